Source: an optimization exercise on an open RTL-to-GDS flow (aim: small area). Production flows keep margins and buffers that such runs may drop. At most, simulation tests tie the RTL to the original design; equivalence was not proved. The runs stand in the order in which they began. Some may have run side by side, so a run need not build on the results above it, and the first need not be the original design. Not every run is shown, and edits may drop behaviour that the tests do not exercise. Function not checked in runs 4 to 7, 19 and 27 to 29: the RTL went through the layout flow alone.

`design/flow/config.mk`:
```
export PLATFORM = sky130hd
export DESIGN_NAME = dual_wheel_incremental_pid_drive
export DESIGN_NICKNAME = dual_wheel_incremental_pid_drive
export VERILOG_FILES = /design/flow/design.v
export SDC_FILE = /design/flow/constraint.sdc
export NUM_CORES = 4
export LEC_CHECK = 0
export CAP_MARGIN = 20
export CORE_MARGIN = 2
export CORE_UTILIZATION = 40
export SLEW_MARGIN = 20
```
`design/flow/constraint.sdc`:
```
create_clock -name core_clock -period 12.0 [get_ports {clk}]
set_input_delay 2.4000 -clock core_clock [delete_from_list [all_inputs] [get_ports {clk}]]
set_output_delay 2.4000 -clock core_clock [all_outputs]
set_load 0.01 [all_outputs]
```
`design/flow/design.v`:
```
package dwpid_pkg;
	localparam int TICK_BITS = 16;
	localparam int DIV_NUM_BITS = 32;
	localparam int DIV_DEN_BITS = 16;
	localparam logic [2:0] CMD_FORWARD  = 3'd0;
	localparam logic [2:0] CMD_BACKWARD = 3'd1;
	localparam logic [2:0] CMD_LEFT     = 3'd2;
	localparam logic [2:0] CMD_RIGHT    = 3'd3;
	localparam logic [2:0] CMD_STOP     = 3'd4;
	localparam logic [1:0] DIR_STOP     = 2'd0;
	localparam logic [1:0] DIR_FORWARD  = 2'd1;
	localparam logic [1:0] DIR_BACKWARD = 2'd2;
	localparam logic [2:0] REG_KP    = 3'd0;
	localparam logic [2:0] REG_KI    = 3'd1;
	localparam logic [2:0] REG_KD    = 3'd2;
	localparam logic [2:0] REG_SCALE = 3'd3;
	localparam logic [2:0] REG_PWM   = 3'd4;
	localparam logic [2:0] REG_LIMIT = 3'd5;
	localparam logic [15:0] KP_RESET    = 16'd410;
	localparam logic [15:0] KI_RESET    = 16'd15;
	localparam logic [15:0] KD_RESET    = 16'd0;
	localparam logic [15:0] SCALE_RESET = 16'd256;
	localparam logic [15:0] PWM_RESET   = 16'd1000;
	localparam logic [14:0] LIMIT_RESET = 15'd670;
	typedef struct packed {
		logic [15:0] kp_centi;
		logic [15:0] ki_centi;
		logic [15:0] kd_centi;
		logic [15:0] velocity_scale;
		logic [15:0] pwm_max;
		logic [14:0] full_speed_limit;
	} cfg_t;
	typedef struct packed {
		logic [15:0]        duty;
		logic [1:0]         dir;
		logic signed [15:0] speed;
		logic signed [31:0] odometry;
	} lane_res_t;
endpackage
module dwpid_lane #(
	parameter bit LEFT = 1'b0
) (
	input  logic        clk,
	input  logic        arst_n,
	input  logic        c_load,
	input  logic        c_neg,
	input  logic        c_mul1,
	input  logic        c_meas,
	input  logic        c_pid,
	input  logic        c_clip,
	input  logic        c_div1,
	input  logic        c_mul2,
	input  logic        c_div2,
	input  logic        c_done,
	input  logic [5:0]  k,
	input  logic [1:0]  sub,
	input  logic        step,
	input  logic        last,
	input  logic [15:0] km,
	input  logic        p_bit,
	input  logic        n_bit,
	input  logic        spd_bit,
	input  logic        spd_min,
	input  logic [15:0] ticks,
	input  logic        tgtneg,
	input  logic        run,
	output logic [15:0] duty,
	output logic [1:0]  dir,
	output logic [15:0] speed,
	output logic [31:0] odometry
);
	logic [19:0] s_q;
	logic [15:0] q_q;
	logic [15:0] sp_q;
	logic [31:0] od_q;
	logic [22:0] acc_q;
	logic [16:0] e1_q, e2_q;
	logic [1:0]  dir_q;
	logic tsign, qseen, oc, ovf, mseen, tseen, ec, e16;
	logic ca, cu, cc, s1, s2, ct, accs, c_a, c_b, hi, lo, sf, fseen, qnz;
	logic k_lt16;
	assign k_lt16 = (k[5:4] == 2'b00);
	logic        div;
	logic        x, xneg;
	logic [19:0] a_in, b_in, sum;
	logic        cin;
	logic        sneg;
	assign div  = c_div1 | c_div2;
	assign sneg = s_q[19];
	logic eb, e1b, e2b, sa, su, sc;
	assign eb  = q_q[0];
	assign e1b = (k >= 6'd17) ? s1 : e1_q[0];
	assign e2b = (k >= 6'd17) ? s2 : e2_q[0];
	assign sa  = eb ^ ~e1b ^ ca;
	assign su  = e1b ^ ~e2b ^ cu;
	assign sc  = sa ^ ~su ^ cc;
	always_comb begin
		x = 1'b0;
		xneg = 1'b0;
		if (c_mul1) x = k_lt16 & q_q[0];
		if (c_mul2) x = q_q[0];
		if (c_pid && k <= 6'd18) begin
			x = (sub == 2'd0) ? sa : (sub == 2'd1) ? eb : sc;
			xneg = (k == 6'd18);
		end
	end
	always_comb begin
		if (div) begin
			a_in = {s_q[18:0], q_q[15]};
			b_in = sneg ? {4'b0000, km} : {4'b1111, ~km};
			cin  = ~sneg;
		end else begin
			a_in = s_q;
			b_in = x ? (xneg ? {4'b1111, ~km} : {4'b0000, km}) : 20'd0;
			cin  = x & xneg;
		end
	end
	assign sum = a_in + b_in + {19'd0, cin};
	logic od_en, dsrc, db, od_s;
	assign od_en = c_neg | (c_mul1 & k_lt16);
	assign dsrc  = c_neg ? q_q[0] : tsign;
	assign db    = LEFT ? ~dsrc : dsrc;
	assign od_s  = od_q[0] ^ db ^ oc;
	logic negbit;
	assign negbit = tsign ? (q_q[0] ^ qseen) : q_q[0];
	logic dneg, v, m, t, eraw, eclip, ebit;
	assign dneg  = LEFT ? ~tsign : tsign;
	assign v     = ovf ? (k == 6'd15) : q_q[0];
	assign m     = (k == 6'd16) ? sp_q[15] :
	               dneg ? (v ^ mseen) : (ovf ? (k != 6'd15) : q_q[0]);
	assign t     = tgtneg ? (spd_bit ^ tseen) : spd_bit;
	assign eraw  = t ^ ~m ^ ec;
	assign eclip = tgtneg & spd_min & dneg & ovf;
	assign ebit  = eclip ? k_lt16 : eraw;
	logic dd, accb, tb, za, zb;
	assign dd   = sum[0];
	assign accb = (k >= 6'd23) ? accs : acc_q[0];
	assign tb   = accb ^ dd ^ ct;
	assign za   = p_bit ^ ~tb ^ c_a;
	assign zb   = tb ^ p_bit ^ c_b;
	logic f, g;
	assign f = hi ? p_bit : lo ? n_bit : acc_q[0];
	assign g = sf ? (f ^ fseen) : f;
	function automatic logic maj(input logic a, input logic b, input logic c);
		maj = (a & b) | (a & c) | (b & c);
	endfunction
	always_ff @(posedge clk or negedge arst_n) begin
		if (!arst_n) begin
			od_q  <= '0;
			acc_q <= '0;
			e1_q  <= '0;
			e2_q  <= '0;
		end else begin
			if (od_en) od_q <= {od_s, od_q[31:1]};
			if (c_pid && step) begin
				if (k <= 6'd22) acc_q <= {tb, acc_q[22:1]};
				if (k <= 6'd16) begin
					e1_q <= {eb, e1_q[16:1]};
					e2_q <= {e1_q[0], e2_q[16:1]};
				end
			end
			if (c_clip) acc_q <= {f, acc_q[22:1]};
		end
	end
	always_ff @(posedge clk) begin
		if (c_mul1 || c_mul2) s_q <= {sum[19], sum[19:1]};
		else if (c_meas && k == 6'd16) s_q <= '0;
		else if (c_pid) begin
			if (step) s_q <= (k == 6'd40) ? 20'd0 : {sum[19], sum[19:1]};
			else s_q <= sum;
		end else if (c_clip) begin
			s_q <= {s_q[19], s_q[19:8], s_q[7] | g, s_q[6:1]};
		end else if (div) s_q <= (c_div1 && last) ? 20'd0 : sum;
		else if (c_load) s_q <= '0;
		if (c_load) q_q <= ticks;
		else if (c_neg) q_q <= {negbit, q_q[15:1]};
		else if (c_mul1 || c_mul2) q_q <= {sum[0], q_q[15:1]};
		else if (c_meas && k_lt16) q_q <= {ebit & run, q_q[15:1]};
		else if (c_pid && step) q_q <= {e16, q_q[15:1]};
		else if (c_clip) q_q <= {s_q[0], q_q[15:1]};
		else if (div) q_q <= {q_q[14:0], ~sum[19]};
		if (c_meas && k_lt16) sp_q <= {m, sp_q[15:1]};
		if (c_done) dir_q <= (run && qnz) ? (sf ? 2'd2 : 2'd1) : 2'd0;
		if (c_load) begin
			tsign <= ticks[15];
			qseen <= 1'b0;
			oc    <= LEFT;
			qnz   <= 1'b0;
		end
		if (c_neg) qseen <= qseen | q_q[0];
		if (od_en) oc <= maj(od_q[0], db, oc);
		if (c_mul1 && k == 6'd23) begin
			ovf   <= |s_q;
			mseen <= 1'b0;
			tseen <= 1'b0;
			ec    <= 1'b1;
		end
		if (c_meas) begin
			mseen <= mseen | v;
			tseen <= tseen | spd_bit;
			ec    <= maj(t, ~m, ec);
			if (k == 6'd16) begin
				e16 <= ebit;
				ca  <= 1'b1;
				cu  <= 1'b1;
				cc  <= 1'b1;
				ct  <= 1'b0;
				c_a <= 1'b1;
				c_b <= 1'b0;
			end
		end
		if (c_pid && step) begin
			ca  <= maj(eb, ~e1b, ca);
			cu  <= maj(e1b, ~e2b, cu);
			cc  <= maj(sa, ~su, cc);
			ct  <= maj(accb, dd, ct);
			c_a <= maj(p_bit, ~tb, c_a);
			c_b <= maj(tb, p_bit, c_b);
			if (k == 6'd16) begin
				s1 <= e1_q[0];
				s2 <= e2_q[0];
			end
			if (k == 6'd22) accs <= acc_q[0];
			if (k == 6'd40) begin
				hi    <= za;
				lo    <= zb;
				sf    <= za ? 1'b0 : zb ? 1'b1 : acc_q[22];
				fseen <= 1'b0;
			end
		end
		if (c_clip) fseen <= fseen | f;
		if (c_div2) qnz <= qnz | ~sum[19];
	end
	assign duty     = q_q;
	assign dir      = dir_q;
	assign speed    = sp_q;
	assign odometry = od_q;
endmodule
module dual_wheel_incremental_pid_drive #(
	parameter int TICK_BITS = dwpid_pkg::TICK_BITS
) (
	input  logic                        clk,
	input  logic                        arst_n,
	input  logic                        psel,
	input  logic                        penable,
	input  logic                        pwrite,
	input  logic [4:0]                  paddr,
	input  logic [31:0]                 pwdata,
	output logic [31:0]                 prdata,
	output logic                        pready,
	input  logic                        in_valid,
	output logic                        in_stall,
	input  logic [2:0]                  cmd,
	input  logic signed [15:0]          speed,
	input  logic signed [TICK_BITS-1:0] left_ticks,
	input  logic signed [TICK_BITS-1:0] right_ticks,
	output logic                        out_valid,
	input  logic                        out_stall,
	output logic [15:0]                 left_duty,
	output logic [1:0]                  left_dir,
	output logic [15:0]                 right_duty,
	output logic [1:0]                  right_dir,
	output logic signed [15:0]          left_speed,
	output logic signed [15:0]          right_speed,
	output logic signed [31:0]          left_odometry,
	output logic signed [31:0]          right_odometry
);
	dwpid_pkg::cfg_t cfg_q;
	assign pready = 1'b1;
	always_ff @(posedge clk or negedge arst_n) begin
		if (!arst_n) begin
			cfg_q.kp_centi         <= dwpid_pkg::KP_RESET;
			cfg_q.ki_centi         <= dwpid_pkg::KI_RESET;
			cfg_q.kd_centi         <= dwpid_pkg::KD_RESET;
			cfg_q.velocity_scale   <= dwpid_pkg::SCALE_RESET;
			cfg_q.pwm_max          <= dwpid_pkg::PWM_RESET;
			cfg_q.full_speed_limit <= dwpid_pkg::LIMIT_RESET;
		end else if (psel && penable && pwrite) begin
			unique case (paddr[4:2])
				dwpid_pkg::REG_KP:    cfg_q.kp_centi         <= pwdata[15:0];
				dwpid_pkg::REG_KI:    cfg_q.ki_centi         <= pwdata[15:0];
				dwpid_pkg::REG_KD:    cfg_q.kd_centi         <= pwdata[15:0];
				dwpid_pkg::REG_SCALE: cfg_q.velocity_scale   <= pwdata[15:0];
				dwpid_pkg::REG_PWM:   cfg_q.pwm_max          <= pwdata[15:0];
				dwpid_pkg::REG_LIMIT: cfg_q.full_speed_limit <= pwdata[14:0];
				default: ;
			endcase
		end
	end
	always_comb begin
		unique case (paddr[4:2])
			dwpid_pkg::REG_KP:    prdata = 32'(cfg_q.kp_centi);
			dwpid_pkg::REG_KI:    prdata = 32'(cfg_q.ki_centi);
			dwpid_pkg::REG_KD:    prdata = 32'(cfg_q.kd_centi);
			dwpid_pkg::REG_SCALE: prdata = 32'(cfg_q.velocity_scale);
			dwpid_pkg::REG_PWM:   prdata = 32'(cfg_q.pwm_max);
			dwpid_pkg::REG_LIMIT: prdata = 32'(cfg_q.full_speed_limit);
			default:              prdata = '0;
		endcase
	end
	typedef enum logic [3:0] {
		PH_IDLE, PH_NEG, PH_MUL1, PH_MEAS, PH_PID, PH_CLIP, PH_DIV1, PH_MUL2, PH_DIV2, PH_DONE
	} ph_t;
	ph_t        ph_q;
	logic [5:0] k_q;
	logic [1:0] sub_q;
	logic       out_valid_q;
	logic       start, step, last, run;
	assign start = (ph_q == PH_IDLE) && in_valid && (!out_valid_q || !out_stall);
	assign run   = (cmd <= dwpid_pkg::CMD_RIGHT);
	assign step  = (ph_q == PH_PID) ? ((k_q > 6'd18) || (sub_q == 2'd2)) : 1'b1;
	assign last  = (k_q == 6'd15);
	always_ff @(posedge clk or negedge arst_n) begin
		if (!arst_n) begin
			ph_q        <= PH_IDLE;
			k_q         <= '0;
			sub_q       <= '0;
			out_valid_q <= 1'b0;
		end else begin
			if (out_valid_q && !out_stall) out_valid_q <= 1'b0;
			k_q <= k_q + 6'd1;
			unique case (ph_q)
				PH_IDLE: begin
					k_q <= '0;
					if (start) ph_q <= PH_NEG;
				end
				PH_NEG: if (k_q == 6'd15) begin ph_q <= PH_MUL1; k_q <= '0; end
				PH_MUL1: if (k_q == 6'd23) begin ph_q <= PH_MEAS; k_q <= '0; end
				PH_MEAS: if (k_q == 6'd16) begin
					ph_q <= run ? PH_PID : PH_DONE;
					k_q  <= '0;
					sub_q <= '0;
				end
				PH_PID: begin
					if (!step) begin
						k_q   <= k_q;
						sub_q <= sub_q + 2'd1;
					end else begin
						sub_q <= '0;
						if (k_q == 6'd40) begin ph_q <= PH_CLIP; k_q <= '0; end
					end
				end
				PH_CLIP: if (k_q == 6'd22) begin ph_q <= PH_DIV1; k_q <= '0; end
				PH_DIV1: if (k_q == 6'd15) begin ph_q <= PH_MUL2; k_q <= '0; end
				PH_MUL2: if (k_q == 6'd15) begin ph_q <= PH_DIV2; k_q <= '0; end
				PH_DIV2: if (k_q == 6'd15) begin ph_q <= PH_DONE; k_q <= '0; end
				PH_DONE: begin
					ph_q        <= PH_IDLE;
					out_valid_q <= 1'b1;
				end
				default: ph_q <= PH_IDLE;
			endcase
		end
	end
	assign in_stall  = (ph_q != PH_DONE);
	assign out_valid = out_valid_q;
	logic [14:0] lim;
	assign lim = {cfg_q.full_speed_limit[14:1],
	              cfg_q.full_speed_limit[0] | (cfg_q.full_speed_limit == 15'd0)};
	logic [15:0] km;
	always_comb begin
		unique case (ph_q)
			PH_MUL1: km = cfg_q.velocity_scale;
			PH_PID:  km = (sub_q == 2'd0) ? cfg_q.kp_centi :
			              (sub_q == 2'd1) ? cfg_q.ki_centi : cfg_q.kd_centi;
			PH_DIV1: km = 16'd100;
			PH_MUL2: km = cfg_q.pwm_max;
			PH_DIV2: km = {1'b0, lim};
			default: km = '0;
		endcase
	end
	logic       gbit, p_bit, n_bit, nseen;
	logic [3:0] dl;
	logic [1:0] pc;
	logic [2:0] ptot;
	logic [5:0] li;
	assign li   = k_q - 6'd2;
	assign gbit = (k_q >= 6'd2 && li < 6'd15) ? lim[li[3:0]] : 1'b0;
	assign ptot = {2'b00, gbit} + {2'b00, dl[2]} + {2'b00, dl[3]} + {1'b0, pc};
	assign p_bit = ptot[0];
	assign n_bit = p_bit ^ nseen;
	always_ff @(posedge clk) begin
		if ((ph_q == PH_MEAS && k_q == 6'd16) || (ph_q == PH_PID && k_q == 6'd40 && step)) begin
			dl    <= '0;
			pc    <= '0;
			nseen <= 1'b0;
		end else if ((ph_q == PH_PID || ph_q == PH_CLIP) && step) begin
			dl    <= {dl[2:0], gbit};
			pc    <= ptot[2:1];
			nseen <= nseen | p_bit;
		end
	end
	logic spd_bit, spd_min;
	assign spd_bit = speed[(k_q[4]) ? 4'd15 : k_q[3:0]];
	assign spd_min = (speed == 16'sh8000);
	logic ltn, rtn;
	assign ltn = (cmd == dwpid_pkg::CMD_BACKWARD) || (cmd == dwpid_pkg::CMD_LEFT);
	assign rtn = (cmd == dwpid_pkg::CMD_BACKWARD) || (cmd == dwpid_pkg::CMD_RIGHT);
	logic c_load, c_neg, c_mul1, c_meas, c_pid, c_clip, c_div1, c_mul2, c_div2, c_done;
	assign c_load = start;
	assign c_neg  = (ph_q == PH_NEG);
	assign c_mul1 = (ph_q == PH_MUL1);
	assign c_meas = (ph_q == PH_MEAS);
	assign c_pid  = (ph_q == PH_PID);
	assign c_clip = (ph_q == PH_CLIP);
	assign c_div1 = (ph_q == PH_DIV1);
	assign c_mul2 = (ph_q == PH_MUL2);
	assign c_div2 = (ph_q == PH_DIV2);
	assign c_done = (ph_q == PH_DONE);
	dwpid_lane #(.LEFT(1'b1)) u_left (
		.clk, .arst_n, .c_load, .c_neg, .c_mul1, .c_meas, .c_pid, .c_clip, .c_div1, .c_mul2,
		.c_div2, .c_done, .k(k_q), .sub(sub_q), .step, .last, .km, .p_bit, .n_bit, .spd_bit,
		.spd_min, .ticks(left_ticks), .tgtneg(ltn), .run,
		.duty(left_duty), .dir(left_dir), .speed(left_speed), .odometry(left_odometry)
	);
	dwpid_lane #(.LEFT(1'b0)) u_right (
		.clk, .arst_n, .c_load, .c_neg, .c_mul1, .c_meas, .c_pid, .c_clip, .c_div1, .c_mul2,
		.c_div2, .c_done, .k(k_q), .sub(sub_q), .step, .last, .km, .p_bit, .n_bit, .spd_bit,
		.spd_min, .ticks(right_ticks), .tgtneg(rtn), .run,
		.duty(right_duty), .dir(right_dir), .speed(right_speed), .odometry(right_odometry)
	);
endmodule
```
`design/flow/run.sh`:
```
#!/bin/bash
# synth_recipe.tcl (not shown) runs the flow's synth.tcl, then flattens the netlist and writes it again
# the make line also repeats each setting of config.mk as NAME=value (left out here)
make -C /OpenROAD-flow-scripts/flow DESIGN_CONFIG=/design/flow/config.mk WORK_HOME=/design/flow/orfs CLKGATE_MAP_FILE= SYNTH_SCRIPT=/design/flow/synth_recipe.tcl finish
```
==> impl_metrics.toml, run 1 <==
[min_path]
min_path_type = "reg2reg"

[drt]
detail_route.wl_per_cell_um = 21.5
drtIter0Drc = 1581
drcViolationCount = 0
num_vias = 19239
drtPass1Iterations = 5
ant_nets = 0
routed_wl_um = 72200
vias_per_cell = 5.72

[floorplanning]
core_area_mm2 = 0.0619
num_rows = 91
die_w_um = 255
die_h_um = 255
die-area_mm2 = 0.0649
start_util = 0.406
ios = 262

[worst_setup_path]
cp.required_ns = 12.35
worst_setup_path_start_kind = "flop"
crit_arrival_ns = 8.38
crit_path_end_kind = "flop"
cp_max_fo = 18
crit_type = "reg2reg"

[clock_network]
clockRootBuffer = "clkbuf_16"
cts-buffers-inserted = 50
cts_max_path_buffers = 3
hold_buffers = 0
clkSinkCount = 445
insertion_delay_ns = 0.59
cts_resized = 0
cts_tree = "built"
cts_setup_buffers = 0
clk_transition_reported_paths_ns = 0.06
cts-htree-levels = 2

[final_layout]
n_fill_cell = 5717
layout.nets = 2657
drive_gt1_frac = 0.179
final_cell_mix = "264 x dfrtp_1, 258 x nand2_1, 238 x mux2_2"
syn_to_final_growth_pct = 18.8
final_common_cell = "dfrtp_1"

[timing]
rsz0062_at_grt = "no"
setup_viol = 0
relSlewSlack = 0.217
min_period_over_period = 0.669
tightestPinTransition_ns = 1.16
fin_skew_ns = 0.0219
min_period_ns = 8.03
finalHoldViolations = 0
maxSlewViolCount = 0
finalSetupTns_ns = 0
fmax_ghz = 0.124

[logic_synthesis]
syn_inst = 2312
synth.avg_cell_area_um2 = 10.9
synth-seq-cells = 445
ys_async_sr_fraction = 0.643
yosysWarningCount = 3
ys_seq_area_frac = 0.473
synth-edff-count = 152
synth_area_mm2 = 0.0251
yosys_most_used_dff = "dfrtp_1"
ys_types = 102

[global_route]
grt_max_degree = 166
grt_pass1_wl_um = 111000
grt_pass1_vias = 19220
track_usage = 0.220
grt-ovfl-total = 0
antenna_found_initial = 4

[placed_design]
portBuffers = 226
dp_hpwl_um = 49500
gp_congestion = 0.955

[status]
outcome = "finished clean"

[run]
cap_violations = 0
[critical path, stage by stage, from the launching register on]
cell and delay [ns]:
dfrtp_1 0.78, inv_1 0.32, ha_1 0.28, nor2_1 0.10, nand2_1 0.07, a21oi_1 0.49, mux2_2 0.45, fa_1 0.52
inv_1 0.06, fa_1 0.47, nor2b_1 0.12, a211oi_1 0.06, a21oi_1 0.21, a22oi_2 0.08, buf_4 0.24, o22ai_1 0.43
o21ai_0 0.20, fa_1 0.50, fa_1 0.52, nor2b_1 0.18, o31a_1 0.20, o21a_1 0.20, nand2_1 0.13, o41ai_1 0.46
xnor2_1 0.27, o221ai_1 0.18, a21o_1 0.24
[kinds of logic (layout without fill, tap and decap cells)]
kind of cell,Yosys count,count (layout),share of synthesized area
multiplexers,378,378,0.171
flip-flops,445,445,0.473
XOR/XNOR,74,74,0.0258
buffers and inverters,229,428,0.0424
adder cells (fa/ha/maj),78,78,0.0454
other,2,19,0.000299
AND/OR/NAND/NOR,581,581,0.107
AO/OA/AOI/OAI,525,525,0.135
[layer usage]
metal	GRT usage	up-vias	wire, um	share of wire
li1	-	8764	-	-
met1	0.291	9580	30800	0.43
met2	0.348	737	33200	0.46
met3	0.0561	156	5830	0.081
met4	0.0802	2	2300	0.032
met5	0	-	13	0.00018
[cell type report]
cell class | count | area, um2 | area share
antenna | 2 | 5.00 | 0.000168
sequential | 445 | 11900 | 0.398
tap | 837 | 1050 | 0.0351
inverter | 71 | 267 | 0.00893
multi-input combinational | 1653 | 12300 | 0.414
clock buffer | 76 | 1600 | 0.0534
timing repair buffer | 263 | 2560 | 0.0857
clock inverter | 18 | 148 | 0.00494
[Yosys cell counts, types with 24 or more instances]
cell type	count	area, um2
buf_4	24	180
dfrtp_1	264	6610
nand3_1	35	175
nand2_1	259	972
xor2_1	39	342
nor2_1	128	480
mux2i_1	83	831
o21ai_1	49	245
buf_2	30	150
nor3_1	29	145
a21oi_1	126	631
edfxtp_1	152	4560
mux2_1	44	495
inv_1	70	263
o21a_1	24	180
o21ai_0	90	450
mux2_2	238	2680
clkbuf_1	84	315
xnor2_1	35	307
o22ai_1	48	300
ha_1	56	701
[path summary, 6_finish.rpt]
path                               endpoint  cells after the start             start  slack [ns]
min                        u_right.sp_q[13]                      0  u_right.sp_q[14]        0.44
min reg2reg                u_right.sp_q[13]                      0  u_right.sp_q[14]        0.44
max reg2reg                  u_left.s_q[18]                     26            k_q[1]        3.97
max                          u_left.s_q[18]                     26            k_q[1]        3.97
max in group asynchronous    u_left.e1_q[4]                      2            arst_n        8.64
min in group asynchronous         cfg_q[76]                      1            arst_n        1.92
[flip-flops by register name (all words and copies together), names as in the netlist, 4 cells and up]
| register | flops |
|---|---|
| cfg_q | 95 |
| dl | 4 |
| k_q | 6 |
| ph_q | 4 |
| u_left.acc_q | 23 |
| u_left.e1_q | 17 |
| u_left.e2_q | 17 |
| u_left.od_q | 32 |
| u_left.q_q | 16 |
| u_left.s_q | 20 |
| u_left.sp_q | 16 |
| u_right.acc_q | 23 |
| u_right.e1_q | 17 |
| u_right.e2_q | 17 |
| u_right.od_q | 32 |
| u_right.q_q | 16 |
| u_right.s_q | 20 |
| u_right.sp_q | 16 |
[metrics by stage]
step	hold WS (ns)	std cells	utilization	cell area, um2	setup WS [ns]
floorplan	0.432	2327	-	25200	5.56
global placement	0.428	3268	0.453	28100	4.19
detailed placement	0.436	3268	0.454	28100	4.07
CTS	0.447	3362	0.482	29800	4.06
global route	0.462	3363	0.482	29900	3.53
finish	0.444	3365	0.482	29900	3.97
Power of run 1 is not shown: the default activity estimate is doubtful for this run.
==> inputs of run 2 (changes only) <==
--- a/design/flow/config.mk
+++ b/design/flow/config.mk
@@ -5,6 +5,7 @@
 export SDC_FILE = /design/flow/constraint.sdc
 export NUM_CORES = 4
 export LEC_CHECK = 0
+export ABC_AREA = 1
 export CAP_MARGIN = 20
 export CORE_MARGIN = 2
 export CORE_UTILIZATION = 40
==> impl_metrics.toml, run 2 <==
[timing]
finalSetupTns_ns = 0
relSlewSlack = 0.309
tightestPinTransition_ns = 1.03
fin_skew_ns = 0.0361
fmax_ghz = 0.135
maxSlewViolCount = 0
layout_setup_ws_ns = 4.59
setup_viol = 0
rsz0062_at_grt = "no"
min_period_ns = 7.41
finalHoldViolations = 0
min_period_over_period = 0.618

[clock_network]
clkSinkCount = 445
cts-buffers-inserted = 51
hold_buffers = 0
cts-htree-levels = 2
clk_transition_reported_paths_ns = 0.06
cts_setup_buffers = 0
cts_max_path_buffers = 3
cts_resized = 0
clockRootBuffer = "clkbuf_16"
cts_tree = "built"
insertion_delay_ns = 0.62

[logic_synthesis]
synth-edff-count = 152
synth.avg_cell_area_um2 = 8.13
synth_area_mm2 = 0.0253
synth_top_area_cell = "dfrtp_1"
yosys-top-cells-count = "803 x nand2_1, 355 x o21ai_0, 331 x inv_1"
ys_top_cells_by_area = "dfrtp_1 26%, edfxtp_1 18%, nand2_1 12%"
synth_top_area_share = 0.261
synth-seq-cells = 445
yosysWarningCount = 3
ys_types = 64
yosys.cell_count.top_type = "nand2_1"
ys_async_sr_fraction = 0.643
syn_inst = 3111
yosys_most_used_dff = "dfrtp_1"
ys_seq_area_frac = 0.470

[floorplanning]
start_util = 0.403
die_w_um = 255
die_h_um = 255
num_rows = 92
core_area_mm2 = 0.0627
ios = 262
die-area_mm2 = 0.0652

[worst_setup_path]
cp.required_ns = 9.60
crit_path_end_kind = "output pin"
crit_arrival_ns = 5.01
cp_max_fo = 17
crit_type = "in2out"
worst_setup_path_start_kind = "input port"

[drt]
vias_per_cell = 5.21
drtPass1Iterations = 6
drtIter0Drc = 1890
routed_wl_um = 74300
ant_nets = 0
detail_route.wl_per_cell_um = 17.9
num_vias = 21664
drcViolationCount = 0

[final_layout]
regMostFlops = "cfg_q"
fin_cells = 4157
final_common_cell = "nand2_1"
final_cell_mix = "799 x nand2_1, 354 x o21ai_0, 330 x inv_1"
final_util = 0.475
largestRegisters = "cfg_q (95), u_left.od_q (32), u_right.od_q (32)"
n_fill_cell = 6201
layout.nets = 3440
seq_area_mm2 = 0.0119
drive_gt1_frac = 0.0728
syn_to_final_growth_pct = 17.9
multi_input_area_mm2 = 0.0113
largest_reg_flops = 95

[min_path]
min_path_type = "reg2reg"

[global_route]
grt_pass1_wl_um = 118000
antenna_found_initial = 2
grt-ovfl-total = 0
grt_max_degree = 180
grt_pass1_vias = 20651
track_usage = 0.226

[placed_design]
placed_cells = 4059
dp_hpwl_um = 49800
dp_slack_ns = 4.66
gp_congestion = 0.906
portBuffers = 226

[status]
outcome = "finished clean"

[run]
cap_violations = 0
## run 2: cell count changes in the layout (fill, tap and decap cells not counted), sizes merged, moves of 81 or more
cell	delta
a21oi	+87
inv	+277
mux2	-282
mux2i	-81
nand2	+561
nor2	+152
o21ai	+255
## run 2: kinds of logic after synthesis
family,count (synthesis),share of synthesized area
XOR/XNOR,43,0.0149
adder cells (fa/ha/maj),78,0.0451
multiplexers,2,0.000792
AO/OA/AOI/OAI,752,0.170
other,2,0.000297
AND/OR/NAND/NOR,1279,0.212
buffers and inverters,510,0.0864
flip-flops,445,0.470
## run 2: per-layer routing
layer	vias to the layer above	GRT usage	routed length, um
met5	-	0	0
met2	702	0.356	33800
li1	10573	-	-
met3	132	0.0332	4850
met1	10257	0.317	33300
met4	0	0.0784	2300
## run 2: critical path, stage by stage
cell	delay (ns)
clkdlybuf4s50_1	0.57
inv_1	0.14
nor3_4	0.85
a22oi_1	0.17
o211ai_1	0.27
clkdlybuf4s50_1	0.62
## run 2: final cells by class
class,count,area share
tap,846,0.0355
timing repair buffer,249,0.0838
clock inverter,15,0.00378
multi-input combinational,2171,0.381
clock buffer,80,0.0526
inverter,349,0.0444
antenna,2,0.000168
sequential,445,0.399
## run 2: path summary, 6_finish.rpt
| check | from | to | slack [ns] | depth (start not counted) |
|---|---|---|---|---|
| setup reg to reg | k_q[0] | u_left.s_q[8] | 5.13 | 30 |
| setup / recovery | paddr[3] | prdata[2] | 4.59 | 6 |
| max in group asynchronous | arst_n | cfg_q[28] | 8.54 | 3 |
| min in group asynchronous | arst_n | u_right.acc_q[7] | 1.81 | 1 |
| hold / removal | u_left.sp_q[12] | u_left.sp_q[11] | 0.44 | 0 |
| hold reg to reg | u_left.sp_q[12] | u_left.sp_q[11] | 0.44 | 0 |
## run 2: through the flow
step	instance area, um2	hold WS, ns
after detailed placement	28100	0.430
final	29800	0.444
after CTS	29800	0.445
after global placement	28000	0.429
after global routing	29800	0.458
after floorplan	25300	0.425
Power of run 2 is not shown: the default activity estimate is doubtful for this run.
==> inputs of run 3 (changes only) <==
--- a/design/flow/config.mk
+++ b/design/flow/config.mk
@@ -9,4 +9,6 @@
 export CAP_MARGIN = 20
 export CORE_MARGIN = 2
 export CORE_UTILIZATION = 40
+export CTS_BUF_LIST = sky130_fd_sc_hd__clkbuf_2
+export CTS_CLUSTER_SIZE = 20
 export SLEW_MARGIN = 20
==> impl_metrics.toml, run 3 <==
[status]
outcome = "finished clean"

[clock_network]
cts-htree-levels = 4
cts_resized = 0
clkSinkCount = 445
cts_tree = "built"
clk_transition_reported_paths_ns = 0.11
cts_setup_buffers = 0
insertion_delay_ns = 1.31
hold_buffers = 0
cts_max_path_buffers = 3
cts-buffers-inserted = 130
clockRootBuffer = "clkbuf_2"

[placed_design]
portBuffers = 226
dp_hpwl_um = 49800
placedInstanceArea_mm2 = 0.0281
gp_congestion = 0.906

[global_route]
gr-usage-met1 = 0.316
gr-usage-met3 = 0.0448
grt_max_degree = 180
grt_pass1_wl_um = 119000
grt_busiest_layer = "met2"
grt-ovfl-total = 0
grt_pass1_vias = 21283
track_usage = 0.231
antenna_found_initial = 3
gr-usage-met2 = 0.357

[worst_setup_path]
crit_chain = "clkdlybuf4s50_1, inv_1, nor3_4, a22oi_1, o211ai_1, clkdlybuf4s50_1"
cp_max_fo = 17
cp_top_family = "buffers and inverters"
crit_arrival_ns = 5.03
crit_path_end_kind = "output pin"
slowest_delay_ns = 0.86
path_buf_inv = 3
crit_type = "in2out"
cp.required_ns = 9.60
cpMaxStageDelayCell = "nor3_4"
worst_setup_path_start_kind = "input port"
critPathMostFrequentCell = "clkdlybuf4s50_1"

[timing]
tightestPinTransition_ns = 1.05
fmax_ghz = 0.135
relSlewSlack = 0.301
maxSlewViolCount = 0
finalSetupTns_ns = 0
min_period_over_period = 0.619
setup_viol = 0
rsz0062_at_grt = "no"
min_period_ns = 7.43
fin_skew_ns = 0.115
finalHoldViolations = 0

[logic_synthesis]
synth_area_mm2 = 0.0253
ys_seq_area_frac = 0.470
synth-edff-count = 152
ys_types = 64
yosys.cell_count.top_type = "nand2_1"
yosys_most_used_dff = "dfrtp_1"
synth_top_area_cell = "dfrtp_1"
synth.avg_cell_area_um2 = 8.13
yosys-top-cells-count = "803 x nand2_1, 355 x o21ai_0, 331 x inv_1"
synth-seq-cells = 445
syn_inst = 3111
ys_async_sr_fraction = 0.643
yosysWarningCount = 3
ys_top_cells_by_area = "dfrtp_1 26%, edfxtp_1 18%, nand2_1 12%"
synth_top_area_share = 0.261

[final_layout]
largestRegisters = "cfg_q (95), u_left.od_q (32), u_right.od_q (32)"
regMostFlops = "cfg_q"
n_fill_cell = 6331
drive_gt1_frac = 0.108
final_common_cell = "nand2_1"
largest_reg_flops = 95
syn_to_final_growth_pct = 16.2
final_area_mm2 = 0.0294
layout.nets = 3519
final_cell_mix = "799 x nand2_1, 354 x o21ai_0, 330 x inv_1"

[floorplanning]
core_area_mm2 = 0.0627
die_w_um = 255
start_util = 0.403
die_h_um = 255
die-area_mm2 = 0.0652
num_rows = 92
ios = 262

[drt]
num_vias = 22111
drcViolationCount = 0
vias_per_cell = 5.14
detail_route.wl_per_cell_um = 17.5
routed_wl_um = 75300
drtPass1Iterations = 8
ant_nets = 0
drtIter0Drc = 2007

[min_path]
min_path_type = "reg2reg"

[run]
cap_violations = 0
## run 3: logic make-up (layout without fill, tap and decap cells)
group / Yosys count / in the layout / share of synthesized area
and+or+nand+nor: 1279 / 1279 / 0.212
AOI/OAI and AO/OA: 752 / 752 / 0.170
buffers and inverters: 510 / 838 / 0.0864
DFF: 445 / 445 / 0.470
adders and majority gates: 78 / 78 / 0.0451
xor gates and xnor gates: 43 / 43 / 0.0149
other: 2 / 21 / 0.000297
muxes: 2 / 2 / 0.000792
## run 3: final cells by class
class / instances / area, um2 / share of cell area
Clock buffer: 189 / 946 / 0.0322
Timing Repair Buffer: 249 / 2500 / 0.0850
Inverter: 349 / 1320 / 0.0450
Clock inverter: 51 / 298 / 0.0101
Tap cell: 846 / 1060 / 0.0360
Antenna cell: 4 / 10.0 / 0.000341
Multi-Input combinational cell: 2171 / 11300 / 0.386
Sequential cell: 445 / 11900 / 0.405
## run 3: metrics by stage
step                      instances  utilization  setup slack (ns)  hold WS, ns
final                          4304        0.468              4.57        0.415
after global routing           4303        0.468              4.38        0.416
after CTS                      4299        0.467              4.64        0.420
after detailed placement       4059        0.447              4.66        0.430
after global placement         4058        0.447              4.67        0.429
after floorplan                3126            -              5.99        0.425
## run 3: layer usage
metal,up-vias,share of wire
met5,-,0
met4,0,0.031
met3,156,0.071
met2,812,0.45
met1,10336,0.44
li1,10807,-
## run 3: worst paths after layout
| check | start | to | slack (ns) | cells past startpoint |
|---|---|---|---|---|
| hold reg to reg | u_right.sp_q[14] | u_right.sp_q[13] | 0.42 | 0 |
| setup / recovery | paddr[3] | prdata[2] | 4.57 | 6 |
| setup reg to reg | k_q[0] | u_left.s_q[8] | 5.16 | 30 |
| min in group asynchronous | arst_n | u_right.acc_q[10] | 1.17 | 1 |
| hold / removal | u_right.sp_q[14] | u_right.sp_q[13] | 0.42 | 0 |
| max in group asynchronous | arst_n | cfg_q[48] | 9.21 | 3 |
Power of run 3 is not shown: the default activity estimate is doubtful for this run.
==> inputs of run 4 (changes only) <==
--- a/design/flow/design.v
+++ b/design/flow/design.v
@@ -64,6 +64,9 @@
 	input  logic [15:0] ticks,
 	input  logic        tgtneg,
 	input  logic        run,
+	input  logic        fresh_od,
+	input  logic        fresh_pid,
+	input  logic        tseen,
 	output logic [15:0] duty,
 	output logic [1:0]  dir,
 	output logic [15:0] speed,
@@ -76,8 +79,20 @@
 	logic [22:0] acc_q;
 	logic [16:0] e1_q, e2_q;
 	logic [1:0]  dir_q;
-	logic tsign, qseen, oc, ovf, mseen, tseen, ec, e16;
-	logic ca, cu, cc, s1, s2, ct, accs, c_a, c_b, hi, lo, sf, fseen, qnz;
+	logic tsign_nz, seen, c1, ovf_hi, e16_lo;
+	logic ca, cu, cc, s1, s2, ct, accs, c_a, c_b, sf;
+	logic tsign, ovf, e16, hi, lo, qnz, qseen, mseen, fseen, oc, ec;
+	assign tsign = tsign_nz;
+	assign qnz   = tsign_nz;
+	assign ovf   = ovf_hi;
+	assign hi    = ovf_hi;
+	assign e16   = e16_lo;
+	assign lo    = e16_lo;
+	assign qseen = seen;
+	assign mseen = seen;
+	assign fseen = seen;
+	assign oc    = c1;
+	assign ec    = c1;
 	logic k_lt16;
 	assign k_lt16 = (k[5:4] == 2'b00);
 	logic        div;
@@ -89,8 +104,8 @@
 	assign sneg = s_q[19];
 	logic eb, e1b, e2b, sa, su, sc;
 	assign eb  = q_q[0];
-	assign e1b = (k >= 6'd17) ? s1 : e1_q[0];
-	assign e2b = (k >= 6'd17) ? s2 : e2_q[0];
+	assign e1b = (k >= 6'd17) ? s1 : (e1_q[0] & ~fresh_pid);
+	assign e2b = (k >= 6'd17) ? s2 : (e2_q[0] & ~fresh_pid);
 	assign sa  = eb ^ ~e1b ^ ca;
 	assign su  = e1b ^ ~e2b ^ cu;
 	assign sc  = sa ^ ~su ^ cc;
@@ -120,7 +135,9 @@
 	assign od_en = c_neg | (c_mul1 & k_lt16);
 	assign dsrc  = c_neg ? q_q[0] : tsign;
 	assign db    = LEFT ? ~dsrc : dsrc;
-	assign od_s  = od_q[0] ^ db ^ oc;
+	logic od0;
+	assign od0   = od_q[0] & ~fresh_od;
+	assign od_s  = od0 ^ db ^ oc;
 	logic negbit;
 	assign negbit = tsign ? (q_q[0] ^ qseen) : q_q[0];
 	logic dneg, v, m, t, eraw, eclip, ebit;
@@ -134,7 +151,7 @@
 	assign ebit  = eclip ? k_lt16 : eraw;
 	logic dd, accb, tb, za, zb;
 	assign dd   = sum[0];
-	assign accb = (k >= 6'd23) ? accs : acc_q[0];
+	assign accb = (k >= 6'd23) ? accs : (acc_q[0] & ~fresh_pid);
 	assign tb   = accb ^ dd ^ ct;
 	assign za   = p_bit ^ ~tb ^ c_a;
 	assign zb   = tb ^ p_bit ^ c_b;
@@ -144,23 +161,16 @@
 	function automatic logic maj(input logic a, input logic b, input logic c);
 		maj = (a & b) | (a & c) | (b & c);
 	endfunction
-	always_ff @(posedge clk or negedge arst_n) begin
-		if (!arst_n) begin
-			od_q  <= '0;
-			acc_q <= '0;
-			e1_q  <= '0;
-			e2_q  <= '0;
-		end else begin
-			if (od_en) od_q <= {od_s, od_q[31:1]};
-			if (c_pid && step) begin
-				if (k <= 6'd22) acc_q <= {tb, acc_q[22:1]};
-				if (k <= 6'd16) begin
-					e1_q <= {eb, e1_q[16:1]};
-					e2_q <= {e1_q[0], e2_q[16:1]};
-				end
+	always_ff @(posedge clk) begin
+		if (od_en) od_q <= {od_s, od_q[31:1]};
+		if (c_pid && step) begin
+			if (k <= 6'd22) acc_q <= {tb, acc_q[22:1]};
+			if (k <= 6'd16) begin
+				e1_q <= {eb, e1_q[16:1]};
+				e2_q <= {e1b, e2_q[16:1]};
 			end
-			if (c_clip) acc_q <= {f, acc_q[22:1]};
 		end
+		if (c_clip) acc_q <= {f, acc_q[22:1]};
 	end
 	always_ff @(posedge clk) begin
 		if (c_mul1 || c_mul2) s_q <= {sum[19], sum[19:1]};
@@ -182,25 +192,22 @@
 		if (c_meas && k_lt16) sp_q <= {m, sp_q[15:1]};
 		if (c_done) dir_q <= (run && qnz) ? (sf ? 2'd2 : 2'd1) : 2'd0;
 		if (c_load) begin
-			tsign <= ticks[15];
-			qseen <= 1'b0;
-			oc    <= LEFT;
-			qnz   <= 1'b0;
+			tsign_nz <= ticks[15];
+			seen     <= 1'b0;
+			c1       <= LEFT;
 		end
-		if (c_neg) qseen <= qseen | q_q[0];
-		if (od_en) oc <= maj(od_q[0], db, oc);
+		if (c_neg) seen <= seen | q_q[0];
+		if (od_en) c1 <= maj(od0, db, oc);
 		if (c_mul1 && k == 6'd23) begin
-			ovf   <= |s_q;
-			mseen <= 1'b0;
-			tseen <= 1'b0;
-			ec    <= 1'b1;
+			ovf_hi <= |s_q;
+			seen   <= 1'b0;
+			c1     <= 1'b1;
 		end
 		if (c_meas) begin
-			mseen <= mseen | v;
-			tseen <= tseen | spd_bit;
-			ec    <= maj(t, ~m, ec);
+			seen <= seen | v;
+			c1   <= maj(t, ~m, ec);
 			if (k == 6'd16) begin
-				e16 <= ebit;
+				e16_lo <= ebit;
 				ca  <= 1'b1;
 				cu  <= 1'b1;
 				cc  <= 1'b1;
@@ -217,19 +224,20 @@
 			c_a <= maj(p_bit, ~tb, c_a);
 			c_b <= maj(tb, p_bit, c_b);
 			if (k == 6'd16) begin
-				s1 <= e1_q[0];
-				s2 <= e2_q[0];
+				s1 <= e1b;
+				s2 <= e2b;
 			end
-			if (k == 6'd22) accs <= acc_q[0];
+			if (k == 6'd22) accs <= accb;
 			if (k == 6'd40) begin
-				hi    <= za;
-				lo    <= zb;
-				sf    <= za ? 1'b0 : zb ? 1'b1 : acc_q[22];
-				fseen <= 1'b0;
+				ovf_hi <= za;
+				e16_lo <= zb;
+				sf     <= za ? 1'b0 : zb ? 1'b1 : acc_q[22];
+				seen   <= 1'b0;
 			end
 		end
-		if (c_clip) fseen <= fseen | f;
-		if (c_div2) qnz <= qnz | ~sum[19];
+		if (c_clip) seen <= seen | f;
+		if (c_mul2) tsign_nz <= 1'b0;
+		if (c_div2) tsign_nz <= qnz | ~sum[19];
 	end
 	assign duty     = q_q;
 	assign dir      = dir_q;
@@ -390,6 +398,20 @@
 			nseen <= nseen | p_bit;
 		end
 	end
+	logic fresh_od, fresh_pid, tseen;
+	always_ff @(posedge clk or negedge arst_n) begin
+		if (!arst_n) begin
+			fresh_od  <= 1'b1;
+			fresh_pid <= 1'b1;
+		end else begin
+			if (ph_q == PH_MUL1 && k_q == 6'd15) fresh_od <= 1'b0;
+			if (ph_q == PH_PID && k_q == 6'd40 && step) fresh_pid <= 1'b0;
+		end
+	end
+	always_ff @(posedge clk) begin
+		if (ph_q == PH_MEAS) tseen <= tseen | spd_bit;
+		else tseen <= 1'b0;
+	end
 	logic spd_bit, spd_min;
 	assign spd_bit = speed[(k_q[4]) ? 4'd15 : k_q[3:0]];
 	assign spd_min = (speed == 16'sh8000);
@@ -410,13 +432,13 @@
 	dwpid_lane #(.LEFT(1'b1)) u_left (
 		.clk, .arst_n, .c_load, .c_neg, .c_mul1, .c_meas, .c_pid, .c_clip, .c_div1, .c_mul2,
 		.c_div2, .c_done, .k(k_q), .sub(sub_q), .step, .last, .km, .p_bit, .n_bit, .spd_bit,
-		.spd_min, .ticks(left_ticks), .tgtneg(ltn), .run,
+		.spd_min, .ticks(left_ticks), .tgtneg(ltn), .run, .fresh_od, .fresh_pid, .tseen,
 		.duty(left_duty), .dir(left_dir), .speed(left_speed), .odometry(left_odometry)
 	);
 	dwpid_lane #(.LEFT(1'b0)) u_right (
 		.clk, .arst_n, .c_load, .c_neg, .c_mul1, .c_meas, .c_pid, .c_clip, .c_div1, .c_mul2,
 		.c_div2, .c_done, .k(k_q), .sub(sub_q), .step, .last, .km, .p_bit, .n_bit, .spd_bit,
-		.spd_min, .ticks(right_ticks), .tgtneg(rtn), .run,
+		.spd_min, .ticks(right_ticks), .tgtneg(rtn), .run, .fresh_od, .fresh_pid, .tseen,
 		.duty(right_duty), .dir(right_dir), .speed(right_speed), .odometry(right_odometry)
 	);
 endmodule
--- a/design/flow/config.mk
+++ b/design/flow/config.mk
@@ -5,10 +5,7 @@
 export SDC_FILE = /design/flow/constraint.sdc
 export NUM_CORES = 4
 export LEC_CHECK = 0
-export ABC_AREA = 1
 export CAP_MARGIN = 20
 export CORE_MARGIN = 2
 export CORE_UTILIZATION = 40
-export CTS_BUF_LIST = sky130_fd_sc_hd__clkbuf_2
-export CTS_CLUSTER_SIZE = 20
 export SLEW_MARGIN = 20
==> impl_metrics.toml, run 4 <==
[worst_setup_path]
worst_setup_path_start_kind = "flop"
crit_cells = 23
crit_path_end_kind = "flop"
reg2reg_from = "k_q[1]"
cp_max_fo = 18
slowest_delay_ns = 0.81
crit_type = "reg2reg"
cp_top_family = "compound AO/OA/AOI/OAI gates"
path_buf_inv = 2
r2r-end = "u_right.q_q[0]"
reg2regPathDepth = 23
cp.required_ns = 12.34
crit_arrival_ns = 8.23
crit_chain = "clkinv_1, ha_1, nand3b_1, a21oi_1, nand3b_1, o21ai_0, fa_1, inv_1, fa_1, mux2i_1, nor2_1, a21oi_1, a2bb2oi_2, o22ai_1, ha_1, and2_1, nand4_1, a211o_1, and2_1, o21ai_1, a31oi_1, xnor2_1, o21ai_0"
cpMaxStageDelayCell = "a2bb2oi_2"
r2r_slack_ns = 4.10

[logic_synthesis]
ys_seq_area_frac = 0.529
yosys_most_used_dff = "edfxtp_1"
syn_inst = 2105
yosysWarningCount = 3
synth-seq-cells = 434
synth.avg_cell_area_um2 = 11.1
synth_top_area_share = 0.398
yosys-top-cells-count = "310 x edfxtp_1, 246 x nand2_1, 142 x a21oi_1"
synth_top_area_cell = "edfxtp_1"
ys_async_sr_fraction = 0.253
synth-edff-count = 310
ys_types = 91
synth_area_mm2 = 0.0234
ys_top_cells_by_area = "edfxtp_1 40%, dfrtp_1 9.2%, mux2_2 5.1%"
yosys.cell_count.top_type = "edfxtp_1"

[global_route]
grt_pass1_vias = 17058
track_usage = 0.221
antenna_found_initial = 2
grt-ovfl-total = 0
grt_pass1_wl_um = 103000
grt_max_degree = 73

[drt]
detail_route.wl_per_cell_um = 22.0
drtIter0Drc = 1696
num_vias = 17733
drcViolationCount = 0
ant_nets = 0
vias_per_cell = 5.73
routed_wl_um = 68100
drtPass1Iterations = 6

[timing]
min_period_over_period = 0.658
finalHoldViolations = 0
fin_skew_ns = 0.0541
relSlewSlack = 0.265
finalSetupTns_ns = 0
setup_viol = 0
maxSlewViolCount = 0
tightestPinTransition_ns = 1.08
fmax_ghz = 0.127
rsz0062_at_grt = "no"
min_period_ns = 7.90

[floorplanning]
start_util = 0.405
die_w_um = 246
num_rows = 88
core_area_mm2 = 0.0577
ios = 262
die-area_mm2 = 0.0604
die_h_um = 246

[final_layout]
layout.nets = 2458
multi_input_area_mm2 = 0.0103
final_cell_mix = "310 x edfxtp_1, 244 x nand2_1, 224 x clkdlybuf4s50_1"
drive_gt1_frac = 0.121
seq_area_mm2 = 0.0124
regMostFlops = "cfg_q"
syn_to_final_growth_pct = 20.0
largestRegisters = "cfg_q (95), u_left.od_q (32), u_right.od_q (32)"
largest_reg_flops = 95
n_fill_cell = 5185
final_util = 0.486
final_common_cell = "edfxtp_1"

[clock_network]
cts_setup_buffers = 0
clk_transition_reported_paths_ns = 0.06
clkSinkCount = 434
cts-htree-levels = 2
cts_max_path_buffers = 3
hold_buffers = 0
insertion_delay_ns = 0.63
clockRootBuffer = "clkbuf_16"
cts_tree = "built"
cts_resized = 0
cts-buffers-inserted = 49

[placed_design]
gp_congestion = 0.877
portBuffers = 226
dp_hpwl_um = 46900

[run]
cap_violations = 0

[min_path]
hold_depth = 0
hp-start = "u_right.acc_q[4]"
hold_end = "u_right.acc_q[3]"
min_path_type = "reg2reg"

[status]
outcome = "finished clean"
[run 4: cell types whose count changed after synthesis, sizes merged, moves of 22 or more]
cell	delta
nand3	-85
o21a	+22
a21oi	-71
dfrtp	-178
o211ai	-25
mux2	+105
edfxtp	+158
inv	-271
nand2	-573
mux2i	+79
xnor2	+39
o21ai	-259
buf	-37
nor2	-148
[run 4: routing by layer]
metal / GRT usage / vias to the layer above / share of wire
li1: - / 8156 / -
met1: 0.301 / 8691 / 0.43
met2: 0.349 / 741 / 0.46
met3: 0.0417 / 143 / 0.077
met4: 0.0845 / 2 / 0.035
met5: 0 / - / 0.00026
[run 4: how the worst max path moves through the flow]
stage           start         endpoint
6_report       k_q[1]   u_right.q_q[0]
5_1_grt        k_q[0]   u_left.s_q[10]
4_1_cts        k_q[1]  u_right.s_q[18]
3_5_place_dp   k_q[1]   u_right.q_q[0]
3_3_place_gp   k_q[1]   u_right.q_q[0]
2_1_floorplan  k_q[2]   u_left.e1_q[0]
[run 4: through the flow]
stage                     cells  instance area, um2  hold WS [ns]  setup WS (ns)
after global placement     2999               26300         0.401           4.36
after CTS                  3092               28000         0.365           4.18
after floorplan            2120               23400         0.400           4.22
after detailed placement   3000               26300         0.405           4.24
after global routing       3093               28100         0.389           3.55
final                      3093               28100         0.375           4.10
[run 4: kinds of logic (layout without fill, tap and decap cells)]
family	count (synthesis)	in the layout	share of synthesized area
AOI/OAI and AO/OA	534	534	0.148
DFF	434	434	0.529
xor gates and xnor gates	78	78	0.0292
other	2	18	0.000321
muxes	194	194	0.0930
buffers and inverters	212	419	0.0387
and+or+nand+nor	574	574	0.113
adders and majority gates	77	77	0.0483
[run 4: layout make-up]
type,instances,share of cell area
diodes,1,0.0000892
clock buffers,70,0.0494
clock inverters,22,0.0116
inverters,76,0.0102
multi-input cells,1474,0.366
flip-flops and latches,434,0.441
well taps,765,0.0341
repair buffers,251,0.0877
[run 4: worst register-to-register path, cell delays in order (launching register included)]
cell       delay (ns)
dfrtp_1          0.53
clkinv_1         0.41
ha_1             0.36
nand3b_1         0.16
a21oi_1          0.40
nand3b_1         0.12
o21ai_0          0.30
fa_1             0.53
inv_1            0.09
fa_1             0.41
mux2i_1          0.14
nor2_1           0.05
a21oi_1          0.21
a2bb2oi_2        0.81
o22ai_1          0.37
ha_1             0.45
and2_1           0.25
nand4_1          0.14
a211o_1          0.29
and2_1           0.22
o21ai_1          0.24
a31oi_1          0.16
xnor2_1          0.77
o21ai_0          0.19
Power of run 4 is not shown: the default activity estimate is doubtful for this run.
==> inputs of run 5 (changes only) <==
--- a/design/flow/config.mk
+++ b/design/flow/config.mk
@@ -8,4 +8,6 @@
 export CAP_MARGIN = 20
 export CORE_MARGIN = 2
 export CORE_UTILIZATION = 40
+export CTS_BUF_LIST = sky130_fd_sc_hd__clkbuf_8
+export CTS_CLUSTER_SIZE = 30
 export SLEW_MARGIN = 20
==> impl_metrics.toml, run 5 <==
[worst_setup_path]
cp_max_fo = 18
worst_setup_path_start_kind = "flop"
crit_path_end_kind = "flop"
crit_arrival_ns = 8.34
cp.required_ns = 12.41
crit_type = "reg2reg"

[final_layout]
drive_gt1_frac = 0.130
final_common_cell = "edfxtp_1"
largest_reg_flops = 95
final_cell_mix = "310 x edfxtp_1, 244 x nand2_1, 224 x clkdlybuf4s50_1"
layout.nets = 2488
syn_to_final_growth_pct = 19.1
largestRegisters = "cfg_q (95), u_left.od_q (32), u_right.od_q (32)"
regMostFlops = "cfg_q"

[clock_network]
clk_transition_reported_paths_ns = 0.07
insertion_delay_ns = 0.70
cts_setup_buffers = 0
cts_max_path_buffers = 3
cts_resized = 0
hold_buffers = 0
cts-htree-levels = 3
cts-buffers-inserted = 79
clockRootBuffer = "clkbuf_8"
cts_tree = "built"
clkSinkCount = 434

[drt]
routed_wl_um = 68800
detail_route.wl_per_cell_um = 21.9
drtPass1Iterations = 6
num_vias = 17943
ant_nets = 0
drcViolationCount = 0
vias_per_cell = 5.71
drtIter0Drc = 1738

[logic_synthesis]
yosysWarningCount = 3
ys_types = 91
ys_seq_area_frac = 0.529
ys_async_sr_fraction = 0.253
yosys-top-cells-count = "310 x edfxtp_1, 246 x nand2_1, 142 x a21oi_1"
yosys.cell_count.top_type = "edfxtp_1"
ys_top_cells_by_area = "edfxtp_1 40%, dfrtp_1 9.2%, mux2_2 5.1%"
yosys_most_used_dff = "edfxtp_1"
synth-seq-cells = 434
synth_top_area_share = 0.398
synth_top_area_cell = "edfxtp_1"
synth-edff-count = 310
synth.avg_cell_area_um2 = 11.1
synth_area_mm2 = 0.0234
syn_inst = 2105

[global_route]
grt_pass1_wl_um = 104000
track_usage = 0.224
grt_pass1_vias = 17299
grt_max_degree = 73
antenna_found_initial = 4
grt-ovfl-total = 0

[floorplanning]
die_w_um = 246
die-area_mm2 = 0.0604
die_h_um = 246
start_util = 0.405
num_rows = 88
ios = 262
core_area_mm2 = 0.0577

[timing]
rsz0062_at_grt = "no"
fin_skew_ns = 0.0512
fmax_ghz = 0.126
finalHoldViolations = 0
relSlewSlack = 0.228
maxSlewViolCount = 0
min_period_over_period = 0.662
tightestPinTransition_ns = 1.13
finalSetupTns_ns = 0
min_period_ns = 7.94
setup_viol = 0

[placed_design]
dp_hpwl_um = 46900
portBuffers = 226
gp_congestion = 0.877

[status]
outcome = "finished clean"

[run]
cap_violations = 0

[min_path]
min_path_type = "reg2reg"
-- run 5: cell counts after synthesis --
No cell type changed its count.
-- run 5: per-layer routing --
metal / routed length (um) / share of wire / up-vias / global-route usage
met1: 29600 / 0.43 / 8773 / 0.304
met4: 2310 / 0.034 / 2 / 0.0889
met2: 31400 / 0.46 / 806 / 0.350
met5: 13 / 0.00019 / - / 0
li1: - / - / 8220 / -
met3: 5470 / 0.079 / 142 / 0.0473
-- run 5: worst paths after layout --
check / from / cells after the start / slack, ns / to
max: k_q[1] / 23 / 4.06 / u_right.q_q[0]
max reg2reg: k_q[1] / 23 / 4.06 / u_right.q_q[0]
min reg2reg: u_left.acc_q[7] / 0 / 0.39 / u_left.acc_q[6]
min in group asynchronous: arst_n / 1 / 1.70 / cfg_q[40]
max in group asynchronous: arst_n / 2 / 8.91 / out_valid_q
min: u_left.acc_q[7] / 0 / 0.39 / u_left.acc_q[6]
-- run 5: through the flow --
stage,worst slack [ns],util,hold WS [ns],cells,area [um2]
floorplan,4.22,-,0.400,2120,23400
global route,3.53,0.482,0.394,3145,27800
finish,4.06,0.482,0.394,3145,27800
detailed placement,4.24,0.456,0.405,3000,26300
global placement,4.36,0.456,0.401,2999,26300
CTS,4.20,0.482,0.395,3142,27800
-- run 5: cell families after synthesis --
| kind of cell | synth area share |
|---|---|
| DFF | 0.529 |
| muxes | 0.0930 |
| xor gates and xnor gates | 0.0292 |
| other | 0.000321 |
| adders and majority gates | 0.0483 |
| and+or+nand+nor | 0.113 |
| AOI/OAI and AO/OA | 0.148 |
| buffers and inverters | 0.0387 |
-- run 5: layout make-up --
cell class                      instances  area (um2)
Fill cell                            5203       29900
Sequential cell                       434       12400
Multi-Input combinational cell       1474       10300
Timing Repair Buffer                  251        2460
Clock buffer                           86        1180
Tap cell                              765         957
Clock inverter                         56         295
Inverter                               76         285
Antenna cell                            3        7.51
-- run 5: critical path, stage by stage, from the launching register on --
cell       delay [ns]
dfrtp_1          0.53
clkinv_1         0.40
ha_1             0.36
nand3b_1         0.16
a21oi_1          0.40
nand3b_1         0.12
o21ai_0          0.30
fa_1             0.54
inv_1            0.09
fa_1             0.41
mux2i_1          0.14
nor2_1           0.05
a21oi_1          0.18
a2bb2oi_2        0.84
o22ai_1          0.37
ha_1             0.44
and2_1           0.25
nand4_1          0.14
a211o_1          0.29
and2_1           0.22
o21ai_1          0.24
a31oi_1          0.16
xnor2_1          0.79
o21ai_0          0.19
Power of run 5 is not shown: the default activity estimate is doubtful for this run.
==> inputs of run 6 (changes only) <==
--- a/design/flow/design.v
+++ b/design/flow/design.v
@@ -72,18 +72,16 @@
 	output logic [15:0] speed,
 	output logic [31:0] odometry
 );
-	logic [19:0] s_q;
+	logic [18:0] s_q;
 	logic [15:0] q_q;
 	logic [15:0] sp_q;
 	logic [31:0] od_q;
 	logic [22:0] acc_q;
 	logic [16:0] e1_q, e2_q;
-	logic [1:0]  dir_q;
 	logic tsign_nz, seen, c1, ovf_hi, e16_lo;
-	logic ca, cu, cc, s1, s2, ct, accs, c_a, c_b, sf;
-	logic tsign, ovf, e16, hi, lo, qnz, qseen, mseen, fseen, oc, ec;
+	logic ca, cu, cc, s2, ct, accs, c_a, c_b, sf;
+	logic tsign, ovf, e16, hi, lo, qseen, mseen, fseen, oc, ec;
 	assign tsign = tsign_nz;
-	assign qnz   = tsign_nz;
 	assign ovf   = ovf_hi;
 	assign hi    = ovf_hi;
 	assign e16   = e16_lo;
@@ -97,14 +95,14 @@
 	assign k_lt16 = (k[5:4] == 2'b00);
 	logic        div;
 	logic        x, xneg;
-	logic [19:0] a_in, b_in, sum;
+	logic [18:0] a_in, b_in, sum;
 	logic        cin;
 	logic        sneg;
 	assign div  = c_div1 | c_div2;
-	assign sneg = s_q[19];
+	assign sneg = s_q[18];
 	logic eb, e1b, e2b, sa, su, sc;
 	assign eb  = q_q[0];
-	assign e1b = (k >= 6'd17) ? s1 : (e1_q[0] & ~fresh_pid);
+	assign e1b = (k >= 6'd17) ? e2_q[16] : (e1_q[0] & ~fresh_pid);
 	assign e2b = (k >= 6'd17) ? s2 : (e2_q[0] & ~fresh_pid);
 	assign sa  = eb ^ ~e1b ^ ca;
 	assign su  = e1b ^ ~e2b ^ cu;
@@ -121,16 +119,20 @@
 	end
 	always_comb begin
 		if (div) begin
-			a_in = {s_q[18:0], q_q[15]};
-			b_in = sneg ? {4'b0000, km} : {4'b1111, ~km};
+			a_in = {s_q[17:0], q_q[15]};
+			b_in = sneg ? {3'b000, km} : {3'b111, ~km};
 			cin  = ~sneg;
 		end else begin
 			a_in = s_q;
-			b_in = x ? (xneg ? {4'b1111, ~km} : {4'b0000, km}) : 20'd0;
+			b_in = x ? (xneg ? {3'b111, ~km} : {3'b000, km}) : 19'd0;
 			cin  = x & xneg;
 		end
 	end
-	assign sum = a_in + b_in + {19'd0, cin};
+	assign sum = a_in + b_in + {18'd0, cin};
+	logic        sgn_sh;
+	logic [18:0] sr;
+	assign sgn_sh = c_pid & (k >= 6'd18);
+	assign sr     = {sgn_sh & sum[18], sum[18:1]};
 	logic od_en, dsrc, db, od_s;
 	assign od_en = c_neg | (c_mul1 & k_lt16);
 	assign dsrc  = c_neg ? q_q[0] : tsign;
@@ -173,24 +175,19 @@
 		if (c_clip) acc_q <= {f, acc_q[22:1]};
 	end
 	always_ff @(posedge clk) begin
-		if (c_mul1 || c_mul2) s_q <= {sum[19], sum[19:1]};
-		else if (c_meas && k == 6'd16) s_q <= '0;
-		else if (c_pid) begin
-			if (step) s_q <= (k == 6'd40) ? 20'd0 : {sum[19], sum[19:1]};
-			else s_q <= sum;
-		end else if (c_clip) begin
-			s_q <= {s_q[19], s_q[19:8], s_q[7] | g, s_q[6:1]};
-		end else if (div) s_q <= (c_div1 && last) ? 20'd0 : sum;
-		else if (c_load) s_q <= '0;
+		if (c_load || (c_pid && step && k == 6'd40) || (c_div1 && last))
+			s_q <= '0;
+		else if (c_clip) s_q <= {1'b0, s_q[18:8], s_q[7] | g, s_q[6:1]};
+		else if (div || (c_pid && !step)) s_q <= sum;
+		else s_q <= sr;
 		if (c_load) q_q <= ticks;
 		else if (c_neg) q_q <= {negbit, q_q[15:1]};
 		else if (c_mul1 || c_mul2) q_q <= {sum[0], q_q[15:1]};
 		else if (c_meas && k_lt16) q_q <= {ebit & run, q_q[15:1]};
 		else if (c_pid && step) q_q <= {e16, q_q[15:1]};
 		else if (c_clip) q_q <= {s_q[0], q_q[15:1]};
-		else if (div) q_q <= {q_q[14:0], ~sum[19]};
+		else if (div) q_q <= {q_q[14:0], ~sum[18]};
 		if (c_meas && k_lt16) sp_q <= {m, sp_q[15:1]};
-		if (c_done) dir_q <= (run && qnz) ? (sf ? 2'd2 : 2'd1) : 2'd0;
 		if (c_load) begin
 			tsign_nz <= ticks[15];
 			seen     <= 1'b0;
@@ -223,10 +220,7 @@
 			ct  <= maj(accb, dd, ct);
 			c_a <= maj(p_bit, ~tb, c_a);
 			c_b <= maj(tb, p_bit, c_b);
-			if (k == 6'd16) begin
-				s1 <= e1b;
-				s2 <= e2b;
-			end
+			if (k == 6'd16) s2 <= e2b;
 			if (k == 6'd22) accs <= accb;
 			if (k == 6'd40) begin
 				ovf_hi <= za;
@@ -236,11 +230,11 @@
 			end
 		end
 		if (c_clip) seen <= seen | f;
-		if (c_mul2) tsign_nz <= 1'b0;
-		if (c_div2) tsign_nz <= qnz | ~sum[19];
 	end
 	assign duty     = q_q;
-	assign dir      = dir_q;
+	logic nz;
+	assign nz       = |q_q;
+	assign dir      = {nz & sf, nz & ~sf};
 	assign speed    = sp_q;
 	assign odometry = od_q;
 endmodule
--- a/design/flow/config.mk
+++ b/design/flow/config.mk
@@ -8,6 +8,7 @@
 export CAP_MARGIN = 20
 export CORE_MARGIN = 2
 export CORE_UTILIZATION = 40
-export CTS_BUF_LIST = sky130_fd_sc_hd__clkbuf_8
-export CTS_CLUSTER_SIZE = 30
+export CTS_BUF_LIST = sky130_fd_sc_hd__clkbuf_16
+export CTS_CLUSTER_DIAMETER = 120
+export CTS_CLUSTER_SIZE = 24
 export SLEW_MARGIN = 20
==> impl_metrics.toml, run 6 <==
[status]
outcome = "finished clean"

[clock_network]
cts-buffers-inserted = 22
hold_buffers = 0
clk_transition_reported_paths_ns = 0.10
cts_resized = 0
cts-htree-levels = 1
clkSinkCount = 426
cts_tree = "built"
cts_setup_buffers = 0
insertion_delay_ns = 0.57
cts_max_path_buffers = 3
clockRootBuffer = "clkbuf_16"

[global_route]
grt-ovfl-total = 0
gr-usage-met1 = 0.276
gr-usage-met3 = 0.0265
antenna_found_initial = 1
grt_max_degree = 71
track_usage = 0.200
grt_pass1_vias = 15103
grt_pass1_wl_um = 88500
grt_busiest_layer = "met2"
gr-usage-met2 = 0.330

[logic_synthesis]
synth_top_area_cell = "edfxtp_1"
ys_top_cells_by_area = "edfxtp_1 37%, dfrtp_1 9.9%, mux2_2 5.3%"
yosys.cell_count.top_type = "edfxtp_1"
yosys_most_used_dff = "edfxtp_1"
ys_async_sr_fraction = 0.258
synth_area_mm2 = 0.0217
ys_seq_area_frac = 0.542
synth.avg_cell_area_um2 = 11.4
ys_types = 81
yosys-top-cells-count = "264 x edfxtp_1, 248 x nand2_1, 118 x nor2_1"
synth-edff-count = 264
synth_top_area_share = 0.366
syn_inst = 1898
yosysWarningCount = 3
synth-seq-cells = 426

[worst_setup_path]
reg2regPathDepth = 25
cp.required_ns = 12.32
reg2reg_from = "k_q[0]"
r2r_slack_ns = 4.12
crit_path_end_kind = "flop"
r2r-end = "u_left.q_q[0]"
crit_arrival_ns = 8.20
cp_max_fo = 18
worst_setup_path_start_kind = "flop"
crit_type = "reg2reg"
endpoint = "u_left.q_q[0]"
setup.worst_path.start = "k_q[0]"

[floorplanning]
core_area_mm2 = 0.0537
start_util = 0.404
ios = 262
die_h_um = 237
num_rows = 85
die_w_um = 237
die-area_mm2 = 0.0561

[min_path]
min_path_type = "reg2reg"
hold_depth = 0

[timing]
min_period_ns = 7.88
finalSetupTns_ns = 0
maxSlewViolCount = 0
finalHoldViolations = 0
relSlewSlack = 0.235
tightestPinTransition_ns = 1.14
setup_viol = 0
min_period_over_period = 0.656
fmax_ghz = 0.127
fin_skew_ns = 0.0182
rsz0062_at_grt = "no"

[final_layout]
largest_reg_flops = 95
final_util = 0.470
multi_input_area_mm2 = 0.00931
regMostFlops = "cfg_q"
final_common_cell = "edfxtp_1"
seq_area_mm2 = 0.0118
layout.nets = 2239
n_antenna_cell = 0
largestRegisters = "cfg_q (95), u_left.od_q (32), u_right.od_q (32)"
final_cell_mix = "264 x edfxtp_1, 248 x nand2_1, 224 x clkdlybuf4s50_1"
n_fill_cell = 4874
drive_gt1_frac = 0.105
syn_to_final_growth_pct = 16.5

[placed_design]
dp_hpwl_um = 40000
gp_congestion = 0.838
portBuffers = 226

[drt]
routed_wl_um = 57000
ant_nets = 0
drtPass1Iterations = 6
num_vias = 15553
detail_route.wl_per_cell_um = 20.5
drtIter0Drc = 1336
drcViolationCount = 0
vias_per_cell = 5.59

[run]
cap_violations = 0
-- run 6: cell families after synthesis --
group,Yosys count,share of synthesized area
AO/OA/AOI/OAI,402,0.119
XOR/XNOR,80,0.0323
adder cells (fa/ha/maj),74,0.0503
buffers and inverters,171,0.0342
flip-flops,426,0.542
multiplexers,215,0.111
other,2,0.000346
AND/OR/NAND/NOR,528,0.111
-- run 6: worst max-delay path: stages (launching register included) --
cell and delay, ns:
dfrtp_1 0.71, clkinv_1 0.47, ha_1 0.34, nor2b_1 0.19, nand2_1 0.09, a21oi_1 0.15
nand3b_1 0.16, o21ai_0 0.24, fa_1 0.64, inv_1 0.07, fa_1 0.53, mux2_2 0.13
o21ai_0 0.08, o32a_1 0.67, o22a_1 0.37, fa_1 0.47, inv_1 0.09, fa_1 0.23
a211oi_1 0.11, o21a_1 0.23, or4_1 0.56, a211oi_1 0.37, o211ai_1 0.21, and3_4 0.20
nor3b_1 0.20, o21ai_1 0.10
-- run 6: stage by stage --
stage	instances	worst slack, ns	hold WS [ns]	cell area (um2)
after floorplan	1913	5.27	0.400	21700
after global placement	2741	4.14	0.402	24600
after detailed placement	2742	4.10	0.405	24600
after CTS	2781	4.04	0.419	25200
after global routing	2781	3.54	0.426	25300
final	2781	4.12	0.422	25300
-- run 6: layer usage --
metal	wire length, um	vias to the layer above
met2	27100	462
met4	1650	2
met5	11	-
met1	25300	7746
li1	-	7269
met3	2970	74
-- run 6: how the worst min path moves through the flow --
stage | startpoint | endpoint | slack [ns]
after floorplan | u_left.acc_q[1] | u_left.acc_q[0] | 0.40
after CTS | u_right.e2_q[15] | u_right.e2_q[14] | 0.42
after global routing | u_right.e2_q[15] | u_right.e2_q[14] | 0.43
final | u_left.acc_q[3] | u_left.acc_q[2] | 0.42
after detailed placement | u_left.acc_q[18] | u_left.acc_q[17] | 0.41
after global placement | u_left.e1_q[16] | u_left.e1_q[15] | 0.40
-- run 6: layout make-up --
type,instances,area share
Inverter,53,0.00788
Sequential cell,426,0.465
Clock inverter,17,0.00421
Clock buffer,22,0.0218
Timing Repair Buffer,251,0.0975
Multi-Input combinational cell,1316,0.369
Tap cell,696,0.0345
Power of run 6 is not shown: the default activity estimate is doubtful for this run.
==> inputs of run 7 (changes only) <==
--- a/design/flow/config.mk
+++ b/design/flow/config.mk
@@ -8,7 +8,7 @@
 export CAP_MARGIN = 20
 export CORE_MARGIN = 2
 export CORE_UTILIZATION = 40
-export CTS_BUF_LIST = sky130_fd_sc_hd__clkbuf_16
-export CTS_CLUSTER_DIAMETER = 120
-export CTS_CLUSTER_SIZE = 24
+export CTS_BUF_LIST = sky130_fd_sc_hd__clkbuf_8
+export CTS_CLUSTER_DIAMETER = 100
+export CTS_CLUSTER_SIZE = 14
 export SLEW_MARGIN = 20
==> impl_metrics.toml, run 7 <==
[status]
outcome = "finished clean"

[timing]
min_period_ns = 7.91
setup_viol = 0
fmax_ghz = 0.126
min_period_over_period = 0.660
rsz0062_at_grt = "no"
tightestPinTransition_ns = 1.14
fin_skew_ns = 0.0402
maxSlewViolCount = 0
finalSetupTns_ns = 0
relSlewSlack = 0.241
finalHoldViolations = 0

[placed_design]
gp_congestion = 0.838
portBuffers = 226
placed_cells = 2742
dp_hpwl_um = 40000

[global_route]
grt-ovfl-total = 0
grt_pass1_wl_um = 89200
grt_max_degree = 71
antenna_found_initial = 1
track_usage = 0.203
grt_pass1_vias = 15229

[floorplanning]
core_area_mm2 = 0.0537
die_w_um = 237
die-area_mm2 = 0.0561
start_util = 0.404
num_rows = 85
die_h_um = 237
ios = 262

[clock_network]
clockRootBuffer = "clkbuf_8"
clkSinkCount = 426
cts-htree-levels = 2
cts_setup_buffers = 0
cts_tree = "built"
cts-buffers-inserted = 36
hold_buffers = 0
clk_transition_reported_paths_ns = 0.10
cts_resized = 0
cts_max_path_buffers = 3
insertion_delay_ns = 0.63

[worst_setup_path]
crit_arrival_ns = 8.29
cp.required_ns = 12.37
cp_max_fo = 18
crit_type = "reg2reg"
worst_setup_path_start_kind = "flop"
crit_path_end_kind = "flop"

[final_layout]
drive_gt1_frac = 0.110
n_antenna_cell = 0
fin_cells = 2808
syn_to_final_growth_pct = 16.5
largestRegisters = "cfg_q (95), u_left.od_q (32), u_right.od_q (32)"
layout.nets = 2253
regMostFlops = "cfg_q"
largest_reg_flops = 95
final_cell_mix = "264 x edfxtp_1, 248 x nand2_1, 224 x clkdlybuf4s50_1"
n_fill_cell = 4878
final_common_cell = "edfxtp_1"

[logic_synthesis]
synth_area_mm2 = 0.0217
synth-seq-cells = 426
ys_async_sr_fraction = 0.258
ys_types = 81
yosysWarningCount = 3
synth-edff-count = 264
syn_inst = 1898
synth.avg_cell_area_um2 = 11.4
yosys.cell_count.top_type = "edfxtp_1"
yosys-top-cells-count = "264 x edfxtp_1, 248 x nand2_1, 118 x nor2_1"
synth_top_area_share = 0.366
ys_top_cells_by_area = "edfxtp_1 37%, dfrtp_1 9.9%, mux2_2 5.3%"
synth_top_area_cell = "edfxtp_1"
yosys_most_used_dff = "edfxtp_1"
ys_seq_area_frac = 0.542

[drt]
detail_route.wl_per_cell_um = 20.5
ant_nets = 0
drtIter0Drc = 1238
routed_wl_um = 57600
drtPass1Iterations = 6
num_vias = 15591
vias_per_cell = 5.55
drcViolationCount = 0

[run]
cap_violations = 0

[min_path]
min_path_type = "reg2reg"
## run 7: layer usage
layer  global-route usage  share of wire  vias to the layer above
met3               0.0314          0.058                       98
met1                0.277           0.44                     7733
li1                     -              -                     7306
met2                0.331           0.47                      452
met5                    0        0.00023                        -
met4               0.0706          0.032                        2
## run 7: area by class of cell
| type | count | area, um2 | share of cell area |
|---|---|---|---|
| sequential | 426 | 11800 | 0.465 |
| multi-input combinational | 1316 | 9310 | 0.369 |
| timing repair buffer | 251 | 2460 | 0.0975 |
| tap | 696 | 871 | 0.0345 |
| clock buffer | 36 | 495 | 0.0196 |
| inverter | 53 | 199 | 0.00788 |
| clock inverter | 30 | 160 | 0.00634 |
## run 7: kinds of logic after synthesis
| logic type | after synthesis | synth area share |
|---|---|---|
| other | 2 | 0.000346 |
| flip-flops | 426 | 0.542 |
| adder cells (fa/ha/maj) | 74 | 0.0503 |
| XOR/XNOR | 80 | 0.0323 |
| AO/OA/AOI/OAI | 402 | 0.119 |
| buffers and inverters | 171 | 0.0342 |
| multiplexers | 215 | 0.111 |
| AND/OR/NAND/NOR | 528 | 0.111 |
## run 7: final timing paths
path,from,endpoint,slack [ns],depth (start not counted)
worst max-delay path,k_q[0],u_left.q_q[0],4.09,25
worst min-delay path,u_right.acc_q[2],u_right.acc_q[1],0.42,0
worst max register to register,k_q[0],u_left.q_q[0],4.09,25
worst min register to register,u_right.acc_q[2],u_right.acc_q[1],0.42,0
max in group asynchronous,arst_n,k_q[4],8.88,2
min in group asynchronous,arst_n,cfg_q[88],1.74,1
## run 7: worst max-delay path, stage by stage, from the launching register on
cell and delay, ns:
dfrtp_1 0.72, clkinv_1 0.48, ha_1 0.34, nor2b_1 0.19, nand2_1 0.09, a21oi_1 0.15, nand3b_1 0.15, o21ai_0 0.25
fa_1 0.64, inv_1 0.07, fa_1 0.53, mux2_2 0.13, o21ai_0 0.09, o32a_1 0.67, o22a_1 0.37, fa_1 0.47
inv_1 0.09, fa_1 0.24, a211oi_1 0.11, o21a_1 0.22, or4_1 0.56, a211oi_1 0.37, o211ai_1 0.21, and3_4 0.20
nor3b_1 0.20, o21ai_1 0.10
## run 7: through the flow
| stage | worst slack (ns) | area, um2 | util | hold slack, ns |
|---|---|---|---|---|
| after floorplan | 5.27 | 21700 | - | 0.400 |
| after global placement | 4.14 | 24600 | 0.457 | 0.402 |
| after detailed placement | 4.10 | 24600 | 0.458 | 0.405 |
| after CTS | 4.04 | 25200 | 0.470 | 0.424 |
| after global routing | 3.55 | 25200 | 0.470 | 0.430 |
| final | 4.09 | 25200 | 0.470 | 0.425 |
Power of run 7 is not shown: the default activity estimate is doubtful for this run.
==> inputs of run 8 (changes only) <==
--- a/design/flow/design.v
+++ b/design/flow/design.v
@@ -53,6 +53,10 @@
 	input  logic        c_div2,
 	input  logic        c_done,
 	input  logic [5:0]  k,
+	input  logic        ge17,
+	input  logic        ge18,
+	input  logic        ge19,
+	input  logic        ge23,
 	input  logic [1:0]  sub,
 	input  logic        step,
 	input  logic        last,
@@ -102,8 +106,8 @@
 	assign sneg = s_q[18];
 	logic eb, e1b, e2b, sa, su, sc;
 	assign eb  = q_q[0];
-	assign e1b = (k >= 6'd17) ? e2_q[16] : (e1_q[0] & ~fresh_pid);
-	assign e2b = (k >= 6'd17) ? s2 : (e2_q[0] & ~fresh_pid);
+	assign e1b = ge17 ? e2_q[16] : (e1_q[0] & ~fresh_pid);
+	assign e2b = ge17 ? s2 : (e2_q[0] & ~fresh_pid);
 	assign sa  = eb ^ ~e1b ^ ca;
 	assign su  = e1b ^ ~e2b ^ cu;
 	assign sc  = sa ^ ~su ^ cc;
@@ -112,7 +116,7 @@
 		xneg = 1'b0;
 		if (c_mul1) x = k_lt16 & q_q[0];
 		if (c_mul2) x = q_q[0];
-		if (c_pid && k <= 6'd18) begin
+		if (c_pid && !ge19) begin
 			x = (sub == 2'd0) ? sa : (sub == 2'd1) ? eb : sc;
 			xneg = (k == 6'd18);
 		end
@@ -128,10 +132,15 @@
 			cin  = x & xneg;
 		end
 	end
-	assign sum = a_in + b_in + {18'd0, cin};
+	logic [19:0] cy;
+	assign cy[0] = cin;
+	for (genvar i = 0; i < 19; i++) begin : g_add
+		assign sum[i]  = a_in[i] ^ b_in[i] ^ cy[i];
+		assign cy[i+1] = (a_in[i] & b_in[i]) | (cy[i] & (a_in[i] ^ b_in[i]));
+	end
 	logic        sgn_sh;
 	logic [18:0] sr;
-	assign sgn_sh = c_pid & (k >= 6'd18);
+	assign sgn_sh = c_pid & ge18;
 	assign sr     = {sgn_sh & sum[18], sum[18:1]};
 	logic od_en, dsrc, db, od_s;
 	assign od_en = c_neg | (c_mul1 & k_lt16);
@@ -153,7 +162,7 @@
 	assign ebit  = eclip ? k_lt16 : eraw;
 	logic dd, accb, tb, za, zb;
 	assign dd   = sum[0];
-	assign accb = (k >= 6'd23) ? accs : (acc_q[0] & ~fresh_pid);
+	assign accb = ge23 ? accs : (acc_q[0] & ~fresh_pid);
 	assign tb   = accb ^ dd ^ ct;
 	assign za   = p_bit ^ ~tb ^ c_a;
 	assign zb   = tb ^ p_bit ^ c_b;
@@ -166,8 +175,8 @@
 	always_ff @(posedge clk) begin
 		if (od_en) od_q <= {od_s, od_q[31:1]};
 		if (c_pid && step) begin
-			if (k <= 6'd22) acc_q <= {tb, acc_q[22:1]};
-			if (k <= 6'd16) begin
+			if (!ge23) acc_q <= {tb, acc_q[22:1]};
+			if (!ge17) begin
 				e1_q <= {eb, e1_q[16:1]};
 				e2_q <= {e1b, e2_q[16:1]};
 			end
@@ -310,7 +319,12 @@
 	logic       start, step, last, run;
 	assign start = (ph_q == PH_IDLE) && in_valid && (!out_valid_q || !out_stall);
 	assign run   = (cmd <= dwpid_pkg::CMD_RIGHT);
-	assign step  = (ph_q == PH_PID) ? ((k_q > 6'd18) || (sub_q == 2'd2)) : 1'b1;
+	logic ge17, ge18, ge19, ge23;
+	assign ge17 = k_q[5] | (k_q[4] & (|k_q[3:0]));
+	assign ge18 = k_q[5] | (k_q[4] & (|k_q[3:1]));
+	assign ge19 = k_q[5] | (k_q[4] & (k_q[3] | k_q[2] | (k_q[1] & k_q[0])));
+	assign ge23 = k_q[5] | (k_q[4] & (k_q[3] | (k_q[2] & k_q[1] & k_q[0])));
+	assign step  = (ph_q == PH_PID) ? (ge19 || (sub_q == 2'd2)) : 1'b1;
 	assign last  = (k_q == 6'd15);
 	always_ff @(posedge clk or negedge arst_n) begin
 		if (!arst_n) begin
@@ -375,9 +389,9 @@
 	logic [3:0] dl;
 	logic [1:0] pc;
 	logic [2:0] ptot;
-	logic [5:0] li;
-	assign li   = k_q - 6'd2;
-	assign gbit = (k_q >= 6'd2 && li < 6'd15) ? lim[li[3:0]] : 1'b0;
+	logic [16:0] lv;
+	assign lv   = {lim, 2'b00};
+	assign gbit = k_q[5] ? 1'b0 : k_q[4] ? ((k_q[3:0] == 4'd0) & lv[16]) : lv[k_q[3:0]];
 	assign ptot = {2'b00, gbit} + {2'b00, dl[2]} + {2'b00, dl[3]} + {1'b0, pc};
 	assign p_bit = ptot[0];
 	assign n_bit = p_bit ^ nseen;
@@ -425,13 +439,13 @@
 	assign c_done = (ph_q == PH_DONE);
 	dwpid_lane #(.LEFT(1'b1)) u_left (
 		.clk, .arst_n, .c_load, .c_neg, .c_mul1, .c_meas, .c_pid, .c_clip, .c_div1, .c_mul2,
-		.c_div2, .c_done, .k(k_q), .sub(sub_q), .step, .last, .km, .p_bit, .n_bit, .spd_bit,
+		.c_div2, .c_done, .k(k_q), .ge17, .ge18, .ge19, .ge23, .sub(sub_q), .step, .last, .km, .p_bit, .n_bit, .spd_bit,
 		.spd_min, .ticks(left_ticks), .tgtneg(ltn), .run, .fresh_od, .fresh_pid, .tseen,
 		.duty(left_duty), .dir(left_dir), .speed(left_speed), .odometry(left_odometry)
 	);
 	dwpid_lane #(.LEFT(1'b0)) u_right (
 		.clk, .arst_n, .c_load, .c_neg, .c_mul1, .c_meas, .c_pid, .c_clip, .c_div1, .c_mul2,
-		.c_div2, .c_done, .k(k_q), .sub(sub_q), .step, .last, .km, .p_bit, .n_bit, .spd_bit,
+		.c_div2, .c_done, .k(k_q), .ge17, .ge18, .ge19, .ge23, .sub(sub_q), .step, .last, .km, .p_bit, .n_bit, .spd_bit,
 		.spd_min, .ticks(right_ticks), .tgtneg(rtn), .run, .fresh_od, .fresh_pid, .tseen,
 		.duty(right_duty), .dir(right_dir), .speed(right_speed), .odometry(right_odometry)
 	);
--- a/design/flow/config.mk
+++ b/design/flow/config.mk
@@ -8,7 +8,7 @@
 export CAP_MARGIN = 20
 export CORE_MARGIN = 2
 export CORE_UTILIZATION = 40
-export CTS_BUF_LIST = sky130_fd_sc_hd__clkbuf_8
-export CTS_CLUSTER_DIAMETER = 100
-export CTS_CLUSTER_SIZE = 14
+export CTS_BUF_LIST = sky130_fd_sc_hd__clkbuf_16
+export CTS_CLUSTER_DIAMETER = 120
+export CTS_CLUSTER_SIZE = 24
 export SLEW_MARGIN = 20
==> impl_metrics.toml, run 8 <==
[status]
outcome = "finished clean"

[drt]
num_vias = 14257
ant_nets = 0
drtPass1Iterations = 5
detail_route.wl_per_cell_um = 21.1
drtIter0Drc = 1037
routed_wl_um = 54400
vias_per_cell = 5.52
drcViolationCount = 0

[placed_design]
dp_hpwl_um = 38100
portBuffers = 226
placedInstanceArea_mm2 = 0.0240
gp_congestion = 0.848

[timing]
finalHoldViolations = 0
min_period_ns = 11.60
rsz0062_at_grt = "no"
finalSetupTns_ns = 0
min_period_over_period = 0.967
fin_skew_ns = 0.0201
setup_viol = 0
relSlewSlack = 0.193
fmax_ghz = 0.0862
holdWs_ns = 0.412
tightestPinTransition_ns = 1.18
maxSlewViolCount = 0

[logic_synthesis]
ys_async_sr_fraction = 0.258
synth_area_mm2 = 0.0211
synth-edff-count = 264
yosys.cell_count.top_type = "edfxtp_1"
yosysWarningCount = 3
synth-seq-cells = 426
ys_types = 85
yosys_most_used_dff = "edfxtp_1"
synth_top_area_cell = "edfxtp_1"
synth_top_area_share = 0.376
ys_seq_area_frac = 0.557
yosys-top-cells-count = "264 x edfxtp_1, 208 x nand2_1, 125 x mux2i_1"
ys_top_cells_by_area = "edfxtp_1 38%, dfrtp_1 10%, mux2_2 6.5%"
syn_inst = 1695
synth.avg_cell_area_um2 = 12.4

[floorplanning]
core_area_mm2 = 0.0523
die-area_mm2 = 0.0546
num_rows = 84
die_h_um = 234
ios = 262
die_w_um = 234
start_util = 0.403

[final_layout]
final_common_cell = "edfxtp_1"
regMostFlops = "cfg_q"
final_util = 0.472
layout.nets = 2045
n_fill_cell = 4691
final_cell_mix = "264 x edfxtp_1, 224 x clkdlybuf4s50_1, 207 x nand2_1"
syn_to_final_growth_pct = 17.1
largestRegisters = "cfg_q (95), u_left.od_q (32), u_right.od_q (32)"
drive_gt1_frac = 0.136
largest_reg_flops = 95
final_area_mm2 = 0.0247

[clock_network]
cts-htree-levels = 1
cts_max_path_buffers = 3
clk_transition_reported_paths_ns = 0.11
hold_buffers = 0
cts-buffers-inserted = 21
clockRootBuffer = "clkbuf_16"
clkSinkCount = 426
cts_tree = "built"
insertion_delay_ns = 0.57

[global_route]
grt-ovfl-total = 0
antenna_found_initial = 0
track_usage = 0.195
grt_max_degree = 68
grt_pass1_wl_um = 82900
grt_pass1_vias = 13929

[worst_setup_path]
cp_top_family = "adder cells"
reg2reg_from = "k_q[0]"
crit_arrival_ns = 11.92
slowest_delay_ns = 0.47
worst_setup_path_start_kind = "flop"
critPathMostFrequentCell = "fa_1"
crit_path_end_kind = "flop"
cp.required_ns = 12.32
crit_type = "reg2reg"
cp_max_fo = 7
crit_cells = 37
cpMaxStageDelayCell = "or3b_2"
path_buf_inv = 5
reg2regPathDepth = 37
setup.worst_path.start = "k_q[0]"

[min_path]
hp-start = "u_right.e1_q[16]"
hold_depth = 0
min_path_type = "reg2reg"

[run]
cap_violations = 0
run 8: cell count changes after synthesis, moves of 22 or more:
cell / previous run / this run
a21oi_1: 89 / 29
o21ai_0: 113 / 63
clkbuf_1: 71 / 49
nand2_1: 248 / 208
nor2_1: 118 / 87
mux2i_1: 102 / 125
ha_1: 52 / 16
xor2_1: 51 / 29
fa_1: 22 / 54
run 8: kinds of logic after synthesis:
kind of cell               Yosys count  share of synthesized area
AOI/OAI and AO/OA                  295                     0.0982
adders and majority gates           70                     0.0607
other                                2                   0.000356
buffers and inverters              160                     0.0351
and+or+nand+nor                    442                     0.0989
xor gates and xnor gates            49                     0.0203
muxes                              251                      0.129
DFF                                426                      0.557
run 8: stage by stage:
stage	cells	setup slack (ns)
5_1_grt	2583	0.0283
4_1_cts	2583	0.156
2_1_floorplan	1710	0.506
6_report	2584	0.396
3_3_place_gp	2545	0.467
3_5_place_dp	2545	0.235
run 8: path summary, 6_finish.rpt:
kind / slack, ns / to
max in group asynchronous: 8.83 / cfg_q[16]
worst min-delay path: 0.41 / u_right.e1_q[15]
worst min register to register: 0.41 / u_right.e1_q[15]
worst max register to register: 0.40 / u_right.q_q[0]
min in group asynchronous: 1.83 / cfg_q[59]
worst max-delay path: 0.40 / u_right.q_q[0]
run 8: layer usage:
metal / vias to the layer above / global-route usage / routed length (um)
li1: 6583 / - / -
met1: 7080 / 0.274 / 24500
met2: 508 / 0.311 / 24900
met3: 86 / 0.0289 / 3310
met4: 0 / 0.0639 / 1720
met5: - / 0 / 0
run 8: layout make-up:
cell class              count  area (um2)  share of cell area
inverters                  41         154             0.00623
diodes                      1        2.50            0.000101
repair buffers            266        2550               0.103
well taps                 688         861              0.0349
multi-input cells        1124        8750               0.354
clock inverters            17        95.1             0.00385
clock buffers              21         526              0.0213
flip-flops and latches    426       11800               0.476
run 8: what timing repair did:
action | 4_1_cts | 5_1_grt
resized for setup | 0 | 8
endpoints found under the setup margin | 0 | 8
setup buffers | 0 | 0
Power of run 8 is not shown: the default activity estimate is doubtful for this run.
==> inputs of run 9 (changes only) <==
--- a/design/flow/config.mk
+++ b/design/flow/config.mk
@@ -8,7 +8,7 @@
 export CAP_MARGIN = 20
 export CORE_MARGIN = 2
 export CORE_UTILIZATION = 40
-export CTS_BUF_LIST = sky130_fd_sc_hd__clkbuf_16
-export CTS_CLUSTER_DIAMETER = 120
-export CTS_CLUSTER_SIZE = 24
+export CTS_BUF_LIST = sky130_fd_sc_hd__clkbuf_8
+export CTS_CLUSTER_DIAMETER = 100
+export CTS_CLUSTER_SIZE = 18
 export SLEW_MARGIN = 20
==> impl_metrics.toml, run 9 <==
[status]
outcome = "finished clean"

[logic_synthesis]
ys_seq_area_frac = 0.557
yosys_most_used_dff = "edfxtp_1"
synth-seq-cells = 426
synth_area_mm2 = 0.0211
synth_top_area_cell = "edfxtp_1"
synth.avg_cell_area_um2 = 12.4
yosys.cell_count.top_type = "edfxtp_1"
ys_top_cells_by_area = "edfxtp_1 38%, dfrtp_1 10%, mux2_2 6.5%"
synth-edff-count = 264
syn_inst = 1695
ys_async_sr_fraction = 0.258
yosys-top-cells-count = "264 x edfxtp_1, 208 x nand2_1, 125 x mux2i_1"
synth_top_area_share = 0.376
ys_types = 85
yosysWarningCount = 3

[timing]
finalHoldViolations = 0
tightestPinTransition_ns = 1.20
setup_viol = 0
min_period_ns = 11.59
rsz0062_at_grt = "no"
fin_skew_ns = 0.0409
relSlewSlack = 0.180
fmax_ghz = 0.0862
min_period_over_period = 0.966
maxSlewViolCount = 0
finalSetupTns_ns = 0

[floorplanning]
core_area_mm2 = 0.0523
start_util = 0.403
die_w_um = 234
ios = 262
die-area_mm2 = 0.0546
num_rows = 84
die_h_um = 234

[clock_network]
cts_resized = 0
clkSinkCount = 426
cts_tree = "built"
insertion_delay_ns = 0.67
cts-buffers-inserted = 27
cts_max_path_buffers = 3
hold_buffers = 0
cts-htree-levels = 1
cts_setup_buffers = 0
clk_transition_reported_paths_ns = 0.12
clockRootBuffer = "clkbuf_8"

[final_layout]
drive_gt1_frac = 0.138
largestRegisters = "cfg_q (95), u_left.od_q (32), u_right.od_q (32)"
largest_reg_flops = 95
syn_to_final_growth_pct = 16.4
regMostFlops = "cfg_q"
n_fill_cell = 4705
layout.nets = 2051
final_cell_mix = "264 x edfxtp_1, 224 x clkdlybuf4s50_1, 207 x nand2_1"
final_common_cell = "edfxtp_1"

[drt]
vias_per_cell = 5.48
ant_nets = 0
routed_wl_um = 54600
num_vias = 14237
drtIter0Drc = 1114
drcViolationCount = 0
drtPass1Iterations = 5
detail_route.wl_per_cell_um = 21.0

[worst_setup_path]
cp.required_ns = 12.44
endpoint = "u_right.q_q[0]"
critPathMostFrequentCell = "fa_1"
crit_path_end_kind = "flop"
reg2regPathDepth = 37
crit_type = "reg2reg"
crit_arrival_ns = 12.04
slowest_delay_ns = 0.47
setup.worst_path.start = "k_q[0]"
cpMaxStageDelayCell = "or3b_2"
r2r_slack_ns = 0.41
cp_max_fo = 7
worst_setup_path_start_kind = "flop"
crit_cells = 37
reg2reg_from = "k_q[0]"
cp_top_family = "adder cells"
r2r-end = "u_right.q_q[0]"
path_buf_inv = 5

[min_path]
min_path_type = "reg2reg"

[global_route]
grt_pass1_wl_um = 83200
grt-ovfl-total = 0
grt_busiest_layer = "met2"
gr-usage-met1 = 0.274
grt_max_degree = 68
grt_pass1_vias = 13965
track_usage = 0.196
gr-usage-met2 = 0.311
antenna_found_initial = 1
gr-usage-met3 = 0.0295

[run]
cap_violations = 0

[placed_design]
dp_hpwl_um = 38100
gp_congestion = 0.848
portBuffers = 226
run 9: cell type report:
class                           instances  area (um2)  share of cell area
Sequential cell                       426       11800               0.479
Antenna cell                            2        5.00            0.000204
Timing Repair Buffer                  266        2550               0.104
Multi-Input combinational cell       1124        8750               0.357
Clock buffer                           27         372              0.0151
Tap cell                              688         861              0.0351
Clock inverter                         23        97.6             0.00398
Inverter                               41         154             0.00627
run 9: how the worst min path moves through the flow:
| stage | startpoint | endpoint | slack [ns] | depth (start not counted) |
|---|---|---|---|---|
| 3_3_place_gp | u_left.e1_q[16] | u_left.e1_q[15] | 0.40 | 0 |
| 4_1_cts | u_left.e2_q[3] | u_left.e2_q[2] | 0.42 | 0 |
| 2_1_floorplan | u_left.acc_q[1] | u_left.acc_q[0] | 0.40 | 0 |
| 3_5_place_dp | u_right.acc_q[1] | u_right.acc_q[0] | 0.40 | 0 |
| 6_report | u_left.e2_q[3] | u_left.e2_q[2] | 0.41 | 0 |
| 5_1_grt | u_left.acc_q[17] | u_left.acc_q[16] | 0.44 | 0 |
run 9: logic make-up (layout without fill, tap and decap cells):
kind of cell,Yosys count,after routing,share of synthesized area
adders and majority gates,70,70,0.0607
AOI/OAI and AO/OA,295,295,0.0982
and+or+nand+nor,442,442,0.0989
buffers and inverters,160,357,0.0351
DFF,426,426,0.557
xor gates and xnor gates,49,49,0.0203
other,2,19,0.000356
muxes,251,251,0.129
run 9: through the flow:
| stage | cells | area, um2 | utilization | hold WS (ns) | setup WS [ns] |
|---|---|---|---|---|---|
| floorplan | 1710 | 21200 | - | 0.400 | 0.506 |
| global placement | 2545 | 24000 | 0.459 | 0.402 | 0.467 |
| detailed placement | 2545 | 24000 | 0.459 | 0.405 | 0.235 |
| CTS | 2595 | 24500 | 0.468 | 0.422 | 0.150 |
| global route | 2596 | 24500 | 0.469 | 0.435 | 0.0272 |
| finish | 2597 | 24500 | 0.469 | 0.406 | 0.406 |
run 9: metal layers:
| layer | wire length (um) | vias to the layer above |
|---|---|---|
| li1 | - | 6601 |
| met4 | 1820 | 0 |
| met2 | 25000 | 453 |
| met1 | 24600 | 7084 |
| met3 | 3240 | 99 |
| met5 | 0 | - |
Power of run 9 is not shown: the default activity estimate is doubtful for this run.
==> inputs of run 10 (changes only) <==
--- a/design/flow/design.v
+++ b/design/flow/design.v
@@ -83,7 +83,7 @@
 	logic [22:0] acc_q;
 	logic [16:0] e1_q, e2_q;
 	logic tsign_nz, seen, c1, ovf_hi, e16_lo;
-	logic ca, cu, cc, s2, ct, accs, c_a, c_b, sf;
+	logic ca, cu, cc, s1, s2, c_lat, ct, accs, c_a, c_b, sf;
 	logic tsign, ovf, e16, hi, lo, qseen, mseen, fseen, oc, ec;
 	assign tsign = tsign_nz;
 	assign ovf   = ovf_hi;
@@ -106,7 +106,9 @@
 	assign sneg = s_q[18];
 	logic eb, e1b, e2b, sa, su, sc;
 	assign eb  = q_q[0];
-	assign e1b = ge17 ? e2_q[16] : (e1_q[0] & ~fresh_pid);
+	logic wr_e;
+	assign wr_e = c_pid & (sub == 2'd0) & ~ge17;
+	assign e1b = ge17 ? s1 : (e1_q[0] & ~fresh_pid);
 	assign e2b = ge17 ? s2 : (e2_q[0] & ~fresh_pid);
 	assign sa  = eb ^ ~e1b ^ ca;
 	assign su  = e1b ^ ~e2b ^ cu;
@@ -117,7 +119,7 @@
 		if (c_mul1) x = k_lt16 & q_q[0];
 		if (c_mul2) x = q_q[0];
 		if (c_pid && !ge19) begin
-			x = (sub == 2'd0) ? sa : (sub == 2'd1) ? eb : sc;
+			x = (sub == 2'd0) ? sa : (sub == 2'd1) ? eb : c_lat;
 			xneg = (k == 6'd18);
 		end
 	end
@@ -173,22 +175,19 @@
 		maj = (a & b) | (a & c) | (b & c);
 	endfunction
 	always_ff @(posedge clk) begin
+		e1_q <= {wr_e ? eb : e1_q[0], e1_q[16:1]};
+		e2_q <= {wr_e ? e1b : e2_q[0], e2_q[16:1]};
 		if (od_en) od_q <= {od_s, od_q[31:1]};
 		if (c_pid && step) begin
 			if (!ge23) acc_q <= {tb, acc_q[22:1]};
-			if (!ge17) begin
-				e1_q <= {eb, e1_q[16:1]};
-				e2_q <= {e1b, e2_q[16:1]};
-			end
 		end
 		if (c_clip) acc_q <= {f, acc_q[22:1]};
 	end
 	always_ff @(posedge clk) begin
 		if (c_load || (c_pid && step && k == 6'd40) || (c_div1 && last))
 			s_q <= '0;
-		else if (c_clip) s_q <= {1'b0, s_q[18:8], s_q[7] | g, s_q[6:1]};
 		else if (div || (c_pid && !step)) s_q <= sum;
-		else s_q <= sr;
+		else s_q <= sr | {12'd0, c_clip & g, 6'd0};
 		if (c_load) q_q <= ticks;
 		else if (c_neg) q_q <= {negbit, q_q[15:1]};
 		else if (c_mul1 || c_mul2) q_q <= {sum[0], q_q[15:1]};
@@ -222,14 +221,20 @@
 				c_b <= 1'b0;
 			end
 		end
+		if (c_pid && sub == 2'd0 && !ge19) begin
+			ca    <= maj(eb, ~e1b, ca);
+			cu    <= maj(e1b, ~e2b, cu);
+			cc    <= maj(sa, ~su, cc);
+			c_lat <= sc;
+			if (k == 6'd16) begin
+				s1 <= e1b;
+				s2 <= e2b;
+			end
+		end
 		if (c_pid && step) begin
-			ca  <= maj(eb, ~e1b, ca);
-			cu  <= maj(e1b, ~e2b, cu);
-			cc  <= maj(sa, ~su, cc);
 			ct  <= maj(accb, dd, ct);
 			c_a <= maj(p_bit, ~tb, c_a);
 			c_b <= maj(tb, p_bit, c_b);
-			if (k == 6'd16) s2 <= e2b;
 			if (k == 6'd22) accs <= accb;
 			if (k == 6'd40) begin
 				ovf_hi <= za;
@@ -310,12 +315,17 @@
 		endcase
 	end
 	typedef enum logic [3:0] {
-		PH_IDLE, PH_NEG, PH_MUL1, PH_MEAS, PH_PID, PH_CLIP, PH_DIV1, PH_MUL2, PH_DIV2, PH_DONE
+		PH_IDLE, PH_NEG, PH_MUL1, PH_MEAS, PH_WAIT, PH_PID, PH_CLIP, PH_DIV1, PH_MUL2, PH_DIV2, PH_DONE
 	} ph_t;
 	ph_t        ph_q;
 	logic [5:0] k_q;
 	logic [1:0] sub_q;
 	logic       out_valid_q;
+	logic [4:0] r17_q;
+	always_ff @(posedge clk or negedge arst_n) begin
+		if (!arst_n) r17_q <= '0;
+		else r17_q <= (r17_q == 5'd16) ? 5'd0 : r17_q + 5'd1;
+	end
 	logic       start, step, last, run;
 	assign start = (ph_q == PH_IDLE) && in_valid && (!out_valid_q || !out_stall);
 	assign run   = (cmd <= dwpid_pkg::CMD_RIGHT);
@@ -343,10 +353,14 @@
 				PH_NEG: if (k_q == 6'd15) begin ph_q <= PH_MUL1; k_q <= '0; end
 				PH_MUL1: if (k_q == 6'd23) begin ph_q <= PH_MEAS; k_q <= '0; end
 				PH_MEAS: if (k_q == 6'd16) begin
-					ph_q <= run ? PH_PID : PH_DONE;
+					ph_q <= run ? PH_WAIT : PH_DONE;
 					k_q  <= '0;
 					sub_q <= '0;
 				end
+				PH_WAIT: begin
+					k_q <= '0;
+					if (r17_q == 5'd16) ph_q <= PH_PID;
+				end
 				PH_PID: begin
 					if (!step) begin
 						k_q   <= k_q;
==> design/flow/flow/run.sh (new file) <==
#!/bin/bash
# The standard layout (standard.sh, unchanged synthesis) with two placement/CTS options:
# ports are buffered with the smallest buffer, and CTS adds no dummy loads.
set -euo pipefail
export BUFFER_PORTS_ARGS="-buffer_cell sky130_fd_sc_hd__buf_1"
export CTS_ARGS="-sink_clustering_enable -repair_clock_nets -sink_clustering_size 24 -sink_clustering_max_diameter 120 -buf_list sky130_fd_sc_hd__clkbuf_16 -dont_use_dummy_load"
bash standard.sh finish > standard.log 2>&1
==> design/flow/standard.sh (new file) <==
#!/bin/bash
# synth_recipe.tcl (not shown) runs the flow's synth.tcl, then flattens the netlist and writes it again
# the make line also repeats each setting of config.mk as NAME=value (left out here)
make -C /OpenROAD-flow-scripts/flow DESIGN_CONFIG=/design/flow/config.mk WORK_HOME=/design/flow/orfs CLKGATE_MAP_FILE= SYNTH_SCRIPT=/design/flow/synth_recipe.tcl "${@:-finish}"
--- a/design/flow/config.mk
+++ b/design/flow/config.mk
@@ -8,7 +8,7 @@
 export CAP_MARGIN = 20
 export CORE_MARGIN = 2
 export CORE_UTILIZATION = 40
-export CTS_BUF_LIST = sky130_fd_sc_hd__clkbuf_8
-export CTS_CLUSTER_DIAMETER = 100
-export CTS_CLUSTER_SIZE = 18
+export CTS_BUF_LIST = sky130_fd_sc_hd__clkbuf_16
+export CTS_CLUSTER_DIAMETER = 120
+export CTS_CLUSTER_SIZE = 24
 export SLEW_MARGIN = 20
removed: design/flow/run.sh
==> impl_metrics.toml, run 10 <==
[status]
outcome = "finished clean"

[drt]
wl_met2_um = 24600
met1_length_um = 24900
detail_route.wl_per_cell_um = 21.1
drtPass1Iterations = 6
num_vias = 14530
vias_per_cell = 5.57
drcViolationCount = 0
drtIter0Drc = 1377
ant_nets = 0
routed_wl_um = 54900
highest_layer = "met5"
met3_length_um = 4180

[global_route]
track_usage = 0.200
antenna_found_initial = 3
grt_max_degree = 76
grt_pass1_wl_um = 84100
grt_pass1_vias = 13864
grt-ovfl-total = 0

[final_layout]
largestRegisters = "cfg_q (95), u_left.od_q (32), u_right.od_q (32)"
final_cell_mix = "223 x buf_1, 218 x nand2_1, 200 x edfxtp_1"
layout.nets = 2096
regMostFlops = "cfg_q"
drive_gt1_frac = 0.147
syn_to_final_growth_pct = 9.84
final_common_cell = "buf_1"
largest_reg_flops = 95

[run]
cap_violations = 0

[timing]
setup_viol = 0
min_period_ns = 11.50
finalHoldViolations = 0
finalSetupTns_ns = 0
rsz0062_at_grt = "no"
maxSlewViolCount = 0
min_period_over_period = 0.958
fmax_ghz = 0.0870
fin_skew_ns = 0.0719
tightestPinTransition_ns = 1.09
relSlewSlack = 0.275

[clock_network]
cts-htree-levels = 1
cts-buffers-inserted = 22
clkSinkCount = 435
cts_max_path_buffers = 3
clockRootBuffer = "clkbuf_16"
hold_buffers = 0
cts_setup_buffers = 0
cts_tree = "built"
clk_transition_reported_paths_ns = 0.10
insertion_delay_ns = 0.57
cts_resized = 0

[logic_synthesis]
synth_area_mm2 = 0.0207
synth.avg_cell_area_um2 = 11.8
ys_seq_area_frac = 0.547
synth_top_area_share = 0.290
syn_inst = 1753
yosys-top-cells-count = "220 x nand2_1, 200 x edfxtp_1, 127 x mux2_2"
yosys_most_used_dff = "edfxtp_1"
ys_top_cells_by_area = "edfxtp_1 29%, dfxtp_1 12%, dfrtp_1 11%"
synth-seq-cells = 435
synth-edff-count = 200
yosys.cell_count.top_type = "nand2_1"
ys_async_sr_fraction = 0.264
synth_top_area_cell = "edfxtp_1"
yosysWarningCount = 3
ys_types = 86

[min_path]
hp-start = "u_right.e2_q[6]"
min_path_type = "reg2reg"
hold_depth = 0
hold_end = "u_right.e2_q[5]"

[floorplanning]
die_h_um = 232
ios = 262
start_util = 0.404
num_rows = 83
die-area_mm2 = 0.0536
die_w_um = 232
core_area_mm2 = 0.0512

[worst_setup_path]
slowest_delay_ns = 0.66
cpMaxStageDelayCell = "o32ai_1"
r2r-end = "u_right.q_q[0]"
cp_max_fo = 18
cp.required_ns = 12.30
crit_arrival_ns = 11.80
crit_path_end_kind = "flop"
worst_setup_path_start_kind = "flop"
critPathMostFrequentCell = "fa_1"
reg2regPathDepth = 34
reg2reg_from = "k_q[0]"
r2r_slack_ns = 0.50
crit_type = "reg2reg"

[placed_design]
gp_congestion = 0.886
portBuffers = 226
dp_hpwl_um = 38800
-- run 10: changes by cell type after synthesis, sizes merged, moves of 11 or more --
cell and delta:
inv +18, nand2 +13, mux2i -72, edfxtp -64, a21oi +42, nand3 +28
a211oi -12, o221ai -24, a222oi +11, a31oi +25, o22ai +12, dfxtp +68
-- run 10: worst max path at each step --
stage,cells after the start,to,from
6_report,34,u_right.q_q[0],k_q[0]
2_1_floorplan,34,u_right.q_q[0],k_q[1]
3_5_place_dp,34,u_right.q_q[0],k_q[0]
3_3_place_gp,34,u_right.q_q[0],k_q[0]
5_1_grt,34,u_right.q_q[0],k_q[0]
4_1_cts,34,u_right.q_q[0],k_q[0]
-- run 10: kinds of logic (layout without fill, tap and decap cells) --
family          count (synthesis)  count (layout)  synth area share
flops                         435             435             0.547
other cells                     2              18          0.000363
simple gates                  488             488             0.114
xor+xnor                       54              54            0.0228
buf+inv                       190             349            0.0434
compound gates                321             321             0.103
fa+ha+maj                      72              72            0.0631
mux                           191             191             0.106
-- run 10: routing by layer --
layer  global-route usage  up-vias
li1                     -     6630
met1                0.288     7246
met2                0.317      569
met3               0.0338       81
met4               0.0468        4
met5                    0        -
-- run 10: area by class of cell --
class / instances / area, um2
antenna: 1 / 2.50
clock buffer: 22 / 551
fill: 4839 / 28500
inverter: 60 / 225
multi-input combinational: 1143 / 8620
sequential: 435 / 11300
tap: 680 / 851
timing repair buffer: 267 / 1180
-- run 10: per-stage QoR --
stage / std cells / setup slack (ns) / hold slack, ns / utilization / instance area, um2
floorplan: 1768 / 1.31 / 0.310 / - / 20800
global placement: 2583 / 0.788 / 0.310 / 0.433 / 22100
detailed placement: 2585 / 0.633 / 0.312 / 0.433 / 22200
CTS: 2607 / 0.605 / 0.294 / 0.444 / 22700
global route: 2607 / 0.0911 / 0.301 / 0.444 / 22700
finish: 2608 / 0.504 / 0.302 / 0.444 / 22700
-- run 10: critical path: cells and delay by family (launching register included) --
family	cells	cell delay (ns)
simple gates	1	0.09
fa+ha+maj	20	7.89
flops	1	0.37
xor+xnor	1	0.20
buf+inv	5	0.90
compound gates	5	1.27
mux	2	0.51
Power of run 10 is not shown: the default activity estimate is doubtful for this run.
==> inputs of run 11 (changes only) <==
==> design/flow/run.sh (new file) <==
#!/bin/bash
# synth_recipe.tcl (not shown) runs the flow's synth.tcl, then flattens the netlist and writes it again
# the make line also repeats each setting of config.mk as NAME=value (left out here)
make -C /OpenROAD-flow-scripts/flow DESIGN_CONFIG=/design/flow/config.mk WORK_HOME=/design/flow/orfs CLKGATE_MAP_FILE= SYNTH_SCRIPT=/design/flow/synth_recipe.tcl finish
removed: design/flow/flow/run.sh
removed: design/flow/standard.sh
==> impl_metrics.toml, run 11 <==
[status]
outcome = "finished clean"

[clock_network]
cts_tree = "built"
insertion_delay_ns = 0.58
cts-htree-levels = 1
cts_setup_buffers = 0
cts_max_path_buffers = 3
clkSinkCount = 435
cts_resized = 0
clockRootBuffer = "clkbuf_16"
clk_transition_reported_paths_ns = 0.11
hold_buffers = 0
cts-buffers-inserted = 22

[min_path]
hold_end = "u_right.e2_q[5]"
min_path_type = "reg2reg"
hp-start = "u_right.e2_q[6]"
hold_depth = 0

[final_layout]
syn_to_final_growth_pct = 17.1
largest_reg_flops = 95
final_cell_mix = "223 x clkdlybuf4s50_1, 218 x nand2_1, 200 x edfxtp_1"
n_antenna_cell = 0
layout.nets = 2095
drive_gt1_frac = 0.148
final_common_cell = "clkdlybuf4s50_1"
regMostFlops = "cfg_q"
largestRegisters = "cfg_q (95), u_left.od_q (32), u_right.od_q (32)"

[logic_synthesis]
synth_compound_area_frac = 0.103
yosys.area_share.simple = 0.114
ys_seq_area_frac = 0.547
synth_comb_area_leader = "simple AND/OR/NAND/NOR gates"
synth.area.mux_share = 0.106
yosys-top-cells-count = "220 x nand2_1, 200 x edfxtp_1, 127 x mux2_2"
yosys_most_used_dff = "edfxtp_1"
synth.avg_cell_area_um2 = 11.8
synth_top_area_cell = "edfxtp_1"
yosys.cell_count.top_type = "nand2_1"
synth-seq-cells = 435
syn_inst = 1753
ys_top_cells_by_area = "edfxtp_1 29%, dfxtp_1 12%, dfrtp_1 11%"
ys_types = 86
yosysWarningCount = 3
synth_area_mm2 = 0.0207
ys_async_sr_fraction = 0.264
yosys.area_share.adder = 0.0631
yosys.area_share.xor_xnor = 0.0228
synth_top_area_share = 0.290
synth-edff-count = 200

[global_route]
grt-ovfl-total = 0
grt_pass1_wl_um = 85400
track_usage = 0.204
antenna_found_initial = 1
grt_pass1_vias = 14241
grt_max_degree = 81

[drt]
detail_route.wl_per_cell_um = 21.2
drtIter0Drc = 1286
ant_nets = 0
met3_length_um = 4130
drcViolationCount = 0
vias_per_cell = 5.57
highest_layer = "met5"
num_vias = 14618
routed_wl_um = 55500
wl_met2_um = 25400
met1_length_um = 24900
drtPass1Iterations = 7

[floorplanning]
die_w_um = 232
die_h_um = 232
ios = 262
num_rows = 83
core_area_mm2 = 0.0512
start_util = 0.404
die-area_mm2 = 0.0536

[run]
cap_violations = 0

[worst_setup_path]
crit_type = "reg2reg"
path_buf_inv = 4
crit_arrival_ns = 11.60
cp.required_ns = 12.30
reg2regPathDepth = 33
crit_path_end_kind = "flop"
cp_max_fo = 18
critPathMostFrequentCell = "fa_1"
r2r-end = "u_right.q_q[0]"
cp_top_family = "adder cells"
cpMaxStageDelayCell = "o32ai_1"
reg2reg_from = "k_q[3]"
r2r_slack_ns = 0.70
worst_setup_path_start_kind = "flop"
slowest_delay_ns = 0.63

[timing]
finalSetupTns_ns = 0
min_period_over_period = 0.941
finalHoldViolations = 0
min_period_ns = 11.30
rsz0062_at_grt = "no"
fmax_ghz = 0.0885
setup_viol = 0
maxSlewViolCount = 0
fin_skew_ns = 0.0343
tightestPinTransition_ns = 1.11
relSlewSlack = 0.258

[placed_design]
gp_congestion = 0.878
portBuffers = 226
dp_hpwl_um = 39200
## run 11: cell counts after synthesis
Identical to the previous run, type by type.
## run 11: layer usage
| metal | vias up | GRT usage |
|---|---|---|
| met2 | 557 | 0.329 |
| met5 | - | 0 |
| met3 | 71 | 0.0356 |
| li1 | 6639 | - |
| met1 | 7349 | 0.288 |
| met4 | 2 | 0.0395 |
## run 11: worst max-delay path by stage
stage | start | endpoint | slack, ns | depth (start not counted)
3_3_place_gp | k_q[3] | u_right.q_q[0] | 0.88 | 33
3_5_place_dp | k_q[3] | u_right.q_q[0] | 0.77 | 33
5_1_grt | k_q[3] | u_right.q_q[0] | 0.25 | 34
6_report | k_q[3] | u_right.q_q[0] | 0.70 | 33
4_1_cts | k_q[3] | u_right.q_q[0] | 0.76 | 33
2_1_floorplan | k_q[1] | u_right.q_q[0] | 1.31 | 34
## run 11: worst register-to-register path: cells and delay by family (launching register included)
family                     cells  cell delay, ns
buffers and inverters          4            0.56
AOI/OAI and AO/OA              5            1.32
DFF                            1            0.55
xor gates and xnor gates       1            0.20
adders and majority gates     19            7.47
muxes                          2            0.58
and+or+nand+nor                2            0.32
## run 11: logic make-up (layout without fill, tap and decap cells)
logic type      count (synthesis)  count (layout)
fa+ha+maj                      72              72
compound gates                321             321
buf+inv                       190             365
flops                         435             435
simple gates                  488             488
mux                           191             191
other cells                     2              17
xor+xnor                       54              54
## run 11: final cells by class
| type | instances | area (um2) |
|---|---|---|
| Fill cell | 4625 | 27000 |
| Sequential cell | 435 | 11300 |
| Multi-Input combinational cell | 1143 | 8620 |
| Timing Repair Buffer | 266 | 2570 |
| Tap cell | 680 | 851 |
| Clock buffer | 23 | 576 |
| Inverter | 60 | 225 |
| Clock inverter | 16 | 77.6 |
## run 11: stage by stage
step	util	cell area, um2	hold WS, ns	worst slack (ns)	cells
after floorplan	-	20800	0.310	1.31	1768
after global placement	0.460	23500	0.310	0.879	2582
after detailed placement	0.460	23600	0.312	0.767	2583
after CTS	0.473	24200	0.330	0.764	2622
after global routing	0.473	24200	0.334	0.248	2623
final	0.473	24200	0.323	0.703	2623
Power of run 11 is not shown: the default activity estimate is doubtful for this run.
==> inputs of run 12 (changes only) <==
==> design/flow/flow/run.sh (new file) <==
#!/bin/bash
# The standard layout (standard.sh, unchanged synthesis) with two placement/CTS options:
# ports are buffered with the smallest buffer, and CTS adds no dummy loads.
set -euo pipefail
export BUFFER_PORTS_ARGS="-buffer_cell sky130_fd_sc_hd__buf_1"
export CTS_ARGS="-sink_clustering_enable -repair_clock_nets -sink_clustering_size 16 -sink_clustering_max_diameter 100 -buf_list sky130_fd_sc_hd__clkbuf_8 -dont_use_dummy_load"
bash standard.sh finish > standard.log 2>&1
==> design/flow/standard.sh (new file) <==
#!/bin/bash
# synth_recipe.tcl (not shown) runs the flow's synth.tcl, then flattens the netlist and writes it again
# the make line also repeats each setting of config.mk as NAME=value (left out here)
make -C /OpenROAD-flow-scripts/flow DESIGN_CONFIG=/design/flow/config.mk WORK_HOME=/design/flow/orfs CLKGATE_MAP_FILE= SYNTH_SCRIPT=/design/flow/synth_recipe.tcl "${@:-finish}"
removed: design/flow/run.sh
==> impl_metrics.toml, run 12 <==
[floorplanning]
die_h_um = 232
die_w_um = 232
start_util = 0.404
num_rows = 83
die-area_mm2 = 0.0536
ios = 262
core_area_mm2 = 0.0512

[logic_synthesis]
synth.avg_cell_area_um2 = 11.8
yosys.cell_count.top_type = "nand2_1"
ys_seq_area_frac = 0.547
ys_top_cells_by_area = "edfxtp_1 29%, dfxtp_1 12%, dfrtp_1 11%"
yosys-top-cells-count = "220 x nand2_1, 200 x edfxtp_1, 127 x mux2_2"
ys_async_sr_fraction = 0.264
synth_area_mm2 = 0.0207
yosys_most_used_dff = "edfxtp_1"
synth-edff-count = 200
yosysWarningCount = 3
syn_inst = 1753
ys_types = 86
synth-seq-cells = 435
synth_top_area_share = 0.290
synth_top_area_cell = "edfxtp_1"

[global_route]
grt_pass1_wl_um = 84200
grt_pass1_vias = 13931
antenna_found_initial = 3
track_usage = 0.201
grt-ovfl-total = 0
grt_max_degree = 76

[drt]
ant_nets = 0
drtPass1Iterations = 5
drcViolationCount = 0
routed_wl_um = 55100
drtIter0Drc = 1047
num_vias = 14597
detail_route.wl_per_cell_um = 21.1
vias_per_cell = 5.58

[worst_setup_path]
r2r-end = "u_right.q_q[0]"
reg2regPathDepth = 34
critPathMostFrequentCell = "fa_1"
crit_path_end_kind = "flop"
reg2reg_from = "k_q[0]"
cp_max_fo = 18
slowest_delay_ns = 0.68
cp.required_ns = 12.41
r2r_slack_ns = 0.50
worst_setup_path_start_kind = "flop"
crit_type = "reg2reg"
crit_arrival_ns = 11.90
cpMaxStageDelayCell = "o32ai_1"

[timing]
fin_skew_ns = 0.0854
finalSetupTns_ns = 0
maxSlewViolCount = 0
fmax_ghz = 0.0870
min_period_ns = 11.50
finalHoldViolations = 0
rsz0062_at_grt = "no"
relSlewSlack = 0.279
setup_viol = 0
min_period_over_period = 0.958
tightestPinTransition_ns = 1.08

[final_layout]
drive_gt1_frac = 0.151
final_common_cell = "buf_1"
layout.nets = 2105
final_cell_mix = "223 x buf_1, 218 x nand2_1, 200 x edfxtp_1"
regMostFlops = "cfg_q"
syn_to_final_growth_pct = 9.24
largest_reg_flops = 95
largestRegisters = "cfg_q (95), u_left.od_q (32), u_right.od_q (32)"

[min_path]
min_path_type = "reg2reg"
hp-start = "u_right.e2_q[6]"
hold_end = "u_right.e2_q[5]"
hold_depth = 0

[clock_network]
cts_max_path_buffers = 3
cts_tree = "built"
hold_buffers = 0
cts_resized = 0
cts-htree-levels = 1
clkSinkCount = 435
clk_transition_reported_paths_ns = 0.11
clockRootBuffer = "clkbuf_8"
cts_setup_buffers = 0
cts-buffers-inserted = 31
insertion_delay_ns = 0.68

[placed_design]
gp_congestion = 0.886
dp_hpwl_um = 38800
portBuffers = 226

[status]
outcome = "finished clean"

[run]
cap_violations = 0
## run 12: final cells by class
class	count	area, um2
tap	680	851
antenna	1	2.50
multi-input combinational	1143	8620
timing repair buffer	267	1180
sequential	435	11300
clock buffer	31	427
fill	4864	28600
inverter	60	225
## run 12: cells by family (layout without fill, tap and decap cells)
logic type,count (synthesis),after routing,share of synthesized area
simple gates,488,488,0.114
flops,435,435,0.547
compound gates,321,321,0.103
mux,191,191,0.106
buf+inv,190,358,0.0434
fa+ha+maj,72,72,0.0631
xor+xnor,54,54,0.0228
other cells,2,18,0.000363
## run 12: per-stage QoR
step                setup slack [ns]  hold WS [ns]   util  cell area (um2)  std cells
floorplan                       1.31         0.310      -            20800       1768
global placement               0.788         0.310  0.433            22100       2583
detailed placement             0.633         0.312  0.433            22200       2585
CTS                            0.644         0.265  0.442            22600       2616
global route                   0.115         0.285  0.442            22600       2616
finish                         0.504         0.292  0.442            22600       2617
## run 12: critical path, delay by kind of cell (launching register included)
kind / cells / cell delay (ns)
DFF: 1 / 0.37
buffers and inverters: 5 / 0.90
and+or+nand+nor: 1 / 0.09
xor gates and xnor gates: 1 / 0.19
adders and majority gates: 20 / 7.91
AOI/OAI and AO/OA: 5 / 1.30
muxes: 2 / 0.51
## run 12: worst max-delay path by stage
stage,startpoint,slack (ns),to
2_1_floorplan,k_q[1],1.31,u_right.q_q[0]
3_3_place_gp,k_q[0],0.79,u_right.q_q[0]
3_5_place_dp,k_q[0],0.63,u_right.q_q[0]
4_1_cts,k_q[0],0.64,u_right.q_q[0]
5_1_grt,k_q[0],0.12,u_right.q_q[0]
6_report,k_q[0],0.50,u_right.q_q[0]
## run 12: routing by layer
metal,vias up,wire (um),global-route usage
met5,-,26,0
met4,4,1390,0.0498
met3,87,4230,0.0368
met2,569,24400,0.315
met1,7288,25000,0.287
li1,6649,-,-
Power of run 12 is not shown: the default activity estimate is doubtful for this run.
==> inputs of run 13 (changes only) <==
==> design/flow/flow/run.sh (replaced) <==
#!/bin/bash
# The standard layout (standard.sh, unchanged synthesis) with two placement/CTS options:
# ports are buffered with the smallest buffer, and CTS adds no dummy loads.
set -euo pipefail
export BUFFER_PORTS_ARGS="-buffer_cell sky130_fd_sc_hd__buf_1"
export CTS_ARGS="-sink_clustering_enable -repair_clock_nets -sink_clustering_size 24 -sink_clustering_max_diameter 120 -buf_list sky130_fd_sc_hd__clkbuf_16 -dont_use_dummy_load"
bash standard.sh finish > standard.log 2>&1
--- a/design/flow/config.mk
+++ b/design/flow/config.mk
@@ -7,8 +7,5 @@
 export LEC_CHECK = 0
 export CAP_MARGIN = 20
 export CORE_MARGIN = 2
-export CORE_UTILIZATION = 40
-export CTS_BUF_LIST = sky130_fd_sc_hd__clkbuf_16
-export CTS_CLUSTER_DIAMETER = 120
-export CTS_CLUSTER_SIZE = 24
+export CORE_UTILIZATION = 75
 export SLEW_MARGIN = 20
==> impl_metrics.toml, run 13 <==
[status]
outcome = "finished clean"

[final_layout]
n_fill_cell = 1591
multi_input_area_mm2 = 0.00861
syn_to_final_growth_pct = 7.45
layout.nets = 2090
regMostFlops = "cfg_q"
drive_gt1_frac = 0.145
final_cell_mix = "223 x buf_1, 218 x nand2_1, 200 x edfxtp_1"
fin_cells = 2263
final_common_cell = "buf_1"
largest_reg_flops = 95
seq_area_mm2 = 0.0113
largestRegisters = "cfg_q (95), u_left.od_q (32), u_right.od_q (32)"

[worst_setup_path]
cpMaxStageDelayCell = "fa_1"
cp_max_fo = 18
crit_path_end_kind = "flop"
cp.required_ns = 12.28
crit_arrival_ns = 11.53
slowest_delay_ns = 0.59
worst_setup_path_start_kind = "flop"
crit_type = "reg2reg"
reg2reg_from = "k_q[0]"
setup.worst_path.start = "k_q[0]"
critPathMostFrequentCell = "fa_1"

[logic_synthesis]
yosys_most_used_dff = "edfxtp_1"
synth_top_area_share = 0.290
ys_seq_area_frac = 0.547
ys_types = 86
yosys-top-cells-count = "220 x nand2_1, 200 x edfxtp_1, 127 x mux2_2"
synth.avg_cell_area_um2 = 11.8
ys_async_sr_fraction = 0.264
syn_inst = 1753
synth_area_mm2 = 0.0207
yosys.cell_count.top_type = "nand2_1"
ys_top_cells_by_area = "edfxtp_1 29%, dfxtp_1 12%, dfrtp_1 11%"
yosysWarningCount = 3
synth-seq-cells = 435
synth_top_area_cell = "edfxtp_1"
synth-edff-count = 200

[drt]
detail_route.wl_per_cell_um = 22.8
vias_per_cell = 6.64
routed_wl_um = 51500
drtIter0Drc = 1932
drcViolationCount = 0
num_vias = 15016
drtPass1Iterations = 9
ant_nets = 0

[clock_network]
cts_tree = "built"
hold_buffers = 0
clk_transition_reported_paths_ns = 0.09
cts-htree-levels = 1
clockRootBuffer = "clkbuf_16"
cts_resized = 0
insertion_delay_ns = 0.56
cts_max_path_buffers = 3
clkSinkCount = 435
cts_setup_buffers = 0
cts-buffers-inserted = 22

[timing]
min_period_over_period = 0.937
min_period_ns = 11.25
fmax_ghz = 0.0889
finalSetupTns_ns = 0
setup_viol = 0
relSlewSlack = 0.210
maxSlewViolCount = 0
fin_skew_ns = 0.0837
tightestPinTransition_ns = 1.17
rsz0062_at_grt = "no"
finalHoldViolations = 0

[global_route]
antenna_found_initial = 1
grt_pass1_wl_um = 79000
track_usage = 0.353
grt_max_degree = 73
grt_pass1_vias = 14373
grt-ovfl-total = 0

[floorplanning]
die_w_um = 170
num_rows = 60
die-area_mm2 = 0.0290
core_area_mm2 = 0.0270
die_h_um = 170
ios = 262
start_util = 0.766

[min_path]
min_path_type = "reg2reg"
hp-start = "u_right.e2_q[11]"

[placed_design]
placed_cells = 2240
dp_hpwl_um = 36100
gp_congestion = 0.923
portBuffers = 226

[run]
cap_violations = 0
==> run 13: cell count changes in the layout (fill, tap and decap cells not counted), sizes merged <==
cell | before | now
buf | 264 | 258
clkbuf | 34 | 25
==> run 13: critical path: cells and delay by family, from the launching register on <==
kind / cells / cell delay, ns
buffers and inverters: 4 / 0.49
AOI/OAI and AO/OA: 5 / 1.34
DFF: 1 / 0.55
muxes: 2 / 0.55
and+or+nand+nor: 1 / 0.10
xor gates and xnor gates: 1 / 0.19
adders and majority gates: 20 / 7.77
==> run 13: routing by layer <==
metal  wire, um  track usage  vias to the layer above
met5          0            0                        -
met4       2200        0.146                        0
met3       5180       0.0535                      156
met2      24300        0.566                      967
met1      19900        0.490                     7286
li1           -            -                     6607
==> run 13: logic make-up after synthesis <==
| logic type | after synthesis | synth area share |
|---|---|---|
| xor+xnor | 54 | 0.0228 |
| mux | 191 | 0.106 |
| flops | 435 | 0.547 |
| simple gates | 488 | 0.114 |
| fa+ha+maj | 72 | 0.0631 |
| other cells | 2 | 0.000363 |
| compound gates | 321 | 0.103 |
| buf+inv | 190 | 0.0434 |
==> run 13: stage by stage <==
stage	worst slack, ns	utilization	area [um2]	hold slack [ns]
2_1_floorplan	1.31	-	20800	0.310
3_3_place_gp	0.999	0.803	21700	0.311
3_5_place_dp	0.891	0.803	21700	0.312
4_1_cts	0.877	0.823	22200	0.333
5_1_grt	0.373	0.823	22200	0.338
6_report	0.752	0.823	22200	0.334
==> run 13: cell type report <==
class,count,area share
flip-flops and latches,435,0.509
well taps,341,0.0192
inverters,60,0.0101
repair buffers,261,0.0502
clock buffers,22,0.0247
multi-input cells,1143,0.387
diodes,1,0.000112
==> run 13: worst paths after layout <==
kind	to	slack [ns]	cells past startpoint
setup reg to reg	u_right.q_q[0]	0.75	33
setup / recovery	u_right.q_q[0]	0.75	33
min in group asynchronous	cfg_q[60]	1.89	1
max in group asynchronous	cfg_q[34]	8.66	2
hold reg to reg	u_right.e2_q[10]	0.33	0
hold / removal	u_right.e2_q[10]	0.33	0
Power of run 13 is not shown: the default activity estimate is doubtful for this run.
==> inputs of run 14 (changes only) <==
--- a/design/flow/config.mk
+++ b/design/flow/config.mk
@@ -7,5 +7,5 @@
 export LEC_CHECK = 0
 export CAP_MARGIN = 20
 export CORE_MARGIN = 2
-export CORE_UTILIZATION = 75
+export CORE_UTILIZATION = 60
 export SLEW_MARGIN = 20
==> impl_metrics.toml, run 14 <==
[drt]
detail_route.wl_per_cell_um = 21.1
routed_wl_um = 50400
num_vias = 14385
drtPass1Iterations = 5
drcViolationCount = 0
drtIter0Drc = 1177
vias_per_cell = 6.04
ant_nets = 0

[global_route]
grt_pass1_vias = 13657
grt_pass1_wl_um = 77900
track_usage = 0.277
grt-ovfl-total = 0
grt_max_degree = 85
antenna_found_initial = 0

[worst_setup_path]
reg2regPathDepth = 35
crit_arrival_ns = 11.71
crit_path_end_kind = "flop"
slowest_delay_ns = 0.60
cp_max_fo = 14
critPathMostFrequentCell = "fa_1"
cp.required_ns = 12.27
r2r-end = "u_right.q_q[0]"
reg2reg_from = "k_q[1]"
cp_top_family = "adder cells"
cpMaxStageDelayCell = "fa_1"
r2r_slack_ns = 0.56
worst_setup_path_start_kind = "flop"
crit_type = "reg2reg"
path_buf_inv = 6

[final_layout]
regMostFlops = "cfg_q"
n_fill_cell = 2765
seq_area_mm2 = 0.0113
largest_reg_flops = 95
drive_gt1_frac = 0.147
final_common_cell = "buf_1"
syn_to_final_growth_pct = 8.32
multi_input_area_mm2 = 0.00861
layout.nets = 2094
final_cell_mix = "223 x buf_1, 218 x nand2_1, 200 x edfxtp_1"
largestRegisters = "cfg_q (95), u_left.od_q (32), u_right.od_q (32)"

[logic_synthesis]
synth_area_mm2 = 0.0207
synth-seq-cells = 435
yosys-top-cells-count = "220 x nand2_1, 200 x edfxtp_1, 127 x mux2_2"
synth_top_area_share = 0.290
ys_types = 86
ys_async_sr_fraction = 0.264
ys_seq_area_frac = 0.547
yosys_most_used_dff = "edfxtp_1"
synth-edff-count = 200
yosys.cell_count.top_type = "nand2_1"
ys_top_cells_by_area = "edfxtp_1 29%, dfxtp_1 12%, dfrtp_1 11%"
yosysWarningCount = 3
syn_inst = 1753
synth.avg_cell_area_um2 = 11.8
synth_top_area_cell = "edfxtp_1"

[clock_network]
cts-htree-levels = 1
clk_transition_reported_paths_ns = 0.10
cts_resized = 0
clkSinkCount = 435
cts_max_path_buffers = 3
clockRootBuffer = "clkbuf_16"
hold_buffers = 0
cts_tree = "built"
cts_setup_buffers = 0
insertion_delay_ns = 0.56
cts-buffers-inserted = 22

[floorplanning]
core_area_mm2 = 0.0343
num_rows = 68
die_h_um = 190
start_util = 0.604
ios = 262
die_w_um = 190
die-area_mm2 = 0.0360

[timing]
relSlewSlack = 0.239
min_period_ns = 11.44
rsz0062_at_grt = "no"
fmax_ghz = 0.0874
setup_viol = 0
tightestPinTransition_ns = 1.14
finalHoldViolations = 0
finalSetupTns_ns = 0
maxSlewViolCount = 0
min_period_over_period = 0.953
fin_skew_ns = 0.0590

[placed_design]
gp_congestion = 0.909
dp_hpwl_um = 34900
portBuffers = 226

[run]
cap_violations = 0

[min_path]
min_path_type = "reg2reg"
hold_depth = 0
hp-start = "u_right.e2_q[5]"
hold_end = "u_right.e2_q[4]"

[status]
outcome = "finished clean"
-- run 14: cell counts after synthesis --
Identical to the previous run, type by type.
-- run 14: logic make-up (layout without fill, tap and decap cells) --
logic type	Yosys count	count (layout)	share of synthesized area
and+or+nand+nor	488	488	0.114
muxes	191	191	0.106
AOI/OAI and AO/OA	321	321	0.103
xor gates and xnor gates	54	54	0.0228
other	2	18	0.000363
adders and majority gates	72	72	0.0631
DFF	435	435	0.547
buffers and inverters	190	347	0.0434
-- run 14: worst register-to-register path, delay by kind of cell (launching register included) --
kind	cells	cell delay, ns
adders and majority gates	20	7.82
AOI/OAI and AO/OA	5	1.35
buffers and inverters	6	0.73
muxes	2	0.59
DFF	1	0.37
xor gates and xnor gates	1	0.20
and+or+nand+nor	1	0.10
-- run 14: metrics by stage --
| step | worst slack (ns) | hold WS, ns | utilization | cells | cell area, um2 |
|---|---|---|---|---|---|
| 3_5_place_dp | 0.724 | 0.312 | 0.638 | 2358 | 21900 |
| 5_1_grt | 0.135 | 0.338 | 0.654 | 2380 | 22400 |
| 2_1_floorplan | 1.31 | 0.310 | - | 1768 | 20800 |
| 3_3_place_gp | 0.879 | 0.312 | 0.638 | 2358 | 21900 |
| 6_report | 0.564 | 0.332 | 0.654 | 2381 | 22400 |
| 4_1_cts | 0.655 | 0.332 | 0.654 | 2380 | 22400 |
-- run 14: how the worst max path moves through the flow --
stage	start	endpoint	slack, ns	depth (start not counted)
final	k_q[1]	u_right.q_q[0]	0.56	35
after global routing	k_q[1]	u_right.q_q[0]	0.13	36
after CTS	k_q[1]	u_right.q_q[0]	0.65	35
after detailed placement	k_q[1]	u_right.q_q[0]	0.72	35
after global placement	k_q[1]	u_right.q_q[0]	0.88	35
after floorplan	k_q[1]	u_right.q_q[0]	1.31	34
-- run 14: metal layers --
metal	GRT usage	up-vias	wire length (um)
met5	0	-	0
li1	-	6621	-
met1	0.410	7125	22400
met2	0.429	575	22900
met3	0.0496	64	3940
met4	0.0671	0	1110
-- run 14: cell type report --
class                      instances  share of cell area
sequential                       435               0.505
multi-input combinational       1143               0.384
timing repair buffer             265              0.0513
tap                              455              0.0254
clock buffer                      22              0.0245
inverter                          60              0.0100
antenna                            1            0.000112
Power of run 14 is not shown: the default activity estimate is doubtful for this run.
==> inputs of run 15 (changes only) <==
--- a/design/flow/design.v
+++ b/design/flow/design.v
@@ -283,26 +283,44 @@
 );
 	dwpid_pkg::cfg_t cfg_q;
 	assign pready = 1'b1;
+	dwpid_pkg::cfg_t cfg_r;
+	logic [5:0]      rst_f;
+	logic            wr;
+	assign wr = psel && penable && pwrite;
 	always_ff @(posedge clk or negedge arst_n) begin
 		if (!arst_n) begin
-			cfg_q.kp_centi         <= dwpid_pkg::KP_RESET;
-			cfg_q.ki_centi         <= dwpid_pkg::KI_RESET;
-			cfg_q.kd_centi         <= dwpid_pkg::KD_RESET;
-			cfg_q.velocity_scale   <= dwpid_pkg::SCALE_RESET;
-			cfg_q.pwm_max          <= dwpid_pkg::PWM_RESET;
-			cfg_q.full_speed_limit <= dwpid_pkg::LIMIT_RESET;
-		end else if (psel && penable && pwrite) begin
+			rst_f <= '1;
+		end else if (wr) begin
 			unique case (paddr[4:2])
-				dwpid_pkg::REG_KP:    cfg_q.kp_centi         <= pwdata[15:0];
-				dwpid_pkg::REG_KI:    cfg_q.ki_centi         <= pwdata[15:0];
-				dwpid_pkg::REG_KD:    cfg_q.kd_centi         <= pwdata[15:0];
-				dwpid_pkg::REG_SCALE: cfg_q.velocity_scale   <= pwdata[15:0];
-				dwpid_pkg::REG_PWM:   cfg_q.pwm_max          <= pwdata[15:0];
-				dwpid_pkg::REG_LIMIT: cfg_q.full_speed_limit <= pwdata[14:0];
+				dwpid_pkg::REG_KP:    rst_f[0] <= 1'b0;
+				dwpid_pkg::REG_KI:    rst_f[1] <= 1'b0;
+				dwpid_pkg::REG_KD:    rst_f[2] <= 1'b0;
+				dwpid_pkg::REG_SCALE: rst_f[3] <= 1'b0;
+				dwpid_pkg::REG_PWM:   rst_f[4] <= 1'b0;
+				dwpid_pkg::REG_LIMIT: rst_f[5] <= 1'b0;
 				default: ;
 			endcase
 		end
 	end
+	always_ff @(posedge clk) begin
+		if (wr) begin
+			unique case (paddr[4:2])
+				dwpid_pkg::REG_KP:    cfg_r.kp_centi         <= pwdata[15:0];
+				dwpid_pkg::REG_KI:    cfg_r.ki_centi         <= pwdata[15:0];
+				dwpid_pkg::REG_KD:    cfg_r.kd_centi         <= pwdata[15:0];
+				dwpid_pkg::REG_SCALE: cfg_r.velocity_scale   <= pwdata[15:0];
+				dwpid_pkg::REG_PWM:   cfg_r.pwm_max          <= pwdata[15:0];
+				dwpid_pkg::REG_LIMIT: cfg_r.full_speed_limit <= pwdata[14:0];
+				default: ;
+			endcase
+		end
+	end
+	assign cfg_q.kp_centi         = rst_f[0] ? dwpid_pkg::KP_RESET    : cfg_r.kp_centi;
+	assign cfg_q.ki_centi         = rst_f[1] ? dwpid_pkg::KI_RESET    : cfg_r.ki_centi;
+	assign cfg_q.kd_centi         = rst_f[2] ? dwpid_pkg::KD_RESET    : cfg_r.kd_centi;
+	assign cfg_q.velocity_scale   = rst_f[3] ? dwpid_pkg::SCALE_RESET : cfg_r.velocity_scale;
+	assign cfg_q.pwm_max          = rst_f[4] ? dwpid_pkg::PWM_RESET   : cfg_r.pwm_max;
+	assign cfg_q.full_speed_limit = rst_f[5] ? dwpid_pkg::LIMIT_RESET : cfg_r.full_speed_limit;
 	always_comb begin
 		unique case (paddr[4:2])
 			dwpid_pkg::REG_KP:    prdata = 32'(cfg_q.kp_centi);
==> design/flow/flow/run.sh (replaced) <==
#!/bin/bash
# The standard layout (standard.sh, with its synthesis unchanged) with two options changed:
# the port buffers are the smallest buffer cell, and clock tree synthesis uses clkbuf_16
# leaf clusters of up to 24 sinks and adds no dummy loads. All tool output goes to
# standard.log here and to ORFS's per-step logs under orfs/logs.
set -euo pipefail
export BUFFER_PORTS_ARGS="-buffer_cell sky130_fd_sc_hd__buf_1"
export CTS_ARGS="-sink_clustering_enable -repair_clock_nets -sink_clustering_size 24 -sink_clustering_max_diameter 120 -buf_list sky130_fd_sc_hd__clkbuf_16 -dont_use_dummy_load"
bash standard.sh finish > standard.log 2>&1
--- a/design/flow/config.mk
+++ b/design/flow/config.mk
@@ -7,5 +7,5 @@
 export LEC_CHECK = 0
 export CAP_MARGIN = 20
 export CORE_MARGIN = 2
-export CORE_UTILIZATION = 60
+export CORE_UTILIZATION = 40
 export SLEW_MARGIN = 20
==> impl_metrics.toml, run 15 <==
[drt]
ant_nets = 0
drtIter0Drc = 1196
num_vias = 13567
vias_per_cell = 5.44
routed_wl_um = 50900
drtPass1Iterations = 7
drcViolationCount = 0
detail_route.wl_per_cell_um = 20.4

[clock_network]
hold_buffers = 0
clk_transition_reported_paths_ns = 0.10
cts_setup_buffers = 0
insertion_delay_ns = 0.55
cts_resized = 0
cts_max_path_buffers = 3
clockRootBuffer = "clkbuf_16"
cts-htree-levels = 1
cts-buffers-inserted = 22
clkSinkCount = 441
cts_tree = "built"

[final_layout]
syn_to_final_growth_pct = 9.67
layout.nets = 1989
fin_cells = 2494
largest_reg_flops = 95
n_fill_cell = 4735
largestRegisters = "cfg_r (95), u_left.od_q (32), u_right.od_q (32)"
regMostFlops = "cfg_r"
drive_gt1_frac = 0.0852
final_util = 0.443
final_cell_mix = "295 x edfxtp_1, 225 x buf_1, 145 x nand2_1"
final_common_cell = "edfxtp_1"

[global_route]
gr-usage-met2 = 0.314
grt-ovfl-total = 0
grt_pass1_wl_um = 78700
grt_busiest_layer = "met2"
gr-usage-met3 = 0.0337
track_usage = 0.190
gr-usage-met1 = 0.259
antenna_found_initial = 2
grt_pass1_vias = 13426
grt_max_degree = 68

[status]
outcome = "finished clean"

[floorplanning]
num_rows = 82
die_h_um = 229
ios = 262
core_area_mm2 = 0.0501
die-area_mm2 = 0.0524
start_util = 0.404
die_w_um = 229

[logic_synthesis]
yosys.cell_count.top_type = "edfxtp_1"
synth_top_area_share = 0.438
yosysWarningCount = 3
yosys-top-cells-count = "295 x edfxtp_1, 146 x nand2_1, 120 x dfxtp_1"
synth.avg_cell_area_um2 = 12.3
ys_top_cells_by_area = "edfxtp_1 44%, dfxtp_1 12%, fa_1 5.3%"
ys_types = 94
synth_top_area_cell = "edfxtp_1"
ys_async_sr_fraction = 0.0590
syn_inst = 1646
ys_seq_area_frac = 0.589
synth-edff-count = 295
yosys_most_used_dff = "edfxtp_1"
synth_area_mm2 = 0.0202
synth-seq-cells = 441

[worst_setup_path]
critPathMostFrequentCell = "fa_1"
slowest_delay_ns = 0.71
crit_arrival_ns = 11.60
worst_setup_path_start_kind = "flop"
crit_path_end_kind = "flop"
cp_max_fo = 16
crit_type = "reg2reg"
cpMaxStageDelayCell = "a21oi_1"
cp.required_ns = 12.26

[timing]
tightestPinTransition_ns = 1.13
fin_skew_ns = 0.0441
maxSlewViolCount = 0
relSlewSlack = 0.237
min_period_ns = 11.34
finalSetupTns_ns = 0
fmax_ghz = 0.0882
layout_setup_ws_ns = 0.663
rsz0062_at_grt = "no"
setup_viol = 0
finalHoldViolations = 0
min_period_over_period = 0.945

[placed_design]
placed_cells = 2470
gp_congestion = 0.872
dp_hpwl_um = 35600
portBuffers = 226
dp_slack_ns = 0.680

[run]
cap_violations = 0

[min_path]
min_path_type = "reg2reg"
run 15: final timing paths:
path / startpoint / to / slack, ns / depth (start not counted)
max: k_q[2] / u_right.q_q[0] / 0.66 / 32
min: u_right.e2_q[14] / u_right.e2_q[13] / 0.33 / 0
max reg2reg: k_q[2] / u_right.q_q[0] / 0.66 / 32
min reg2reg: u_right.e2_q[14] / u_right.e2_q[13] / 0.33 / 0
max in group asynchronous: arst_n / out_valid_q / 9.58 / 1
min in group asynchronous: arst_n / sub_q[0] / 1.91 / 1
run 15: stage by stage:
| step | hold WS [ns] | instance area, um2 |
|---|---|---|
| global route | 0.320 | 22200 |
| global placement | 0.311 | 21600 |
| finish | 0.326 | 22200 |
| floorplan | 0.310 | 20300 |
| detailed placement | 0.312 | 21600 |
| CTS | 0.325 | 22200 |
run 15: cell type report:
class                      instances  area [um2]  share of cell area
multi-input combinational       1037        7560               0.341
tap                              672         841              0.0379
clock buffer                      22         551              0.0248
antenna                            2        5.00            0.000226
timing repair buffer             253        1050              0.0474
inverter                          67         251              0.0113
sequential                       441       11900               0.537
run 15: logic make-up (layout without fill, tap and decap cells):
| group | after synthesis | count (layout) | share of synthesized area |
|---|---|---|---|
| other | 2 | 19 | 0.000371 |
| and+or+nand+nor | 462 | 462 | 0.115 |
| AOI/OAI and AO/OA | 336 | 336 | 0.112 |
| buffers and inverters | 183 | 342 | 0.0437 |
| xor gates and xnor gates | 56 | 56 | 0.0243 |
| muxes | 94 | 94 | 0.0510 |
| DFF | 441 | 441 | 0.589 |
| adders and majority gates | 72 | 72 | 0.0646 |
run 15: worst max-delay path, delay by kind of cell, from the launching register on:
kind	cells	cell delay (ns)
fa+ha+maj	19	7.47
compound gates	3	1.09
mux	2	0.59
flops	1	0.58
xor+xnor	2	0.46
simple gates	2	0.43
buf+inv	4	0.42
run 15: layer usage:
metal  part of all wire  vias to the layer above
li1                   -                     6307
met1               0.43                     6673
met2               0.47                      518
met3              0.074                       69
met4              0.024                        0
met5                  0                        -
Power of run 15 is not shown: the default activity estimate is doubtful for this run.
==> inputs of run 16 (changes only) <==
--- a/design/flow/design.v
+++ b/design/flow/design.v
@@ -123,17 +123,12 @@
 			xneg = (k == 6'd18);
 		end
 	end
-	always_comb begin
-		if (div) begin
-			a_in = {s_q[17:0], q_q[15]};
-			b_in = sneg ? {3'b000, km} : {3'b111, ~km};
-			cin  = ~sneg;
-		end else begin
-			a_in = s_q;
-			b_in = x ? (xneg ? {3'b111, ~km} : {3'b000, km}) : 19'd0;
-			cin  = x & xneg;
-		end
-	end
+	logic b_en, b_inv;
+	assign b_en  = div | x;
+	assign b_inv = div ? ~sneg : xneg;
+	assign a_in  = div ? {s_q[17:0], q_q[15]} : s_q;
+	assign b_in  = {{3{b_en & b_inv}}, {16{b_en}} & (km ^ {16{b_inv}})};
+	assign cin   = b_en & b_inv;
 	logic [19:0] cy;
 	assign cy[0] = cin;
 	for (genvar i = 0; i < 19; i++) begin : g_add
@@ -171,6 +166,14 @@
 	logic f, g;
 	assign f = hi ? p_bit : lo ? n_bit : acc_q[0];
 	assign g = sf ? (f ^ fseen) : f;
+	logic q_shr, q_top;
+	assign q_shr = c_neg | c_mul1 | c_mul2 | (c_meas & k_lt16) | (c_pid & step) | c_clip;
+	always_comb begin
+		q_top = sum[0];                     
+		if (c_neg) q_top = negbit;
+		if (c_meas) q_top = ebit & run;
+		if (c_pid) q_top = e16;
+	end
 	function automatic logic maj(input logic a, input logic b, input logic c);
 		maj = (a & b) | (a & c) | (b & c);
 	endfunction
@@ -189,12 +192,8 @@
 		else if (div || (c_pid && !step)) s_q <= sum;
 		else s_q <= sr | {12'd0, c_clip & g, 6'd0};
 		if (c_load) q_q <= ticks;
-		else if (c_neg) q_q <= {negbit, q_q[15:1]};
-		else if (c_mul1 || c_mul2) q_q <= {sum[0], q_q[15:1]};
-		else if (c_meas && k_lt16) q_q <= {ebit & run, q_q[15:1]};
-		else if (c_pid && step) q_q <= {e16, q_q[15:1]};
-		else if (c_clip) q_q <= {s_q[0], q_q[15:1]};
 		else if (div) q_q <= {q_q[14:0], ~sum[18]};
+		else if (q_shr) q_q <= {q_top, q_q[15:1]};
 		if (c_meas && k_lt16) sp_q <= {m, sp_q[15:1]};
 		if (c_load) begin
 			tsign_nz <= ticks[15];
@@ -321,17 +320,33 @@
 	assign cfg_q.velocity_scale   = rst_f[3] ? dwpid_pkg::SCALE_RESET : cfg_r.velocity_scale;
 	assign cfg_q.pwm_max          = rst_f[4] ? dwpid_pkg::PWM_RESET   : cfg_r.pwm_max;
 	assign cfg_q.full_speed_limit = rst_f[5] ? dwpid_pkg::LIMIT_RESET : cfg_r.full_speed_limit;
-	always_comb begin
-		unique case (paddr[4:2])
-			dwpid_pkg::REG_KP:    prdata = 32'(cfg_q.kp_centi);
-			dwpid_pkg::REG_KI:    prdata = 32'(cfg_q.ki_centi);
-			dwpid_pkg::REG_KD:    prdata = 32'(cfg_q.kd_centi);
-			dwpid_pkg::REG_SCALE: prdata = 32'(cfg_q.velocity_scale);
-			dwpid_pkg::REG_PWM:   prdata = 32'(cfg_q.pwm_max);
-			dwpid_pkg::REG_LIMIT: prdata = 32'(cfg_q.full_speed_limit);
-			default:              prdata = '0;
-		endcase
+	logic [5:0][15:0] reg_raw;
+	logic [5:0][15:0] reg_rst;
+	assign reg_raw[0] = cfg_r.kp_centi;
+	assign reg_raw[1] = cfg_r.ki_centi;
+	assign reg_raw[2] = cfg_r.kd_centi;
+	assign reg_raw[3] = cfg_r.velocity_scale;
+	assign reg_raw[4] = cfg_r.pwm_max;
+	assign reg_raw[5] = {1'b0, cfg_r.full_speed_limit};
+	assign reg_rst[0] = dwpid_pkg::KP_RESET;
+	assign reg_rst[1] = dwpid_pkg::KI_RESET;
+	assign reg_rst[2] = dwpid_pkg::KD_RESET;
+	assign reg_rst[3] = dwpid_pkg::SCALE_RESET;
+	assign reg_rst[4] = dwpid_pkg::PWM_RESET;
+	assign reg_rst[5] = {1'b0, dwpid_pkg::LIMIT_RESET};
+	function automatic logic [15:0] regsel(input logic [5:0] sel, input logic [5:0] rf,
+	                                       input logic [5:0][15:0] raw,
+	                                       input logic [5:0][15:0] rst);
+		regsel = '0;
+		for (int r = 0; r < 6; r++) begin
+			regsel = regsel | ({16{sel[r] & ~rf[r]}} & raw[r]) | ({16{sel[r] & rf[r]}} & rst[r]);
+		end
+	endfunction
+	logic [5:0] psel_r;
+	for (genvar r = 0; r < 6; r++) begin : g_psel
+		assign psel_r[r] = (paddr[4:2] == 3'(r));
 	end
+	assign prdata = {16'd0, regsel(psel_r, rst_f, reg_raw, reg_rst)};
 	typedef enum logic [3:0] {
 		PH_IDLE, PH_NEG, PH_MUL1, PH_MEAS, PH_WAIT, PH_PID, PH_CLIP, PH_DIV1, PH_MUL2, PH_DIV2, PH_DONE
 	} ph_t;
@@ -402,30 +417,32 @@
 	end
 	assign in_stall  = (ph_q != PH_DONE);
 	assign out_valid = out_valid_q;
-	logic [14:0] lim;
-	assign lim = {cfg_q.full_speed_limit[14:1],
-	              cfg_q.full_speed_limit[0] | (cfg_q.full_speed_limit == 15'd0)};
+	logic        lim_zero;
+	assign lim_zero = rst_f[5] ? 1'b0 : (cfg_r.full_speed_limit == 15'd0);
+	logic [5:0]  ksel;
 	logic [15:0] km;
-	always_comb begin
-		unique case (ph_q)
-			PH_MUL1: km = cfg_q.velocity_scale;
-			PH_PID:  km = (sub_q == 2'd0) ? cfg_q.kp_centi :
-			              (sub_q == 2'd1) ? cfg_q.ki_centi : cfg_q.kd_centi;
-			PH_DIV1: km = 16'd100;
-			PH_MUL2: km = cfg_q.pwm_max;
-			PH_DIV2: km = {1'b0, lim};
-			default: km = '0;
-		endcase
-	end
+	assign ksel[0] = (ph_q == PH_PID) && (sub_q == 2'd0);
+	assign ksel[1] = (ph_q == PH_PID) && (sub_q == 2'd1);
+	assign ksel[2] = (ph_q == PH_PID) && (sub_q == 2'd2);
+	assign ksel[3] = (ph_q == PH_MUL1);
+	assign ksel[4] = (ph_q == PH_MUL2);
+	assign ksel[5] = (ph_q == PH_DIV2);
+	assign km = regsel(ksel, rst_f, reg_raw, reg_rst)
+	          | {15'd0, ksel[5] & lim_zero}
+	          | ((ph_q == PH_DIV1) ? 16'd100 : 16'd0);
 	logic       gbit, p_bit, n_bit, nseen;
 	logic [3:0] dl;
 	logic [1:0] pc;
-	logic [2:0] ptot;
-	logic [16:0] lv;
-	assign lv   = {lim, 2'b00};
-	assign gbit = k_q[5] ? 1'b0 : k_q[4] ? ((k_q[3:0] == 4'd0) & lv[16]) : lv[k_q[3:0]];
-	assign ptot = {2'b00, gbit} + {2'b00, dl[2]} + {2'b00, dl[3]} + {1'b0, pc};
-	assign p_bit = ptot[0];
+	logic        pu;
+	logic [16:0] lvr, lvc;
+	logic        gr, gc;
+	assign lvr  = {cfg_r.full_speed_limit[14:1], cfg_r.full_speed_limit[0] | lim_zero, 2'b00};
+	assign lvc  = {dwpid_pkg::LIMIT_RESET, 2'b00};
+	assign gr   = k_q[5] ? 1'b0 : k_q[4] ? ((k_q[3:0] == 4'd0) & lvr[16]) : lvr[k_q[3:0]];
+	assign gc   = k_q[5] ? 1'b0 : k_q[4] ? ((k_q[3:0] == 4'd0) & lvc[16]) : lvc[k_q[3:0]];
+	assign gbit = rst_f[5] ? gc : gr;
+	assign pu    = gbit ^ dl[2] ^ pc[0];
+	assign p_bit = pu ^ dl[3] ^ pc[1];
 	assign n_bit = p_bit ^ nseen;
 	always_ff @(posedge clk) begin
 		if ((ph_q == PH_MEAS && k_q == 6'd16) || (ph_q == PH_PID && k_q == 6'd40 && step)) begin
@@ -434,7 +451,8 @@
 			nseen <= 1'b0;
 		end else if ((ph_q == PH_PID || ph_q == PH_CLIP) && step) begin
 			dl    <= {dl[2:0], gbit};
-			pc    <= ptot[2:1];
+			pc    <= {(pu & dl[3]) | (pc[1] & (pu ^ dl[3])),
+			          (gbit & dl[2]) | (pc[0] & (gbit ^ dl[2]))};
 			nseen <= nseen | p_bit;
 		end
 	end
==> impl_metrics.toml, run 16 <==
[floorplanning]
num_rows = 81
die-area_mm2 = 0.0507
die_w_um = 225
die_h_um = 225
ios = 262
core_area_mm2 = 0.0486
start_util = 0.402

[logic_synthesis]
synth_top_area_cell = "edfxtp_1"
ys_types = 87
synth.avg_cell_area_um2 = 12.2
synth-edff-count = 295
syn_inst = 1601
synth-seq-cells = 441
synth_top_area_share = 0.453
yosys-top-cells-count = "295 x edfxtp_1, 243 x nand2_1, 120 x dfxtp_1"
ys_async_sr_fraction = 0.0590
ys_top_cells_by_area = "edfxtp_1 45%, dfxtp_1 12%, fa_1 5.5%"
yosysWarningCount = 3
ys_seq_area_frac = 0.610
synth_area_mm2 = 0.0196
yosys.cell_count.top_type = "edfxtp_1"
yosys_most_used_dff = "edfxtp_1"

[global_route]
antenna_found_initial = 1
grt_max_degree = 67
grt-ovfl-total = 0
grt_pass1_vias = 12999
grt_pass1_wl_um = 77800
track_usage = 0.200

[final_layout]
layout.nets = 1965
largestRegisters = "cfg_r (95), u_left.od_q (32), u_right.od_q (32)"
n_fill_cell = 4463
n_antenna_cell = 0
largest_reg_flops = 95
final_common_cell = "edfxtp_1"
syn_to_final_growth_pct = 10.7
final_cell_mix = "295 x edfxtp_1, 240 x nand2_1, 225 x buf_1"
seq_area_mm2 = 0.0119
regMostFlops = "cfg_r"
multi_input_area_mm2 = 0.00706
drive_gt1_frac = 0.0673

[timing]
fmax_ghz = 0.0899
finalSetupTns_ns = 0
finalHoldViolations = 0
fin_skew_ns = 0.0534
min_period_over_period = 0.927
min_period_ns = 11.12
rsz0062_at_grt = "no"
setup_viol = 0
maxSlewViolCount = 0
relSlewSlack = 0.223
tightestPinTransition_ns = 1.16

[drt]
detail_route.wl_per_cell_um = 21.3
vias_per_cell = 5.60
drcViolationCount = 0
routed_wl_um = 51400
ant_nets = 0
drtPass1Iterations = 6
drtIter0Drc = 1462
num_vias = 13552

[clock_network]
cts_max_path_buffers = 3
cts-buffers-inserted = 22
cts_tree = "built"
cts_setup_buffers = 0
cts-htree-levels = 1
cts_resized = 0
insertion_delay_ns = 0.58
clk_transition_reported_paths_ns = 0.10
clockRootBuffer = "clkbuf_16"
hold_buffers = 0
clkSinkCount = 441

[worst_setup_path]
slowest_delay_ns = 0.46
reg2reg_from = "k_q[0]"
worst_setup_path_start_kind = "flop"
cpMaxStageDelayCell = "a21oi_1"
crit_path_end_kind = "flop"
cp_max_fo = 17
critPathMostFrequentCell = "fa_1"
crit_type = "reg2reg"
setup.worst_path.start = "k_q[0]"
cp.required_ns = 12.35
crit_arrival_ns = 11.47

[placed_design]
dp_hpwl_um = 36500
gp_congestion = 0.856
portBuffers = 226

[status]
outcome = "finished clean"

[run]
cap_violations = 0

[min_path]
hp-start = "u_left.e1_q[10]"
min_path_type = "reg2reg"
[run 16: cell types whose count changed after synthesis, sizes merged, moves of 11 or more]
| cell | previous run | this run |
|---|---|---|
| xor2 | 19 | 4 |
| nand2b | 37 | 11 |
| o22ai | 58 | 13 |
| buf | 72 | 61 |
| mux2 | 43 | 16 |
| nor3b | 20 | 6 |
| nand2 | 147 | 244 |
| a31oi | 17 | 2 |
| o21ai | 80 | 67 |
| a222oi | 1 | 32 |
[run 16: stage by stage]
stage	cell area, um2	hold WS [ns]	std cells	util	worst slack, ns
6_report	21700	0.293	2419	0.445	0.879
2_1_floorplan	19600	0.310	1616	-	1.51
5_1_grt	21700	0.295	2419	0.445	0.231
3_3_place_gp	21100	0.312	2396	0.433	0.892
4_1_cts	21600	0.284	2418	0.444	0.812
3_5_place_dp	21100	0.312	2396	0.433	0.844
[run 16: logic make-up after synthesis]
logic type                 after synthesis  synth area share
AOI/OAI and AO/OA                      274            0.0957
xor gates and xnor gates                42            0.0192
adders and majority gates               71            0.0662
buffers and inverters                  160            0.0381
DFF                                    441             0.610
muxes                                   67            0.0385
other                                    2          0.000384
and+or+nand+nor                        544             0.132
[run 16: worst paths after layout]
check / to / slack (ns) / depth (start not counted)
max in group asynchronous: ph_q[1] / 9.53 / 1
min in group asynchronous: k_q[2] / 1.93 / 1
hold reg to reg: u_left.e1_q[9] / 0.29 / 0
hold / removal: u_left.e1_q[9] / 0.29 / 0
setup reg to reg: u_right.q_q[0] / 0.88 / 37
setup / recovery: u_right.q_q[0] / 0.88 / 37
[run 16: metal layers]
metal	up-vias	wire, um	global-route usage
met5	-	13	0
met4	2	1490	0.0620
met3	83	4210	0.0334
met2	616	23500	0.322
met1	6684	22200	0.276
li1	6167	-	-
[run 16: cell type report]
| class | count | area share |
|---|---|---|
| timing repair buffer | 258 | 0.0513 |
| inverter | 61 | 0.0106 |
| sequential | 441 | 0.551 |
| multi-input combinational | 1015 | 0.326 |
| tap | 622 | 0.0359 |
| clock buffer | 22 | 0.0254 |
[run 16: critical path, delay by kind of cell, from the launching register on]
family                     cells  cell delay, ns
and+or+nand+nor                3            0.23
buffers and inverters          6            0.79
adders and majority gates     20            7.43
AOI/OAI and AO/OA              5            1.30
xor gates and xnor gates       2            0.37
muxes                          1            0.41
DFF                            1            0.39
Power of run 16 is not shown: the default activity estimate is doubtful for this run.
==> inputs of run 17 (changes only) <==
==> design/flow/flow/run.sh (replaced) <==
#!/bin/bash
set -euo pipefail
export BUFFER_PORTS_ARGS="-buffer_cell sky130_fd_sc_hd__buf_1"
export CTS_ARGS="-sink_clustering_enable -repair_clock_nets -sink_clustering_size 30 -sink_clustering_max_diameter 80 -buf_list sky130_fd_sc_hd__clkbuf_16 -dont_use_dummy_load"
bash standard.sh finish > standard.log 2>&1
==> impl_metrics.toml, run 17 <==
[drt]
drtIter0Drc = 1448
routed_wl_um = 51400
vias_per_cell = 5.57
detail_route.wl_per_cell_um = 21.2
num_vias = 13509
ant_nets = 0
drtPass1Iterations = 6
drcViolationCount = 0

[floorplanning]
die_h_um = 225
core_area_mm2 = 0.0486
ios = 262
die-area_mm2 = 0.0507
die_w_um = 225
start_util = 0.402
num_rows = 81

[timing]
rsz0062_at_grt = "no"
fmax_ghz = 0.0899
finalSetupTns_ns = 0
min_period_ns = 11.12
setup_viol = 0
fin_skew_ns = 0.0602
finalHoldViolations = 0
holdWs_ns = 0.295
tightestPinTransition_ns = 1.12
min_period_over_period = 0.927
layout_setup_ws_ns = 0.876
relSlewSlack = 0.248
maxSlewViolCount = 0

[logic_synthesis]
yosys-top-cells-count = "295 x edfxtp_1, 243 x nand2_1, 120 x dfxtp_1"
ys_seq_area_frac = 0.610
synth_area_mm2 = 0.0196
synth_top_area_cell = "edfxtp_1"
yosysWarningCount = 3
yosys.cell_count.top_type = "edfxtp_1"
ys_async_sr_fraction = 0.0590
synth_top_area_share = 0.453
yosys_most_used_dff = "edfxtp_1"
synth-seq-cells = 441
ys_top_cells_by_area = "edfxtp_1 45%, dfxtp_1 12%, fa_1 5.5%"
syn_inst = 1601
synth.avg_cell_area_um2 = 12.2
ys_types = 87
synth-edff-count = 295

[final_layout]
final_cell_mix = "295 x edfxtp_1, 240 x nand2_1, 225 x buf_1"
regMostFlops = "cfg_r"
final_area_mm2 = 0.0218
drive_gt1_frac = 0.0704
syn_to_final_growth_pct = 11.5
final_common_cell = "edfxtp_1"
largest_reg_flops = 95
n_antenna_cell = 0
largestRegisters = "cfg_r (95), u_left.od_q (32), u_right.od_q (32)"
layout.nets = 1971

[min_path]
min_path_type = "reg2reg"
hp-start = "u_right.e2_q[12]"
hold_depth = 0
hold_end = "u_right.e2_q[11]"

[worst_setup_path]
critPathMostFrequentCell = "fa_1"
crit_path_end_kind = "flop"
cpMaxStageDelayCell = "a21oi_1"
r2r_slack_ns = 0.88
cp.required_ns = 12.36
reg2reg_from = "k_q[0]"
crit_type = "reg2reg"
r2r-end = "u_right.q_q[0]"
slowest_delay_ns = 0.50
reg2regPathDepth = 37
cp_max_fo = 17
crit_arrival_ns = 11.48
worst_setup_path_start_kind = "flop"

[global_route]
track_usage = 0.199
grt_max_degree = 67
grt_pass1_wl_um = 77900
grt-ovfl-total = 0
grt_pass1_vias = 13044
antenna_found_initial = 1

[clock_network]
hold_buffers = 0
cts_max_path_buffers = 3
cts-buffers-inserted = 28
cts-htree-levels = 1
clkSinkCount = 441
clk_transition_reported_paths_ns = 0.10
cts_tree = "built"
insertion_delay_ns = 0.59
clockRootBuffer = "clkbuf_16"
cts_resized = 0
cts_setup_buffers = 0

[placed_design]
portBuffers = 226
gp_congestion = 0.856
placedInstanceArea_mm2 = 0.0211
dp_slack_ns = 0.844
dp_hpwl_um = 36500

[run]
cap_violations = 0

[status]
outcome = "finished clean"
## run 17: area by class of cell
type	instances	area, um2
Inverter	61	229
Clock buffer	28	701
Tap cell	622	778
Sequential cell	441	11900
Multi-Input combinational cell	1015	7060
Timing Repair Buffer	258	1110
Fill cell	4448	26800
## run 17: worst max path at each step
| stage | startpoint | endpoint | slack (ns) | cells after the start |
|---|---|---|---|---|
| CTS | k_q[0] | u_right.q_q[0] | 0.86 | 37 |
| global placement | k_q[0] | u_right.q_q[0] | 0.89 | 37 |
| floorplan | k_q[1] | u_right.q_q[0] | 1.51 | 37 |
| global route | k_q[0] | u_right.q_q[0] | 0.26 | 37 |
| detailed placement | k_q[0] | u_right.q_q[0] | 0.84 | 37 |
| finish | k_q[0] | u_right.q_q[0] | 0.88 | 37 |
## run 17: critical path: cells and delay by family (launching register included)
kind | cells | cell delay, ns
and+or+nand+nor | 3 | 0.22
xor gates and xnor gates | 2 | 0.38
buffers and inverters | 6 | 0.79
DFF | 1 | 0.37
muxes | 1 | 0.42
AOI/OAI and AO/OA | 5 | 1.34
adders and majority gates | 20 | 7.40
## run 17: logic make-up after synthesis
family                     after synthesis  synth area share
adders and majority gates               71            0.0662
buffers and inverters                  160            0.0381
AOI/OAI and AO/OA                      274            0.0957
xor gates and xnor gates                42            0.0192
and+or+nand+nor                        544             0.132
other                                    2          0.000384
muxes                                   67            0.0385
DFF                                    441             0.610
## run 17: per-layer routing
layer | GRT usage | part of all wire | wire length (um) | vias up
met5 | 0 | 0.00025 | 13 | -
met4 | 0.0551 | 0.027 | 1390 | 2
met3 | 0.0375 | 0.090 | 4630 | 87
met2 | 0.321 | 0.46 | 23600 | 670
met1 | 0.275 | 0.42 | 21800 | 6584
li1 | - | - | - | 6166
## run 17: metrics by stage
stage | utilization | std cells
after floorplan | - | 1616
after global placement | 0.433 | 2396
after detailed placement | 0.433 | 2396
after CTS | 0.447 | 2424
after global routing | 0.448 | 2425
final | 0.448 | 2425
Power of run 17 is not shown: the default activity estimate is doubtful for this run.
==> inputs of run 18 (changes only) <==
==> design/flow/flow/run.sh (replaced) <==
#!/bin/bash
set -euo pipefail
export BUFFER_PORTS_ARGS="-buffer_cell sky130_fd_sc_hd__buf_1"
export CTS_ARGS="-sink_clustering_enable -repair_clock_nets -sink_clustering_size 14 -sink_clustering_max_diameter 80 -buf_list sky130_fd_sc_hd__clkbuf_8 -dont_use_dummy_load"
bash standard.sh finish > standard.log 2>&1
==> impl_metrics.toml, run 18 <==
[drt]
detail_route.wl_per_cell_um = 21.2
num_vias = 13650
drcViolationCount = 0
routed_wl_um = 51700
vias_per_cell = 5.60
drtPass1Iterations = 6
ant_nets = 0
drtIter0Drc = 1442

[worst_setup_path]
crit_path_end_kind = "flop"
crit_arrival_ns = 11.46
reg2regPathDepth = 37
crit_type = "reg2reg"
cp_top_family = "adder cells"
slowest_delay_ns = 0.47
crit_cells = 37
critPathMostFrequentCell = "fa_1"
worst_setup_path_start_kind = "flop"
cpMaxStageDelayCell = "a21oi_1"
path_buf_inv = 6
cp.required_ns = 12.39
cp_max_fo = 17

[clock_network]
insertion_delay_ns = 0.63
clockRootBuffer = "clkbuf_8"
clkSinkCount = 441
cts_setup_buffers = 0
cts_max_path_buffers = 3
cts-htree-levels = 2
clk_transition_reported_paths_ns = 0.10
hold_buffers = 0
cts_tree = "built"
cts_resized = 0
cts-buffers-inserted = 39

[timing]
finalSetupTns_ns = 0
tightestPinTransition_ns = 1.16
finalHoldViolations = 0
fmax_ghz = 0.0903
setup_viol = 0
relSlewSlack = 0.223
fin_skew_ns = 0.100
min_period_ns = 11.08
maxSlewViolCount = 0
rsz0062_at_grt = "no"
min_period_over_period = 0.923

[final_layout]
largest_reg_flops = 95
layout.nets = 1982
regMostFlops = "cfg_r"
drive_gt1_frac = 0.0761
n_antenna_cell = 0
final_cell_mix = "295 x edfxtp_1, 240 x nand2_1, 225 x buf_1"
syn_to_final_growth_pct = 10.6
n_fill_cell = 4488
final_area_mm2 = 0.0216
largestRegisters = "cfg_r (95), u_left.od_q (32), u_right.od_q (32)"
final_common_cell = "edfxtp_1"

[placed_design]
portBuffers = 226
placedInstanceArea_mm2 = 0.0211
gp_congestion = 0.856
dp_hpwl_um = 36500

[logic_synthesis]
yosys.cell_count.top_type = "edfxtp_1"
yosys-top-cells-count = "295 x edfxtp_1, 243 x nand2_1, 120 x dfxtp_1"
yosys_most_used_dff = "edfxtp_1"
ys_types = 87
synth_area_mm2 = 0.0196
synth.avg_cell_area_um2 = 12.2
ys_async_sr_fraction = 0.0590
yosysWarningCount = 3
synth-seq-cells = 441
synth_top_area_cell = "edfxtp_1"
ys_top_cells_by_area = "edfxtp_1 45%, dfxtp_1 12%, fa_1 5.5%"
ys_seq_area_frac = 0.610
synth-edff-count = 295
syn_inst = 1601
synth_top_area_share = 0.453

[global_route]
grt_pass1_wl_um = 78200
grt_max_degree = 67
grt_pass1_vias = 13059
grt-ovfl-total = 0
track_usage = 0.202
antenna_found_initial = 1

[floorplanning]
ios = 262
num_rows = 81
die_h_um = 225
core_area_mm2 = 0.0486
die_w_um = 225
start_util = 0.402
die-area_mm2 = 0.0507

[run]
cap_violations = 0

[min_path]
min_path_type = "reg2reg"
hold_depth = 0

[status]
outcome = "finished clean"
-- run 18: cell types whose count changed in the layout (fill, tap and decap cells not counted) --
cell,delta
clkbuf_8,+39
clkbuf_16,-28
-- run 18: worst register-to-register path: cells and delay by family, from the launching register on --
family                     cells  cell delay, ns
muxes                          1            0.41
AOI/OAI and AO/OA              5            1.32
DFF                            1            0.38
and+or+nand+nor                3            0.23
buffers and inverters          6            0.79
adders and majority gates     20            7.42
xor gates and xnor gates       2            0.37
-- run 18: cells by family after synthesis --
| logic type | count (synthesis) | share of synthesized area |
|---|---|---|
| simple gates | 544 | 0.132 |
| flops | 441 | 0.610 |
| compound gates | 274 | 0.0957 |
| buf+inv | 160 | 0.0381 |
| fa+ha+maj | 71 | 0.0662 |
| mux | 67 | 0.0385 |
| xor+xnor | 42 | 0.0192 |
| other cells | 2 | 0.000384 |
-- run 18: cell type report --
cell class / instances / area [um2] / area share
sequential: 441 / 11900 / 0.551
inverter: 61 / 229 / 0.0106
clock buffer: 39 / 537 / 0.0248
timing repair buffer: 258 / 1110 / 0.0513
tap: 622 / 778 / 0.0360
multi-input combinational: 1015 / 7060 / 0.326
-- run 18: final timing paths --
check / slack (ns) / startpoint / to
worst max-delay path: 0.92 / k_q[0] / u_right.q_q[0]
worst min-delay path: 0.30 / u_right.e1_q[3] / u_right.e1_q[2]
worst max register to register: 0.92 / k_q[0] / u_right.q_q[0]
worst min register to register: 0.30 / u_right.e1_q[3] / u_right.e1_q[2]
max in group asynchronous: 9.51 / arst_n / k_q[4]
min in group asynchronous: 1.85 / arst_n / ph_q[0]
-- run 18: per-layer routing --
metal | track usage | vias to the layer above | part of all wire
met5 | 0 | - | 0.00021
met4 | 0.0684 | 2 | 0.029
met3 | 0.0391 | 99 | 0.093
met2 | 0.321 | 677 | 0.45
met1 | 0.278 | 6691 | 0.43
li1 | - | 6181 | -
-- run 18: through the flow --
| step | util | hold slack (ns) | setup WS, ns | instances |
|---|---|---|---|---|
| after floorplan | - | 0.310 | 1.51 | 1616 |
| after global placement | 0.433 | 0.312 | 0.892 | 2396 |
| after detailed placement | 0.433 | 0.312 | 0.844 | 2396 |
| after CTS | 0.444 | 0.289 | 0.864 | 2435 |
| after global routing | 0.445 | 0.294 | 0.265 | 2436 |
| final | 0.445 | 0.299 | 0.924 | 2436 |
Power of run 18 is not shown: the default activity estimate is doubtful for this run.
==> inputs of run 19 (changes only) <==
--- a/design/flow/design.v
+++ b/design/flow/design.v
@@ -82,14 +82,18 @@
 	logic [31:0] od_q;
 	logic [22:0] acc_q;
 	logic [16:0] e1_q, e2_q;
-	logic tsign_nz, seen, c1, ovf_hi, e16_lo;
-	logic ca, cu, cc, s1, s2, c_lat, ct, accs, c_a, c_b, sf;
-	logic tsign, ovf, e16, hi, lo, qseen, mseen, fseen, oc, ec;
-	assign tsign = tsign_nz;
+	logic tsign_sf, seen, c1, ovf_hi, e16_lo;
+	logic ca, cu, cc, c_lat, ct, c_a, c_b;
+	logic tsign, ovf, e16, hi, lo, qseen, mseen, fseen, oc, ec, s1, s2, accs, sf;
+	assign tsign = tsign_sf;
+	assign sf    = tsign_sf;
 	assign ovf   = ovf_hi;
 	assign hi    = ovf_hi;
+	assign s1    = ovf_hi;
 	assign e16   = e16_lo;
 	assign lo    = e16_lo;
+	assign s2    = e16_lo;
+	assign accs  = c1;
 	assign qseen = seen;
 	assign mseen = seen;
 	assign fseen = seen;
@@ -172,7 +176,7 @@
 		q_top = sum[0];                     
 		if (c_neg) q_top = negbit;
 		if (c_meas) q_top = ebit & run;
-		if (c_pid) q_top = e16;
+		if (c_pid) q_top = (k[5] | k[4]) ? q_q[15] : e16;
 	end
 	function automatic logic maj(input logic a, input logic b, input logic c);
 		maj = (a & b) | (a & c) | (b & c);
@@ -196,7 +200,7 @@
 		else if (q_shr) q_q <= {q_top, q_q[15:1]};
 		if (c_meas && k_lt16) sp_q <= {m, sp_q[15:1]};
 		if (c_load) begin
-			tsign_nz <= ticks[15];
+			tsign_sf <= ticks[15];
 			seen     <= 1'b0;
 			c1       <= LEFT;
 		end
@@ -226,19 +230,19 @@
 			cc    <= maj(sa, ~su, cc);
 			c_lat <= sc;
 			if (k == 6'd16) begin
-				s1 <= e1b;
-				s2 <= e2b;
+				ovf_hi <= e1b;
+				e16_lo <= e2b;
 			end
 		end
 		if (c_pid && step) begin
 			ct  <= maj(accb, dd, ct);
 			c_a <= maj(p_bit, ~tb, c_a);
 			c_b <= maj(tb, p_bit, c_b);
-			if (k == 6'd22) accs <= accb;
+			if (k == 6'd22) c1 <= accb;
 			if (k == 6'd40) begin
 				ovf_hi <= za;
 				e16_lo <= zb;
-				sf     <= za ? 1'b0 : zb ? 1'b1 : acc_q[22];
+				tsign_sf <= za ? 1'b0 : zb ? 1'b1 : acc_q[22];
 				seen   <= 1'b0;
 			end
 		end
==> design/flow/flow/run.sh (replaced) <==
#!/bin/bash
# The standard layout (standard.sh, with its synthesis unchanged) with two options changed:
# the port buffers are the smallest buffer cell, and clock tree synthesis uses clkbuf_16
# leaf clusters of up to 24 sinks and adds no dummy loads. All tool output goes to
# standard.log here and to ORFS's per-step logs under orfs/logs.
set -euo pipefail
export BUFFER_PORTS_ARGS="-buffer_cell sky130_fd_sc_hd__buf_1"
export CTS_ARGS="-sink_clustering_enable -repair_clock_nets -sink_clustering_size 24 -sink_clustering_max_diameter 120 -buf_list sky130_fd_sc_hd__clkbuf_16 -dont_use_dummy_load"
bash standard.sh finish > standard.log 2>&1
==> impl_metrics.toml, run 19 <==
[timing]
finalSetupTns_ns = 0
finalHoldViolations = 0
tightestPinTransition_ns = 1.17
min_period_over_period = 0.959
rsz0062_at_grt = "no"
maxSlewViolCount = 0
relSlewSlack = 0.216
min_period_ns = 11.50
fin_skew_ns = 0.0552
fmax_ghz = 0.0869
setup_viol = 0

[clock_network]
clkSinkCount = 433
cts-buffers-inserted = 22
cts-htree-levels = 1
cts_max_path_buffers = 3
cts_setup_buffers = 0
insertion_delay_ns = 0.57
cts_tree = "built"
clk_transition_reported_paths_ns = 0.10
hold_buffers = 0
clockRootBuffer = "clkbuf_16"

[floorplanning]
start_util = 0.406
die-area_mm2 = 0.0516
ios = 262
die_h_um = 227
core_area_mm2 = 0.0491
num_rows = 81
die_w_um = 227

[logic_synthesis]
yosys.area_share.adder = 0.0649
synth-seq-cells = 433
synth_compound_area_frac = 0.123
ys_top_cells_by_area = "edfxtp_1 43%, dfxtp_1 12%, fa_1 5.4%"
yosys.cell_count.top_type = "edfxtp_1"
yosysWarningCount = 3
synth.area.mux_share = 0.0247
yosys_most_used_dff = "edfxtp_1"
syn_inst = 1720
synth_comb_area_leader = "simple AND/OR/NAND/NOR gates"
synth-edff-count = 283
ys_types = 93
yosys.area_share.xor_xnor = 0.00464
yosys.area_share.simple = 0.158
yosys-top-cells-count = "283 x edfxtp_1, 271 x nand2_1, 124 x dfxtp_1"
ys_seq_area_frac = 0.584
synth_area_mm2 = 0.0199
synth_top_area_cell = "edfxtp_1"
synth.avg_cell_area_um2 = 11.6
ys_async_sr_fraction = 0.0600
synth_top_area_share = 0.426

[final_layout]
largest_reg_flops = 95
drive_gt1_frac = 0.0695
final_common_cell = "edfxtp_1"
regMostFlops = "cfg_r"
layout.nets = 2067
final_cell_mix = "283 x edfxtp_1, 269 x nand2_1, 225 x buf_1"
largestRegisters = "cfg_r (95), u_left.od_q (32), u_right.od_q (32)"
n_antenna_cell = 0
syn_to_final_growth_pct = 10.5
n_fill_cell = 4588

[run]
cap_violations = 0

[placed_design]
gp_congestion = 0.913
portBuffers = 226
dp_hpwl_um = 38700

[global_route]
antenna_found_initial = 1
gr-usage-met2 = 0.342
grt_busiest_layer = "met2"
grt-ovfl-total = 0
grt_pass1_wl_um = 81600
grt_pass1_vias = 13890
gr-usage-met3 = 0.0230
track_usage = 0.206
gr-usage-met1 = 0.279
grt_max_degree = 65

[drt]
ant_nets = 0
vias_per_cell = 5.67
num_vias = 14530
drtIter0Drc = 1567
drcViolationCount = 0
drtPass1Iterations = 6
detail_route.wl_per_cell_um = 21.1
routed_wl_um = 54000

[status]
outcome = "finished clean"

[worst_setup_path]
crit_type = "reg2reg"
worst_setup_path_start_kind = "flop"
cp.required_ns = 12.45
r2r-end = "u_right.s_q[17]"
reg2reg_from = "k_q[0]"
r2r_slack_ns = 0.50
critPathMostFrequentCell = "fa_1"
crit_path_end_kind = "flop"
reg2regPathDepth = 36
slowest_delay_ns = 0.49
cp_max_fo = 7
crit_arrival_ns = 11.96
cpMaxStageDelayCell = "fa_1"

[min_path]
hold_end = "u_left.e1_q[2]"
min_path_type = "reg2reg"
hp-start = "u_left.e1_q[3]"
hold_depth = 0
==> run 19: cell families after synthesis <==
kind of cell	Yosys count
xor+xnor	9
fa+ha+maj	71
compound gates	352
flops	433
other cells	2
mux	40
buf+inv	177
simple gates	636
==> run 19: critical path: cells and delay by family, from the launching register on <==
kind	cells	cell delay, ns
muxes	1	0.36
DFF	1	0.39
buffers and inverters	4	0.57
and+or+nand+nor	6	1.45
AOI/OAI and AO/OA	5	0.95
adders and majority gates	20	7.66
==> run 19: worst max-delay path by stage <==
stage	from	to	slack (ns)	depth (start not counted)
after floorplan	k_q[1]	u_right.s_q[17]	1.13	36
after global placement	k_q[0]	u_right.s_q[17]	0.77	36
after detailed placement	k_q[0]	u_right.s_q[17]	0.48	36
after CTS	k_q[0]	u_right.s_q[17]	0.40	36
after global routing	k_q[0]	u_right.s_q[17]	0.06	36
final	k_q[0]	u_right.s_q[17]	0.50	36
==> run 19: metrics by stage <==
stage               hold WS (ns)  cells  setup WS [ns]  utilization  area (um2)
floorplan                  0.310   1735           1.13            -       20000
global placement           0.310   2537          0.766        0.437       21400
detailed placement         0.312   2538          0.478        0.437       21400
CTS                        0.300   2560          0.405        0.448       22000
global route               0.314   2563         0.0599        0.449       22000
finish                     0.308   2563          0.496        0.449       22000
==> run 19: timing repair <==
action | CTS | global route
endpoints found under the hold margin | 0 | 0
resized for setup | 0 | 1
endpoints found under the setup margin | 0 | 1
==> run 19: cell type report <==
class / instances / area, um2 / area share
clock buffer: 22 / 551 / 0.0250
sequential: 433 / 11600 / 0.528
timing repair buffer: 262 / 1140 / 0.0517
inverter: 57 / 214 / 0.00971
multi-input combinational: 1125 / 7660 / 0.348
tap: 664 / 831 / 0.0377
==> run 19: per-layer routing <==
metal | vias to the layer above | wire length, um
li1 | 6633 | -
met1 | 7185 | 23000
met2 | 601 | 26000
met3 | 111 | 3210
met4 | 0 | 1880
met5 | - | 0
Power of run 19 is not shown: the default activity estimate is doubtful for this run.
==> inputs of run 20 (changes only) <==
--- a/design/flow/design.v
+++ b/design/flow/design.v
@@ -82,18 +82,14 @@
 	logic [31:0] od_q;
 	logic [22:0] acc_q;
 	logic [16:0] e1_q, e2_q;
-	logic tsign_sf, seen, c1, ovf_hi, e16_lo;
-	logic ca, cu, cc, c_lat, ct, c_a, c_b;
-	logic tsign, ovf, e16, hi, lo, qseen, mseen, fseen, oc, ec, s1, s2, accs, sf;
-	assign tsign = tsign_sf;
-	assign sf    = tsign_sf;
+	logic tsign_nz, seen, c1, ovf_hi, e16_lo;
+	logic ca, cu, cc, s1, s2, c_lat, ct, accs, c_a, c_b, sf;
+	logic tsign, ovf, e16, hi, lo, qseen, mseen, fseen, oc, ec;
+	assign tsign = tsign_nz;
 	assign ovf   = ovf_hi;
 	assign hi    = ovf_hi;
-	assign s1    = ovf_hi;
 	assign e16   = e16_lo;
 	assign lo    = e16_lo;
-	assign s2    = e16_lo;
-	assign accs  = c1;
 	assign qseen = seen;
 	assign mseen = seen;
 	assign fseen = seen;
@@ -176,7 +172,7 @@
 		q_top = sum[0];                     
 		if (c_neg) q_top = negbit;
 		if (c_meas) q_top = ebit & run;
-		if (c_pid) q_top = (k[5] | k[4]) ? q_q[15] : e16;
+		if (c_pid) q_top = e16;
 	end
 	function automatic logic maj(input logic a, input logic b, input logic c);
 		maj = (a & b) | (a & c) | (b & c);
@@ -200,7 +196,7 @@
 		else if (q_shr) q_q <= {q_top, q_q[15:1]};
 		if (c_meas && k_lt16) sp_q <= {m, sp_q[15:1]};
 		if (c_load) begin
-			tsign_sf <= ticks[15];
+			tsign_nz <= ticks[15];
 			seen     <= 1'b0;
 			c1       <= LEFT;
 		end
@@ -230,19 +226,19 @@
 			cc    <= maj(sa, ~su, cc);
 			c_lat <= sc;
 			if (k == 6'd16) begin
-				ovf_hi <= e1b;
-				e16_lo <= e2b;
+				s1 <= e1b;
+				s2 <= e2b;
 			end
 		end
 		if (c_pid && step) begin
 			ct  <= maj(accb, dd, ct);
 			c_a <= maj(p_bit, ~tb, c_a);
 			c_b <= maj(tb, p_bit, c_b);
-			if (k == 6'd22) c1 <= accb;
+			if (k == 6'd22) accs <= accb;
 			if (k == 6'd40) begin
 				ovf_hi <= za;
 				e16_lo <= zb;
-				tsign_sf <= za ? 1'b0 : zb ? 1'b1 : acc_q[22];
+				sf     <= za ? 1'b0 : zb ? 1'b1 : acc_q[22];
 				seen   <= 1'b0;
 			end
 		end
--- a/design/flow/config.mk
+++ b/design/flow/config.mk
@@ -5,6 +5,7 @@
 export SDC_FILE = /design/flow/constraint.sdc
 export NUM_CORES = 4
 export LEC_CHECK = 0
+export ABC_AREA = 1
 export CAP_MARGIN = 20
 export CORE_MARGIN = 2
 export CORE_UTILIZATION = 40
==> impl_metrics.toml, run 20 <==
[status]
outcome = "finished clean"

[logic_synthesis]
synth-edff-count = 295
yosys.cell_count.top_type = "nand2_1"
ys_async_sr_fraction = 0.0590
ys_types = 53
syn_inst = 1923
yosys-top-cells-count = "394 x nand2_1, 295 x edfxtp_1, 232 x inv_1"
yosys_most_used_dff = "edfxtp_1"
synth-seq-cells = 441
synth_area_mm2 = 0.0198
synth_top_area_share = 0.448
yosysWarningCount = 3
ys_top_cells_by_area = "edfxtp_1 45%, dfxtp_1 12%, nand2_1 7.5%"
ys_seq_area_frac = 0.602
synth.avg_cell_area_um2 = 10.3
synth_top_area_cell = "edfxtp_1"

[timing]
rsz0062_at_grt = "no"
fmax_ghz = 0.0908
setup_viol = 0
finalSetupTns_ns = 0
finalHoldViolations = 0
tightestPinTransition_ns = 1.00
maxSlewViolCount = 0
fin_skew_ns = 0.0618
min_period_over_period = 0.918
holdWs_ns = 0.331
min_period_ns = 11.01
relSlewSlack = 0.328

[floorplanning]
start_util = 0.405
die_w_um = 226
num_rows = 81
core_area_mm2 = 0.0488
die-area_mm2 = 0.0513
ios = 262
die_h_um = 226

[global_route]
grt-ovfl-total = 0
grt_max_degree = 68
antenna_found_initial = 3
track_usage = 0.200
grt_pass1_wl_um = 79100
grt_pass1_vias = 14184

[worst_setup_path]
cp.required_ns = 12.33
cp_top_family = "adder cells"
cpMaxStageDelayCell = "fa_1"
slowest_delay_ns = 0.49
critPathMostFrequentCell = "fa_1"
crit_path_end_kind = "flop"
crit_type = "reg2reg"
r2r_slack_ns = 0.99
path_buf_inv = 9
worst_setup_path_start_kind = "flop"
crit_arrival_ns = 11.34
cp_max_fo = 18

[final_layout]
largest_reg_flops = 95
final_common_cell = "nand2_1"
largestRegisters = "cfg_r (95), u_left.od_q (32), u_right.od_q (32)"
regMostFlops = "cfg_r"
drive_gt1_frac = 0.0540
syn_to_final_growth_pct = 10.4
final_cell_mix = "394 x nand2_1, 295 x edfxtp_1, 232 x inv_1"
layout.nets = 2299
n_fill_cell = 4656

[placed_design]
portBuffers = 226
gp_congestion = 0.908
dp_hpwl_um = 37400

[clock_network]
clockRootBuffer = "clkbuf_16"
hold_buffers = 0
clkSinkCount = 441
insertion_delay_ns = 0.57
cts_max_path_buffers = 3
cts-buffers-inserted = 22
cts_setup_buffers = 0
cts-htree-levels = 1
cts_tree = "built"
cts_resized = 0
clk_transition_reported_paths_ns = 0.11

[drt]
drcViolationCount = 0
drtPass1Iterations = 6
ant_nets = 0
routed_wl_um = 52000
num_vias = 14459
vias_per_cell = 5.17
detail_route.wl_per_cell_um = 18.6
drtIter0Drc = 1383

[min_path]
min_path_type = "reg2reg"

[run]
cap_violations = 0
## run 20: cell types whose count changed after synthesis, moves of 19 or more
cell	change
o21ai_0	+77
mux2i_1	-21
inv_1	+175
clkbuf_1	-43
nor3_1	-21
nand2_1	+123
a22oi_1	-45
o221ai_1	+28
nand2b_1	-19
nor2b_1	-26
nor2_1	+129
## run 20: logic make-up after synthesis
group / Yosys count / synth area share
xor+xnor: 3 / 0.00133
simple gates: 760 / 0.163
compound gates: 324 / 0.0987
flops: 441 / 0.602
fa+ha+maj: 71 / 0.0654
buf+inv: 322 / 0.0691
other cells: 2 / 0.000379
## run 20: path summary, 6_finish.rpt
kind | from | end | cells past startpoint
worst max-delay path | k_q[0] | u_left.q_q[0] | 45
worst min-delay path | u_right.e2_q[12] | u_right.e2_q[11] | 0
worst max register to register | k_q[0] | u_left.q_q[0] | 45
worst min register to register | u_right.e2_q[12] | u_right.e2_q[11] | 0
max in group asynchronous | arst_n | out_valid_q | 1
min in group asynchronous | arst_n | r17_q[2] | 1
## run 20: layer usage
| layer | wire [um] | GRT usage | share of wire | vias to the layer above |
|---|---|---|---|---|
| met5 | 13 | 0 | 0.00025 | - |
| met4 | 1870 | 0.0692 | 0.036 | 2 |
| met3 | 4340 | 0.0371 | 0.083 | 108 |
| met2 | 23600 | 0.325 | 0.45 | 611 |
| met1 | 22200 | 0.268 | 0.43 | 6907 |
| li1 | - | - | - | 6831 |
## run 20: area by class of cell
cell class / instances / area [um2] / area share
diodes: 2 / 5.00 / 0.000229
clock buffers: 22 / 551 / 0.0252
inverters: 247 / 927 / 0.0424
multi-input cells: 1175 / 6630 / 0.303
flip-flops and latches: 441 / 11900 / 0.545
well taps: 664 / 831 / 0.0380
repair buffers: 246 / 1000 / 0.0457
## run 20: through the flow
stage                     setup WS (ns)  instance area (um2)   util  cells
after floorplan                    1.91                19900      -   1938
after global placement             1.23                21300  0.436   2773
after detailed placement           1.07                21300  0.436   2773
after CTS                          1.03                21900  0.447   2795
after global routing              0.320                21900  0.447   2795
final                             0.988                21900  0.447   2797
Power of run 20 is not shown: the default activity estimate is doubtful for this run.
==> inputs of run 21 (changes only) <==
--- a/design/flow/config.mk
+++ b/design/flow/config.mk
@@ -5,8 +5,7 @@
 export SDC_FILE = /design/flow/constraint.sdc
 export NUM_CORES = 4
 export LEC_CHECK = 0
-export ABC_AREA = 1
-export CAP_MARGIN = 20
+export CAP_MARGIN = 0
 export CORE_MARGIN = 2
 export CORE_UTILIZATION = 40
-export SLEW_MARGIN = 20
+export SLEW_MARGIN = 0
==> impl_metrics.toml, run 21 <==
[floorplanning]
start_util = 0.402
ios = 262
num_rows = 81
die_h_um = 225
die-area_mm2 = 0.0507
die_w_um = 225
core_area_mm2 = 0.0486

[drt]
vias_per_cell = 5.63
ant_nets = 0
drtPass1Iterations = 6
detail_route.wl_per_cell_um = 21.3
num_vias = 13612
drcViolationCount = 0
drtIter0Drc = 1448
routed_wl_um = 51500

[placed_design]
dp_hpwl_um = 36500
dp_slack_ns = 0.829
portBuffers = 226
gp_congestion = 0.856

[final_layout]
syn_to_final_growth_pct = 10.5
final_common_cell = "edfxtp_1"
drive_gt1_frac = 0.0668
multi_input_area_mm2 = 0.00704
n_fill_cell = 4510
n_antenna_cell = 0
final_util = 0.444
regMostFlops = "cfg_r"
final_cell_mix = "295 x edfxtp_1, 240 x nand2_1, 225 x buf_1"
layout.nets = 1964
seq_area_mm2 = 0.0119
largest_reg_flops = 95
largestRegisters = "cfg_r (95), u_left.od_q (32), u_right.od_q (32)"

[logic_synthesis]
synth.area.mux_share = 0.0385
synth_compound_area_frac = 0.0957
synth_comb_area_leader = "simple AND/OR/NAND/NOR gates"
ys_top_cells_by_area = "edfxtp_1 45%, dfxtp_1 12%, fa_1 5.5%"
yosys.area_share.xor_xnor = 0.0192
synth_area_mm2 = 0.0196
synth_top_area_share = 0.453
yosys.area_share.adder = 0.0662
yosys_most_used_dff = "edfxtp_1"
synth_top_area_cell = "edfxtp_1"
ys_seq_area_frac = 0.610
yosysWarningCount = 3
yosys.area_share.simple = 0.132
synth-edff-count = 295
synth.avg_cell_area_um2 = 12.2
ys_types = 87
synth-seq-cells = 441
yosys.cell_count.top_type = "edfxtp_1"
yosys-top-cells-count = "295 x edfxtp_1, 243 x nand2_1, 120 x dfxtp_1"
syn_inst = 1601
ys_async_sr_fraction = 0.0590

[timing]
finalHoldViolations = 0
min_period_ns = 11.18
finalSetupTns_ns = 0
fin_skew_ns = 0.0631
tightestPinTransition_ns = 1.27
relSlewSlack = 0.148
min_period_over_period = 0.932
setup_viol = 0
maxSlewViolCount = 0
rsz0062_at_grt = "no"
layout_setup_ws_ns = 0.822
fmax_ghz = 0.0895

[status]
outcome = "finished clean"

[clock_network]
cts_max_path_buffers = 3
cts-buffers-inserted = 22
clockRootBuffer = "clkbuf_16"
hold_buffers = 0
clkSinkCount = 441
insertion_delay_ns = 0.58
cts_tree = "built"
cts_setup_buffers = 0
cts-htree-levels = 1
clk_transition_reported_paths_ns = 0.10
cts_resized = 0

[worst_setup_path]
crit_path_end_kind = "flop"
crit_arrival_ns = 11.52
cp.required_ns = 12.35
cp_max_fo = 17
cpMaxStageDelayCell = "a21oi_1"
slowest_delay_ns = 0.50
worst_setup_path_start_kind = "flop"
crit_type = "reg2reg"
critPathMostFrequentCell = "fa_1"

[global_route]
grt_pass1_wl_um = 77600
grt_max_degree = 67
grt_pass1_vias = 13012
grt-ovfl-total = 0
antenna_found_initial = 1
gr-usage-met1 = 0.278
track_usage = 0.199
gr-usage-met2 = 0.324
grt_busiest_layer = "met2"
gr-usage-met3 = 0.0287

[min_path]
min_path_type = "reg2reg"

[run]
cap_violations = 0
## run 21: cell types whose count changed after synthesis, sizes merged, moves of 18 or more
cell / before / now
a222oi: 0 / 32
clkbuf: 20 / 38
inv: 245 / 61
mux2i: 0 / 46
nand2: 407 / 244
nand3: 77 / 25
nor2: 220 / 113
nor2b: 0 / 19
o21ai: 134 / 67
o221ai: 28 / 0
xnor2: 2 / 38
## run 21: critical path: cells and delay by family, from the launching register on
family / cells / cell delay [ns]
xor+xnor: 2 / 0.41
buf+inv: 6 / 0.79
simple gates: 3 / 0.23
mux: 1 / 0.41
fa+ha+maj: 20 / 7.42
flops: 1 / 0.39
compound gates: 5 / 1.34
## run 21: cell type report
cell class	count	area share
flip-flops and latches	441	0.552
multi-input cells	1015	0.326
repair buffers	257	0.0501
well taps	622	0.0360
clock buffers	22	0.0255
inverters	61	0.0106
## run 21: final timing paths
path / start / end / slack (ns) / cells past startpoint
min in group asynchronous: arst_n / ph_q[0] / 1.93 / 1
hold reg to reg: u_right.e2_q[12] / u_right.e2_q[11] / 0.28 / 0
setup reg to reg: k_q[0] / u_right.q_q[0] / 0.82 / 37
setup / recovery: k_q[0] / u_right.q_q[0] / 0.82 / 37
max in group asynchronous: arst_n / r17_q[1] / 9.52 / 1
hold / removal: u_right.e2_q[12] / u_right.e2_q[11] / 0.28 / 0
## run 21: logic make-up after synthesis
| group | after synthesis |
|---|---|
| flops | 441 |
| compound gates | 274 |
| xor+xnor | 42 |
| other cells | 2 |
| buf+inv | 160 |
| simple gates | 544 |
| fa+ha+maj | 71 |
| mux | 67 |
## run 21: per-stage QoR
step | instances | area (um2) | hold slack, ns
floorplan | 1616 | 19600 | 0.310
global placement | 2396 | 21100 | 0.312
detailed placement | 2396 | 21100 | 0.312
CTS | 2418 | 21600 | 0.271
global route | 2418 | 21600 | 0.293
finish | 2418 | 21600 | 0.277
## run 21: layer usage
layer | part of all wire | routed length [um]
met4 | 0.029 | 1490
met3 | 0.081 | 4180
met5 | 0.00021 | 11
met1 | 0.43 | 22200
met2 | 0.46 | 23600
Power of run 21 is not shown: the default activity estimate is doubtful for this run.
==> inputs of run 22 (changes only) <==
--- a/design/flow/config.mk
+++ b/design/flow/config.mk
@@ -5,7 +5,8 @@
 export SDC_FILE = /design/flow/constraint.sdc
 export NUM_CORES = 4
 export LEC_CHECK = 0
-export CAP_MARGIN = 0
+export CAP_MARGIN = 5
 export CORE_MARGIN = 2
 export CORE_UTILIZATION = 40
-export SLEW_MARGIN = 0
+export GPL_TIMING_DRIVEN = 0
+export SLEW_MARGIN = 5
==> impl_metrics.toml, run 22 <==
[clock_network]
clkSinkCount = 441
cts-htree-levels = 1
clockRootBuffer = "clkbuf_16"
insertion_delay_ns = 0.57
clk_transition_reported_paths_ns = 0.10
hold_buffers = 0
cts-buffers-inserted = 22
cts_max_path_buffers = 3
cts_tree = "built"

[floorplanning]
start_util = 0.402
num_rows = 81
die_w_um = 225
die_h_um = 225
ios = 262
core_area_mm2 = 0.0486
die-area_mm2 = 0.0507

[worst_setup_path]
reg2regPathDepth = 37
cp.required_ns = 12.34
critPathMostFrequentCell = "fa_1"
slowest_delay_ns = 0.45
setup.worst_path.start = "k_q[1]"
crit_type = "reg2reg"
r2r_slack_ns = 0.57
reg2reg_from = "k_q[1]"
crit_path_end_kind = "flop"
cpMaxStageDelayCell = "dfrtp_1"
crit_arrival_ns = 11.77
worst_setup_path_start_kind = "flop"
endpoint = "u_right.q_q[0]"
cp_max_fo = 10
r2r-end = "u_right.q_q[0]"

[final_layout]
final_cell_mix = "295 x edfxtp_1, 241 x nand2_1, 228 x buf_1"
drive_gt1_frac = 0.0883
n_fill_cell = 4468
seq_area_mm2 = 0.0119
syn_to_final_growth_pct = 13.0
regMostFlops = "cfg_r"
multi_input_area_mm2 = 0.00702
final_common_cell = "edfxtp_1"
largest_reg_flops = 95
largestRegisters = "cfg_r (95), u_left.od_q (32), u_right.od_q (32)"
layout.nets = 2049

[logic_synthesis]
synth_top_area_cell = "edfxtp_1"
ys_async_sr_fraction = 0.0590
yosysWarningCount = 3
yosys.cell_count.top_type = "edfxtp_1"
ys_types = 87
synth-seq-cells = 441
yosys-top-cells-count = "295 x edfxtp_1, 243 x nand2_1, 120 x dfxtp_1"
syn_inst = 1601
ys_top_cells_by_area = "edfxtp_1 45%, dfxtp_1 12%, fa_1 5.5%"
yosys_most_used_dff = "edfxtp_1"
synth-edff-count = 295
synth.avg_cell_area_um2 = 12.2
synth_area_mm2 = 0.0196
ys_seq_area_frac = 0.610
synth_top_area_share = 0.453

[timing]
finalHoldViolations = 0
tightestPinTransition_ns = 1.16
relSlewSlack = 0.217
min_period_ns = 11.43
rsz0062_at_grt = "no"
setup_viol = 0
min_period_over_period = 0.952
fmax_ghz = 0.0875
maxSlewViolCount = 0
finalSetupTns_ns = 0
fin_skew_ns = 0.0584

[global_route]
grt_busiest_layer = "met2"
grt-ovfl-total = 0
gr-usage-met2 = 0.335
gr-usage-met1 = 0.299
grt_max_degree = 67
gr-usage-met3 = 0.0361
grt_pass1_wl_um = 81900
grt_pass1_vias = 13291
track_usage = 0.212
antenna_found_initial = 2

[placed_design]
portBuffers = 225
dp_hpwl_um = 40900
gp_congestion = 0.927

[drt]
routed_wl_um = 55000
drcViolationCount = 0
vias_per_cell = 5.58
ant_nets = 0
num_vias = 13985
drtPass1Iterations = 6
detail_route.wl_per_cell_um = 21.9
drtIter0Drc = 1581

[run]
cap_violations = 0

[min_path]
min_path_type = "reg2reg"

[status]
outcome = "finished clean"
==> run 22: through the flow <==
stage,hold WS (ns),worst slack (ns),cell area (um2),utilization,std cells
after floorplan,0.310,1.51,19600,-,1616
after global placement,0.311,0.148,21200,0.436,2463
after detailed placement,0.312,0.0981,21500,0.442,2478
after CTS,0.296,0.0822,22000,0.453,2500
after global routing,0.292,0.0530,22100,0.454,2504
final,0.300,0.570,22100,0.454,2505
==> run 22: critical path: cells and delay by family, from the launching register on <==
family / cells / cell delay (ns)
adders and majority gates: 20 / 7.47
AOI/OAI and AO/OA: 5 / 1.20
buffers and inverters: 6 / 0.93
DFF: 1 / 0.45
muxes: 1 / 0.39
xor gates and xnor gates: 2 / 0.39
and+or+nand+nor: 3 / 0.34
==> run 22: worst min path at each step <==
| stage | slack, ns | startpoint | end | cells past startpoint |
|---|---|---|---|---|
| floorplan | 0.31 | u_left.e1_q[1] | u_left.e1_q[0] | 0 |
| global placement | 0.31 | u_left.e1_q[10] | u_left.e1_q[9] | 0 |
| global route | 0.29 | u_right.e2_q[7] | u_right.e2_q[6] | 0 |
| detailed placement | 0.31 | u_right.e1_q[12] | u_right.e1_q[11] | 0 |
| CTS | 0.30 | u_right.e2_q[7] | u_right.e2_q[6] | 0 |
| finish | 0.30 | u_right.e2_q[7] | u_right.e2_q[6] | 0 |
==> run 22: cells by family (layout without fill, tap and decap cells) <==
| family | Yosys count | count (layout) | synth area share |
|---|---|---|---|
| AOI/OAI and AO/OA | 274 | 274 | 0.0957 |
| xor gates and xnor gates | 42 | 42 | 0.0192 |
| adders and majority gates | 71 | 71 | 0.0662 |
| buffers and inverters | 160 | 425 | 0.0381 |
| DFF | 441 | 441 | 0.610 |
| muxes | 67 | 67 | 0.0385 |
| other | 2 | 19 | 0.000384 |
| and+or+nand+nor | 544 | 544 | 0.132 |
==> run 22: final cells by class <==
cell class,instances,area share
inverters,61,0.0104
plain buffers,99,0.0234
clock buffers,22,0.0249
repair buffers,243,0.0485
diodes,2,0.000227
well taps,622,0.0352
flip-flops and latches,441,0.540
multi-input cells,1015,0.318
==> run 22: what timing repair did <==
action	in CTS	in global routing
endpoints found under the hold margin	0	0
gates resized for setup	0	6
setup buffers	0	3
setup endpoints to repair	0	8
==> run 22: layer usage <==
layer / routed length, um / up-vias
li1: - / 6311
met1: 24200 / 6902
met2: 24300 / 664
met3: 4600 / 106
met4: 1880 / 2
met5: 8 / -
Power of run 22 is not shown: the default activity estimate is doubtful for this run.
==> inputs of run 23 (changes only) <==
--- a/design/flow/config.mk
+++ b/design/flow/config.mk
@@ -5,8 +5,8 @@
 export SDC_FILE = /design/flow/constraint.sdc
 export NUM_CORES = 4
 export LEC_CHECK = 0
-export CAP_MARGIN = 5
+export CAP_MARGIN = 20
 export CORE_MARGIN = 2
 export CORE_UTILIZATION = 40
-export GPL_TIMING_DRIVEN = 0
-export SLEW_MARGIN = 5
+export PLACE_DENSITY = 0.85
+export SLEW_MARGIN = 20
==> impl_metrics.toml, run 23 <==
[timing]
fmax_ghz = 0.0886
min_period_ns = 11.29
rsz0062_at_grt = "no"
setup_viol = 0
tightestPinTransition_ns = 1.18
finalHoldViolations = 0
fin_skew_ns = 0.0601
relSlewSlack = 0.211
maxSlewViolCount = 0
min_period_over_period = 0.941
finalSetupTns_ns = 0

[clock_network]
hold_buffers = 0
clk_transition_reported_paths_ns = 0.10
clkSinkCount = 441
cts_max_path_buffers = 3
clockRootBuffer = "clkbuf_16"
cts_setup_buffers = 0
cts-buffers-inserted = 23
cts_resized = 0
cts-htree-levels = 1
insertion_delay_ns = 0.57
cts_tree = "built"

[floorplanning]
start_util = 0.402
die_w_um = 225
die-area_mm2 = 0.0507
core_area_mm2 = 0.0486
num_rows = 81
ios = 262
die_h_um = 225

[logic_synthesis]
synth_top_area_cell = "edfxtp_1"
ys_async_sr_fraction = 0.0590
yosys.cell_count.top_type = "edfxtp_1"
ys_types = 87
synth_area_mm2 = 0.0196
synth_comb_area_leader = "simple AND/OR/NAND/NOR gates"
syn_inst = 1601
yosys_most_used_dff = "edfxtp_1"
synth.avg_cell_area_um2 = 12.2
ys_seq_area_frac = 0.610
yosys.area_share.xor_xnor = 0.0192
synth.area.mux_share = 0.0385
synth-seq-cells = 441
synth_compound_area_frac = 0.0957
yosys.area_share.simple = 0.132
synth-edff-count = 295
ys_top_cells_by_area = "edfxtp_1 45%, dfxtp_1 12%, fa_1 5.5%"
yosysWarningCount = 3
yosys-top-cells-count = "295 x edfxtp_1, 243 x nand2_1, 120 x dfxtp_1"
yosys.area_share.adder = 0.0662
synth_top_area_share = 0.453

[worst_setup_path]
cp_top_family = "adder cells"
cp_max_fo = 17
crit_type = "reg2reg"
path_buf_inv = 5
worst_setup_path_start_kind = "flop"
critPathMostFrequentCell = "fa_1"
crit_path_end_kind = "flop"
slowest_delay_ns = 0.57
cp.required_ns = 12.31
crit_arrival_ns = 11.59
cpMaxStageDelayCell = "dfrtp_1"

[placed_design]
portBuffers = 226
dp_hpwl_um = 35300
gp_congestion = 0.943

[drt]
wl_met2_um = 23000
drtPass1Iterations = 7
met3_length_um = 5350
highest_layer = "met5"
drcViolationCount = 0
vias_per_cell = 5.76
num_vias = 13913
met1_length_um = 19800
routed_wl_um = 49800
drtIter0Drc = 1736
ant_nets = 0
detail_route.wl_per_cell_um = 20.6

[min_path]
min_path_type = "reg2reg"

[final_layout]
regMostFlops = "cfg_r"
largestRegisters = "cfg_r (95), u_left.od_q (32), u_right.od_q (32)"
layout.nets = 1960
final_cell_mix = "295 x edfxtp_1, 241 x nand2_1, 225 x buf_1"
syn_to_final_growth_pct = 10.5
final_common_cell = "edfxtp_1"
largest_reg_flops = 95
drive_gt1_frac = 0.0642

[status]
outcome = "finished clean"

[global_route]
grt_max_degree = 67
track_usage = 0.190
grt_pass1_wl_um = 75600
grt-ovfl-total = 0
antenna_found_initial = 4
grt_pass1_vias = 13329

[run]
cap_violations = 0
run 23: cell counts after synthesis:
No cell type changed its count.
run 23: layer usage:
metal	vias to the layer above	global-route usage
met4	4	0.0658
met1	6735	0.251
met5	-	0
met3	113	0.0415
li1	6137	-
met2	924	0.311
run 23: cell type report:
type | count | area (um2)
Antenna cell | 2 | 5.00
Clock buffer | 23 | 576
Tap cell | 622 | 778
Timing Repair Buffer | 252 | 1050
Multi-Input combinational cell | 1015 | 7040
Fill cell | 4339 | 27000
Sequential cell | 441 | 11900
Inverter | 61 | 229
run 23: stage by stage:
| stage | instances | hold slack, ns | area (um2) | util | setup slack, ns |
|---|---|---|---|---|---|
| 2_1_floorplan | 1616 | 0.310 | 19600 | - | 1.51 |
| 4_1_cts | 2413 | 0.333 | 21600 | 0.444 | 0.792 |
| 5_1_grt | 2415 | 0.339 | 21600 | 0.444 | 0.163 |
| 3_5_place_dp | 2390 | 0.312 | 21000 | 0.432 | 0.869 |
| 3_3_place_gp | 2390 | 0.312 | 21000 | 0.432 | 0.956 |
| 6_report | 2416 | 0.330 | 21600 | 0.444 | 0.712 |
run 23: worst paths after layout:
check,startpoint,to,slack [ns],depth (start not counted)
max,k_q[2],u_right.q_q[0],0.71,36
min,u_left.e2_q[8],u_left.e2_q[7],0.33,0
max reg2reg,k_q[2],u_right.q_q[0],0.71,36
min reg2reg,u_left.e2_q[8],u_left.e2_q[7],0.33,0
max in group asynchronous,arst_n,r17_q[1],9.63,1
min in group asynchronous,arst_n,k_q[2],1.88,1
run 23: cells by family after synthesis:
| kind of cell | count (synthesis) |
|---|---|
| other | 2 |
| xor gates and xnor gates | 42 |
| and+or+nand+nor | 544 |
| AOI/OAI and AO/OA | 274 |
| adders and majority gates | 71 |
| muxes | 67 |
| DFF | 441 |
| buffers and inverters | 160 |
Power of run 23 is not shown: the default activity estimate is doubtful for this run.
==> inputs of run 24 (changes only) <==
--- a/design/flow/config.mk
+++ b/design/flow/config.mk
@@ -7,6 +7,6 @@
 export LEC_CHECK = 0
 export CAP_MARGIN = 20
 export CORE_MARGIN = 2
-export CORE_UTILIZATION = 40
-export PLACE_DENSITY = 0.85
+export CORE_UTILIZATION = 65
+export PLACE_DENSITY = 0.8
 export SLEW_MARGIN = 20
==> impl_metrics.toml, run 24 <==
[clock_network]
hold_buffers = 0
cts-htree-levels = 1
cts_resized = 0
clockRootBuffer = "clkbuf_16"
clk_transition_reported_paths_ns = 0.10
clkSinkCount = 441
cts_setup_buffers = 0
insertion_delay_ns = 0.54
cts_tree = "built"
cts_max_path_buffers = 3
cts-buffers-inserted = 22

[worst_setup_path]
r2r_slack_ns = 0.74
critPathMostFrequentCell = "fa_1"
r2r-end = "u_right.q_q[0]"
crit_path_end_kind = "flop"
crit_type = "reg2reg"
worst_setup_path_start_kind = "flop"
slowest_delay_ns = 0.56
reg2reg_from = "k_q[2]"
cp_max_fo = 18
cp.required_ns = 12.31
reg2regPathDepth = 36
crit_arrival_ns = 11.57
cpMaxStageDelayCell = "dfrtp_1"

[global_route]
gr-usage-met2 = 0.504
gr-usage-met1 = 0.412
track_usage = 0.305
grt_busiest_layer = "met2"
grt-ovfl-total = 0
grt_max_degree = 67
grt_pass1_vias = 13056
antenna_found_initial = 2
gr-usage-met3 = 0.0478
grt_pass1_wl_um = 73500

[drt]
routed_wl_um = 49100
detail_route.wl_per_cell_um = 22.5
drtPass1Iterations = 9
drcViolationCount = 0
num_vias = 13783
ant_nets = 0
drtIter0Drc = 1763
vias_per_cell = 6.31

[floorplanning]
die_h_um = 177
num_rows = 63
ios = 262
core_area_mm2 = 0.0296
die-area_mm2 = 0.0315
die_w_um = 177
start_util = 0.660

[timing]
finalSetupTns_ns = 0
relSlewSlack = 0.225
min_period_ns = 11.26
fmax_ghz = 0.0888
fin_skew_ns = 0.0341
maxSlewViolCount = 0
setup_viol = 0
tightestPinTransition_ns = 1.16
rsz0062_at_grt = "no"
finalHoldViolations = 0
min_period_over_period = 0.938

[final_layout]
final_common_cell = "edfxtp_1"
regMostFlops = "cfg_r"
n_fill_cell = 2054
final_area_mm2 = 0.0213
layout.nets = 1962
drive_gt1_frac = 0.0647
largestRegisters = "cfg_r (95), u_left.od_q (32), u_right.od_q (32)"
seq_area_mm2 = 0.0119
multi_input_area_mm2 = 0.00703
largest_reg_flops = 95
final_cell_mix = "295 x edfxtp_1, 240 x nand2_1, 226 x buf_1"
syn_to_final_growth_pct = 8.89

[logic_synthesis]
yosys.cell_count.top_type = "edfxtp_1"
synth-edff-count = 295
ys_seq_area_frac = 0.610
yosys_most_used_dff = "edfxtp_1"
synth_top_area_share = 0.453
synth.avg_cell_area_um2 = 12.2
yosys-top-cells-count = "295 x edfxtp_1, 243 x nand2_1, 120 x dfxtp_1"
yosysWarningCount = 3
syn_inst = 1601
ys_async_sr_fraction = 0.0590
synth_top_area_cell = "edfxtp_1"
synth_area_mm2 = 0.0196
ys_types = 87
ys_top_cells_by_area = "edfxtp_1 45%, dfxtp_1 12%, fa_1 5.5%"
synth-seq-cells = 441

[min_path]
hold_depth = 0
hold_end = "u_right.e2_q[3]"
min_path_type = "reg2reg"
hp-start = "u_right.e2_q[4]"

[placed_design]
placedInstanceArea_mm2 = 0.0207
portBuffers = 226
gp_congestion = 0.939
dp_hpwl_um = 35200

[run]
cap_violations = 0

[status]
outcome = "finished clean"
run 24: cell counts after synthesis:
Identical to the previous run, type by type.
run 24: area by class of cell:
class / count / area share
Tap cell: 390 / 0.0229
Inverter: 61 / 0.0108
Sequential cell: 441 / 0.560
Timing Repair Buffer: 255 / 0.0501
Antenna cell: 2 / 0.000235
Multi-Input combinational cell: 1015 / 0.330
Clock buffer: 22 / 0.0259
run 24: metal layers:
metal	up-vias	share of wire
met4	0	0.039
met2	854	0.48
met5	-	0
met1	6625	0.38
li1	6151	-
met3	153	0.10
run 24: worst max path at each step:
stage               startpoint              to  slack, ns  depth (start not counted)
detailed placement      k_q[2]  u_right.q_q[0]       0.92                         36
global route            k_q[2]  u_right.q_q[0]       0.29                         36
global placement        k_q[2]  u_right.q_q[0]       1.05                         36
floorplan               k_q[1]  u_right.q_q[0]       1.51                         37
finish                  k_q[2]  u_right.q_q[0]       0.74                         36
CTS                     k_q[2]  u_right.q_q[0]       0.87                         36
run 24: kinds of logic (layout without fill, tap and decap cells):
group | Yosys count | in the layout | share of synthesized area
other | 2 | 19 | 0.000384
DFF | 441 | 441 | 0.610
xor gates and xnor gates | 42 | 42 | 0.0192
buffers and inverters | 160 | 338 | 0.0381
AOI/OAI and AO/OA | 274 | 274 | 0.0957
muxes | 67 | 67 | 0.0385
adders and majority gates | 71 | 71 | 0.0662
and+or+nand+nor | 544 | 544 | 0.132
run 24: critical path, delay by kind of cell, from the launching register on:
| family | cells | cell delay [ns] |
|---|---|---|
| adder cells (fa/ha/maj) | 19 | 7.14 |
| AO/OA/AOI/OAI | 5 | 1.32 |
| buffers and inverters | 5 | 0.66 |
| AND/OR/NAND/NOR | 4 | 0.60 |
| flip-flops | 1 | 0.56 |
| multiplexers | 1 | 0.41 |
| XOR/XNOR | 2 | 0.30 |
run 24: stage by stage:
step,setup WS [ns],util,hold WS [ns],instances
finish,0.741,0.718,0.331,2186
global route,0.289,0.718,0.336,2186
CTS,0.867,0.718,0.334,2184
detailed placement,0.924,0.700,0.313,2162
global placement,1.05,0.700,0.313,2162
floorplan,1.51,-,0.310,1616
Power of run 24 is not shown: the default activity estimate is doubtful for this run.
==> inputs of run 25 (changes only) <==
==> design/flow/flow/run.sh (replaced) <==
#!/bin/bash
set -euo pipefail
HERE=$(pwd)
export BUFFER_PORTS_ARGS="-buffer_cell sky130_fd_sc_hd__buf_1"
export CTS_ARGS="-sink_clustering_enable -repair_clock_nets -sink_clustering_size 24 -sink_clustering_max_diameter 120 -buf_list sky130_fd_sc_hd__clkbuf_16 -dont_use_dummy_load"
bash standard.sh SYNTH_SCRIPT="$HERE/flow/my_synth.tcl" finish > standard.log 2>&1
==> design/flow/flow/my_synth.tcl (new file) <==
proc synth {args} { yosys synth -nofsm -noshare {*}$args }
# Technology mapping with Yosys's own ABC script for liberty mapping (area oriented), in place of
# ORFS's delay-oriented script; the -liberty and -dont_use arguments are kept.
proc abc {args} {
  set keep {}
  set i 0
  while {$i < [llength $args]} {
    set a [lindex $args $i]
    if {$a eq "-liberty" || $a eq "-dont_use"} {
      lappend keep $a [lindex $args [expr {$i + 1}]]
      incr i 2
    } elseif {$a eq "-script" || $a eq "-constr" || $a eq "-D"} {
      incr i 2
    } else {
      lappend keep $a
      incr i
    }
  }
  yosys abc {*}$keep
}
source $::env(SCRIPTS_DIR)/synth.tcl
# left out here: clear keep_hierarchy, flatten, clean up, hide names made inside functions, write 1_2_yosys.v
--- a/design/flow/config.mk
+++ b/design/flow/config.mk
@@ -7,6 +7,5 @@
 export LEC_CHECK = 0
 export CAP_MARGIN = 20
 export CORE_MARGIN = 2
-export CORE_UTILIZATION = 65
-export PLACE_DENSITY = 0.8
+export CORE_UTILIZATION = 40
 export SLEW_MARGIN = 20
==> impl_metrics.toml, run 25 <==
[clock_network]
insertion_delay_ns = 0.56
cts-htree-levels = 1
clk_transition_reported_paths_ns = 0.11
cts_tree = "built"
cts_max_path_buffers = 3
cts_setup_buffers = 0
cts_resized = 0
clkSinkCount = 441
clockRootBuffer = "clkbuf_16"
hold_buffers = 0
cts-buffers-inserted = 22

[timing]
relSlewSlack = 0.292
maxSlewViolCount = 0
finalHoldViolations = 0
fmax_ghz = 0.0889
min_period_over_period = 0.938
finalSetupTns_ns = 0
layout_setup_ws_ns = 0.748
setup_viol = 0
min_period_ns = 11.25
tightestPinTransition_ns = 1.06
holdWs_ns = 0.326
rsz0062_at_grt = "no"
fin_skew_ns = 0.0614

[min_path]
hold_end = "u_right.e2_q[4]"
hold_depth = 0
hp-start = "u_right.e2_q[5]"
min_path_type = "reg2reg"

[global_route]
grt_max_degree = 68
track_usage = 0.193
grt_pass1_wl_um = 71900
antenna_found_initial = 2
grt-ovfl-total = 0
grt_pass1_vias = 12279

[worst_setup_path]
crit_path_end_kind = "flop"
reg2reg_from = "k_q[2]"
cp.required_ns = 12.30
worst_setup_path_start_kind = "flop"
critPathMostFrequentCell = "fa_1"
crit_type = "reg2reg"
reg2regPathDepth = 33
r2r_slack_ns = 0.75
cp_max_fo = 15
slowest_delay_ns = 0.56
setup.worst_path.start = "k_q[2]"
r2r-end = "u_right.q_q[0]"
crit_arrival_ns = 11.55
cpMaxStageDelayCell = "dfrtp_1"

[logic_synthesis]
ys_seq_area_frac = 0.642
synth_top_area_share = 0.477
synth-seq-cells = 441
yosys.cell_count.top_type = "edfxtp_1"
syn_inst = 1482
synth.avg_cell_area_um2 = 12.5
synth_top_area_cell = "edfxtp_1"
ys_top_cells_by_area = "edfxtp_1 48%, dfxtp_1 13%, fa_1 5.8%"
yosys_most_used_dff = "edfxtp_1"
ys_async_sr_fraction = 0.0590
yosys-top-cells-count = "295 x edfxtp_1, 232 x nor2_1, 177 x nand2_1"
synth-edff-count = 295
synth_area_mm2 = 0.0186
ys_types = 62
yosysWarningCount = 3

[status]
outcome = "finished clean"

[final_layout]
largest_reg_flops = 95
layout.nets = 1924
final_common_cell = "edfxtp_1"
final_util = 0.459
largestRegisters = "cfg_r (95), u_left.od_q (32), u_right.od_q (32)"
regMostFlops = "cfg_r"
drive_gt1_frac = 0.0427
syn_to_final_growth_pct = 12.7
final_cell_mix = "295 x edfxtp_1, 227 x nor2_1, 225 x buf_1"

[drt]
ant_nets = 0
met1_length_um = 20300
vias_per_cell = 5.54
met3_length_um = 3580
highest_layer = "met4"
num_vias = 13055
wl_met2_um = 22300
drtPass1Iterations = 9
drcViolationCount = 0
detail_route.wl_per_cell_um = 20.3
drtIter0Drc = 1325
routed_wl_um = 47800

[floorplanning]
die-area_mm2 = 0.0482
num_rows = 78
die_h_um = 219
die_w_um = 219
ios = 262
core_area_mm2 = 0.0456
start_util = 0.408

[run]
cap_violations = 0

[placed_design]
dp_hpwl_um = 32900
portBuffers = 226
gp_congestion = 0.884
dp_slack_ns = 0.872
==> run 25: logic make-up after synthesis <==
| family | after synthesis | synth area share |
|---|---|---|
| other | 2 | 0.000404 |
| multiplexers | 48 | 0.0282 |
| AND/OR/NAND/NOR | 560 | 0.135 |
| XOR/XNOR | 11 | 0.00519 |
| adder cells (fa/ha/maj) | 71 | 0.0697 |
| AO/OA/AOI/OAI | 280 | 0.102 |
| buffers and inverters | 69 | 0.0178 |
| flip-flops | 441 | 0.642 |
==> run 25: worst max-delay path by stage <==
stage                                end  slack, ns  depth (start not counted)
after floorplan            u_left.q_q[0]       0.45                         28
after global placement    u_right.q_q[0]       1.04                         34
after detailed placement  u_right.q_q[0]       0.87                         32
after CTS                 u_right.q_q[0]       0.74                         32
after global routing      u_right.q_q[0]        0.1                         33
final                     u_right.q_q[0]       0.75                         33
==> run 25: critical path: cells and delay by family (launching register included) <==
kind	cells	cell delay, ns
adders and majority gates	19	7.21
AOI/OAI and AO/OA	5	1.29
and+or+nand+nor	3	1.14
DFF	1	0.56
buffers and inverters	3	0.30
xor gates and xnor gates	2	0.25
muxes	1	0.21
==> run 25: final cells by class <==
class / count / area, um2
well taps: 600 / 751
inverters: 50 / 188
clock buffers: 22 / 551
repair buffers: 256 / 1070
diodes: 2 / 5.00
multi-input cells: 987 / 6440
flip-flops and latches: 441 / 11900
fillers: 4234 / 24600
==> run 25: layer usage <==
metal | global-route usage | vias up
li1 | - | 6002
met1 | 0.264 | 6435
met2 | 0.312 | 538
met3 | 0.0312 | 80
met4 | 0.0642 | 0
met5 | 0 | -
==> run 25: per-stage QoR <==
step | instance area, um2 | std cells
detailed placement | 20400 | 2334
CTS | 20900 | 2356
global placement | 20400 | 2334
finish | 20900 | 2358
floorplan | 18600 | 1497
global route | 20900 | 2357
Power of run 25 is not shown: the default activity estimate is doubtful for this run.
==> inputs of run 26 (changes only) <==
--- a/design/flow/flow/run.sh
+++ b/design/flow/flow/run.sh
@@ -1,4 +1,11 @@
 #!/bin/bash
+# The standard layout (standard.sh) with three options changed:
+#  - synthesis runs flow/my_synth.tcl: the standard synthesis script, except that the
+#    technology mapping uses Yosys's own (area-oriented) ABC script instead of ORFS's
+#    delay-oriented one; registers, their names and cell types are unchanged;
+#  - the port buffers are the smallest buffer cell;
+#  - clock tree synthesis uses clkbuf_16 leaf clusters of up to 24 sinks and no dummy loads.
+# All tool output goes to standard.log here and to ORFS's per-step logs under orfs/logs.
 set -euo pipefail
 HERE=$(pwd)
 export BUFFER_PORTS_ARGS="-buffer_cell sky130_fd_sc_hd__buf_1"
--- a/design/flow/flow/my_synth.tcl
+++ b/design/flow/flow/my_synth.tcl
@@ -1,4 +1,6 @@
 proc synth {args} { yosys synth -nofsm -noshare {*}$args }
+# Same as synth_recipe.tcl (the standard synthesis), with ABC called without the ORFS script,
+# constraint file and delay target.
 # Technology mapping with Yosys's own ABC script for liberty mapping (area oriented), in place of
 # ORFS's delay-oriented script; the -liberty and -dont_use arguments are kept.
 proc abc {args} {
==> impl_metrics.toml, run 26 <==
[status]
outcome = "finished clean"

[worst_setup_path]
critPathMostFrequentCell = "fa_1"
crit_type = "reg2reg"
r2r_slack_ns = 0.75
cp.required_ns = 12.30
cpMaxStageDelayCell = "dfrtp_1"
slowest_delay_ns = 0.56
crit_arrival_ns = 11.55
endpoint = "u_right.q_q[0]"
setup.worst_path.start = "k_q[2]"
reg2regPathDepth = 33
r2r-end = "u_right.q_q[0]"
crit_path_end_kind = "flop"
worst_setup_path_start_kind = "flop"
reg2reg_from = "k_q[2]"
cp_max_fo = 15

[floorplanning]
die_w_um = 219
core_area_mm2 = 0.0456
ios = 262
num_rows = 78
die_h_um = 219
start_util = 0.408
die-area_mm2 = 0.0482

[logic_synthesis]
synth_top_area_share = 0.477
synth_top_area_cell = "edfxtp_1"
ys_types = 62
yosys.area_share.adder = 0.0697
yosys.area_share.xor_xnor = 0.00519
yosys-top-cells-count = "295 x edfxtp_1, 232 x nor2_1, 177 x nand2_1"
synth.area.mux_share = 0.0282
yosys_most_used_dff = "edfxtp_1"
synth_comb_area_leader = "simple AND/OR/NAND/NOR gates"
synth.avg_cell_area_um2 = 12.5
yosys.cell_count.top_type = "edfxtp_1"
synth-seq-cells = 441
ys_seq_area_frac = 0.642
yosys.area_share.simple = 0.135
synth-edff-count = 295
ys_top_cells_by_area = "edfxtp_1 48%, dfxtp_1 13%, fa_1 5.8%"
synth_area_mm2 = 0.0186
syn_inst = 1482
ys_async_sr_fraction = 0.0590
yosysWarningCount = 3
synth_compound_area_frac = 0.102

[placed_design]
portBuffers = 226
gp_congestion = 0.884
dp_hpwl_um = 32900

[run]
cap_violations = 0

[clock_network]
clk_transition_reported_paths_ns = 0.11
clkSinkCount = 441
cts_tree = "built"
clockRootBuffer = "clkbuf_16"
cts_max_path_buffers = 3
cts_setup_buffers = 0
cts_resized = 0
hold_buffers = 0
cts-buffers-inserted = 22
cts-htree-levels = 1
insertion_delay_ns = 0.56

[global_route]
grt_pass1_wl_um = 71900
track_usage = 0.193
grt-ovfl-total = 0
antenna_found_initial = 2
grt_max_degree = 68
grt_pass1_vias = 12279

[timing]
fin_skew_ns = 0.0614
min_period_over_period = 0.938
maxSlewViolCount = 0
finalHoldViolations = 0
relSlewSlack = 0.292
finalSetupTns_ns = 0
rsz0062_at_grt = "no"
tightestPinTransition_ns = 1.06
fmax_ghz = 0.0889
setup_viol = 0
min_period_ns = 11.25

[final_layout]
drive_gt1_frac = 0.0427
final_cell_mix = "295 x edfxtp_1, 227 x nor2_1, 225 x buf_1"
final_common_cell = "edfxtp_1"
largestRegisters = "cfg_r (95), u_left.od_q (32), u_right.od_q (32)"
seq_area_mm2 = 0.0119
multi_input_area_mm2 = 0.00644
n_fill_cell = 4234
largest_reg_flops = 95
regMostFlops = "cfg_r"
syn_to_final_growth_pct = 12.7
layout.nets = 1924

[drt]
drcViolationCount = 0
drtIter0Drc = 1325
routed_wl_um = 47800
num_vias = 13055
drtPass1Iterations = 9
vias_per_cell = 5.54
ant_nets = 0
detail_route.wl_per_cell_um = 20.3

[min_path]
hp-start = "u_right.e2_q[5]"
min_path_type = "reg2reg"
[run 26: stage by stage]
step	instances	setup WS [ns]	hold WS, ns	utilization	cell area (um2)
after floorplan	1497	0.453	0.310	-	18600
after global routing	2357	0.0976	0.339	0.459	20900
after global placement	2334	1.04	0.310	0.447	20400
after detailed placement	2334	0.872	0.312	0.447	20400
after CTS	2356	0.744	0.333	0.459	20900
final	2358	0.748	0.326	0.459	20900
[run 26: worst min path at each step]
| stage | slack [ns] | end | cells past startpoint |
|---|---|---|---|
| 6_report | 0.33 | u_right.e2_q[4] | 0 |
| 5_1_grt | 0.34 | u_left.e1_q[8] | 0 |
| 4_1_cts | 0.33 | u_left.e2_q[11] | 0 |
| 3_5_place_dp | 0.31 | u_left.e2_q[13] | 0 |
| 3_3_place_gp | 0.31 | u_left.e2_q[11] | 0 |
| 2_1_floorplan | 0.31 | u_left.e1_q[0] | 0 |
[run 26: cell families (layout without fill, tap and decap cells)]
group / Yosys count / in the layout
fa+ha+maj: 71 / 71
flops: 441 / 441
compound gates: 280 / 280
simple gates: 560 / 560
mux: 48 / 48
other cells: 2 / 19
buf+inv: 69 / 328
xor+xnor: 11 / 11
[run 26: final cells by class]
cell class | instances | share of cell area
sequential | 441 | 0.569
multi-input combinational | 987 | 0.308
timing repair buffer | 256 | 0.0513
tap | 600 | 0.0359
clock buffer | 22 | 0.0263
inverter | 50 | 0.00897
antenna | 2 | 0.000239
[run 26: critical path: cells and delay by family (launching register included)]
family	cells	cell delay, ns
and+or+nand+nor	3	1.14
muxes	1	0.21
buffers and inverters	3	0.30
DFF	1	0.56
adders and majority gates	19	7.21
AOI/OAI and AO/OA	5	1.29
xor gates and xnor gates	2	0.25
[run 26: per-layer routing]
metal / global-route usage / share of wire
met1: 0.264 / 0.43
met2: 0.312 / 0.47
met3: 0.0312 / 0.075
met4: 0.0642 / 0.033
met5: 0 / 0
Power of run 26 is not shown: the default activity estimate is doubtful for this run.
==> inputs of run 27 (changes only) <==
--- a/design/flow/design.v
+++ b/design/flow/design.v
@@ -82,14 +82,18 @@
 	logic [31:0] od_q;
 	logic [22:0] acc_q;
 	logic [16:0] e1_q, e2_q;
-	logic tsign_nz, seen, c1, ovf_hi, e16_lo;
-	logic ca, cu, cc, s1, s2, c_lat, ct, accs, c_a, c_b, sf;
-	logic tsign, ovf, e16, hi, lo, qseen, mseen, fseen, oc, ec;
-	assign tsign = tsign_nz;
+	logic tsign_sf, seen, c1, ovf_hi, e16_lo;
+	logic ca, cu, cc, c_lat, ct, c_a, c_b;
+	logic tsign, ovf, e16, hi, lo, qseen, mseen, fseen, oc, ec, s1, s2, accs, sf;
+	assign tsign = tsign_sf;
+	assign sf    = tsign_sf;
 	assign ovf   = ovf_hi;
 	assign hi    = ovf_hi;
+	assign s1    = ovf_hi;
 	assign e16   = e16_lo;
 	assign lo    = e16_lo;
+	assign s2    = e16_lo;
+	assign accs  = c1;
 	assign qseen = seen;
 	assign mseen = seen;
 	assign fseen = seen;
@@ -172,7 +176,7 @@
 		q_top = sum[0];                     
 		if (c_neg) q_top = negbit;
 		if (c_meas) q_top = ebit & run;
-		if (c_pid) q_top = e16;
+		if (c_pid) q_top = (k[5] | k[4]) ? q_q[15] : e16;
 	end
 	function automatic logic maj(input logic a, input logic b, input logic c);
 		maj = (a & b) | (a & c) | (b & c);
@@ -196,7 +200,7 @@
 		else if (q_shr) q_q <= {q_top, q_q[15:1]};
 		if (c_meas && k_lt16) sp_q <= {m, sp_q[15:1]};
 		if (c_load) begin
-			tsign_nz <= ticks[15];
+			tsign_sf <= ticks[15];
 			seen     <= 1'b0;
 			c1       <= LEFT;
 		end
@@ -226,19 +230,19 @@
 			cc    <= maj(sa, ~su, cc);
 			c_lat <= sc;
 			if (k == 6'd16) begin
-				s1 <= e1b;
-				s2 <= e2b;
+				ovf_hi <= e1b;
+				e16_lo <= e2b;
 			end
 		end
 		if (c_pid && step) begin
 			ct  <= maj(accb, dd, ct);
 			c_a <= maj(p_bit, ~tb, c_a);
 			c_b <= maj(tb, p_bit, c_b);
-			if (k == 6'd22) accs <= accb;
+			if (k == 6'd22) c1 <= accb;
 			if (k == 6'd40) begin
 				ovf_hi <= za;
 				e16_lo <= zb;
-				sf     <= za ? 1'b0 : zb ? 1'b1 : acc_q[22];
+				tsign_sf <= za ? 1'b0 : zb ? 1'b1 : acc_q[22];
 				seen   <= 1'b0;
 			end
 		end
==> impl_metrics.toml, run 27 <==
[timing]
rsz0062_at_grt = "no"
holdWs_ns = 0.325
relSlewSlack = 0.303
min_period_ns = 11.18
maxSlewViolCount = 0
min_period_over_period = 0.932
setup_viol = 0
finalSetupTns_ns = 0
fmax_ghz = 0.0894
tightestPinTransition_ns = 1.04
finalHoldViolations = 0
fin_skew_ns = 0.0598

[clock_network]
insertion_delay_ns = 0.56
hold_buffers = 0
cts_setup_buffers = 0
clkSinkCount = 433
cts_tree = "built"
clk_transition_reported_paths_ns = 0.09
clockRootBuffer = "clkbuf_16"
cts-buffers-inserted = 22
cts-htree-levels = 1
cts_max_path_buffers = 3

[logic_synthesis]
synth_top_area_cell = "edfxtp_1"
synth_top_area_share = 0.460
synth-seq-cells = 433
yosys-top-cells-count = "283 x edfxtp_1, 265 x nor2_1, 155 x nand2_1"
yosys.cell_count.top_type = "edfxtp_1"
synth_area_mm2 = 0.0185
ys_async_sr_fraction = 0.0600
synth-edff-count = 283
ys_types = 61
ys_top_cells_by_area = "edfxtp_1 46%, dfxtp_1 13%, fa_1 5.9%"
ys_seq_area_frac = 0.630
yosysWarningCount = 3
syn_inst = 1500
synth.avg_cell_area_um2 = 12.3
yosys_most_used_dff = "edfxtp_1"

[worst_setup_path]
crit_arrival_ns = 11.58
cp_max_fo = 9
crit_type = "reg2reg"
critPathMostFrequentCell = "fa_1"
cp.required_ns = 12.40
worst_setup_path_start_kind = "flop"
cpMaxStageDelayCell = "dfrtp_1"
crit_path_end_kind = "flop"
slowest_delay_ns = 0.55

[status]
outcome = "finished clean"

[min_path]
min_path_type = "reg2reg"

[drt]
drtIter0Drc = 1346
num_vias = 13149
ant_nets = 0
routed_wl_um = 48000
drtPass1Iterations = 6
drcViolationCount = 0
vias_per_cell = 5.53
detail_route.wl_per_cell_um = 20.2

[final_layout]
seq_area_mm2 = 0.0116
drive_gt1_frac = 0.0483
largest_reg_flops = 95
largestRegisters = "cfg_r (95), u_left.od_q (32), u_right.od_q (32)"
layout.nets = 1947
syn_to_final_growth_pct = 13.0
n_antenna_cell = 0
regMostFlops = "cfg_r"
final_common_cell = "edfxtp_1"
n_fill_cell = 4230
multi_input_area_mm2 = 0.00661
final_cell_mix = "283 x edfxtp_1, 262 x nor2_1, 225 x buf_1"
final_area_mm2 = 0.0209

[floorplanning]
core_area_mm2 = 0.0455
die_w_um = 219
start_util = 0.406
num_rows = 78
die_h_um = 219
ios = 262
die-area_mm2 = 0.0479

[global_route]
grt-ovfl-total = 0
track_usage = 0.196
grt_pass1_vias = 12652
antenna_found_initial = 2
grt_pass1_wl_um = 72900
grt_max_degree = 70

[placed_design]
gp_congestion = 0.877
portBuffers = 226
placedInstanceArea_mm2 = 0.0203
dp_hpwl_um = 33400

[run]
cap_violations = 0
[run 27: path summary, 6_finish.rpt]
kind                            cells past startpoint        startpoint         endpoint  slack [ns]
worst max-delay path                               36            k_q[1]   u_right.q_q[0]        0.82
worst min-delay path                                0  u_right.e2_q[10]  u_right.e2_q[9]        0.33
worst max register to register                     36            k_q[1]   u_right.q_q[0]        0.82
worst min register to register                      0  u_right.e2_q[10]  u_right.e2_q[9]        0.33
max in group asynchronous                           1            arst_n           k_q[0]        9.58
min in group asynchronous                           1            arst_n         r17_q[4]        1.89
[run 27: cells by family after synthesis]
kind of cell	after synthesis	share of synthesized area
AOI/OAI and AO/OA	288	0.106
other	2	0.000407
DFF	433	0.630
muxes	48	0.0298
and+or+nand+nor	576	0.140
adders and majority gates	71	0.0700
buffers and inverters	71	0.0183
xor gates and xnor gates	11	0.00522
[run 27: metrics by stage]
stage	cells	util	setup slack [ns]
finish	2379	0.459	0.819
global placement	2356	0.446	0.858
floorplan	1515	-	0.990
CTS	2378	0.459	0.554
global route	2379	0.459	0.0802
detailed placement	2356	0.446	0.630
[run 27: layout make-up]
cell class              instances  area share
multi-input cells            1011       0.317
clock buffers                  22      0.0264
well taps                     600      0.0360
flip-flops and latches        433       0.558
repair buffers                261      0.0539
inverters                      52     0.00935
[run 27: critical path: cells and delay by family (launching register included)]
kind / cells / cell delay [ns]
simple gates: 4 / 0.52
flops: 1 / 0.55
compound gates: 6 / 1.65
fa+ha+maj: 20 / 7.52
xor+xnor: 2 / 0.32
buf+inv: 4 / 0.49
[run 27: routing by layer]
metal / GRT usage / vias to the layer above / part of all wire
met5: 0 / - / 0.00025
met4: 0.0617 / 2 / 0.030
met3: 0.0294 / 82 / 0.067
met2: 0.324 / 533 / 0.48
met1: 0.265 / 6447 / 0.42
li1: - / 6085 / -
[run 27: what timing repair did]
action,4_1_cts,5_1_grt
hold endpoints to repair,0,0
resized for setup,0,2
setup endpoints to repair,0,6
Power of run 27 is not shown: the default activity estimate is doubtful for this run.
==> inputs of run 28 (changes only) <==
--- a/design/flow/design.v
+++ b/design/flow/design.v
@@ -128,9 +128,11 @@
 		end
 	end
 	logic b_en, b_inv;
-	assign b_en  = div | x;
+	logic div_add;
+	assign div_add = div & (k != 6'd0);
+	assign b_en  = div_add | x;
 	assign b_inv = div ? ~sneg : xneg;
-	assign a_in  = div ? {s_q[17:0], q_q[15]} : s_q;
+	assign a_in  = s_q;
 	assign b_in  = {{3{b_en & b_inv}}, {16{b_en}} & (km ^ {16{b_inv}})};
 	assign cin   = b_en & b_inv;
 	logic [19:0] cy;
@@ -193,7 +195,8 @@
 	always_ff @(posedge clk) begin
 		if (c_load || (c_pid && step && k == 6'd40) || (c_div1 && last))
 			s_q <= '0;
-		else if (div || (c_pid && !step)) s_q <= sum;
+		else if (div) s_q <= {sum[17:0], q_q[15]};
+		else if (c_pid && !step) s_q <= sum;
 		else s_q <= sr | {12'd0, c_clip & g, 6'd0};
 		if (c_load) q_q <= ticks;
 		else if (div) q_q <= {q_q[14:0], ~sum[18]};
@@ -372,7 +375,7 @@
 	assign ge19 = k_q[5] | (k_q[4] & (k_q[3] | k_q[2] | (k_q[1] & k_q[0])));
 	assign ge23 = k_q[5] | (k_q[4] & (k_q[3] | (k_q[2] & k_q[1] & k_q[0])));
 	assign step  = (ph_q == PH_PID) ? (ge19 || (sub_q == 2'd2)) : 1'b1;
-	assign last  = (k_q == 6'd15);
+	assign last  = (k_q == 6'd16);
 	always_ff @(posedge clk or negedge arst_n) begin
 		if (!arst_n) begin
 			ph_q        <= PH_IDLE;
@@ -408,9 +411,9 @@
 					end
 				end
 				PH_CLIP: if (k_q == 6'd22) begin ph_q <= PH_DIV1; k_q <= '0; end
-				PH_DIV1: if (k_q == 6'd15) begin ph_q <= PH_MUL2; k_q <= '0; end
+				PH_DIV1: if (k_q == 6'd16) begin ph_q <= PH_MUL2; k_q <= '0; end
 				PH_MUL2: if (k_q == 6'd15) begin ph_q <= PH_DIV2; k_q <= '0; end
-				PH_DIV2: if (k_q == 6'd15) begin ph_q <= PH_DONE; k_q <= '0; end
+				PH_DIV2: if (k_q == 6'd16) begin ph_q <= PH_DONE; k_q <= '0; end
 				PH_DONE: begin
 					ph_q        <= PH_IDLE;
 					out_valid_q <= 1'b1;
==> impl_metrics.toml, run 28 <==
[placed_design]
dp_hpwl_um = 33700
gp_congestion = 0.925
placedInstanceArea_mm2 = 0.0203
portBuffers = 226

[worst_setup_path]
cp_max_fo = 4
crit_arrival_ns = 11.63
reg2reg_from = "k_q[5]"
critPathMostFrequentCell = "fa_1"
crit_type = "reg2reg"
setup.worst_path.start = "k_q[5]"
slowest_delay_ns = 0.61
worst_setup_path_start_kind = "flop"
crit_path_end_kind = "flop"
cp.required_ns = 12.28
cpMaxStageDelayCell = "fa_1"

[min_path]
hp-start = "u_right.e2_q[15]"
min_path_type = "reg2reg"

[drt]
met1_length_um = 19500
detail_route.wl_per_cell_um = 20.6
met3_length_um = 3480
drcViolationCount = 0
drtPass1Iterations = 6
vias_per_cell = 5.63
routed_wl_um = 48500
highest_layer = "met5"
num_vias = 13255
wl_met2_um = 23400
ant_nets = 0
drtIter0Drc = 1367

[clock_network]
clk_transition_reported_paths_ns = 0.11
cts-buffers-inserted = 22
cts_max_path_buffers = 3
cts_tree = "built"
hold_buffers = 0
insertion_delay_ns = 0.56
cts-htree-levels = 1
cts_setup_buffers = 0
clkSinkCount = 433
cts_resized = 0
clockRootBuffer = "clkbuf_16"

[floorplanning]
ios = 262
num_rows = 78
die-area_mm2 = 0.0478
core_area_mm2 = 0.0454
start_util = 0.406
die_h_um = 219
die_w_um = 219

[run]
cap_violations = 0

[logic_synthesis]
yosys-top-cells-count = "283 x edfxtp_1, 181 x nor2_1, 137 x nand2_1"
synth-edff-count = 283
ys_top_cells_by_area = "edfxtp_1 46%, dfxtp_1 13%, fa_1 5.9%"
synth-seq-cells = 433
syn_inst = 1470
yosys.cell_count.top_type = "edfxtp_1"
synth.avg_cell_area_um2 = 12.5
synth_area_mm2 = 0.0184
yosys_most_used_dff = "edfxtp_1"
ys_seq_area_frac = 0.632
synth_top_area_cell = "edfxtp_1"
ys_types = 59
ys_async_sr_fraction = 0.0600
synth_top_area_share = 0.461
yosysWarningCount = 3

[final_layout]
final_cell_mix = "283 x edfxtp_1, 225 x buf_1, 178 x nor2_1"
syn_to_final_growth_pct = 13.1
regMostFlops = "cfg_r"
n_antenna_cell = 0
final_area_mm2 = 0.0208
drive_gt1_frac = 0.0485
largest_reg_flops = 95
largestRegisters = "cfg_r (95), u_left.od_q (32), u_right.od_q (32)"
n_fill_cell = 4172
final_common_cell = "edfxtp_1"
layout.nets = 1922

[timing]
rsz0062_at_grt = "no"
fin_skew_ns = 0.0714
finalSetupTns_ns = 0
min_period_over_period = 0.946
min_period_ns = 11.35
fmax_ghz = 0.0881
maxSlewViolCount = 0
finalHoldViolations = 0
setup_viol = 0
tightestPinTransition_ns = 1.15
relSlewSlack = 0.233

[global_route]
grt_pass1_wl_um = 73800
grt-ovfl-total = 0
track_usage = 0.199
grt_max_degree = 75
antenna_found_initial = 1
grt_pass1_vias = 12893

[status]
outcome = "finished clean"
-- run 28: cells by family (layout without fill, tap and decap cells) --
logic type | count (synthesis) | count (layout) | synth area share
simple gates | 476 | 476 | 0.119
flops | 433 | 433 | 0.632
compound gates | 334 | 334 | 0.123
buf+inv | 99 | 368 | 0.0240
fa+ha+maj | 71 | 71 | 0.0702
mux | 46 | 46 | 0.0272
xor+xnor | 9 | 9 | 0.00428
other cells | 2 | 17 | 0.000408
-- run 28: per-layer routing --
layer / track usage / vias up
met5: 0 / -
met4: 0.0798 / 2
li1: - / 6039
met1: 0.261 / 6469
met3: 0.0267 / 120
met2: 0.332 / 625
-- run 28: worst max-delay path, delay by kind of cell, from the launching register on --
kind / cells / cell delay (ns)
adders and majority gates: 19 / 7.91
buffers and inverters: 3 / 0.28
AOI/OAI and AO/OA: 6 / 1.18
xor gates and xnor gates: 2 / 0.33
DFF: 1 / 0.40
and+or+nand+nor: 4 / 0.97
-- run 28: layout make-up --
class / count / area, um2 / area share
Clock buffer: 22 / 551 / 0.0264
Tap cell: 600 / 751 / 0.0360
Inverter: 80 / 300 / 0.0144
Sequential cell: 433 / 11600 / 0.559
Timing Repair Buffer: 266 / 1150 / 0.0552
Multi-Input combinational cell: 953 / 6450 / 0.309
-- run 28: worst paths after layout --
path | slack [ns] | endpoint | cells after the start
max in group asynchronous | 9.53 | sub_q[1] | 1
setup reg to reg | 0.65 | u_left.q_q[0] | 34
hold / removal | 0.33 | u_right.e2_q[14] | 0
min in group asynchronous | 1.93 | ph_q[1] | 1
hold reg to reg | 0.33 | u_right.e2_q[14] | 0
setup / recovery | 0.65 | u_left.q_q[0] | 34
-- run 28: metrics by stage --
step / instances / hold slack (ns) / util / worst slack [ns]
2_1_floorplan: 1485 / 0.310 / - / 0.180
3_3_place_gp: 2332 / 0.311 / 0.447 / 0.863
3_5_place_dp: 2332 / 0.312 / 0.447 / 0.694
4_1_cts: 2354 / 0.331 / 0.459 / 0.630
5_1_grt: 2354 / 0.331 / 0.459 / 0.0408
6_report: 2354 / 0.329 / 0.459 / 0.648
Power of run 28 is not shown: the default activity estimate is doubtful for this run.
==> inputs of run 29 (changes only) <==
--- a/design/flow/flow/run.sh
+++ b/design/flow/flow/run.sh
@@ -9,5 +9,5 @@
 set -euo pipefail
 HERE=$(pwd)
 export BUFFER_PORTS_ARGS="-buffer_cell sky130_fd_sc_hd__buf_1"
-export CTS_ARGS="-sink_clustering_enable -repair_clock_nets -sink_clustering_size 24 -sink_clustering_max_diameter 120 -buf_list sky130_fd_sc_hd__clkbuf_16 -dont_use_dummy_load"
+export CTS_ARGS="-sink_clustering_enable -repair_clock_nets -sink_clustering_size 14 -sink_clustering_max_diameter 80 -buf_list sky130_fd_sc_hd__clkbuf_8 -dont_use_dummy_load"
 bash standard.sh SYNTH_SCRIPT="$HERE/flow/my_synth.tcl" finish > standard.log 2>&1
==> impl_metrics.toml, run 29 <==
[status]
outcome = "finished clean"

[global_route]
gr-usage-met1 = 0.262
antenna_found_initial = 1
grt_busiest_layer = "met2"
grt_pass1_vias = 13058
track_usage = 0.203
gr-usage-met3 = 0.0331
gr-usage-met2 = 0.331
grt_pass1_wl_um = 74500
grt-ovfl-total = 0
grt_max_degree = 75

[clock_network]
hold_buffers = 0
clkSinkCount = 433
cts_resized = 0
cts_setup_buffers = 0
cts_max_path_buffers = 3
cts_tree = "built"
insertion_delay_ns = 0.62
clockRootBuffer = "clkbuf_8"
cts-htree-levels = 2
clk_transition_reported_paths_ns = 0.09
cts-buffers-inserted = 38

[timing]
fmax_ghz = 0.0883
setup_viol = 0
min_period_ns = 11.33
layout_setup_ws_ns = 0.675
rsz0062_at_grt = "no"
finalSetupTns_ns = 0
fin_skew_ns = 0.0641
relSlewSlack = 0.303
finalHoldViolations = 0
min_period_over_period = 0.944
maxSlewViolCount = 0
tightestPinTransition_ns = 1.04

[logic_synthesis]
synth_top_area_cell = "edfxtp_1"
synth-edff-count = 283
yosys_most_used_dff = "edfxtp_1"
synth.avg_cell_area_um2 = 12.5
yosysWarningCount = 3
ys_top_cells_by_area = "edfxtp_1 46%, dfxtp_1 13%, fa_1 5.9%"
syn_inst = 1470
synth_top_area_share = 0.461
ys_seq_area_frac = 0.632
yosys.cell_count.top_type = "edfxtp_1"
synth-seq-cells = 433
ys_types = 59
synth_area_mm2 = 0.0184
yosys-top-cells-count = "283 x edfxtp_1, 181 x nor2_1, 137 x nand2_1"
ys_async_sr_fraction = 0.0600

[placed_design]
portBuffers = 226
dp_slack_ns = 0.694
dp_hpwl_um = 33700
gp_congestion = 0.925

[drt]
ant_nets = 0
detail_route.wl_per_cell_um = 20.7
drtPass1Iterations = 7
vias_per_cell = 5.59
num_vias = 13264
drcViolationCount = 0
routed_wl_um = 49200
drtIter0Drc = 1389

[worst_setup_path]
crit_arrival_ns = 11.63
crit_type = "reg2reg"
critPathMostFrequentCell = "fa_1"
crit_path_end_kind = "flop"
r2r-end = "u_left.q_q[0]"
cp_max_fo = 4
reg2reg_from = "k_q[5]"
slowest_delay_ns = 0.61
cp.required_ns = 12.31
reg2regPathDepth = 34
r2r_slack_ns = 0.67
cpMaxStageDelayCell = "fa_1"
worst_setup_path_start_kind = "flop"

[final_layout]
syn_to_final_growth_pct = 13.0
multi_input_area_mm2 = 0.00645
final_cell_mix = "283 x edfxtp_1, 225 x buf_1, 178 x nor2_1"
final_common_cell = "edfxtp_1"
n_fill_cell = 4196
n_antenna_cell = 0
layout.nets = 1939
largestRegisters = "cfg_r (95), u_left.od_q (32), u_right.od_q (32)"
regMostFlops = "cfg_r"
drive_gt1_frac = 0.0576
seq_area_mm2 = 0.0116
largest_reg_flops = 95

[floorplanning]
ios = 262
start_util = 0.406
die_w_um = 219
core_area_mm2 = 0.0454
die-area_mm2 = 0.0478
num_rows = 78
die_h_um = 219

[run]
cap_violations = 0

[min_path]
hold_depth = 0
hp-start = "u_left.e1_q[11]"
hold_end = "u_left.e1_q[10]"
min_path_type = "reg2reg"
==> run 29: cell counts after synthesis <==
Identical to the previous run, type by type.
==> run 29: layout make-up <==
class,instances,share of cell area
Timing Repair Buffer,267,0.0556
Clock buffer,38,0.0251
Sequential cell,433,0.559
Tap cell,600,0.0361
Multi-Input combinational cell,953,0.310
Inverter,80,0.0144
==> run 29: worst max-delay path: cells and delay by family (launching register included) <==
kind / cells / cell delay, ns
buf+inv: 3 / 0.28
flops: 1 / 0.39
fa+ha+maj: 19 / 7.93
compound gates: 6 / 1.18
xor+xnor: 2 / 0.33
simple gates: 4 / 0.97
==> run 29: how the worst max path moves through the flow <==
| stage | startpoint | end | slack, ns | cells after the start |
|---|---|---|---|---|
| CTS | k_q[5] | u_left.q_q[0] | 0.65 | 34 |
| detailed placement | k_q[5] | u_left.q_q[0] | 0.69 | 34 |
| finish | k_q[5] | u_left.q_q[0] | 0.67 | 34 |
| global placement | k_q[4] | u_left.q_q[0] | 0.86 | 34 |
| floorplan | ph_q[3] | u_right.q_q[0] | 0.18 | 29 |
| global route | k_q[5] | u_right.q_q[0] | 0.04 | 34 |
==> run 29: kinds of logic (layout without fill, tap and decap cells) <==
family	Yosys count	after routing	share of synthesized area
AND/OR/NAND/NOR	476	476	0.119
flip-flops	433	433	0.632
AO/OA/AOI/OAI	334	334	0.123
buffers and inverters	99	385	0.0240
adder cells (fa/ha/maj)	71	71	0.0702
multiplexers	46	46	0.0272
XOR/XNOR	9	9	0.00428
other	2	17	0.000408
==> run 29: layer usage <==
metal  wire length [um]  vias up
li1                   -     6071
met1              19700     6436
met2              23500      622
met3               3750      133
met4               2200        2
met5                 20        -
==> run 29: through the flow <==
| stage | instances | hold WS (ns) | util | cell area (um2) |
|---|---|---|---|---|
| final | 2371 | 0.324 | 0.459 | 20800 |
| after global placement | 2332 | 0.311 | 0.447 | 20300 |
| after detailed placement | 2332 | 0.312 | 0.447 | 20300 |
| after floorplan | 1485 | 0.310 | - | 18500 |
| after global routing | 2371 | 0.331 | 0.459 | 20800 |
| after CTS | 2370 | 0.330 | 0.459 | 20800 |
Power of run 29 is not shown: the default activity estimate is doubtful for this run.
==> inputs of run 30 (changes only) <==
--- a/design/flow/design.v
+++ b/design/flow/design.v
@@ -355,7 +355,9 @@
 	end
 	assign prdata = {16'd0, regsel(psel_r, rst_f, reg_raw, reg_rst)};
 	typedef enum logic [3:0] {
-		PH_IDLE, PH_NEG, PH_MUL1, PH_MEAS, PH_WAIT, PH_PID, PH_CLIP, PH_DIV1, PH_MUL2, PH_DIV2, PH_DONE
+		PH_IDLE = 4'd0, PH_NEG = 4'd1, PH_MEAS = 4'd2, PH_WAIT = 4'd3, PH_PID = 4'd4,
+		PH_CLIP = 4'd5, PH_DONE = 4'd6, PH_MUL1 = 4'd8, PH_MUL2 = 4'd9, PH_DIV1 = 4'd12,
+		PH_DIV2 = 4'd13
 	} ph_t;
 	ph_t        ph_q;
 	logic [5:0] k_q;
--- a/design/flow/flow/run.sh
+++ b/design/flow/flow/run.sh
@@ -9,5 +9,5 @@
 set -euo pipefail
 HERE=$(pwd)
 export BUFFER_PORTS_ARGS="-buffer_cell sky130_fd_sc_hd__buf_1"
-export CTS_ARGS="-sink_clustering_enable -repair_clock_nets -sink_clustering_size 14 -sink_clustering_max_diameter 80 -buf_list sky130_fd_sc_hd__clkbuf_8 -dont_use_dummy_load"
+export CTS_ARGS="-sink_clustering_enable -repair_clock_nets -sink_clustering_size 24 -sink_clustering_max_diameter 120 -buf_list sky130_fd_sc_hd__clkbuf_16 -dont_use_dummy_load"
 bash standard.sh SYNTH_SCRIPT="$HERE/flow/my_synth.tcl" finish > standard.log 2>&1
==> impl_metrics.toml, run 30 <==
[status]
outcome = "finished clean"

[final_layout]
syn_to_final_growth_pct = 13.1
layout.nets = 1899
regMostFlops = "cfg_r"
final_cell_mix = "283 x edfxtp_1, 226 x buf_1, 188 x nor2_1"
drive_gt1_frac = 0.0485
final_common_cell = "edfxtp_1"
fin_cells = 2333
n_fill_cell = 4184
largest_reg_flops = 95
largestRegisters = "cfg_r (95), u_left.od_q (32), u_right.od_q (32)"

[clock_network]
cts-buffers-inserted = 22
cts-htree-levels = 1
cts_setup_buffers = 0
clkSinkCount = 433
cts_max_path_buffers = 3
insertion_delay_ns = 0.57
cts_resized = 0
hold_buffers = 0
cts_tree = "built"
clk_transition_reported_paths_ns = 0.10
clockRootBuffer = "clkbuf_16"

[floorplanning]
die_w_um = 218
die-area_mm2 = 0.0476
start_util = 0.405
ios = 262
core_area_mm2 = 0.0454
num_rows = 78
die_h_um = 218

[logic_synthesis]
synth.avg_cell_area_um2 = 12.7
yosys_most_used_dff = "edfxtp_1"
ys_types = 60
synth_top_area_cell = "edfxtp_1"
ys_async_sr_fraction = 0.0600
syn_inst = 1447
ys_seq_area_frac = 0.634
yosys-top-cells-count = "283 x edfxtp_1, 191 x nor2_1, 124 x dfxtp_1"
synth-seq-cells = 433
synth_area_mm2 = 0.0184
synth-edff-count = 283
yosys.cell_count.top_type = "edfxtp_1"
ys_top_cells_by_area = "edfxtp_1 46%, dfxtp_1 14%, fa_1 5.9%"
synth_top_area_share = 0.463
yosysWarningCount = 3

[placed_design]
gp_congestion = 0.883
dp_slack_ns = 0.577
dp_hpwl_um = 33400
portBuffers = 226
placed_cells = 2309

[drt]
drcViolationCount = 0
drtPass1Iterations = 6
detail_route.wl_per_cell_um = 20.7
ant_nets = 0
drtIter0Drc = 1669
num_vias = 13099
vias_per_cell = 5.61
routed_wl_um = 48200

[timing]
setup_viol = 0
min_period_over_period = 0.947
rsz0062_at_grt = "no"
finalHoldViolations = 0
relSlewSlack = 0.332
finalSetupTns_ns = 0
fmax_ghz = 0.0880
min_period_ns = 11.36
holdWs_ns = 0.295
layout_setup_ws_ns = 0.639
maxSlewViolCount = 0
fin_skew_ns = 0.105
tightestPinTransition_ns = 1.00

[worst_setup_path]
worst_setup_path_start_kind = "flop"
crit_path_end_kind = "flop"
crit_arrival_ns = 11.85
cpMaxStageDelayCell = "fa_1"
cp_max_fo = 11
path_buf_inv = 3
critPathMostFrequentCell = "fa_1"
crit_type = "reg2reg"
cp_top_family = "adder cells"
slowest_delay_ns = 0.61
cp.required_ns = 12.49

[global_route]
track_usage = 0.197
grt_pass1_vias = 12635
grt_pass1_wl_um = 73100
grt_max_degree = 69
grt-ovfl-total = 0
antenna_found_initial = 2

[run]
cap_violations = 0

[min_path]
min_path_type = "reg2reg"
run 30: final cells by class:
cell class | count | area, um2 | area share
inverter | 85 | 319 | 0.0154
multi-input combinational | 925 | 6350 | 0.306
tap | 600 | 751 | 0.0362
clock buffer | 22 | 551 | 0.0265
timing repair buffer | 266 | 1150 | 0.0553
sequential | 433 | 11600 | 0.561
antenna | 2 | 5.00 | 0.000241
run 30: worst paths after layout:
check / start / end / slack, ns / cells past startpoint
setup / recovery: k_q[4] / u_left.s_q[17] / 0.64 / 34
hold / removal: u_right.e1_q[11] / u_right.e1_q[10] / 0.29 / 0
setup reg to reg: k_q[4] / u_left.s_q[17] / 0.64 / 34
hold reg to reg: u_right.e1_q[11] / u_right.e1_q[10] / 0.29 / 0
max in group asynchronous: arst_n / fresh_pid / 9.83 / 2
min in group asynchronous: arst_n / out_valid_q / 1.82 / 2
run 30: cells by family after synthesis:
kind of cell,after synthesis,share of synthesized area
compound gates,287,0.112
xor+xnor,9,0.00429
fa+ha+maj,71,0.0705
buf+inv,104,0.0251
flops,433,0.634
mux,49,0.0292
other cells,2,0.000409
simple gates,492,0.124
run 30: metrics by stage:
step                       util  cell area (um2)
after floorplan               -            18400
after global placement    0.445            20200
after detailed placement  0.445            20200
after CTS                 0.457            20800
after global routing      0.457            20800
final                     0.458            20800
run 30: metal layers:
layer / vias up / routed length [um] / part of all wire / track usage
met5: - / 0 / 0 / 0
met4: 0 / 1130 / 0.024 / 0.0508
met3: 75 / 3810 / 0.079 / 0.0334
met2: 588 / 22200 / 0.46 / 0.317
met1: 6473 / 21100 / 0.44 / 0.276
li1: 5963 / - / - / -
Power of run 30 is not shown: the default activity estimate is doubtful for this run.
==> inputs of run 31 (changes only) <==
--- a/design/flow/config.mk
+++ b/design/flow/config.mk
@@ -5,7 +5,7 @@
 export SDC_FILE = /design/flow/constraint.sdc
 export NUM_CORES = 4
 export LEC_CHECK = 0
-export CAP_MARGIN = 20
+export CAP_MARGIN = 0
 export CORE_MARGIN = 2
 export CORE_UTILIZATION = 40
-export SLEW_MARGIN = 20
+export SLEW_MARGIN = 0
==> impl_metrics.toml, run 31 <==
[floorplanning]
die_h_um = 218
num_rows = 78
die-area_mm2 = 0.0476
ios = 262
die_w_um = 218
start_util = 0.405
core_area_mm2 = 0.0454

[final_layout]
layout.nets = 1899
multi_input_area_mm2 = 0.00635
final_cell_mix = "283 x edfxtp_1, 226 x buf_1, 188 x nor2_1"
final_area_mm2 = 0.0208
drive_gt1_frac = 0.0485
largest_reg_flops = 95
regMostFlops = "cfg_r"
final_common_cell = "edfxtp_1"
seq_area_mm2 = 0.0116
largestRegisters = "cfg_r (95), u_left.od_q (32), u_right.od_q (32)"
syn_to_final_growth_pct = 13.1
n_fill_cell = 4185

[logic_synthesis]
synth_top_area_cell = "edfxtp_1"
ys_types = 60
synth.avg_cell_area_um2 = 12.7
yosys_most_used_dff = "edfxtp_1"
yosysWarningCount = 3
ys_async_sr_fraction = 0.0600
synth-seq-cells = 433
ys_seq_area_frac = 0.634
syn_inst = 1447
yosys.cell_count.top_type = "edfxtp_1"
ys_top_cells_by_area = "edfxtp_1 46%, dfxtp_1 14%, fa_1 5.9%"
synth_top_area_share = 0.463
yosys-top-cells-count = "283 x edfxtp_1, 191 x nor2_1, 124 x dfxtp_1"
synth_area_mm2 = 0.0184
synth-edff-count = 283

[worst_setup_path]
critPathMostFrequentCell = "fa_1"
crit_path_end_kind = "flop"
crit_type = "reg2reg"
setup.worst_path.start = "k_q[4]"
reg2reg_from = "k_q[4]"
crit_arrival_ns = 11.86
cpMaxStageDelayCell = "fa_1"
slowest_delay_ns = 0.61
cp_max_fo = 11
cp.required_ns = 12.49
worst_setup_path_start_kind = "flop"

[run]
cap_violations = 0

[drt]
detail_route.wl_per_cell_um = 20.7
num_vias = 13086
routed_wl_um = 48300
drtPass1Iterations = 6
drcViolationCount = 0
vias_per_cell = 5.61
drtIter0Drc = 1687
ant_nets = 0

[global_route]
grt_max_degree = 69
track_usage = 0.197
gr-usage-met2 = 0.317
grt-ovfl-total = 0
grt_pass1_wl_um = 73100
antenna_found_initial = 2
grt_pass1_vias = 12635
gr-usage-met1 = 0.276
gr-usage-met3 = 0.0334
grt_busiest_layer = "met2"

[clock_network]
hold_buffers = 0
insertion_delay_ns = 0.57
clk_transition_reported_paths_ns = 0.10
cts-buffers-inserted = 22
cts-htree-levels = 1
cts_tree = "built"
cts_max_path_buffers = 3
clockRootBuffer = "clkbuf_16"
clkSinkCount = 433

[timing]
setup_viol = 0
tightestPinTransition_ns = 1.04
min_period_ns = 11.38
finalHoldViolations = 0
fmax_ghz = 0.0879
maxSlewViolCount = 0
finalSetupTns_ns = 0
fin_skew_ns = 0.104
min_period_over_period = 0.948
rsz0062_at_grt = "no"
relSlewSlack = 0.301

[status]
outcome = "finished clean"

[min_path]
min_path_type = "reg2reg"
hp-start = "u_right.e1_q[11]"

[placed_design]
placedInstanceArea_mm2 = 0.0202
gp_congestion = 0.883
dp_hpwl_um = 33400
portBuffers = 226
-- run 31: cell types whose count changed in the layout (fill, tap and decap cells not counted) --
cell and delta:
nand2_2 +1, nand2_4 -1
-- run 31: worst paths after layout --
kind / cells past startpoint / slack (ns) / to
setup reg to reg: 34 / 0.62 / u_left.s_q[17]
min in group asynchronous: 2 / 1.83 / out_valid_q
hold reg to reg: 0 / 0.30 / u_right.e1_q[10]
setup / recovery: 34 / 0.62 / u_left.s_q[17]
hold / removal: 0 / 0.30 / u_right.e1_q[10]
max in group asynchronous: 2 / 9.83 / fresh_pid
-- run 31: worst max-delay path: cells and delay by family (launching register included) --
kind	cells	cell delay (ns)
xor+xnor	2	0.47
fa+ha+maj	19	7.82
buf+inv	3	0.34
simple gates	3	0.86
mux	2	0.28
flops	1	0.52
compound gates	5	0.99
-- run 31: kinds of logic (layout without fill, tap and decap cells) --
logic type | after synthesis | in the layout | synth area share
mux | 49 | 49 | 0.0292
buf+inv | 104 | 373 | 0.0251
compound gates | 287 | 287 | 0.112
xor+xnor | 9 | 9 | 0.00429
other cells | 2 | 19 | 0.000409
simple gates | 492 | 492 | 0.124
fa+ha+maj | 71 | 71 | 0.0705
flops | 433 | 433 | 0.634
-- run 31: cell type report --
type / instances / area share
antenna: 2 / 0.000241
clock buffer: 22 / 0.0265
sequential: 433 / 0.561
tap: 600 / 0.0362
multi-input combinational: 925 / 0.306
timing repair buffer: 266 / 0.0553
inverter: 85 / 0.0154
-- run 31: per-layer routing --
metal,vias up,part of all wire
li1,5956,-
met1,6489,0.44
met2,570,0.46
met3,71,0.076
met4,0,0.022
met5,-,0
-- run 31: repair_timing --
item	CTS	global route
endpoints found under the setup margin	0	2
setup buffers	0	0
resized for setup	0	2
-- run 31: stage by stage --
stage	hold WS [ns]	util	cells	setup WS [ns]
3_5_place_dp	0.312	0.445	2309	0.577
3_3_place_gp	0.310	0.445	2309	0.702
4_1_cts	0.291	0.457	2331	0.512
6_report	0.295	0.457	2333	0.620
5_1_grt	0.294	0.457	2331	0.00897
2_1_floorplan	0.310	-	1462	0.480
Power of run 31 is not shown: the default activity estimate is doubtful for this run.
==> inputs of run 32 (changes only) <==
--- a/design/flow/flow/run.sh
+++ b/design/flow/flow/run.sh
@@ -9,5 +9,5 @@
 set -euo pipefail
 HERE=$(pwd)
 export BUFFER_PORTS_ARGS="-buffer_cell sky130_fd_sc_hd__buf_1"
-export CTS_ARGS="-sink_clustering_enable -repair_clock_nets -sink_clustering_size 24 -sink_clustering_max_diameter 120 -buf_list sky130_fd_sc_hd__clkbuf_16 -dont_use_dummy_load"
+export CTS_ARGS="-sink_clustering_enable -repair_clock_nets -sink_clustering_size 28 -sink_clustering_max_diameter 120 -buf_list sky130_fd_sc_hd__clkbuf_16 -dont_use_dummy_load"
 bash standard.sh SYNTH_SCRIPT="$HERE/flow/my_synth.tcl" finish > standard.log 2>&1
--- a/design/flow/config.mk
+++ b/design/flow/config.mk
@@ -5,7 +5,7 @@
 export SDC_FILE = /design/flow/constraint.sdc
 export NUM_CORES = 4
 export LEC_CHECK = 0
-export CAP_MARGIN = 0
+export CAP_MARGIN = 20
 export CORE_MARGIN = 2
 export CORE_UTILIZATION = 40
-export SLEW_MARGIN = 0
+export SLEW_MARGIN = 20
==> impl_metrics.toml, run 32 <==
[worst_setup_path]
crit_type = "reg2reg"
reg2reg_from = "k_q[4]"
setup.worst_path.start = "k_q[4]"
endpoint = "u_left.s_q[17]"
reg2regPathDepth = 34
r2r_slack_ns = 0.61
crit_path_end_kind = "flop"
cp.required_ns = 12.47
cp_max_fo = 11
slowest_delay_ns = 0.61
worst_setup_path_start_kind = "flop"
critPathMostFrequentCell = "fa_1"
crit_arrival_ns = 11.86
r2r-end = "u_left.s_q[17]"
cpMaxStageDelayCell = "fa_1"

[logic_synthesis]
synth-edff-count = 283
yosys_most_used_dff = "edfxtp_1"
yosys.cell_count.top_type = "edfxtp_1"
syn_inst = 1447
synth_top_area_share = 0.463
ys_seq_area_frac = 0.634
synth.avg_cell_area_um2 = 12.7
synth_area_mm2 = 0.0184
synth_top_area_cell = "edfxtp_1"
yosysWarningCount = 3
yosys-top-cells-count = "283 x edfxtp_1, 191 x nor2_1, 124 x dfxtp_1"
synth-seq-cells = 433
ys_async_sr_fraction = 0.0600
ys_top_cells_by_area = "edfxtp_1 46%, dfxtp_1 14%, fa_1 5.9%"
ys_types = 60

[final_layout]
layout.nets = 1897
largest_reg_flops = 95
regMostFlops = "cfg_r"
fin_cells = 2331
n_fill_cell = 4186
largestRegisters = "cfg_r (95), u_left.od_q (32), u_right.od_q (32)"
syn_to_final_growth_pct = 12.8
final_common_cell = "edfxtp_1"
drive_gt1_frac = 0.0474
final_cell_mix = "283 x edfxtp_1, 226 x buf_1, 188 x nor2_1"

[timing]
finalHoldViolations = 0
min_period_ns = 11.39
setup_viol = 0
maxSlewViolCount = 0
fin_skew_ns = 0.0472
tightestPinTransition_ns = 1.04
layout_setup_ws_ns = 0.614
relSlewSlack = 0.307
min_period_over_period = 0.949
holdWs_ns = 0.314
finalSetupTns_ns = 0
fmax_ghz = 0.0878
rsz0062_at_grt = "no"

[min_path]
hp-start = "u_left.e2_q[10]"
min_path_type = "reg2reg"

[drt]
ant_nets = 0
vias_per_cell = 5.60
drtIter0Drc = 1590
routed_wl_um = 48100
detail_route.wl_per_cell_um = 20.6
drcViolationCount = 0
num_vias = 13050
drtPass1Iterations = 8

[clock_network]
hold_buffers = 0
cts_setup_buffers = 0
clkSinkCount = 433
insertion_delay_ns = 0.55
cts_max_path_buffers = 3
cts-buffers-inserted = 19
cts_resized = 0
cts-htree-levels = 1
clockRootBuffer = "clkbuf_16"
clk_transition_reported_paths_ns = 0.11
cts_tree = "built"

[status]
outcome = "finished clean"

[floorplanning]
die-area_mm2 = 0.0476
core_area_mm2 = 0.0454
die_h_um = 218
num_rows = 78
ios = 262
die_w_um = 218
start_util = 0.405

[global_route]
grt-ovfl-total = 0
track_usage = 0.196
grt_max_degree = 69
antenna_found_initial = 2
grt_pass1_vias = 12623
grt_pass1_wl_um = 72800

[placed_design]
portBuffers = 226
dp_hpwl_um = 33400
dp_slack_ns = 0.577
placed_cells = 2309
gp_congestion = 0.883

[run]
cap_violations = 0
[run 32: cell counts after synthesis]
Identical to the previous run, type by type.
[run 32: cell families after synthesis]
kind of cell    share of synthesized area
flops                               0.634
fa+ha+maj                          0.0705
simple gates                        0.124
xor+xnor                          0.00429
mux                                0.0292
compound gates                      0.112
buf+inv                            0.0251
other cells                      0.000409
[run 32: area by class of cell]
cell class	count	area (um2)	area share
sequential	433	11600	0.562
multi-input combinational	925	6350	0.306
timing repair buffer	267	1170	0.0564
tap	600	751	0.0363
clock buffer	19	475	0.0230
inverter	85	319	0.0154
antenna	2	5.00	0.000242
[run 32: worst min path at each step]
stage	endpoint	cells after the start	slack [ns]
final	u_left.e2_q[9]	0	0.31
after detailed placement	u_left.e1_q[15]	0	0.31
after global placement	u_left.e2_q[7]	0	0.31
after floorplan	u_left.e1_q[0]	0	0.31
after CTS	u_right.e1_q[10]	0	0.31
after global routing	u_right.e1_q[10]	0	0.31
[run 32: per-stage QoR]
stage | utilization | area, um2
2_1_floorplan | - | 18400
5_1_grt | 0.456 | 20700
3_5_place_dp | 0.445 | 20200
6_report | 0.456 | 20700
3_3_place_gp | 0.445 | 20200
4_1_cts | 0.456 | 20700
[run 32: routing by layer]
| metal | global-route usage | routed length [um] |
|---|---|---|
| met1 | 0.274 | 21100 |
| met2 | 0.317 | 22100 |
| met3 | 0.0317 | 3770 |
| met4 | 0.0535 | 1170 |
| met5 | 0 | 0 |
[run 32: worst max-delay path: cells and delay by family, from the launching register on]
| kind | cells | cell delay [ns] |
|---|---|---|
| adder cells (fa/ha/maj) | 19 | 7.82 |
| flip-flops | 1 | 0.52 |
| multiplexers | 2 | 0.28 |
| XOR/XNOR | 2 | 0.45 |
| AO/OA/AOI/OAI | 5 | 0.99 |
| buffers and inverters | 3 | 0.34 |
| AND/OR/NAND/NOR | 3 | 0.87 |
Power of run 32 is not shown: the default activity estimate is doubtful for this run.
==> inputs of run 33 (changes only) <==
--- a/design/flow/flow/run.sh
+++ b/design/flow/flow/run.sh
@@ -9,5 +9,5 @@
 set -euo pipefail
 HERE=$(pwd)
 export BUFFER_PORTS_ARGS="-buffer_cell sky130_fd_sc_hd__buf_1"
-export CTS_ARGS="-sink_clustering_enable -repair_clock_nets -sink_clustering_size 28 -sink_clustering_max_diameter 120 -buf_list sky130_fd_sc_hd__clkbuf_16 -dont_use_dummy_load"
+export CTS_ARGS="-sink_clustering_enable -repair_clock_nets -sink_clustering_size 20 -sink_clustering_max_diameter 150 -buf_list sky130_fd_sc_hd__clkbuf_16 -dont_use_dummy_load"
 bash standard.sh SYNTH_SCRIPT="$HERE/flow/my_synth.tcl" finish > standard.log 2>&1
==> impl_metrics.toml, run 33 <==
[drt]
detail_route.wl_per_cell_um = 20.7
drcViolationCount = 0
ant_nets = 0
drtPass1Iterations = 9
routed_wl_um = 48300
num_vias = 13093
drtIter0Drc = 1656
vias_per_cell = 5.60

[clock_network]
cts-htree-levels = 1
hold_buffers = 0
insertion_delay_ns = 0.58
cts-buffers-inserted = 25
clockRootBuffer = "clkbuf_16"
cts_tree = "built"
cts_setup_buffers = 0
clkSinkCount = 433
cts_max_path_buffers = 3
clk_transition_reported_paths_ns = 0.09

[worst_setup_path]
reg2reg_from = "k_q[4]"
endpoint = "u_left.q_q[0]"
setup.worst_path.start = "k_q[4]"
crit_type = "reg2reg"
crit_arrival_ns = 11.68
worst_setup_path_start_kind = "flop"
critPathMostFrequentCell = "fa_1"
slowest_delay_ns = 0.61
reg2regPathDepth = 33
cpMaxStageDelayCell = "fa_1"
cp_max_fo = 11
r2r_slack_ns = 0.64
cp.required_ns = 12.32
crit_path_end_kind = "flop"
r2r-end = "u_left.q_q[0]"

[timing]
min_period_ns = 11.36
fmax_ghz = 0.0880
tightestPinTransition_ns = 1.03
finalSetupTns_ns = 0
setup_viol = 0
finalHoldViolations = 0
fin_skew_ns = 0.0689
layout_setup_ws_ns = 0.641
maxSlewViolCount = 0
relSlewSlack = 0.314
min_period_over_period = 0.947
rsz0062_at_grt = "no"

[logic_synthesis]
yosys-top-cells-count = "283 x edfxtp_1, 191 x nor2_1, 124 x dfxtp_1"
synth-edff-count = 283
yosys.cell_count.top_type = "edfxtp_1"
ys_types = 60
ys_seq_area_frac = 0.634
synth_top_area_cell = "edfxtp_1"
syn_inst = 1447
yosysWarningCount = 3
yosys_most_used_dff = "edfxtp_1"
synth_top_area_share = 0.463
synth.avg_cell_area_um2 = 12.7
ys_top_cells_by_area = "edfxtp_1 46%, dfxtp_1 14%, fa_1 5.9%"
synth-seq-cells = 433
synth_area_mm2 = 0.0184
ys_async_sr_fraction = 0.0600

[final_layout]
n_fill_cell = 4180
drive_gt1_frac = 0.0507
largestRegisters = "cfg_r (95), u_left.od_q (32), u_right.od_q (32)"
final_common_cell = "edfxtp_1"
final_util = 0.460
largest_reg_flops = 95
regMostFlops = "cfg_r"
layout.nets = 1903
final_cell_mix = "283 x edfxtp_1, 226 x buf_1, 188 x nor2_1"
syn_to_final_growth_pct = 13.6

[status]
outcome = "finished clean"

[floorplanning]
ios = 262
die-area_mm2 = 0.0476
die_h_um = 218
core_area_mm2 = 0.0454
start_util = 0.405
num_rows = 78
die_w_um = 218

[global_route]
grt-ovfl-total = 0
grt_pass1_wl_um = 73200
grt_max_degree = 69
track_usage = 0.197
antenna_found_initial = 1
grt_pass1_vias = 12648

[placed_design]
dp_slack_ns = 0.577
portBuffers = 226
gp_congestion = 0.883
dp_hpwl_um = 33400

[min_path]
min_path_type = "reg2reg"

[run]
cap_violations = 0
[run 33: cell counts after synthesis]
Identical to the previous run, type by type.
[run 33: per-layer routing]
metal	wire, um	part of all wire	track usage	vias up
li1	-	-	-	5972
met1	21000	0.43	0.274	6471
met4	1170	0.024	0.0533	0
met5	0	0	0	-
met3	3740	0.078	0.0315	81
met2	22400	0.46	0.320	569
[run 33: repair_timing]
action                                  CTS  global route
endpoints found under the setup margin    0             1
resized for setup                         0             2
hold endpoints to repair                  0             0
[run 33: cell type report]
| cell class | count | area, um2 | area share |
|---|---|---|---|
| multi-input cells | 925 | 6350 | 0.304 |
| flip-flops and latches | 433 | 11600 | 0.558 |
| inverters | 85 | 319 | 0.0153 |
| well taps | 600 | 751 | 0.0360 |
| diodes | 1 | 2.50 | 0.000120 |
| clock buffers | 25 | 626 | 0.0300 |
| repair buffers | 267 | 1170 | 0.0560 |
[run 33: how the worst min path moves through the flow]
stage / start / end / slack [ns] / cells past startpoint
after detailed placement: u_left.e1_q[16] / u_left.e1_q[15] / 0.31 / 0
after floorplan: u_left.e1_q[1] / u_left.e1_q[0] / 0.31 / 0
after global routing: u_right.e1_q[11] / u_right.e1_q[10] / 0.28 / 0
after global placement: u_left.e2_q[8] / u_left.e2_q[7] / 0.31 / 0
after CTS: u_right.e1_q[11] / u_right.e1_q[10] / 0.28 / 0
final: u_right.e1_q[11] / u_right.e1_q[10] / 0.29 / 0
[run 33: worst max-delay path, delay by kind of cell (launching register included)]
| kind | cells | cell delay [ns] |
|---|---|---|
| compound gates | 4 | 0.80 |
| xor+xnor | 2 | 0.46 |
| fa+ha+maj | 19 | 7.82 |
| buf+inv | 3 | 0.34 |
| flops | 1 | 0.51 |
| mux | 2 | 0.28 |
| simple gates | 3 | 0.85 |
[run 33: cells by family (layout without fill, tap and decap cells)]
family,Yosys count,count (layout),synth area share
simple gates,492,492,0.124
buf+inv,104,377,0.0251
compound gates,287,287,0.112
other cells,2,18,0.000409
xor+xnor,9,9,0.00429
mux,49,49,0.0292
fa+ha+maj,71,71,0.0705
flops,433,433,0.634
[run 33: per-stage QoR]
step,instance area (um2),hold slack (ns),std cells
2_1_floorplan,18400,0.310,1462
3_3_place_gp,20200,0.310,2309
3_5_place_dp,20200,0.312,2309
4_1_cts,20800,0.277,2334
5_1_grt,20900,0.282,2335
6_report,20900,0.289,2336
Power of run 33 is not shown: the default activity estimate is doubtful for this run.
==> inputs of run 34 (changes only) <==
--- a/design/flow/design.v
+++ b/design/flow/design.v
@@ -83,8 +83,8 @@
 	logic [22:0] acc_q;
 	logic [16:0] e1_q, e2_q;
 	logic tsign_sf, seen, c1, ovf_hi, e16_lo;
-	logic ca, cu, cc, c_lat, ct, c_a, c_b;
-	logic tsign, ovf, e16, hi, lo, qseen, mseen, fseen, oc, ec, s1, s2, accs, sf;
+	logic ca, cu, cc, ct, c_a, c_b;
+	logic tsign, ovf, e16, hi, lo, qseen, mseen, fseen, oc, ec, s1, s2, accs, sf, c_lat;
 	assign tsign = tsign_sf;
 	assign sf    = tsign_sf;
 	assign ovf   = ovf_hi;
@@ -97,6 +97,7 @@
 	assign qseen = seen;
 	assign mseen = seen;
 	assign fseen = seen;
+	assign c_lat = seen;    
 	assign oc    = c1;
 	assign ec    = c1;
 	logic k_lt16;
@@ -231,7 +232,7 @@
 			ca    <= maj(eb, ~e1b, ca);
 			cu    <= maj(e1b, ~e2b, cu);
 			cc    <= maj(sa, ~su, cc);
-			c_lat <= sc;
+			seen  <= sc;
 			if (k == 6'd16) begin
 				ovf_hi <= e1b;
 				e16_lo <= e2b;
--- a/design/flow/flow/run.sh
+++ b/design/flow/flow/run.sh
@@ -9,5 +9,5 @@
 set -euo pipefail
 HERE=$(pwd)
 export BUFFER_PORTS_ARGS="-buffer_cell sky130_fd_sc_hd__buf_1"
-export CTS_ARGS="-sink_clustering_enable -repair_clock_nets -sink_clustering_size 20 -sink_clustering_max_diameter 150 -buf_list sky130_fd_sc_hd__clkbuf_16 -dont_use_dummy_load"
+export CTS_ARGS="-sink_clustering_enable -repair_clock_nets -sink_clustering_size 24 -sink_clustering_max_diameter 120 -buf_list sky130_fd_sc_hd__clkbuf_16 -dont_use_dummy_load"
 bash standard.sh SYNTH_SCRIPT="$HERE/flow/my_synth.tcl" finish > standard.log 2>&1
==> impl_metrics.toml, run 34 <==
[status]
outcome = "finished clean"

[logic_synthesis]
yosys_most_used_dff = "edfxtp_1"
synth_comb_area_leader = "simple AND/OR/NAND/NOR gates"
synth.avg_cell_area_um2 = 12.7
yosys.area_share.simple = 0.124
yosys.area_share.xor_xnor = 0.00431
syn_inst = 1444
yosys.area_share.adder = 0.0708
ys_async_sr_fraction = 0.0603
synth_compound_area_frac = 0.114
synth.area.mux_share = 0.0278
ys_types = 57
synth_top_area_cell = "edfxtp_1"
synth-seq-cells = 431
ys_top_cells_by_area = "edfxtp_1 46%, dfxtp_1 14%, fa_1 5.9%"
yosys.cell_count.top_type = "edfxtp_1"
ys_seq_area_frac = 0.634
synth_area_mm2 = 0.0183
yosys-top-cells-count = "281 x edfxtp_1, 197 x nor2_1, 124 x dfxtp_1"
yosysWarningCount = 3
synth-edff-count = 281
synth_top_area_share = 0.462

[global_route]
grt-ovfl-total = 0
grt_max_degree = 88
grt_pass1_wl_um = 73200
track_usage = 0.199
grt_pass1_vias = 12700
antenna_found_initial = 2

[floorplanning]
core_area_mm2 = 0.0453
ios = 262
die_w_um = 218
die-area_mm2 = 0.0474
start_util = 0.404
die_h_um = 218
num_rows = 78

[run]
cap_violations = 0

[placed_design]
dp_slack_ns = 0.112
portBuffers = 226
placed_cells = 2301
dp_hpwl_um = 33800
gp_congestion = 0.940

[drt]
num_vias = 13042
routed_wl_um = 48500
vias_per_cell = 5.61
drtIter0Drc = 1350
ant_nets = 0
drtPass1Iterations = 8
detail_route.wl_per_cell_um = 20.9
drcViolationCount = 0

[final_layout]
multi_input_area_mm2 = 0.00641
fin_cells = 2324
layout.nets = 1891
final_cell_mix = "281 x edfxtp_1, 225 x buf_1, 191 x nor2_1"
syn_to_final_growth_pct = 13.3
n_fill_cell = 4196
largestRegisters = "cfg_r (95), u_left.od_q (32), u_right.od_q (32)"
drive_gt1_frac = 0.0505
final_common_cell = "edfxtp_1"
seq_area_mm2 = 0.0116
largest_reg_flops = 95
regMostFlops = "cfg_r"

[worst_setup_path]
crit_arrival_ns = 11.74
crit_path_end_kind = "flop"
worst_setup_path_start_kind = "flop"
critPathMostFrequentCell = "fa_1"
cp.required_ns = 12.43
crit_type = "reg2reg"
cpMaxStageDelayCell = "fa_1"
slowest_delay_ns = 0.60
cp_max_fo = 16

[timing]
finalSetupTns_ns = 0
setup_viol = 0
finalHoldViolations = 0
tightestPinTransition_ns = 1.13
min_period_over_period = 0.942
layout_setup_ws_ns = 0.691
rsz0062_at_grt = "no"
fin_skew_ns = 0.0232
relSlewSlack = 0.248
maxSlewViolCount = 0
min_period_ns = 11.31
fmax_ghz = 0.0884

[clock_network]
cts_max_path_buffers = 3
insertion_delay_ns = 0.55
hold_buffers = 0
clockRootBuffer = "clkbuf_16"
clkSinkCount = 431
cts-buffers-inserted = 21
clk_transition_reported_paths_ns = 0.11
cts_tree = "built"
cts-htree-levels = 1

[min_path]
min_path_type = "reg2reg"
## run 34: cell types whose count changed after synthesis, moves of 4 or more
cell      delta
a21oi_1      +7
clkinv_1     -6
mux2i_1      -4
nor2_1       +6
o21ai_0      -5
o22ai_1      +9
or2_0        -4
## run 34: kinds of logic (layout without fill, tap and decap cells)
kind of cell / after synthesis / in the layout
AOI/OAI and AO/OA: 294 / 294
xor gates and xnor gates: 9 / 9
adders and majority gates: 71 / 71
buffers and inverters: 98 / 362
DFF: 431 / 431
muxes: 46 / 46
other: 2 / 18
and+or+nand+nor: 493 / 493
## run 34: final timing paths
check	endpoint	slack, ns	start	depth (start not counted)
max in group asynchronous	ph_q[3]	9.62	arst_n	1
min in group asynchronous	ph_q[0]	1.90	arst_n	1
max	u_left.s_q[17]	0.69	k_q[0]	35
min	u_right.e1_q[1]	0.33	u_right.e1_q[2]	0
min reg2reg	u_right.e1_q[1]	0.33	u_right.e1_q[2]	0
max reg2reg	u_left.s_q[17]	0.69	k_q[0]	35
## run 34: layer usage
metal,routed length (um),up-vias,track usage
met5,25,-,0
met4,1420,4,0.0689
met3,3430,99,0.0331
met2,23200,560,0.332
met1,20400,6418,0.263
li1,-,5961,-
## run 34: metrics by stage
step	instance area [um2]	hold slack (ns)	util
2_1_floorplan	18300	0.310	-
3_3_place_gp	20100	0.311	0.444
3_5_place_dp	20100	0.312	0.444
4_1_cts	20600	0.324	0.456
5_1_grt	20700	0.330	0.457
6_report	20700	0.325	0.457
## run 34: what timing repair did
| item | in CTS | in global routing |
|---|---|---|
| hold endpoints to repair | 0 | 0 |
| gates resized for setup | 0 | 7 |
| setup buffers | 0 | 0 |
| endpoints found under the setup margin | 0 | 10 |
## run 34: worst max-delay path, delay by kind of cell, from the launching register on
family / cells / cell delay (ns)
DFF: 1 / 0.39
and+or+nand+nor: 6 / 1.17
buffers and inverters: 4 / 0.50
adders and majority gates: 20 / 8.40
AOI/OAI and AO/OA: 4 / 0.65
muxes: 1 / 0.08
## run 34: final cells by class
class | count | area share
Multi-Input combinational cell | 930 | 0.310
Inverter | 79 | 0.0143
Timing Repair Buffer | 262 | 0.0547
Tap cell | 600 | 0.0363
Clock buffer | 21 | 0.0254
Antenna cell | 1 | 0.000121
Sequential cell | 431 | 0.560
Power of run 34 is not shown: the default activity estimate is doubtful for this run.
==> inputs of run 35 (changes only) <==
--- a/design/flow/flow/run.sh
+++ b/design/flow/flow/run.sh
@@ -9,5 +9,5 @@
 set -euo pipefail
 HERE=$(pwd)
 export BUFFER_PORTS_ARGS="-buffer_cell sky130_fd_sc_hd__buf_1"
-export CTS_ARGS="-sink_clustering_enable -repair_clock_nets -sink_clustering_size 24 -sink_clustering_max_diameter 120 -buf_list sky130_fd_sc_hd__clkbuf_16 -dont_use_dummy_load"
+export CTS_ARGS="-sink_clustering_enable -repair_clock_nets -sink_clustering_size 8 -sink_clustering_max_diameter 60 -buf_list sky130_fd_sc_hd__clkbuf_4 -dont_use_dummy_load"
 bash standard.sh SYNTH_SCRIPT="$HERE/flow/my_synth.tcl" finish > standard.log 2>&1
==> impl_metrics.toml, run 35 <==
[logic_synthesis]
synth_area_mm2 = 0.0183
synth-seq-cells = 431
yosys-top-cells-count = "281 x edfxtp_1, 197 x nor2_1, 124 x dfxtp_1"
yosys_most_used_dff = "edfxtp_1"
ys_top_cells_by_area = "edfxtp_1 46%, dfxtp_1 14%, fa_1 5.9%"
synth.avg_cell_area_um2 = 12.7
ys_seq_area_frac = 0.634
synth_top_area_share = 0.462
ys_types = 57
yosys.cell_count.top_type = "edfxtp_1"
synth_top_area_cell = "edfxtp_1"
ys_async_sr_fraction = 0.0603
syn_inst = 1444
yosysWarningCount = 3
synth-edff-count = 281

[drt]
routed_wl_um = 49000
num_vias = 13286
ant_nets = 0
drtIter0Drc = 1181
vias_per_cell = 5.62
detail_route.wl_per_cell_um = 20.7
drcViolationCount = 0
drtPass1Iterations = 9

[worst_setup_path]
reg2reg_from = "k_q[0]"
worst_setup_path_start_kind = "flop"
r2r_slack_ns = 0.59
cp_max_fo = 16
slowest_delay_ns = 0.60
setup.worst_path.start = "k_q[0]"
cp.required_ns = 12.60
cp_top_family = "adder cells"
r2r-end = "u_left.s_q[17]"
cpMaxStageDelayCell = "fa_1"
path_buf_inv = 4
crit_path_end_kind = "flop"
endpoint = "u_left.s_q[17]"
crit_arrival_ns = 12.01
critPathMostFrequentCell = "fa_1"
reg2regPathDepth = 35
crit_type = "reg2reg"
crit_cells = 35

[timing]
fmax_ghz = 0.0877
rsz0062_at_grt = "yes"
finalHoldViolations = 0
relSlewSlack = 0.275
min_period_over_period = 0.951
fin_skew_ns = 0.101
finalSetupTns_ns = 0
setup_viol = 0
min_period_ns = 11.41
maxSlewViolCount = 0
tightestPinTransition_ns = 1.07

[clock_network]
clk_transition_reported_paths_ns = 0.10
cts-htree-levels = 2
cts_max_path_buffers = 3
cts_tree = "built"
insertion_delay_ns = 0.83
clockRootBuffer = "clkbuf_4"
cts_setup_buffers = 0
cts-buffers-inserted = 61
clkSinkCount = 431

[placed_design]
gp_congestion = 0.940
dp_hpwl_um = 33800
portBuffers = 226

[final_layout]
final_common_cell = "edfxtp_1"
layout.nets = 1931
largest_reg_flops = 95
largestRegisters = "cfg_r (95), u_left.od_q (32), u_right.od_q (32)"
n_fill_cell = 4258
final_cell_mix = "281 x edfxtp_1, 225 x buf_1, 191 x nor2_1"
multi_input_area_mm2 = 0.00641
regMostFlops = "cfg_r"
drive_gt1_frac = 0.0720
syn_to_final_growth_pct = 12.9
seq_area_mm2 = 0.0116

[global_route]
grt_pass1_vias = 13043
grt_max_degree = 88
track_usage = 0.204
grt_pass1_wl_um = 74500
grt-ovfl-total = 0
antenna_found_initial = 2

[status]
outcome = "finished clean"

[floorplanning]
start_util = 0.404
die_w_um = 218
ios = 262
core_area_mm2 = 0.0453
num_rows = 78
die_h_um = 218
die-area_mm2 = 0.0474

[min_path]
min_path_type = "reg2reg"

[run]
cap_violations = 0
-- run 35: cell types whose count changed in the layout (fill, tap and decap cells not counted) --
cell,before,now
clkbuf_4,0,61
clkbuf_16,21,0
buf_4,35,34
buf_6,0,1
-- run 35: cells by family (layout without fill, tap and decap cells) --
group | Yosys count | count (layout) | share of synthesized area
xor+xnor | 9 | 9 | 0.00431
fa+ha+maj | 71 | 71 | 0.0708
buf+inv | 98 | 402 | 0.0240
simple gates | 493 | 493 | 0.124
other cells | 2 | 18 | 0.000411
compound gates | 294 | 294 | 0.114
flops | 431 | 431 | 0.634
mux | 46 | 46 | 0.0278
-- run 35: final cells by class --
cell class,count,area share
inverters,79,0.0144
well taps,600,0.0364
repair buffers,262,0.0551
multi-input cells,930,0.311
diodes,1,0.000121
clock buffers,61,0.0222
flip-flops and latches,431,0.561
-- run 35: per-layer routing --
layer  vias to the layer above  global-route usage  wire length, um
li1                       6066                   -                -
met1                      6504               0.264            20400
met2                       599               0.331            23300
met3                       115              0.0431             3770
met4                         2              0.0905             1580
met5                         -                   0               11
-- run 35: through the flow --
stage,utilization,setup WS (ns),area [um2],hold WS (ns),std cells
CTS,0.454,0.0841,20600,0.305,2362
finish,0.456,0.592,20600,0.320,2364
detailed placement,0.444,0.112,20100,0.312,2301
global route,0.456,-0.0287,20600,0.306,2364
global placement,0.444,0.236,20100,0.311,2301
floorplan,-,0.493,18300,0.310,1459
-- run 35: worst min-delay path by stage --
stage	startpoint	endpoint	slack, ns	cells after the start
2_1_floorplan	u_left.e1_q[1]	u_left.e1_q[0]	0.31	0
3_3_place_gp	u_left.e1_q[16]	u_left.e1_q[15]	0.31	0
3_5_place_dp	u_left.e1_q[2]	u_left.e1_q[1]	0.31	0
4_1_cts	u_right.e2_q[13]	u_right.e2_q[12]	0.30	0
5_1_grt	u_right.e2_q[13]	u_right.e2_q[12]	0.31	0
6_report	u_right.e2_q[13]	u_right.e2_q[12]	0.32	0
-- run 35: what timing repair did --
action,CTS,global route
setup endpoints to repair,2,10
gates resized for setup,1,7
hold buffers,0,0
Power of run 35 is not shown: the default activity estimate is doubtful for this run.
==> inputs of run 36 (changes only) <==
--- a/design/flow/flow/run.sh
+++ b/design/flow/flow/run.sh
@@ -9,5 +9,5 @@
 set -euo pipefail
 HERE=$(pwd)
 export BUFFER_PORTS_ARGS="-buffer_cell sky130_fd_sc_hd__buf_1"
-export CTS_ARGS="-sink_clustering_enable -repair_clock_nets -sink_clustering_size 8 -sink_clustering_max_diameter 60 -buf_list sky130_fd_sc_hd__clkbuf_4 -dont_use_dummy_load"
+export CTS_ARGS="-sink_clustering_enable -repair_clock_nets -sink_clustering_size 10 -sink_clustering_max_diameter 70 -buf_list sky130_fd_sc_hd__clkbuf_4 -dont_use_dummy_load"
 bash standard.sh SYNTH_SCRIPT="$HERE/flow/my_synth.tcl" finish > standard.log 2>&1
==> impl_metrics.toml, run 36 <==
[timing]
min_period_ns = 11.24
fin_skew_ns = 0.103
tightestPinTransition_ns = 1.09
finalHoldViolations = 0
layout_setup_ws_ns = 0.762
relSlewSlack = 0.275
min_period_over_period = 0.937
fmax_ghz = 0.0890
finalSetupTns_ns = 0
rsz0062_at_grt = "no"
setup_viol = 0
maxSlewViolCount = 0

[logic_synthesis]
yosys_most_used_dff = "edfxtp_1"
yosysWarningCount = 3
synth.avg_cell_area_um2 = 12.7
ys_top_cells_by_area = "edfxtp_1 46%, dfxtp_1 14%, fa_1 5.9%"
ys_seq_area_frac = 0.634
syn_inst = 1444
ys_types = 57
ys_async_sr_fraction = 0.0603
synth-seq-cells = 431
synth_top_area_cell = "edfxtp_1"
yosys-top-cells-count = "281 x edfxtp_1, 197 x nor2_1, 124 x dfxtp_1"
synth_top_area_share = 0.462
yosys.cell_count.top_type = "edfxtp_1"
synth-edff-count = 281
synth_area_mm2 = 0.0183

[drt]
drcViolationCount = 0
drtPass1Iterations = 9
vias_per_cell = 5.63
num_vias = 13243
drtIter0Drc = 1198
ant_nets = 0
detail_route.wl_per_cell_um = 20.8
routed_wl_um = 49000

[final_layout]
drive_gt1_frac = 0.0668
largest_reg_flops = 95
syn_to_final_growth_pct = 12.5
final_common_cell = "edfxtp_1"
regMostFlops = "cfg_r"
layout.nets = 1920
final_cell_mix = "281 x edfxtp_1, 225 x buf_1, 190 x nor2_1"
fin_cells = 2354
final_area_mm2 = 0.0206
largestRegisters = "cfg_r (95), u_left.od_q (32), u_right.od_q (32)"

[worst_setup_path]
crit_path_end_kind = "flop"
cpMaxStageDelayCell = "fa_1"
reg2regPathDepth = 35
setup.worst_path.start = "k_q[0]"
crit_cells = 35
crit_type = "reg2reg"
r2r_slack_ns = 0.76
reg2reg_from = "k_q[0]"
path_buf_inv = 4
endpoint = "u_left.s_q[17]"
r2r-end = "u_left.s_q[17]"
worst_setup_path_start_kind = "flop"
cp_top_family = "adder cells"
slowest_delay_ns = 0.59
cp.required_ns = 12.64
cp_max_fo = 16
critPathMostFrequentCell = "fa_1"
crit_arrival_ns = 11.88

[placed_design]
dp_slack_ns = 0.112
portBuffers = 226
placed_cells = 2301
dp_hpwl_um = 33800
gp_congestion = 0.940
placedInstanceArea_mm2 = 0.0201

[clock_network]
cts_resized = 1
hold_buffers = 0
cts_max_path_buffers = 3
cts_setup_buffers = 0
cts_tree = "built"
clkSinkCount = 431
insertion_delay_ns = 0.83
clk_transition_reported_paths_ns = 0.12
cts-buffers-inserted = 50
clockRootBuffer = "clkbuf_4"
cts-htree-levels = 2

[floorplanning]
ios = 262
core_area_mm2 = 0.0453
start_util = 0.404
die-area_mm2 = 0.0474
num_rows = 78
die_h_um = 218
die_w_um = 218

[global_route]
gr-usage-met2 = 0.330
grt_pass1_vias = 12986
grt-ovfl-total = 0
gr-usage-met3 = 0.0400
grt_busiest_layer = "met2"
track_usage = 0.203
grt_max_degree = 88
grt_pass1_wl_um = 74200
antenna_found_initial = 2
gr-usage-met1 = 0.265

[min_path]
min_path_type = "reg2reg"

[run]
cap_violations = 0

[status]
outcome = "finished clean"
[run 36: worst min path at each step]
stage / start / to / cells past startpoint
2_1_floorplan: u_left.e1_q[1] / u_left.e1_q[0] / 0
3_3_place_gp: u_left.e1_q[16] / u_left.e1_q[15] / 0
3_5_place_dp: u_left.e1_q[2] / u_left.e1_q[1] / 0
4_1_cts: u_right.e2_q[13] / u_right.e2_q[12] / 0
5_1_grt: u_left.e1_q[12] / u_left.e1_q[11] / 0
6_report: u_right.e2_q[13] / u_right.e2_q[12] / 0
[run 36: final cells by class]
| cell class | instances | area [um2] |
|---|---|---|
| fill | 4246 | 24700 |
| sequential | 431 | 11600 |
| multi-input combinational | 930 | 6410 |
| timing repair buffer | 262 | 1130 |
| tap | 600 | 751 |
| clock buffer | 50 | 375 |
| inverter | 79 | 297 |
| antenna | 2 | 5.00 |
[run 36: per-layer routing]
metal	wire [um]	vias to the layer above
li1	-	6037
met1	20600	6486
met2	23100	595
met3	3580	123
met4	1710	2
met5	11	-
[run 36: cells by family after synthesis]
family	Yosys count	share of synthesized area
and+or+nand+nor	493	0.124
DFF	431	0.634
AOI/OAI and AO/OA	294	0.114
buffers and inverters	98	0.0240
adders and majority gates	71	0.0708
muxes	46	0.0278
xor gates and xnor gates	9	0.00431
other	2	0.000411
[run 36: per-stage QoR]
stage	hold WS (ns)	utilization
2_1_floorplan	0.310	-
3_3_place_gp	0.311	0.444
3_5_place_dp	0.312	0.444
4_1_cts	0.293	0.452
5_1_grt	0.324	0.454
6_report	0.299	0.454
Power of run 36 is not shown: the default activity estimate is doubtful for this run.
==> inputs of run 37 (changes only) <==
--- a/design/flow/flow/run.sh
+++ b/design/flow/flow/run.sh
@@ -9,5 +9,5 @@
 set -euo pipefail
 HERE=$(pwd)
 export BUFFER_PORTS_ARGS="-buffer_cell sky130_fd_sc_hd__buf_1"
-export CTS_ARGS="-sink_clustering_enable -repair_clock_nets -sink_clustering_size 10 -sink_clustering_max_diameter 70 -buf_list sky130_fd_sc_hd__clkbuf_4 -dont_use_dummy_load"
+export CTS_ARGS="-sink_clustering_enable -repair_clock_nets -sink_clustering_size 9 -sink_clustering_max_diameter 60 -buf_list sky130_fd_sc_hd__clkbuf_4 -dont_use_dummy_load"
 bash standard.sh SYNTH_SCRIPT="$HERE/flow/my_synth.tcl" finish > standard.log 2>&1
==> impl_metrics.toml, run 37 <==
[floorplanning]
die-area_mm2 = 0.0474
num_rows = 78
core_area_mm2 = 0.0453
ios = 262
die_h_um = 218
die_w_um = 218
start_util = 0.404

[timing]
fin_skew_ns = 0.129
min_period_ns = 11.24
maxSlewViolCount = 0
fmax_ghz = 0.0890
relSlewSlack = 0.281
rsz0062_at_grt = "no"
setup_viol = 0
holdWs_ns = 0.256
tightestPinTransition_ns = 1.08
min_period_over_period = 0.937
finalSetupTns_ns = 0
finalHoldViolations = 0

[clock_network]
clkSinkCount = 431
cts-buffers-inserted = 55
cts_max_path_buffers = 3
cts_tree = "built"
insertion_delay_ns = 0.84
clk_transition_reported_paths_ns = 0.11
hold_buffers = 0
cts_resized = 1
clockRootBuffer = "clkbuf_4"
cts-htree-levels = 2
cts_setup_buffers = 0

[drt]
detail_route.wl_per_cell_um = 20.8
num_vias = 13198
ant_nets = 0
drtPass1Iterations = 10
routed_wl_um = 49000
vias_per_cell = 5.59
drtIter0Drc = 1175
drcViolationCount = 0

[logic_synthesis]
synth_top_area_share = 0.462
ys_types = 57
ys_seq_area_frac = 0.634
yosysWarningCount = 3
ys_async_sr_fraction = 0.0603
ys_top_cells_by_area = "edfxtp_1 46%, dfxtp_1 14%, fa_1 5.9%"
yosys.cell_count.top_type = "edfxtp_1"
yosys_most_used_dff = "edfxtp_1"
synth_area_mm2 = 0.0183
synth_top_area_cell = "edfxtp_1"
synth.avg_cell_area_um2 = 12.7
yosys-top-cells-count = "281 x edfxtp_1, 197 x nor2_1, 124 x dfxtp_1"
syn_inst = 1444
synth-edff-count = 281
synth-seq-cells = 431

[min_path]
min_path_type = "reg2reg"
hp-start = "u_left.e1_q[8]"
hold_end = "u_left.e1_q[7]"
hold_depth = 0

[worst_setup_path]
reg2regPathDepth = 35
cpMaxStageDelayCell = "fa_1"
crit_type = "reg2reg"
worst_setup_path_start_kind = "flop"
crit_arrival_ns = 11.85
crit_cells = 35
cp_top_family = "adder cells"
r2r-end = "u_left.s_q[17]"
crit_path_end_kind = "flop"
cp_max_fo = 16
reg2reg_from = "k_q[0]"
cp.required_ns = 12.61
r2r_slack_ns = 0.76
critPathMostFrequentCell = "fa_1"
slowest_delay_ns = 0.59
path_buf_inv = 4

[placed_design]
portBuffers = 226
placedInstanceArea_mm2 = 0.0201
gp_congestion = 0.940
dp_hpwl_um = 33800

[final_layout]
final_common_cell = "edfxtp_1"
final_area_mm2 = 0.0206
final_cell_mix = "281 x edfxtp_1, 225 x buf_1, 190 x nor2_1"
regMostFlops = "cfg_r"
drive_gt1_frac = 0.0694
layout.nets = 1925
n_fill_cell = 4241
syn_to_final_growth_pct = 12.7
largestRegisters = "cfg_r (95), u_left.od_q (32), u_right.od_q (32)"
largest_reg_flops = 95

[run]
cap_violations = 0

[global_route]
grt_pass1_vias = 12978
grt_pass1_wl_um = 74100
grt_max_degree = 88
grt-ovfl-total = 0
track_usage = 0.203
antenna_found_initial = 2

[status]
outcome = "finished clean"
==> run 37: cell types whose count changed in the layout (fill, tap and decap cells not counted), sizes merged <==
| cell | change |
|---|---|
| diode | +1 |
| clkbuf | +5 |
==> run 37: final cells by class <==
type	count	area, um2	share of cell area
timing repair buffer	262	1130	0.0550
multi-input combinational	930	6410	0.311
sequential	431	11600	0.562
antenna	3	7.51	0.000364
clock buffer	55	413	0.0200
inverter	79	297	0.0144
tap	600	751	0.0364
==> run 37: worst max-delay path by stage <==
stage,start,slack [ns],endpoint
after floorplan,k_q[0],0.49,u_left.s_q[17]
after global placement,k_q[0],0.24,u_right.s_q[17]
after detailed placement,k_q[0],0.11,u_right.s_q[17]
after CTS,k_q[0],0.07,u_right.s_q[17]
after global routing,k_q[0],0.09,u_left.s_q[17]
final,k_q[0],0.76,u_left.s_q[17]
==> run 37: cell families after synthesis <==
family,after synthesis,synth area share
AOI/OAI and AO/OA,294,0.114
xor gates and xnor gates,9,0.00431
adders and majority gates,71,0.0708
buffers and inverters,98,0.0240
DFF,431,0.634
muxes,46,0.0278
other,2,0.000411
and+or+nand+nor,493,0.124
==> run 37: stage by stage <==
stage	utilization	cells	setup slack, ns
3_3_place_gp	0.444	2301	0.236
6_report	0.455	2360	0.758
5_1_grt	0.455	2358	0.0885
3_5_place_dp	0.444	2301	0.112
4_1_cts	0.453	2356	0.0668
2_1_floorplan	-	1459	0.493
==> run 37: metal layers <==
layer / routed length, um / GRT usage / part of all wire
met3: 3810 / 0.0396 / 0.078
met4: 1560 / 0.0893 / 0.032
met1: 20300 / 0.265 / 0.42
met5: 0 / 0 / 0
met2: 23300 / 0.330 / 0.48
Power of run 37 is not shown: the default activity estimate is doubtful for this run.
==> inputs of run 38 (changes only) <==
--- a/design/flow/design.v
+++ b/design/flow/design.v
@@ -140,7 +140,7 @@
 	assign cy[0] = cin;
 	for (genvar i = 0; i < 19; i++) begin : g_add
 		assign sum[i]  = a_in[i] ^ b_in[i] ^ cy[i];
-		assign cy[i+1] = (a_in[i] & b_in[i]) | (cy[i] & (a_in[i] ^ b_in[i]));
+		assign cy[i+1] = (a_in[i] & b_in[i]) | (a_in[i] & cy[i]) | (b_in[i] & cy[i]);
 	end
 	logic        sgn_sh;
 	logic [18:0] sr;
--- a/design/flow/flow/run.sh
+++ b/design/flow/flow/run.sh
@@ -4,7 +4,7 @@
 #    technology mapping uses Yosys's own (area-oriented) ABC script instead of ORFS's
 #    delay-oriented one; registers, their names and cell types are unchanged;
 #  - the port buffers are the smallest buffer cell;
-#  - clock tree synthesis uses clkbuf_16 leaf clusters of up to 24 sinks and no dummy loads.
+#  - clock tree synthesis uses clkbuf_4 leaf clusters of up to 9 sinks and no dummy loads.
 # All tool output goes to standard.log here and to ORFS's per-step logs under orfs/logs.
 set -euo pipefail
 HERE=$(pwd)
==> impl_metrics.toml, run 38 <==
[status]
outcome = "finished clean"

[clock_network]
clkSinkCount = 431
hold_buffers = 0
cts_tree = "built"
cts-htree-levels = 2
clockRootBuffer = "clkbuf_4"
cts-buffers-inserted = 56
cts_setup_buffers = 0
cts_max_path_buffers = 3
clk_transition_reported_paths_ns = 0.12
insertion_delay_ns = 0.80

[worst_setup_path]
cpMaxStageDelayCell = "fa_1"
setup.worst_path.start = "k_q[0]"
crit_path_end_kind = "flop"
reg2regPathDepth = 35
worst_setup_path_start_kind = "flop"
r2r_slack_ns = 0.50
critPathMostFrequentCell = "fa_1"
cp.required_ns = 12.66
r2r-end = "u_right.s_q[17]"
cp_max_fo = 5
slowest_delay_ns = 0.53
crit_type = "reg2reg"
reg2reg_from = "k_q[0]"
crit_arrival_ns = 12.16

[logic_synthesis]
yosys.area_share.simple = 0.120
syn_inst = 1427
synth.avg_cell_area_um2 = 12.7
ys_types = 59
yosys.area_share.adder = 0.0714
synth_area_mm2 = 0.0181
yosysWarningCount = 3
synth-seq-cells = 431
synth.area.mux_share = 0.0233
synth_compound_area_frac = 0.124
ys_top_cells_by_area = "edfxtp_1 47%, dfxtp_1 14%, fa_1 6.0%"
yosys-top-cells-count = "281 x edfxtp_1, 194 x nand2_1, 124 x dfxtp_1"
synth_top_area_cell = "edfxtp_1"
yosys_most_used_dff = "edfxtp_1"
synth-edff-count = 281
ys_async_sr_fraction = 0.0603
synth_top_area_share = 0.465
yosys.cell_count.top_type = "edfxtp_1"
yosys.area_share.xor_xnor = 0.00435
ys_seq_area_frac = 0.639
synth_comb_area_leader = "compound AO/OA/AOI/OAI gates"

[final_layout]
regMostFlops = "cfg_r"
largestRegisters = "cfg_r (95), u_left.od_q (32), u_right.od_q (32)"
final_common_cell = "edfxtp_1"
syn_to_final_growth_pct = 13.2
n_fill_cell = 4199
final_util = 0.455
final_area_mm2 = 0.0205
largest_reg_flops = 95
final_cell_mix = "281 x edfxtp_1, 225 x buf_1, 194 x nand2_1"
layout.nets = 1922
drive_gt1_frac = 0.0747

[global_route]
grt_pass1_wl_um = 73200
gr-usage-met1 = 0.275
gr-usage-met3 = 0.0453
track_usage = 0.201
grt-ovfl-total = 0
antenna_found_initial = 3
gr-usage-met2 = 0.314
grt_busiest_layer = "met2"
grt_max_degree = 69
grt_pass1_vias = 12598

[timing]
maxSlewViolCount = 0
setup_viol = 0
fin_skew_ns = 0.142
finalHoldViolations = 0
holdWs_ns = 0.235
layout_setup_ws_ns = 0.497
fmax_ghz = 0.0869
min_period_ns = 11.50
tightestPinTransition_ns = 1.13
relSlewSlack = 0.249
min_period_over_period = 0.959

[drt]
drtIter0Drc = 1519
vias_per_cell = 5.62
drcViolationCount = 0
num_vias = 13251
routed_wl_um = 48700
detail_route.wl_per_cell_um = 20.6
drtPass1Iterations = 9
ant_nets = 0

[floorplanning]
die_h_um = 217
ios = 262
die_w_um = 217
core_area_mm2 = 0.0451
num_rows = 78
die-area_mm2 = 0.0470
start_util = 0.402

[placed_design]
dp_slack_ns = 0.239
portBuffers = 226
dp_hpwl_um = 33800
gp_congestion = 0.902
placedInstanceArea_mm2 = 0.0201

[min_path]
hold_end = "u_left.e2_q[14]"
hp-start = "u_left.e2_q[15]"
min_path_type = "reg2reg"
hold_depth = 0

[run]
cap_violations = 0
-- run 38: kinds of logic (layout without fill, tap and decap cells) --
group / after synthesis / after routing
AO/OA/AOI/OAI: 339 / 339
XOR/XNOR: 9 / 9
adder cells (fa/ha/maj): 71 / 71
buffers and inverters: 64 / 376
flip-flops: 431 / 431
multiplexers: 38 / 38
other: 2 / 20
AND/OR/NAND/NOR: 473 / 473
-- run 38: critical path: cells and delay by family (launching register included) --
family,cells,cell delay (ns)
AND/OR/NAND/NOR,4,0.90
adder cells (fa/ha/maj),20,8.25
XOR/XNOR,2,0.50
buffers and inverters,3,0.34
flip-flops,1,0.40
AO/OA/AOI/OAI,5,0.88
multiplexers,1,0.14
-- run 38: through the flow --
step                TNS, ns  std cells
floorplan                 0       1442
global placement          0       2297
detailed placement        0       2298
CTS                       0       2354
global route         -0.364       2356
finish                    0       2357
-- run 38: final cells by class --
cell class / count / area [um2] / area share
Antenna cell: 3 / 7.51 / 0.000366
Inverter: 45 / 169 / 0.00823
Clock buffer: 56 / 420 / 0.0205
Timing Repair Buffer: 275 / 1220 / 0.0595
Sequential cell: 431 / 11600 / 0.565
Multi-Input combinational cell: 947 / 6360 / 0.310
Tap cell: 600 / 751 / 0.0366
-- run 38: how the worst max path moves through the flow --
stage,endpoint,depth (start not counted)
floorplan,u_right.q_q[0],26
global placement,u_right.q_q[0],34
detailed placement,u_right.q_q[0],34
CTS,u_right.s_q[17],35
global route,u_right.s_q[17],35
finish,u_right.s_q[17],35
-- run 38: layer usage --
metal	vias to the layer above	wire length (um)
met4	2	1700
met2	685	21700
met3	121	4650
met1	6386	20600
met5	-	13
li1	6057	-
-- run 38: repair_timing --
item	CTS	global route
endpoints found under the hold margin	0	0
endpoints found under the setup margin	0	6
resized for setup	0	5
Power of run 38 is not shown: the default activity estimate is doubtful for this run.
==> inputs of run 39 (changes only) <==
--- a/design/flow/flow/run.sh
+++ b/design/flow/flow/run.sh
@@ -9,5 +9,5 @@
 set -euo pipefail
 HERE=$(pwd)
 export BUFFER_PORTS_ARGS="-buffer_cell sky130_fd_sc_hd__buf_1"
-export CTS_ARGS="-sink_clustering_enable -repair_clock_nets -sink_clustering_size 9 -sink_clustering_max_diameter 60 -buf_list sky130_fd_sc_hd__clkbuf_4 -dont_use_dummy_load"
+export CTS_ARGS="-sink_clustering_enable -repair_clock_nets -sink_clustering_size 8 -sink_clustering_max_diameter 60 -buf_list sky130_fd_sc_hd__clkbuf_4 -dont_use_dummy_load"
 bash standard.sh SYNTH_SCRIPT="$HERE/flow/my_synth.tcl" finish > standard.log 2>&1
==> impl_metrics.toml, run 39 <==
[logic_synthesis]
synth.avg_cell_area_um2 = 12.7
synth_area_mm2 = 0.0181
ys_async_sr_fraction = 0.0603
synth-seq-cells = 431
ys_top_cells_by_area = "edfxtp_1 47%, dfxtp_1 14%, fa_1 6.0%"
ys_seq_area_frac = 0.639
yosys_most_used_dff = "edfxtp_1"
syn_inst = 1427
synth_top_area_cell = "edfxtp_1"
synth-edff-count = 281
yosys.cell_count.top_type = "edfxtp_1"
yosysWarningCount = 3
synth_top_area_share = 0.465
yosys-top-cells-count = "281 x edfxtp_1, 194 x nand2_1, 124 x dfxtp_1"
ys_types = 59

[drt]
drcViolationCount = 0
vias_per_cell = 5.61
num_vias = 13291
drtPass1Iterations = 7
routed_wl_um = 48700
ant_nets = 0
detail_route.wl_per_cell_um = 20.6
drtIter0Drc = 1625

[global_route]
grt_pass1_vias = 12737
grt_max_degree = 69
track_usage = 0.203
grt_pass1_wl_um = 73700
antenna_found_initial = 3
grt-ovfl-total = 0

[worst_setup_path]
path_buf_inv = 3
worst_setup_path_start_kind = "flop"
crit_path_end_kind = "flop"
cp_top_family = "adder cells"
cp.required_ns = 12.46
crit_type = "reg2reg"
crit_arrival_ns = 11.96
cpMaxStageDelayCell = "fa_1"
critPathMostFrequentCell = "fa_1"
slowest_delay_ns = 0.53
cp_max_fo = 5

[final_layout]
layout.nets = 1932
final_common_cell = "edfxtp_1"
largestRegisters = "cfg_r (95), u_left.od_q (32), u_right.od_q (32)"
final_util = 0.457
largest_reg_flops = 95
regMostFlops = "cfg_r"
drive_gt1_frac = 0.0799
syn_to_final_growth_pct = 13.6
final_cell_mix = "281 x edfxtp_1, 225 x buf_1, 194 x nand2_1"

[timing]
relSlewSlack = 0.261
holdWs_ns = 0.269
finalHoldViolations = 0
min_period_ns = 11.50
finalSetupTns_ns = 0
tightestPinTransition_ns = 1.11
setup_viol = 0
min_period_over_period = 0.958
fin_skew_ns = 0.0787
maxSlewViolCount = 0
fmax_ghz = 0.0869

[floorplanning]
start_util = 0.402
num_rows = 78
die_h_um = 217
ios = 262
die_w_um = 217
core_area_mm2 = 0.0451
die-area_mm2 = 0.0470

[placed_design]
gp_congestion = 0.902
dp_hpwl_um = 33800
portBuffers = 226

[clock_network]
cts-htree-levels = 3
clockRootBuffer = "clkbuf_4"
clk_transition_reported_paths_ns = 0.10
insertion_delay_ns = 0.79
cts_max_path_buffers = 3
cts-buffers-inserted = 66
cts_tree = "built"
clkSinkCount = 431

[run]
cap_violations = 0

[status]
outcome = "finished clean"

[min_path]
min_path_type = "reg2reg"
## run 39: cell counts after synthesis
No cell type changed its count.
## run 39: through the flow
stage / setup slack (ns) / cells / instance area, um2
2_1_floorplan: 0.357 / 1442 / 18200
3_3_place_gp: 0.385 / 2297 / 20000
3_5_place_dp: 0.239 / 2298 / 20100
4_1_cts: 0.188 / 2364 / 20600
5_1_grt: -0.106 / 2368 / 20600
6_report: 0.499 / 2368 / 20600
## run 39: area by class of cell
cell class,instances,area [um2]
well taps,600,751
flip-flops and latches,431,11600
diodes,4,10.0
repair buffers,275,1220
clock buffers,66,495
fillers,4201,24500
multi-input cells,947,6360
inverters,45,169
## run 39: metal layers
layer,up-vias,GRT usage,part of all wire
li1,6075,-,-
met1,6398,0.274,0.42
met2,704,0.317,0.45
met3,112,0.0489,0.096
met4,2,0.0833,0.030
met5,-,0,0.00029
## run 39: path summary, 6_finish.rpt
check / from / end / slack [ns] / cells past startpoint
max: k_q[0] / u_right.q_q[0] / 0.50 / 34
min: u_right.e2_q[6] / u_right.e2_q[5] / 0.27 / 0
max reg2reg: k_q[0] / u_right.q_q[0] / 0.50 / 34
min reg2reg: u_right.e2_q[6] / u_right.e2_q[5] / 0.27 / 0
max in group asynchronous: arst_n / r17_q[4] / 9.80 / 1
min in group asynchronous: arst_n / out_valid_q / 1.70 / 1
## run 39: cell families (layout without fill, tap and decap cells)
kind of cell | after synthesis | in the layout | share of synthesized area
xor+xnor | 9 | 9 | 0.00435
simple gates | 473 | 473 | 0.120
mux | 38 | 38 | 0.0233
fa+ha+maj | 71 | 71 | 0.0714
flops | 431 | 431 | 0.639
buf+inv | 64 | 386 | 0.0172
other cells | 2 | 21 | 0.000414
compound gates | 339 | 339 | 0.124
## run 39: repair_timing
item                                   in CTS  in global routing
gates resized for setup                     0                  5
endpoints found under the hold margin       0                  0
setup buffers                               0                  0
setup endpoints to repair                   0                  6
hold buffers                                0                  0
Power of run 39 is not shown: the default activity estimate is doubtful for this run.
==> inputs of run 40 (changes only) <==
--- a/design/flow/flow/run.sh
+++ b/design/flow/flow/run.sh
@@ -4,7 +4,7 @@
 #    technology mapping uses Yosys's own (area-oriented) ABC script instead of ORFS's
 #    delay-oriented one; registers, their names and cell types are unchanged;
 #  - the port buffers are the smallest buffer cell;
-#  - clock tree synthesis uses clkbuf_4 leaf clusters of up to 9 sinks and no dummy loads.
+#  - clock tree synthesis uses clkbuf_4 leaf clusters of up to 8 sinks and no dummy loads.
 # All tool output goes to standard.log here and to ORFS's per-step logs under orfs/logs.
 set -euo pipefail
 HERE=$(pwd)
==> impl_metrics.toml, run 40 <==
[worst_setup_path]
slowest_delay_ns = 0.53
cpMaxStageDelayCell = "fa_1"
cp_max_fo = 5
crit_arrival_ns = 11.96
cp_top_family = "adder cells"
cp.required_ns = 12.46
critPathMostFrequentCell = "fa_1"
crit_path_end_kind = "flop"
worst_setup_path_start_kind = "flop"
path_buf_inv = 3
crit_type = "reg2reg"

[timing]
relSlewSlack = 0.261
setup_viol = 0
min_period_ns = 11.50
tightestPinTransition_ns = 1.11
finalSetupTns_ns = 0
fin_skew_ns = 0.0787
holdWs_ns = 0.269
fmax_ghz = 0.0869
maxSlewViolCount = 0
finalHoldViolations = 0
min_period_over_period = 0.958

[logic_synthesis]
yosys-top-cells-count = "281 x edfxtp_1, 194 x nand2_1, 124 x dfxtp_1"
synth_top_area_cell = "edfxtp_1"
yosys.area_share.adder = 0.0714
ys_top_cells_by_area = "edfxtp_1 47%, dfxtp_1 14%, fa_1 6.0%"
synth.avg_cell_area_um2 = 12.7
yosys.area_share.xor_xnor = 0.00435
yosysWarningCount = 3
synth_top_area_share = 0.465
ys_types = 59
ys_async_sr_fraction = 0.0603
synth_compound_area_frac = 0.124
ys_seq_area_frac = 0.639
synth_area_mm2 = 0.0181
synth.area.mux_share = 0.0233
synth-edff-count = 281
yosys.cell_count.top_type = "edfxtp_1"
synth_comb_area_leader = "compound AO/OA/AOI/OAI gates"
yosys.area_share.simple = 0.120
syn_inst = 1427
yosys_most_used_dff = "edfxtp_1"
synth-seq-cells = 431

[clock_network]
cts_setup_buffers = 0
cts-htree-levels = 3
clk_transition_reported_paths_ns = 0.10
hold_buffers = 0
clkSinkCount = 431
cts_tree = "built"
cts_resized = 0
cts_max_path_buffers = 3
clockRootBuffer = "clkbuf_4"
insertion_delay_ns = 0.79
cts-buffers-inserted = 66

[floorplanning]
die-area_mm2 = 0.0470
die_w_um = 217
core_area_mm2 = 0.0451
num_rows = 78
die_h_um = 217
start_util = 0.402
ios = 262

[drt]
drtPass1Iterations = 7
detail_route.wl_per_cell_um = 20.6
num_vias = 13291
drcViolationCount = 0
routed_wl_um = 48700
drtIter0Drc = 1625
ant_nets = 0
vias_per_cell = 5.61

[final_layout]
final_common_cell = "edfxtp_1"
regMostFlops = "cfg_r"
fin_cells = 2368
largestRegisters = "cfg_r (95), u_left.od_q (32), u_right.od_q (32)"
syn_to_final_growth_pct = 13.6
drive_gt1_frac = 0.0799
final_area_mm2 = 0.0206
final_cell_mix = "281 x edfxtp_1, 225 x buf_1, 194 x nand2_1"
layout.nets = 1932
largest_reg_flops = 95

[run]
cap_violations = 0

[global_route]
grt_pass1_vias = 12737
gr-usage-met2 = 0.317
grt_max_degree = 69
track_usage = 0.203
antenna_found_initial = 3
grt_busiest_layer = "met2"
grt-ovfl-total = 0
gr-usage-met3 = 0.0489
gr-usage-met1 = 0.274
grt_pass1_wl_um = 73700

[min_path]
min_path_type = "reg2reg"

[placed_design]
placedInstanceArea_mm2 = 0.0201
dp_hpwl_um = 33800
portBuffers = 226
gp_congestion = 0.902
placed_cells = 2298

[status]
outcome = "finished clean"
==> run 40: cell counts in the layout (fill, tap and decap cells not counted) <==
Identical to the previous run, type by type.
==> run 40: kinds of logic after synthesis <==
family                     count (synthesis)
AOI/OAI and AO/OA                        339
xor gates and xnor gates                   9
adders and majority gates                 71
buffers and inverters                     64
DFF                                      431
muxes                                     38
other                                      2
and+or+nand+nor                          473
==> run 40: worst reg2reg max path: cells and delay by family, from the launching register on <==
kind / cells / cell delay [ns]
flip-flops: 1 / 0.39
adder cells (fa/ha/maj): 20 / 8.25
AO/OA/AOI/OAI: 4 / 0.71
XOR/XNOR: 2 / 0.50
buffers and inverters: 3 / 0.34
multiplexers: 1 / 0.14
AND/OR/NAND/NOR: 4 / 0.89
==> run 40: final cells by class <==
type / instances / area [um2]
antenna: 4 / 10.0
clock buffer: 66 / 495
fill: 4201 / 24500
inverter: 45 / 169
multi-input combinational: 947 / 6360
sequential: 431 / 11600
tap: 600 / 751
timing repair buffer: 275 / 1220
==> run 40: metrics by stage <==
| step | worst slack [ns] | utilization |
|---|---|---|
| global placement | 0.385 | 0.445 |
| CTS | 0.188 | 0.456 |
| floorplan | 0.357 | - |
| global route | -0.106 | 0.457 |
| detailed placement | 0.239 | 0.445 |
| finish | 0.499 | 0.457 |
==> run 40: layer usage <==
layer | vias to the layer above | wire length [um] | share of wire
li1 | 6075 | - | -
met1 | 6398 | 20400 | 0.42
met2 | 704 | 22100 | 0.45
met3 | 112 | 4660 | 0.096
met4 | 2 | 1480 | 0.030
met5 | - | 14 | 0.00029
==> run 40: final timing paths <==
kind                                 startpoint         endpoint  slack (ns)  cells after the start
worst max-delay path                     k_q[0]   u_right.q_q[0]        0.50                     34
worst min-delay path            u_right.e2_q[6]  u_right.e2_q[5]        0.27                      0
worst max register to register           k_q[0]   u_right.q_q[0]        0.50                     34
worst min register to register  u_right.e2_q[6]  u_right.e2_q[5]        0.27                      0
max in group asynchronous                arst_n         r17_q[4]        9.80                      1
min in group asynchronous                arst_n      out_valid_q        1.70                      1
Power of run 40 is not shown: the default activity estimate is doubtful for this run.
==> inputs of run 41 (changes only) <==
--- a/design/flow/design.v
+++ b/design/flow/design.v
@@ -173,6 +173,11 @@
 	logic f, g;
 	assign f = hi ? p_bit : lo ? n_bit : acc_q[0];
 	assign g = sf ? (f ^ fseen) : f;
+	logic s_clr, s_sl, s_sm, s_sr;
+	assign s_clr = c_load | (c_pid & step & (k == 6'd40)) | (c_div1 & last);
+	assign s_sl  = ~s_clr & div;
+	assign s_sm  = ~s_clr & c_pid & ~step;
+	assign s_sr  = ~s_clr & ~div & ~(c_pid & ~step);
 	logic q_shr, q_top;
 	assign q_shr = c_neg | c_mul1 | c_mul2 | (c_meas & k_lt16) | (c_pid & step) | c_clip;
 	always_comb begin
@@ -194,11 +199,8 @@
 		if (c_clip) acc_q <= {f, acc_q[22:1]};
 	end
 	always_ff @(posedge clk) begin
-		if (c_load || (c_pid && step && k == 6'd40) || (c_div1 && last))
-			s_q <= '0;
-		else if (div) s_q <= {sum[17:0], q_q[15]};
-		else if (c_pid && !step) s_q <= sum;
-		else s_q <= sr | {12'd0, c_clip & g, 6'd0};
+		s_q <= ({19{s_sl}} & {sum[17:0], q_q[15]}) | ({19{s_sm}} & sum)
+		       | ({19{s_sr}} & (sr | {12'd0, c_clip & g, 6'd0}));
 		if (c_load) q_q <= ticks;
 		else if (div) q_q <= {q_q[14:0], ~sum[18]};
 		else if (q_shr) q_q <= {q_top, q_q[15:1]};
==> impl_metrics.toml, run 41 <==
[clock_network]
cts_max_path_buffers = 3
cts-htree-levels = 2
cts_tree = "built"
cts_setup_buffers = 0
hold_buffers = 0
clkSinkCount = 431
cts_resized = 0
clockRootBuffer = "clkbuf_4"
clk_transition_reported_paths_ns = 0.10
insertion_delay_ns = 0.82
cts-buffers-inserted = 61

[logic_synthesis]
synth-seq-cells = 431
yosysWarningCount = 3
synth_top_area_cell = "edfxtp_1"
ys_async_sr_fraction = 0.0603
ys_types = 62
yosys.cell_count.top_type = "edfxtp_1"
synth_top_area_share = 0.469
yosys.area_share.simple = 0.106
synth_compound_area_frac = 0.125
synth_comb_area_leader = "compound AO/OA/AOI/OAI gates"
ys_seq_area_frac = 0.643
yosys_most_used_dff = "edfxtp_1"
synth_area_mm2 = 0.0180
syn_inst = 1380
ys_top_cells_by_area = "edfxtp_1 47%, dfxtp_1 14%, fa_1 6.0%"
yosys-top-cells-count = "281 x edfxtp_1, 140 x nand2_1, 124 x dfxtp_1"
yosys.area_share.adder = 0.0719
yosys.area_share.xor_xnor = 0.00438
synth-edff-count = 281
synth.avg_cell_area_um2 = 13.0
synth.area.mux_share = 0.0250

[floorplanning]
die_h_um = 216
num_rows = 77
core_area_mm2 = 0.0443
start_util = 0.406
die-area_mm2 = 0.0467
ios = 262
die_w_um = 216

[final_layout]
regMostFlops = "cfg_r"
largestRegisters = "cfg_r (95), u_left.od_q (32), u_right.od_q (32)"
syn_to_final_growth_pct = 13.4
drive_gt1_frac = 0.0789
final_common_cell = "edfxtp_1"
layout.nets = 1880
final_cell_mix = "281 x edfxtp_1, 225 x buf_1, 139 x nand2_1"
seq_area_mm2 = 0.0116
n_fill_cell = 4123
multi_input_area_mm2 = 0.00611
largest_reg_flops = 95

[timing]
finalSetupTns_ns = 0
min_period_over_period = 0.959
setup_viol = 0
finalHoldViolations = 0
tightestPinTransition_ns = 1.17
relSlewSlack = 0.211
holdWs_ns = 0.229
min_period_ns = 11.50
maxSlewViolCount = 0
fmax_ghz = 0.0869
rsz0062_at_grt = "no"
fin_skew_ns = 0.159

[worst_setup_path]
critPathMostFrequentCell = "fa_1"
worst_setup_path_start_kind = "flop"
cp_max_fo = 17
path_buf_inv = 2
crit_type = "reg2reg"
crit_path_end_kind = "flop"
cp.required_ns = 12.48
cp_top_family = "adder cells"
crit_arrival_ns = 11.99
slowest_delay_ns = 0.60
cpMaxStageDelayCell = "fa_1"

[drt]
ant_nets = 0
drtIter0Drc = 1322
drtPass1Iterations = 6
routed_wl_um = 48300
detail_route.wl_per_cell_um = 21.0
num_vias = 13035
drcViolationCount = 0
vias_per_cell = 5.66

[global_route]
grt_pass1_vias = 12784
track_usage = 0.202
grt_max_degree = 65
grt_pass1_wl_um = 73500
grt-ovfl-total = 0
antenna_found_initial = 1

[placed_design]
dp_hpwl_um = 34100
portBuffers = 226
gp_congestion = 0.944

[status]
outcome = "finished clean"

[min_path]
min_path_type = "reg2reg"

[run]
cap_violations = 0
## run 41: area by class of cell
class / instances / share of cell area
Timing Repair Buffer: 275 / 0.0602
Sequential cell: 431 / 0.567
Inverter: 78 / 0.0143
Tap cell: 592 / 0.0363
Clock buffer: 61 / 0.0224
Multi-Input combinational cell: 867 / 0.299
Antenna cell: 1 / 0.000123
## run 41: kinds of logic (layout without fill, tap and decap cells)
| logic type | Yosys count | count (layout) |
|---|---|---|
| other | 2 | 18 |
| and+or+nand+nor | 408 | 408 |
| DFF | 431 | 431 |
| muxes | 41 | 41 |
| adders and majority gates | 71 | 71 |
| buffers and inverters | 97 | 414 |
| AOI/OAI and AO/OA | 321 | 321 |
| xor gates and xnor gates | 9 | 9 |
## run 41: routing by layer
layer	share of wire	GRT usage	routed length, um	up-vias
met3	0.083	0.0394	4020	106
met1	0.43	0.271	20500	6426
met2	0.46	0.328	22400	624
met5	0	0	0	-
met4	0.027	0.0763	1300	0
li1	-	-	-	5879
## run 41: worst paths after layout
kind	slack, ns	end	from	cells past startpoint
max in group asynchronous	9.79	sub_q[1]	arst_n	1
setup reg to reg	0.50	u_left.q_q[0]	k_q[5]	31
hold reg to reg	0.23	u_right.e2_q[9]	u_right.e2_q[10]	0
min in group asynchronous	1.63	ph_q[2]	arst_n	1
hold / removal	0.23	u_right.e2_q[9]	u_right.e2_q[10]	0
setup / recovery	0.50	u_left.q_q[0]	k_q[5]	31
## run 41: per-stage QoR
step / std cells / setup WS, ns / util / cell area (um2)
after global routing: 2305 / 0.00282 / 0.461 / 20400
final: 2305 / 0.497 / 0.461 / 20400
after floorplan: 1395 / 0.231 / - / 18100
after global placement: 2241 / 0.406 / 0.449 / 19900
after CTS: 2303 / 0.187 / 0.460 / 20400
after detailed placement: 2242 / 0.334 / 0.449 / 19900
Power of run 41 is not shown: the default activity estimate is doubtful for this run.
==> inputs of run 42 (changes only) <==
--- a/design/flow/design.v
+++ b/design/flow/design.v
@@ -134,7 +134,10 @@
 	assign b_en  = div_add | x;
 	assign b_inv = div ? ~sneg : xneg;
 	assign a_in  = s_q;
-	assign b_in  = {{3{b_en & b_inv}}, {16{b_en}} & (km ^ {16{b_inv}})};
+	logic b_pos, b_neg;
+	assign b_pos = b_en & ~b_inv;
+	assign b_neg = b_en & b_inv;
+	assign b_in  = {{3{b_neg}}, ({16{b_pos}} & km) | ({16{b_neg}} & ~km)};
 	assign cin   = b_en & b_inv;
 	logic [19:0] cy;
 	assign cy[0] = cin;
==> impl_metrics.toml, run 42 <==
[status]
outcome = "finished clean"

[logic_synthesis]
ys_async_sr_fraction = 0.0603
yosys.cell_count.top_type = "edfxtp_1"
yosys-top-cells-count = "281 x edfxtp_1, 133 x nand2_1, 131 x nor2_1"
ys_top_cells_by_area = "edfxtp_1 47%, dfxtp_1 14%, fa_1 6.0%"
synth-seq-cells = 431
synth_area_mm2 = 0.0180
synth-edff-count = 281
ys_seq_area_frac = 0.645
syn_inst = 1368
yosysWarningCount = 3
synth_top_area_share = 0.470
synth_top_area_cell = "edfxtp_1"
synth.avg_cell_area_um2 = 13.1
yosys_most_used_dff = "edfxtp_1"
ys_types = 61

[drt]
vias_per_cell = 5.68
routed_wl_um = 49300
drtPass1Iterations = 7
highest_layer = "met5"
drcViolationCount = 0
wl_met2_um = 22700
detail_route.wl_per_cell_um = 21.5
met3_length_um = 4720
ant_nets = 0
drtIter0Drc = 1597
num_vias = 13009
met1_length_um = 20400

[worst_setup_path]
critPathMostFrequentCell = "fa_1"
crit_type = "reg2reg"
crit_cells = 34
reg2reg_from = "k_q[2]"
slowest_delay_ns = 0.54
reg2regPathDepth = 34
worst_setup_path_start_kind = "flop"
path_buf_inv = 3
crit_path_end_kind = "flop"
r2r-end = "u_right.s_q[18]"
cp_top_family = "adder cells"
cpMaxStageDelayCell = "fa_1"
endpoint = "u_right.s_q[18]"
r2r_slack_ns = 0.60
cp.required_ns = 12.61
cp_max_fo = 12
crit_arrival_ns = 12.01
setup.worst_path.start = "k_q[2]"

[timing]
holdWs_ns = 0.209
setup_viol = 0
min_period_ns = 11.40
layout_setup_ws_ns = 0.600
tightestPinTransition_ns = 1.09
maxSlewViolCount = 0
finalHoldViolations = 0
min_period_over_period = 0.950
relSlewSlack = 0.270
fin_skew_ns = 0.146
fmax_ghz = 0.0877

[floorplanning]
num_rows = 77
die_h_um = 216
ios = 262
start_util = 0.405
core_area_mm2 = 0.0443
die_w_um = 216
die-area_mm2 = 0.0466

[global_route]
grt-ovfl-total = 0
track_usage = 0.207
grt_pass1_vias = 12523
antenna_found_initial = 3
grt_pass1_wl_um = 74500
grt_max_degree = 65

[final_layout]
regMostFlops = "cfg_r"
final_cell_mix = "281 x edfxtp_1, 225 x buf_1, 133 x nand2_1"
final_area_mm2 = 0.0204
syn_to_final_growth_pct = 13.3
layout.nets = 1864
final_common_cell = "edfxtp_1"
drive_gt1_frac = 0.0784
largest_reg_flops = 95
largestRegisters = "cfg_r (95), u_left.od_q (32), u_right.od_q (32)"

[clock_network]
clockRootBuffer = "clkbuf_4"
cts_resized = 0
hold_buffers = 0
clkSinkCount = 431
cts_tree = "built"
cts-htree-levels = 2
cts-buffers-inserted = 61
cts_setup_buffers = 0
insertion_delay_ns = 0.84
clk_transition_reported_paths_ns = 0.10
cts_max_path_buffers = 3

[placed_design]
portBuffers = 226
gp_congestion = 0.925
dp_hpwl_um = 34700
dp_slack_ns = 0.441
placedInstanceArea_mm2 = 0.0199

[min_path]
min_path_type = "reg2reg"

[run]
cap_violations = 0
-- run 42: area by class of cell --
class                           instances  area (um2)
Tap cell                              592         741
Antenna cell                            2        5.00
Clock buffer                           61         458
Multi-Input combinational cell        857        6090
Fill cell                            4078       24000
Timing Repair Buffer                  271        1190
Inverter                               76         289
Sequential cell                       431       11600
-- run 42: layer usage --
layer | vias to the layer above | global-route usage
met5 | - | 0
met3 | 101 | 0.0455
met4 | 2 | 0.0788
li1 | 5859 | -
met1 | 6347 | 0.281
met2 | 700 | 0.328
-- run 42: worst min-delay path by stage --
stage / from / to / slack (ns) / cells past startpoint
finish: u_left.e2_q[4] / u_left.e2_q[3] / 0.21 / 0
global route: u_left.e2_q[4] / u_left.e2_q[3] / 0.20 / 0
CTS: u_left.e2_q[4] / u_left.e2_q[3] / 0.20 / 0
detailed placement: u_right.e2_q[14] / u_right.e2_q[13] / 0.31 / 0
global placement: u_left.e2_q[6] / u_left.e2_q[5] / 0.31 / 0
floorplan: u_left.e1_q[1] / u_left.e1_q[0] / 0.31 / 0
-- run 42: through the flow --
step           utilization  instances  setup TNS [ns]
2_1_floorplan            -       1383               0
3_3_place_gp         0.448       2227               0
3_5_place_dp         0.448       2227               0
4_1_cts              0.459       2288               0
5_1_grt              0.459       2289         -0.0141
6_report             0.459       2290               0
-- run 42: cells by family (layout without fill, tap and decap cells) --
| logic type | after synthesis | count (layout) | share of synthesized area |
|---|---|---|---|
| DFF | 431 | 431 | 0.645 |
| buffers and inverters | 95 | 408 | 0.0238 |
| muxes | 39 | 39 | 0.0240 |
| and+or+nand+nor | 415 | 415 | 0.107 |
| xor gates and xnor gates | 10 | 10 | 0.00487 |
| AOI/OAI and AO/OA | 305 | 305 | 0.123 |
| other | 2 | 19 | 0.000418 |
| adders and majority gates | 71 | 71 | 0.0720 |
Power of run 42 is not shown: the default activity estimate is doubtful for this run.

==> re-timing with driven ports <==
In the flow no input, the clock included, has a driving cell. The finished layouts below were timed again as built, in two steps. Step 1: set_driving_cell puts a clkbuf_16 on clk and a buf_2 on each other input, an assumption about the parent block. Step 2 adds t to the input delays and takes it off the output delays; t is the mean of the earliest and latest rising clock arrival at the registers after step 1. Input paths then give back, and output paths get back, about the clock's delay inside the block. Slacks: ideal ports / drivers / drivers and shift; pairs: ideal ports / drivers.
| run | t (ns) | slack for setup (ns) | worst setup path after step 2 | worst register clock-pin slew, ns | worst data-port slew with drivers (ns) |
|---|---|---|---|---|---|
| run 1 | 0.647 | 3.967 / 3.967 / 3.967 | register to register | 0.07 / 0.07 | 0.10 |
| run 2 | 0.665 | 4.586 / 4.561 / 4.561 | input to output | 0.07 / 0.07 | 0.07 |
| run 3 | 1.313 | 4.570 / 4.545 / 4.545 | input to output | 0.12 / 0.12 | 0.08 |
| run 4 | 0.663 | 4.104 / 4.104 / 4.104 | register to register | 0.07 / 0.07 | 0.09 |
| run 5 | 0.726 | 4.061 / 4.061 / 4.061 | register to register | 0.07 / 0.07 | 0.09 |
| run 6 | 0.613 | 4.123 / 4.123 / 4.123 | register to register | 0.10 / 0.10 | 0.09 |
| run 7 | 0.661 | 4.086 / 4.086 / 4.086 | register to register | 0.11 / 0.11 | 0.09 |
| run 8 | 0.613 | 0.396 / 0.396 / 0.396 | register to register | 0.11 / 0.11 | 0.07 |
| run 9 | 0.706 | 0.406 / 0.406 / 0.406 | register to register | 0.13 / 0.13 | 0.07 |
| run 10 | 0.593 | 0.504 / 0.504 / 0.504 | register to register | 0.10 / 0.10 | 0.11 |
| run 11 | 0.617 | 0.703 / 0.703 / 0.703 | register to register | 0.12 / 0.12 | 0.11 |
| run 12 | 0.688 | 0.504 / 0.504 / 0.504 | register to register | 0.12 / 0.12 | 0.11 |
| run 13 | 0.568 | 0.752 / 0.752 / 0.752 | register to register | 0.10 / 0.10 | 0.10 |
| run 14 | 0.584 | 0.564 / 0.564 / 0.564 | register to register | 0.10 / 0.10 | 0.07 |
| run 15 | 0.589 | 0.663 / 0.663 / 0.663 | register to register | 0.11 / 0.11 | 0.08 |
| run 16 | 0.603 | 0.879 / 0.879 / 0.879 | register to register | 0.10 / 0.10 | 0.08 |
| run 17 | 0.609 | 0.876 / 0.876 / 0.876 | register to register | 0.11 / 0.11 | 0.08 |
| run 18 | 0.629 | 0.924 / 0.924 / 0.924 | register to register | 0.10 / 0.10 | 0.07 |
| run 19 | 0.603 | 0.496 / 0.496 / 0.496 | register to register | 0.11 / 0.11 | 0.06 |
| run 20 | 0.595 | 0.988 / 0.988 / 0.988 | register to register | 0.11 / 0.11 | 0.08 |
| run 21 | 0.595 | 0.822 / 0.822 / 0.822 | register to register | 0.10 / 0.10 | 0.08 |
| run 22 | 0.596 | 0.570 / 0.570 / 0.570 | register to register | 0.10 / 0.10 | 0.08 |
| run 23 | 0.603 | 0.712 / 0.712 / 0.712 | register to register | 0.10 / 0.10 | 0.09 |
| run 24 | 0.581 | 0.741 / 0.741 / 0.741 | register to register | 0.10 / 0.10 | 0.11 |
| run 25 | 0.588 | 0.748 / 0.748 / 0.748 | register to register | 0.11 / 0.11 | 0.10 |
| run 26 | 0.588 | 0.748 / 0.748 / 0.748 | register to register | 0.11 / 0.11 | 0.10 |
| run 27 | 0.587 | 0.819 / 0.819 / 0.819 | register to register | 0.10 / 0.10 | 0.07 |
| run 28 | 0.580 | 0.648 / 0.648 / 0.648 | register to register | 0.11 / 0.11 | 0.07 |
| run 29 | 0.641 | 0.675 / 0.675 / 0.675 | register to register | 0.10 / 0.10 | 0.08 |
| run 30 | 0.571 | 0.639 / 0.639 / 0.639 | register to register | 0.11 / 0.11 | 0.09 |
| run 31 | 0.571 | 0.620 / 0.620 / 0.620 | register to register | 0.11 / 0.11 | 0.09 |
| run 32 | 0.578 | 0.614 / 0.614 / 0.614 | register to register | 0.12 / 0.12 | 0.09 |
| run 33 | 0.599 | 0.641 / 0.641 / 0.641 | register to register | 0.09 / 0.09 | 0.09 |
| run 34 | 0.598 | 0.691 / 0.691 / 0.691 | register to register | 0.11 / 0.11 | 0.08 |
| run 35 | 0.823 | 0.592 / 0.592 / 0.592 | register to register | 0.10 / 0.10 | 0.08 |
| run 36 | 0.828 | 0.762 / 0.762 / 0.762 | register to register | 0.12 / 0.12 | 0.08 |
| run 37 | 0.825 | 0.758 / 0.758 / 0.758 | register to register | 0.11 / 0.11 | 0.08 |
| run 38 | 0.781 | 0.497 / 0.497 / 0.497 | register to register | 0.12 / 0.12 | 0.11 |
| run 39 | 0.799 | 0.499 / 0.499 / 0.499 | register to register | 0.10 / 0.10 | 0.10 |
| run 40 | 0.799 | 0.499 / 0.499 / 0.499 | register to register | 0.10 / 0.10 | 0.10 |
| run 41 | 0.791 | 0.497 / 0.497 / 0.497 | register to register | 0.11 / 0.11 | 0.07 |
| run 42 | 0.807 | 0.600 / 0.600 / 0.600 | register to register | 0.10 / 0.10 | 0.08 |
After both steps every run listed still meets setup and hold.
